From an optimization exercise on the open Yosys and OpenROAD flow, aimed at small area, a short achievable clock period and few clock cycles per item; shortcuts taken in it are not production practice.
Where RTL was checked, it was by simulation tests only, not by an equivalence proof against the original.
The runs stand in the order in which they began. Some may have run side by side, so a run need not build on the results above it, and the first need not be the original design.
The series may have gaps, and a smaller design here may also do less where the tests do not look.
For runs 1 to 5, 13, 15, 20, 26, 30 and 31, only the layout was checked, not whether the RTL still works.

==> flow/design.v <==
module xtea_core (
    input  logic         clock,
    input  logic         reset_n,
    input  logic         in_valid,
    output logic         in_ready,
    input  logic         mode,
    input  logic [31:0]  data_in1,
    input  logic [31:0]  data_in2,
    input  logic [127:0] key_in,
    output logic         out_valid,
    input  logic         out_ready,
    output logic [31:0]  data_out1,
    output logic [31:0]  data_out2,
    output logic         busy
);
    localparam logic [31:0] DELTA   = 32'h9E3779B9;
    localparam logic [31:0] SUM_DEC = 32'hC6EF3720;
    logic         run;      
    logic         full;     
    logic         ph;       
    logic         mode_q;
    logic [31:0]  x;
    logic [31:0]  y;
    logic [31:0]  sum;
    logic [127:0] key_q;
    logic         accept;
    logic         last;
    logic [1:0]   idx;
    logic [31:0]  kw;
    logic [31:0]  kk;
    logic [31:0]  mx;
    logic [31:0]  g;
    logic [31:0]  y_new;
    assign in_ready  = !run && (!full || out_ready);
    assign accept    = in_valid && in_ready;
    assign out_valid = full;
    assign busy      = run || full;
    assign idx = (ph ^ mode_q) ? sum[12:11] : sum[1:0];
    always_comb begin
        case (idx)
            2'd0:    kw = key_q[127:96];
            2'd1:    kw = key_q[95:64];
            2'd2:    kw = key_q[63:32];
            default: kw = key_q[31:0];
        endcase
    end
    assign kk    = sum + kw;
    assign mx    = ((y << 4) ^ (y >> 5)) + y;
    assign g     = mx ^ kk;
    assign y_new = mode_q ? (x - g) : (x + g);
    assign last = ph && !(sum[0] || sum[1] || sum[20]);
    always_ff @(posedge clock or negedge reset_n) begin
        if (!reset_n) begin
            run  <= 1'b0;
            full <= 1'b0;
        end else begin
            if (accept) begin
                run  <= 1'b1;
                full <= 1'b0;
            end else if (run && last) begin
                run  <= 1'b0;
                full <= 1'b1;
            end else if (full && out_ready) begin
                full <= 1'b0;
            end
        end
    end
    always_ff @(posedge clock) begin
        if (accept) begin
            x      <= mode ? data_in2 : data_in1;
            y      <= mode ? data_in1 : data_in2;
            key_q  <= key_in;
            mode_q <= mode;
            sum    <= mode ? SUM_DEC : 32'd0;
            ph     <= 1'b0;
        end else if (run) begin
            x   <= y;
            y   <= y_new;
            ph  <= !ph;
            if (!ph) sum <= mode_q ? (sum - DELTA) : (sum + DELTA);
        end
    end
    assign data_out1 = mode_q ? y : x;
    assign data_out2 = mode_q ? x : y;
endmodule
==> flow/run.sh <==
#!/bin/bash
# synth_recipe.tcl (not shown) runs the flow's synth.tcl, then flattens the netlist and writes it again
# the make line also repeats each setting of config.mk as NAME=value (left out here)
make -C /OpenROAD-flow-scripts/flow DESIGN_CONFIG=/design/flow/config.mk WORK_HOME=/design/flow/orfs CLKGATE_MAP_FILE= SYNTH_SCRIPT=/design/flow/synth_recipe.tcl finish
==> flow/config.mk <==
export PLATFORM = sky130hd
export DESIGN_NAME = xtea_core
export DESIGN_NICKNAME = xtea_core
export VERILOG_FILES = /design/flow/design.v
export SDC_FILE = /design/flow/constraint.sdc
export NUM_CORES = 4
export LEC_CHECK = 0
export CAP_MARGIN = 20
export CORE_MARGIN = 2
export CORE_UTILIZATION = 40
export SLEW_MARGIN = 20
==> flow/constraint.sdc <==
create_clock -name core_clock -period 12.0 [get_ports {clock}]
set_input_delay 2.4000 -clock core_clock [delete_from_list [all_inputs] [get_ports {clock}]]
set_output_delay 2.4000 -clock core_clock [all_outputs]
set_load 0.01 [all_outputs]
==> results.rst, run 1 <==
.. list-table::
   :header-rows: 1

   * - Metric
     - Value
   * - Antenna viol nets, final
     - 0
   * - Crit Path Class
     - register to register
   * - CP max stage delay
     - 590 ps
   * - Number of buffers added for setup after CTS
     - 0
   * - Cells resized by post-CTS repair
     - 0
   * - Number of fillers in the final layout
     - 3720
   * - RSZ-0062 raised after global routing
     - no
   * - Root Buffer Master
     - sky130_fd_sc_hd__clkbuf_16
   * - Max-cap violations
     - 0
   * - Total overflow reported by the global router
     - 0
   * - Synth Cell Area
     - 0.0167 mm²
   * - Average wire per cell in the routed design
     - 18.5 µm
   * - EDFF count, synth
     - 225
   * - Place WS
     - 4170 ps
   * - H-Tree Depth
     - 1
   * - Pin count of the biggest net entering global routing
     - 107
   * - Fraction of the cycle the final worst path needs
     - 64.6%
   * - Vias per std cell
     - 5.40
   * - Terminus of the critical flop-to-flop path
     - y[31]
   * - Synth Register Bits
     - 228
   * - Post-layout nets
     - 2109
   * - Buffer levels on the longest clock path
     - 3
   * - Drt first pass iters
     - 5
   * - Layout-stage area growth over the synthesis result
     - 24.0%
   * - Data arrival time at the worst-slack endpoint
     - 8140 ps
   * - GRT Util Overall
     - 19.5%
   * - Hold buffers post-CTS
     - 0
   * - Initial standard-cell utilization of the core
     - 40.7%
   * - Critical path startpoint category
     - register
   * - Number of antenna violations at the first check in global routing
     - 0
   * - Horizontal die dimension
     - 209 µm
   * - CTS tree
     - built
   * - Final core utilization
     - 50.5%
   * - Antenna cells
     - 0
   * - Placeable Area
     - 0.0411 mm²
   * - Register-to-Register Setup Slack
     - 4250 ps
   * - Status
     - complete, no violations
   * - Number of buffers created by CTS
     - 27
   * - Via count of the first global-routing pass
     - 12801
   * - Worst hold margin
     - 579 ps
   * - Number of failing hold endpoints at the final stage
     - 0
   * - Worst skew pair latency
     - 540 ps
   * - Worst slew margin relative to its limit
     - 30.3%
   * - Setup skew after layout
     - 19.4 ps
   * - Number of distinct library cells after synthesis
     - 73
   * - Hold Path Class
     - register to register
   * - Standard-cell row count
     - 74
   * - Capture endpoint of the worst hold path
     - full
   * - Mapped Cells
     - 1527
   * - I/O pin total
     - 264
   * - Hold-critical path depth
     - 1
   * - Drt drc
     - 0
   * - PortBufs
     - 263
   * - Actual slew at the worst max-slew pin
     - 1050 ps
   * - Final setup vio count
     - 0
   * - Die outline height
     - 209 µm
   * - Ys flop type
     - sky130_fd_sc_hd__edfxtp_1
   * - Detailed-placement wirelength estimate
     - 32800 µm
   * - Cell class contributing the biggest share of worst-path delay
     - compound AO/OA/AOI/OAI gates
   * - Proportion of register bits with asynchronous set or reset after synthesis
     - 0.877%
   * - Maximum clock frequency
     - 0.129 GHz
   * - Number of buffer and inverter instances along the worst setup path
     - 1
   * - Worst-path cell with the longest stage delay
     - sky130_fd_sc_hd__mux4_2
   * - Share of post-route cells with drive strength above 1
     - 9.83%
   * - Required time at the endpoint of the critical path
     - 12390 ps
   * - Commonest non-fill, non-tap cell in the layout
     - sky130_fd_sc_hd__clkdlybuf4s50_1
   * - Number of warnings reported in the yosys synthesis log
     - 1
   * - Detailed router's first-iteration violation count
     - 555
   * - Number of clock sinks
     - 228
   * - Final setup slack of the worst path
     - 4250 ps
   * - Start point of the worst hold path
     - full
   * - Leading cell types in the layout, fill and taps excluded
     - 262 x sky130_fd_sc_hd__clkdlybuf4s50_1, 225 x sky130_fd_sc_hd__edfxtp_1, 128 x sky130_fd_sc_hd__ha_1, 124 x sky130_fd_sc_hd__xnor2_1, 118 x sky130_fd_sc_hd__o21ai_0
   * - Source of the worst register-to-register timing path
     - ph
   * - Wire length reported by the detailed router
     - 43200 µm
   * - Highest net fanout along the worst path
     - 32
   * - First-pass GRT wire length
     - 68100 µm
   * - Seq/Total Area, Yosys
     - 40.8%
   * - Nets in the synthesized netlist
     - 1856
   * - Total Neg Setup Slack
     - 0 ps
   * - Count of vias placed by the detailed router
     - 12593
   * - Worst r2r path cells
     - 33
   * - Number of max-slew violations in the final report
     - 0
   * - Average cell area after synthesis
     - 11.0 µm²
   * - Die footprint
     - 0.0435 mm²
   * - Category of the worst setup path capture point
     - register
   * - Post-layout min period
     - 7750 ps
   * - Most common cell on crit path
     - sky130_fd_sc_hd__nand2_1
   * - GP Congestion
     - 0.911
   * - CTS clk-pin slew, worst paths
     - 60 ps
-- routing by layer --
metal	part of all wire (%)	track usage, %	vias up
li1	-	-	6280
met1	49	28.0	5911
met2	43	30.6	336
met3	5.5	3.12	66
met4	2.2	5.07	0
met5	0	0	-
-- synth_stat cells, types with 40 or more instances --
library cell / n / area (µm²)
sky130_fd_sc_hd__a21o_1: 60 / 450
sky130_fd_sc_hd__a21oi_1: 111 / 556
sky130_fd_sc_hd__clkbuf_1: 40 / 150
sky130_fd_sc_hd__edfxtp_1: 225 / 6760
sky130_fd_sc_hd__ha_1: 128 / 1600
sky130_fd_sc_hd__mux2_2: 66 / 743
sky130_fd_sc_hd__mux2i_1: 58 / 581
sky130_fd_sc_hd__nand2_1: 102 / 383
sky130_fd_sc_hd__nor2_1: 79 / 297
sky130_fd_sc_hd__o21ai_0: 119 / 596
sky130_fd_sc_hd__xnor2_1: 124 / 1090
sky130_fd_sc_hd__xor2_1: 72 / 631
-- per-stage QoR --
stage / cells / area, µm²
after floorplan: 1527 / 16700
after global placement: 2283 / 19900
after detailed placement: 2283 / 19900
after CTS: 2332 / 20800
after global routing: 2332 / 20800
final: 2332 / 20800
-- state kept, by name (all words and copies together) (netlist names) --
name,cells
x,32
mode_q,1
sum,32
ph,1
y,32
key_q,128
full,1
run,1
-- area by class of cell --
class / count / area [µm²] / area share [%]
clock inverter: 12 / 60.1 / 0.289
tap: 532 / 666 / 3.21
inverter: 33 / 129 / 0.621
clock buffer: 37 / 743 / 3.58
sequential: 228 / 6830 / 32.9
multi-input combinational: 1218 / 9630 / 46.4
timing repair buffer: 272 / 2700 / 13.0
-- worst reg2reg max path, delay by kind of cell, from the launching register on --
kind | cells | cell delay, ps
and+or+nand+nor | 11 | 1330
adders and majority gates | 3 | 1060
DFF | 1 | 400
muxes | 1 | 600
buffers and inverters | 1 | 560
xor gates and xnor gates | 6 | 1700
AOI/OAI and AO/OA | 11 | 1960
-- worst max path at each step --
stage | startpoint | to | slack, ps | cells after the start
2_1_floorplan | out_ready | key_q[0] | 4710 | 5
3_3_place_gp | ph | y[31] | 4360 | 31
3_5_place_dp | ph | y[31] | 4170 | 33
4_1_cts | ph | y[31] | 4170 | 30
5_1_grt | ph | y[31] | 3490 | 31
6_report | ph | y[31] | 4250 | 33
-- kinds of logic after synthesis --
kind of cell | after synthesis | synth area share (%)
and+or+nand+nor | 314 | 8.93
buffers and inverters | 81 | 1.87
xor gates and xnor gates | 198 | 10.5
AOI/OAI and AO/OA | 418 | 15.6
muxes | 156 | 12.2
DFF | 228 | 40.8
adders and majority gates | 132 | 10.0
Power of run 1 is not shown: default switching activity piles up to over one toggle a cycle in this logic, so the estimate is an artifact.
==> inputs of run 2 (changes only) <==
--- a/flow/design.v
+++ b/flow/design.v
@@ -17,2 +17,3 @@
     localparam logic [31:0] SUM_DEC = 32'hC6EF3720;
+    logic         prep;     
     logic         run;      
@@ -23,4 +24,6 @@
     logic [31:0]  y;
-    logic [31:0]  sum;
+    logic [31:0]  sum;      
+    logic [31:0]  kk;       
     logic [127:0] key_q;
+    logic         idle;
     logic         accept;
@@ -29,10 +32,9 @@
     logic [31:0]  kw;
-    logic [31:0]  kk;
     logic [31:0]  mx;
-    logic [31:0]  g;
     logic [31:0]  y_new;
-    assign in_ready  = !run && (!full || out_ready);
+    assign idle      = !prep && !run;
+    assign in_ready  = idle && (!full || out_ready);
     assign accept    = in_valid && in_ready;
     assign out_valid = full;
-    assign busy      = run || full;
+    assign busy      = prep || run || full;
     assign idx = (ph ^ mode_q) ? sum[12:11] : sum[1:0];
@@ -46,9 +48,8 @@
     end
-    assign kk    = sum + kw;
     assign mx    = ((y << 4) ^ (y >> 5)) + y;
-    assign g     = mx ^ kk;
-    assign y_new = mode_q ? (x - g) : (x + g);
-    assign last = ph && !(sum[0] || sum[1] || sum[20]);
+    assign y_new = x + (mx ^ kk) + {31'd0, mode_q};
+    assign last = !ph && !(sum[0] || sum[1] || sum[20]);
     always_ff @(posedge clock or negedge reset_n) begin
         if (!reset_n) begin
+            prep <= 1'b0;
             run  <= 1'b0;
@@ -56,9 +57,11 @@
         end else begin
-            if (accept) begin
-                run  <= 1'b1;
-                full <= 1'b0;
+            prep <= accept;
+            if (prep) begin
+                run <= 1'b1;
             end else if (run && last) begin
-                run  <= 1'b0;
+                run <= 1'b0;
+            end
+            if (run && last) begin
                 full <= 1'b1;
-            end else if (full && out_ready) begin
+            end else if (out_ready) begin
                 full <= 1'b0;
@@ -71,9 +74,13 @@
             y      <= mode ? data_in1 : data_in2;
-            key_q  <= key_in;
             mode_q <= mode;
-            sum    <= mode ? SUM_DEC : 32'd0;
-            ph     <= 1'b0;
         end else if (run) begin
-            x   <= y;
-            y   <= y_new;
+            x <= y;
+            y <= y_new;
+        end
+        if (idle) begin
+            key_q <= key_in;
+            sum   <= mode ? SUM_DEC : 32'd0;
+            ph    <= 1'b0;
+        end else begin
+            kk  <= (sum + kw) ^ {32{mode_q}};
             ph  <= !ph;
==> run 2 against run 1 <==
  * Worst setup slack better by 1700 ps
  * Maximum frequency is 28% higher
  * Register-to-register slack better by 2100 ps
  * Clock-buffer cell count is 5 lower
  * Global-route usage is 0.80 points lower
  * Still clean
  * Synthesized cell count is 0.39% lower
  * Core utilization is 0.069 points higher
  * Worst hold slack worse by 110 ps
==> results.rst, run 2 <==
.. list-table::
   :header-rows: 1

   * - Metric
     - Value
   * - GRT Util Overall
     - 18.7%
   * - Share of post-route cells with drive strength above 1
     - 11.0%
   * - Antenna viol nets, final
     - 0
   * - Pin count of the biggest net entering global routing
     - 93
   * - H-Tree Depth
     - 1
   * - Post-layout min period
     - 6050 ps
   * - Most flops, register
     - key_q
   * - Ys flop type
     - sky130_fd_sc_hd__edfxtp_1
   * - First-pass GRT wire length
     - 67000 µm
   * - Maximum clock frequency
     - 0.165 GHz
   * - GP Congestion
     - 0.925
   * - Commonest non-fill, non-tap cell in the layout
     - sky130_fd_sc_hd__clkdlybuf4s50_1
   * - Worst path cell trace
     - clkdlybuf4s50_1, nand2b_1, and2_1, clkdlybuf4s50_1
   * - Commonest cells in the synthesized netlist
     - 257 x sky130_fd_sc_hd__edfxtp_1, 129 x sky130_fd_sc_hd__ha_1, 119 x sky130_fd_sc_hd__xnor2_1
   * - PortBufs
     - 263
   * - Mapped Cells
     - 1521
   * - Synth Cell Area
     - 0.0176 mm²
   * - Buffer levels on the longest clock path
     - 3
   * - Average wire per cell in the routed design
     - 17.9 µm
   * - Root Buffer Master
     - sky130_fd_sc_hd__clkbuf_16
   * - EDFF count, synth
     - 257
   * - Critical path startpoint category
     - input port
   * - Hold Path Class
     - register to register
   * - Largest area contributor in the synthesized netlist
     - sky130_fd_sc_hd__edfxtp_1
   * - Highest net fanout along the worst path
     - 2
   * - Initial standard-cell utilization of the core
     - 40.7%
   * - Fraction of the cycle the final worst path needs
     - 50.4%
   * - Worst skew pair latency
     - 580 ps
   * - Via count of the first global-routing pass
     - 12567
   * - Number of failing hold endpoints at the final stage
     - 0
   * - Top-area cell type share of the netlist area
     - 43.8%
   * - Number of distinct library cells after synthesis
     - 75
   * - Category of the worst setup path capture point
     - primary output
   * - Required time at the endpoint of the critical path
     - 9600 ps
   * - Detailed-placement wirelength estimate
     - 32500 µm
   * - Die footprint
     - 0.0457 mm²
   * - Cells resized by post-CTS repair
     - 0
   * - RSZ-0062 raised after global routing
     - no
   * - Layout-stage area growth over the synthesis result
     - 24.2%
   * - CTS tree
     - built
   * - Flip-flop count of the largest register after layout
     - 128
   * - I/O pin total
     - 264
   * - Final setup vio count
     - 0
   * - Worst-path cell with the longest stage delay
     - sky130_fd_sc_hd__clkdlybuf4s50_1
   * - Ranking of synthesized cells by area
     - sky130_fd_sc_hd__edfxtp_1 44%, sky130_fd_sc_hd__ha_1 9.2%, sky130_fd_sc_hd__xnor2_1 5.9%
   * - Synth Register Bits
     - 261
   * - Total Neg Setup Slack
     - 0 ps
   * - Wire length reported by the detailed router
     - 42900 µm
   * - Count of vias placed by the detailed router
     - 12511
   * - Horizontal die dimension
     - 214 µm
   * - Final core utilization
     - 50.5%
   * - Average cell area after synthesis
     - 11.6 µm²
   * - Die outline height
     - 214 µm
   * - Number of max-slew violations in the final report
     - 0
   * - Most numerous cell in the Yosys netlist
     - sky130_fd_sc_hd__edfxtp_1
   * - Status
     - complete, no violations
   * - Hold buffers post-CTS
     - 0
   * - Number of buffers added for setup after CTS
     - 0
   * - Most common cell on crit path
     - sky130_fd_sc_hd__clkdlybuf4s50_1
   * - Crit Path Class
     - input port to primary output
   * - Detailed router's first-iteration violation count
     - 618
   * - Data arrival time at the worst-slack endpoint
     - 3650 ps
   * - Worst slew margin relative to its limit
     - 31.9%
   * - Number of buffer and inverter instances along the worst setup path
     - 2
   * - Max-cap violations
     - 0
   * - Seq/Total Area, Yosys
     - 44.4%
   * - CP max stage delay
     - 540 ps
   * - Nets in the synthesized netlist
     - 1852
   * - Post-layout nets
     - 2111
   * - Leading cell types in the layout, fill and taps excluded
     - 262 x sky130_fd_sc_hd__clkdlybuf4s50_1, 257 x sky130_fd_sc_hd__edfxtp_1, 129 x sky130_fd_sc_hd__ha_1, 119 x sky130_fd_sc_hd__xnor2_1, 109 x sky130_fd_sc_hd__a21oi_1
   * - Actual slew at the worst max-slew pin
     - 1020 ps
   * - Number of antenna violations at the first check in global routing
     - 0
   * - Drt first pass iters
     - 5
   * - CTS clk-pin slew, worst paths
     - 60 ps
   * - Setup skew after layout
     - 8.50 ps
   * - Antenna cells
     - 0
   * - Number of warnings reported in the yosys synthesis log
     - 1
   * - Cell class contributing the biggest share of worst-path delay
     - buffers and inverters
   * - Placeable Area
     - 0.0433 mm²
   * - Number of clock sinks
     - 261
   * - Standard-cell row count
     - 76
   * - Total overflow reported by the global router
     - 0
   * - Vias per std cell
     - 5.23
   * - Number of buffers created by CTS
     - 31
   * - Drt drc
     - 0
   * - Proportion of register bits with asynchronous set or reset after synthesis
     - 1.15%
run 2: metal layers:
layer  global-route usage (%)  vias up  wire [µm]
met5                        0        -          0
li1                         -     6293          -
met4                     4.50        0        828
met3                     2.34       59       2220
met2                     30.4      306      19400
met1                     26.6     5853      20500
run 2: cell families after synthesis:
| group | Yosys count | share of synthesized area [%] |
|---|---|---|
| AOI/OAI and AO/OA | 401 | 14.8 |
| and+or+nand+nor | 292 | 7.87 |
| DFF | 261 | 44.4 |
| xor gates and xnor gates | 196 | 9.75 |
| muxes | 159 | 11.8 |
| adders and majority gates | 134 | 9.74 |
| buffers and inverters | 78 | 1.71 |
run 2: cell type report:
cell class,instances,area [µm²]
Multi-Input combinational cell,1182,9520
Clock inverter,26,189
Inverter,29,114
Fill cell,3891,21400
Timing Repair Buffer,275,2720
Clock buffer,32,779
Sequential cell,261,7810
Tap cell,585,732
run 2: stage by stage:
stage / area [µm²] / hold WS (ps) / std cells / setup WS (ps)
after global routing: 21900 / 501 / 2390 / 5880
after detailed placement: 20900 / 457 / 2332 / 5950
after floorplan: 17600 / 432 / 1521 / 6180
after global placement: 20900 / 448 / 2332 / 5940
final: 21900 / 473 / 2390 / 5950
after CTS: 21900 / 475 / 2390 / 5940
run 2: path summary, 6_finish.rpt:
check | startpoint | to | cells after the start | slack [ps]
min | prep | run | 1 | 470
max reg2reg | y[5] | y[29] | 23 | 6360
min reg2reg | prep | run | 1 | 470
max in group asynchronous | reset_n | full | 1 | 9850
max | out_ready | in_ready | 4 | 5950
min in group asynchronous | reset_n | prep | 1 | 2010
Power of run 2 is left out for the same reason.
==> inputs of run 3 (changes only) <==
--- a/flow/design.v
+++ b/flow/design.v
@@ -30,2 +30,3 @@
     logic         last;
+    logic         fin_dec;
     logic [1:0]   idx;
@@ -34,2 +35,24 @@
     logic [31:0]  y_new;
+    function automatic logic [31:0] add_bk(input logic [31:0] a, input logic [31:0] b,
+                                           input logic cin);
+        logic [32:0] gg;
+        logic [32:0] pp;
+        logic [31:0] p;
+        p  = a ^ b;
+        gg = {a & b, cin};
+        pp = {p, 1'b0};
+        for (int d = 1; d < 33; d = d * 2) begin
+            for (int i = 2 * d - 1; i < 33; i = i + 2 * d) begin
+                gg[i] = gg[i] | (pp[i] & gg[i - d]);
+                pp[i] = pp[i] & pp[i - d];
+            end
+        end
+        for (int d = 16; d >= 1; d = d / 2) begin
+            for (int i = 3 * d - 1; i < 33; i = i + 2 * d) begin
+                gg[i] = gg[i] | (pp[i] & gg[i - d]);
+                pp[i] = pp[i] & pp[i - d];
+            end
+        end
+        add_bk = p ^ gg[31:0];
+    endfunction
     assign idle      = !prep && !run;
@@ -50,3 +73,4 @@
     assign y_new = x + (mx ^ kk) + {31'd0, mode_q};
-    assign last = !ph && !(sum[0] || sum[1] || sum[20]);
+    assign last    = !ph && !(sum[0] || sum[1] || sum[20]);
+    assign fin_dec = last && mode_q;
     always_ff @(posedge clock or negedge reset_n) begin
@@ -72,8 +96,13 @@
         if (accept) begin
-            x      <= mode ? data_in2 : data_in1;
-            y      <= mode ? data_in1 : data_in2;
+            x      <= data_in1;
+            y      <= data_in2;
             mode_q <= mode;
+        end else if (prep) begin
+            if (mode_q) begin
+                x <= y;
+                y <= x;
+            end
         end else if (run) begin
-            x <= y;
-            y <= y_new;
+            x <= fin_dec ? y_new : y;
+            if (!fin_dec) y <= y_new;
         end
@@ -84,9 +113,9 @@
         end else begin
-            kk  <= (sum + kw) ^ {32{mode_q}};
-            ph  <= !ph;
-            if (!ph) sum <= mode_q ? (sum - DELTA) : (sum + DELTA);
+            ph <= !ph;
+            if (!ph) sum <= add_bk(sum, mode_q ? -DELTA : DELTA, 1'b0);
         end
+        kk <= add_bk(sum, kw, 1'b0) ^ {32{mode_q}};
     end
-    assign data_out1 = mode_q ? y : x;
-    assign data_out2 = mode_q ? x : y;
+    assign data_out1 = x;
+    assign data_out2 = y;
 endmodule
==> run 3 against run 2 <==
  * Still clean on timing, DRC and antenna
  * Via count is 7.1% lower
  * Worst hold slack better by 31 ps
  * Maximum frequency is 0.12% lower
  * Non-clock buffer count is 1 higher
==> results.rst, run 3 <==
.. list-table::
   :header-rows: 1

   * - Metric
     - Value
   * - Seq/Total Area, Yosys
     - 46.3%
   * - Flip-flop count of the largest register after layout
     - 128
   * - Number of distinct library cells after synthesis
     - 69
   * - Commonest cells in the synthesized netlist
     - 225 x sky130_fd_sc_hd__edfxtp_1, 129 x sky130_fd_sc_hd__ha_1, 107 x sky130_fd_sc_hd__a21oi_1
   * - Hold buffers post-CTS
     - 0
   * - RSZ-0062 raised after global routing
     - no
   * - Buffer levels on the longest clock path
     - 3
   * - CTS tree
     - built
   * - Via count of the first global-routing pass
     - 11995
   * - Horizontal die dimension
     - 205 µm
   * - Placeable Area
     - 0.0398 mm²
   * - Number of clock sinks
     - 261
   * - Drt first pass iters
     - 5
   * - GP Congestion
     - 0.936
   * - Share of post-route cells with drive strength above 1
     - 7.48%
   * - Post-layout nets
     - 2006
   * - Antenna viol nets, final
     - 0
   * - Standard-cell row count
     - 73
   * - CTS clk-pin slew, worst paths
     - 60 ps
   * - Layout-stage area growth over the synthesis result
     - 27.6%
   * - Max-cap violations
     - 0
   * - Most flops, register
     - key_q
   * - Fraction of the cycle the final worst path needs
     - 50.5%
   * - Commonest non-fill, non-tap cell in the layout
     - sky130_fd_sc_hd__clkdlybuf4s50_1
   * - Largest area contributor in the synthesized netlist
     - sky130_fd_sc_hd__edfxtp_1
   * - H-Tree Depth
     - 1
   * - Nets in the synthesized netlist
     - 1736
   * - Average cell area after synthesis
     - 11.7 µm²
   * - Pin count of the biggest net entering global routing
     - 92
   * - Setup skew after layout
     - 14.6 ps
   * - Synth Register Bits
     - 261
   * - Most numerous cell in the Yosys netlist
     - sky130_fd_sc_hd__edfxtp_1
   * - Vias per std cell
     - 5.30
   * - Category of the worst setup path capture point
     - primary output
   * - Synth Cell Area
     - 0.0162 mm²
   * - Proportion of register bits with asynchronous set or reset after synthesis
     - 1.15%
   * - Total overflow reported by the global router
     - 0
   * - First-pass GRT wire length
     - 66100 µm
   * - EDFF count, synth
     - 225
   * - Final setup vio count
     - 0
   * - Number of warnings reported in the yosys synthesis log
     - 1
   * - Number of buffers added for setup after CTS
     - 0
   * - Leading cell types in the layout, fill and taps excluded
     - 263 x sky130_fd_sc_hd__clkdlybuf4s50_1, 225 x sky130_fd_sc_hd__edfxtp_1, 129 x sky130_fd_sc_hd__ha_1, 106 x sky130_fd_sc_hd__a21oi_1, 105 x sky130_fd_sc_hd__xnor2_1
   * - I/O pin total
     - 264
   * - Top-area cell type share of the netlist area
     - 41.8%
   * - Maximum clock frequency
     - 0.165 GHz
   * - Root Buffer Master
     - sky130_fd_sc_hd__clkbuf_16
   * - Required time at the endpoint of the critical path
     - 9600 ps
   * - Drt drc
     - 0
   * - Ys flop type
     - sky130_fd_sc_hd__edfxtp_1
   * - Die outline height
     - 205 µm
   * - Detailed-placement wirelength estimate
     - 31700 µm
   * - Number of failing hold endpoints at the final stage
     - 0
   * - Ranking of synthesized cells by area
     - sky130_fd_sc_hd__edfxtp_1 42%, sky130_fd_sc_hd__ha_1 10%, sky130_fd_sc_hd__xnor2_1 5.7%
   * - Number of fillers in the final layout
     - 3560
   * - Count of vias placed by the detailed router
     - 11628
   * - Initial standard-cell utilization of the core
     - 40.6%
   * - Antenna cells
     - 0
   * - Highest net fanout along the worst path
     - 2
   * - Total Neg Setup Slack
     - 0 ps
   * - Actual slew at the worst max-slew pin
     - 897 ps
   * - PortBufs
     - 263
   * - Die footprint
     - 0.0420 mm²
   * - Number of max-slew violations in the final report
     - 0
   * - Crit Path Class
     - input port to primary output
   * - Cells resized by post-CTS repair
     - 0
   * - Critical path startpoint category
     - input port
   * - Worst skew pair latency
     - 580 ps
   * - Wire length reported by the detailed router
     - 42400 µm
   * - Mapped Cells
     - 1377
   * - Post-layout min period
     - 6060 ps
   * - Number of antenna violations at the first check in global routing
     - 0
   * - Data arrival time at the worst-slack endpoint
     - 3660 ps
   * - GRT Util Overall
     - 20.2%
   * - Detailed router's first-iteration violation count
     - 626
   * - Status
     - complete, no violations
   * - Average wire per cell in the routed design
     - 19.3 µm
   * - Number of buffers created by CTS
     - 30
   * - Worst slew margin relative to its limit
     - 40.2%
   * - Hold Path Class
     - register to register
run 3: final timing paths:
kind                       startpoint       end  slack (ps)  cells past startpoint
max in group asynchronous     reset_n       run        9800                      1
max reg2reg                    mode_q    kk[29]        6290                     18
min reg2reg                        ph        ph         500                      1
min                                ph        ph         500                      1
max                         out_ready  in_ready        5940                      4
min in group asynchronous     reset_n      full        2030                      1
run 3: routing by layer:
| layer | vias to the layer above | track usage [%] | wire, µm |
|---|---|---|---|
| met5 | - | 0 | 0 |
| met4 | 0 | 5.47 | 932 |
| met3 | 62 | 3.21 | 2860 |
| met2 | 371 | 32.4 | 19000 |
| met1 | 5532 | 28.4 | 19600 |
| li1 | 5663 | - | - |
run 3: final cells by class:
cell class / count / area [µm²] / area share, %
clock buffer: 33 / 783 / 3.80
clock inverter: 23 / 375 / 1.82
inverter: 41 / 159 / 0.770
multi-input combinational: 1037 / 8420 / 40.8
sequential: 261 / 7490 / 36.3
tap: 525 / 657 / 3.18
timing repair buffer: 276 / 2750 / 13.3
run 3: cells by family (layout without fill, tap and decap cells):
logic type / Yosys count / after routing / synth area share (%)
AO/OA/AOI/OAI: 382 / 382 / 15.4
XOR/XNOR: 181 / 181 / 9.81
adder cells (fa/ha/maj): 162 / 162 / 14.1
buffers and inverters: 79 / 373 / 1.86
flip-flops: 261 / 261 / 46.3
multiplexers: 38 / 38 / 4.83
AND/OR/NAND/NOR: 274 / 274 / 7.65
run 3: stage by stage:
stage               hold slack, ps  setup slack, ps  utilization [%]  cells  area [µm²]
detailed placement             489             5940             48.8   2139       19400
floorplan                      444             6090                -   1377       16200
finish                         503             5940             51.8   2196       20600
global placement               467             5930             48.8   2139       19400
CTS                            503             5930             51.7   2195       20600
global route                   519             5880             51.8   2196       20600
run 3: critical path, cell delays in order:
cell and delay [ps]:
sky130_fd_sc_hd__clkdlybuf4s50_1 440, sky130_fd_sc_hd__nand2b_1 110, sky130_fd_sc_hd__and2_1 160, sky130_fd_sc_hd__clkdlybuf4s50_1 550
Power of run 3 is left out for the same reason.
==> inputs of run 4 (changes only) <==
--- a/flow/design.v
+++ b/flow/design.v
@@ -71,4 +71,4 @@
     end
-    assign mx    = ((y << 4) ^ (y >> 5)) + y;
-    assign y_new = x + (mx ^ kk) + {31'd0, mode_q};
+    assign mx    = add_bk((y << 4) ^ (y >> 5), y, 1'b0);
+    assign y_new = add_bk(x, mx ^ kk, mode_q);
     assign last    = !ph && !(sum[0] || sum[1] || sum[20]);
==> run 4 against run 3 <==
  * First-iteration DRC count fell by 27%
  * Die area down 2.1%
  * Final area decreased by 2.4%
  * Synthesized cell count down 7.4%
  * Critical path depth grew 21
  * Clock-buffer cell count up 8
  * Critical path type is now register to register
==> results.rst, run 4 <==
.. list-table::
   :header-rows: 1

   * - Metric
     - Value
   * - Root Buffer Master
     - sky130_fd_sc_hd__clkbuf_16
   * - Number of distinct library cells after synthesis
     - 57
   * - Via count of the first global-routing pass
     - 11073
   * - Ranking of synthesized cells by area
     - sky130_fd_sc_hd__edfxtp_1 43%, sky130_fd_sc_hd__ha_1 9.6%, sky130_fd_sc_hd__fa_1 7.7%
   * - Hold buffers post-CTS
     - 0
   * - Cells resized by post-CTS repair
     - 0
   * - Maximum clock frequency
     - 0.156 GHz
   * - H-Tree Depth
     - 1
   * - Highest net fanout along the worst path
     - 6
   * - Drt drc
     - 0
   * - Most flops, register
     - key_q
   * - Share of post-route cells with drive strength above 1
     - 6.63%
   * - Detail Route met2 WL
     - 18300 µm
   * - EDFF count, synth
     - 225
   * - Antenna viol nets, final
     - 0
   * - Buffer levels on the longest clock path
     - 3
   * - Number of clock sinks
     - 261
   * - I/O pin total
     - 264
   * - Worst slew margin relative to its limit
     - 30.7%
   * - Layout-stage area growth over the synthesis result
     - 27.2%
   * - Max-cap violations
     - 0
   * - Number of antenna violations at the first check in global routing
     - 1
   * - Place WS
     - 5600 ps
   * - Top Layer Used
     - met4
   * - Number of buffers created by CTS
     - 30
   * - Die outline height
     - 203 µm
   * - Worst skew pair latency
     - 580 ps
   * - Standard-cell row count
     - 72
   * - Synth Cell Area
     - 0.0158 mm²
   * - Horizontal die dimension
     - 203 µm
   * - Top-area cell type share of the netlist area
     - 42.7%
   * - First-pass GRT wire length
     - 62600 µm
   * - Total overflow reported by the global router
     - 0
   * - Register-to-Register Setup Slack
     - 5590 ps
   * - Number of warnings reported in the yosys synthesis log
     - 1
   * - RSZ-0062 raised after global routing
     - no
   * - Largest area contributor in the synthesized netlist
     - sky130_fd_sc_hd__edfxtp_1
   * - Number of failing hold endpoints at the final stage
     - 0
   * - Detailed-placement wirelength estimate
     - 30100 µm
   * - Average wire per cell in the routed design
     - 19.3 µm
   * - Nets in the synthesized netlist
     - 1655
   * - Setup skew after layout
     - 12.0 ps
   * - GP Congestion
     - 0.850
   * - GRT Util Overall
     - 19.6%
   * - Crit Path Class
     - register to register
   * - CTS tree
     - built
   * - Final core utilization
     - 51.8%
   * - CTS clk-pin slew, worst paths
     - 60 ps
   * - Wire length reported by the detailed router
     - 40200 µm
   * - Routed length on met3
     - 2130 µm
   * - Average cell area after synthesis
     - 12.4 µm²
   * - Post-layout nets
     - 1925
   * - Number of max-slew violations in the final report
     - 0
   * - Final setup slack of the worst path
     - 5590 ps
   * - Leading cell types in the layout, fill and taps excluded
     - 263 x sky130_fd_sc_hd__clkdlybuf4s50_1, 225 x sky130_fd_sc_hd__edfxtp_1, 122 x sky130_fd_sc_hd__ha_1, 99 x sky130_fd_sc_hd__nand2_1, 80 x sky130_fd_sc_hd__xor2_1
   * - Hold Path Class
     - register to register
   * - Flip-flop count of the largest register after layout
     - 128
   * - Most numerous cell in the Yosys netlist
     - sky130_fd_sc_hd__edfxtp_1
   * - Required time at the endpoint of the critical path
     - 12290 ps
   * - Ys flop type
     - sky130_fd_sc_hd__edfxtp_1
   * - Total Neg Setup Slack
     - 0 ps
   * - Detailed-route wire length on metal 1
     - 18900 µm
   * - Status
     - complete, no violations
   * - Vias per std cell
     - 5.14
   * - Data arrival time at the worst-slack endpoint
     - 6690 ps
   * - Category of the worst setup path capture point
     - register
   * - PortBufs
     - 263
   * - Proportion of register bits with asynchronous set or reset after synthesis
     - 1.15%
   * - Mapped Cells
     - 1275
   * - Placeable Area
     - 0.0388 mm²
   * - Drt first pass iters
     - 5
   * - Final setup vio count
     - 0
   * - Number of buffers added for setup after CTS
     - 0
   * - Detailed router's first-iteration violation count
     - 459
   * - Seq/Total Area, Yosys
     - 47.3%
   * - Commonest non-fill, non-tap cell in the layout
     - sky130_fd_sc_hd__clkdlybuf4s50_1
   * - Commonest cells in the synthesized netlist
     - 225 x sky130_fd_sc_hd__edfxtp_1, 122 x sky130_fd_sc_hd__ha_1, 100 x sky130_fd_sc_hd__nand2_1
   * - Synth Register Bits
     - 261
   * - Fraction of the cycle the final worst path needs
     - 53.4%
   * - Pin count of the biggest net entering global routing
     - 99
   * - Actual slew at the worst max-slew pin
     - 1030 ps
   * - Die footprint
     - 0.0412 mm²
   * - Critical path startpoint category
     - register
   * - Initial standard-cell utilization of the core
     - 40.8%
   * - Antenna cells
     - 0
   * - Post-layout min period
     - 6410 ps
   * - Count of vias placed by the detailed router
     - 10720
-- run 4: cell count changes after synthesis, sizes merged, moves of 6 or more --
cell,delta
nor2,-42
inv,+37
nand2b,-8
a21o,-39
mux2i,+35
a31oi,-15
xnor2,-34
a22oi,-12
o22ai,-6
o211ai,+11
a21oi,-30
fa,+28
ha,-7
-- run 4: final cells by class --
| cell class | instances | area [µm²] |
|---|---|---|
| Fill cell | 3446 | 18700 |
| Tap cell | 518 | 648 |
| Inverter | 78 | 298 |
| Multi-Input combinational cell | 898 | 7920 |
| Clock inverter | 15 | 190 |
| Clock buffer | 41 | 833 |
| Timing Repair Buffer | 276 | 2750 |
| Sequential cell | 261 | 7490 |
-- run 4: critical path, stage by stage (launching register included) --
cell and delay (ps):
sky130_fd_sc_hd__edfxtp_1 530, sky130_fd_sc_hd__xor2_1 220, sky130_fd_sc_hd__ha_1 330, sky130_fd_sc_hd__a21oi_1 170, sky130_fd_sc_hd__o21ai_1 160, sky130_fd_sc_hd__o211a_1 280, sky130_fd_sc_hd__or3_1 420, sky130_fd_sc_hd__nor2_1 130
sky130_fd_sc_hd__o21bai_1 120, sky130_fd_sc_hd__a21o_1 200, sky130_fd_sc_hd__a21oi_1 190, sky130_fd_sc_hd__fa_1 450, sky130_fd_sc_hd__xnor2_1 270, sky130_fd_sc_hd__ha_1 310, sky130_fd_sc_hd__a21oi_1 210, sky130_fd_sc_hd__a21oi_1 100
sky130_fd_sc_hd__o31ai_1 240, sky130_fd_sc_hd__a31oi_1 110, sky130_fd_sc_hd__or2_1 310, sky130_fd_sc_hd__o21a_1 230, sky130_fd_sc_hd__a221oi_1 420, sky130_fd_sc_hd__fa_1 260, sky130_fd_sc_hd__xor2_1 170, sky130_fd_sc_hd__nor2_1 70
sky130_fd_sc_hd__a21oi_1 130, sky130_fd_sc_hd__o21ai_0 80
-- run 4: final timing paths --
path / start / end / cells past startpoint
setup / recovery: y[9] / x[30] / 25
hold / removal: ph / ph / 1
setup reg to reg: y[9] / x[30] / 25
hold reg to reg: ph / ph / 1
max in group asynchronous: reset_n / run / 1
min in group asynchronous: reset_n / full / 1
-- run 4: layer usage --
metal,up-vias,GRT usage [%]
li1,5196,-
met1,5172,27.8
met2,305,31.5
met3,47,3.00
met4,0,4.69
met5,-,0
-- run 4: cells by family after synthesis --
kind of cell	synth area share, %
buffers and inverters	2.78
multiplexers	7.23
adder cells (fa/ha/maj)	17.4
flip-flops	47.3
XOR/XNOR	8.59
AO/OA/AOI/OAI	10.6
AND/OR/NAND/NOR	6.05
-- run 4: per-stage QoR --
stage                     area, µm²  hold WS [ps]  instances
after CTS                     20100           505       2086
after floorplan               15800           457       1275
after global placement        19100           479       2030
after global routing          20100           530       2087
final                         20100           505       2087
after detailed placement      19100           491       2030
Power of run 4 is left out for the same reason.
==> inputs of run 5 (changes only) <==
--- a/flow/design.v
+++ b/flow/design.v
@@ -71,4 +71,4 @@
     end
-    assign mx    = add_bk((y << 4) ^ (y >> 5), y, 1'b0);
-    assign y_new = add_bk(x, mx ^ kk, mode_q);
+    assign mx    = ((y << 4) ^ (y >> 5)) + y;
+    assign y_new = x + (mx ^ kk) + {31'd0, mode_q};
     assign last    = !ph && !(sum[0] || sum[1] || sum[20]);
==> flow/flow/run.sh (new file) <==
#!/bin/bash
# Layout flow: the standard flow (standard.sh: the standard synthesis, floorplan, place,
# CTS, route, finish) with the ports buffered by the smallest buffer cell instead of the delay
# buffer buffer_ports picks by default. Each ORFS step logs to orfs/logs/; the whole make
# output goes to flow.log in this folder.
set -euo pipefail
export BUFFER_PORTS_ARGS="-buffer_cell sky130_fd_sc_hd__buf_1"
bash standard.sh > flow.log 2>&1
==> flow/standard.sh (new file) <==
#!/bin/bash
# synth_recipe.tcl (not shown) runs the flow's synth.tcl, then flattens the netlist and writes it again
# the make line also repeats each setting of config.mk as NAME=value (left out here)
make -C /OpenROAD-flow-scripts/flow DESIGN_CONFIG=/design/flow/config.mk WORK_HOME=/design/flow/orfs CLKGATE_MAP_FILE= SYNTH_SCRIPT=/design/flow/synth_recipe.tcl "${@:-finish}"
removed: flow/run.sh
==> run 5 against run 4 <==
  * Register-to-register slack better by 810 ps
  * Sequential cell count stayed put
  * Area after synthesis is 2.2% higher
  * Core utilization is 4.3 points lower
  * Synthesized cell count is 8.0% higher
  * Routed wire length is 7.5% higher
  * Highest routed layer unchanged
  * Non-clock buffer count stayed put
  * Worst setup slack better by 810 ps
==> results.rst, run 5 <==
.. list-table::
   :header-rows: 1

   * - Metric
     - Value
   * - Pin count of the biggest net entering global routing
     - 95
   * - Compound-gate portion of the synthesized area
     - 15.4%
   * - Number of fillers in the final layout
     - 3752
   * - Layout-stage area growth over the synthesis result
     - 17.1%
   * - Worst slew margin relative to its limit
     - 41.7%
   * - Detailed-placement wirelength estimate
     - 32000 µm
   * - CTS clk-pin slew, worst paths
     - 70 ps
   * - Source of the worst register-to-register timing path
     - mode_q
   * - Number of buffers added for setup after CTS
     - 0
   * - Number of warnings reported in the yosys synthesis log
     - 1
   * - Average cell area after synthesis
     - 11.7 µm²
   * - Share of post-route cells with drive strength above 1
     - 7.48%
   * - Max-cap violations
     - 0
   * - Commonest cells in the synthesized netlist
     - 225 x sky130_fd_sc_hd__edfxtp_1, 129 x sky130_fd_sc_hd__ha_1, 107 x sky130_fd_sc_hd__a21oi_1
   * - Mapped Cells
     - 1377
   * - Worst r2r path cells
     - 18
   * - Final setup slack of the worst path
     - 6400 ps
   * - Most numerous cell in the Yosys netlist
     - sky130_fd_sc_hd__edfxtp_1
   * - Fraction of the cycle the final worst path needs
     - 46.6%
   * - Total overflow reported by the global router
     - 0
   * - Count of vias placed by the detailed router
     - 11744
   * - Wire length reported by the detailed router
     - 43200 µm
   * - Actual slew at the worst max-slew pin
     - 872 ps
   * - Number of max-slew violations in the final report
     - 0
   * - Number of buffers created by CTS
     - 30
   * - GRT Util Overall
     - 20.6%
   * - Flip-flop count of the largest register after layout
     - 128
   * - Maximum clock frequency
     - 0.179 GHz
   * - Ranking of synthesized cells by area
     - sky130_fd_sc_hd__edfxtp_1 42%, sky130_fd_sc_hd__ha_1 10%, sky130_fd_sc_hd__xnor2_1 5.7%
   * - RSZ-0062 raised after global routing
     - no
   * - Number of failing hold endpoints at the final stage
     - 0
   * - Start point of the worst hold path
     - ph
   * - Area taken by multi-input logic gates
     - 0.00841 mm²
   * - Highest net fanout along the worst path
     - 32
   * - Leading cell types in the layout, fill and taps excluded
     - 263 x sky130_fd_sc_hd__buf_1, 225 x sky130_fd_sc_hd__edfxtp_1, 129 x sky130_fd_sc_hd__ha_1, 106 x sky130_fd_sc_hd__a21oi_1, 105 x sky130_fd_sc_hd__xnor2_1
   * - Post-synthesis simple-gate area fraction
     - 7.65%
   * - GP Congestion
     - 0.946
   * - Most flops, register
     - key_q
   * - Nets in the synthesized netlist
     - 1736
   * - Area share of fa/ha/maj cells after synthesis
     - 14.1%
   * - Combined flip-flop and latch cell area
     - 0.00749 mm²
   * - Die outline height
     - 205 µm
   * - Cells resized by post-CTS repair
     - 0
   * - Antenna cells
     - 0
   * - Main combinational cell family by area after synthesis
     - compound AO/OA/AOI/OAI gates
   * - CTS tree
     - built
   * - Placeable Area
     - 0.0398 mm²
   * - Area share of xor/xnor cells in the synthesized design
     - 9.81%
   * - Detailed router's first-iteration violation count
     - 663
   * - Proportion of register bits with asynchronous set or reset after synthesis
     - 1.15%
   * - Critical path startpoint category
     - register
   * - Via count of the first global-routing pass
     - 11749
   * - PortBufs
     - 263
   * - Mux contribution to synthesized area
     - 4.83%
   * - Die footprint
     - 0.0420 mm²
   * - Required time at the endpoint of the critical path
     - 12430 ps
   * - Area of all placed cells without fillers
     - 0.0189 mm²
   * - Hold Path Class
     - register to register
   * - Number of antenna violations at the first check in global routing
     - 0
   * - Commonest non-fill, non-tap cell in the layout
     - sky130_fd_sc_hd__buf_1
   * - Ys flop type
     - sky130_fd_sc_hd__edfxtp_1
   * - Largest area contributor in the synthesized netlist
     - sky130_fd_sc_hd__edfxtp_1
   * - Horizontal die dimension
     - 205 µm
   * - Top-area cell type share of the netlist area
     - 41.8%
   * - Average wire per cell in the routed design
     - 19.7 µm
   * - Initial standard-cell utilization of the core
     - 40.6%
   * - Terminus of the critical flop-to-flop path
     - kk[29]
   * - Worst skew pair latency
     - 580 ps
   * - Worst-path cell with the longest stage delay
     - sky130_fd_sc_hd__mux4_2
   * - Root Buffer Master
     - sky130_fd_sc_hd__clkbuf_16
   * - Drt drc
     - 0
   * - Vias per std cell
     - 5.35
   * - Register-to-Register Setup Slack
     - 6400 ps
   * - Antenna viol nets, final
     - 0
   * - H-Tree Depth
     - 1
   * - Number of distinct library cells after synthesis
     - 69
   * - Total Neg Setup Slack
     - 0 ps
   * - Crit Path Class
     - register to register
   * - Post-layout nets
     - 2006
   * - Worst path cell trace
     - xnor2_1, nor2_1, a21oi_4, buf_4, mux4_2, ha_1, a21o_1, a311o_1, a21o_1, nand4_1, a2111oi_0, or2_2, a211oi_1, nand2b_1, nand2b_1, a21oi_1, fa_1, xnor2_1
   * - Placed standard-cell area
     - 0.0178 mm²
   * - Number of clock sinks
     - 261
   * - CP max stage delay
     - 620 ps
   * - Synth Cell Area
     - 0.0162 mm²
   * - First-pass GRT wire length
     - 66700 µm
   * - Data arrival time at the worst-slack endpoint
     - 6030 ps
   * - Status
     - complete, no violations
   * - Hold buffers post-CTS
     - 0
   * - Place WS
     - 6330 ps
   * - EDFF count, synth
     - 225
   * - Buffer levels on the longest clock path
     - 3
   * - Standard-cell row count
     - 73
   * - Count of placed standard cells including taps
     - 2140
   * - Capture endpoint of the worst hold path
     - ph
   * - Post-layout min period
     - 5600 ps
   * - Seq/Total Area, Yosys
     - 46.3%
   * - Cell Count, Final, Fillers Out
     - 2196
   * - Category of the worst setup path capture point
     - register
   * - Synth Register Bits
     - 261
   * - Hold-critical path depth
     - 1
   * - I/O pin total
     - 264
   * - Drt first pass iters
     - 6
   * - Setup skew after layout
     - 18.3 ps
   * - Final setup vio count
     - 0
==> run 5: cell families (layout without fill, tap and decap cells) <==
group,count (synthesis),in the layout
AOI/OAI and AO/OA,382,382
and+or+nand+nor,274,274
DFF,261,261
xor gates and xnor gates,181,181
adders and majority gates,162,162
buffers and inverters,79,373
muxes,38,38
==> run 5: worst max-delay path by stage <==
stage	from	endpoint	depth (start not counted)
after floorplan	out_ready	y[0]	5
after global placement	mode_q	kk[29]	18
after detailed placement	mode_q	kk[29]	18
after CTS	mode_q	kk[29]	18
after global routing	y[5]	x[31]	22
final	mode_q	kk[29]	18
==> run 5: cell type report <==
| class | count | share of cell area, % |
|---|---|---|
| Tap cell | 525 | 3.47 |
| Inverter | 41 | 0.839 |
| Clock inverter | 22 | 1.80 |
| Multi-Input combinational cell | 1037 | 44.4 |
| Clock buffer | 34 | 4.16 |
| Sequential cell | 261 | 39.6 |
| Timing Repair Buffer | 276 | 5.73 |
==> run 5: critical path: cells and delay by family, from the launching register on <==
family,cells,cell delay [ps]
compound gates,7,1530
xor+xnor,2,650
fa+ha+maj,2,750
buf+inv,1,550
flops,1,400
mux,1,620
simple gates,5,910
==> run 5: through the flow <==
step | utilization [%] | hold WS, ps
2_1_floorplan | - | 444
3_3_place_gp | 44.7 | 466
3_5_place_dp | 44.7 | 473
4_1_cts | 47.5 | 488
5_1_grt | 47.5 | 505
6_report | 47.5 | 484
==> run 5: routing by layer <==
metal	GRT usage (%)	part of all wire (%)
met4	5.16	2.0
met5	0	0
met3	2.67	6.0
met1	29.2	46
met2	33.3	46
Power of run 5 is left out for the same reason.
==> inputs of run 6 (changes only) <==
--- a/flow/design.v
+++ b/flow/design.v
@@ -16,3 +16,2 @@
     localparam logic [31:0] DELTA   = 32'h9E3779B9;
-    localparam logic [31:0] SUM_DEC = 32'hC6EF3720;
     logic         prep;     
@@ -24,3 +23,3 @@
     logic [31:0]  y;
-    logic [31:0]  sum;      
+    logic [5:0]   n;        
     logic [31:0]  kk;       
@@ -31,3 +30,8 @@
     logic         fin_dec;
-    logic [1:0]   idx;
+    logic [1:0]   idx;      
+    logic [5:0]   n_nx;
+    logic         ph_nx;
+    logic [1:0]   idx_nx;
+    logic [31:0]  sum;      
+    logic [31:0]  sums [33];
     logic [31:0]  kw;
@@ -62,3 +66,17 @@
     assign busy      = prep || run || full;
-    assign idx = (ph ^ mode_q) ? sum[12:11] : sum[1:0];
+    for (genvar i = 0; i < 33; i++) begin : g_sum
+        assign sums[i] = 32'(i * DELTA);
+    end
+    assign sum = sums[n];
+    always_comb begin
+        if (idle) begin
+            n_nx   = mode ? 6'd32 : 6'd0;
+            ph_nx  = 1'b0;
+            idx_nx = mode ? sums[32][12:11] : sums[0][1:0];
+        end else begin
+            n_nx   = ph ? n : (mode_q ? n - 6'd1 : n + 6'd1);
+            ph_nx  = !ph;
+            idx_nx = (ph_nx ^ mode_q) ? sums[n_nx][12:11] : sums[n_nx][1:0];
+        end
+    end
     always_comb begin
@@ -73,3 +91,3 @@
     assign y_new = x + (mx ^ kk) + {31'd0, mode_q};
-    assign last    = !ph && !(sum[0] || sum[1] || sum[20]);
+    assign last    = !ph && (mode_q ? (n == 6'd0) : n[5]);
     assign fin_dec = last && mode_q;
@@ -108,10 +126,6 @@
         end
-        if (idle) begin
-            key_q <= key_in;
-            sum   <= mode ? SUM_DEC : 32'd0;
-            ph    <= 1'b0;
-        end else begin
-            ph <= !ph;
-            if (!ph) sum <= add_bk(sum, mode_q ? -DELTA : DELTA, 1'b0);
-        end
+        if (idle) key_q <= key_in;
+        n   <= n_nx;
+        ph  <= ph_nx;
+        idx <= idx_nx;
         kk <= add_bk(sum, kw, 1'b0) ^ {32{mode_q}};
==> flow/flow/run.sh (replaced) <==
#!/bin/bash
# Layout flow: the standard flow (standard.sh: the standard synthesis, floorplan, place,
# CTS, route, finish) with two changes: the ports are buffered by the smallest buffer cell
# instead of the delay buffer buffer_ports picks by default, and clock tree synthesis adds no
# dummy loads. Each ORFS step logs to orfs/logs/; the whole make output goes to flow.log here.
set -euo pipefail
export BUFFER_PORTS_ARGS="-buffer_cell sky130_fd_sc_hd__buf_1"
export CTS_ARGS="-sink_clustering_enable -repair_clock_nets -dont_use_dummy_load"
bash standard.sh > flow.log 2>&1
==> run 6 against run 5 <==
  * Routed wire length rose by 10%
  * Critical path depth rose by 2
  * Clock skew barely moved
  * Critical path type unchanged
  * Highest routed layer unchanged
==> results.rst, run 6 <==
.. list-table::
   :header-rows: 1

   * - Metric
     - Value
   * - Pin count of the biggest net entering global routing
     - 82
   * - Vias per std cell
     - 5.63
   * - Initial standard-cell utilization of the core
     - 40.6%
   * - CTS tree
     - built
   * - Antenna cells
     - 0
   * - Detailed-placement wirelength estimate
     - 37000 µm
   * - Number of clock sinks
     - 237
   * - Flip-flop count of the largest register after layout
     - 128
   * - Number of fillers in the final layout
     - 3700
   * - Ys flop type
     - sky130_fd_sc_hd__edfxtp_1
   * - Die footprint
     - 0.0408 mm²
   * - Worst path cell trace
     - ha_1, nand2_1, o21ai_0, nand2b_1, nor2_1, nand2_1, ha_1, a21o_1, a21o_1, a221o_1, a221o_1, o211ai_2, a31oi_2, a221oi_2, nor2b_1, o21ai_0, nand2b_1, fa_1, xnor2_1, xnor2_1
   * - Actual slew at the worst max-slew pin
     - 1010 ps
   * - Hold Path Class
     - register to register
   * - Cells resized by post-CTS repair
     - 0
   * - GRT Util Overall
     - 22.9%
   * - Total overflow reported by the global router
     - 0
   * - Data arrival time at the worst-slack endpoint
     - 6190 ps
   * - Nets in the synthesized netlist
     - 1863
   * - Final setup slack of the worst path
     - 6220 ps
   * - Post-layout nets
     - 2101
   * - Most Used Layer, Global Route
     - met2
   * - Status
     - complete, no violations
   * - Drt first pass iters
     - 5
   * - Critical path startpoint category
     - register
   * - Number of distinct library cells after synthesis
     - 69
   * - PortBufs
     - 263
   * - Leading cell types in the layout, fill and taps excluded
     - 263 x sky130_fd_sc_hd__buf_1, 193 x sky130_fd_sc_hd__edfxtp_1, 149 x sky130_fd_sc_hd__nand2_1, 148 x sky130_fd_sc_hd__a21oi_1, 143 x sky130_fd_sc_hd__nor2_1
   * - Area share of xor/xnor cells in the synthesized design
     - 9.71%
   * - Most flops, register
     - key_q
   * - Category of the worst setup path capture point
     - register
   * - Number of antenna violations at the first check in global routing
     - 0
   * - Required time at the endpoint of the critical path
     - 12410 ps
   * - I/O pin total
     - 264
   * - Mapped Cells
     - 1551
   * - Worst skew pair latency
     - 540 ps
   * - Terminus of the critical flop-to-flop path
     - kk[30]
   * - Source of the worst register-to-register timing path
     - n[0]
   * - Antenna viol nets, final
     - 0
   * - Number of max-slew violations in the final report
     - 0
   * - Final core utilization
     - 46.3%
   * - Share of post-route cells with drive strength above 1
     - 5.76%
   * - Max-cap violations
     - 0
   * - Standard-cell row count
     - 72
   * - First-pass GRT wire length
     - 72800 µm
   * - Detailed router's first-iteration violation count
     - 780
   * - Hold buffers post-CTS
     - 0
   * - Total Neg Setup Slack
     - 0 ps
   * - Worst-path cell with the longest stage delay
     - sky130_fd_sc_hd__ha_1
   * - Fraction of the cycle the final worst path needs
     - 48.2%
   * - CP max stage delay
     - 730 ps
   * - Number of failing hold endpoints at the final stage
     - 0
   * - Via count of the first global-routing pass
     - 12839
   * - Average wire per cell in the routed design
     - 20.7 µm
   * - Maximum clock frequency
     - 0.173 GHz
   * - H-Tree Depth
     - 1
   * - Root Buffer Master
     - sky130_fd_sc_hd__clkbuf_16
   * - Top-area cell type share of the netlist area
     - 36.9%
   * - Proportion of register bits with asynchronous set or reset after synthesis
     - 1.27%
   * - Synth Cell Area
     - 0.0157 mm²
   * - Count of vias placed by the detailed router
     - 12973
   * - CP endpoint
     - kk[30]
   * - Mux contribution to synthesized area
     - 5.37%
   * - Post-layout min period
     - 5780 ps
   * - Grt met1 use
     - 30.8%
   * - Main combinational cell family by area after synthesis
     - compound AO/OA/AOI/OAI gates
   * - Place WS
     - 6330 ps
   * - Most numerous cell in the Yosys netlist
     - sky130_fd_sc_hd__edfxtp_1
   * - Number of warnings reported in the yosys synthesis log
     - 2
   * - Placeable Area
     - 0.0386 mm²
   * - Highest net fanout along the worst path
     - 20
   * - EDFF count, synth
     - 193
   * - Largest area contributor in the synthesized netlist
     - sky130_fd_sc_hd__edfxtp_1
   * - GP Congestion
     - 1.01
   * - Compound-gate portion of the synthesized area
     - 16.6%
   * - Post-synthesis simple-gate area fraction
     - 12.7%
   * - Seq/Total Area, Yosys
     - 42.6%
   * - Drt drc
     - 0
   * - Commonest non-fill, non-tap cell in the layout
     - sky130_fd_sc_hd__buf_1
   * - Commonest cells in the synthesized netlist
     - 193 x sky130_fd_sc_hd__edfxtp_1, 150 x sky130_fd_sc_hd__nand2_1, 148 x sky130_fd_sc_hd__a21oi_1
   * - Fraction of met3 tracks used by global routing
     - 3.08%
   * - Die outline height
     - 202 µm
   * - Final setup vio count
     - 0
   * - Met2 capacity usage during global routing
     - 38.4%
   * - Number of buffers added for setup after CTS
     - 0
   * - CTS clk-pin slew, worst paths
     - 60 ps
   * - Average cell area after synthesis
     - 10.1 µm²
   * - Wire length reported by the detailed router
     - 47600 µm
   * - Layout-stage area growth over the synthesis result
     - 14.1%
   * - Worst r2r path cells
     - 20
   * - Area share of fa/ha/maj cells after synthesis
     - 10.0%
   * - Buffer levels on the longest clock path
     - 3
   * - Critical path launch point
     - n[0]
   * - RSZ-0062 raised after global routing
     - no
   * - Horizontal die dimension
     - 202 µm
   * - Register-to-Register Setup Slack
     - 6220 ps
   * - Crit Path Class
     - register to register
   * - Ranking of synthesized cells by area
     - sky130_fd_sc_hd__edfxtp_1 37%, sky130_fd_sc_hd__ha_1 7.7%, sky130_fd_sc_hd__xnor2_1 6.5%
   * - Number of buffers created by CTS
     - 27
   * - Worst slew margin relative to its limit
     - 32.6%
   * - Synth Register Bits
     - 237
   * - Setup skew after layout
     - 18.4 ps
run 6: cell count changes in the layout (fill, tap and decap cells not counted), sizes merged, moves of 9 or more:
cell	change
a21o	-45
a21oi	+40
a31oi	+10
edfxtp	-32
fa	-15
ha	-32
nand2	+47
nand3	+24
nor2	+51
nor3	+19
or3	+9
xnor2	+11
xor2	-18
run 6: worst min-delay path by stage:
stage               start   end  slack (ps)  cells after the start
finish                run  full         520                      1
floorplan             run  full         470                      1
global route          run  full         540                      1
detailed placement    run  full         510                      1
global placement      run  full         500                      1
CTS                   run  full         520                      1
run 6: logic make-up after synthesis:
| logic type | after synthesis |
|---|---|
| flip-flops | 237 |
| adder cells (fa/ha/maj) | 115 |
| XOR/XNOR | 174 |
| buffers and inverters | 122 |
| AND/OR/NAND/NOR | 442 |
| multiplexers | 44 |
| AO/OA/AOI/OAI | 417 |
run 6: metrics by stage:
stage	cells	hold slack [ps]	cell area, µm²
after floorplan	1551	473	15700
after global placement	2277	503	17200
after detailed placement	2277	507	17200
after CTS	2304	519	17900
after global routing	2305	538	17900
final	2305	521	17900
run 6: area by class of cell:
cell class	instances	area (µm²)	share of cell area, %
multi-input cells	1192	8570	47.8
flip-flops and latches	237	6690	37.4
repair buffers	281	1130	6.34
clock buffers	27	676	3.77
well taps	518	648	3.62
inverters	50	190	1.06
run 6: worst max-delay path: cells and delay by family (launching register included):
kind	cells	cell delay, ps
flip-flops	1	530
AND/OR/NAND/NOR	6	990
XOR/XNOR	2	270
AO/OA/AOI/OAI	9	2390
adder cells (fa/ha/maj)	3	1440
run 6: metal layers:
layer / share of wire, % / vias up / routed length [µm]
met5: 0 / - / 0
met4: 3.4 / 0 / 1600
met3: 7.2 / 88 / 3450
met2: 47 / 571 / 22500
met1: 42 / 6169 / 20100
li1: - / 6145 / -
Testbench counts for the RTL of run 6, summed over its fixed seeds: cycles 25,352, items 384.
Power of run 6 is left out for the same reason.
==> inputs of run 7 (changes only) <==
==> flow/flow/run.sh (replaced) <==
#!/bin/bash
# Layout flow: the standard flow (standard.sh: the standard synthesis, floorplan, place,
# CTS, route, finish) with the ports buffered by the smallest buffer cell instead of the delay
# buffer buffer_ports picks by default. Each ORFS step logs to orfs/logs/; the whole make
# output goes to flow.log in this folder.
set -euo pipefail
export BUFFER_PORTS_ARGS="-buffer_cell sky130_fd_sc_hd__buf_1"
bash standard.sh > flow.log 2>&1
==> run 7 against run 6 <==
  * Still clean on timing, DRC and antenna
  * Final cell count rose by 0.95%
  * Core utilization rose by 0.49 points
  * Synthesized cell count did not move
  * Critical endpoint unchanged
==> results.rst, run 7 <==
.. list-table::
   :header-rows: 1

   * - Metric
     - Value
   * - Hold Path Class
     - register to register
   * - Commonest non-fill, non-tap cell in the layout
     - sky130_fd_sc_hd__buf_1
   * - Number of distinct library cells after synthesis
     - 69
   * - Seq/Total Area, Yosys
     - 42.6%
   * - Standard-cell row count
     - 72
   * - Ranking of synthesized cells by area
     - sky130_fd_sc_hd__edfxtp_1 37%, sky130_fd_sc_hd__ha_1 7.7%, sky130_fd_sc_hd__xnor2_1 6.5%
   * - Final setup vio count
     - 0
   * - Number of clock sinks
     - 237
   * - Flip-flop count of the largest register after layout
     - 128
   * - Placed standard-cell area
     - 0.0172 mm²
   * - CP max stage delay
     - 740 ps
   * - Worst skew pair latency
     - 560 ps
   * - Fraction of the cycle the final worst path needs
     - 48.3%
   * - I/O pin total
     - 264
   * - Setup skew after layout
     - 24.4 ps
   * - Detailed router's first-iteration violation count
     - 754
   * - Buffer levels on the longest clock path
     - 3
   * - Maximum clock frequency
     - 0.173 GHz
   * - Die footprint
     - 0.0408 mm²
   * - Commonest cells in the synthesized netlist
     - 193 x sky130_fd_sc_hd__edfxtp_1, 150 x sky130_fd_sc_hd__nand2_1, 148 x sky130_fd_sc_hd__a21oi_1
   * - Average wire per cell in the routed design
     - 20.5 µm
   * - Total Neg Setup Slack
     - 0 ps
   * - Max-cap violations
     - 0
   * - Mapped Cells
     - 1551
   * - Pin count of the biggest net entering global routing
     - 82
   * - Wire length reported by the detailed router
     - 47700 µm
   * - Cell class contributing the biggest share of worst-path delay
     - compound AO/OA/AOI/OAI gates
   * - Required time at the endpoint of the critical path
     - 12440 ps
   * - Antenna cells
     - 0
   * - Nets in the synthesized netlist
     - 1863
   * - Number of fillers in the final layout
     - 3680
   * - Worst-path cell with the longest stage delay
     - sky130_fd_sc_hd__ha_1
   * - Drt first pass iters
     - 5
   * - Count of vias placed by the detailed router
     - 13050
   * - Hold buffers post-CTS
     - 0
   * - Final setup slack of the worst path
     - 6200 ps
   * - Placeable Area
     - 0.0386 mm²
   * - Leading cell types in the layout, fill and taps excluded
     - 263 x sky130_fd_sc_hd__buf_1, 193 x sky130_fd_sc_hd__edfxtp_1, 149 x sky130_fd_sc_hd__nand2_1, 148 x sky130_fd_sc_hd__a21oi_1, 143 x sky130_fd_sc_hd__nor2_1
   * - Proportion of register bits with asynchronous set or reset after synthesis
     - 1.27%
   * - First-pass GRT wire length
     - 72900 µm
   * - Number of failing hold endpoints at the final stage
     - 0
   * - Most numerous cell in the Yosys netlist
     - sky130_fd_sc_hd__edfxtp_1
   * - Number of buffers created by CTS
     - 27
   * - RSZ-0062 raised after global routing
     - no
   * - Worst path cell trace
     - ha_1, nand2_1, o21ai_0, nand2b_1, nor2_1, nand2_1, ha_1, a21o_1, a21o_1, a221o_1, a221o_1, o211ai_2, a31oi_2, a221oi_2, nor2b_1, o21ai_0, nand2b_1, fa_1, xnor2_1, xnor2_1
   * - Ys flop type
     - sky130_fd_sc_hd__edfxtp_1
   * - Number of antenna violations at the first check in global routing
     - 0
   * - Number of buffer and inverter instances along the worst setup path
     - 0
   * - Drt drc
     - 0
   * - Total overflow reported by the global router
     - 0
   * - Number of warnings reported in the yosys synthesis log
     - 2
   * - Layout-stage area growth over the synthesis result
     - 15.3%
   * - Antenna viol nets, final
     - 0
   * - Post-layout nets
     - 2101
   * - Area of all placed cells without fillers
     - 0.0181 mm²
   * - Horizontal die dimension
     - 202 µm
   * - Share of post-route cells with drive strength above 1
     - 6.52%
   * - Number of buffers added for setup after CTS
     - 0
   * - Count of placed standard cells including taps
     - 2277
   * - Data arrival time at the worst-slack endpoint
     - 6230 ps
   * - Crit Path Class
     - register to register
   * - CTS clk-pin slew, worst paths
     - 60 ps
   * - H-Tree Depth
     - 1
   * - Cells resized by post-CTS repair
     - 0
   * - Cell Count, Final, Fillers Out
     - 2327
   * - Average cell area after synthesis
     - 10.1 µm²
   * - PortBufs
     - 263
   * - Worst slew margin relative to its limit
     - 31.9%
   * - Actual slew at the worst max-slew pin
     - 1010 ps
   * - Place WS
     - 6330 ps
   * - Root Buffer Master
     - sky130_fd_sc_hd__clkbuf_16
   * - Initial standard-cell utilization of the core
     - 40.6%
   * - Highest net fanout along the worst path
     - 20
   * - Status
     - complete, no violations
   * - Detailed-placement wirelength estimate
     - 37000 µm
   * - Critical path startpoint category
     - register
   * - Via count of the first global-routing pass
     - 12847
   * - GRT Util Overall
     - 22.9%
   * - Vias per std cell
     - 5.61
   * - EDFF count, synth
     - 193
   * - Synth Register Bits
     - 237
   * - Number of max-slew violations in the final report
     - 0
   * - Category of the worst setup path capture point
     - register
   * - Synth Cell Area
     - 0.0157 mm²
   * - GP Congestion
     - 1.01
   * - Largest area contributor in the synthesized netlist
     - sky130_fd_sc_hd__edfxtp_1
   * - Post-layout min period
     - 5800 ps
   * - Die outline height
     - 202 µm
   * - CTS tree
     - built
   * - Most flops, register
     - key_q
   * - Top-area cell type share of the netlist area
     - 36.9%
run 7: path summary, 6_finish.rpt:
check	from	end	slack, ps	depth (start not counted)
worst min register to register	run	full	520	1
worst min-delay path	run	full	520	1
max in group asynchronous	reset_n	run	10200	1
worst max-delay path	n[0]	kk[30]	6200	20
min in group asynchronous	reset_n	full	1640	1
worst max register to register	n[0]	kk[30]	6200	20
run 7: cells by family (layout without fill, tap and decap cells):
family                     Yosys count  in the layout  synth area share [%]
adders and majority gates          115            115                  10.0
AOI/OAI and AO/OA                  417            417                  16.6
muxes                               44             44                  5.37
xor gates and xnor gates           174            174                  9.71
buffers and inverters              122            380                  2.94
and+or+nand+nor                    442            442                  12.7
DFF                                237            237                  42.6
run 7: per-stage QoR:
stage,hold slack [ps],utilization [%]
final,522,46.8
after global routing,539,46.8
after CTS,520,46.8
after detailed placement,507,44.5
after global placement,503,44.5
after floorplan,473,-
run 7: area by class of cell:
type                            instances  area (µm²)  share of cell area, %
Multi-Input combinational cell       1192        8570                   47.3
Sequential cell                       237        6690                   37.0
Timing Repair Buffer                  281        1130                   6.27
Clock buffer                           29         683                   3.77
Tap cell                              518         648                   3.58
Inverter                               50         190                   1.05
Clock inverter                         20         181                   1.00
run 7: layer usage:
layer	track usage [%]	part of all wire (%)
met1	30.8	42
met2	38.3	47
met3	3.29	7.2
met4	6.80	3.1
met5	0	0
Power of run 7 is left out for the same reason.
==> inputs of run 8 (changes only) <==
==> flow/flow/run.sh (replaced) <==
#!/bin/bash
# Layout flow: the standard flow (standard.sh: the standard synthesis, floorplan, place,
# CTS, route, finish) with two changes: the ports are buffered by the smallest buffer cell
# instead of the delay buffer buffer_ports picks by default, and clock tree synthesis adds no
# dummy loads. Each ORFS step logs to orfs/logs/; the whole make output goes to flow.log here.
set -euo pipefail
export BUFFER_PORTS_ARGS="-buffer_cell sky130_fd_sc_hd__buf_1"
export CTS_ARGS="-sink_clustering_enable -repair_clock_nets -dont_use_dummy_load"
export SETUP_SLACK_MARGIN=6.5
bash standard.sh > flow.log 2>&1
==> run 8 against run 7 <==
  * Sequential share of layout area about the same
  * Still clean on timing, DRC and antenna
  * Sequential cell count unchanged
  * Global-route usage decreased by 0.30 points
  * Critical endpoint is now y[31]
  * First-iteration DRC count increased by 12%
  * Largest cell class unchanged
==> results.rst, run 8 <==
.. list-table::
   :header-rows: 1

   * - Metric
     - Value
   * - Number of warnings reported in the yosys synthesis log
     - 2
   * - Crit Path Class
     - register to register
   * - Hold Path Class
     - register to register
   * - Nets in the synthesized netlist
     - 1863
   * - Count of vias placed by the detailed router
     - 12939
   * - GP Congestion
     - 1.01
   * - Root Buffer Master
     - sky130_fd_sc_hd__clkbuf_16
   * - Most flops, register
     - key_q
   * - GRT Util Overall
     - 22.6%
   * - Number of max-slew violations in the final report
     - 0
   * - Die outline height
     - 202 µm
   * - Post-layout min period
     - 5290 ps
   * - Placeable Area
     - 0.0386 mm²
   * - Detailed router's first-iteration violation count
     - 843
   * - Fraction of the cycle the final worst path needs
     - 44.0%
   * - CTS clk-pin slew, worst paths
     - 60 ps
   * - Number of antenna violations at the first check in global routing
     - 0
   * - Vias per std cell
     - 5.58
   * - Worst path cell trace
     - ha_1, fa_1, a21o_1, a21o_1, a21oi_2, nand2_1, a31o_2, a21o_1, a21o_1, a21oi_1, xnor2_1, ha_2, and3_4, and4_2, nand2_1, or3_1, nand4_1, a31oi_1, o21ai_1, xnor2_1, mux2i_1, a221o_1
   * - Drt first pass iters
     - 5
   * - Share of post-route cells with drive strength above 1
     - 7.78%
   * - Ranking of synthesized cells by area
     - sky130_fd_sc_hd__edfxtp_1 37%, sky130_fd_sc_hd__ha_1 7.7%, sky130_fd_sc_hd__xnor2_1 6.5%
   * - Post-layout nets
     - 2113
   * - Detailed-placement wirelength estimate
     - 36200 µm
   * - Buffer levels on the longest clock path
     - 3
   * - Layout-stage area growth over the synthesis result
     - 15.3%
   * - Antenna viol nets, final
     - 0
   * - Largest area contributor in the synthesized netlist
     - sky130_fd_sc_hd__edfxtp_1
   * - Required time at the endpoint of the critical path
     - 12280 ps
   * - Antenna cells
     - 0
   * - Drt drc
     - 0
   * - Initial standard-cell utilization of the core
     - 40.6%
   * - Worst slew margin relative to its limit
     - 34.1%
   * - Critical path startpoint category
     - register
   * - Number of buffers created by CTS
     - 27
   * - Synth Cell Area
     - 0.0157 mm²
   * - Category of the worst setup path capture point
     - register
   * - Setup skew after layout
     - 32.4 ps
   * - Via count of the first global-routing pass
     - 12448
   * - Die footprint
     - 0.0408 mm²
   * - First-pass GRT wire length
     - 72200 µm
   * - CP max stage delay
     - 460 ps
   * - Commonest non-fill, non-tap cell in the layout
     - sky130_fd_sc_hd__buf_1
   * - Max-cap violations
     - 0
   * - Most numerous cell in the Yosys netlist
     - sky130_fd_sc_hd__edfxtp_1
   * - Maximum clock frequency
     - 0.189 GHz
   * - Worst-path cell with the longest stage delay
     - sky130_fd_sc_hd__edfxtp_1
   * - Mapped Cells
     - 1551
   * - Proportion of register bits with asynchronous set or reset after synthesis
     - 1.27%
   * - Most common cell on crit path
     - sky130_fd_sc_hd__a21o_1
   * - Final setup vio count
     - 0
   * - Data arrival time at the worst-slack endpoint
     - 5570 ps
   * - Flip-flop count of the largest register after layout
     - 128
   * - Commonest cells in the synthesized netlist
     - 193 x sky130_fd_sc_hd__edfxtp_1, 150 x sky130_fd_sc_hd__nand2_1, 148 x sky130_fd_sc_hd__a21oi_1
   * - EDFF count, synth
     - 193
   * - Seq/Total Area, Yosys
     - 42.6%
   * - Number of distinct library cells after synthesis
     - 69
   * - Average cell area after synthesis
     - 10.1 µm²
   * - H-Tree Depth
     - 1
   * - Highest net fanout along the worst path
     - 6
   * - Top-area cell type share of the netlist area
     - 36.9%
   * - Synth Register Bits
     - 237
   * - Hold buffers post-CTS
     - 0
   * - Number of failing hold endpoints at the final stage
     - 0
   * - Pin count of the biggest net entering global routing
     - 72
   * - RSZ-0062 raised after global routing
     - no
   * - PortBufs
     - 263
   * - Standard-cell row count
     - 72
   * - Number of fillers in the final layout
     - 3680
   * - Ys flop type
     - sky130_fd_sc_hd__edfxtp_1
   * - Total Neg Setup Slack
     - 0 ps
   * - Wire length reported by the detailed router
     - 47000 µm
   * - CTS tree
     - built
   * - Horizontal die dimension
     - 202 µm
   * - Status
     - complete, no violations
   * - Total overflow reported by the global router
     - 0
   * - Number of clock sinks
     - 237
   * - Worst skew pair latency
     - 540 ps
   * - Actual slew at the worst max-slew pin
     - 982 ps
   * - I/O pin total
     - 264
   * - Leading cell types in the layout, fill and taps excluded
     - 263 x sky130_fd_sc_hd__buf_1, 193 x sky130_fd_sc_hd__edfxtp_1, 147 x sky130_fd_sc_hd__nand2_1, 145 x sky130_fd_sc_hd__a21oi_1, 140 x sky130_fd_sc_hd__nor2_1
   * - Average wire per cell in the routed design
     - 20.3 µm
## run 8: cell count changes in the layout (fill, tap and decap cells not counted), sizes merged
| cell | delta |
|---|---|
| clkinv | -14 |
| buf | +11 |
| clkbuf | -1 |
| bufinv | -3 |
| inv | -3 |
## run 8: cell type report
class	count	area (µm²)	share of cell area, %
Multi-Input combinational cell	1192	8660	47.8
Sequential cell	237	6700	37.0
Timing Repair Buffer	293	1220	6.75
Clock buffer	27	676	3.73
Tap cell	518	648	3.58
Inverter	50	198	1.09
## run 8: cells by family (layout without fill, tap and decap cells)
group | count (synthesis) | after routing | share of synthesized area (%)
simple gates | 442 | 442 | 12.7
fa+ha+maj | 115 | 115 | 10.0
flops | 237 | 237 | 42.6
xor+xnor | 174 | 174 | 9.71
mux | 44 | 44 | 5.37
buf+inv | 122 | 370 | 2.94
compound gates | 417 | 417 | 16.6
## run 8: worst max-delay path, delay by kind of cell, from the launching register on
kind / cells / cell delay (ps)
flip-flops: 1 / 460
AND/OR/NAND/NOR: 6 / 1250
adder cells (fa/ha/maj): 3 / 1070
AO/OA/AOI/OAI: 10 / 1830
XOR/XNOR: 2 / 310
multiplexers: 1 / 120
## run 8: path summary, 6_finish.rpt
| kind | depth (start not counted) | slack (ps) | start | end |
|---|---|---|---|---|
| min reg2reg | 1 | 530 | run | full |
| max reg2reg | 22 | 6710 | y[0] | y[31] |
| min | 1 | 530 | run | full |
| min in group asynchronous | 1 | 1670 | reset_n | full |
| max in group asynchronous | 1 | 10170 | reset_n | prep |
| max | 22 | 6710 | y[0] | y[31] |
## run 8: timing repair
item	4_1_cts	5_1_grt
gates resized for setup	6	27
endpoints found under the setup margin	2	23
setup buffers	2	12
pin swaps	0	4
endpoints found under the hold margin	0	0
## run 8: metal layers
metal / GRT usage (%) / wire length, µm / up-vias
met5: 0 / 0 / -
met4: 5.72 / 1260 / 0
met3: 3.32 / 3400 / 66
met2: 37.0 / 21600 / 568
met1: 31.4 / 20700 / 6124
li1: - / - / 6181
## run 8: through the flow
step / hold slack, ps / util (%) / worst slack (ps) / std cells / area, µm²
floorplan: 473 / - / 4690 / 1551 / 15700
global placement: 507 / 44.6 / 6200 / 2276 / 17200
detailed placement: 515 / 44.6 / 6350 / 2276 / 17200
CTS: 531 / 46.4 / 6530 / 2305 / 17900
global route: 569 / 46.8 / 6490 / 2317 / 18100
finish: 529 / 46.8 / 6710 / 2317 / 18100
Power of run 8 is left out for the same reason.
==> inputs of run 9 (changes only) <==
--- a/flow/flow/run.sh
+++ b/flow/flow/run.sh
@@ -8,3 +8,3 @@
 export CTS_ARGS="-sink_clustering_enable -repair_clock_nets -dont_use_dummy_load"
-export SETUP_SLACK_MARGIN=6.5
+export SETUP_SLACK_MARGIN=7.0
 bash standard.sh > flow.log 2>&1
==> run 9 against run 8 <==
  * Still clean on timing, DRC and antenna
  * Clock-buffer cell count did not move
  * Non-clock buffer count is 45 higher
  * Sequential cell count unchanged
  * Final area grew 4.3%
  * Core utilization increased by 2.0 points
  * Synthesized cell count is the same
  * Clock skew barely moved
  * Area after synthesis did not move
  * Worst hold slack gained 1.8 ps
  * Final cell count rose by 1.9%
  * Maximum frequency up 1.9%
  * Via count grew 2.4%
  * Critical path type is now input port to primary output
  * Critical endpoint is now in_ready
  * Largest cell class unchanged
==> results.rst, run 9 <==
.. list-table::
   :header-rows: 1

   * - Metric
     - Value
   * - First-pass GRT wire length
     - 72400 µm
   * - Number of fillers in the final layout
     - 3630
   * - Crit Path Class
     - input port to primary output
   * - EDFF count, synth
     - 193
   * - Ranking of synthesized cells by area
     - sky130_fd_sc_hd__edfxtp_1 37%, sky130_fd_sc_hd__ha_1 7.7%, sky130_fd_sc_hd__xnor2_1 6.5%
   * - Mapped Cells
     - 1551
   * - Actual slew at the worst max-slew pin
     - 997 ps
   * - Number of buffer and inverter instances along the worst setup path
     - 2
   * - Post-layout nets
     - 2158
   * - Total Neg Setup Slack
     - 0 ps
   * - Antenna cells
     - 0
   * - Most numerous cell in the Yosys netlist
     - sky130_fd_sc_hd__edfxtp_1
   * - Number of max-slew violations in the final report
     - 0
   * - Initial standard-cell utilization of the core
     - 40.6%
   * - Horizontal die dimension
     - 202 µm
   * - Root Buffer Master
     - sky130_fd_sc_hd__clkbuf_16
   * - Category of the worst setup path capture point
     - primary output
   * - Number of buffers created by CTS
     - 27
   * - Hold Path Class
     - register to register
   * - Required time at the endpoint of the critical path
     - 9600 ps
   * - Data arrival time at the worst-slack endpoint
     - 2790 ps
   * - Setup skew after layout
     - 32.2 ps
   * - Commonest cells in the synthesized netlist
     - 193 x sky130_fd_sc_hd__edfxtp_1, 150 x sky130_fd_sc_hd__nand2_1, 148 x sky130_fd_sc_hd__a21oi_1
   * - RSZ-0062 raised after global routing
     - yes
   * - Worst-path cell with the longest stage delay
     - sky130_fd_sc_hd__nor2b_4
   * - Antenna viol nets, final
     - 0
   * - Share of post-route cells with drive strength above 1
     - 12.7%
   * - Max-cap violations
     - 0
   * - Highest net fanout along the worst path
     - 2
   * - Hold buffers post-CTS
     - 0
   * - I/O pin total
     - 264
   * - Worst slew margin relative to its limit
     - 33.1%
   * - Worst skew pair latency
     - 550 ps
   * - Synth Cell Area
     - 0.0157 mm²
   * - Most common cell on crit path
     - sky130_fd_sc_hd__buf_6
   * - Number of warnings reported in the yosys synthesis log
     - 2
   * - Ys flop type
     - sky130_fd_sc_hd__edfxtp_1
   * - Nets in the synthesized netlist
     - 1863
   * - Average wire per cell in the routed design
     - 20.6 µm
   * - Number of antenna violations at the first check in global routing
     - 0
   * - CTS tree
     - built
   * - Die footprint
     - 0.0408 mm²
   * - Proportion of register bits with asynchronous set or reset after synthesis
     - 1.27%
   * - Number of distinct library cells after synthesis
     - 69
   * - Pin count of the biggest net entering global routing
     - 72
   * - H-Tree Depth
     - 1
   * - Die outline height
     - 202 µm
   * - GP Congestion
     - 1.01
   * - Synth Register Bits
     - 237
   * - Vias per std cell
     - 5.61
   * - Status
     - complete, no violations
   * - Commonest non-fill, non-tap cell in the layout
     - sky130_fd_sc_hd__buf_1
   * - Number of failing hold endpoints at the final stage
     - 0
   * - Final setup vio count
     - 0
   * - Top-area cell type share of the netlist area
     - 36.9%
   * - Wire length reported by the detailed router
     - 48700 µm
   * - Leading cell types in the layout, fill and taps excluded
     - 261 x sky130_fd_sc_hd__buf_1, 193 x sky130_fd_sc_hd__edfxtp_1, 143 x sky130_fd_sc_hd__nand2_1, 139 x sky130_fd_sc_hd__a21oi_1, 133 x sky130_fd_sc_hd__nor2_1
   * - Drt drc
     - 0
   * - Post-layout min period
     - 5190 ps
   * - GRT Util Overall
     - 22.7%
   * - Critical path startpoint category
     - input port
   * - Fraction of the cycle the final worst path needs
     - 43.2%
   * - PortBufs
     - 263
   * - Layout-stage area growth over the synthesis result
     - 20.3%
   * - Buffer levels on the longest clock path
     - 3
   * - Number of clock sinks
     - 237
   * - Largest area contributor in the synthesized netlist
     - sky130_fd_sc_hd__edfxtp_1
   * - Placeable Area
     - 0.0386 mm²
   * - Average cell area after synthesis
     - 10.1 µm²
   * - Flip-flop count of the largest register after layout
     - 128
   * - Total overflow reported by the global router
     - 0
   * - CTS clk-pin slew, worst paths
     - 60 ps
   * - Worst path cell trace
     - buf_6, nor2b_4, nor2_4, buf_6
   * - Via count of the first global-routing pass
     - 12565
   * - Final core utilization
     - 48.8%
   * - Most flops, register
     - key_q
   * - Drt first pass iters
     - 5
   * - Standard-cell row count
     - 72
   * - Detailed-placement wirelength estimate
     - 36200 µm
   * - Count of vias placed by the detailed router
     - 13254
   * - CP max stage delay
     - 130 ps
   * - Detailed router's first-iteration violation count
     - 1024
   * - Maximum clock frequency
     - 0.193 GHz
   * - Seq/Total Area, Yosys
     - 42.6%
   * - Cell class contributing the biggest share of worst-path delay
     - buffers and inverters
run 9: cell counts after synthesis:
Identical to the previous run, type by type.
run 9: cell type report:
type | count | area (µm²) | share of cell area (%)
repair buffers | 338 | 1640 | 8.71
multi-input cells | 1192 | 8990 | 47.6
flip-flops and latches | 237 | 6710 | 35.5
well taps | 518 | 648 | 3.43
inverters | 50 | 209 | 1.11
clock buffers | 27 | 676 | 3.58
run 9: logic make-up after synthesis:
logic type / Yosys count / synth area share, %
AND/OR/NAND/NOR: 442 / 12.7
AO/OA/AOI/OAI: 417 / 16.6
flip-flops: 237 / 42.6
XOR/XNOR: 174 / 9.71
buffers and inverters: 122 / 2.94
adder cells (fa/ha/maj): 115 / 10.0
multiplexers: 44 / 5.37
run 9: worst paths after layout:
path,startpoint,to,slack [ps],cells after the start
worst max-delay path,out_ready,in_ready,6810,4
worst min-delay path,run,full,530,1
worst max register to register,y[1],y[31],7000,22
worst min register to register,run,full,530,1
max in group asynchronous,reset_n,prep,10170,1
min in group asynchronous,reset_n,full,1670,1
run 9: worst register-to-register path, delay by kind of cell (launching register included):
kind / cells / cell delay, ps
compound gates: 10 / 1870
simple gates: 6 / 1150
fa+ha+maj: 2 / 700
flops: 1 / 500
xor+xnor: 2 / 270
buf+inv: 1 / 180
mux: 1 / 100
run 9: per-layer routing:
metal / track usage, % / routed length, µm / up-vias / share of wire (%)
met3: 4.01 / 3910 / 100 / 8.0
met1: 31.1 / 20900 / 6266 / 43
li1: - / - / 6271 / -
met4: 7.09 / 1670 / 0 / 3.4
met2: 36.7 / 22300 / 617 / 46
met5: 0 / 0 / - / 0
run 9: timing repair:
action / in CTS / in global routing
gates resized for setup: 51 / 70
endpoints found under the setup margin: 34 / 35
setup buffers: 20 / 36
pin swaps: 11 / 42
endpoints found under the hold margin: 0 / 0
gates cloned: 0 / 3
run 9: metrics by stage:
step                setup slack (ps)  instance area, µm²  hold WS [ps]  cells
finish                          6810               18900           531   2362
global route                    6800               18900           568   2362
CTS                             6820               18200           531   2323
global placement                6200               17200           507   2276
detailed placement              6350               17200           515   2276
floorplan                       4690               15700           473   1551
Power of run 9 is left out for the same reason.
==> inputs of run 10 (changes only) <==
--- a/flow/flow/run.sh
+++ b/flow/flow/run.sh
@@ -7,4 +7,4 @@
 export BUFFER_PORTS_ARGS="-buffer_cell sky130_fd_sc_hd__buf_1"
-export CTS_ARGS="-sink_clustering_enable -repair_clock_nets -dont_use_dummy_load"
-export SETUP_SLACK_MARGIN=7.0
+export CTS_ARGS="-sink_clustering_enable -repair_clock_nets -dont_use_dummy_load -buf_list {sky130_fd_sc_hd__clkbuf_4 sky130_fd_sc_hd__clkbuf_8}"
+export SETUP_SLACK_MARGIN=6.5
 bash standard.sh > flow.log 2>&1
==> run 10 against run 9 <==
  * Still clean on timing, DRC and antenna
  * Maximum frequency shrank 1.6%
  * Clock-buffer cell count grew 15
  * Final area shrank 4.6%
  * Clock skew grew 3.5 ps
  * Routed wire length shrank 2.9%
  * Critical path type unchanged
  * Highest routed layer unchanged
==> results.rst, run 10 <==
.. list-table::
   :header-rows: 1

   * - Metric
     - Value
   * - Number of max-slew violations in the final report
     - 0
   * - First-pass GRT wire length
     - 72800 µm
   * - Detailed-route wire length on metal 1
     - 20900 µm
   * - Detail Route met2 WL
     - 21500 µm
   * - Placeable Area
     - 0.0386 mm²
   * - Root Buffer Master
     - sky130_fd_sc_hd__clkbuf_8
   * - Hold buffers post-CTS
     - 0
   * - Main combinational cell family by area after synthesis
     - compound AO/OA/AOI/OAI gates
   * - Worst r2r path cells
     - 22
   * - Placed standard-cell area
     - 0.0172 mm²
   * - Layout-stage area growth over the synthesis result
     - 14.8%
   * - Worst slew margin relative to its limit
     - 32.4%
   * - Mapped Cells
     - 1551
   * - Area of all placed cells without fillers
     - 0.0180 mm²
   * - Status
     - complete, no violations
   * - Number of clock sinks
     - 237
   * - Via count of the first global-routing pass
     - 12642
   * - EDFF count, synth
     - 193
   * - Cell Count, Final, Fillers Out
     - 2334
   * - Maximum clock frequency
     - 0.190 GHz
   * - CTS clk-pin slew, worst paths
     - 50 ps
   * - Number of distinct library cells after synthesis
     - 69
   * - Top-area cell type share of the netlist area
     - 36.9%
   * - Flip-flop count of the largest register after layout
     - 128
   * - Area share of fa/ha/maj cells after synthesis
     - 10.0%
   * - Worst skew pair latency
     - 570 ps
   * - Share of post-route cells with drive strength above 1
     - 8.65%
   * - Post-layout min period
     - 5270 ps
   * - Number of buffers created by CTS
     - 42
   * - PortBufs
     - 263
   * - Standard-cell row count
     - 72
   * - Vias per std cell
     - 5.58
   * - Setup skew after layout
     - 35.7 ps
   * - Routed length on met3
     - 3470 µm
   * - Required time at the endpoint of the critical path
     - 9600 ps
   * - Antenna viol nets, final
     - 0
   * - Count of vias placed by the detailed router
     - 13034
   * - Data arrival time at the worst-slack endpoint
     - 2870 ps
   * - Critical path launch point
     - out_ready
   * - Mux contribution to synthesized area
     - 5.37%
   * - Pin count of the biggest net entering global routing
     - 72
   * - Number of antenna violations at the first check in global routing
     - 0
   * - Ranking of synthesized cells by area
     - sky130_fd_sc_hd__edfxtp_1 37%, sky130_fd_sc_hd__ha_1 7.7%, sky130_fd_sc_hd__xnor2_1 6.5%
   * - Drt first pass iters
     - 7
   * - Register-to-Register Setup Slack
     - 6750 ps
   * - Synth Register Bits
     - 237
   * - CP endpoint
     - in_ready
   * - Top Layer Used
     - met4
   * - Average wire per cell in the routed design
     - 20.3 µm
   * - Die outline height
     - 202 µm
   * - Average cell area after synthesis
     - 10.1 µm²
   * - Compound-gate portion of the synthesized area
     - 16.6%
   * - Die footprint
     - 0.0408 mm²
   * - Wire length reported by the detailed router
     - 47300 µm
   * - Post-synthesis simple-gate area fraction
     - 12.7%
   * - Synth Cell Area
     - 0.0157 mm²
   * - Detailed router's first-iteration violation count
     - 877
   * - Buffer levels on the longest clock path
     - 3
   * - Detailed-placement wirelength estimate
     - 36200 µm
   * - Antenna cells
     - 0
   * - H-Tree Depth
     - 2
   * - Max-cap violations
     - 0
   * - I/O pin total
     - 264
   * - Commonest cells in the synthesized netlist
     - 193 x sky130_fd_sc_hd__edfxtp_1, 150 x sky130_fd_sc_hd__nand2_1, 148 x sky130_fd_sc_hd__a21oi_1
   * - Number of failing hold endpoints at the final stage
     - 0
   * - Number of warnings reported in the yosys synthesis log
     - 2
   * - Source of the worst register-to-register timing path
     - y[5]
   * - Drt drc
     - 0
   * - Count of placed standard cells including taps
     - 2276
   * - Leading cell types in the layout, fill and taps excluded
     - 263 x sky130_fd_sc_hd__buf_1, 193 x sky130_fd_sc_hd__edfxtp_1, 147 x sky130_fd_sc_hd__nand2_1, 145 x sky130_fd_sc_hd__a21oi_1, 141 x sky130_fd_sc_hd__nor2_1
   * - Horizontal die dimension
     - 202 µm
   * - Total Neg Setup Slack
     - 0 ps
   * - Fraction of the cycle the final worst path needs
     - 43.9%
   * - Most flops, register
     - key_q
   * - Category of the worst setup path capture point
     - primary output
   * - Most numerous cell in the Yosys netlist
     - sky130_fd_sc_hd__edfxtp_1
   * - Area share of xor/xnor cells in the synthesized design
     - 9.71%
   * - Final core utilization
     - 46.6%
   * - Commonest non-fill, non-tap cell in the layout
     - sky130_fd_sc_hd__buf_1
   * - Crit Path Class
     - input port to primary output
   * - Seq/Total Area, Yosys
     - 42.6%
   * - CTS tree
     - built
   * - RSZ-0062 raised after global routing
     - yes
   * - GRT Util Overall
     - 22.9%
   * - Proportion of register bits with asynchronous set or reset after synthesis
     - 1.27%
   * - Initial standard-cell utilization of the core
     - 40.6%
   * - Terminus of the critical flop-to-flop path
     - y[31]
   * - Actual slew at the worst max-slew pin
     - 1010 ps
   * - GP Congestion
     - 1.01
   * - Ys flop type
     - sky130_fd_sc_hd__edfxtp_1
   * - Critical path startpoint category
     - input port
   * - Total overflow reported by the global router
     - 0
   * - Nets in the synthesized netlist
     - 1863
   * - Hold Path Class
     - register to register
   * - Largest area contributor in the synthesized netlist
     - sky130_fd_sc_hd__edfxtp_1
   * - Post-layout nets
     - 2130
   * - Highest net fanout along the worst path
     - 2
   * - Final setup vio count
     - 0
[run 10: changes by cell type in the layout (fill, tap and decap cells not counted), sizes merged]
cell	before	now
inv	43	46
clkbuf	30	42
clkinvlp	5	2
buf	335	295
[run 10: critical path, stage by stage]
cell                      delay (ps)
sky130_fd_sc_hd__buf_1           120
sky130_fd_sc_hd__nor2b_4          60
sky130_fd_sc_hd__nor2_4          130
sky130_fd_sc_hd__buf_1           160
[run 10: final cells by class]
type / instances / area (µm²)
clock buffer: 42 / 578
tap: 518 / 648
timing repair buffer: 295 / 1230
sequential: 237 / 6700
multi-input combinational: 1192 / 8660
fill: 3689 / 20600
inverter: 50 / 198
[run 10: worst min path at each step]
stage / from / endpoint / cells past startpoint / slack [ps]
3_3_place_gp: run / full / 1 / 510
2_1_floorplan: run / full / 1 / 470
4_1_cts: run / full / 1 / 530
3_5_place_dp: run / full / 1 / 520
6_report: run / full / 1 / 530
5_1_grt: run / full / 1 / 570
[run 10: repair_timing]
action,in CTS,in global routing
resized for setup,6,27
setup buffers,2,14
pin swaps,0,6
setup endpoints to repair,2,24
[run 10: metal layers]
layer | global-route usage [%] | vias to the layer above
met2 | 36.9 | 590
li1 | - | 6201
met3 | 3.63 | 93
met1 | 31.5 | 6150
met4 | 8.01 | 0
met5 | 0 | -
[run 10: stage by stage]
step	hold slack, ps	setup WS, ps
floorplan	473	4690
global placement	507	6200
detailed placement	515	6350
CTS	531	6510
global route	567	6480
finish	531	6730
[run 10: cells by family (layout without fill, tap and decap cells)]
| group | after synthesis | in the layout |
|---|---|---|
| mux | 44 | 44 |
| simple gates | 442 | 442 |
| compound gates | 417 | 417 |
| fa+ha+maj | 115 | 115 |
| xor+xnor | 174 | 174 |
| buf+inv | 122 | 387 |
| flops | 237 | 237 |
Power of run 10 is left out for the same reason.
==> inputs of run 11 (changes only) <==
--- a/flow/flow/run.sh
+++ b/flow/flow/run.sh
@@ -7,3 +7,3 @@
 export BUFFER_PORTS_ARGS="-buffer_cell sky130_fd_sc_hd__buf_1"
-export CTS_ARGS="-sink_clustering_enable -repair_clock_nets -dont_use_dummy_load -buf_list {sky130_fd_sc_hd__clkbuf_4 sky130_fd_sc_hd__clkbuf_8}"
+export CTS_ARGS="-sink_clustering_enable -repair_clock_nets -dont_use_dummy_load -buf_list {sky130_fd_sc_hd__clkbuf_8}"
 export SETUP_SLACK_MARGIN=6.5
==> run 11 against run 10 <==
  * Worst hold slack unchanged
  * Still clean
  * Highest routed layer unchanged
  * Non-clock buffer count did not move
  * Final cell count unchanged
  * Die area unchanged
  * Core utilization unchanged
  * Final area unchanged
  * Sequential share of layout area unchanged
  * Worst setup slack unchanged
==> results.rst, run 11 <==
.. list-table::
   :header-rows: 1

   * - Metric
     - Value
   * - Category of the worst setup path capture point
     - primary output
   * - Number of distinct library cells after synthesis
     - 69
   * - Flip-flop count of the largest register after layout
     - 128
   * - Total Neg Setup Slack
     - 0 ps
   * - PortBufs
     - 263
   * - Post-layout nets
     - 2130
   * - Actual slew at the worst max-slew pin
     - 1010 ps
   * - Buffer levels on the longest clock path
     - 3
   * - Wire length reported by the detailed router
     - 47300 µm
   * - Die outline height
     - 202 µm
   * - Count of vias placed by the detailed router
     - 13034
   * - Drt drc
     - 0
   * - Pin count of the biggest net entering global routing
     - 72
   * - Ranking of synthesized cells by area
     - sky130_fd_sc_hd__edfxtp_1 37%, sky130_fd_sc_hd__ha_1 7.7%, sky130_fd_sc_hd__xnor2_1 6.5%
   * - Root Buffer Master
     - sky130_fd_sc_hd__clkbuf_8
   * - Fraction of the cycle the final worst path needs
     - 43.9%
   * - Register-to-Register Setup Slack
     - 6750 ps
   * - Placed standard-cell area
     - 0.0172 mm²
   * - Worst slew margin relative to its limit
     - 32.4%
   * - GP Congestion
     - 1.01
   * - Hold Path Class
     - register to register
   * - Required time at the endpoint of the critical path
     - 9600 ps
   * - Mapped Cells
     - 1551
   * - Average cell area after synthesis
     - 10.1 µm²
   * - Leading cell types in the layout, fill and taps excluded
     - 263 x sky130_fd_sc_hd__buf_1, 193 x sky130_fd_sc_hd__edfxtp_1, 147 x sky130_fd_sc_hd__nand2_1, 145 x sky130_fd_sc_hd__a21oi_1, 141 x sky130_fd_sc_hd__nor2_1
   * - Total overflow reported by the global router
     - 0
   * - Via count of the first global-routing pass
     - 12642
   * - EDFF count, synth
     - 193
   * - Place WS
     - 6350 ps
   * - Horizontal die dimension
     - 202 µm
   * - Setup skew after layout
     - 35.7 ps
   * - Most numerous cell in the Yosys netlist
     - sky130_fd_sc_hd__edfxtp_1
   * - Maximum clock frequency
     - 0.190 GHz
   * - Number of failing hold endpoints at the final stage
     - 0
   * - Number of max-slew violations in the final report
     - 0
   * - Initial standard-cell utilization of the core
     - 40.6%
   * - Commonest non-fill, non-tap cell in the layout
     - sky130_fd_sc_hd__buf_1
   * - Vias per std cell
     - 5.58
   * - Data arrival time at the worst-slack endpoint
     - 2870 ps
   * - Standard-cell row count
     - 72
   * - Detailed router's first-iteration violation count
     - 877
   * - Antenna viol nets, final
     - 0
   * - CTS clk-pin slew, worst paths
     - 50 ps
   * - Die footprint
     - 0.0408 mm²
   * - First-pass GRT wire length
     - 72800 µm
   * - Post-layout min period
     - 5270 ps
   * - Largest area contributor in the synthesized netlist
     - sky130_fd_sc_hd__edfxtp_1
   * - Number of clock sinks
     - 237
   * - Placeable Area
     - 0.0386 mm²
   * - Final setup slack of the worst path
     - 6730 ps
   * - Proportion of register bits with asynchronous set or reset after synthesis
     - 1.27%
   * - Most flops, register
     - key_q
   * - Antenna cells
     - 0
   * - Crit Path Class
     - input port to primary output
   * - Drt first pass iters
     - 7
   * - Highest net fanout along the worst path
     - 2
   * - Number of buffers created by CTS
     - 42
   * - Number of antenna violations at the first check in global routing
     - 0
   * - H-Tree Depth
     - 2
   * - Top-area cell type share of the netlist area
     - 36.9%
   * - Share of post-route cells with drive strength above 1
     - 8.65%
   * - Status
     - complete, no violations
   * - Nets in the synthesized netlist
     - 1863
   * - GRT Util Overall
     - 22.9%
   * - Area of all placed cells without fillers
     - 0.0180 mm²
   * - Critical path startpoint category
     - input port
   * - Layout-stage area growth over the synthesis result
     - 14.8%
   * - Synth Register Bits
     - 237
   * - Synth Cell Area
     - 0.0157 mm²
   * - Final setup vio count
     - 0
   * - Detailed-placement wirelength estimate
     - 36200 µm
   * - CTS tree
     - built
   * - Max-cap violations
     - 0
   * - I/O pin total
     - 264
   * - Seq/Total Area, Yosys
     - 42.6%
   * - Commonest cells in the synthesized netlist
     - 193 x sky130_fd_sc_hd__edfxtp_1, 150 x sky130_fd_sc_hd__nand2_1, 148 x sky130_fd_sc_hd__a21oi_1
   * - RSZ-0062 raised after global routing
     - yes
   * - Worst skew pair latency
     - 570 ps
   * - Number of warnings reported in the yosys synthesis log
     - 2
   * - Ys flop type
     - sky130_fd_sc_hd__edfxtp_1
   * - Average wire per cell in the routed design
     - 20.3 µm
[run 11: kinds of logic after synthesis]
| logic type | synth area share [%] |
|---|---|
| xor gates and xnor gates | 9.71 |
| buffers and inverters | 2.94 |
| DFF | 42.6 |
| and+or+nand+nor | 12.7 |
| adders and majority gates | 10.0 |
| AOI/OAI and AO/OA | 16.6 |
| muxes | 5.37 |
[run 11: through the flow]
| stage | cells | utilization (%) | hold slack [ps] |
|---|---|---|---|
| after floorplan | 1551 | - | 473 |
| after global placement | 2276 | 44.6 | 507 |
| after detailed placement | 2276 | 44.6 | 515 |
| after CTS | 2320 | 46.1 | 531 |
| after global routing | 2334 | 46.6 | 567 |
| final | 2334 | 46.6 | 531 |
[run 11: cell type report]
type	count	area (µm²)
sequential	237	6700
clock buffer	42	578
inverter	50	198
tap	518	648
fill	3689	20600
timing repair buffer	295	1230
multi-input combinational	1192	8660
[run 11: path summary, 6_finish.rpt]
| check | startpoint | to | cells after the start |
|---|---|---|---|
| worst max register to register | y[5] | y[31] | 22 |
| max in group asynchronous | reset_n | prep | 1 |
| worst min-delay path | run | full | 1 |
| min in group asynchronous | reset_n | run | 1 |
| worst max-delay path | out_ready | in_ready | 4 |
| worst min register to register | run | full | 1 |
[run 11: routing by layer]
metal	vias to the layer above	routed length [µm]	global-route usage [%]
met5	-	0	0
met4	0	1450	8.01
met3	93	3470	3.63
met2	590	21500	36.9
met1	6150	20900	31.5
li1	6201	-	-
[run 11: timing repair]
action,CTS,global route
endpoints found under the hold margin,0,0
setup endpoints to repair,2,24
pin swaps,0,6
resized for setup,6,27
setup buffers,2,14
hold buffers,0,0
[run 11: worst max-delay path, cell delays in order]
cell	delay, ps
sky130_fd_sc_hd__buf_1	120
sky130_fd_sc_hd__nor2b_4	60
sky130_fd_sc_hd__nor2_4	130
sky130_fd_sc_hd__buf_1	160
Power of run 11 is left out for the same reason.
==> inputs of run 12 (changes only) <==
--- a/flow/config.mk
+++ b/flow/config.mk
@@ -9,3 +9,3 @@
 export CORE_MARGIN = 2
-export CORE_UTILIZATION = 40
+export CORE_UTILIZATION = 65
 export SLEW_MARGIN = 20
==> run 12 against run 11 <==
  * Largest cell class unchanged
  * Non-clock buffer count unchanged
  * Global-route usage increased by 11 points
  * Core utilization up 29 points
  * Register-to-register slack got worse by 120 ps
  * Still clean
  * Sequential cell count stayed put
  * Final cell count decreased by 8.7%
==> results.rst, run 12 <==
.. list-table::
   :header-rows: 1

   * - Metric
     - Value
   * - Die outline height
     - 159 µm
   * - CTS clk-pin slew, worst paths
     - 60 ps
   * - Pin count of the biggest net entering global routing
     - 89
   * - Actual slew at the worst max-slew pin
     - 1070 ps
   * - Status
     - complete, no violations
   * - Most numerous cell in the Yosys netlist
     - sky130_fd_sc_hd__edfxtp_1
   * - Cell class contributing the biggest share of worst-path delay
     - compound AO/OA/AOI/OAI gates
   * - Buffer levels on the longest clock path
     - 3
   * - Hold Path Class
     - register to register
   * - Most flops, register
     - key_q
   * - Source of the worst register-to-register timing path
     - n[2]
   * - Number of warnings reported in the yosys synthesis log
     - 2
   * - Terminus of the critical flop-to-flop path
     - kk[30]
   * - Antenna viol nets, final
     - 0
   * - Average cell area after synthesis
     - 10.1 µm²
   * - Cell Count, Final, Fillers Out
     - 2132
   * - First-pass GRT wire length
     - 68300 µm
   * - Count of vias placed by the detailed router
     - 13439
   * - Count of placed standard cells including taps
     - 2078
   * - Flip-flop count of the largest register after layout
     - 128
   * - RSZ-0062 raised after global routing
     - yes
   * - CTS tree
     - built
   * - Ranking of synthesized cells by area
     - sky130_fd_sc_hd__edfxtp_1 37%, sky130_fd_sc_hd__ha_1 7.7%, sky130_fd_sc_hd__xnor2_1 6.5%
   * - Horizontal die dimension
     - 159 µm
   * - Total Neg Setup Slack
     - 0 ps
   * - Share of post-route cells with drive strength above 1
     - 8.44%
   * - Total overflow reported by the global router
     - 0
   * - Nets in the synthesized netlist
     - 1863
   * - Synth Cell Area
     - 0.0157 mm²
   * - H-Tree Depth
     - 2
   * - Proportion of register bits with asynchronous set or reset after synthesis
     - 1.27%
   * - Seq/Total Area, Yosys
     - 42.6%
   * - Leading cell types in the layout, fill and taps excluded
     - 263 x sky130_fd_sc_hd__buf_1, 193 x sky130_fd_sc_hd__edfxtp_1, 148 x sky130_fd_sc_hd__nand2_1, 146 x sky130_fd_sc_hd__a21oi_1, 139 x sky130_fd_sc_hd__nor2_1
   * - Number of distinct library cells after synthesis
     - 69
   * - Wire length reported by the detailed router
     - 44000 µm
   * - PortBufs
     - 263
   * - Final setup vio count
     - 0
   * - Largest area contributor in the synthesized netlist
     - sky130_fd_sc_hd__edfxtp_1
   * - Fraction of the cycle the final worst path needs
     - 44.8%
   * - Die footprint
     - 0.0254 mm²
   * - Root Buffer Master
     - sky130_fd_sc_hd__clkbuf_8
   * - CP max stage delay
     - 490 ps
   * - Highest net fanout along the worst path
     - 42
   * - EDFF count, synth
     - 193
   * - I/O pin total
     - 264
   * - Critical path startpoint category
     - register
   * - Setup skew after layout
     - 79.6 ps
   * - Number of buffers created by CTS
     - 39
   * - Worst slew margin relative to its limit
     - 28.9%
   * - Data arrival time at the worst-slack endpoint
     - 5770 ps
   * - Maximum clock frequency
     - 0.186 GHz
   * - Detailed router's first-iteration violation count
     - 1647
   * - CP endpoint
     - kk[30]
   * - Top-area cell type share of the netlist area
     - 36.9%
   * - Routed length on met3
     - 4120 µm
   * - GRT Util Overall
     - 33.8%
   * - Number of antenna violations at the first check in global routing
     - 0
   * - Commonest non-fill, non-tap cell in the layout
     - sky130_fd_sc_hd__buf_1
   * - Worst path cell trace
     - buf_12, clkinvlp_4, nand2_1, a21boi_0, a21oi_1, a21oi_1, a21oi_1, nor2_1, or3_1, ha_1, and2_1, a221o_1, o211ai_2, a31oi_2, a221oi_2, nor2b_1, o21ai_0, nand2b_1, fa_1, xnor2_2, xnor2_1
   * - Crit Path Class
     - register to register
   * - Post-layout min period
     - 5370 ps
   * - Number of buffer and inverter instances along the worst setup path
     - 2
   * - Commonest cells in the synthesized netlist
     - 193 x sky130_fd_sc_hd__edfxtp_1, 150 x sky130_fd_sc_hd__nand2_1, 148 x sky130_fd_sc_hd__a21oi_1
   * - Layout-stage area growth over the synthesis result
     - 13.4%
   * - Worst r2r path cells
     - 21
   * - Standard-cell row count
     - 56
   * - Max-cap violations
     - 0
   * - Synth Register Bits
     - 237
   * - Required time at the endpoint of the critical path
     - 12400 ps
   * - Placeable Area
     - 0.0236 mm²
   * - Register-to-Register Setup Slack
     - 6630 ps
   * - Post-layout nets
     - 2127
   * - Drt first pass iters
     - 6
   * - Top Layer Used
     - met4
   * - Initial standard-cell utilization of the core
     - 66.5%
   * - GP Congestion
     - 0.994
   * - Mapped Cells
     - 1551
   * - Vias per std cell
     - 6.30
   * - Hold buffers post-CTS
     - 0
   * - Antenna cells
     - 0
   * - Stages on the worst setup path
     - 21
   * - Final core utilization
     - 75.3%
   * - Number of max-slew violations in the final report
     - 0
   * - Number of clock sinks
     - 237
   * - Category of the worst setup path capture point
     - register
   * - Number of failing hold endpoints at the final stage
     - 0
   * - Drt drc
     - 0
   * - Via count of the first global-routing pass
     - 12993
   * - Most common cell on crit path
     - sky130_fd_sc_hd__a21oi_1
   * - Detail Route met2 WL
     - 21300 µm
   * - Ys flop type
     - sky130_fd_sc_hd__edfxtp_1
   * - Number of fillers in the final layout
     - 1652
   * - Worst-path cell with the longest stage delay
     - sky130_fd_sc_hd__fa_1
   * - Worst skew pair latency
     - 550 ps
   * - Average wire per cell in the routed design
     - 20.7 µm
   * - Critical path launch point
     - n[2]
   * - Detailed-placement wirelength estimate
     - 33000 µm
   * - Detailed-route wire length on metal 1
     - 17000 µm
==> run 12: cell counts after synthesis <==
No cell type changed its count.
==> run 12: cell type report <==
class,count,area (µm²),share of cell area [%]
Clock buffer,39,537,3.02
Inverter,50,198,1.11
Multi-Input combinational cell,1192,8690,48.8
Sequential cell,237,6700,37.7
Tap cell,319,399,2.24
Timing Repair Buffer,295,1270,7.12
==> run 12: metrics by stage <==
stage	hold slack (ps)	worst slack [ps]	area, µm²
floorplan	473	4690	15700
global placement	515	6420	17000
detailed placement	518	6040	17000
CTS	530	6510	17600
global route	577	6470	17800
finish	534	6630	17800
==> run 12: logic make-up (layout without fill, tap and decap cells) <==
logic type	after synthesis	after routing	synth area share (%)
AND/OR/NAND/NOR	442	442	12.7
AO/OA/AOI/OAI	417	417	16.6
flip-flops	237	237	42.6
XOR/XNOR	174	174	9.71
buffers and inverters	122	384	2.94
adder cells (fa/ha/maj)	115	115	10.0
multiplexers	44	44	5.37
==> run 12: worst min path at each step <==
stage	start	end	slack, ps	cells after the start
after CTS	run	full	530	1
after global placement	run	full	520	1
after global routing	run	full	580	1
after detailed placement	run	full	520	1
after floorplan	run	full	470	1
final	run	full	530	1
==> run 12: per-layer routing <==
metal	global-route usage [%]	up-vias
met1	43.8	6264
met2	57.4	833
met4	12.4	0
met3	5.97	147
met5	0	-
li1	-	6195
==> run 12: what timing repair did <==
| item | 4_1_cts | 5_1_grt |
|---|---|---|
| setup buffers | 3 | 12 |
| pin swaps | 0 | 5 |
| resized for setup | 12 | 27 |
| setup endpoints to repair | 4 | 15 |
Power of run 12 is left out for the same reason.
==> inputs of run 13 (changes only) <==
--- a/flow/design.v
+++ b/flow/design.v
@@ -89,4 +89,4 @@
     end
-    assign mx    = ((y << 4) ^ (y >> 5)) + y;
-    assign y_new = x + (mx ^ kk) + {31'd0, mode_q};
+    assign mx    = add_bk((y << 4) ^ (y >> 5), y, 1'b0);
+    assign y_new = add_bk(x, mx ^ kk, mode_q);
     assign last    = !ph && (mode_q ? (n == 6'd0) : n[5]);
--- a/flow/config.mk
+++ b/flow/config.mk
@@ -9,3 +9,3 @@
 export CORE_MARGIN = 2
-export CORE_UTILIZATION = 65
+export CORE_UTILIZATION = 40
 export SLEW_MARGIN = 20
==> run 13 against run 12 <==
  * Still clean on timing, DRC and antenna
  * Area after synthesis shrank 1.5%
  * Final area grew 2.2%
  * Non-clock buffer count grew 33
  * Worst hold slack lost 5.5 ps
  * Final cell count grew 4.5%
  * Critical path type unchanged
  * Critical endpoint is now x[30]
  * Highest routed layer unchanged
==> results.rst, run 13 <==
.. list-table::
   :header-rows: 1

   * - Metric
     - Value
   * - Status
     - complete, no violations
   * - Capture endpoint of the worst hold path
     - full
   * - Main combinational cell family by area after synthesis
     - compound AO/OA/AOI/OAI gates
   * - Critical path startpoint category
     - register
   * - Start point of the worst hold path
     - run
   * - Ranking of synthesized cells by area
     - sky130_fd_sc_hd__edfxtp_1 37%, sky130_fd_sc_hd__ha_1 7.8%, sky130_fd_sc_hd__fa_1 6.0%
   * - Number of antenna violations at the first check in global routing
     - 0
   * - Top-area cell type share of the netlist area
     - 37.5%
   * - Antenna cells
     - 0
   * - H-Tree Depth
     - 2
   * - Place WS
     - 5980 ps
   * - Average cell area after synthesis
     - 11.0 µm²
   * - Number of clock sinks
     - 237
   * - Hold-critical path depth
     - 1
   * - Highest net fanout along the worst path
     - 4
   * - Count of vias placed by the detailed router
     - 11895
   * - Synth Register Bits
     - 237
   * - Share of post-route cells with drive strength above 1
     - 12.4%
   * - PortBufs
     - 263
   * - Mux contribution to synthesized area
     - 7.08%
   * - Post-layout min period
     - 5480 ps
   * - Worst r2r path cells
     - 23
   * - Final setup slack of the worst path
     - 6520 ps
   * - Max-cap violations
     - 0
   * - Drt drc
     - 0
   * - Initial standard-cell utilization of the core
     - 40.3%
   * - Worst path cell trace
     - buf_4, ha_1, o211ai_1, o211ai_1, nand4bb_1, a211oi_4, nor2_1, fa_1, xnor2_2, ha_1, a21oi_1, nand2_1, a221o_1, a22oi_2, a31oi_2, a41o_1, a21o_1, a21oi_2, fa_2, xor2_2, nor2_1, a21oi_1, o21ai_1
   * - Terminus of the critical flop-to-flop path
     - x[30]
   * - Area share of xor/xnor cells in the synthesized design
     - 8.78%
   * - Worst slew margin relative to its limit
     - 33.8%
   * - GRT Util Overall
     - 21.2%
   * - Compound-gate portion of the synthesized area
     - 14.1%
   * - I/O pin total
     - 264
   * - Area share of fa/ha/maj cells after synthesis
     - 13.7%
   * - Mapped Cells
     - 1411
   * - Detailed-placement wirelength estimate
     - 31900 µm
   * - Flip-flop count of the largest register after layout
     - 128
   * - Total overflow reported by the global router
     - 0
   * - Horizontal die dimension
     - 201 µm
   * - Largest area contributor in the synthesized netlist
     - sky130_fd_sc_hd__edfxtp_1
   * - Standard-cell row count
     - 72
   * - Number of warnings reported in the yosys synthesis log
     - 2
   * - Buffer levels on the longest clock path
     - 3
   * - Commonest non-fill, non-tap cell in the layout
     - sky130_fd_sc_hd__buf_1
   * - Commonest cells in the synthesized netlist
     - 193 x sky130_fd_sc_hd__edfxtp_1, 115 x sky130_fd_sc_hd__nor2_1, 113 x sky130_fd_sc_hd__nand2_1
   * - Average wire per cell in the routed design
     - 19.4 µm
   * - Worst-path cell with the longest stage delay
     - sky130_fd_sc_hd__fa_1
   * - Number of distinct library cells after synthesis
     - 78
   * - Most numerous cell in the Yosys netlist
     - sky130_fd_sc_hd__edfxtp_1
   * - Setup skew after layout
     - 47.3 ps
   * - Required time at the endpoint of the critical path
     - 12310 ps
   * - Maximum clock frequency
     - 0.182 GHz
   * - Synth Cell Area
     - 0.0155 mm²
   * - Number of max-slew violations in the final report
     - 0
   * - Via count of the first global-routing pass
     - 11721
   * - Root Buffer Master
     - sky130_fd_sc_hd__clkbuf_8
   * - Most flops, register
     - key_q
   * - Worst hold margin
     - 529 ps
   * - Die footprint
     - 0.0402 mm²
   * - Fraction of the cycle the final worst path needs
     - 45.7%
   * - Nets in the synthesized netlist
     - 1750
   * - Actual slew at the worst max-slew pin
     - 992 ps
   * - Drt first pass iters
     - 8
   * - Leading cell types in the layout, fill and taps excluded
     - 263 x sky130_fd_sc_hd__buf_1, 193 x sky130_fd_sc_hd__edfxtp_1, 112 x sky130_fd_sc_hd__nand2_1, 111 x sky130_fd_sc_hd__nor2_1, 101 x sky130_fd_sc_hd__a21oi_1
   * - Number of failing hold endpoints at the final stage
     - 0
   * - Total Neg Setup Slack
     - 0 ps
   * - Final setup vio count
     - 0
   * - Seq/Total Area, Yosys
     - 43.3%
   * - Ys flop type
     - sky130_fd_sc_hd__edfxtp_1
   * - Pin count of the biggest net entering global routing
     - 81
   * - RSZ-0062 raised after global routing
     - yes
   * - Category of the worst setup path capture point
     - register
   * - Source of the worst register-to-register timing path
     - y[8]
   * - CTS tree
     - built
   * - Number of buffer and inverter instances along the worst setup path
     - 1
   * - Antenna viol nets, final
     - 0
   * - Hold Path Class
     - register to register
   * - Post-synthesis simple-gate area fraction
     - 9.93%
   * - Number of buffers created by CTS
     - 42
   * - Die outline height
     - 201 µm
   * - Data arrival time at the worst-slack endpoint
     - 5790 ps
   * - Combined flip-flop and latch cell area
     - 0.00670 mm²
   * - Placeable Area
     - 0.0384 mm²
   * - CP max stage delay
     - 500 ps
   * - Vias per std cell
     - 5.34
   * - Register-to-Register Setup Slack
     - 6520 ps
   * - First-pass GRT wire length
     - 66600 µm
   * - Proportion of register bits with asynchronous set or reset after synthesis
     - 1.27%
   * - Worst skew pair latency
     - 600 ps
   * - Number of fillers in the final layout
     - 3611
   * - CTS clk-pin slew, worst paths
     - 50 ps
   * - EDFF count, synth
     - 193
   * - Area taken by multi-input logic gates
     - 0.00857 mm²
   * - Layout-stage area growth over the synthesis result
     - 17.6%
   * - Post-layout nets
     - 2052
   * - Wire length reported by the detailed router
     - 43400 µm
   * - Detailed router's first-iteration violation count
     - 943
   * - Crit Path Class
     - register to register
   * - Cell class contributing the biggest share of worst-path delay
     - compound AO/OA/AOI/OAI gates
   * - GP Congestion
     - 0.932
==> run 13: metal layers <==
metal,share of wire [%],GRT usage (%),up-vias
met4,2.7,6.88,0
met2,45,33.0,467
met3,7.2,4.09,80
met1,46,29.9,5625
li1,-,-,5723
met5,0,0,-
==> run 13: what timing repair did <==
item | in CTS | in global routing
pin swaps | 16 | 35
setup buffers | 22 | 23
endpoints found under the setup margin | 16 | 23
gates resized for setup | 16 | 41
hold buffers | 0 | 0
==> run 13: worst max path at each step <==
| stage | from | end | cells after the start |
|---|---|---|---|
| 6_report | y[8] | x[30] | 23 |
| 5_1_grt | y[8] | x[30] | 26 |
| 4_1_cts | y[6] | x[30] | 24 |
| 3_5_place_dp | y[13] | x[30] | 26 |
| 3_3_place_gp | y[9] | x[30] | 26 |
| 2_1_floorplan | out_ready | y[0] | 6 |
==> run 13: metrics by stage <==
| stage | util [%] | instances | cell area, µm² |
|---|---|---|---|
| floorplan | - | 1411 | 15500 |
| global placement | 44.3 | 2142 | 17000 |
| detailed placement | 44.3 | 2142 | 17000 |
| CTS | 46.5 | 2206 | 17800 |
| global route | 47.4 | 2229 | 18200 |
| finish | 47.4 | 2229 | 18200 |
==> run 13: cell families after synthesis <==
logic type	after synthesis
AO/OA/AOI/OAI	348
AND/OR/NAND/NOR	336
flip-flops	237
XOR/XNOR	155
adder cells (fa/ha/maj)	142
buffers and inverters	124
multiplexers	69
==> run 13: cell type report <==
class / instances / area share, %
Clock buffer: 42 / 3.18
Inverter: 54 / 1.17
Multi-Input combinational cell: 1050 / 47.1
Sequential cell: 237 / 36.8
Tap cell: 518 / 3.56
Timing Repair Buffer: 328 / 8.15
Power of run 13 is left out for the same reason.
==> inputs of run 14 (changes only) <==
--- a/flow/design.v
+++ b/flow/design.v
@@ -89,4 +89,4 @@
     end
-    assign mx    = add_bk((y << 4) ^ (y >> 5), y, 1'b0);
-    assign y_new = add_bk(x, mx ^ kk, mode_q);
+    assign mx    = ((y << 4) ^ (y >> 5)) + y;
+    assign y_new = x + (mx ^ kk) + {31'd0, mode_q};
     assign last    = !ph && (mode_q ? (n == 6'd0) : n[5]);
--- a/flow/flow/run.sh
+++ b/flow/flow/run.sh
@@ -7,3 +7,3 @@
 export BUFFER_PORTS_ARGS="-buffer_cell sky130_fd_sc_hd__buf_1"
-export CTS_ARGS="-sink_clustering_enable -repair_clock_nets -dont_use_dummy_load -buf_list {sky130_fd_sc_hd__clkbuf_8}"
+export CTS_ARGS="-sink_clustering_enable -repair_clock_nets -dont_use_dummy_load -buf_list {sky130_fd_sc_hd__clkbuf_4}"
 export SETUP_SLACK_MARGIN=6.5
==> run 14 against run 13 <==
  * Maximum frequency up 3.9%
  * Core utilization down 0.85 points
  * Clock skew up 13 ps
  * Via count grew 11%
  * Final cell count rose by 6.1%
  * Critical endpoint is now y[31]
  * Worst hold slack better by 18 ps
  * Sequential cell count did not move
  * Synthesized cell count increased by 9.9%
  * Largest cell class unchanged
==> results.rst, run 14 <==
.. list-table::
   :header-rows: 1

   * - Metric
     - Value
   * - H-Tree Depth
     - 3
   * - RSZ-0062 raised after global routing
     - no
   * - Mapped Cells
     - 1551
   * - Actual slew at the worst max-slew pin
     - 984 ps
   * - Final setup vio count
     - 0
   * - Pin count of the biggest net entering global routing
     - 72
   * - Total overflow reported by the global router
     - 0
   * - Average wire per cell in the routed design
     - 20.1 µm
   * - Standard-cell row count
     - 72
   * - Hold Path Class
     - register to register
   * - Drt first pass iters
     - 7
   * - Synth Cell Area
     - 0.0157 mm²
   * - Count of placed standard cells including taps
     - 2276
   * - Drt drc
     - 0
   * - Nets in the synthesized netlist
     - 1863
   * - Max-cap violations
     - 0
   * - Vias per std cell
     - 5.57
   * - Seq/Total Area, Yosys
     - 42.6%
   * - Number of antenna violations at the first check in global routing
     - 1
   * - Leading cell types in the layout, fill and taps excluded
     - 263 x sky130_fd_sc_hd__buf_1, 193 x sky130_fd_sc_hd__edfxtp_1, 147 x sky130_fd_sc_hd__nand2_1, 145 x sky130_fd_sc_hd__a21oi_1, 141 x sky130_fd_sc_hd__nor2_1
   * - Worst hold margin
     - 547 ps
   * - GRT Util Overall
     - 23.2%
   * - Cell class contributing the biggest share of worst-path delay
     - compound AO/OA/AOI/OAI gates
   * - Share of post-route cells with drive strength above 1
     - 10.0%
   * - Antenna viol nets, final
     - 0
   * - Highest net fanout along the worst path
     - 5
   * - CTS tree
     - built
   * - Post-layout min period
     - 5280 ps
   * - Proportion of register bits with asynchronous set or reset after synthesis
     - 1.27%
   * - Number of distinct library cells after synthesis
     - 69
   * - Die footprint
     - 0.0408 mm²
   * - Worst path cell trace
     - ha_2, fa_1, a21o_1, a21o_1, a21oi_2, nand2_1, a31o_2, a21o_1, a21o_1, a21oi_1, xnor2_1, ha_2, and3_4, and4_2, nand2_1, or3_1, nand4_1, a31oi_1, o21ai_1, xnor2_1, mux2i_1, a221o_1
   * - Initial standard-cell utilization of the core
     - 40.6%
   * - GP Congestion
     - 1.01
   * - Flip-flop count of the largest register after layout
     - 128
   * - Most flops, register
     - key_q
   * - Category of the worst setup path capture point
     - register
   * - Buffer levels on the longest clock path
     - 3
   * - Detailed-placement wirelength estimate
     - 36200 µm
   * - Data arrival time at the worst-slack endpoint
     - 5720 ps
   * - EDFF count, synth
     - 193
   * - Status
     - complete, no violations
   * - Critical path startpoint category
     - register
   * - Setup skew after layout
     - 60.5 ps
   * - Largest area contributor in the synthesized netlist
     - sky130_fd_sc_hd__edfxtp_1
   * - Fraction of the cycle the final worst path needs
     - 44.0%
   * - Hold buffers post-CTS
     - 0
   * - Number of failing hold endpoints at the final stage
     - 0
   * - Horizontal die dimension
     - 202 µm
   * - Count of vias placed by the detailed router
     - 13173
   * - Most common cell on crit path
     - sky130_fd_sc_hd__a21o_1
   * - Ys flop type
     - sky130_fd_sc_hd__edfxtp_1
   * - Ranking of synthesized cells by area
     - sky130_fd_sc_hd__edfxtp_1 37%, sky130_fd_sc_hd__ha_1 7.7%, sky130_fd_sc_hd__xnor2_1 6.5%
   * - Maximum clock frequency
     - 0.190 GHz
   * - Layout-stage area growth over the synthesis result
     - 14.6%
   * - Worst slew margin relative to its limit
     - 34.0%
   * - Commonest cells in the synthesized netlist
     - 193 x sky130_fd_sc_hd__edfxtp_1, 150 x sky130_fd_sc_hd__nand2_1, 148 x sky130_fd_sc_hd__a21oi_1
   * - Crit Path Class
     - register to register
   * - Most numerous cell in the Yosys netlist
     - sky130_fd_sc_hd__edfxtp_1
   * - Detailed router's first-iteration violation count
     - 907
   * - Number of buffers created by CTS
     - 69
   * - Synth Register Bits
     - 237
   * - Post-layout nets
     - 2158
   * - Commonest non-fill, non-tap cell in the layout
     - sky130_fd_sc_hd__buf_1
   * - Root Buffer Master
     - sky130_fd_sc_hd__clkbuf_4
   * - Placeable Area
     - 0.0386 mm²
   * - Worst skew pair latency
     - 740 ps
   * - Top-area cell type share of the netlist area
     - 36.9%
   * - Number of max-slew violations in the final report
     - 0
   * - I/O pin total
     - 264
   * - CP max stage delay
     - 470 ps
   * - Required time at the endpoint of the critical path
     - 12440 ps
   * - Number of buffer and inverter instances along the worst setup path
     - 0
   * - Number of warnings reported in the yosys synthesis log
     - 2
   * - Via count of the first global-routing pass
     - 12856
   * - CTS clk-pin slew, worst paths
     - 60 ps
   * - Average cell area after synthesis
     - 10.1 µm²
   * - First-pass GRT wire length
     - 73200 µm
   * - Total Neg Setup Slack
     - 0 ps
   * - Wire length reported by the detailed router
     - 47500 µm
   * - PortBufs
     - 263
   * - Die outline height
     - 202 µm
   * - Number of clock sinks
     - 237
   * - Worst-path cell with the longest stage delay
     - sky130_fd_sc_hd__edfxtp_1
   * - Cell Count, Final, Fillers Out
     - 2364
==> run 14: cell types whose count changed after synthesis, sizes merged, moves of 13 or more <==
| cell | previous run | this run |
|---|---|---|
| xor2 | 72 | 58 |
| nand2 | 113 | 150 |
| a21oi | 106 | 148 |
| mux2i | 34 | 10 |
| fa | 46 | 18 |
| nor3 | 10 | 23 |
| xnor2 | 83 | 116 |
| nor2 | 115 | 143 |
==> run 14: final cells by class <==
| type | count | area [µm²] |
|---|---|---|
| Multi-Input combinational cell | 1192 | 8680 |
| Tap cell | 518 | 648 |
| Timing Repair Buffer | 296 | 1240 |
| Antenna cell | 2 | 5.00 |
| Fill cell | 3715 | 20700 |
| Clock buffer | 69 | 518 |
| Sequential cell | 237 | 6700 |
| Inverter | 50 | 198 |
==> run 14: final timing paths <==
check	startpoint	to	slack [ps]	depth (start not counted)
max	y[0]	y[31]	6720	22
min	run	full	550	1
max reg2reg	y[0]	y[31]	6720	22
min reg2reg	run	full	550	1
max in group asynchronous	reset_n	prep	10340	1
min in group asynchronous	reset_n	run	1490	1
==> run 14: through the flow <==
stage	setup slack, ps	utilization [%]	area (µm²)
3_5_place_dp	6350	44.6	17200
4_1_cts	6510	46.0	17800
5_1_grt	6510	46.5	18000
6_report	6720	46.5	18000
2_1_floorplan	4690	-	15700
3_3_place_gp	6200	44.6	17200
==> run 14: layer usage <==
metal	vias to the layer above	track usage, %	routed length [µm]
met2	582	36.8	21700
met3	98	4.79	3570
li1	6292	-	-
met5	-	0	0
met4	0	8.98	1490
met1	6201	31.1	20800
==> run 14: logic make-up after synthesis <==
logic type	synth area share, %
AOI/OAI and AO/OA	16.6
xor gates and xnor gates	9.71
adders and majority gates	10.0
buffers and inverters	2.94
DFF	42.6
muxes	5.37
and+or+nand+nor	12.7
==> run 14: timing repair <==
action / in CTS / in global routing
setup endpoints to repair: 2 / 23
pin swaps: 0 / 7
resized for setup: 6 / 29
setup buffers: 2 / 15
Testbench counts for the RTL of run 14, summed over its fixed seeds: cycles 25,352, items 384.
Power of run 14 is left out for the same reason.
==> inputs of run 15 (changes only) <==
--- a/flow/design.v
+++ b/flow/design.v
@@ -17,2 +17,3 @@
     logic         prep;     
+    logic         post;     
     logic         run;      
@@ -29,3 +30,2 @@
     logic         last;
-    logic         fin_dec;
     logic [1:0]   idx;      
@@ -61,3 +61,3 @@
     endfunction
-    assign idle      = !prep && !run;
+    assign idle      = !prep && !run && !post;
     assign in_ready  = idle && (!full || out_ready);
@@ -65,3 +65,3 @@
     assign out_valid = full;
-    assign busy      = prep || run || full;
+    assign busy      = prep || run || post || full;
     for (genvar i = 0; i < 33; i++) begin : g_sum
@@ -92,3 +92,2 @@
     assign last    = !ph && (mode_q ? (n == 6'd0) : n[5]);
-    assign fin_dec = last && mode_q;
     always_ff @(posedge clock or negedge reset_n) begin
@@ -97,2 +96,3 @@
             run  <= 1'b0;
+            post <= 1'b0;
             full <= 1'b0;
@@ -100,2 +100,3 @@
             prep <= accept;
+            post <= run && last && mode_q;
             if (prep) begin
@@ -105,3 +106,3 @@
             end
-            if (run && last) begin
+            if ((run && last && !mode_q) || post) begin
                 full <= 1'b1;
@@ -117,10 +118,8 @@
             mode_q <= mode;
-        end else if (prep) begin
-            if (mode_q) begin
-                x <= y;
-                y <= x;
-            end
+        end else if ((prep && mode_q) || post) begin
+            x <= y;
+            y <= x;
         end else if (run) begin
-            x <= fin_dec ? y_new : y;
-            if (!fin_dec) y <= y_new;
+            x <= y;
+            y <= y_new;
         end
--- a/flow/flow/run.sh
+++ b/flow/flow/run.sh
@@ -7,3 +7,3 @@
 export BUFFER_PORTS_ARGS="-buffer_cell sky130_fd_sc_hd__buf_1"
-export CTS_ARGS="-sink_clustering_enable -repair_clock_nets -dont_use_dummy_load -buf_list {sky130_fd_sc_hd__clkbuf_4}"
+export CTS_ARGS="-sink_clustering_enable -repair_clock_nets -dont_use_dummy_load -buf_list {sky130_fd_sc_hd__clkbuf_8}"
 export SETUP_SLACK_MARGIN=6.5
==> run 15 against run 14 <==
  * First-iteration DRC count is 15% lower
  * Still clean
  * Global-route usage shrank 1.8 points
  * Routed wire length is 7.8% lower
  * Worst setup slack got worse by 130 ps
  * Final area down 1.4%
  * Area after synthesis fell by 0.44%
  * Critical path depth is 18 lower
==> results.rst, run 15 <==
.. list-table::
   :header-rows: 1

   * - Metric
     - Value
   * - CP endpoint
     - in_ready
   * - Ys flop type
     - sky130_fd_sc_hd__edfxtp_1
   * - Count of vias placed by the detailed router
     - 12500
   * - Commonest non-fill, non-tap cell in the layout
     - sky130_fd_sc_hd__buf_1
   * - Number of clock sinks
     - 238
   * - Worst-path cell with the longest stage delay
     - sky130_fd_sc_hd__nor2b_1
   * - Nets in the synthesized netlist
     - 1845
   * - Source of the worst register-to-register timing path
     - n[4]
   * - I/O pin total
     - 264
   * - Status
     - complete, no violations
   * - Cells resized by post-CTS repair
     - 0
   * - Antenna viol nets, final
     - 0
   * - Total overflow reported by the global router
     - 0
   * - Initial standard-cell utilization of the core
     - 40.5%
   * - GP Congestion
     - 0.924
   * - Number of failing hold endpoints at the final stage
     - 0
   * - H-Tree Depth
     - 2
   * - Placeable Area
     - 0.0386 mm²
   * - Post-layout min period
     - 5400 ps
   * - Mapped Cells
     - 1533
   * - Detailed router's first-iteration violation count
     - 774
   * - Detailed-placement wirelength estimate
     - 33300 µm
   * - PortBufs
     - 263
   * - Ranking of synthesized cells by area
     - sky130_fd_sc_hd__edfxtp_1 37%, sky130_fd_sc_hd__ha_1 7.8%, sky130_fd_sc_hd__xnor2_1 5.4%
   * - Number of warnings reported in the yosys synthesis log
     - 2
   * - Category of the worst setup path capture point
     - primary output
   * - Setup skew after layout
     - 27.2 ps
   * - Number of distinct library cells after synthesis
     - 80
   * - Wire length reported by the detailed router
     - 43800 µm
   * - CTS tree
     - built
   * - Share of post-route cells with drive strength above 1
     - 7.05%
   * - Hold Path Class
     - register to register
   * - Register-to-Register Setup Slack
     - 6840 ps
   * - Top-area cell type share of the netlist area
     - 37.1%
   * - Fraction of the cycle the final worst path needs
     - 45.0%
   * - Average wire per cell in the routed design
     - 19.0 µm
   * - Number of buffers added for setup after CTS
     - 0
   * - Critical path startpoint category
     - input port
   * - Final setup vio count
     - 0
   * - Average cell area after synthesis
     - 10.2 µm²
   * - Place WS
     - 6510 ps
   * - Vias per std cell
     - 5.42
   * - Pin count of the biggest net entering global routing
     - 79
   * - Number of buffers created by CTS
     - 43
   * - Highest net fanout along the worst path
     - 2
   * - Leading cell types in the layout, fill and taps excluded
     - 263 x sky130_fd_sc_hd__buf_1, 196 x sky130_fd_sc_hd__nand2_1, 193 x sky130_fd_sc_hd__edfxtp_1, 113 x sky130_fd_sc_hd__nor2_1, 109 x sky130_fd_sc_hd__a21oi_1
   * - First-pass GRT wire length
     - 68200 µm
   * - Hold buffers post-CTS
     - 0
   * - Flip-flop count of the largest register after layout
     - 128
   * - Maximum clock frequency
     - 0.185 GHz
   * - CP max stage delay
     - 250 ps
   * - Worst r2r path cells
     - 20
   * - Total Neg Setup Slack
     - 0 ps
   * - Synth Register Bits
     - 238
   * - Critical path launch point
     - out_ready
   * - Terminus of the critical flop-to-flop path
     - kk[17]
   * - Synth Cell Area
     - 0.0156 mm²
   * - Worst path cell trace
     - buf_1, nor2b_1, nor2b_2, buf_1
   * - Drt drc
     - 0
   * - Seq/Total Area, Yosys
     - 43.0%
   * - Die outline height
     - 202 µm
   * - Via count of the first global-routing pass
     - 12327
   * - Most numerous cell in the Yosys netlist
     - sky130_fd_sc_hd__nand2_1
   * - Required time at the endpoint of the critical path
     - 9600 ps
   * - Final core utilization
     - 46.0%
   * - EDFF count, synth
     - 193
   * - Commonest cells in the synthesized netlist
     - 196 x sky130_fd_sc_hd__nand2_1, 193 x sky130_fd_sc_hd__edfxtp_1, 114 x sky130_fd_sc_hd__nor2_1
   * - Post-layout nets
     - 2101
   * - Number of fillers in the final layout
     - 3729
   * - Drt first pass iters
     - 7
   * - Most flops, register
     - key_q
   * - Number of max-slew violations in the final report
     - 0
   * - Proportion of register bits with asynchronous set or reset after synthesis
     - 1.68%
   * - Layout-stage area growth over the synthesis result
     - 13.6%
   * - Final setup slack of the worst path
     - 6600 ps
   * - Antenna cells
     - 0
   * - Max-cap violations
     - 0
   * - Worst slew margin relative to its limit
     - 32.8%
   * - Die footprint
     - 0.0407 mm²
   * - CTS clk-pin slew, worst paths
     - 50 ps
   * - RSZ-0062 raised after global routing
     - yes
   * - Number of antenna violations at the first check in global routing
     - 0
   * - Worst skew pair latency
     - 580 ps
   * - GRT Util Overall
     - 21.4%
   * - Buffer levels on the longest clock path
     - 3
   * - Largest area contributor in the synthesized netlist
     - sky130_fd_sc_hd__edfxtp_1
   * - Data arrival time at the worst-slack endpoint
     - 3000 ps
   * - Actual slew at the worst max-slew pin
     - 1010 ps
   * - Root Buffer Master
     - sky130_fd_sc_hd__clkbuf_8
   * - Horizontal die dimension
     - 202 µm
   * - Most common cell on crit path
     - sky130_fd_sc_hd__buf_1
   * - Standard-cell row count
     - 72
   * - Crit Path Class
     - input port to primary output
==> run 15: cell type report <==
| cell class | instances | area, µm² | share of cell area (%) |
|---|---|---|---|
| multi-input cells | 1169 | 8450 | 47.6 |
| flip-flops and latches | 238 | 6720 | 37.9 |
| repair buffers | 280 | 1110 | 6.28 |
| well taps | 518 | 648 | 3.65 |
| clock buffers | 43 | 592 | 3.34 |
| inverters | 57 | 214 | 1.21 |
==> run 15: through the flow <==
step	area (µm²)	hold WS, ps	cells
after floorplan	15600	492	1533
final	17700	548	2305
after CTS	17700	553	2305
after global placement	17100	539	2262
after global routing	17700	605	2305
after detailed placement	17100	537	2262
==> run 15: logic make-up (layout without fill, tap and decap cells) <==
group                    count (synthesis)  count (layout)  synth area share [%]
multiplexers                            39              39                  5.06
buffers and inverters                  126             380                  3.06
AND/OR/NAND/NOR                        480             480                  14.1
adder cells (fa/ha/maj)                115             115                  10.1
flip-flops                             238             238                  43.0
AO/OA/AOI/OAI                          374             374                  15.6
XOR/XNOR                               161             161                  9.07
==> run 15: routing by layer <==
metal  routed length [µm]  track usage (%)  up-vias  share of wire, %
li1                     -                -     6079                 -
met3                 3100             3.87       75               7.1
met5                    0                0        -                 0
met2                19500             33.2      474                45
met1                20100             30.2     5872                46
met4                 1100             6.88        0               2.5
==> run 15: worst min-delay path by stage <==
| stage | from | to | slack, ps | depth (start not counted) |
|---|---|---|---|---|
| floorplan | prep | run | 490 | 1 |
| global placement | prep | run | 540 | 1 |
| detailed placement | prep | run | 540 | 1 |
| CTS | prep | run | 550 | 1 |
| global route | prep | run | 610 | 1 |
| finish | prep | run | 550 | 1 |
==> run 15: critical path: cells and delay by family <==
family                 cells  cell delay (ps)
buffers and inverters      2              220
AND/OR/NAND/NOR            2              370
Power of run 15 is left out for the same reason.
==> inputs of run 16 (changes only) <==
--- a/flow/design.v
+++ b/flow/design.v
@@ -17,3 +17,2 @@
     logic         prep;     
-    logic         post;     
     logic         run;      
@@ -30,2 +29,3 @@
     logic         last;
+    logic         fin_dec;
     logic [1:0]   idx;      
@@ -61,3 +61,3 @@
     endfunction
-    assign idle      = !prep && !run && !post;
+    assign idle      = !prep && !run;
     assign in_ready  = idle && (!full || out_ready);
@@ -65,3 +65,3 @@
     assign out_valid = full;
-    assign busy      = prep || run || post || full;
+    assign busy      = prep || run || full;
     for (genvar i = 0; i < 33; i++) begin : g_sum
@@ -92,2 +92,3 @@
     assign last    = !ph && (mode_q ? (n == 6'd0) : n[5]);
+    assign fin_dec = last && mode_q;
     always_ff @(posedge clock or negedge reset_n) begin
@@ -96,3 +97,2 @@
             run  <= 1'b0;
-            post <= 1'b0;
             full <= 1'b0;
@@ -100,3 +100,2 @@
             prep <= accept;
-            post <= run && last && mode_q;
             if (prep) begin
@@ -106,3 +105,3 @@
             end
-            if ((run && last && !mode_q) || post) begin
+            if (run && last) begin
                 full <= 1'b1;
@@ -118,8 +117,10 @@
             mode_q <= mode;
-        end else if ((prep && mode_q) || post) begin
-            x <= y;
-            y <= x;
+        end else if (prep) begin
+            if (mode_q) begin
+                x <= y;
+                y <= x;
+            end
         end else if (run) begin
-            x <= y;
-            y <= y_new;
+            x <= fin_dec ? y_new : y;
+            if (!fin_dec) y <= y_new;
         end
==> flow/flow/run.sh (replaced) <==
#!/bin/bash
# Layout flow: the standard flow with these changes:
# - synthesis: the standard flow's synthesis script (flow/synth.tcl) with ABC mapping by flow/map.abc,
#   run into syn/; its netlist is then handed to the standard flow as SYNTH_NETLIST_FILES;
# - the ports are buffered by the smallest buffer cell (buf_1);
# - clock tree synthesis adds no dummy loads and uses clkbuf_8;
# - timing repair aims at a setup slack of SETUP_SLACK_MARGIN.
# Logs: synth.log (synthesis make output), flow.log (the standard flow's make output), and
# ORFS's per-step logs under syn/logs and orfs/logs.
set -euo pipefail
here=$(pwd)
export FLOW_ABC_SCRIPT=$here/flow/map.abc
make -C "$FLOW_HOME" DESIGN_CONFIG="$here/config.mk" WORK_HOME="$here/syn" CLKGATE_MAP_FILE= \
  SYNTH_SCRIPT="$here/flow/synth.tcl" synth > synth.log 2>&1
export SYNTH_NETLIST_FILES=$here/syn/results/$FLOW_PLATFORM/xtea_core/base/1_2_yosys.v
export BUFFER_PORTS_ARGS="-buffer_cell sky130_fd_sc_hd__buf_1"
export CTS_ARGS="-sink_clustering_enable -repair_clock_nets -dont_use_dummy_load -buf_list {sky130_fd_sc_hd__clkbuf_8}"
export SETUP_SLACK_MARGIN=6.5
bash standard.sh > flow.log 2>&1
==> flow/flow/map.abc (new file) <==
&get -n
&st
&dch
&nf {D}
&put
buffer
upsize {D}
dnsize {D}
==> flow/flow/synth.tcl (new file) <==
# The standard flow's synthesis script (synth_recipe.tcl) with one change: Yosys's abc calls map the logic
# with the ABC script named by $::env(FLOW_ABC_SCRIPT) instead of ORFS's abc_speed.script.
proc synth {args} { yosys synth -nofsm -noshare {*}$args }
proc abc {args} {
  set i [lsearch -exact $args -script]
  if {$i >= 0} {
    set args [lreplace $args $i [expr {$i + 1}] -script $::env(FLOW_ABC_SCRIPT)]
  }
  yosys abc {*}$args
}
source $::env(SCRIPTS_DIR)/synth.tcl
# left out here: clear keep_hierarchy, flatten, clean up, hide names made inside functions, write 1_2_yosys.v
==> run 16 against run 15 <==
  * Global-route usage up 1.9 points
  * Critical path depth unchanged
  * Critical endpoint unchanged
  * Worst hold slack worse by 13 ps
  * Still clean
  * Area after synthesis down 1.8%
==> results.rst, run 16 <==
.. list-table::
   :header-rows: 1

   * - Metric
     - Value
   * - Status
     - complete, no violations
   * - Number of failing hold endpoints at the final stage
     - 0
   * - Number of fillers in the final layout
     - 3666
   * - Most common cell on crit path
     - sky130_fd_sc_hd__buf_1
   * - Share of post-route cells with drive strength above 1
     - 4.63%
   * - Number of clock sinks
     - 237
   * - Final core utilization
     - 46.3%
   * - Commonest non-fill, non-tap cell in the layout
     - sky130_fd_sc_hd__buf_1
   * - Nets in the synthesized netlist
     - 1911
   * - Drt drc
     - 0
   * - Worst slew margin relative to its limit
     - 34.5%
   * - Cells resized by post-CTS repair
     - 0
   * - CTS clk-pin slew, worst paths
     - 40 ps
   * - Number of max-slew violations in the final report
     - 0
   * - Setup skew after layout
     - 45.2 ps
   * - Count of vias placed by the detailed router
     - 13248
   * - Initial standard-cell utilization of the core
     - 40.6%
   * - Total overflow reported by the global router
     - 0
   * - Drt first pass iters
     - 5
   * - Placeable Area
     - 0.0378 mm²
   * - Detailed-placement wirelength estimate
     - 36900 µm
   * - Detailed-route wire length on metal 1
     - 20000 µm
   * - Die outline height
     - 200 µm
   * - Fraction of the cycle the final worst path needs
     - 44.1%
   * - Number of buffers added for setup after CTS
     - 0
   * - Post-layout nets
     - 2170
   * - Vias per std cell
     - 5.60
   * - Routed length on met3
     - 3300 µm
   * - Hold Path Class
     - register to register
   * - Average wire per cell in the routed design
     - 19.9 µm
   * - Required time at the endpoint of the critical path
     - 9600 ps
   * - Root Buffer Master
     - sky130_fd_sc_hd__clkbuf_8
   * - Crit Path Class
     - input port to primary output
   * - Actual slew at the worst max-slew pin
     - 980 ps
   * - Number of antenna violations at the first check in global routing
     - 0
   * - Detail Route met2 WL
     - 22300 µm
   * - RSZ-0062 raised after global routing
     - yes
   * - Top Layer Used
     - met4
   * - Data arrival time at the worst-slack endpoint
     - 2890 ps
   * - Number of buffers created by CTS
     - 41
   * - CP max stage delay
     - 170 ps
   * - Maximum clock frequency
     - 0.189 GHz
   * - Wire length reported by the detailed router
     - 47000 µm
   * - GP Congestion
     - 0.980
   * - Worst path cell trace
     - buf_1, nand2b_1, and2_1, buf_1
   * - Buffer levels on the longest clock path
     - 3
   * - Die footprint
     - 0.0399 mm²
   * - Category of the worst setup path capture point
     - primary output
   * - Pin count of the biggest net entering global routing
     - 68
   * - PortBufs
     - 263
   * - Antenna viol nets, final
     - 0
   * - Antenna cells
     - 0
   * - Detailed router's first-iteration violation count
     - 840
   * - Hold buffers post-CTS
     - 0
   * - Final setup vio count
     - 0
   * - Worst skew pair latency
     - 600 ps
   * - Most flops, register
     - key_q
   * - I/O pin total
     - 264
   * - CTS tree
     - built
   * - Via count of the first global-routing pass
     - 13106
   * - Worst-path cell with the longest stage delay
     - sky130_fd_sc_hd__and2_1
   * - H-Tree Depth
     - 2
   * - Standard-cell row count
     - 71
   * - Highest net fanout along the worst path
     - 2
   * - Layout-stage area growth over the synthesis result
     - 13.9%
   * - Flip-flop count of the largest register after layout
     - 128
   * - Synth Cell Area
     - 0.0153 mm²
   * - GRT Util Overall
     - 23.3%
   * - Mapped Cells
     - 1599
   * - Average cell area after synthesis
     - 9.60 µm²
   * - First-pass GRT wire length
     - 71400 µm
   * - Number of warnings reported in the yosys synthesis log
     - 0
   * - Critical path startpoint category
     - input port
   * - Leading cell types in the layout, fill and taps excluded
     - 263 x sky130_fd_sc_hd__buf_1, 222 x sky130_fd_sc_hd__nand2_1, 193 x sky130_fd_sc_hd__edfxtp_1, 137 x sky130_fd_sc_hd__nor2_1, 123 x sky130_fd_sc_hd__a21oi_1
   * - Post-layout min period
     - 5290 ps
   * - Total Neg Setup Slack
     - 0 ps
   * - Horizontal die dimension
     - 200 µm
   * - Max-cap violations
     - 0
[run 16: per-stage QoR]
stage	hold slack (ps)	setup slack, ps	cell area [µm²]	std cells
final	535	6710	17500	2367
after global placement	518	6700	16900	2325
after floorplan	522	6750	15400	1599
after detailed placement	527	6600	16900	2325
after global routing	600	6480	17500	2367
after CTS	538	6530	17400	2366
[run 16: path summary, 6_finish.rpt]
path | to | start | slack, ps | cells after the start
hold / removal | full | full | 530 | 2
max in group asynchronous | prep | reset_n | 10220 | 1
setup / recovery | in_ready | out_ready | 6710 | 4
min in group asynchronous | full | reset_n | 1630 | 1
setup reg to reg | kk[30] | n[1] | 6880 | 21
hold reg to reg | full | full | 530 | 2
[run 16: critical path: cells and delay by family]
kind,cells,cell delay (ps)
buf+inv,2,180
simple gates,2,310
[run 16: cell type report]
cell class / instances / area (µm²) / area share (%)
multi-input combinational: 1260 / 8320 / 47.6
sequential: 237 / 6700 / 38.3
timing repair buffer: 279 / 1110 / 6.34
tap: 511 / 639 / 3.66
clock buffer: 41 / 564 / 3.23
inverter: 39 / 146 / 0.838
[run 16: layer usage]
metal,vias to the layer above,global-route usage [%]
met5,-,0
li1,6377,-
met3,92,3.91
met1,6219,30.1
met4,0,8.20
met2,560,39.4
Testbench counts for the RTL of run 16, summed over its fixed seeds: cycles 25,352, items 384.
Power of run 16 is left out for the same reason.
==> inputs of run 17 (changes only) <==
==> flow/flow/map.abc (replaced) <==
strash
&get -n
&fraig -x
&put
scorr
dc2
strash
&get -n
&dch -f
&nf {D}
&put
buffer
upsize {D}
dnsize {D}
stime -p
==> run 17 against run 16 <==
  * Critical path depth increased by 27
  * Clock skew grew 24 ps
  * Via count decreased by 3.5%
  * Area after synthesis is 4.8% lower
  * Synthesized cell count shrank 8.1%
  * Register-to-register slack worse by 550 ps
  * Critical path type is now register to register
  * Critical endpoint is now x[26]
  * Largest cell class unchanged
==> results.rst, run 17 <==
.. list-table::
   :header-rows: 1

   * - Metric
     - Value
   * - Critical path startpoint category
     - register
   * - Drt first pass iters
     - 5
   * - Most common cell on crit path
     - sky130_fd_sc_hd__a21o_1
   * - Crit Path Class
     - register to register
   * - H-Tree Depth
     - 2
   * - I/O pin total
     - 264
   * - Final setup vio count
     - 0
   * - First-pass GRT wire length
     - 72100 µm
   * - RSZ-0062 raised after global routing
     - yes
   * - Worst slew margin relative to its limit
     - 39.0%
   * - Mapped Cells
     - 1470
   * - Worst skew pair latency
     - 600 ps
   * - Post-layout nets
     - 2167
   * - Category of the worst setup path capture point
     - register
   * - Detailed router's first-iteration violation count
     - 853
   * - Number of buffers created by CTS
     - 42
   * - Via count of the first global-routing pass
     - 12669
   * - Number of fillers in the final layout
     - 3336
   * - Detailed-placement wirelength estimate
     - 34300 µm
   * - Fraction of the cycle the final worst path needs
     - 47.2%
   * - Worst-path cell with the longest stage delay
     - sky130_fd_sc_hd__edfxtp_1
   * - Number of max-slew violations in the final report
     - 0
   * - Required time at the endpoint of the critical path
     - 12290 ps
   * - Count of vias placed by the detailed router
     - 12788
   * - Flip-flop count of the largest register after layout
     - 128
   * - GRT Util Overall
     - 24.6%
   * - CTS tree
     - built
   * - Number of antenna violations at the first check in global routing
     - 0
   * - Pin count of the biggest net entering global routing
     - 76
   * - Die footprint
     - 0.0381 mm²
   * - Average wire per cell in the routed design
     - 20.6 µm
   * - Max-cap violations
     - 0
   * - Number of failing hold endpoints at the final stage
     - 0
   * - Antenna viol nets, final
     - 0
   * - Post-layout min period
     - 5670 ps
   * - Layout-stage area growth over the synthesis result
     - 28.3%
   * - Hold buffers post-CTS
     - 0
   * - CTS clk-pin slew, worst paths
     - 50 ps
   * - PortBufs
     - 263
   * - Horizontal die dimension
     - 195 µm
   * - Vias per std cell
     - 5.51
   * - Cell class contributing the biggest share of worst-path delay
     - compound AO/OA/AOI/OAI gates
   * - Nets in the synthesized netlist
     - 1782
   * - Antenna cells
     - 0
   * - Placeable Area
     - 0.0363 mm²
   * - CP max stage delay
     - 430 ps
   * - Initial standard-cell utilization of the core
     - 40.3%
   * - Synth Cell Area
     - 0.0146 mm²
   * - Share of post-route cells with drive strength above 1
     - 19.6%
   * - Commonest non-fill, non-tap cell in the layout
     - sky130_fd_sc_hd__buf_1
   * - Hold Path Class
     - register to register
   * - Wire length reported by the detailed router
     - 47700 µm
   * - Actual slew at the worst max-slew pin
     - 915 ps
   * - GP Congestion
     - 0.986
   * - Maximum clock frequency
     - 0.176 GHz
   * - Drt drc
     - 0
   * - Standard-cell row count
     - 70
   * - Total overflow reported by the global router
     - 0
   * - Data arrival time at the worst-slack endpoint
     - 5950 ps
   * - Average cell area after synthesis
     - 9.94 µm²
   * - Most flops, register
     - key_q
   * - Buffer levels on the longest clock path
     - 3
   * - Total Neg Setup Slack
     - 0 ps
   * - Setup skew after layout
     - 69.6 ps
   * - Root Buffer Master
     - sky130_fd_sc_hd__clkbuf_8
   * - Status
     - complete, no violations
   * - Die outline height
     - 195 µm
   * - Number of clock sinks
     - 237
   * - Leading cell types in the layout, fill and taps excluded
     - 263 x sky130_fd_sc_hd__buf_1, 193 x sky130_fd_sc_hd__edfxtp_1, 173 x sky130_fd_sc_hd__nand2_1, 120 x sky130_fd_sc_hd__buf_4, 110 x sky130_fd_sc_hd__o21ai_0
   * - Number of warnings reported in the yosys synthesis log
     - 0
   * - Number of buffer and inverter instances along the worst setup path
     - 3
   * - Highest net fanout along the worst path
     - 3
==> run 17: stage by stage <==
step           utilization, %  cells  area [µm²]  setup WS, ps  hold WS, ps
6_report                 51.7   2321       18700          6330          601
5_1_grt                  51.7   2321       18700          5980          615
4_1_cts                  50.3   2286       18200          6380          598
3_5_place_dp             44.5   2156       16100          5520          599
3_3_place_gp             44.5   2156       16100          5610          570
2_1_floorplan               -   1470       14700          6510          489
==> run 17: routing by layer <==
layer	track usage, %	vias to the layer above	wire length [µm]	share of wire (%)
li1	-	6025	-	-
met1	33.3	6082	20800	44
met2	39.8	586	22100	46
met3	4.28	95	3420	7.2
met4	8.54	0	1420	3.0
met5	0	-	0	0
==> run 17: final timing paths <==
path | from | to | slack, ps | cells after the start
worst max-delay path | y[5] | x[26] | 6330 | 31
worst min-delay path | ph | ph | 600 | 1
worst max register to register | y[5] | x[26] | 6330 | 31
worst min register to register | ph | ph | 600 | 1
max in group asynchronous | reset_n | run | 10150 | 1
min in group asynchronous | reset_n | prep | 1660 | 1
==> run 17: final cells by class <==
type	count	area [µm²]	area share, %
repair buffers	400	2160	11.5
inverters	54	208	1.11
multi-input cells	1120	8500	45.3
clock buffers	42	578	3.08
flip-flops and latches	237	6720	35.8
well taps	468	586	3.12
==> run 17: repair_timing <==
action                                  CTS  global route
cloned                                    4             0
setup buffers                            84            35
endpoints found under the setup margin   29            29
pin swaps                                90            92
resized for setup                       186            48
Power of run 17 is left out for the same reason.
==> inputs of run 18 (changes only) <==
==> flow/flow/map.abc (replaced) <==
&get -n
&st
&dch -f
&nf -p
&put
buffer
upsize
dnsize
==> run 18 against run 17 <==
  * Critical path depth decreased by 27
  * Global-route usage decreased by 1.1 points
  * Sequential cell count unchanged
  * Area after synthesis increased by 6.2%
  * Core utilization down 5.8 points
  * Via count increased by 6.0%
  * Non-clock buffer count decreased by 120
  * Worst hold slack lost 51 ps
  * Worst setup slack gained 360 ps
  * Clock-buffer cell count decreased by 1
  * Sequential share of layout area is 2.1 points higher
  * Synthesized cell count grew 10%
==> results.rst, run 18 <==
.. list-table::
   :header-rows: 1

   * - Metric
     - Value
   * - CP max stage delay
     - 170 ps
   * - Average wire per cell in the routed design
     - 20.1 µm
   * - CTS tree
     - built
   * - Vias per std cell
     - 5.65
   * - Number of max-slew violations in the final report
     - 0
   * - CTS clk-pin slew, worst paths
     - 50 ps
   * - Wire length reported by the detailed router
     - 48100 µm
   * - Count of vias placed by the detailed router
     - 13558
   * - GRT Util Overall
     - 23.5%
   * - Final setup vio count
     - 0
   * - Detailed router's first-iteration violation count
     - 860
   * - Nets in the synthesized netlist
     - 1933
   * - Cell class contributing the biggest share of worst-path delay
     - simple AND/OR/NAND/NOR gates
   * - Highest net fanout along the worst path
     - 2
   * - Number of buffer and inverter instances along the worst setup path
     - 2
   * - Number of warnings reported in the yosys synthesis log
     - 0
   * - Final setup slack of the worst path
     - 6700 ps
   * - I/O pin total
     - 264
   * - PortBufs
     - 263
   * - Die outline height
     - 201 µm
   * - Post-layout min period
     - 5300 ps
   * - Placeable Area
     - 0.0385 mm²
   * - Number of antenna violations at the first check in global routing
     - 0
   * - Number of failing hold endpoints at the final stage
     - 0
   * - Share of post-route cells with drive strength above 1
     - 4.89%
   * - Via count of the first global-routing pass
     - 13308
   * - Status
     - complete, no violations
   * - Place WS
     - 6690 ps
   * - Initial standard-cell utilization of the core
     - 40.3%
   * - Worst-path cell with the longest stage delay
     - sky130_fd_sc_hd__and2_1
   * - Leading cell types in the layout, fill and taps excluded
     - 263 x sky130_fd_sc_hd__buf_1, 228 x sky130_fd_sc_hd__nand2_1, 193 x sky130_fd_sc_hd__edfxtp_1, 153 x sky130_fd_sc_hd__o21ai_0, 134 x sky130_fd_sc_hd__a21oi_1
   * - Total overflow reported by the global router
     - 0
   * - Average cell area after synthesis
     - 9.57 µm²
   * - Drt drc
     - 0
   * - Horizontal die dimension
     - 201 µm
   * - Number of buffers added for setup after CTS
     - 0
   * - Fraction of the cycle the final worst path needs
     - 44.2%
   * - Standard-cell row count
     - 72
   * - Crit Path Class
     - input port to primary output
   * - Layout-stage area growth over the synthesis result
     - 13.8%
   * - Required time at the endpoint of the critical path
     - 9600 ps
   * - Pin count of the biggest net entering global routing
     - 81
   * - Post-layout nets
     - 2194
   * - Data arrival time at the worst-slack endpoint
     - 2900 ps
   * - Hold buffers post-CTS
     - 0
   * - First-pass GRT wire length
     - 74300 µm
   * - H-Tree Depth
     - 2
   * - Worst slew margin relative to its limit
     - 35.9%
   * - Root Buffer Master
     - sky130_fd_sc_hd__clkbuf_8
   * - Worst skew pair latency
     - 600 ps
   * - Most flops, register
     - key_q
   * - Mapped Cells
     - 1621
   * - RSZ-0062 raised after global routing
     - no
   * - Most common cell on crit path
     - sky130_fd_sc_hd__buf_1
   * - Number of fillers in the final layout
     - 3773
   * - Number of buffers created by CTS
     - 41
   * - Maximum clock frequency
     - 0.189 GHz
   * - Max-cap violations
     - 0
   * - Commonest non-fill, non-tap cell in the layout
     - sky130_fd_sc_hd__buf_1
   * - Actual slew at the worst max-slew pin
     - 962 ps
   * - Die footprint
     - 0.0404 mm²
   * - Flip-flop count of the largest register after layout
     - 128
   * - Worst path cell trace
     - buf_1, nand2b_1, and2_1, buf_1
   * - Category of the worst setup path capture point
     - primary output
   * - Antenna viol nets, final
     - 0
   * - Buffer levels on the longest clock path
     - 3
   * - Hold Path Class
     - register to register
   * - GP Congestion
     - 0.976
   * - Antenna cells
     - 0
   * - Critical path startpoint category
     - input port
   * - Drt first pass iters
     - 7
   * - Number of clock sinks
     - 237
   * - Detailed-placement wirelength estimate
     - 37600 µm
   * - Setup skew after layout
     - 73.0 ps
   * - Synth Cell Area
     - 0.0155 mm²
   * - Total Neg Setup Slack
     - 0 ps
[run 18: changes by cell type in the layout (fill, tap and decap cells not counted), moves of 22 or more]
cell                      delta
sky130_fd_sc_hd__o21ai_0    +43
sky130_fd_sc_hd__buf_4     -103
sky130_fd_sc_hd__nand2_1    +55
sky130_fd_sc_hd__nand3_1    +22
sky130_fd_sc_hd__nor2_1     +26
sky130_fd_sc_hd__a21oi_1    +87
[run 18: worst paths after layout]
| path | startpoint | endpoint | slack, ps | cells after the start |
|---|---|---|---|---|
| max | out_ready | in_ready | 6700 | 4 |
| min | full | full | 550 | 2 |
| max reg2reg | y[5] | y[26] | 6890 | 18 |
| min reg2reg | full | full | 550 | 2 |
| max in group asynchronous | reset_n | prep | 10210 | 1 |
| min in group asynchronous | reset_n | run | 1640 | 1 |
[run 18: per-layer routing]
layer  GRT usage (%)  routed length, µm  up-vias
met5               0                  0        -
met4            9.95               1810        0
met3            3.65               3550       97
met2            37.5              21900      562
met1            31.7              20800     6395
li1                -                  -     6504
[run 18: worst reg2reg max path, stage by stage, from the launching register on]
cell and delay (ps):
sky130_fd_sc_hd__edfxtp_1 470, sky130_fd_sc_hd__ha_1 260, sky130_fd_sc_hd__fa_1 410, sky130_fd_sc_hd__a21o_1 170, sky130_fd_sc_hd__a21oi_1 340, sky130_fd_sc_hd__o21ai_0 210, sky130_fd_sc_hd__a21oi_1 250, sky130_fd_sc_hd__o31ai_1 140
sky130_fd_sc_hd__a21oi_1 260, sky130_fd_sc_hd__xnor2_1 140, sky130_fd_sc_hd__ha_1 370, sky130_fd_sc_hd__nand2_1 120, sky130_fd_sc_hd__nor4_2 600, sky130_fd_sc_hd__inv_1 100, sky130_fd_sc_hd__o211ai_1 410, sky130_fd_sc_hd__a21oi_1 160
sky130_fd_sc_hd__xnor2_1 240, sky130_fd_sc_hd__nor2_1 60, sky130_fd_sc_hd__o21ai_0 200
[run 18: cell type report]
cell class                      count  area [µm²]  share of cell area (%)
Clock buffer                       41         564                    3.20
Inverter                           37         139                   0.787
Timing Repair Buffer              280        1110                    6.32
Sequential cell                   237        6690                    37.9
Tap cell                          518         648                    3.67
Multi-Input combinational cell   1285        8500                    48.1
[run 18: repair_timing]
action | in CTS | in global routing
hold endpoints to repair | 0 | 0
resized for setup | 0 | 4
setup endpoints to repair | 0 | 6
[run 18: stage by stage]
step / instances / instance area [µm²] / utilization (%) / hold WS [ps]
2_1_floorplan: 1621 / 15500 / - / 522
3_3_place_gp: 2357 / 17100 / 44.4 / 507
3_5_place_dp: 2357 / 17100 / 44.4 / 532
4_1_cts: 2398 / 17600 / 45.8 / 546
5_1_grt: 2398 / 17700 / 45.9 / 579
6_report: 2398 / 17700 / 45.9 / 550
Power of run 18 is left out for the same reason.
==> inputs of run 19 (changes only) <==
==> flow/flow/map.abc (replaced) <==
strash
dch -f
map
topo
buffer
upsize
dnsize
==> run 19 against run 18 <==
  * Highest routed layer unchanged
  * Register-to-register slack improved by 70 ps
  * Critical path depth unchanged
  * Global-route usage is 1.6 points higher
  * Core utilization grew 0.26 points
  * Final area rose by 4.6%
==> results.rst, run 19 <==
.. list-table::
   :header-rows: 1

   * - Metric
     - Value
   * - Status
     - complete, no violations
   * - Number of fillers in the final layout
     - 3990
   * - Via count of the first global-routing pass
     - 14627
   * - Area taken by multi-input logic gates
     - 0.00882 mm²
   * - Buffer levels on the longest clock path
     - 3
   * - Pin count of the biggest net entering global routing
     - 91
   * - Flip-flop count of the largest register after layout
     - 128
   * - Category of the worst setup path capture point
     - primary output
   * - Setup skew after layout
     - 36.8 ps
   * - Die footprint
     - 0.0424 mm²
   * - First-pass GRT wire length
     - 81800 µm
   * - GRT Util Overall
     - 25.1%
   * - Combined flip-flop and latch cell area
     - 0.00669 mm²
   * - Vias per std cell
     - 5.55
   * - Detail Route met2 WL
     - 24400 µm
   * - Nets in the synthesized netlist
     - 2200
   * - Required time at the endpoint of the critical path
     - 9600 ps
   * - Hold buffers post-CTS
     - 0
   * - Number of failing hold endpoints at the final stage
     - 0
   * - CTS tree
     - built
   * - Count of vias placed by the detailed router
     - 14882
   * - Total Neg Setup Slack
     - 0 ps
   * - Average cell area after synthesis
     - 8.64 µm²
   * - Fraction of the cycle the final worst path needs
     - 43.6%
   * - H-Tree Depth
     - 2
   * - PortBufs
     - 263
   * - Drt drc
     - 0
   * - Routed length on met3
     - 3970 µm
   * - Highest net fanout along the worst path
     - 2
   * - Number of antenna violations at the first check in global routing
     - 0
   * - Worst slew margin relative to its limit
     - 33.6%
   * - Die outline height
     - 206 µm
   * - Detailed router's first-iteration violation count
     - 1241
   * - CTS clk-pin slew, worst paths
     - 40 ps
   * - Mapped Cells
     - 1888
   * - GP Congestion
     - 1.00
   * - Layout-stage area growth over the synthesis result
     - 13.1%
   * - Count of placed standard cells including taps
     - 2638
   * - Root Buffer Master
     - sky130_fd_sc_hd__clkbuf_8
   * - Number of clock sinks
     - 237
   * - Most flops, register
     - key_q
   * - Number of warnings reported in the yosys synthesis log
     - 0
   * - Crit Path Class
     - input port to primary output
   * - Antenna cells
     - 0
   * - Synth Cell Area
     - 0.0163 mm²
   * - Commonest non-fill, non-tap cell in the layout
     - sky130_fd_sc_hd__nand2_1
   * - Detailed-placement wirelength estimate
     - 42100 µm
   * - Wire length reported by the detailed router
     - 53400 µm
   * - Top Layer Used
     - met4
   * - Post-layout min period
     - 5230 ps
   * - Hold Path Class
     - register to register
   * - Worst hold margin
     - 555 ps
   * - Initial standard-cell utilization of the core
     - 40.8%
   * - Cells resized by post-CTS repair
     - 0
   * - Antenna viol nets, final
     - 0
   * - Share of post-route cells with drive strength above 1
     - 4.50%
   * - Number of max-slew violations in the final report
     - 0
   * - Worst skew pair latency
     - 600 ps
   * - Final core utilization
     - 46.2%
   * - Drt first pass iters
     - 6
   * - Data arrival time at the worst-slack endpoint
     - 2830 ps
   * - Post-layout nets
     - 2471
   * - I/O pin total
     - 264
   * - Standard-cell row count
     - 73
   * - Placeable Area
     - 0.0400 mm²
   * - Detailed-route wire length on metal 1
     - 23100 µm
   * - Number of buffers added for setup after CTS
     - 0
   * - Number of buffers created by CTS
     - 44
   * - Total overflow reported by the global router
     - 0
   * - Final setup vio count
     - 0
   * - Actual slew at the worst max-slew pin
     - 988 ps
   * - Leading cell types in the layout, fill and taps excluded
     - 287 x sky130_fd_sc_hd__nand2_1, 263 x sky130_fd_sc_hd__buf_1, 235 x sky130_fd_sc_hd__nor2_1, 193 x sky130_fd_sc_hd__edfxtp_1, 149 x sky130_fd_sc_hd__a21oi_1
   * - Cell Count, Final, Fillers Out
     - 2682
   * - Maximum clock frequency
     - 0.191 GHz
   * - Critical path startpoint category
     - input port
   * - RSZ-0062 raised after global routing
     - no
   * - Max-cap violations
     - 0
   * - Average wire per cell in the routed design
     - 19.9 µm
   * - Horizontal die dimension
     - 206 µm
run 19: metal layers:
layer,vias to the layer above,global-route usage [%]
met5,-,0
met4,0,9.95
met3,113,3.75
met2,648,40.8
met1,6917,33.5
li1,7204,-
run 19: metrics by stage:
| stage | area [µm²] | setup WS (ps) |
|---|---|---|
| after detailed placement | 17900 | 6760 |
| after global routing | 18500 | 6630 |
| final | 18500 | 6770 |
| after CTS | 18500 | 6760 |
| after floorplan | 16300 | 6600 |
| after global placement | 17900 | 6740 |
run 19: path summary, 6_finish.rpt:
kind | startpoint | to | slack, ps | depth (start not counted)
min in group asynchronous | reset_n | prep | 1660 | 1
setup / recovery | out_ready | in_ready | 6770 | 4
setup reg to reg | n[1] | kk[30] | 6960 | 20
max in group asynchronous | reset_n | full | 10140 | 1
hold reg to reg | run | full | 550 | 2
hold / removal | run | full | 550 | 2
run 19: final cells by class:
cell class / count / area share (%)
inverter: 155 / 3.15
clock buffer: 44 / 3.28
tap: 525 / 3.56
timing repair buffer: 279 / 6.00
sequential: 237 / 36.2
multi-input combinational: 1442 / 47.8
run 19: critical path: stages:
cell and delay, ps:
sky130_fd_sc_hd__buf_1 90, sky130_fd_sc_hd__nor2_1 50, sky130_fd_sc_hd__nor2_1 130, sky130_fd_sc_hd__buf_1 160
Power of run 19 is left out for the same reason.
==> inputs of run 20 (changes only) <==
--- a/flow/design.v
+++ b/flow/design.v
@@ -15,3 +15,4 @@
 );
-    localparam logic [31:0] DELTA   = 32'h9E3779B9;
+    localparam logic [31:0] DELTA       = 32'h9E3779B9;
+    localparam logic [31:0] NEG_SUM_DEC = 32'h3910C8E0;   
     logic         prep;     
@@ -19,2 +20,4 @@
     logic         full;     
+    logic         nrdy_a;   
+    logic         rdy_b;    
     logic         ph;       
@@ -23,3 +26,3 @@
     logic [31:0]  y;
-    logic [5:0]   n;        
+    logic [31:0]  sum;      
     logic [31:0]  kk;       
@@ -27,2 +30,6 @@
     logic         idle;
+    logic         prep_nx;
+    logic         run_nx;
+    logic         full_nx;
+    logic         idle_nx;
     logic         accept;
@@ -31,7 +38,6 @@
     logic [1:0]   idx;      
-    logic [5:0]   n_nx;
+    logic [31:0]  sum_nx;
+    logic [31:0]  s_nx;     
     logic         ph_nx;
     logic [1:0]   idx_nx;
-    logic [31:0]  sum;      
-    logic [31:0]  sums [33];
     logic [31:0]  kw;
@@ -62,3 +68,3 @@
     assign idle      = !prep && !run;
-    assign in_ready  = idle && (!full || out_ready);
+    assign in_ready  = !nrdy_a || (rdy_b && out_ready);
     assign accept    = in_valid && in_ready;
@@ -66,15 +72,13 @@
     assign busy      = prep || run || full;
-    for (genvar i = 0; i < 33; i++) begin : g_sum
-        assign sums[i] = 32'(i * DELTA);
-    end
-    assign sum = sums[n];
     always_comb begin
         if (idle) begin
-            n_nx   = mode ? 6'd32 : 6'd0;
+            sum_nx = mode ? NEG_SUM_DEC : 32'd0;
             ph_nx  = 1'b0;
-            idx_nx = mode ? sums[32][12:11] : sums[0][1:0];
+            s_nx   = 32'd0;
+            idx_nx = mode ? 2'd2 : 2'd0;   
         end else begin
-            n_nx   = ph ? n : (mode_q ? n - 6'd1 : n + 6'd1);
+            sum_nx = ph ? sum : add_bk(sum, DELTA, 1'b0);
             ph_nx  = !ph;
-            idx_nx = (ph_nx ^ mode_q) ? sums[n_nx][12:11] : sums[n_nx][1:0];
+            s_nx   = mode_q ? -sum_nx : sum_nx;
+            idx_nx = (ph_nx ^ mode_q) ? s_nx[12:11] : s_nx[1:0];
         end
@@ -91,21 +95,21 @@
     assign y_new = x + (mx ^ kk) + {31'd0, mode_q};
-    assign last    = !ph && (mode_q ? (n == 6'd0) : n[5]);
+    assign last    = !ph && !(sum[2] || sum[24] || sum[27]);
     assign fin_dec = last && mode_q;
+    assign prep_nx = accept;
+    assign run_nx  = prep || (run && !last);
+    assign full_nx = (run && last) || (full && !out_ready);
+    assign idle_nx = !prep_nx && !run_nx;
     always_ff @(posedge clock or negedge reset_n) begin
         if (!reset_n) begin
-            prep <= 1'b0;
-            run  <= 1'b0;
-            full <= 1'b0;
+            prep   <= 1'b0;
+            run    <= 1'b0;
+            full   <= 1'b0;
+            nrdy_a <= 1'b0;
+            rdy_b  <= 1'b0;
         end else begin
-            prep <= accept;
-            if (prep) begin
-                run <= 1'b1;
-            end else if (run && last) begin
-                run <= 1'b0;
-            end
-            if (run && last) begin
-                full <= 1'b1;
-            end else if (out_ready) begin
-                full <= 1'b0;
-            end
+            prep   <= prep_nx;
+            run    <= run_nx;
+            full   <= full_nx;
+            nrdy_a <= !(idle_nx && !full_nx);
+            rdy_b  <= idle_nx && full_nx;
         end
@@ -127,6 +131,6 @@
         if (idle) key_q <= key_in;
-        n   <= n_nx;
+        sum <= sum_nx;
         ph  <= ph_nx;
         idx <= idx_nx;
-        kk <= add_bk(sum, kw, 1'b0) ^ {32{mode_q}};
+        kk <= add_bk(sum, kw ^ {32{mode_q}}, 1'b0);
     end
==> flow/flow/map.abc (replaced) <==
&get -n
&st
&dch
&nf {D}
&put
buffer
upsize {D}
dnsize {D}
==> run 20 against run 19 <==
  * Highest routed layer unchanged
  * Final cell count decreased by 13%
  * Critical endpoint unchanged
  * Clock skew increased by 5.0 ps
  * Largest cell class unchanged
  * Sequential share of layout area increased by 5.4 points
  * Register-to-register slack better by 220 ps
==> results.rst, run 20 <==
.. list-table::
   :header-rows: 1

   * - Metric
     - Value
   * - Layout-stage area growth over the synthesis result
     - 14.2%
   * - Detailed-placement wirelength estimate
     - 34600 µm
   * - PortBufs
     - 263
   * - Buffer levels on the longest clock path
     - 3
   * - Setup skew after layout
     - 41.8 ps
   * - RSZ-0062 raised after global routing
     - no
   * - Total Neg Setup Slack
     - 0 ps
   * - Nets in the synthesized netlist
     - 1865
   * - Highest net fanout along the worst path
     - 2
   * - CTS clk-pin slew, worst paths
     - 50 ps
   * - Number of warnings reported in the yosys synthesis log
     - 0
   * - Number of clock sinks
     - 265
   * - First-pass GRT wire length
     - 70000 µm
   * - Crit Path Class
     - input port to primary output
   * - Flip-flop count of the largest register after layout
     - 128
   * - Die outline height
     - 202 µm
   * - Initial standard-cell utilization of the core
     - 40.5%
   * - Number of max-slew violations in the final report
     - 0
   * - Synth Cell Area
     - 0.0156 mm²
   * - Antenna viol nets, final
     - 0
   * - Required time at the endpoint of the critical path
     - 9600 ps
   * - Number of antenna violations at the first check in global routing
     - 0
   * - Root Buffer Master
     - sky130_fd_sc_hd__clkbuf_8
   * - Horizontal die dimension
     - 202 µm
   * - Post-layout min period
     - 5460 ps
   * - Cells resized by post-CTS repair
     - 0
   * - Standard-cell row count
     - 72
   * - Number of buffers added for setup after CTS
     - 0
   * - Hold buffers post-CTS
     - 0
   * - Detailed router's first-iteration violation count
     - 825
   * - Status
     - complete, no violations
   * - Placeable Area
     - 0.0386 mm²
   * - Commonest non-fill, non-tap cell in the layout
     - sky130_fd_sc_hd__buf_1
   * - Wire length reported by the detailed router
     - 45200 µm
   * - GP Congestion
     - 0.945
   * - Via count of the first global-routing pass
     - 12762
   * - Hold Path Class
     - register to register
   * - Category of the worst setup path capture point
     - primary output
   * - Number of buffers created by CTS
     - 45
   * - Total overflow reported by the global router
     - 0
   * - Drt first pass iters
     - 6
   * - Number of failing hold endpoints at the final stage
     - 0
   * - GRT Util Overall
     - 22.2%
   * - I/O pin total
     - 264
   * - Worst slew margin relative to its limit
     - 30.7%
   * - Most flops, register
     - key_q
   * - Count of vias placed by the detailed router
     - 12584
   * - Data arrival time at the worst-slack endpoint
     - 3060 ps
   * - CTS tree
     - built
   * - Actual slew at the worst max-slew pin
     - 1040 ps
   * - Average cell area after synthesis
     - 10.2 µm²
   * - Critical path startpoint category
     - input port
   * - Worst skew pair latency
     - 600 ps
   * - Average wire per cell in the routed design
     - 19.4 µm
   * - Antenna cells
     - 0
   * - Max-cap violations
     - 0
   * - Die footprint
     - 0.0406 mm²
   * - Fraction of the cycle the final worst path needs
     - 45.5%
   * - Drt drc
     - 0
   * - Mapped Cells
     - 1535
   * - Vias per std cell
     - 5.41
   * - Share of post-route cells with drive strength above 1
     - 4.59%
   * - Final setup vio count
     - 0
   * - Maximum clock frequency
     - 0.183 GHz
   * - H-Tree Depth
     - 2
   * - Pin count of the biggest net entering global routing
     - 90
   * - Post-layout nets
     - 2141
   * - Leading cell types in the layout, fill and taps excluded
     - 263 x sky130_fd_sc_hd__buf_1, 226 x sky130_fd_sc_hd__nand2_1, 210 x sky130_fd_sc_hd__edfxtp_1, 167 x sky130_fd_sc_hd__o21ai_0, 129 x sky130_fd_sc_hd__a21oi_1
==> run 20: changes by cell type in the layout (fill, tap and decap cells not counted), sizes merged, moves of 31 or more <==
cell and delta:
xnor2 +38, a222oi +32, nand3 -81, o21ai +75, nor2 -118, nand2 -66
inv -109, nor3 -32, a22oi -31
==> run 20: per-stage QoR <==
step	worst slack (ps)	instance area, µm²	instances	util [%]	hold WS (ps)
global route	6510	17800	2327	46.3	499
CTS	6550	17800	2327	46.3	488
global placement	6530	17200	2282	44.7	457
floorplan	6580	15600	1535	-	445
finish	6540	17800	2327	46.3	489
detailed placement	6550	17200	2282	44.7	467
==> run 20: worst paths after layout <==
| check | from | endpoint | slack (ps) | cells past startpoint |
|---|---|---|---|---|
| max | out_ready | in_ready | 6540 | 4 |
| min | sum[31] | sum[31] | 490 | 1 |
| max reg2reg | y[5] | y[31] | 7180 | 19 |
| min reg2reg | sum[31] | sum[31] | 490 | 1 |
| max in group asynchronous | reset_n | prep | 10030 | 1 |
| min in group asynchronous | reset_n | full | 1700 | 1 |
==> run 20: area by class of cell <==
type | instances | area [µm²]
Clock buffer | 45 | 619
Fill cell | 3833 | 20700
Inverter | 45 | 169
Multi-Input combinational cell | 1176 | 7870
Sequential cell | 265 | 7430
Tap cell | 518 | 648
Timing Repair Buffer | 278 | 1100
==> run 20: worst max-delay path, cell delays in order <==
cell and delay [ps]:
sky130_fd_sc_hd__buf_1 200, sky130_fd_sc_hd__nand2_1 80, sky130_fd_sc_hd__nand2_1 190, sky130_fd_sc_hd__buf_1 190
==> run 20: routing by layer <==
layer / vias up / part of all wire (%) / track usage (%)
li1: 6098 / - / -
met1: 5892 / 44 / 29.5
met2: 502 / 46 / 36.3
met3: 92 / 7.2 / 3.89
met4: 0 / 3.2 / 8.32
met5: - / 0 / 0
Power of run 20 is left out for the same reason.
==> inputs of run 21 (changes only) <==
--- a/flow/design.v
+++ b/flow/design.v
@@ -15,4 +15,3 @@
 );
-    localparam logic [31:0] DELTA       = 32'h9E3779B9;
-    localparam logic [31:0] NEG_SUM_DEC = 32'h3910C8E0;   
+    localparam logic [31:0] DELTA   = 32'h9E3779B9;
     logic         prep;     
@@ -26,3 +25,3 @@
     logic [31:0]  y;
-    logic [31:0]  sum;      
+    logic [5:0]   n;        
     logic [31:0]  kk;       
@@ -38,6 +37,7 @@
     logic [1:0]   idx;      
-    logic [31:0]  sum_nx;
-    logic [31:0]  s_nx;     
+    logic [5:0]   n_nx;
     logic         ph_nx;
     logic [1:0]   idx_nx;
+    logic [31:0]  sum;      
+    logic [31:0]  sums [33];
     logic [31:0]  kw;
@@ -72,13 +72,15 @@
     assign busy      = prep || run || full;
+    for (genvar i = 0; i < 33; i++) begin : g_sum
+        assign sums[i] = 32'(i * DELTA);
+    end
+    assign sum = sums[n];
     always_comb begin
         if (idle) begin
-            sum_nx = mode ? NEG_SUM_DEC : 32'd0;
+            n_nx   = mode ? 6'd32 : 6'd0;
             ph_nx  = 1'b0;
-            s_nx   = 32'd0;
-            idx_nx = mode ? 2'd2 : 2'd0;   
+            idx_nx = mode ? sums[32][12:11] : sums[0][1:0];
         end else begin
-            sum_nx = ph ? sum : add_bk(sum, DELTA, 1'b0);
+            n_nx   = ph ? n : (mode_q ? n - 6'd1 : n + 6'd1);
             ph_nx  = !ph;
-            s_nx   = mode_q ? -sum_nx : sum_nx;
-            idx_nx = (ph_nx ^ mode_q) ? s_nx[12:11] : s_nx[1:0];
+            idx_nx = (ph_nx ^ mode_q) ? sums[n_nx][12:11] : sums[n_nx][1:0];
         end
@@ -95,3 +97,3 @@
     assign y_new = x + (mx ^ kk) + {31'd0, mode_q};
-    assign last    = !ph && !(sum[2] || sum[24] || sum[27]);
+    assign last    = !ph && (mode_q ? (n == 6'd0) : n[5]);
     assign fin_dec = last && mode_q;
@@ -131,6 +133,6 @@
         if (idle) key_q <= key_in;
-        sum <= sum_nx;
+        n   <= n_nx;
         ph  <= ph_nx;
         idx <= idx_nx;
-        kk <= add_bk(sum, kw ^ {32{mode_q}}, 1'b0);
+        kk <= add_bk(sum, kw, 1'b0) ^ {32{mode_q}};
     end
==> run 21 against run 20 <==
  * Final cell count up 2.8%
  * Global-route usage is 0.80 points higher
  * Worst setup slack better by 290 ps
  * Critical path depth unchanged
  * Register-to-register slack got worse by 150 ps
  * Via count is 5.6% higher
  * Critical endpoint unchanged
  * Largest cell class unchanged
==> results.rst, run 21 <==
.. list-table::
   :header-rows: 1

   * - Metric
     - Value
   * - Status
     - complete, no violations
   * - Total Neg Setup Slack
     - 0 ps
   * - Combined flip-flop and latch cell area
     - 0.00674 mm²
   * - Setup skew after layout
     - 58.2 ps
   * - Detailed router's first-iteration violation count
     - 753
   * - Die footprint
     - 0.0402 mm²
   * - Number of failing hold endpoints at the final stage
     - 0
   * - Highest net fanout along the worst path
     - 2
   * - Crit Path Class
     - input port to primary output
   * - Detailed-placement wirelength estimate
     - 37200 µm
   * - CP max stage delay
     - 150 ps
   * - Worst slew margin relative to its limit
     - 30.6%
   * - Drt drc
     - 0
   * - Die outline height
     - 200 µm
   * - CTS clk-pin slew, worst paths
     - 50 ps
   * - GRT Util Overall
     - 23.0%
   * - Standard-cell row count
     - 71
   * - Maximum clock frequency
     - 0.193 GHz
   * - Total overflow reported by the global router
     - 0
   * - Leading cell types in the layout, fill and taps excluded
     - 263 x sky130_fd_sc_hd__buf_1, 220 x sky130_fd_sc_hd__nand2_1, 193 x sky130_fd_sc_hd__edfxtp_1, 164 x sky130_fd_sc_hd__o21ai_0, 137 x sky130_fd_sc_hd__nor2_1
   * - Category of the worst setup path capture point
     - primary output
   * - Wire length reported by the detailed router
     - 47200 µm
   * - Number of buffers created by CTS
     - 42
   * - Count of vias placed by the detailed router
     - 13283
   * - Number of warnings reported in the yosys synthesis log
     - 0
   * - CTS tree
     - built
   * - Actual slew at the worst max-slew pin
     - 1040 ps
   * - Synth Cell Area
     - 0.0154 mm²
   * - Nets in the synthesized netlist
     - 1941
   * - Most flops, register
     - key_q
   * - Number of max-slew violations in the final report
     - 0
   * - Area taken by multi-input logic gates
     - 0.00833 mm²
   * - Number of antenna violations at the first check in global routing
     - 0
   * - Horizontal die dimension
     - 200 µm
   * - Data arrival time at the worst-slack endpoint
     - 2770 ps
   * - Average wire per cell in the routed design
     - 19.8 µm
   * - Worst-path cell with the longest stage delay
     - sky130_fd_sc_hd__buf_1
   * - Drt first pass iters
     - 5
   * - Number of buffers added for setup after CTS
     - 0
   * - Mapped Cells
     - 1629
   * - PortBufs
     - 263
   * - Worst skew pair latency
     - 600 ps
   * - I/O pin total
     - 264
   * - Initial standard-cell utilization of the core
     - 40.8%
   * - Number of clock sinks
     - 239
   * - Post-layout nets
     - 2195
   * - Hold buffers post-CTS
     - 0
   * - Average cell area after synthesis
     - 9.48 µm²
   * - Number of fillers in the final layout
     - 3729
   * - Commonest non-fill, non-tap cell in the layout
     - sky130_fd_sc_hd__buf_1
   * - Area of all placed cells without fillers
     - 0.0175 mm²
   * - Required time at the endpoint of the critical path
     - 9600 ps
   * - Max-cap violations
     - 0
   * - First-pass GRT wire length
     - 72700 µm
   * - Placeable Area
     - 0.0378 mm²
   * - Fraction of the cycle the final worst path needs
     - 43.1%
   * - Hold Path Class
     - register to register
   * - H-Tree Depth
     - 2
   * - Final setup vio count
     - 0
   * - Antenna cells
     - 0
   * - Post-layout min period
     - 5170 ps
   * - Critical path startpoint category
     - input port
   * - Antenna viol nets, final
     - 0
   * - Root Buffer Master
     - sky130_fd_sc_hd__clkbuf_8
   * - Layout-stage area growth over the synthesis result
     - 13.5%
   * - Worst path cell trace
     - buf_1, nand2_1, nand2_1, buf_1
   * - Share of post-route cells with drive strength above 1
     - 4.09%
   * - Vias per std cell
     - 5.55
   * - Flip-flop count of the largest register after layout
     - 128
   * - RSZ-0062 raised after global routing
     - no
   * - Pin count of the biggest net entering global routing
     - 102
   * - Via count of the first global-routing pass
     - 13114
   * - GP Congestion
     - 0.935
   * - Buffer levels on the longest clock path
     - 3
   * - Placed standard-cell area
     - 0.0169 mm²
[run 21: cell types whose count changed in the layout (fill, tap and decap cells not counted), moves of 10 or more]
cell and delta:
sky130_fd_sc_hd__o22a_1 +10, sky130_fd_sc_hd__nor3_1 +29, sky130_fd_sc_hd__and3_1 +17, sky130_fd_sc_hd__nand3_1 +47, sky130_fd_sc_hd__ha_1 -18, sky130_fd_sc_hd__xor2_1 -15
sky130_fd_sc_hd__edfxtp_1 -17, sky130_fd_sc_hd__nor2_1 +17
[run 21: path summary, 6_finish.rpt]
path | startpoint | end | slack (ps) | cells past startpoint
max in group asynchronous | reset_n | nrdy_a | 10130 | 1
worst min register to register | ph | ph | 590 | 1
worst max-delay path | out_ready | in_ready | 6830 | 4
worst max register to register | n[2] | kk[30] | 7030 | 18
worst min-delay path | ph | ph | 590 | 1
min in group asynchronous | reset_n | prep | 1670 | 1
[run 21: cell type report]
type | instances | area share (%)
multi-input cells | 1286 | 47.6
well taps | 511 | 3.65
repair buffers | 277 | 6.23
flip-flops and latches | 239 | 38.5
inverters | 37 | 0.793
clock buffers | 42 | 3.30
[run 21: worst max-delay path: cells and delay by family]
kind / cells / cell delay, ps
AND/OR/NAND/NOR: 2 / 130
buffers and inverters: 2 / 240
[run 21: repair_timing]
action,4_1_cts,5_1_grt
setup endpoints to repair,0,2
gates resized for setup,0,1
hold endpoints to repair,0,0
[run 21: routing by layer]
layer	global-route usage [%]	vias up	wire [µm]
met5	0	-	0
met4	8.49	0	1400
met3	3.57	75	2960
met2	38.3	503	22400
met1	30.3	6273	20500
li1	-	6432	-
[run 21: stage by stage]
step           hold WS (ps)  util (%)  worst slack [ps]  cells
6_report                585      46.3              6830   2392
5_1_grt                 612      46.3              6630   2392
4_1_cts                 587      46.3              6820   2392
3_5_place_dp            580      44.8              6820   2350
3_3_place_gp            570      44.8              6810   2350
2_1_floorplan           490         -              6780   1629
Testbench counts for the RTL of run 21, summed over its fixed seeds: cycles 25,352, items 384.
Power of run 21 is left out for the same reason.
==> inputs of run 22 (changes only) <==
--- a/flow/flow/run.sh
+++ b/flow/flow/run.sh
@@ -17,3 +17,3 @@
 export CTS_ARGS="-sink_clustering_enable -repair_clock_nets -dont_use_dummy_load -buf_list {sky130_fd_sc_hd__clkbuf_8}"
-export SETUP_SLACK_MARGIN=6.5
+export SETUP_SLACK_MARGIN=7.0
 bash standard.sh > flow.log 2>&1
==> run 22 against run 21 <==
  * Routed wire length rose by 0.79%
  * Worst hold slack improved by 12 ps
  * Register-to-register slack improved by 220 ps
  * Clock skew rose by 29 ps
  * Worst setup slack improved by 48 ps
  * Final area rose by 1.1%
  * Area after synthesis did not move
  * Sequential cell count did not move
  * Critical endpoint unchanged
  * Non-clock buffer count rose by 15
  * Final cell count rose by 0.59%
  * Core utilization rose by 0.52 points
==> results.rst, run 22 <==
.. list-table::
   :header-rows: 1

   * - Metric
     - Value
   * - Status
     - complete, no violations
   * - Initial standard-cell utilization of the core
     - 40.8%
   * - Die outline height
     - 200 µm
   * - Die footprint
     - 0.0402 mm²
   * - I/O pin total
     - 264
   * - Nets in the synthesized netlist
     - 1941
   * - Number of warnings reported in the yosys synthesis log
     - 0
   * - Horizontal die dimension
     - 200 µm
   * - Pin count of the biggest net entering global routing
     - 102
   * - Number of max-slew violations in the final report
     - 0
   * - Actual slew at the worst max-slew pin
     - 974 ps
   * - Most flops, register
     - key_q
   * - Final setup vio count
     - 0
   * - Fraction of the cycle the final worst path needs
     - 42.7%
   * - Worst path cell trace
     - buf_8, nand2_4, nand2_2, buf_6
   * - CTS clk-pin slew, worst paths
     - 60 ps
   * - Crit Path Class
     - input port to primary output
   * - Commonest non-fill, non-tap cell in the layout
     - sky130_fd_sc_hd__buf_1
   * - Detailed router's first-iteration violation count
     - 819
   * - Drt drc
     - 0
   * - Required time at the endpoint of the critical path
     - 9600 ps
   * - Leading cell types in the layout, fill and taps excluded
     - 261 x sky130_fd_sc_hd__buf_1, 218 x sky130_fd_sc_hd__nand2_1, 193 x sky130_fd_sc_hd__edfxtp_1, 160 x sky130_fd_sc_hd__o21ai_0, 135 x sky130_fd_sc_hd__nor2_1
   * - Post-layout nets
     - 2209
   * - Top Layer Used
     - met4
   * - CP max stage delay
     - 120 ps
   * - Cell class contributing the biggest share of worst-path delay
     - buffers and inverters
   * - H-Tree Depth
     - 2
   * - Count of vias placed by the detailed router
     - 13289
   * - Number of antenna violations at the first check in global routing
     - 0
   * - Average cell area after synthesis
     - 9.48 µm²
   * - Mapped Cells
     - 1629
   * - Post-layout min period
     - 5120 ps
   * - Place WS
     - 6840 ps
   * - CTS tree
     - built
   * - Placeable Area
     - 0.0378 mm²
   * - Total Neg Setup Slack
     - 0 ps
   * - GRT Util Overall
     - 23.3%
   * - Standard-cell row count
     - 71
   * - Wire length reported by the detailed router
     - 47600 µm
   * - Worst slew margin relative to its limit
     - 35.1%
   * - Layout-stage area growth over the synthesis result
     - 14.8%
   * - Via count of the first global-routing pass
     - 13313
   * - Number of buffer and inverter instances along the worst setup path
     - 2
   * - Detail Route met2 WL
     - 22100 µm
   * - Number of failing hold endpoints at the final stage
     - 0
   * - Stages on the worst setup path
     - 4
   * - Number of clock sinks
     - 239
   * - Critical path startpoint category
     - input port
   * - GP Congestion
     - 0.990
   * - Max-cap violations
     - 0
   * - PortBufs
     - 263
   * - Category of the worst setup path capture point
     - primary output
   * - Total overflow reported by the global router
     - 0
   * - Buffer levels on the longest clock path
     - 3
   * - First-pass GRT wire length
     - 73600 µm
   * - Routed length on met3
     - 3290 µm
   * - Antenna viol nets, final
     - 0
   * - Drt first pass iters
     - 5
   * - Number of buffers created by CTS
     - 41
   * - Share of post-route cells with drive strength above 1
     - 5.80%
   * - Hold Path Class
     - register to register
   * - RSZ-0062 raised after global routing
     - yes
   * - Root Buffer Master
     - sky130_fd_sc_hd__clkbuf_8
   * - Average wire per cell in the routed design
     - 19.8 µm
   * - Detailed-route wire length on metal 1
     - 20400 µm
   * - Final setup slack of the worst path
     - 6880 ps
   * - Vias per std cell
     - 5.52
   * - Worst r2r path cells
     - 17
   * - Maximum clock frequency
     - 0.195 GHz
   * - Hold buffers post-CTS
     - 0
   * - Worst-path cell with the longest stage delay
     - sky130_fd_sc_hd__buf_6
   * - Flip-flop count of the largest register after layout
     - 128
   * - Hold-critical path depth
     - 1
   * - Synth Cell Area
     - 0.0154 mm²
   * - Detailed-placement wirelength estimate
     - 37300 µm
   * - Data arrival time at the worst-slack endpoint
     - 2720 ps
   * - Highest net fanout along the worst path
     - 2
   * - Setup skew after layout
     - 87.2 ps
   * - Worst skew pair latency
     - 580 ps
   * - Antenna cells
     - 0
## run 22: area by class of cell
cell class	instances	area, µm²
Multi-Input combinational cell	1286	8410
Timing Repair Buffer	292	1230
Inverter	37	139
Tap cell	511	639
Clock buffer	41	564
Sequential cell	239	6740
Fill cell	3745	20100
## run 22: worst register-to-register path: cells and delay by family, from the launching register on
kind | cells | cell delay, ps
fa+ha+maj | 2 | 720
simple gates | 3 | 790
xor+xnor | 2 | 280
compound gates | 9 | 2100
buf+inv | 1 | 400
flops | 1 | 300
## run 22: worst paths after layout
path,startpoint,end,slack (ps)
max reg2reg,idx[1],kk[30],7250
min in group asynchronous,reset_n,nrdy_a,1660
max,out_ready,in_ready,6880
max in group asynchronous,reset_n,prep,10130
min,ph,ph,600
min reg2reg,ph,ph,600
## run 22: routing by layer
layer / vias up / track usage [%]
met1: 6196 / 30.3
met3: 96 / 4.27
met2: 541 / 38.5
met4: 0 / 9.23
li1: 6456 / -
met5: - / 0
## run 22: per-stage QoR
step	std cells	hold WS (ps)	util (%)	instance area (µm²)
after floorplan	1629	490	-	15400
after global placement	2351	564	44.8	16900
after detailed placement	2351	580	44.8	16900
after CTS	2392	590	46.3	17500
after global routing	2406	616	46.8	17700
final	2406	597	46.8	17700
## run 22: repair_timing
item | 4_1_cts | 5_1_grt
setup endpoints to repair | 3 | 25
setup buffers | 0 | 13
pin swaps | 1 | 3
resized for setup | 5 | 26
Power of run 22 is left out for the same reason.
==> inputs of run 23 (changes only) <==
--- a/flow/flow/run.sh
+++ b/flow/flow/run.sh
@@ -17,3 +17,3 @@
 export CTS_ARGS="-sink_clustering_enable -repair_clock_nets -dont_use_dummy_load -buf_list {sky130_fd_sc_hd__clkbuf_8}"
-export SETUP_SLACK_MARGIN=7.0
+export SETUP_SLACK_MARGIN=6.8
 bash standard.sh > flow.log 2>&1
==> run 23 against run 22 <==
  * Still clean on timing, DRC and antenna
  * Via count down 0.35%
  * Sequential share of layout area up 0.34 points
  * Die area unchanged
  * Critical path type unchanged
==> results.rst, run 23 <==
.. list-table::
   :header-rows: 1

   * - Metric
     - Value
   * - Status
     - complete, no violations
   * - Post-layout min period
     - 5120 ps
   * - Category of the worst setup path capture point
     - primary output
   * - Number of antenna violations at the first check in global routing
     - 0
   * - Total overflow reported by the global router
     - 0
   * - Crit Path Class
     - input port to primary output
   * - Fraction of the cycle the final worst path needs
     - 42.7%
   * - CTS clk-pin slew, worst paths
     - 60 ps
   * - Vias per std cell
     - 5.53
   * - Met2 capacity usage during global routing
     - 38.6%
   * - Number of max-slew violations in the final report
     - 0
   * - Number of buffers added for setup after CTS
     - 0
   * - Number of fillers in the final layout
     - 3757
   * - Detailed router's first-iteration violation count
     - 841
   * - Nets in the synthesized netlist
     - 1941
   * - Die footprint
     - 0.0402 mm²
   * - Most Used Layer, Global Route
     - met2
   * - Capture endpoint of the worst hold path
     - ph
   * - Pin count of the biggest net entering global routing
     - 102
   * - GRT Util Overall
     - 23.3%
   * - Share of post-route cells with drive strength above 1
     - 4.57%
   * - PortBufs
     - 263
   * - Drt first pass iters
     - 7
   * - Critical path startpoint category
     - input port
   * - Worst r2r path cells
     - 18
   * - Wire length reported by the detailed router
     - 47500 µm
   * - Fraction of met3 tracks used by global routing
     - 4.27%
   * - Actual slew at the worst max-slew pin
     - 966 ps
   * - I/O pin total
     - 264
   * - Buffer levels on the longest clock path
     - 3
   * - Source of the worst register-to-register timing path
     - n[0]
   * - Initial standard-cell utilization of the core
     - 40.8%
   * - Average cell area after synthesis
     - 9.48 µm²
   * - Cells resized by post-CTS repair
     - 0
   * - Detailed-placement wirelength estimate
     - 37300 µm
   * - Root Buffer Master
     - sky130_fd_sc_hd__clkbuf_8
   * - Placeable Area
     - 0.0378 mm²
   * - Worst slew margin relative to its limit
     - 35.6%
   * - Commonest non-fill, non-tap cell in the layout
     - sky130_fd_sc_hd__buf_1
   * - Mapped Cells
     - 1629
   * - Critical path launch point
     - out_ready
   * - Grt met1 use
     - 30.3%
   * - CTS tree
     - built
   * - Setup skew after layout
     - 87.8 ps
   * - Antenna cells
     - 0
   * - Synth Cell Area
     - 0.0154 mm²
   * - Hold Path Class
     - register to register
   * - Highest net fanout along the worst path
     - 2
   * - Leading cell types in the layout, fill and taps excluded
     - 261 x sky130_fd_sc_hd__buf_1, 220 x sky130_fd_sc_hd__nand2_1, 193 x sky130_fd_sc_hd__edfxtp_1, 163 x sky130_fd_sc_hd__o21ai_0, 135 x sky130_fd_sc_hd__nor2_1
   * - Horizontal die dimension
     - 200 µm
   * - Area taken by multi-input logic gates
     - 0.00836 mm²
   * - Die outline height
     - 200 µm
   * - First-pass GRT wire length
     - 73600 µm
   * - Terminus of the critical flop-to-flop path
     - kk[29]
   * - Post-layout nets
     - 2196
   * - GP Congestion
     - 0.990
   * - Standard-cell row count
     - 71
   * - Drt drc
     - 0
   * - H-Tree Depth
     - 2
   * - Maximum clock frequency
     - 0.195 GHz
   * - Flip-flop count of the largest register after layout
     - 128
   * - Placed standard-cell area
     - 0.0169 mm²
   * - Average wire per cell in the routed design
     - 19.9 µm
   * - Final setup vio count
     - 0
   * - Required time at the endpoint of the critical path
     - 9600 ps
   * - Via count of the first global-routing pass
     - 13317
   * - Start point of the worst hold path
     - ph
   * - RSZ-0062 raised after global routing
     - yes
   * - Hold buffers post-CTS
     - 0
   * - Antenna viol nets, final
     - 0
   * - Combined flip-flop and latch cell area
     - 0.00674 mm²
   * - Number of warnings reported in the yosys synthesis log
     - 0
   * - Number of failing hold endpoints at the final stage
     - 0
   * - Total Neg Setup Slack
     - 0 ps
   * - Area of all placed cells without fillers
     - 0.0176 mm²
   * - Register-to-Register Setup Slack
     - 7120 ps
   * - Number of clock sinks
     - 239
   * - Layout-stage area growth over the synthesis result
     - 13.7%
   * - Number of buffers created by CTS
     - 41
   * - Data arrival time at the worst-slack endpoint
     - 2720 ps
   * - Count of vias placed by the detailed router
     - 13243
   * - Worst skew pair latency
     - 580 ps
   * - Final core utilization
     - 46.4%
   * - Most flops, register
     - key_q
   * - Max-cap violations
     - 0
   * - Hold-critical path depth
     - 1
[run 23: worst max path at each step]
stage,end,depth (start not counted)
final,in_ready,4
after global routing,kk[30],19
after CTS,in_ready,4
after detailed placement,in_ready,4
after global placement,in_ready,4
after floorplan,in_ready,2
[run 23: worst max-delay path, stage by stage]
cell and delay (ps):
sky130_fd_sc_hd__clkbuf_2 90, sky130_fd_sc_hd__nand2_1 50, sky130_fd_sc_hd__nand2_1 50, sky130_fd_sc_hd__buf_2 130
[run 23: per-stage QoR]
| step | setup slack (ps) | instances | hold WS (ps) |
|---|---|---|---|
| 4_1_cts | 6830 | 2392 | 590 |
| 3_5_place_dp | 6840 | 2351 | 580 |
| 5_1_grt | 6790 | 2393 | 616 |
| 6_report | 6880 | 2393 | 597 |
| 2_1_floorplan | 7060 | 1629 | 490 |
| 3_3_place_gp | 6810 | 2351 | 564 |
[run 23: final cells by class]
class / count / share of cell area, %
Tap cell: 511 / 3.64
Clock buffer: 41 / 3.21
Inverter: 37 / 0.791
Timing Repair Buffer: 279 / 6.36
Multi-Input combinational cell: 1286 / 47.6
Sequential cell: 239 / 38.4
[run 23: layer usage]
| metal | routed length [µm] | part of all wire, % | up-vias |
|---|---|---|---|
| met5 | 0 | 0 | - |
| li1 | - | - | 6433 |
| met1 | 20400 | 43 | 6191 |
| met3 | 3230 | 6.8 | 97 |
| met4 | 1810 | 3.8 | 0 |
| met2 | 22100 | 46 | 522 |
Power of run 23 is left out for the same reason.
==> inputs of run 24 (changes only) <==
--- a/flow/flow/run.sh
+++ b/flow/flow/run.sh
@@ -16,3 +16,3 @@
 export BUFFER_PORTS_ARGS="-buffer_cell sky130_fd_sc_hd__buf_1"
-export CTS_ARGS="-sink_clustering_enable -repair_clock_nets -dont_use_dummy_load -buf_list {sky130_fd_sc_hd__clkbuf_8}"
+export CTS_ARGS="-sink_clustering_enable -repair_clock_nets -dont_use_dummy_load -buf_list {sky130_fd_sc_hd__clkbuf_8} -sink_clustering_size 14 -sink_clustering_max_diameter 80"
 export SETUP_SLACK_MARGIN=6.8
==> run 24 against run 23 <==
  * Still clean on timing, DRC and antenna
  * Global-route usage fell by 0.40 points
  * Non-clock buffer count is 1 lower
  * Clock skew fell by 56 ps
  * Worst setup slack about the same
  * Clock-buffer cell count down 20
  * Routed wire length is 0.76% lower
  * Die area unchanged
  * Area after synthesis stayed put
  * Core utilization is 0.79 points lower
  * Sequential cell count stayed put
==> results.rst, run 24 <==
.. list-table::
   :header-rows: 1

   * - Metric
     - Value
   * - Final setup vio count
     - 0
   * - Detailed-placement wirelength estimate
     - 37300 µm
   * - Source of the worst register-to-register timing path
     - n[1]
   * - Commonest non-fill, non-tap cell in the layout
     - sky130_fd_sc_hd__buf_1
   * - Post-layout nets
     - 2175
   * - Critical path startpoint category
     - input port
   * - Mapped Cells
     - 1629
   * - Initial standard-cell utilization of the core
     - 40.8%
   * - Total overflow reported by the global router
     - 0
   * - Worst path cell trace
     - clkbuf_2, nand2_1, nand2_1, buf_2
   * - Cells resized by post-CTS repair
     - 0
   * - Worst slew margin relative to its limit
     - 29.8%
   * - Required time at the endpoint of the critical path
     - 9600 ps
   * - Layout-stage area growth over the synthesis result
     - 11.8%
   * - Antenna viol nets, final
     - 0
   * - Wire length reported by the detailed router
     - 47200 µm
   * - RSZ-0062 raised after global routing
     - yes
   * - Data arrival time at the worst-slack endpoint
     - 2720 ps
   * - Average wire per cell in the routed design
     - 19.9 µm
   * - Placeable Area
     - 0.0378 mm²
   * - Register-to-Register Setup Slack
     - 7090 ps
   * - First-pass GRT wire length
     - 72900 µm
   * - Flip-flop count of the largest register after layout
     - 128
   * - Number of max-slew violations in the final report
     - 0
   * - Number of antenna violations at the first check in global routing
     - 0
   * - Die footprint
     - 0.0402 mm²
   * - Antenna cells
     - 0
   * - Number of failing hold endpoints at the final stage
     - 0
   * - H-Tree Depth
     - 1
   * - Drt drc
     - 0
   * - Most common cell on crit path
     - sky130_fd_sc_hd__nand2_1
   * - Pin count of the biggest net entering global routing
     - 102
   * - CTS clk-pin slew, worst paths
     - 90 ps
   * - Share of post-route cells with drive strength above 1
     - 3.49%
   * - Count of vias placed by the detailed router
     - 13103
   * - Category of the worst setup path capture point
     - primary output
   * - Worst r2r path cells
     - 19
   * - Nets in the synthesized netlist
     - 1941
   * - Most flops, register
     - key_q
   * - Fraction of the cycle the final worst path needs
     - 42.7%
   * - CP max stage delay
     - 130 ps
   * - Detailed router's first-iteration violation count
     - 883
   * - Via count of the first global-routing pass
     - 13088
   * - Number of clock sinks
     - 239
   * - Total Neg Setup Slack
     - 0 ps
   * - Synth Cell Area
     - 0.0154 mm²
   * - Horizontal die dimension
     - 200 µm
   * - Number of buffers added for setup after CTS
     - 0
   * - Leading cell types in the layout, fill and taps excluded
     - 261 x sky130_fd_sc_hd__buf_1, 220 x sky130_fd_sc_hd__nand2_1, 193 x sky130_fd_sc_hd__edfxtp_1, 163 x sky130_fd_sc_hd__o21ai_0, 135 x sky130_fd_sc_hd__nor2_1
   * - Vias per std cell
     - 5.52
   * - Highest net fanout along the worst path
     - 2
   * - Terminus of the critical flop-to-flop path
     - kk[30]
   * - Standard-cell row count
     - 71
   * - CTS tree
     - built
   * - Status
     - complete, no violations
   * - PortBufs
     - 263
   * - Number of buffers created by CTS
     - 21
   * - Worst-path cell with the longest stage delay
     - sky130_fd_sc_hd__buf_2
   * - Die outline height
     - 200 µm
   * - Buffer levels on the longest clock path
     - 3
   * - Drt first pass iters
     - 5
   * - Actual slew at the worst max-slew pin
     - 1050 ps
   * - GRT Util Overall
     - 22.9%
   * - Hold buffers post-CTS
     - 0
   * - GP Congestion
     - 0.990
   * - Crit Path Class
     - input port to primary output
   * - Area of all placed cells without fillers
     - 0.0173 mm²
   * - Placed standard-cell area
     - 0.0169 mm²
   * - Number of warnings reported in the yosys synthesis log
     - 0
   * - Capture endpoint of the worst hold path
     - ph
   * - Post-layout min period
     - 5120 ps
   * - Max-cap violations
     - 0
   * - Hold-critical path depth
     - 1
   * - Root Buffer Master
     - sky130_fd_sc_hd__clkbuf_8
   * - Start point of the worst hold path
     - ph
   * - I/O pin total
     - 264
   * - Average cell area after synthesis
     - 9.48 µm²
   * - Setup skew after layout
     - 31.8 ps
   * - Hold Path Class
     - register to register
   * - Maximum clock frequency
     - 0.195 GHz
   * - Worst skew pair latency
     - 570 ps
-- run 24: metal layers --
| layer | share of wire, % | vias up | GRT usage, % |
|---|---|---|---|
| met1 | 44 | 6137 | 30.4 |
| li1 | - | 6395 | - |
| met5 | 0 | - | 0 |
| met3 | 5.9 | 83 | 2.94 |
| met2 | 47 | 488 | 38.7 |
| met4 | 3.6 | 0 | 7.67 |
-- run 24: through the flow --
stage	hold WS [ps]	std cells	setup WS, ps	utilization (%)
global placement	564	2351	6810	44.8
detailed placement	580	2351	6840	44.8
global route	626	2372	6740	45.6
CTS	599	2372	6830	45.5
floorplan	490	1629	7060	-
finish	596	2372	6880	45.6
-- run 24: worst max-delay path: cells and delay by family --
| kind | cells | cell delay (ps) |
|---|---|---|
| buffers and inverters | 2 | 220 |
| AND/OR/NAND/NOR | 2 | 100 |
-- run 24: layout make-up --
type                    count  area [µm²]
flip-flops and latches    239        6740
multi-input cells        1286        8350
inverters                  37         139
clock buffers              21         289
repair buffers            278        1100
well taps                 511         639
fillers                  3770       20600
-- run 24: worst max path at each step --
stage	start	to	slack, ps	cells past startpoint
2_1_floorplan	out_ready	in_ready	7060	2
3_3_place_gp	out_ready	in_ready	6810	4
6_report	out_ready	in_ready	6880	4
4_1_cts	out_ready	in_ready	6830	4
5_1_grt	n[1]	kk[30]	6740	19
3_5_place_dp	out_ready	in_ready	6840	4
Power of run 24 is left out for the same reason.
==> inputs of run 25 (changes only) <==
--- a/flow/flow/run.sh
+++ b/flow/flow/run.sh
@@ -16,3 +16,3 @@
 export BUFFER_PORTS_ARGS="-buffer_cell sky130_fd_sc_hd__buf_1"
-export CTS_ARGS="-sink_clustering_enable -repair_clock_nets -dont_use_dummy_load -buf_list {sky130_fd_sc_hd__clkbuf_8} -sink_clustering_size 14 -sink_clustering_max_diameter 80"
+export CTS_ARGS="-sink_clustering_enable -repair_clock_nets -dont_use_dummy_load -buf_list {sky130_fd_sc_hd__clkbuf_8 sky130_fd_sc_hd__clkbuf_16} -sink_clustering_size 20 -sink_clustering_max_diameter 100"
 export SETUP_SLACK_MARGIN=6.8
==> run 25 against run 24 <==
  * Via count decreased by 0.66%
  * Clock skew decreased by 4.0 ps
  * Final area increased by 0.64%
  * Critical endpoint unchanged
  * Final cell count decreased by 0.21%
  * Sequential cell count unchanged
  * Highest routed layer unchanged
  * Global-route usage about the same
  * Non-clock buffer count unchanged
  * Register-to-register slack improved by 30 ps
  * Critical path depth unchanged
  * Critical path type unchanged
==> results.rst, run 25 <==
.. list-table::
   :header-rows: 1

   * - Metric
     - Value
   * - I/O pin total
     - 264
   * - Cell class contributing the biggest share of worst-path delay
     - buffers and inverters
   * - Worst path cell trace
     - clkbuf_2, nand2_1, nand2_1, buf_2
   * - First-pass GRT wire length
     - 72900 µm
   * - Wire length reported by the detailed router
     - 47000 µm
   * - Max-cap violations
     - 0
   * - Post-layout nets
     - 2170
   * - Register-to-Register Setup Slack
     - 7120 ps
   * - GP Congestion
     - 0.990
   * - Number of fillers in the final layout
     - 3753
   * - Fraction of the cycle the final worst path needs
     - 42.7%
   * - Total Neg Setup Slack
     - 0 ps
   * - Horizontal die dimension
     - 200 µm
   * - Worst r2r path cells
     - 19
   * - Layout-stage area growth over the synthesis result
     - 12.5%
   * - CTS tree
     - built
   * - Highest net fanout along the worst path
     - 2
   * - CTS clk-pin slew, worst paths
     - 70 ps
   * - Average wire per cell in the routed design
     - 19.9 µm
   * - Mapped Cells
     - 1629
   * - Number of buffer and inverter instances along the worst setup path
     - 2
   * - Worst-path cell with the longest stage delay
     - sky130_fd_sc_hd__buf_2
   * - Data arrival time at the worst-slack endpoint
     - 2720 ps
   * - Placeable Area
     - 0.0378 mm²
   * - Share of post-route cells with drive strength above 1
     - 3.23%
   * - Number of warnings reported in the yosys synthesis log
     - 0
   * - CP max stage delay
     - 130 ps
   * - Number of max-slew violations in the final report
     - 0
   * - Setup skew after layout
     - 27.8 ps
   * - Total overflow reported by the global router
     - 0
   * - Pin count of the biggest net entering global routing
     - 102
   * - Buffer levels on the longest clock path
     - 3
   * - Capture endpoint of the worst hold path
     - ph
   * - Leading cell types in the layout, fill and taps excluded
     - 261 x sky130_fd_sc_hd__buf_1, 220 x sky130_fd_sc_hd__nand2_1, 193 x sky130_fd_sc_hd__edfxtp_1, 163 x sky130_fd_sc_hd__o21ai_0, 135 x sky130_fd_sc_hd__nor2_1
   * - Worst slew margin relative to its limit
     - 29.6%
   * - Antenna cells
     - 0
   * - Detailed-placement wirelength estimate
     - 37300 µm
   * - Crit Path Class
     - input port to primary output
   * - Hold buffers post-CTS
     - 0
   * - Commonest non-fill, non-tap cell in the layout
     - sky130_fd_sc_hd__buf_1
   * - Place WS
     - 6840 ps
   * - Synth Cell Area
     - 0.0154 mm²
   * - Number of clock sinks
     - 239
   * - Antenna viol nets, final
     - 0
   * - Average cell area after synthesis
     - 9.48 µm²
   * - Hold Path Class
     - register to register
   * - Worst skew pair latency
     - 510 ps
   * - Status
     - complete, no violations
   * - Most flops, register
     - key_q
   * - Required time at the endpoint of the critical path
     - 9600 ps
   * - Nets in the synthesized netlist
     - 1941
   * - Flip-flop count of the largest register after layout
     - 128
   * - Drt drc
     - 0
   * - Count of vias placed by the detailed router
     - 13017
   * - GRT Util Overall
     - 22.9%
   * - Initial standard-cell utilization of the core
     - 40.8%
   * - Most common cell on crit path
     - sky130_fd_sc_hd__nand2_1
   * - Critical path startpoint category
     - input port
   * - Actual slew at the worst max-slew pin
     - 1050 ps
   * - Category of the worst setup path capture point
     - primary output
   * - Final setup slack of the worst path
     - 6880 ps
   * - Drt first pass iters
     - 7
   * - Number of antenna violations at the first check in global routing
     - 0
   * - Final setup vio count
     - 0
   * - RSZ-0062 raised after global routing
     - yes
   * - Die outline height
     - 200 µm
   * - Standard-cell row count
     - 71
   * - Via count of the first global-routing pass
     - 13042
   * - Detailed router's first-iteration violation count
     - 846
   * - Vias per std cell
     - 5.50
   * - H-Tree Depth
     - 1
   * - Die footprint
     - 0.0402 mm²
   * - Maximum clock frequency
     - 0.195 GHz
   * - Source of the worst register-to-register timing path
     - n[0]
   * - Number of failing hold endpoints at the final stage
     - 0
   * - Terminus of the critical flop-to-flop path
     - kk[30]
   * - PortBufs
     - 263
   * - Start point of the worst hold path
     - ph
   * - Root Buffer Master
     - sky130_fd_sc_hd__clkbuf_16
   * - Post-layout min period
     - 5120 ps
   * - Hold-critical path depth
     - 1
   * - Number of buffers created by CTS
     - 16
-- run 25: changes by cell type in the layout (fill, tap and decap cells not counted) --
| cell | previous run | this run |
|---|---|---|
| sky130_fd_sc_hd__clkbuf_16 | 0 | 16 |
| sky130_fd_sc_hd__clkbuf_8 | 21 | 0 |
-- run 25: worst max path at each step --
stage | startpoint | endpoint | slack, ps | cells after the start
2_1_floorplan | out_ready | in_ready | 7060 | 2
3_3_place_gp | out_ready | in_ready | 6810 | 4
3_5_place_dp | out_ready | in_ready | 6840 | 4
4_1_cts | out_ready | in_ready | 6830 | 4
5_1_grt | n[1] | kk[30] | 6740 | 19
6_report | out_ready | in_ready | 6880 | 4
-- run 25: metrics by stage --
| step | cells | util (%) | instance area [µm²] | hold WS [ps] |
|---|---|---|---|---|
| 6_report | 2367 | 45.9 | 17400 | 599 |
| 2_1_floorplan | 1629 | - | 15400 | 490 |
| 5_1_grt | 2367 | 45.9 | 17400 | 620 |
| 3_3_place_gp | 2351 | 44.8 | 16900 | 564 |
| 4_1_cts | 2367 | 45.8 | 17300 | 593 |
| 3_5_place_dp | 2351 | 44.8 | 16900 | 580 |
-- run 25: area by class of cell --
cell class | instances | area [µm²] | area share [%]
Multi-Input combinational cell | 1286 | 8350 | 48.1
Sequential cell | 239 | 6740 | 38.8
Timing Repair Buffer | 278 | 1100 | 6.34
Tap cell | 511 | 639 | 3.68
Clock buffer | 16 | 400 | 2.30
Inverter | 37 | 139 | 0.799
-- run 25: layer usage --
layer  vias to the layer above  track usage (%)  routed length (µm)
met5                         -                0                   0
met4                         0             8.02                1740
met3                        74             2.52                2860
met2                       486             38.7               22000
met1                      6074             30.5               20400
li1                       6383                -                   -
-- run 25: timing repair --
item,CTS,global route
setup buffers,0,0
endpoints found under the setup margin,0,9
hold endpoints to repair,0,0
gates resized for setup,0,12
Power of run 25 is left out for the same reason.
==> inputs of run 26 (changes only) <==
--- a/flow/design.v
+++ b/flow/design.v
@@ -17,2 +17,3 @@
     logic         prep;     
+    logic         post;     
     logic         run;      
@@ -31,2 +32,3 @@
     logic         run_nx;
+    logic         post_nx;
     logic         full_nx;
@@ -35,3 +37,2 @@
     logic         last;
-    logic         fin_dec;
     logic [1:0]   idx;      
@@ -67,3 +68,3 @@
     endfunction
-    assign idle      = !prep && !run;
+    assign idle      = !prep && !run && !post;
     assign in_ready  = !nrdy_a || (rdy_b && out_ready);
@@ -71,3 +72,3 @@
     assign out_valid = full;
-    assign busy      = prep || run || full;
+    assign busy      = prep || run || post || full;
     for (genvar i = 0; i < 33; i++) begin : g_sum
@@ -98,7 +99,7 @@
     assign last    = !ph && (mode_q ? (n == 6'd0) : n[5]);
-    assign fin_dec = last && mode_q;
     assign prep_nx = accept;
     assign run_nx  = prep || (run && !last);
-    assign full_nx = (run && last) || (full && !out_ready);
-    assign idle_nx = !prep_nx && !run_nx;
+    assign post_nx = run && last && mode_q;
+    assign full_nx = (run && last && !mode_q) || post || (full && !out_ready);
+    assign idle_nx = !prep_nx && !run_nx && !post_nx;
     always_ff @(posedge clock or negedge reset_n) begin
@@ -107,2 +108,3 @@
             run    <= 1'b0;
+            post   <= 1'b0;
             full   <= 1'b0;
@@ -113,2 +115,3 @@
             run    <= run_nx;
+            post   <= post_nx;
             full   <= full_nx;
@@ -123,10 +126,8 @@
             mode_q <= mode;
-        end else if (prep) begin
-            if (mode_q) begin
-                x <= y;
-                y <= x;
-            end
+        end else if ((prep && mode_q) || post) begin
+            x <= y;
+            y <= x;
         end else if (run) begin
-            x <= fin_dec ? y_new : y;
-            if (!fin_dec) y <= y_new;
+            x <= y;
+            y <= y_new;
         end
--- a/flow/flow/run.sh
+++ b/flow/flow/run.sh
@@ -16,3 +16,3 @@
 export BUFFER_PORTS_ARGS="-buffer_cell sky130_fd_sc_hd__buf_1"
-export CTS_ARGS="-sink_clustering_enable -repair_clock_nets -dont_use_dummy_load -buf_list {sky130_fd_sc_hd__clkbuf_8 sky130_fd_sc_hd__clkbuf_16} -sink_clustering_size 20 -sink_clustering_max_diameter 100"
+export CTS_ARGS="-sink_clustering_enable -repair_clock_nets -dont_use_dummy_load -buf_list {sky130_fd_sc_hd__clkbuf_8} -sink_clustering_size 14 -sink_clustering_max_diameter 80"
 export SETUP_SLACK_MARGIN=6.8
==> run 26 against run 25 <==
  * Core utilization is 0.43 points lower
  * Die area is 1.1% lower
  * First-iteration DRC count is 17% lower
  * Global-route usage is 0.88 points lower
  * Worst setup slack worse by 25 ps
  * Still clean
  * Synthesized cell count is 2.9% lower
  * Clock-buffer cell count is 6 higher
  * Register-to-register slack worse by 90 ps
  * Sequential share of layout area is 0.70 points higher
  * Clock skew is 57 ps higher
  * Final cell count is 1.3% lower
  * Maximum frequency is 0.48% lower
==> results.rst, run 26 <==
.. list-table::
   :header-rows: 1

   * - Metric
     - Value
   * - Status
     - complete, no violations
   * - Max-cap violations
     - 0
   * - Final setup vio count
     - 0
   * - Actual slew at the worst max-slew pin
     - 1250 ps
   * - Most flops, register
     - key_q
   * - Drt first pass iters
     - 5
   * - Standard-cell row count
     - 71
   * - Number of buffers created by CTS
     - 22
   * - CTS clk-pin slew, worst paths
     - 90 ps
   * - Root Buffer Master
     - sky130_fd_sc_hd__clkbuf_8
   * - Fraction of the cycle the final worst path needs
     - 42.9%
   * - First-pass GRT wire length
     - 68100 µm
   * - Maximum clock frequency
     - 0.194 GHz
   * - Antenna viol nets, final
     - 0
   * - Synth Cell Area
     - 0.0153 mm²
   * - Number of antenna violations at the first check in global routing
     - 1
   * - Die footprint
     - 0.0398 mm²
   * - Layout-stage area growth over the synthesis result
     - 12.2%
   * - Buffer levels on the longest clock path
     - 3
   * - Worst path cell trace
     - buf_1, nand2_1, nand2_2, buf_2
   * - Setup skew after layout
     - 85.0 ps
   * - Number of buffer and inverter instances along the worst setup path
     - 2
   * - Detailed router's first-iteration violation count
     - 699
   * - Number of max-slew violations in the final report
     - 0
   * - Flip-flop count of the largest register after layout
     - 128
   * - Number of fillers in the final layout
     - 3730
   * - Total Neg Setup Slack
     - 0 ps
   * - Number of clock sinks
     - 240
   * - Mapped Cells
     - 1582
   * - Commonest non-fill, non-tap cell in the layout
     - sky130_fd_sc_hd__buf_1
   * - Leading cell types in the layout, fill and taps excluded
     - 262 x sky130_fd_sc_hd__buf_1, 258 x sky130_fd_sc_hd__nand2_1, 193 x sky130_fd_sc_hd__edfxtp_1, 135 x sky130_fd_sc_hd__a21oi_1, 128 x sky130_fd_sc_hd__nor2_1
   * - Hold Path Class
     - register to register
   * - Vias per std cell
     - 5.46
   * - Hold buffers post-CTS
     - 0
   * - Post-layout nets
     - 2140
   * - Worst hold margin
     - 607 ps
   * - Share of post-route cells with drive strength above 1
     - 4.05%
   * - Number of warnings reported in the yosys synthesis log
     - 0
   * - Category of the worst setup path capture point
     - primary output
   * - Number of failing hold endpoints at the final stage
     - 0
   * - Final core utilization
     - 45.5%
   * - Detailed-placement wirelength estimate
     - 35100 µm
   * - H-Tree Depth
     - 1
   * - Worst skew pair latency
     - 600 ps
   * - Worst slew margin relative to its limit
     - 15.8%
   * - Post-layout min period
     - 5150 ps
   * - Worst-path cell with the longest stage delay
     - sky130_fd_sc_hd__buf_2
   * - Die outline height
     - 199 µm
   * - CTS tree
     - built
   * - Antenna cells
     - 0
   * - Required time at the endpoint of the critical path
     - 9600 ps
   * - Average wire per cell in the routed design
     - 19.0 µm
   * - GRT Util Overall
     - 22.0%
   * - CP max stage delay
     - 120 ps
   * - I/O pin total
     - 264
   * - GP Congestion
     - 0.982
   * - Drt drc
     - 0
   * - Average cell area after synthesis
     - 9.65 µm²
   * - Critical path startpoint category
     - input port
   * - PortBufs
     - 263
   * - Placeable Area
     - 0.0377 mm²
   * - RSZ-0062 raised after global routing
     - yes
   * - Count of vias placed by the detailed router
     - 12771
   * - Pin count of the biggest net entering global routing
     - 75
   * - Place WS
     - 6810 ps
   * - Via count of the first global-routing pass
     - 12545
   * - Wire length reported by the detailed router
     - 44500 µm
   * - Nets in the synthesized netlist
     - 1894
   * - Cell class contributing the biggest share of worst-path delay
     - buffers and inverters
   * - Crit Path Class
     - input port to primary output
   * - Data arrival time at the worst-slack endpoint
     - 2750 ps
   * - Total overflow reported by the global router
     - 0
   * - Highest net fanout along the worst path
     - 2
   * - Initial standard-cell utilization of the core
     - 40.5%
   * - Final setup slack of the worst path
     - 6850 ps
   * - Horizontal die dimension
     - 199 µm
[run 26: per-layer routing]
metal / up-vias / GRT usage [%] / share of wire, %
met5: - / 0 / 0.025
met2: 482 / 36.9 / 47
met1: 5960 / 29.6 / 44
met4: 2 / 7.05 / 3.3
li1: 6242 / - / -
met3: 85 / 2.58 / 5.9
[run 26: cell type report]
cell class	instances	area [µm²]	area share [%]
multi-input cells	1242	8150	47.6
inverters	43	161	0.942
flip-flops and latches	240	6770	39.5
well taps	511	639	3.73
clock buffers	22	303	1.77
repair buffers	279	1110	6.47
[run 26: metrics by stage]
| step | instance area, µm² | instances |
|---|---|---|
| 3_3_place_gp | 16800 | 2313 |
| 3_5_place_dp | 16800 | 2313 |
| 5_1_grt | 17100 | 2337 |
| 6_report | 17100 | 2337 |
| 2_1_floorplan | 15300 | 1582 |
| 4_1_cts | 17100 | 2335 |
[run 26: repair_timing]
action                     in CTS  in global routing
resized for setup               0                  7
setup endpoints to repair       0                  6
setup buffers                   0                  2
[run 26: worst paths after layout]
check | slack, ps | end | cells after the start | start
max | 6850 | in_ready | 4 | out_ready
min | 610 | run | 1 | run
max reg2reg | 7030 | y[30] | 17 | y[5]
min reg2reg | 610 | run | 1 | run
max in group asynchronous | 10060 | nrdy_a | 1 | reset_n
min in group asynchronous | 1700 | run | 1 | reset_n
[run 26: worst reg2reg max path: cells and delay by family, from the launching register on]
kind                       cells  cell delay [ps]
buffers and inverters          1               60
adders and majority gates      3             1010
AOI/OAI and AO/OA              6             2100
and+or+nand+nor                5              890
DFF                            1              480
xor gates and xnor gates       2              300
Power of run 26 is left out for the same reason.
==> inputs of run 27 (changes only) <==
--- a/flow/design.v
+++ b/flow/design.v
@@ -17,3 +17,2 @@
     logic         prep;     
-    logic         post;     
     logic         run;      
@@ -32,3 +31,2 @@
     logic         run_nx;
-    logic         post_nx;
     logic         full_nx;
@@ -37,2 +35,3 @@
     logic         last;
+    logic         fin_dec;
     logic [1:0]   idx;      
@@ -68,3 +67,3 @@
     endfunction
-    assign idle      = !prep && !run && !post;
+    assign idle      = !prep && !run;
     assign in_ready  = !nrdy_a || (rdy_b && out_ready);
@@ -72,3 +71,3 @@
     assign out_valid = full;
-    assign busy      = prep || run || post || full;
+    assign busy      = prep || run || full;
     for (genvar i = 0; i < 33; i++) begin : g_sum
@@ -99,7 +98,7 @@
     assign last    = !ph && (mode_q ? (n == 6'd0) : n[5]);
+    assign fin_dec = last && mode_q;
     assign prep_nx = accept;
     assign run_nx  = prep || (run && !last);
-    assign post_nx = run && last && mode_q;
-    assign full_nx = (run && last && !mode_q) || post || (full && !out_ready);
-    assign idle_nx = !prep_nx && !run_nx && !post_nx;
+    assign full_nx = (run && last) || (full && !out_ready);
+    assign idle_nx = !prep_nx && !run_nx;
     always_ff @(posedge clock or negedge reset_n) begin
@@ -108,3 +107,2 @@
             run    <= 1'b0;
-            post   <= 1'b0;
             full   <= 1'b0;
@@ -115,3 +113,2 @@
             run    <= run_nx;
-            post   <= post_nx;
             full   <= full_nx;
@@ -126,8 +123,10 @@
             mode_q <= mode;
-        end else if ((prep && mode_q) || post) begin
-            x <= y;
-            y <= x;
+        end else if (prep) begin
+            if (mode_q) begin
+                x <= y;
+                y <= x;
+            end
         end else if (run) begin
-            x <= y;
-            y <= y_new;
+            x <= fin_dec ? y_new : y;
+            if (!fin_dec) y <= y_new;
         end
--- a/flow/flow/run.sh
+++ b/flow/flow/run.sh
@@ -17,3 +17,3 @@
 export CTS_ARGS="-sink_clustering_enable -repair_clock_nets -dont_use_dummy_load -buf_list {sky130_fd_sc_hd__clkbuf_8} -sink_clustering_size 14 -sink_clustering_max_diameter 80"
-export SETUP_SLACK_MARGIN=6.8
+export SETUP_SLACK_MARGIN=7.0
 bash standard.sh > flow.log 2>&1
==> run 27 against run 26 <==
  * Critical path type unchanged
  * Routed wire length rose by 6.5%
  * Global-route usage rose by 0.93 points
  * Die area rose by 1.1%
  * Still clean on timing, DRC and antenna
  * Synthesized cell count rose by 3.0%
  * Clock skew fell by 58 ps
  * Clock-buffer cell count fell by 1
==> results.rst, run 27 <==
.. list-table::
   :header-rows: 1

   * - Metric
     - Value
   * - Status
     - complete, no violations
   * - Actual slew at the worst max-slew pin
     - 1090 ps
   * - Number of clock sinks
     - 239
   * - Number of max-slew violations in the final report
     - 0
   * - Worst r2r path cells
     - 18
   * - Max-cap violations
     - 0
   * - Initial standard-cell utilization of the core
     - 40.8%
   * - Final setup slack of the worst path
     - 6880 ps
   * - Placeable Area
     - 0.0378 mm²
   * - I/O pin total
     - 264
   * - Cell Count, Final, Fillers Out
     - 2387
   * - Layout-stage area growth over the synthesis result
     - 13.3%
   * - Horizontal die dimension
     - 200 µm
   * - Flip-flop count of the largest register after layout
     - 128
   * - Average wire per cell in the routed design
     - 19.8 µm
   * - Number of failing hold endpoints at the final stage
     - 0
   * - Category of the worst setup path capture point
     - primary output
   * - RSZ-0062 raised after global routing
     - yes
   * - Most Used Layer, Global Route
     - met2
   * - Die footprint
     - 0.0402 mm²
   * - Number of buffers created by CTS
     - 21
   * - CTS clk-pin slew, worst paths
     - 90 ps
   * - Nets in the synthesized netlist
     - 1941
   * - Required time at the endpoint of the critical path
     - 9600 ps
   * - Setup skew after layout
     - 27.1 ps
   * - CP max stage delay
     - 120 ps
   * - Die outline height
     - 200 µm
   * - Buffer levels on the longest clock path
     - 3
   * - GRT Util Overall
     - 22.9%
   * - Fraction of the cycle the final worst path needs
     - 42.7%
   * - CTS tree
     - built
   * - Place WS
     - 6840 ps
   * - Critical path startpoint category
     - input port
   * - Total Neg Setup Slack
     - 0 ps
   * - Worst skew pair latency
     - 570 ps
   * - Hold Path Class
     - register to register
   * - Antenna cells
     - 0
   * - Worst slew margin relative to its limit
     - 27.4%
   * - Post-layout min period
     - 5120 ps
   * - Met2 capacity usage during global routing
     - 38.7%
   * - Drt first pass iters
     - 7
   * - Detailed-placement wirelength estimate
     - 37300 µm
   * - Wire length reported by the detailed router
     - 47300 µm
   * - GP Congestion
     - 0.990
   * - Antenna viol nets, final
     - 0
   * - Drt drc
     - 0
   * - Mapped Cells
     - 1629
   * - Leading cell types in the layout, fill and taps excluded
     - 261 x sky130_fd_sc_hd__buf_1, 217 x sky130_fd_sc_hd__nand2_1, 193 x sky130_fd_sc_hd__edfxtp_1, 161 x sky130_fd_sc_hd__o21ai_0, 135 x sky130_fd_sc_hd__nor2_1
   * - Commonest non-fill, non-tap cell in the layout
     - sky130_fd_sc_hd__buf_1
   * - Total overflow reported by the global router
     - 0
   * - Register-to-Register Setup Slack
     - 7320 ps
   * - Number of fillers in the final layout
     - 3745
   * - Hold-critical path depth
     - 1
   * - Worst path cell trace
     - buf_8, nand2_4, nand2_2, buf_6
   * - Detailed router's first-iteration violation count
     - 882
   * - Count of placed standard cells including taps
     - 2351
   * - Worst hold margin
     - 603 ps
   * - H-Tree Depth
     - 1
   * - Average cell area after synthesis
     - 9.48 µm²
   * - Most flops, register
     - key_q
   * - Synth Cell Area
     - 0.0154 mm²
   * - Post-layout nets
     - 2190
   * - Vias per std cell
     - 5.52
   * - Grt met1 use
     - 30.4%
   * - Highest net fanout along the worst path
     - 2
   * - Root Buffer Master
     - sky130_fd_sc_hd__clkbuf_8
   * - Data arrival time at the worst-slack endpoint
     - 2720 ps
   * - Final setup vio count
     - 0
   * - Share of post-route cells with drive strength above 1
     - 5.12%
   * - Worst-path cell with the longest stage delay
     - sky130_fd_sc_hd__buf_6
   * - Maximum clock frequency
     - 0.195 GHz
   * - First-pass GRT wire length
     - 72900 µm
   * - Fraction of met3 tracks used by global routing
     - 2.94%
   * - Number of warnings reported in the yosys synthesis log
     - 0
   * - Pin count of the biggest net entering global routing
     - 102
   * - Count of vias placed by the detailed router
     - 13187
   * - Number of antenna violations at the first check in global routing
     - 0
   * - Crit Path Class
     - input port to primary output
   * - Via count of the first global-routing pass
     - 13088
   * - Standard-cell row count
     - 71
   * - Hold buffers post-CTS
     - 0
   * - PortBufs
     - 263
run 27: changes by cell type in the layout (fill, tap and decap cells not counted), moves of 7 or more:
cell | previous run | this run
sky130_fd_sc_hd__o21ai_0 | 92 | 161
sky130_fd_sc_hd__nand2_1 | 258 | 217
sky130_fd_sc_hd__nor3_1 | 22 | 36
sky130_fd_sc_hd__buf_4 | 16 | 29
sky130_fd_sc_hd__nor4_1 | 18 | 9
sky130_fd_sc_hd__nand4_1 | 35 | 27
sky130_fd_sc_hd__xnor2_1 | 91 | 99
sky130_fd_sc_hd__nor2_1 | 128 | 135
run 27: critical path: cells and delay by family:
kind / cells / cell delay [ps]
buf+inv: 2 / 220
simple gates: 2 / 100
run 27: worst paths after layout:
| path | startpoint | end |
|---|---|---|
| setup / recovery | out_ready | in_ready |
| hold / removal | ph | ph |
| setup reg to reg | n[0] | kk[29] |
| hold reg to reg | ph | ph |
| max in group asynchronous | reset_n | prep |
| min in group asynchronous | reset_n | nrdy_a |
run 27: routing by layer:
layer / wire [µm] / up-vias
met3: 2970 / 84
met2: 22400 / 490
met5: 0 / -
met4: 1650 / 0
met1: 20400 / 6196
li1: - / 6417
run 27: stage by stage:
stage	utilization (%)	instance area [µm²]
floorplan	-	15400
global placement	44.8	16900
detailed placement	44.8	16900
CTS	45.6	17300
global route	46.2	17500
finish	46.2	17500
run 27: final cells by class:
class                   instances  area, µm²  share of cell area, %
well taps                     511        639                   3.66
clock buffers                  21        289                   1.65
repair buffers                293       1230                   7.06
flip-flops and latches        239       6750                   38.6
multi-input cells            1286       8440                   48.3
inverters                      37        139                  0.794
run 27: timing repair:
action / CTS / global route
resized for setup: 6 / 36
pin swaps: 1 / 2
setup buffers: 0 / 15
endpoints found under the setup margin: 2 / 24
Testbench counts for the RTL of run 27, summed over its fixed seeds: cycles 25,352, items 384.
Power of run 27 is left out for the same reason.
==> inputs of run 28 (changes only) <==
--- a/flow/flow/run.sh
+++ b/flow/flow/run.sh
@@ -6,3 +6,4 @@
 # - clock tree synthesis adds no dummy loads and uses clkbuf_8;
-# - timing repair aims at a setup slack of SETUP_SLACK_MARGIN.
+# - timing repair aims at a setup slack of SETUP_SLACK_MARGIN;
+# - the port buffers of in_ready and out_ready are upsized after global placement (flow/ports.tcl).
 # Logs: synth.log (synthesis make output), flow.log (the standard flow's make output), and
@@ -18,2 +19,3 @@
 export SETUP_SLACK_MARGIN=7.0
+export POST_GLOBAL_PLACE_TCL=$here/flow/ports.tcl
 bash standard.sh > flow.log 2>&1
==> flow/flow/ports.tcl (new file) <==
# Run after global placement (POST_GLOBAL_PLACE_TCL): the ports on the combinational path from
# out_ready to in_ready get a stronger port buffer than the buf_1 every other port has.
foreach {port cell} {in_ready sky130_fd_sc_hd__buf_4 out_ready sky130_fd_sc_hd__buf_2} {
  foreach pin [get_pins -of_objects [get_nets -of_objects [get_ports $port]]] {
    set inst [get_cells -of_objects $pin]
    if {[get_property $inst ref_name] eq "sky130_fd_sc_hd__buf_1"} {
      puts "ports.tcl: [get_property $inst full_name] -> $cell"
      replace_cell $inst $cell
    }
  }
}
==> run 28 against run 27 <==
  * The flow now stops in global placement
  * Area after synthesis did not move
  * Synthesized cell count did not move
==> results.rst, run 28 <==
.. list-table::
   :header-rows: 1

   * - Metric
     - Value
   * - Number of warnings reported in the yosys synthesis log
     - 0
   * - Halt Stage
     - global placement
   * - Horizontal die dimension
     - 200 µm
   * - Standard-cell row count
     - 71
   * - I/O pin total
     - 264
   * - PortBufs
     - 263
   * - Mapped Cells
     - 1629
   * - Synth Cell Area
     - 0.0154 mm²
   * - Tool error
     - [ERROR STA-0100] unsupported object type Port.
   * - Nets in the synthesized netlist
     - 1941
   * - Status
     - stopped before the end
   * - Initial standard-cell utilization of the core
     - 40.8%
   * - Average cell area after synthesis
     - 9.48 µm²
   * - Die outline height
     - 200 µm
==> inputs of run 29 (changes only) <==
--- a/flow/flow/ports.tcl
+++ b/flow/flow/ports.tcl
@@ -3,3 +3,3 @@
 foreach {port cell} {in_ready sky130_fd_sc_hd__buf_4 out_ready sky130_fd_sc_hd__buf_2} {
-  foreach pin [get_pins -of_objects [get_nets -of_objects [get_ports $port]]] {
+  foreach pin [get_pins -of_objects [get_nets $port]] {
     set inst [get_cells -of_objects $pin]
==> run 29 against run 28 <==
  * Now clean on timing, DRC and antenna
  * Synthesized cell count is the same
  * Area after synthesis is the same
==> results.rst, run 29 <==
.. list-table::
   :header-rows: 1

   * - Metric
     - Value
   * - Status
     - complete, no violations
   * - Flip-flop count of the largest register after layout
     - 128
   * - First-pass GRT wire length
     - 73200 µm
   * - Fraction of the cycle the final worst path needs
     - 42.8%
   * - GRT Util Overall
     - 23.0%
   * - Wire length reported by the detailed router
     - 47700 µm
   * - Category of the worst setup path capture point
     - primary output
   * - Post-layout nets
     - 2202
   * - Buffer levels on the longest clock path
     - 3
   * - Area of all placed cells without fillers
     - 0.0176 mm²
   * - CTS tree
     - built
   * - Hold Path Class
     - register to register
   * - Synth Cell Area
     - 0.0154 mm²
   * - Total overflow reported by the global router
     - 0
   * - Total Neg Setup Slack
     - 0 ps
   * - Antenna viol nets, final
     - 0
   * - Worst skew pair latency
     - 570 ps
   * - Crit Path Class
     - input port to primary output
   * - Maximum clock frequency
     - 0.195 GHz
   * - Mapped Cells
     - 1629
   * - Commonest non-fill, non-tap cell in the layout
     - sky130_fd_sc_hd__buf_1
   * - Die footprint
     - 0.0402 mm²
   * - Horizontal die dimension
     - 200 µm
   * - Actual slew at the worst max-slew pin
     - 1060 ps
   * - Leading cell types in the layout, fill and taps excluded
     - 261 x sky130_fd_sc_hd__buf_1, 218 x sky130_fd_sc_hd__nand2_1, 193 x sky130_fd_sc_hd__edfxtp_1, 162 x sky130_fd_sc_hd__o21ai_0, 135 x sky130_fd_sc_hd__nor2_1
   * - Worst hold margin
     - 604 ps
   * - Root Buffer Master
     - sky130_fd_sc_hd__clkbuf_8
   * - Placeable Area
     - 0.0378 mm²
   * - Post-layout min period
     - 5130 ps
   * - I/O pin total
     - 264
   * - Detailed router's first-iteration violation count
     - 874
   * - Hold buffers post-CTS
     - 0
   * - Share of post-route cells with drive strength above 1
     - 5.51%
   * - Pin count of the biggest net entering global routing
     - 102
   * - Final core utilization
     - 46.4%
   * - Die outline height
     - 200 µm
   * - Average cell area after synthesis
     - 9.48 µm²
   * - PortBufs
     - 263
   * - CTS clk-pin slew, worst paths
     - 90 ps
   * - Critical path startpoint category
     - input port
   * - Number of fillers in the final layout
     - 3730
   * - Data arrival time at the worst-slack endpoint
     - 2730 ps
   * - Detailed-placement wirelength estimate
     - 37200 µm
   * - Number of clock sinks
     - 239
   * - Number of warnings reported in the yosys synthesis log
     - 0
   * - Most flops, register
     - key_q
   * - Placed standard-cell area
     - 0.0170 mm²
   * - Number of antenna violations at the first check in global routing
     - 0
   * - Antenna cells
     - 0
   * - Worst slew margin relative to its limit
     - 29.4%
   * - Initial standard-cell utilization of the core
     - 40.8%
   * - Vias per std cell
     - 5.55
   * - H-Tree Depth
     - 1
   * - Final setup vio count
     - 0
   * - Drt first pass iters
     - 6
   * - Average wire per cell in the routed design
     - 19.9 µm
   * - Required time at the endpoint of the critical path
     - 9600 ps
   * - RSZ-0062 raised after global routing
     - yes
   * - Number of failing hold endpoints at the final stage
     - 0
   * - Drt drc
     - 0
   * - Setup skew after layout
     - 37.3 ps
   * - Via count of the first global-routing pass
     - 13109
   * - Standard-cell row count
     - 71
   * - Layout-stage area growth over the synthesis result
     - 13.7%
   * - Max-cap violations
     - 0
   * - Nets in the synthesized netlist
     - 1941
   * - Highest net fanout along the worst path
     - 2
   * - Number of buffers created by CTS
     - 21
   * - Count of vias placed by the detailed router
     - 13303
   * - Number of max-slew violations in the final report
     - 0
[run 29: final timing paths]
check | startpoint | endpoint | slack (ps) | cells after the start
hold reg to reg | ph | ph | 600 | 1
setup / recovery | out_ready | in_ready | 6870 | 4
setup reg to reg | n[5] | kk[29] | 7230 | 18
max in group asynchronous | reset_n | full | 10120 | 1
min in group asynchronous | reset_n | run | 1660 | 1
hold / removal | ph | ph | 600 | 1
[run 29: stage by stage]
| step | setup slack, ps | cells |
|---|---|---|
| finish | 6870 | 2399 |
| global route | 6860 | 2399 |
| CTS | 6890 | 2385 |
| detailed placement | 6840 | 2351 |
| global placement | 6810 | 2351 |
| floorplan | 7060 | 1629 |
[run 29: critical path, cell delays in order]
cell,delay [ps]
sky130_fd_sc_hd__buf_8,100
sky130_fd_sc_hd__nand2_4,60
sky130_fd_sc_hd__nand2_4,60
sky130_fd_sc_hd__buf_6,120
[run 29: final cells by class]
| class | instances | area [µm²] | share of cell area, % |
|---|---|---|---|
| multi-input cells | 1286 | 8420 | 47.9 |
| flip-flops and latches | 239 | 6740 | 38.4 |
| repair buffers | 305 | 1340 | 7.62 |
| well taps | 511 | 639 | 3.64 |
| clock buffers | 21 | 289 | 1.65 |
| inverters | 37 | 139 | 0.791 |
[run 29: metal layers]
metal / wire length [µm] / GRT usage, % / vias to the layer above
met4: 1290 / 6.59 / 0
met3: 3120 / 3.26 / 67
met2: 22900 / 39.4 / 526
met1: 20300 / 30.4 / 6260
li1: - / - / 6450
met5: 0 / 0 / -
[run 29: what timing repair did]
action	4_1_cts	5_1_grt
setup endpoints to repair	2	69
resized for setup	9	26
pin swaps	1	3
setup buffers	13	14
Power of run 29 is left out for the same reason.
==> inputs of run 30 (changes only) <==
--- a/flow/design.v
+++ b/flow/design.v
@@ -19,4 +19,3 @@
     logic         full;     
-    logic         nrdy_a;   
-    logic         rdy_b;    
+    logic         nrdy;     
     logic         ph;       
@@ -68,3 +67,3 @@
     assign idle      = !prep && !run;
-    assign in_ready  = !nrdy_a || (rdy_b && out_ready);
+    assign in_ready  = !nrdy;
     assign accept    = in_valid && in_ready;
@@ -108,4 +107,3 @@
             full   <= 1'b0;
-            nrdy_a <= 1'b0;
-            rdy_b  <= 1'b0;
+            nrdy   <= 1'b0;
         end else begin
@@ -114,4 +112,3 @@
             full   <= full_nx;
-            nrdy_a <= !(idle_nx && !full_nx);
-            rdy_b  <= idle_nx && full_nx;
+            nrdy   <= !(idle_nx && !full_nx);
         end
--- a/flow/flow/run.sh
+++ b/flow/flow/run.sh
@@ -6,4 +6,3 @@
 # - clock tree synthesis adds no dummy loads and uses clkbuf_8;
-# - timing repair aims at a setup slack of SETUP_SLACK_MARGIN;
-# - the port buffers of in_ready and out_ready are upsized after global placement (flow/ports.tcl).
+# - timing repair aims at a setup slack of SETUP_SLACK_MARGIN.
 # Logs: synth.log (synthesis make output), flow.log (the standard flow's make output), and
@@ -19,3 +18,2 @@
 export SETUP_SLACK_MARGIN=7.0
-export POST_GLOBAL_PLACE_TCL=$here/flow/ports.tcl
 bash standard.sh > flow.log 2>&1
removed: flow/flow/ports.tcl
==> run 30 against run 29 <==
  * Sequential share of layout area down 0.64 points
  * Maximum frequency grew 7.1%
  * Still clean
  * Final cell count is 1.1% higher
  * Worst setup slack improved by 340 ps
  * Final area up 1.4%
  * Critical path type is now register to register
  * Worst hold slack lost 18 ps
  * Die area is 1.9% higher
  * Routed wire length increased by 7.1%
==> results.rst, run 30 <==
.. list-table::
   :header-rows: 1

   * - Metric
     - Value
   * - Number of buffers created by CTS
     - 23
   * - Number of failing hold endpoints at the final stage
     - 0
   * - Number of antenna violations at the first check in global routing
     - 0
   * - First-pass GRT wire length
     - 77000 µm
   * - Drt drc
     - 0
   * - Detailed-placement wirelength estimate
     - 39800 µm
   * - Worst hold margin
     - 586 ps
   * - Die footprint
     - 0.0409 mm²
   * - Average wire per cell in the routed design
     - 21.1 µm
   * - Buffer levels on the longest clock path
     - 3
   * - Antenna viol nets, final
     - 0
   * - Number of warnings reported in the yosys synthesis log
     - 0
   * - Total Neg Setup Slack
     - 0 ps
   * - Placeable Area
     - 0.0387 mm²
   * - Worst skew pair latency
     - 600 ps
   * - Initial standard-cell utilization of the core
     - 40.6%
   * - Layout-stage area growth over the synthesis result
     - 13.2%
   * - Vias per std cell
     - 5.62
   * - Start point of the worst hold path
     - full
   * - Crit Path Class
     - register to register
   * - Fraction of the cycle the final worst path needs
     - 39.9%
   * - Category of the worst setup path capture point
     - register
   * - GRT Util Overall
     - 24.2%
   * - Most flops, register
     - key_q
   * - Drt first pass iters
     - 6
   * - Synth Cell Area
     - 0.0157 mm²
   * - Leading cell types in the layout, fill and taps excluded
     - 263 x sky130_fd_sc_hd__buf_1, 211 x sky130_fd_sc_hd__nand2_1, 193 x sky130_fd_sc_hd__edfxtp_1, 145 x sky130_fd_sc_hd__a21oi_1, 139 x sky130_fd_sc_hd__nor2_1
   * - Cell Count, Final, Fillers Out
     - 2425
   * - Hold Path Class
     - register to register
   * - Worst path cell trace
     - xor2_1, ha_1, a21o_1, a31o_1, or2_1, a31oi_2, o21bai_1, a21oi_1, o21bai_1, xnor2_2, ha_2, nand4_1, nor2_1, or4b_1, a21oi_1, o21ai_0, a21oi_1, o21ai_1
   * - Detailed router's first-iteration violation count
     - 981
   * - I/O pin total
     - 264
   * - PortBufs
     - 263
   * - Die outline height
     - 202 µm
   * - Status
     - complete, no violations
   * - Most common cell on crit path
     - sky130_fd_sc_hd__a21oi_1
   * - Flip-flop count of the largest register after layout
     - 128
   * - CTS clk-pin slew, worst paths
     - 100 ps
   * - Mapped Cells
     - 1658
   * - CP max stage delay
     - 490 ps
   * - Actual slew at the worst max-slew pin
     - 989 ps
   * - Pin count of the biggest net entering global routing
     - 99
   * - Critical path launch point
     - y[9]
   * - Number of clock sinks
     - 238
   * - Total overflow reported by the global router
     - 0
   * - Antenna cells
     - 0
   * - Commonest non-fill, non-tap cell in the layout
     - sky130_fd_sc_hd__buf_1
   * - CTS tree
     - built
   * - Highest net fanout along the worst path
     - 8
   * - Source of the worst register-to-register timing path
     - y[9]
   * - GP Congestion
     - 1.04
   * - Horizontal die dimension
     - 202 µm
   * - Post-layout min period
     - 4790 ps
   * - Number of fillers in the final layout
     - 3760
   * - Number of max-slew violations in the final report
     - 0
   * - Share of post-route cells with drive strength above 1
     - 5.77%
   * - Nets in the synthesized netlist
     - 1970
   * - Wire length reported by the detailed router
     - 51100 µm
   * - Post-layout nets
     - 2221
   * - RSZ-0062 raised after global routing
     - yes
   * - Root Buffer Master
     - sky130_fd_sc_hd__clkbuf_8
   * - Average cell area after synthesis
     - 9.49 µm²
   * - Worst-path cell with the longest stage delay
     - sky130_fd_sc_hd__edfxtp_1
   * - Count of placed standard cells including taps
     - 2385
   * - Final setup vio count
     - 0
   * - Maximum clock frequency
     - 0.209 GHz
   * - Max-cap violations
     - 0
   * - Via count of the first global-routing pass
     - 13388
   * - Critical path startpoint category
     - register
   * - Data arrival time at the worst-slack endpoint
     - 5120 ps
   * - Required time at the endpoint of the critical path
     - 12320 ps
   * - Worst slew margin relative to its limit
     - 34.1%
   * - H-Tree Depth
     - 1
   * - Setup skew after layout
     - 78.4 ps
   * - Count of vias placed by the detailed router
     - 13640
   * - Standard-cell row count
     - 72
[run 30: critical path, delay by kind of cell, from the launching register on]
family	cells	cell delay (ps)
adders and majority gates	2	790
and+or+nand+nor	4	1040
AOI/OAI and AO/OA	10	1870
DFF	1	490
xor gates and xnor gates	2	380
[run 30: stage by stage]
stage          cell area [µm²]  setup slack [ps]  utilization (%)
6_report                 17800              7210             46.0
5_1_grt                  17800              6940             46.0
4_1_cts                  17600              7010             45.4
3_3_place_gp             17200              6790             44.5
2_1_floorplan            15700              7370                -
3_5_place_dp             17200              6760             44.5
[run 30: routing by layer]
metal | share of wire [%] | track usage, % | vias to the layer above | wire length, µm
li1 | - | - | 6562 | -
met1 | 43 | 32.3 | 6396 | 22000
met2 | 47 | 41.0 | 595 | 24100
met3 | 6.9 | 3.47 | 87 | 3540
met4 | 2.7 | 6.70 | 0 | 1400
met5 | 0 | 0 | - | 0
[run 30: cell type report]
type | count | area, µm² | area share [%]
Sequential cell | 238 | 6720 | 37.7
Timing Repair Buffer | 294 | 1220 | 6.87
Inverter | 38 | 143 | 0.801
Tap cell | 518 | 648 | 3.64
Clock buffer | 23 | 317 | 1.78
Multi-Input combinational cell | 1314 | 8750 | 49.2
[run 30: final timing paths]
path | endpoint | slack, ps | depth (start not counted)
hold reg to reg | full | 590 | 2
hold / removal | full | 590 | 2
min in group asynchronous | full | 1640 | 1
max in group asynchronous | prep | 10160 | 1
setup reg to reg | y[26] | 7210 | 18
setup / recovery | y[26] | 7210 | 18
[run 30: timing repair]
item                                   in CTS  in global routing
endpoints found under the hold margin       0                  0
cloned                                      0                  0
setup buffers                               1                 15
pin swaps                                   0                  4
resized for setup                           5                 30
hold buffers                                0                  0
setup endpoints to repair                   9                 20
Power of run 30 is left out for the same reason.
==> inputs of run 31 (changes only) <==
--- a/flow/flow/run.sh
+++ b/flow/flow/run.sh
@@ -17,3 +17,3 @@
 export CTS_ARGS="-sink_clustering_enable -repair_clock_nets -dont_use_dummy_load -buf_list {sky130_fd_sc_hd__clkbuf_8} -sink_clustering_size 14 -sink_clustering_max_diameter 80"
-export SETUP_SLACK_MARGIN=7.0
+export SETUP_SLACK_MARGIN=7.3
 bash standard.sh > flow.log 2>&1
==> run 31 against run 30 <==
  * Still clean on timing, DRC and antenna
  * Area after synthesis did not move
  * Global-route usage rose by 0.26 points
  * Via count rose by 1.2%
==> results.rst, run 31 <==
.. list-table::
   :header-rows: 1

   * - Metric
     - Value
   * - Flip-flop count of the largest register after layout
     - 128
   * - Average wire per cell in the routed design
     - 21.2 µm
   * - Root Buffer Master
     - sky130_fd_sc_hd__clkbuf_8
   * - CTS clk-pin slew, worst paths
     - 90 ps
   * - Die outline height
     - 202 µm
   * - Post-layout nets
     - 2245
   * - Data arrival time at the worst-slack endpoint
     - 4900 ps
   * - Status
     - complete, no violations
   * - Max-cap violations
     - 0
   * - Drt first pass iters
     - 5
   * - Hold Path Class
     - register to register
   * - Critical path startpoint category
     - register
   * - I/O pin total
     - 264
   * - Wire length reported by the detailed router
     - 52000 µm
   * - GP Congestion
     - 1.04
   * - Number of max-slew violations in the final report
     - 0
   * - Count of placed standard cells including taps
     - 2385
   * - Fraction of the cycle the final worst path needs
     - 38.5%
   * - Die footprint
     - 0.0409 mm²
   * - Maximum clock frequency
     - 0.217 GHz
   * - Share of post-route cells with drive strength above 1
     - 9.94%
   * - Vias per std cell
     - 5.64
   * - Actual slew at the worst max-slew pin
     - 982 ps
   * - Mapped Cells
     - 1658
   * - First-pass GRT wire length
     - 77800 µm
   * - Number of fillers in the final layout
     - 3709
   * - RSZ-0062 raised after global routing
     - yes
   * - Required time at the endpoint of the critical path
     - 12290 ps
   * - Synth Cell Area
     - 0.0157 mm²
   * - Final setup vio count
     - 0
   * - H-Tree Depth
     - 1
   * - PortBufs
     - 263
   * - Standard-cell row count
     - 72
   * - Highest net fanout along the worst path
     - 5
   * - CP max stage delay
     - 560 ps
   * - Number of buffers created by CTS
     - 23
   * - Number of failing hold endpoints at the final stage
     - 0
   * - Total Neg Setup Slack
     - 0 ps
   * - Antenna cells
     - 0
   * - Pin count of the biggest net entering global routing
     - 99
   * - Cell Count, Final, Fillers Out
     - 2449
   * - Crit Path Class
     - register to register
   * - Commonest non-fill, non-tap cell in the layout
     - sky130_fd_sc_hd__buf_1
   * - Total overflow reported by the global router
     - 0
   * - Count of vias placed by the detailed router
     - 13802
   * - Worst slew margin relative to its limit
     - 34.5%
   * - Buffer levels on the longest clock path
     - 3
   * - Worst skew pair latency
     - 610 ps
   * - Leading cell types in the layout, fill and taps excluded
     - 263 x sky130_fd_sc_hd__buf_1, 207 x sky130_fd_sc_hd__nand2_1, 193 x sky130_fd_sc_hd__edfxtp_1, 136 x sky130_fd_sc_hd__nor2_1, 129 x sky130_fd_sc_hd__a21oi_1
   * - CTS tree
     - built
   * - Nets in the synthesized netlist
     - 1970
   * - Setup skew after layout
     - 80.6 ps
   * - Register-to-Register Setup Slack
     - 7380 ps
   * - Detailed router's first-iteration violation count
     - 1034
   * - Placeable Area
     - 0.0387 mm²
   * - Post-layout min period
     - 4620 ps
   * - Number of clock sinks
     - 238
   * - Via count of the first global-routing pass
     - 13462
   * - Worst-path cell with the longest stage delay
     - sky130_fd_sc_hd__edfxtp_1
   * - GRT Util Overall
     - 24.5%
   * - Number of antenna violations at the first check in global routing
     - 1
   * - Horizontal die dimension
     - 202 µm
   * - Initial standard-cell utilization of the core
     - 40.6%
   * - Antenna viol nets, final
     - 0
   * - Most flops, register
     - key_q
   * - Average cell area after synthesis
     - 9.49 µm²
   * - Worst path cell trace
     - buf_4, xor2_1, ha_1, a21oi_1, o21ai_0, a221o_1, a31oi_2, xnor2_1, ha_1, a21oi_2, nor2_1, a211o_1, a221o_1, a31o_2, and3_1, o31ai_2, o21ai_1
   * - Category of the worst setup path capture point
     - register
   * - Drt drc
     - 0
   * - Number of warnings reported in the yosys synthesis log
     - 0
   * - Worst r2r path cells
     - 17
   * - Detailed-placement wirelength estimate
     - 39800 µm
   * - Layout-stage area growth over the synthesis result
     - 16.5%
   * - Hold-critical path depth
     - 2
-- run 31: critical path: cells and delay by family (launching register included) --
| family | cells | cell delay [ps] |
|---|---|---|
| AOI/OAI and AO/OA | 10 | 2250 |
| adders and majority gates | 2 | 720 |
| DFF | 1 | 560 |
| xor gates and xnor gates | 2 | 350 |
| and+or+nand+nor | 2 | 240 |
| buffers and inverters | 1 | 210 |
-- run 31: worst paths after layout --
path                         end     from
max reg2reg                y[31]    y[21]
max                        y[31]    y[21]
min                         full      run
min in group asynchronous   full  reset_n
max in group asynchronous   prep  reset_n
min reg2reg                 full      run
-- run 31: routing by layer --
layer	part of all wire, %	GRT usage, %	up-vias	routed length, µm
met5	0.025	0	-	13
met4	2.6	6.39	2	1370
met3	7.1	3.53	87	3670
met2	48	41.5	615	24700
met1	43	32.8	6481	22200
li1	-	-	6617	-
-- run 31: cell type report --
cell class	instances	area, µm²	area share (%)
Multi-Input combinational cell	1314	9090	49.6
Tap cell	518	648	3.54
Sequential cell	238	6730	36.7
Inverter	38	143	0.778
Clock buffer	23	317	1.73
Timing Repair Buffer	318	1400	7.66
-- run 31: repair_timing --
item,CTS,global route
resized for setup,30,88
setup endpoints to repair,33,35
setup buffers,21,19
hold buffers,0,0
pin swaps,10,27
-- run 31: stage by stage --
step	worst slack [ps]	hold slack, ps	util (%)	area (µm²)
finish	7380	583	47.3	18300
global route	7160	618	47.3	18300
CTS	7300	589	46.0	17800
detailed placement	6760	573	44.5	17200
global placement	6790	569	44.5	17200
floorplan	7370	505	-	15700
Power of run 31 is left out for the same reason.
==> inputs of run 32 (changes only) <==
--- a/flow/design.v
+++ b/flow/design.v
@@ -95,3 +95,3 @@
     assign mx    = ((y << 4) ^ (y >> 5)) + y;
-    assign y_new = x + (mx ^ kk) + {31'd0, mode_q};
+    assign y_new = x + (mx ^ kk ^ {32{mode_q}}) + {31'd0, mode_q};
     assign last    = !ph && (mode_q ? (n == 6'd0) : n[5]);
@@ -133,3 +133,3 @@
         idx <= idx_nx;
-        kk <= add_bk(sum, kw, 1'b0) ^ {32{mode_q}};
+        kk <= add_bk(sum, kw, 1'b0);
     end
--- a/flow/flow/run.sh
+++ b/flow/flow/run.sh
@@ -17,3 +17,3 @@
 export CTS_ARGS="-sink_clustering_enable -repair_clock_nets -dont_use_dummy_load -buf_list {sky130_fd_sc_hd__clkbuf_8} -sink_clustering_size 14 -sink_clustering_max_diameter 80"
-export SETUP_SLACK_MARGIN=7.3
+export SETUP_SLACK_MARGIN=7.0
 bash standard.sh > flow.log 2>&1
==> run 32 against run 31 <==
  * Still clean
  * Global-route usage fell by 1.3 points
  * Die area fell by 0.88%
  * Via count fell by 3.7%
  * Final cell count fell by 3.5%
  * Sequential cell count did not move
  * Area after synthesis fell by 0.90%
  * Sequential share of layout area rose by 1.6 points
  * Final area fell by 4.2%
  * Critical path type unchanged
  * Critical endpoint is now y[27]
==> results.rst, run 32 <==
.. list-table::
   :header-rows: 1

   * - Metric
     - Value
   * - Most flops, register
     - key_q
   * - Antenna viol nets, final
     - 0
   * - Detail Route met2 WL
     - 22000 µm
   * - RSZ-0062 raised after global routing
     - no
   * - Critical path startpoint category
     - register
   * - Stages on the worst setup path
     - 17
   * - Average wire per cell in the routed design
     - 20.3 µm
   * - Average cell area after synthesis
     - 9.75 µm²
   * - Actual slew at the worst max-slew pin
     - 903 ps
   * - Standard-cell row count
     - 72
   * - Max-cap violations
     - 0
   * - Buffer levels on the longest clock path
     - 3
   * - Routed length on met3
     - 3080 µm
   * - Crit Path Class
     - register to register
   * - H-Tree Depth
     - 1
   * - Top Layer Used
     - met4
   * - Via count of the first global-routing pass
     - 13138
   * - Commonest non-fill, non-tap cell in the layout
     - sky130_fd_sc_hd__buf_1
   * - I/O pin total
     - 264
   * - Final setup vio count
     - 0
   * - Mapped Cells
     - 1599
   * - Worst slew margin relative to its limit
     - 39.8%
   * - GP Congestion
     - 0.929
   * - Worst r2r path cells
     - 17
   * - Worst path cell trace
     - xor2_1, ha_1, a21oi_1, o21ai_1, a21oi_2, o21ai_0, xnor2_1, ha_1, nand2_1, o21ai_0, o21bai_1, a21oi_1, o21ai_0, a21oi_1, xnor2_1, mux2i_1, o21ai_0
   * - Terminus of the critical flop-to-flop path
     - y[27]
   * - Drt drc
     - 0
   * - CP max stage delay
     - 570 ps
   * - Die outline height
     - 201 µm
   * - Maximum clock frequency
     - 0.211 GHz
   * - Number of max-slew violations in the final report
     - 0
   * - Detailed-route wire length on metal 1
     - 21300 µm
   * - Synth Cell Area
     - 0.0156 mm²
   * - Horizontal die dimension
     - 201 µm
   * - CTS clk-pin slew, worst paths
     - 100 ps
   * - First-pass GRT wire length
     - 73900 µm
   * - Number of buffer and inverter instances along the worst setup path
     - 0
   * - GRT Util Overall
     - 23.2%
   * - Vias per std cell
     - 5.62
   * - Detailed router's first-iteration violation count
     - 942
   * - Post-layout nets
     - 2166
   * - Status
     - complete, no violations
   * - Pin count of the biggest net entering global routing
     - 95
   * - Nets in the synthesized netlist
     - 1917
   * - Leading cell types in the layout, fill and taps excluded
     - 263 x sky130_fd_sc_hd__buf_1, 231 x sky130_fd_sc_hd__nand2_1, 193 x sky130_fd_sc_hd__edfxtp_1, 124 x sky130_fd_sc_hd__a21oi_1, 121 x sky130_fd_sc_hd__nor2_1
   * - Worst-path cell with the longest stage delay
     - sky130_fd_sc_hd__edfxtp_1
   * - Total overflow reported by the global router
     - 0
   * - Register-to-Register Setup Slack
     - 7270 ps
   * - Root Buffer Master
     - sky130_fd_sc_hd__clkbuf_8
   * - Drt first pass iters
     - 7
   * - Detailed-placement wirelength estimate
     - 38500 µm
   * - Number of clock sinks
     - 238
   * - Number of antenna violations at the first check in global routing
     - 0
   * - Worst skew pair latency
     - 630 ps
   * - Antenna cells
     - 0
   * - Hold Path Class
     - register to register
   * - Required time at the endpoint of the critical path
     - 12450 ps
   * - Hold-critical path depth
     - 2
   * - Most common cell on crit path
     - sky130_fd_sc_hd__o21ai_0
   * - Share of post-route cells with drive strength above 1
     - 4.50%
   * - Number of fillers in the final layout
     - 3791
   * - Critical path launch point
     - y[11]
   * - Fraction of the cycle the final worst path needs
     - 39.4%
   * - Highest net fanout along the worst path
     - 7
   * - Initial standard-cell utilization of the core
     - 40.4%
   * - Category of the worst setup path capture point
     - register
   * - Placeable Area
     - 0.0386 mm²
   * - Source of the worst register-to-register timing path
     - y[11]
   * - Number of warnings reported in the yosys synthesis log
     - 0
   * - CP endpoint
     - y[27]
   * - Number of failing hold endpoints at the final stage
     - 0
   * - Cell class contributing the biggest share of worst-path delay
     - compound AO/OA/AOI/OAI gates
   * - Flip-flop count of the largest register after layout
     - 128
   * - Data arrival time at the worst-slack endpoint
     - 5180 ps
   * - Wire length reported by the detailed router
     - 48000 µm
   * - PortBufs
     - 263
   * - Setup skew after layout
     - 108 ps
   * - CTS tree
     - built
   * - Die footprint
     - 0.0406 mm²
   * - Post-layout min period
     - 4730 ps
   * - Total Neg Setup Slack
     - 0 ps
   * - Count of vias placed by the detailed router
     - 13291
   * - Layout-stage area growth over the synthesis result
     - 12.6%
   * - Number of buffers created by CTS
     - 23
==> run 32: cell types whose count changed in the layout (fill, tap and decap cells not counted), moves of 15 or more <==
cell	previous run	this run
sky130_fd_sc_hd__buf_4	54	19
sky130_fd_sc_hd__ha_1	86	104
sky130_fd_sc_hd__nand2_1	207	231
sky130_fd_sc_hd__o21ai_0	124	96
sky130_fd_sc_hd__mux2i_1	9	32
sky130_fd_sc_hd__o221ai_1	3	30
sky130_fd_sc_hd__o21ai_1	27	8
sky130_fd_sc_hd__nor2_1	136	121
==> run 32: worst min path at each step <==
stage | start | to | slack [ps]
after floorplan | run | full | 520
after CTS | full | full | 600
final | run | full | 600
after global placement | full | full | 570
after detailed placement | full | full | 580
after global routing | run | full | 660
==> run 32: tightest hold or removal path, cell delays in order (launching register included) <==
cell and delay [ps]:
sky130_fd_sc_hd__dfrtp_1 430, sky130_fd_sc_hd__inv_1 70, sky130_fd_sc_hd__o22ai_1 60
==> run 32: layout make-up <==
type / instances / area (µm²) / share of cell area [%]
multi-input combinational: 1259 / 8570 / 48.8
timing repair buffer: 283 / 1140 / 6.50
clock buffer: 23 / 317 / 1.80
sequential: 238 / 6720 / 38.3
tap: 518 / 648 / 3.69
inverter: 43 / 161 / 0.919
==> run 32: repair_timing <==
action                                  CTS  global route
setup buffers                             0             7
resized for setup                         0            16
endpoints found under the setup margin    0            26
hold buffers                              0             0
==> run 32: layer usage <==
| layer | vias to the layer above | track usage, % |
|---|---|---|
| li1 | 6388 | - |
| met1 | 6300 | 31.3 |
| met2 | 510 | 38.0 |
| met3 | 93 | 3.50 |
| met4 | 0 | 8.01 |
| met5 | - | 0 |
==> run 32: metrics by stage <==
| stage | worst slack [ps] | area, µm² | cells | util (%) | hold WS [ps] |
|---|---|---|---|---|---|
| after floorplan | 7470 | 15600 | 1599 | - | 521 |
| after global placement | 6940 | 17100 | 2334 | 44.4 | 566 |
| after detailed placement | 6950 | 17100 | 2334 | 44.4 | 579 |
| after CTS | 7010 | 17400 | 2357 | 45.2 | 600 |
| after global routing | 7010 | 17600 | 2364 | 45.5 | 655 |
| final | 7270 | 17600 | 2364 | 45.5 | 601 |
Testbench counts for the RTL of run 32, summed over its fixed seeds: cycles 25,728, items 384.
Power of run 32 is left out for the same reason.
==> inputs of run 33 (changes only) <==
--- a/flow/flow/run.sh
+++ b/flow/flow/run.sh
@@ -17,3 +17,3 @@
 export CTS_ARGS="-sink_clustering_enable -repair_clock_nets -dont_use_dummy_load -buf_list {sky130_fd_sc_hd__clkbuf_8} -sink_clustering_size 14 -sink_clustering_max_diameter 80"
-export SETUP_SLACK_MARGIN=7.0
+export SETUP_SLACK_MARGIN=7.3
 bash standard.sh > flow.log 2>&1
==> run 33 against run 32 <==
  * Critical endpoint unchanged
  * Maximum frequency rose by 4.3%
  * Clock skew is 4.6 ps lower
  * Die area unchanged
  * Routed wire length is 0.21% higher
  * Worst hold slack about the same
  * Clock-buffer cell count unchanged
  * Register-to-register slack improved by 190 ps
  * Critical path depth up 1
  * Final cell count increased by 0.63%
==> results.rst, run 33 <==
.. list-table::
   :header-rows: 1

   * - Metric
     - Value
   * - Status
     - complete, no violations
   * - CTS tree
     - built
   * - Buffer levels on the longest clock path
     - 3
   * - Count of placed standard cells including taps
     - 2334
   * - Required time at the endpoint of the critical path
     - 12440 ps
   * - Layout-stage area growth over the synthesis result
     - 14.0%
   * - Crit Path Class
     - register to register
   * - CTS clk-pin slew, worst paths
     - 100 ps
   * - Most common cell on crit path
     - sky130_fd_sc_hd__o21ai_0
   * - Commonest non-fill, non-tap cell in the layout
     - sky130_fd_sc_hd__buf_1
   * - Root Buffer Master
     - sky130_fd_sc_hd__clkbuf_8
   * - Highest net fanout along the worst path
     - 7
   * - RSZ-0062 raised after global routing
     - no
   * - Total Neg Setup Slack
     - 0 ps
   * - Hold Path Class
     - register to register
   * - GRT Util Overall
     - 23.3%
   * - Total overflow reported by the global router
     - 0
   * - Pin count of the biggest net entering global routing
     - 95
   * - Number of buffers created by CTS
     - 23
   * - Final setup vio count
     - 0
   * - Hold buffers post-CTS
     - 0
   * - Horizontal die dimension
     - 201 µm
   * - Number of warnings reported in the yosys synthesis log
     - 0
   * - Category of the worst setup path capture point
     - register
   * - Detailed router's first-iteration violation count
     - 878
   * - Drt drc
     - 0
   * - Vias per std cell
     - 5.61
   * - Most flops, register
     - key_q
   * - Leading cell types in the layout, fill and taps excluded
     - 263 x sky130_fd_sc_hd__buf_1, 230 x sky130_fd_sc_hd__nand2_1, 193 x sky130_fd_sc_hd__edfxtp_1, 121 x sky130_fd_sc_hd__nor2_1, 118 x sky130_fd_sc_hd__a21oi_1
   * - Setup skew after layout
     - 104 ps
   * - Drt first pass iters
     - 5
   * - Standard-cell row count
     - 72
   * - Worst-path cell with the longest stage delay
     - sky130_fd_sc_hd__edfxtp_1
   * - Data arrival time at the worst-slack endpoint
     - 4980 ps
   * - Initial standard-cell utilization of the core
     - 40.4%
   * - Antenna viol nets, final
     - 0
   * - Number of antenna violations at the first check in global routing
     - 0
   * - Wire length reported by the detailed router
     - 48100 µm
   * - Average cell area after synthesis
     - 9.75 µm²
   * - Detailed-placement wirelength estimate
     - 38500 µm
   * - Worst skew pair latency
     - 620 ps
   * - Share of post-route cells with drive strength above 1
     - 6.50%
   * - H-Tree Depth
     - 1
   * - GP Congestion
     - 0.929
   * - Placeable Area
     - 0.0386 mm²
   * - Actual slew at the worst max-slew pin
     - 907 ps
   * - Count of vias placed by the detailed router
     - 13336
   * - Average wire per cell in the routed design
     - 20.2 µm
   * - Nets in the synthesized netlist
     - 1917
   * - First-pass GRT wire length
     - 74100 µm
   * - Worst path cell trace
     - buf_4, xor2_1, ha_1, a21oi_1, o21ai_1, a21oi_2, o21ai_1, xnor2_1, ha_1, nand2_1, o21ai_0, o21bai_1, a21oi_2, o21ai_0, a21oi_1, xnor2_1, mux2i_1, o21ai_0
   * - Via count of the first global-routing pass
     - 13139
   * - Critical path startpoint category
     - register
   * - PortBufs
     - 263
   * - Max-cap violations
     - 0
   * - Die footprint
     - 0.0406 mm²
   * - Flip-flop count of the largest register after layout
     - 128
   * - Number of clock sinks
     - 238
   * - Maximum clock frequency
     - 0.221 GHz
   * - Mapped Cells
     - 1599
   * - Antenna cells
     - 0
   * - Final setup slack of the worst path
     - 7460 ps
   * - I/O pin total
     - 264
   * - CP max stage delay
     - 430 ps
   * - Place WS
     - 6950 ps
   * - Number of fillers in the final layout
     - 3792
   * - Post-layout min period
     - 4540 ps
   * - Fraction of the cycle the final worst path needs
     - 37.8%
   * - Combined flip-flop and latch cell area
     - 0.00672 mm²
   * - Number of max-slew violations in the final report
     - 0
   * - Cell Count, Final, Fillers Out
     - 2379
   * - Worst slew margin relative to its limit
     - 39.5%
   * - Post-layout nets
     - 2181
   * - Synth Cell Area
     - 0.0156 mm²
   * - Area taken by multi-input logic gates
     - 0.00867 mm²
   * - Die outline height
     - 201 µm
   * - Number of failing hold endpoints at the final stage
     - 0
## run 33: metrics by stage
step           cell area (µm²)  hold slack [ps]  util (%)
6_report                 17800              601      46.1
5_1_grt                  17800              655      46.1
4_1_cts                  17500              600      45.4
3_5_place_dp             17100              579      44.4
3_3_place_gp             17100              566      44.4
2_1_floorplan            15600              521         -
## run 33: layer usage
metal  share of wire (%)  track usage (%)  wire length (µm)
met5                   0                0                 0
met4                 3.6             7.88              1730
met3                 6.4             3.48              3080
met2                  46             38.2             21900
met1                  44             31.5             21400
## run 33: critical path: cells and delay by family (launching register included)
kind / cells / cell delay, ps
AO/OA/AOI/OAI: 10 / 2250
adder cells (fa/ha/maj): 2 / 810
XOR/XNOR: 3 / 590
flip-flops: 1 / 430
buffers and inverters: 1 / 160
multiplexers: 1 / 100
AND/OR/NAND/NOR: 1 / 80
## run 33: repair_timing
action                                  in CTS  in global routing
resized for setup                           12                 34
setup buffers                                2                 20
endpoints found under the setup margin      23                 32
pin swaps                                    2                 13
hold endpoints to repair                     0                  0
## run 33: area by class of cell
type | instances | area share, %
Multi-Input combinational cell | 1259 | 48.8
Sequential cell | 238 | 37.8
Timing Repair Buffer | 298 | 7.07
Tap cell | 518 | 3.65
Clock buffer | 23 | 1.78
Inverter | 43 | 0.908
## run 33: final timing paths
kind | startpoint | to | slack (ps) | cells after the start
max | y[0] | y[27] | 7460 | 18
min | run | full | 600 | 2
max reg2reg | y[0] | y[27] | 7460 | 18
min reg2reg | run | full | 600 | 2
max in group asynchronous | reset_n | prep | 10140 | 1
min in group asynchronous | reset_n | full | 1660 | 1
Power of run 33 is left out for the same reason.
==> inputs of run 34 (changes only) <==
--- a/flow/flow/run.sh
+++ b/flow/flow/run.sh
@@ -17,3 +17,3 @@
 export CTS_ARGS="-sink_clustering_enable -repair_clock_nets -dont_use_dummy_load -buf_list {sky130_fd_sc_hd__clkbuf_8} -sink_clustering_size 14 -sink_clustering_max_diameter 80"
-export SETUP_SLACK_MARGIN=7.3
+export SETUP_SLACK_MARGIN=7.6
 bash standard.sh > flow.log 2>&1
==> run 34 against run 33 <==
  * Still clean on timing, DRC and antenna
  * Sequential share of layout area fell by 2.5 points
  * Die area did not move
  * Worst hold slack got worse by 12 ps
  * Critical path type unchanged
==> results.rst, run 34 <==
.. list-table::
   :header-rows: 1

   * - Metric
     - Value
   * - Status
     - complete, no violations
   * - Antenna viol nets, final
     - 0
   * - Required time at the endpoint of the critical path
     - 12320 ps
   * - Synth Cell Area
     - 0.0156 mm²
   * - Average cell area after synthesis
     - 9.75 µm²
   * - Die footprint
     - 0.0406 mm²
   * - Number of buffers created by CTS
     - 23
   * - Place WS
     - 6900 ps
   * - CTS clk-pin slew, worst paths
     - 100 ps
   * - Final setup vio count
     - 0
   * - Placeable Area
     - 0.0386 mm²
   * - Category of the worst setup path capture point
     - register
   * - Detailed router's first-iteration violation count
     - 996
   * - Total overflow reported by the global router
     - 0
   * - First-pass GRT wire length
     - 75600 µm
   * - Number of warnings reported in the yosys synthesis log
     - 0
   * - Count of vias placed by the detailed router
     - 13684
   * - Hold Path Class
     - register to register
   * - Root Buffer Master
     - sky130_fd_sc_hd__clkbuf_8
   * - Worst skew pair latency
     - 600 ps
   * - Layout-stage area growth over the synthesis result
     - 22.4%
   * - Detailed-placement wirelength estimate
     - 38400 µm
   * - Actual slew at the worst max-slew pin
     - 921 ps
   * - Wire length reported by the detailed router
     - 50100 µm
   * - Critical path startpoint category
     - register
   * - RSZ-0062 raised after global routing
     - yes
   * - Data arrival time at the worst-slack endpoint
     - 4760 ps
   * - Max-cap violations
     - 0
   * - PortBufs
     - 263
   * - H-Tree Depth
     - 1
   * - Number of max-slew violations in the final report
     - 0
   * - Number of antenna violations at the first check in global routing
     - 0
   * - Standard-cell row count
     - 72
   * - Post-layout nets
     - 2248
   * - Final core utilization
     - 49.5%
   * - Commonest non-fill, non-tap cell in the layout
     - sky130_fd_sc_hd__buf_1
   * - Crit Path Class
     - register to register
   * - Setup skew after layout
     - 67.7 ps
   * - Die outline height
     - 201 µm
   * - Number of fillers in the final layout
     - 3660
   * - Fraction of the cycle the final worst path needs
     - 37.0%
   * - Leading cell types in the layout, fill and taps excluded
     - 263 x sky130_fd_sc_hd__buf_1, 211 x sky130_fd_sc_hd__nand2_1, 193 x sky130_fd_sc_hd__edfxtp_1, 113 x sky130_fd_sc_hd__nor2_1, 99 x sky130_fd_sc_hd__buf_4
   * - Drt first pass iters
     - 7
   * - Source of the worst register-to-register timing path
     - y[6]
   * - Count of placed standard cells including taps
     - 2334
   * - Terminus of the critical flop-to-flop path
     - y[31]
   * - Total Neg Setup Slack
     - 0 ps
   * - Worst slew margin relative to its limit
     - 38.6%
   * - Via count of the first global-routing pass
     - 13170
   * - GRT Util Overall
     - 23.7%
   * - Cell Count, Final, Fillers Out
     - 2446
   * - Start point of the worst hold path
     - full
   * - Mapped Cells
     - 1599
   * - Capture endpoint of the worst hold path
     - full
   * - Share of post-route cells with drive strength above 1
     - 15.9%
   * - Average wire per cell in the routed design
     - 20.5 µm
   * - Most flops, register
     - key_q
   * - Hold-critical path depth
     - 2
   * - Highest net fanout along the worst path
     - 5
   * - Vias per std cell
     - 5.59
   * - Worst r2r path cells
     - 19
   * - Number of clock sinks
     - 238
   * - Horizontal die dimension
     - 201 µm
   * - Post-layout min period
     - 4440 ps
   * - GP Congestion
     - 0.989
   * - Drt drc
     - 0
   * - Register-to-Register Setup Slack
     - 7560 ps
   * - CTS tree
     - built
   * - I/O pin total
     - 264
   * - Final setup slack of the worst path
     - 7560 ps
   * - Antenna cells
     - 0
   * - Buffer levels on the longest clock path
     - 3
   * - Number of failing hold endpoints at the final stage
     - 0
   * - Nets in the synthesized netlist
     - 1917
   * - Maximum clock frequency
     - 0.225 GHz
   * - Pin count of the biggest net entering global routing
     - 102
   * - Initial standard-cell utilization of the core
     - 40.4%
   * - Flip-flop count of the largest register after layout
     - 128
==> run 34: per-layer routing <==
layer  global-route usage [%]  wire length [µm]  vias to the layer above
met5                        0                 0                        -
met4                     6.93              1710                        0
met3                     3.40              3800                       91
met1                     32.8             21800                     6443
li1                         -                 -                     6549
met2                     38.6             22900                      601
==> run 34: how the worst max path moves through the flow <==
stage | startpoint | to | slack [ps] | cells after the start
after floorplan | n[0] | kk[30] | 7620 | 19
after global placement | n[4] | kk[30] | 6760 | 17
after CTS | y[10] | x[30] | 7610 | 17
after global routing | y[6] | x[31] | 7410 | 19
after detailed placement | n[2] | kk[30] | 6900 | 17
final | y[6] | y[31] | 7560 | 19
==> run 34: layout make-up <==
cell class	count	area [µm²]	area share [%]
clock buffers	23	317	1.66
inverters	43	170	0.892
multi-input cells	1259	9440	49.4
flip-flops and latches	238	6740	35.3
well taps	518	648	3.40
repair buffers	365	1770	9.29
==> run 34: worst max-delay path, stage by stage, from the launching register on <==
cell and delay (ps):
sky130_fd_sc_hd__edfxtp_1 500, sky130_fd_sc_hd__buf_4 210, sky130_fd_sc_hd__xor2_1 230, sky130_fd_sc_hd__ha_4 270
sky130_fd_sc_hd__a21oi_2 190, sky130_fd_sc_hd__o21ai_0 170, sky130_fd_sc_hd__a21oi_2 210, sky130_fd_sc_hd__o41ai_4 120
sky130_fd_sc_hd__a21oi_1 240, sky130_fd_sc_hd__xnor2_2 150, sky130_fd_sc_hd__ha_1 370, sky130_fd_sc_hd__nand2_1 160
sky130_fd_sc_hd__nor2_4 150, sky130_fd_sc_hd__nand2_2 80, sky130_fd_sc_hd__nor4_4 290, sky130_fd_sc_hd__a21oi_2 140
sky130_fd_sc_hd__o31ai_2 320, sky130_fd_sc_hd__xnor2_2 120, sky130_fd_sc_hd__mux2i_1 160, sky130_fd_sc_hd__o21ai_1 70
==> run 34: metrics by stage <==
stage / cell area, µm² / hold slack (ps)
after CTS: 17800 / 596
after floorplan: 15600 / 521
after global placement: 17100 / 567
after detailed placement: 17100 / 575
after global routing: 19100 / 633
final: 19100 / 589
==> run 34: what timing repair did <==
action	in CTS	in global routing
pin swaps	15	72
hold buffers	0	0
setup buffers	22	67
gates resized for setup	53	172
endpoints found under the setup margin	49	39
gates cloned	0	0
Power of run 34 is left out for the same reason.
==> inputs of run 35 (changes only) <==
--- a/flow/design.v
+++ b/flow/design.v
@@ -116,3 +116,6 @@
     always_ff @(posedge clock) begin
-        if (accept) begin
+        if (run) begin
+            x <= fin_dec ? y_new : y;
+            if (!fin_dec) y <= y_new;
+        end else if (accept) begin
             x      <= data_in1;
@@ -120,10 +123,5 @@
             mode_q <= mode;
-        end else if (prep) begin
-            if (mode_q) begin
-                x <= y;
-                y <= x;
-            end
-        end else if (run) begin
-            x <= fin_dec ? y_new : y;
-            if (!fin_dec) y <= y_new;
+        end else if (prep && mode_q) begin
+            x <= y;
+            y <= x;
         end
--- a/flow/flow/run.sh
+++ b/flow/flow/run.sh
@@ -17,3 +17,3 @@
 export CTS_ARGS="-sink_clustering_enable -repair_clock_nets -dont_use_dummy_load -buf_list {sky130_fd_sc_hd__clkbuf_8} -sink_clustering_size 14 -sink_clustering_max_diameter 80"
-export SETUP_SLACK_MARGIN=7.6
+export SETUP_SLACK_MARGIN=7.3
 bash standard.sh > flow.log 2>&1
==> run 35 against run 34 <==
  * Critical endpoint unchanged
  * First-iteration DRC count rose by 5.1%
  * Sequential cell count did not move
  * Critical path depth fell by 2
  * Synthesized cell count fell by 1.3%
  * Clock skew rose by 14 ps
  * Maximum frequency fell by 3.1%
  * Non-clock buffer count fell by 74
  * Global-route usage rose by 0.93 points
  * Register-to-register slack got worse by 140 ps
  * Routed wire length rose by 0.96%
  * Final area fell by 7.8%
  * Clock-buffer cell count did not move
  * Critical path type unchanged
==> results.rst, run 35 <==
.. list-table::
   :header-rows: 1

   * - Metric
     - Value
   * - Start point of the worst hold path
     - nrdy
   * - Average cell area after synthesis
     - 9.77 µm²
   * - Register-to-Register Setup Slack
     - 7420 ps
   * - Status
     - complete, no violations
   * - Number of clock sinks
     - 238
   * - Required time at the endpoint of the critical path
     - 12310 ps
   * - Total Neg Setup Slack
     - 0 ps
   * - Actual slew at the worst max-slew pin
     - 830 ps
   * - Detailed router's first-iteration violation count
     - 1047
   * - Maximum clock frequency
     - 0.218 GHz
   * - Cell class contributing the biggest share of worst-path delay
     - compound AO/OA/AOI/OAI gates
   * - Final core utilization
     - 46.5%
   * - Terminus of the critical flop-to-flop path
     - y[31]
   * - Category of the worst setup path capture point
     - register
   * - Root Buffer Master
     - sky130_fd_sc_hd__clkbuf_8
   * - Worst slew margin relative to its limit
     - 44.6%
   * - Worst skew pair latency
     - 620 ps
   * - Drt drc
     - 0
   * - Stages on the worst setup path
     - 17
   * - Number of failing hold endpoints at the final stage
     - 0
   * - Setup skew after layout
     - 82.0 ps
   * - Cell Count, Final, Fillers Out
     - 2349
   * - Most common cell on crit path
     - sky130_fd_sc_hd__o21ai_0
   * - Share of post-route cells with drive strength above 1
     - 6.75%
   * - RSZ-0062 raised after global routing
     - yes
   * - Crit Path Class
     - register to register
   * - CTS clk-pin slew, worst paths
     - 100 ps
   * - Critical path startpoint category
     - register
   * - Hold buffers post-CTS
     - 0
   * - Flip-flop count of the largest register after layout
     - 128
   * - Leading cell types in the layout, fill and taps excluded
     - 263 x sky130_fd_sc_hd__buf_1, 232 x sky130_fd_sc_hd__nand2_1, 193 x sky130_fd_sc_hd__edfxtp_1, 125 x sky130_fd_sc_hd__a21oi_1, 110 x sky130_fd_sc_hd__nor2_1
   * - Most flops, register
     - key_q
   * - Count of vias placed by the detailed router
     - 13392
   * - Hold Path Class
     - register to register
   * - Detailed-placement wirelength estimate
     - 39800 µm
   * - Average wire per cell in the routed design
     - 21.6 µm
   * - Via count of the first global-routing pass
     - 13127
   * - Number of warnings reported in the yosys synthesis log
     - 0
   * - Pin count of the biggest net entering global routing
     - 74
   * - Commonest non-fill, non-tap cell in the layout
     - sky130_fd_sc_hd__buf_1
   * - GRT Util Overall
     - 24.6%
   * - Total overflow reported by the global router
     - 0
   * - Worst-path cell with the longest stage delay
     - sky130_fd_sc_hd__edfxtp_1
   * - Source of the worst register-to-register timing path
     - y[12]
   * - CP max stage delay
     - 550 ps
   * - Buffer levels on the longest clock path
     - 3
   * - Final setup vio count
     - 0
   * - CTS tree
     - built
   * - Worst path cell trace
     - xor2_2, ha_1, a21o_1, a31o_2, o21bai_1, a31o_2, a21boi_0, xnor2_1, ha_1, a21oi_1, o21ai_0, a21oi_1, o21ai_0, a21oi_2, o41ai_2, xnor2_1, o21ai_0
   * - Layout-stage area growth over the synthesis result
     - 14.0%
   * - Wire length reported by the detailed router
     - 50600 µm
   * - Number of buffers created by CTS
     - 23
   * - Post-layout nets
     - 2158
   * - Number of max-slew violations in the final report
     - 0
   * - Die footprint
     - 0.0402 mm²
   * - Die outline height
     - 200 µm
   * - Standard-cell row count
     - 71
   * - H-Tree Depth
     - 1
   * - I/O pin total
     - 264
   * - Mapped Cells
     - 1579
   * - Initial standard-cell utilization of the core
     - 40.8%
   * - Antenna cells
     - 0
   * - Worst r2r path cells
     - 17
   * - Horizontal die dimension
     - 200 µm
   * - Data arrival time at the worst-slack endpoint
     - 4890 ps
   * - Synth Cell Area
     - 0.0154 mm²
   * - Placeable Area
     - 0.0378 mm²
   * - Fraction of the cycle the final worst path needs
     - 38.2%
   * - Max-cap violations
     - 0
   * - Count of placed standard cells including taps
     - 2312
   * - Critical path launch point
     - y[12]
   * - First-pass GRT wire length
     - 78000 µm
   * - CP endpoint
     - y[31]
   * - Nets in the synthesized netlist
     - 1897
   * - Post-layout min period
     - 4580 ps
   * - GP Congestion
     - 0.980
   * - PortBufs
     - 263
   * - Number of antenna violations at the first check in global routing
     - 0
   * - Number of buffer and inverter instances along the worst setup path
     - 0
   * - Vias per std cell
     - 5.70
   * - Highest net fanout along the worst path
     - 6
   * - Drt first pass iters
     - 8
   * - Antenna viol nets, final
     - 0
==> run 35: cell types whose count changed in the layout (fill, tap and decap cells not counted), sizes merged, moves of 6 or more <==
cell | previous run | this run
nand3 | 49 | 73
mux2i | 32 | 1
o21ai | 105 | 73
nor3 | 41 | 25
a22o | 0 | 8
buf | 365 | 291
a22oi | 1 | 56
a21o | 6 | 18
o221ai | 30 | 1
inv | 42 | 34
a21oi | 127 | 134
nor2 | 125 | 118
o21a | 15 | 9
==> run 35: worst min path at each step <==
stage,slack [ps],cells past startpoint,to
3_5_place_dp,470,1,prep
6_report,480,1,prep
5_1_grt,520,1,prep
3_3_place_gp,470,1,prep
4_1_cts,490,1,prep
2_1_floorplan,430,1,prep
==> run 35: per-stage QoR <==
stage / setup WS, ps / cell area (µm²) / hold WS (ps)
after global placement: 7130 / 17000 / 467
final: 7420 / 17600 / 481
after detailed placement: 7140 / 17000 / 474
after global routing: 7220 / 17600 / 519
after CTS: 7260 / 17300 / 487
after floorplan: 7630 / 15400 / 428
==> run 35: metal layers <==
| layer | share of wire [%] | track usage [%] | vias up | wire [µm] |
|---|---|---|---|---|
| met5 | 0 | 0 | - | 0 |
| li1 | - | - | 6356 | - |
| met4 | 3.3 | 7.17 | 0 | 1660 |
| met1 | 43 | 33.6 | 6309 | 21800 |
| met2 | 47 | 41.0 | 637 | 23600 |
| met3 | 6.9 | 3.08 | 90 | 3500 |
==> run 35: timing repair <==
item                                    CTS  global route
pin swaps                                 0             3
resized for setup                         7            49
gates cloned                              0             0
endpoints found under the setup margin    8            34
setup buffers                             0            14
==> run 35: final cells by class <==
type                       instances  area (µm²)
clock buffer                      23         317
fill                            3762       20300
inverter                          34         128
multi-input combinational       1252        8550
sequential                       238        6720
tap                              511         639
timing repair buffer             291        1220
Testbench counts for the RTL of run 35, summed over its fixed seeds: cycles 25,728, items 384.
Power of run 35 is left out for the same reason.
==> inputs of run 36 (changes only) <==
--- a/flow/config.mk
+++ b/flow/config.mk
@@ -10,2 +10,3 @@
 export CORE_UTILIZATION = 40
+export PLACE_DENSITY = 0.75
 export SLEW_MARGIN = 20
==> run 36 against run 35 <==
  * Clock skew down 25 ps
  * Sequential share of layout area rose by 0.094 points
  * Global-route usage fell by 0.41 points
  * Clock-buffer cell count did not move
  * First-iteration DRC count grew 2.2%
  * Critical path type unchanged
  * Worst hold slack better by 18 ps
  * Critical endpoint is now y[27]
  * Maximum frequency about the same
  * Final cell count decreased by 0.17%
  * Area after synthesis unchanged
  * Core utilization decreased by 0.15 points
==> results.rst, run 36 <==
.. list-table::
   :header-rows: 1

   * - Metric
     - Value
   * - CTS tree
     - built
   * - Root Buffer Master
     - sky130_fd_sc_hd__clkbuf_8
   * - Fraction of the cycle the final worst path needs
     - 38.2%
   * - Standard-cell row count
     - 71
   * - Source of the worst register-to-register timing path
     - y[5]
   * - Category of the worst setup path capture point
     - register
   * - Share of post-route cells with drive strength above 1
     - 6.00%
   * - Start point of the worst hold path
     - nrdy
   * - Critical path launch point
     - y[5]
   * - Total overflow reported by the global router
     - 0
   * - Setup skew after layout
     - 56.8 ps
   * - Number of warnings reported in the yosys synthesis log
     - 0
   * - Buffer levels on the longest clock path
     - 3
   * - Worst path cell trace
     - ha_1, fa_1, nand3_1, nand2_1, a31oi_1, o21bai_1, a31o_2, a21oi_2, o31ai_1, xnor2_1, ha_1, nand2_1, nor2_1, nand2_1, nor4_2, a21oi_1, xnor2_1, a22oi_1, nand2_1
   * - Vias per std cell
     - 5.78
   * - GP Congestion
     - 0.989
   * - Number of buffers created by CTS
     - 23
   * - Layout-stage area growth over the synthesis result
     - 13.6%
   * - Register-to-Register Setup Slack
     - 7420 ps
   * - Worst-path cell with the longest stage delay
     - sky130_fd_sc_hd__edfxtp_1
   * - Placeable Area
     - 0.0378 mm²
   * - Most common cell on crit path
     - sky130_fd_sc_hd__nand2_1
   * - Antenna cells
     - 0
   * - Required time at the endpoint of the critical path
     - 12310 ps
   * - Post-layout nets
     - 2154
   * - Most flops, register
     - key_q
   * - Pin count of the biggest net entering global routing
     - 85
   * - Mapped Cells
     - 1579
   * - Capture endpoint of the worst hold path
     - prep
   * - Die footprint
     - 0.0402 mm²
   * - Hold Path Class
     - register to register
   * - Wire length reported by the detailed router
     - 50400 µm
   * - RSZ-0062 raised after global routing
     - yes
   * - Max-cap violations
     - 0
   * - Die outline height
     - 200 µm
   * - Hold-critical path depth
     - 1
   * - Drt first pass iters
     - 7
   * - Final setup vio count
     - 0
   * - Post-layout min period
     - 4580 ps
   * - Number of fillers in the final layout
     - 3702
   * - CTS clk-pin slew, worst paths
     - 90 ps
   * - Worst r2r path cells
     - 19
   * - Data arrival time at the worst-slack endpoint
     - 4890 ps
   * - I/O pin total
     - 264
   * - GRT Util Overall
     - 24.2%
   * - Crit Path Class
     - register to register
   * - Via count of the first global-routing pass
     - 13195
   * - Number of clock sinks
     - 238
   * - Synth Cell Area
     - 0.0154 mm²
   * - First-pass GRT wire length
     - 76200 µm
   * - Number of antenna violations at the first check in global routing
     - 2
   * - Initial standard-cell utilization of the core
     - 40.8%
   * - Drt drc
     - 0
   * - Actual slew at the worst max-slew pin
     - 1020 ps
   * - CP max stage delay
     - 500 ps
   * - Leading cell types in the layout, fill and taps excluded
     - 263 x sky130_fd_sc_hd__buf_1, 234 x sky130_fd_sc_hd__nand2_1, 193 x sky130_fd_sc_hd__edfxtp_1, 123 x sky130_fd_sc_hd__a21oi_1, 111 x sky130_fd_sc_hd__nor2_1
   * - Average wire per cell in the routed design
     - 21.5 µm
   * - Hold buffers post-CTS
     - 0
   * - Status
     - complete, no violations
   * - Number of failing hold endpoints at the final stage
     - 0
   * - Critical path startpoint category
     - register
   * - Nets in the synthesized netlist
     - 1897
   * - Number of max-slew violations in the final report
     - 0
   * - Flip-flop count of the largest register after layout
     - 128
   * - Detailed-placement wirelength estimate
     - 39700 µm
   * - H-Tree Depth
     - 1
   * - Horizontal die dimension
     - 200 µm
   * - Count of vias placed by the detailed router
     - 13551
   * - Detailed router's first-iteration violation count
     - 1070
   * - Commonest non-fill, non-tap cell in the layout
     - sky130_fd_sc_hd__buf_1
   * - PortBufs
     - 263
   * - Antenna viol nets, final
     - 0
   * - Average cell area after synthesis
     - 9.77 µm²
   * - Worst skew pair latency
     - 610 ps
   * - Terminus of the critical flop-to-flop path
     - y[27]
   * - Worst slew margin relative to its limit
     - 32.3%
   * - Maximum clock frequency
     - 0.218 GHz
   * - Highest net fanout along the worst path
     - 6
   * - Total Neg Setup Slack
     - 0 ps
run 36: routing by layer:
| layer | global-route usage (%) | vias to the layer above | part of all wire (%) |
|---|---|---|---|
| li1 | - | 6337 | - |
| met1 | 32.0 | 6422 | 42 |
| met2 | 40.5 | 688 | 47 |
| met3 | 3.71 | 102 | 7.8 |
| met4 | 8.31 | 2 | 3.7 |
| met5 | 0 | - | 0.026 |
run 36: worst max path at each step:
| stage | slack, ps | to | depth (start not counted) |
|---|---|---|---|
| after floorplan | 7630 | busy | 4 |
| after global placement | 6980 | kk[30] | 17 |
| after detailed placement | 6940 | kk[30] | 17 |
| after CTS | 7310 | kk[30] | 17 |
| after global routing | 7170 | kk[30] | 18 |
| final | 7420 | y[27] | 19 |
run 36: through the flow:
stage / setup slack [ps] / hold slack (ps) / area [µm²] / cells / utilization [%]
detailed placement: 6940 / 506 / 17000 / 2314 / 44.9
floorplan: 7630 / 428 / 15400 / 1579 / -
global route: 7170 / 534 / 17500 / 2345 / 46.3
finish: 7420 / 499 / 17500 / 2345 / 46.3
CTS: 7310 / 517 / 17300 / 2337 / 45.8
global placement: 6980 / 467 / 17000 / 2313 / 44.8
run 36: final cells by class:
| type | instances | area (µm²) | area share, % |
|---|---|---|---|
| Timing Repair Buffer | 287 | 1190 | 6.80 |
| Sequential cell | 238 | 6720 | 38.3 |
| Multi-Input combinational cell | 1252 | 8530 | 48.7 |
| Clock buffer | 23 | 317 | 1.81 |
| Inverter | 34 | 128 | 0.728 |
| Tap cell | 511 | 639 | 3.65 |
run 36: worst max-delay path, delay by kind of cell, from the launching register on:
kind | cells | cell delay, ps
and+or+nand+nor | 7 | 990
DFF | 1 | 500
adders and majority gates | 3 | 1110
AOI/OAI and AO/OA | 7 | 1390
xor gates and xnor gates | 2 | 330
run 36: repair_timing:
action,in CTS,in global routing
endpoints found under the setup margin,4,35
setup buffers,0,8
cloned,0,0
gates resized for setup,6,37
Power of run 36 is left out for the same reason.
==> inputs of run 37 (changes only) <==
--- a/flow/config.mk
+++ b/flow/config.mk
@@ -9,4 +9,3 @@
 export CORE_MARGIN = 2
-export CORE_UTILIZATION = 40
-export PLACE_DENSITY = 0.75
+export CORE_UTILIZATION = 55
 export SLEW_MARGIN = 20
==> run 37 against run 36 <==
  * Via count shrank 1.3%
  * Non-clock buffer count up 2
  * Clock-buffer cell count shrank 2
  * Sequential cell count unchanged
  * Final cell count shrank 5.7%
  * First-iteration DRC count increased by 12%
  * Maximum frequency grew 0.51%
==> results.rst, run 37 <==
.. list-table::
   :header-rows: 1

   * - Metric
     - Value
   * - Final setup slack of the worst path
     - 7440 ps
   * - Worst-path cell with the longest stage delay
     - sky130_fd_sc_hd__nor3b_1
   * - Via count of the first global-routing pass
     - 12911
   * - H-Tree Depth
     - 1
   * - Number of antenna violations at the first check in global routing
     - 0
   * - Layout-stage area growth over the synthesis result
     - 12.6%
   * - Area taken by multi-input logic gates
     - 0.00854 mm²
   * - Number of failing hold endpoints at the final stage
     - 0
   * - Area of all placed cells without fillers
     - 0.0174 mm²
   * - Number of buffers created by CTS
     - 21
   * - Pin count of the biggest net entering global routing
     - 91
   * - Total Neg Setup Slack
     - 0 ps
   * - Worst path cell trace
     - inv_1, ha_2, or3b_4, nor3b_1, nor2_1, nand4_1, ha_1, nand2_1, nor2_1, a211oi_2, a21oi_1, a31o_2, a31oi_4, o21ai_1, a31o_2, fa_1, xor2_1
   * - Post-layout nets
     - 2154
   * - RSZ-0062 raised after global routing
     - yes
   * - Wire length reported by the detailed router
     - 45500 µm
   * - First-pass GRT wire length
     - 68000 µm
   * - I/O pin total
     - 264
   * - Share of post-route cells with drive strength above 1
     - 6.32%
   * - Number of clock sinks
     - 238
   * - Initial standard-cell utilization of the core
     - 55.7%
   * - Category of the worst setup path capture point
     - register
   * - Data arrival time at the worst-slack endpoint
     - 4990 ps
   * - Actual slew at the worst max-slew pin
     - 738 ps
   * - CTS clk-pin slew, worst paths
     - 90 ps
   * - PortBufs
     - 263
   * - GP Congestion
     - 1.02
   * - Synth Cell Area
     - 0.0154 mm²
   * - Worst slew margin relative to its limit
     - 50.4%
   * - Mapped Cells
     - 1579
   * - Setup skew after layout
     - 50.6 ps
   * - Final setup vio count
     - 0
   * - Number of buffer and inverter instances along the worst setup path
     - 1
   * - CTS tree
     - built
   * - Crit Path Class
     - register to register
   * - Critical path startpoint category
     - register
   * - Horizontal die dimension
     - 171 µm
   * - Maximum clock frequency
     - 0.219 GHz
   * - Placeable Area
     - 0.0277 mm²
   * - Root Buffer Master
     - sky130_fd_sc_hd__clkbuf_8
   * - Antenna cells
     - 0
   * - Vias per std cell
     - 6.05
   * - Count of vias placed by the detailed router
     - 13379
   * - Hold Path Class
     - register to register
   * - Total overflow reported by the global router
     - 0
   * - Average wire per cell in the routed design
     - 20.6 µm
   * - Die footprint
     - 0.0294 mm²
   * - Detailed-placement wirelength estimate
     - 36000 µm
   * - Commonest non-fill, non-tap cell in the layout
     - sky130_fd_sc_hd__buf_1
   * - Average cell area after synthesis
     - 9.77 µm²
   * - Cell class contributing the biggest share of worst-path delay
     - simple AND/OR/NAND/NOR gates
   * - Required time at the endpoint of the critical path
     - 12430 ps
   * - Number of warnings reported in the yosys synthesis log
     - 0
   * - Detailed router's first-iteration violation count
     - 1198
   * - CP max stage delay
     - 580 ps
   * - Die outline height
     - 171 µm
   * - Drt drc
     - 0
   * - Number of max-slew violations in the final report
     - 0
   * - Post-layout min period
     - 4560 ps
   * - Number of fillers in the final layout
     - 2339
   * - Leading cell types in the layout, fill and taps excluded
     - 263 x sky130_fd_sc_hd__buf_1, 233 x sky130_fd_sc_hd__nand2_1, 193 x sky130_fd_sc_hd__edfxtp_1, 124 x sky130_fd_sc_hd__a21oi_1, 110 x sky130_fd_sc_hd__nor2_1
   * - Hold buffers post-CTS
     - 0
   * - Most flops, register
     - key_q
   * - Highest net fanout along the worst path
     - 8
   * - Max-cap violations
     - 0
   * - Fraction of the cycle the final worst path needs
     - 38.0%
   * - Buffer levels on the longest clock path
     - 3
   * - Placed standard-cell area
     - 0.0168 mm²
   * - Place WS
     - 6860 ps
   * - Drt first pass iters
     - 10
   * - Flip-flop count of the largest register after layout
     - 128
   * - Worst skew pair latency
     - 550 ps
   * - Status
     - complete, no violations
   * - Standard-cell row count
     - 61
   * - Antenna viol nets, final
     - 0
   * - GRT Util Overall
     - 30.0%
   * - Nets in the synthesized netlist
     - 1897
   * - Combined flip-flop and latch cell area
     - 0.00672 mm²
[run 37: changes by cell type in the layout (fill, tap and decap cells not counted), moves of 3 or more]
cell / previous run / this run
sky130_fd_sc_hd__nand3_2: 6 / 3
sky130_fd_sc_hd__ha_1: 102 / 99
sky130_fd_sc_hd__dfxtp_2: 2 / 6
sky130_fd_sc_hd__dfxtp_1: 39 / 35
sky130_fd_sc_hd__nand3_1: 67 / 70
sky130_fd_sc_hd__ha_2: 2 / 5
[run 37: cell type report]
type	instances	area share, %
Sequential cell	238	38.7
Timing Repair Buffer	289	7.04
Multi-Input combinational cell	1252	49.1
Inverter	34	0.735
Clock buffer	21	1.66
Tap cell	378	2.72
[run 37: per-layer routing]
layer,share of wire (%),track usage (%),vias to the layer above
met3,7.2,4.19,104
met2,48,52.2,615
met5,0,0,-
met1,40,37.4,6323
met4,4.1,12.3,0
li1,-,-,6337
[run 37: stage by stage]
stage / hold WS, ps / util [%] / std cells
detailed placement: 507 / 60.6 / 2178
CTS: 518 / 61.8 / 2202
global placement: 471 / 60.6 / 2178
floorplan: 428 / - / 1579
finish: 503 / 62.7 / 2212
global route: 551 / 62.7 / 2212
[run 37: timing repair]
action	4_1_cts	5_1_grt
resized for setup	9	44
pin swaps	0	2
setup endpoints to repair	16	31
setup buffers	3	8
hold endpoints to repair	0	0
[run 37: worst paths after layout]
| kind | startpoint | end | slack [ps] | depth (start not counted) |
|---|---|---|---|---|
| max | n[0] | kk[30] | 7440 | 17 |
| min | nrdy | prep | 500 | 1 |
| max reg2reg | n[0] | kk[30] | 7440 | 17 |
| min reg2reg | nrdy | prep | 500 | 1 |
| max in group asynchronous | reset_n | nrdy | 10130 | 1 |
| min in group asynchronous | reset_n | full | 1680 | 1 |
[run 37: worst register-to-register path, delay by kind of cell (launching register included)]
family | cells | cell delay (ps)
AND/OR/NAND/NOR | 6 | 1600
AO/OA/AOI/OAI | 6 | 1320
adder cells (fa/ha/maj) | 3 | 890
flip-flops | 1 | 380
XOR/XNOR | 1 | 160
buffers and inverters | 1 | 120
Power of run 37 is left out for the same reason.
==> inputs of run 38 (changes only) <==
--- a/flow/config.mk
+++ b/flow/config.mk
@@ -9,3 +9,3 @@
 export CORE_MARGIN = 2
-export CORE_UTILIZATION = 55
+export CORE_UTILIZATION = 65
 export SLEW_MARGIN = 20
==> run 38 against run 37 <==
  * Maximum frequency about the same
  * Sequential share of layout area up 0.25 points
  * Routed wire length up 0.66%
  * Final cell count down 2.5%
  * Still clean
  * Global-route usage up 5.9 points
  * Core utilization up 11 points
  * Synthesized cell count unchanged
  * Final area down 0.67%
  * Clock-buffer cell count unchanged
  * Critical endpoint is now y[29]
  * Non-clock buffer count up 4
  * Register-to-register slack about the same
  * Highest routed layer unchanged
  * Sequential cell count unchanged
==> results.rst, run 38 <==
.. list-table::
   :header-rows: 1

   * - Metric
     - Value
   * - GRT Util Overall
     - 35.9%
   * - Average cell area after synthesis
     - 9.77 µm²
   * - Worst slew margin relative to its limit
     - 27.9%
   * - Max-cap violations
     - 0
   * - I/O pin total
     - 264
   * - Mapped Cells
     - 1579
   * - Total Neg Setup Slack
     - 0 ps
   * - Critical path launch point
     - y[0]
   * - PortBufs
     - 263
   * - CTS clk-pin slew, worst paths
     - 100 ps
   * - Most flops, register
     - key_q
   * - Horizontal die dimension
     - 158 µm
   * - Number of clock sinks
     - 238
   * - Pin count of the biggest net entering global routing
     - 92
   * - CP endpoint
     - y[29]
   * - Number of fillers in the final layout
     - 1695
   * - Drt first pass iters
     - 7
   * - Maximum clock frequency
     - 0.219 GHz
   * - Crit Path Class
     - register to register
   * - Highest net fanout along the worst path
     - 5
   * - Source of the worst register-to-register timing path
     - y[0]
   * - CTS tree
     - built
   * - Initial standard-cell utilization of the core
     - 65.9%
   * - Hold buffers post-CTS
     - 0
   * - CP max stage delay
     - 500 ps
   * - Flip-flop count of the largest register after layout
     - 128
   * - H-Tree Depth
     - 1
   * - Number of failing hold endpoints at the final stage
     - 0
   * - Synth Cell Area
     - 0.0154 mm²
   * - Number of buffers created by CTS
     - 21
   * - Via count of the first global-routing pass
     - 13475
   * - GP Congestion
     - 1.03
   * - Cell Count, Final, Fillers Out
     - 2157
   * - Layout-stage area growth over the synthesis result
     - 11.8%
   * - Number of max-slew violations in the final report
     - 0
   * - Antenna cells
     - 0
   * - Root Buffer Master
     - sky130_fd_sc_hd__clkbuf_8
   * - Stages on the worst setup path
     - 18
   * - Worst-path cell with the longest stage delay
     - sky130_fd_sc_hd__or3_1
   * - Final setup vio count
     - 0
   * - Critical path startpoint category
     - register
   * - Worst r2r path cells
     - 18
   * - Wire length reported by the detailed router
     - 45800 µm
   * - Total overflow reported by the global router
     - 0
   * - Hold Path Class
     - register to register
   * - Standard-cell row count
     - 56
   * - Actual slew at the worst max-slew pin
     - 1080 ps
   * - Antenna viol nets, final
     - 0
   * - Leading cell types in the layout, fill and taps excluded
     - 263 x sky130_fd_sc_hd__buf_1, 234 x sky130_fd_sc_hd__nand2_1, 193 x sky130_fd_sc_hd__edfxtp_1, 127 x sky130_fd_sc_hd__a21oi_1, 110 x sky130_fd_sc_hd__nor2_1
   * - Cell class contributing the biggest share of worst-path delay
     - compound AO/OA/AOI/OAI gates
   * - Required time at the endpoint of the critical path
     - 12320 ps
   * - Placeable Area
     - 0.0234 mm²
   * - Data arrival time at the worst-slack endpoint
     - 4880 ps
   * - Share of post-route cells with drive strength above 1
     - 5.77%
   * - RSZ-0062 raised after global routing
     - yes
   * - Category of the worst setup path capture point
     - register
   * - Vias per std cell
     - 6.48
   * - Worst skew pair latency
     - 560 ps
   * - Nets in the synthesized netlist
     - 1897
   * - Count of placed standard cells including taps
     - 2121
   * - Die outline height
     - 158 µm
   * - Die footprint
     - 0.0250 mm²
   * - Detailed router's first-iteration violation count
     - 1727
   * - Post-layout nets
     - 2158
   * - Number of warnings reported in the yosys synthesis log
     - 0
   * - Worst path cell trace
     - buf_4, xor2_1, ha_1, a21oi_1, o21ai_0, a21oi_1, o21ai_0, nand3_1, nand2_1, xnor2_1, ha_1, nand2_1, or3_1, o21ai_1, a21oi_1, xnor2_1, a22oi_1, nand2_1
   * - Register-to-Register Setup Slack
     - 7440 ps
   * - First-pass GRT wire length
     - 69800 µm
   * - Fraction of the cycle the final worst path needs
     - 38.0%
   * - Drt drc
     - 0
   * - Count of vias placed by the detailed router
     - 13973
   * - Detailed-placement wirelength estimate
     - 35500 µm
   * - Average wire per cell in the routed design
     - 21.3 µm
   * - Number of buffer and inverter instances along the worst setup path
     - 1
   * - Buffer levels on the longest clock path
     - 3
   * - Setup skew after layout
     - 71.6 ps
   * - Number of antenna violations at the first check in global routing
     - 0
   * - Terminus of the critical flop-to-flop path
     - y[29]
   * - Commonest non-fill, non-tap cell in the layout
     - sky130_fd_sc_hd__buf_1
   * - Status
     - complete, no violations
   * - Post-layout min period
     - 4560 ps
==> run 38: cell types whose count changed in the layout (fill, tap and decap cells not counted), moves of 3 or more <==
cell                      change
sky130_fd_sc_hd__a21oi_2      -3
sky130_fd_sc_hd__a21oi_1      +3
sky130_fd_sc_hd__ha_1         +3
sky130_fd_sc_hd__o21ai_2      -3
sky130_fd_sc_hd__ha_2         -3
sky130_fd_sc_hd__buf_4        +5
==> run 38: what timing repair did <==
action / 4_1_cts / 5_1_grt
hold endpoints to repair: 0 / 0
setup endpoints to repair: 3 / 35
pin swaps: 0 / 1
setup buffers: 0 / 15
gates resized for setup: 4 / 33
==> run 38: per-layer routing <==
| layer | share of wire (%) | wire length, µm | track usage, % |
|---|---|---|---|
| met5 | 0 | 0 | 0 |
| met4 | 5.8 | 2640 | 18.1 |
| met3 | 9.6 | 4420 | 5.83 |
| met1 | 37 | 17100 | 44.6 |
| met2 | 47 | 21700 | 60.8 |
==> run 38: layout make-up <==
| cell class | instances | area, µm² | area share, % |
|---|---|---|---|
| multi-input combinational | 1252 | 8490 | 49.2 |
| sequential | 238 | 6720 | 39.0 |
| timing repair buffer | 293 | 1230 | 7.14 |
| tap | 319 | 399 | 2.31 |
| clock buffer | 21 | 289 | 1.67 |
| inverter | 34 | 128 | 0.740 |
==> run 38: worst min-delay path by stage <==
stage               from  endpoint  slack, ps  depth (start not counted)
global placement    nrdy      prep        460                          1
CTS                 nrdy      prep        480                          1
finish              nrdy      prep        480                          1
detailed placement  nrdy      prep        470                          1
global route        nrdy      prep        510                          1
floorplan           nrdy      prep        430                          1
==> run 38: worst reg2reg max path: cells and delay by family, from the launching register on <==
family / cells / cell delay [ps]
AO/OA/AOI/OAI: 7 / 1540
XOR/XNOR: 3 / 470
adder cells (fa/ha/maj): 2 / 710
buffers and inverters: 1 / 170
flip-flops: 1 / 460
AND/OR/NAND/NOR: 5 / 990
==> run 38: stage by stage <==
stage / setup WS [ps] / hold WS, ps / instance area [µm²] / utilization, %
6_report: 7440 / 481 / 17300 / 73.7
2_1_floorplan: 7630 / 428 / 15400 / -
3_3_place_gp: 7230 / 461 / 16700 / 71.5
3_5_place_dp: 7200 / 467 / 16800 / 71.6
5_1_grt: 7210 / 507 / 17300 / 73.7
4_1_cts: 7300 / 482 / 17100 / 72.9
Power of run 38 is left out for the same reason.
==> inputs of run 39 (changes only) <==
--- a/flow/flow/run.sh
+++ b/flow/flow/run.sh
@@ -17,3 +17,3 @@
 export CTS_ARGS="-sink_clustering_enable -repair_clock_nets -dont_use_dummy_load -buf_list {sky130_fd_sc_hd__clkbuf_8} -sink_clustering_size 14 -sink_clustering_max_diameter 80"
-export SETUP_SLACK_MARGIN=7.3
+export SETUP_SLACK_MARGIN=7.4
 bash standard.sh > flow.log 2>&1
--- a/flow/config.mk
+++ b/flow/config.mk
@@ -9,3 +9,3 @@
 export CORE_MARGIN = 2
-export CORE_UTILIZATION = 65
+export CORE_UTILIZATION = 55
 export SLEW_MARGIN = 20
==> run 39 against run 38 <==
  * First-iteration DRC count is 32% lower
  * Largest cell class unchanged
  * Final area grew 1.4%
  * Global-route usage fell by 5.9 points
==> results.rst, run 39 <==
.. list-table::
   :header-rows: 1

   * - Metric
     - Value
   * - Maximum clock frequency
     - 0.220 GHz
   * - Vias per std cell
     - 6.06
   * - CTS tree
     - built
   * - Placeable Area
     - 0.0277 mm²
   * - Average cell area after synthesis
     - 9.77 µm²
   * - Final core utilization
     - 63.2%
   * - Buffer levels on the longest clock path
     - 3
   * - H-Tree Depth
     - 1
   * - GRT Util Overall
     - 30.0%
   * - Most Used Layer, Global Route
     - met2
   * - Grt met1 use
     - 37.4%
   * - Data arrival time at the worst-slack endpoint
     - 4980 ps
   * - Worst path cell trace
     - inv_1, ha_2, or3b_4, nor3b_1, nor2_1, nand4_1, ha_1, nand2_1, nor2_1, a211oi_2, a21oi_1, a31o_2, a31oi_2, o21ai_1, a31o_2, fa_1, xor2_1
   * - Horizontal die dimension
     - 171 µm
   * - Post-layout nets
     - 2164
   * - Worst-path cell with the longest stage delay
     - sky130_fd_sc_hd__nor3b_1
   * - Pin count of the biggest net entering global routing
     - 91
   * - Flip-flop count of the largest register after layout
     - 128
   * - Commonest non-fill, non-tap cell in the layout
     - sky130_fd_sc_hd__buf_1
   * - Die outline height
     - 171 µm
   * - Die footprint
     - 0.0294 mm²
   * - Count of placed standard cells including taps
     - 2178
   * - Number of failing hold endpoints at the final stage
     - 0
   * - Final setup vio count
     - 0
   * - Hold Path Class
     - register to register
   * - Average wire per cell in the routed design
     - 20.5 µm
   * - CP max stage delay
     - 560 ps
   * - Initial standard-cell utilization of the core
     - 55.7%
   * - Number of antenna violations at the first check in global routing
     - 0
   * - Number of warnings reported in the yosys synthesis log
     - 0
   * - GP Congestion
     - 1.02
   * - Category of the worst setup path capture point
     - register
   * - Max-cap violations
     - 0
   * - CTS clk-pin slew, worst paths
     - 90 ps
   * - Root Buffer Master
     - sky130_fd_sc_hd__clkbuf_8
   * - Crit Path Class
     - register to register
   * - Total overflow reported by the global router
     - 0
   * - Actual slew at the worst max-slew pin
     - 704 ps
   * - Layout-stage area growth over the synthesis result
     - 13.4%
   * - Antenna cells
     - 0
   * - Leading cell types in the layout, fill and taps excluded
     - 263 x sky130_fd_sc_hd__buf_1, 230 x sky130_fd_sc_hd__nand2_1, 193 x sky130_fd_sc_hd__edfxtp_1, 120 x sky130_fd_sc_hd__a21oi_1, 110 x sky130_fd_sc_hd__nor2_1
   * - Cell Count, Final, Fillers Out
     - 2222
   * - Hold buffers post-CTS
     - 0
   * - Number of fillers in the final layout
     - 2331
   * - Status
     - complete, no violations
   * - Worst slew margin relative to its limit
     - 52.8%
   * - Detailed router's first-iteration violation count
     - 1180
   * - Via count of the first global-routing pass
     - 12927
   * - Drt first pass iters
     - 6
   * - Share of post-route cells with drive strength above 1
     - 7.54%
   * - Standard-cell row count
     - 61
   * - Fraction of the cycle the final worst path needs
     - 37.9%
   * - Worst skew pair latency
     - 550 ps
   * - Nets in the synthesized netlist
     - 1897
   * - Antenna viol nets, final
     - 0
   * - Mapped Cells
     - 1579
   * - I/O pin total
     - 264
   * - Fraction of met3 tracks used by global routing
     - 4.21%
   * - Highest net fanout along the worst path
     - 8
   * - Setup skew after layout
     - 48.3 ps
   * - Required time at the endpoint of the critical path
     - 12430 ps
   * - Critical path startpoint category
     - register
   * - Number of buffers created by CTS
     - 21
   * - First-pass GRT wire length
     - 68100 µm
   * - PortBufs
     - 263
   * - Drt drc
     - 0
   * - Count of vias placed by the detailed router
     - 13468
   * - RSZ-0062 raised after global routing
     - yes
   * - Most flops, register
     - key_q
   * - Number of max-slew violations in the final report
     - 0
   * - Met2 capacity usage during global routing
     - 52.2%
   * - Total Neg Setup Slack
     - 0 ps
   * - Number of clock sinks
     - 238
   * - Synth Cell Area
     - 0.0154 mm²
   * - Detailed-placement wirelength estimate
     - 36000 µm
   * - Post-layout min period
     - 4550 ps
   * - Wire length reported by the detailed router
     - 45500 µm
-- run 39: cell type report --
cell class	instances	area [µm²]	share of cell area [%]
inverters	34	128	0.729
well taps	378	473	2.70
clock buffers	21	289	1.65
flip-flops and latches	238	6720	38.4
multi-input cells	1252	8590	49.1
repair buffers	299	1300	7.42
-- run 39: path summary, 6_finish.rpt --
kind	from	to	slack, ps	cells after the start
setup / recovery	n[0]	kk[30]	7450	17
hold / removal	nrdy	prep	500	1
setup reg to reg	n[0]	kk[30]	7450	17
hold reg to reg	nrdy	prep	500	1
max in group asynchronous	reset_n	nrdy	10130	1
min in group asynchronous	reset_n	full	1680	1
-- run 39: stage by stage --
stage / hold slack (ps) / instance area (µm²) / worst slack (ps)
after detailed placement: 507 / 16800 / 6860
after CTS: 518 / 17100 / 7370
after global placement: 471 / 16800 / 6990
after global routing: 551 / 17500 / 7280
after floorplan: 428 / 15400 / 7630
final: 503 / 17500 / 7450
-- run 39: routing by layer --
layer | routed length [µm] | vias to the layer above
li1 | - | 6359
met1 | 18400 | 6363
met2 | 22100 | 644
met3 | 3210 | 102
met4 | 1850 | 0
met5 | 0 | -
-- run 39: what timing repair did --
item	4_1_cts	5_1_grt
gates resized for setup	17	51
endpoints found under the setup margin	23	36
pin swaps	0	3
setup buffers	3	18
-- run 39: worst max-delay path, delay by kind of cell (launching register included) --
kind / cells / cell delay (ps)
simple gates: 6 / 1560
buf+inv: 1 / 120
xor+xnor: 1 / 160
flops: 1 / 380
fa+ha+maj: 3 / 900
compound gates: 6 / 1330
Power of run 39 is left out for the same reason.
==> inputs of run 40 (changes only) <==
--- a/flow/flow/run.sh
+++ b/flow/flow/run.sh
@@ -5,6 +5,3 @@
 # - the ports are buffered by the smallest buffer cell (buf_1);
-# - clock tree synthesis adds no dummy loads and uses clkbuf_8;
-# - timing repair aims at a setup slack of SETUP_SLACK_MARGIN.
-# Logs: synth.log (synthesis make output), flow.log (the standard flow's make output), and
-# ORFS's per-step logs under syn/logs and orfs/logs.
+# - clock tree synthesis adds no dummy loads, uses clkbuf_8 and clusters up to 14 sinks;
 set -euo pipefail
@@ -17,3 +14,3 @@
 export CTS_ARGS="-sink_clustering_enable -repair_clock_nets -dont_use_dummy_load -buf_list {sky130_fd_sc_hd__clkbuf_8} -sink_clustering_size 14 -sink_clustering_max_diameter 80"
-export SETUP_SLACK_MARGIN=7.4
+export SETUP_SLACK_MARGIN=7.3
 bash standard.sh > flow.log 2>&1
==> run 40 against run 39 <==
  * Still clean
  * Die area stayed put
  * Critical path depth unchanged
  * Register-to-register slack hardly changed
  * Worst setup slack got worse by 11 ps
  * Final cell count decreased by 0.45%
  * Worst hold slack about the same
  * Sequential share of layout area rose by 0.28 points
  * Clock-buffer cell count unchanged
  * Global-route usage barely moved
  * Routed wire length is essentially flat
  * First-iteration DRC count up 1.5%
  * Critical endpoint unchanged
==> results.rst, run 40 <==
.. list-table::
   :header-rows: 1

   * - Metric
     - Value
   * - Status
     - complete, no violations
   * - Number of antenna violations at the first check in global routing
     - 0
   * - CP endpoint
     - kk[30]
   * - Data arrival time at the worst-slack endpoint
     - 4990 ps
   * - GP Congestion
     - 1.02
   * - Placeable Area
     - 0.0277 mm²
   * - Wire length reported by the detailed router
     - 45500 µm
   * - Source of the worst register-to-register timing path
     - n[0]
   * - Drt drc
     - 0
   * - Critical path launch point
     - n[0]
   * - Fraction of the cycle the final worst path needs
     - 38.0%
   * - Final setup slack of the worst path
     - 7440 ps
   * - Worst slew margin relative to its limit
     - 50.4%
   * - Category of the worst setup path capture point
     - register
   * - Antenna viol nets, final
     - 0
   * - Via count of the first global-routing pass
     - 12911
   * - Number of buffers created by CTS
     - 21
   * - Die footprint
     - 0.0294 mm²
   * - Grt met1 use
     - 37.4%
   * - Maximum clock frequency
     - 0.219 GHz
   * - Horizontal die dimension
     - 171 µm
   * - Leading cell types in the layout, fill and taps excluded
     - 263 x sky130_fd_sc_hd__buf_1, 233 x sky130_fd_sc_hd__nand2_1, 193 x sky130_fd_sc_hd__edfxtp_1, 124 x sky130_fd_sc_hd__a21oi_1, 110 x sky130_fd_sc_hd__nor2_1
   * - Drt first pass iters
     - 10
   * - Number of clock sinks
     - 238
   * - Mapped Cells
     - 1579
   * - Fraction of met3 tracks used by global routing
     - 4.19%
   * - Detailed router's first-iteration violation count
     - 1198
   * - Required time at the endpoint of the critical path
     - 12430 ps
   * - Average wire per cell in the routed design
     - 20.6 µm
   * - Buffer levels on the longest clock path
     - 3
   * - Worst r2r path cells
     - 17
   * - Flip-flop count of the largest register after layout
     - 128
   * - Highest net fanout along the worst path
     - 8
   * - Met2 capacity usage during global routing
     - 52.2%
   * - First-pass GRT wire length
     - 68000 µm
   * - Standard-cell row count
     - 61
   * - Commonest non-fill, non-tap cell in the layout
     - sky130_fd_sc_hd__buf_1
   * - Detailed-placement wirelength estimate
     - 36000 µm
   * - Initial standard-cell utilization of the core
     - 55.7%
   * - Post-layout min period
     - 4560 ps
   * - Count of vias placed by the detailed router
     - 13379
   * - Area taken by multi-input logic gates
     - 0.00854 mm²
   * - Terminus of the critical flop-to-flop path
     - kk[30]
   * - Average cell area after synthesis
     - 9.77 µm²
   * - Layout-stage area growth over the synthesis result
     - 12.6%
   * - Hold Path Class
     - register to register
   * - Nets in the synthesized netlist
     - 1897
   * - GRT Util Overall
     - 30.0%
   * - Post-layout nets
     - 2154
   * - Total overflow reported by the global router
     - 0
   * - Final setup vio count
     - 0
   * - Place WS
     - 6860 ps
   * - Number of max-slew violations in the final report
     - 0
   * - Share of post-route cells with drive strength above 1
     - 6.32%
   * - Synth Cell Area
     - 0.0154 mm²
   * - Most Used Layer, Global Route
     - met2
   * - Setup skew after layout
     - 50.6 ps
   * - Critical path startpoint category
     - register
   * - Register-to-Register Setup Slack
     - 7440 ps
   * - Number of fillers in the final layout
     - 2339
   * - Number of failing hold endpoints at the final stage
     - 0
   * - Actual slew at the worst max-slew pin
     - 738 ps
   * - I/O pin total
     - 264
   * - Total Neg Setup Slack
     - 0 ps
   * - Die outline height
     - 171 µm
   * - PortBufs
     - 263
   * - CTS tree
     - built
   * - Worst skew pair latency
     - 550 ps
   * - Most flops, register
     - key_q
   * - Max-cap violations
     - 0
   * - Vias per std cell
     - 6.05
   * - Pin count of the biggest net entering global routing
     - 91
   * - H-Tree Depth
     - 1
   * - Root Buffer Master
     - sky130_fd_sc_hd__clkbuf_8
   * - CTS clk-pin slew, worst paths
     - 90 ps
   * - Number of warnings reported in the yosys synthesis log
     - 0
   * - Combined flip-flop and latch cell area
     - 0.00672 mm²
   * - RSZ-0062 raised after global routing
     - yes
   * - Antenna cells
     - 0
   * - Hold buffers post-CTS
     - 0
   * - Crit Path Class
     - register to register
run 40: cell count changes in the layout (fill, tap and decap cells not counted), moves of 3 or more:
cell | before | now
sky130_fd_sc_hd__buf_4 | 34 | 24
sky130_fd_sc_hd__a21oi_1 | 120 | 124
sky130_fd_sc_hd__a21oi_2 | 12 | 8
sky130_fd_sc_hd__nand2_1 | 230 | 233
sky130_fd_sc_hd__nand2_2 | 6 | 3
run 40: metrics by stage:
step                util [%]  instance area, µm²  hold slack (ps)  cells
floorplan                  -               15400              428   1579
global placement        60.6               16800              471   2178
detailed placement      60.6               16800              507   2178
CTS                     61.8               17100              518   2202
global route            62.7               17400              551   2212
finish                  62.7               17400              503   2212
run 40: worst max-delay path, stage by stage, from the launching register on:
cell                       delay [ps]
sky130_fd_sc_hd__dfxtp_2          380
sky130_fd_sc_hd__inv_1            120
sky130_fd_sc_hd__ha_2             220
sky130_fd_sc_hd__or3b_4           430
sky130_fd_sc_hd__nor3b_1          580
sky130_fd_sc_hd__nor2_1           240
sky130_fd_sc_hd__nand4_1          170
sky130_fd_sc_hd__ha_1             290
sky130_fd_sc_hd__nand2_1          110
sky130_fd_sc_hd__nor2_1            50
sky130_fd_sc_hd__a211oi_2         240
sky130_fd_sc_hd__a21oi_1          150
sky130_fd_sc_hd__a31o_2           320
sky130_fd_sc_hd__a31oi_4          190
sky130_fd_sc_hd__o21ai_1          130
sky130_fd_sc_hd__a31o_2           290
sky130_fd_sc_hd__fa_1             370
sky130_fd_sc_hd__xor2_1           160
run 40: layout make-up:
| cell class | instances | area share, % |
|---|---|---|
| multi-input cells | 1252 | 49.1 |
| flip-flops and latches | 238 | 38.7 |
| repair buffers | 289 | 7.04 |
| well taps | 378 | 2.72 |
| clock buffers | 21 | 1.66 |
| inverters | 34 | 0.735 |
run 40: routing by layer:
layer	vias to the layer above	wire length (µm)	part of all wire (%)
met5	-	0	0
met4	0	1870	4.1
met3	104	3260	7.2
met2	615	22100	48
met1	6323	18400	40
li1	6337	-	-
run 40: how the worst min path moves through the flow:
stage	depth (start not counted)	slack, ps	start	to
2_1_floorplan	1	430	nrdy	prep
3_3_place_gp	1	470	nrdy	prep
3_5_place_dp	1	510	nrdy	prep
4_1_cts	1	520	nrdy	prep
5_1_grt	1	550	nrdy	prep
6_report	1	500	nrdy	prep
run 40: repair_timing:
item	in CTS	in global routing
setup buffers	3	8
endpoints found under the setup margin	16	31
resized for setup	9	44
cloned	0	0
pin swaps	0	2
endpoints found under the hold margin	0	0
Power of run 40 is left out for the same reason.
==> inputs of run 41 (changes only) <==
--- a/flow/design.v
+++ b/flow/design.v
@@ -17,2 +17,3 @@
     logic         prep;     
+    logic         post;     
     logic         run;      
@@ -30,2 +31,3 @@
     logic         run_nx;
+    logic         post_nx;
     logic         full_nx;
@@ -34,3 +36,2 @@
     logic         last;
-    logic         fin_dec;
     logic [1:0]   idx;      
@@ -66,3 +67,3 @@
     endfunction
-    assign idle      = !prep && !run;
+    assign idle      = !prep && !run && !post;
     assign in_ready  = !nrdy;
@@ -70,3 +71,3 @@
     assign out_valid = full;
-    assign busy      = prep || run || full;
+    assign busy      = prep || run || post || full;
     for (genvar i = 0; i < 33; i++) begin : g_sum
@@ -97,7 +98,7 @@
     assign last    = !ph && (mode_q ? (n == 6'd0) : n[5]);
-    assign fin_dec = last && mode_q;
     assign prep_nx = accept;
     assign run_nx  = prep || (run && !last);
-    assign full_nx = (run && last) || (full && !out_ready);
-    assign idle_nx = !prep_nx && !run_nx;
+    assign post_nx = run && last && mode_q;
+    assign full_nx = (run && last && !mode_q) || post || (full && !out_ready);
+    assign idle_nx = !prep_nx && !run_nx && !post_nx;
     always_ff @(posedge clock or negedge reset_n) begin
@@ -106,2 +107,3 @@
             run    <= 1'b0;
+            post   <= 1'b0;
             full   <= 1'b0;
@@ -111,2 +113,3 @@
             run    <= run_nx;
+            post   <= post_nx;
             full   <= full_nx;
@@ -117,4 +120,4 @@
         if (run) begin
-            x <= fin_dec ? y_new : y;
-            if (!fin_dec) y <= y_new;
+            x <= y;
+            y <= y_new;
         end else if (accept) begin
@@ -123,3 +126,3 @@
             mode_q <= mode;
-        end else if (prep && mode_q) begin
+        end else if ((prep && mode_q) || post) begin
             x <= y;
==> run 41 against run 40 <==
  * Largest cell class unchanged
  * Clock skew is 22 ps lower
  * Area after synthesis decreased by 3.3%
  * Critical path depth is 1 higher
  * Still clean on timing, DRC and antenna
  * Highest routed layer unchanged
  * Worst hold slack gained 27 ps
  * Critical path type unchanged
==> results.rst, run 41 <==
.. list-table::
   :header-rows: 1

   * - Metric
     - Value
   * - Post-layout min period
     - 4540 ps
   * - Required time at the endpoint of the critical path
     - 12330 ps
   * - H-Tree Depth
     - 1
   * - Mapped Cells
     - 1427
   * - CTS tree
     - built
   * - Detailed-placement wirelength estimate
     - 31900 µm
   * - Crit Path Class
     - register to register
   * - Buffer levels on the longest clock path
     - 3
   * - Place WS
     - 6920 ps
   * - Standard-cell row count
     - 60
   * - Start point of the worst hold path
     - full
   * - CP max stage delay
     - 540 ps
   * - Horizontal die dimension
     - 169 µm
   * - Leading cell types in the layout, fill and taps excluded
     - 263 x sky130_fd_sc_hd__buf_1, 193 x sky130_fd_sc_hd__edfxtp_1, 126 x sky130_fd_sc_hd__nand2_1, 109 x sky130_fd_sc_hd__a21oi_1, 105 x sky130_fd_sc_hd__xnor2_1
   * - Hold buffers post-CTS
     - 0
   * - Count of placed standard cells including taps
     - 1995
   * - Most flops, register
     - key_q
   * - Detailed router's first-iteration violation count
     - 1205
   * - Max-cap violations
     - 0
   * - Combined flip-flop and latch cell area
     - 0.00675 mm²
   * - Initial standard-cell utilization of the core
     - 55.7%
   * - Drt first pass iters
     - 8
   * - Register-to-Register Setup Slack
     - 7460 ps
   * - First-pass GRT wire length
     - 62500 µm
   * - I/O pin total
     - 264
   * - Total overflow reported by the global router
     - 0
   * - Routed length on met3
     - 2990 µm
   * - Drt drc
     - 0
   * - Detailed-route wire length on metal 1
     - 17000 µm
   * - CTS clk-pin slew, worst paths
     - 100 ps
   * - Capture endpoint of the worst hold path
     - full
   * - Worst skew pair latency
     - 550 ps
   * - Number of fillers in the final layout
     - 2232
   * - Detail Route met2 WL
     - 20200 µm
   * - Number of buffers created by CTS
     - 21
   * - Number of clock sinks
     - 239
   * - Status
     - complete, no violations
   * - Worst path cell trace
     - xor2_1, ha_1, nand2_2, a2111oi_4, a211oi_2, buf_4, o31ai_4, a21boi_4, o31ai_4, a21oi_2, xnor2_2, ha_4, nand4_1, and4b_1, a211oi_2, xnor2_1, a222oi_1, inv_1
   * - Worst-path cell with the longest stage delay
     - sky130_fd_sc_hd__edfxtp_1
   * - RSZ-0062 raised after global routing
     - yes
   * - Synth Cell Area
     - 0.0149 mm²
   * - Fraction of the cycle the final worst path needs
     - 37.9%
   * - Category of the worst setup path capture point
     - register
   * - Final setup vio count
     - 0
   * - Die outline height
     - 169 µm
   * - Pin count of the biggest net entering global routing
     - 77
   * - Area of all placed cells without fillers
     - 0.0171 mm²
   * - Setup skew after layout
     - 29.0 ps
   * - Terminus of the critical flop-to-flop path
     - y[27]
   * - Number of buffer and inverter instances along the worst setup path
     - 2
   * - PortBufs
     - 263
   * - Nets in the synthesized netlist
     - 1739
   * - Antenna cells
     - 0
   * - Hold Path Class
     - register to register
   * - Number of max-slew violations in the final report
     - 0
   * - Layout-stage area growth over the synthesis result
     - 14.8%
   * - Critical path startpoint category
     - register
   * - Number of warnings reported in the yosys synthesis log
     - 0
   * - Placeable Area
     - 0.0268 mm²
   * - Vias per std cell
     - 6.11
   * - Share of post-route cells with drive strength above 1
     - 10.4%
   * - Highest net fanout along the worst path
     - 5
   * - Placed standard-cell area
     - 0.0163 mm²
   * - Area taken by multi-input logic gates
     - 0.00816 mm²
   * - Number of failing hold endpoints at the final stage
     - 0
   * - Hold-critical path depth
     - 2
   * - Cell Count, Final, Fillers Out
     - 2044
   * - GRT Util Overall
     - 27.8%
   * - Final setup slack of the worst path
     - 7460 ps
   * - Average wire per cell in the routed design
     - 20.4 µm
   * - GP Congestion
     - 1.02
   * - Antenna viol nets, final
     - 0
   * - Count of vias placed by the detailed router
     - 12485
   * - Data arrival time at the worst-slack endpoint
     - 4870 ps
   * - Source of the worst register-to-register timing path
     - y[6]
   * - Number of antenna violations at the first check in global routing
     - 0
   * - Average cell area after synthesis
     - 10.5 µm²
   * - Via count of the first global-routing pass
     - 11743
   * - Root Buffer Master
     - sky130_fd_sc_hd__clkbuf_8
   * - Actual slew at the worst max-slew pin
     - 976 ps
   * - Worst r2r path cells
     - 18
   * - Total Neg Setup Slack
     - 0 ps
   * - Cell class contributing the biggest share of worst-path delay
     - compound AO/OA/AOI/OAI gates
   * - Flip-flop count of the largest register after layout
     - 128
   * - Post-layout nets
     - 2017
   * - Worst slew margin relative to its limit
     - 34.9%
   * - Maximum clock frequency
     - 0.220 GHz
   * - Top Layer Used
     - met4
   * - Die footprint
     - 0.0285 mm²
   * - Wire length reported by the detailed router
     - 41800 µm
   * - Commonest non-fill, non-tap cell in the layout
     - sky130_fd_sc_hd__buf_1
-- run 41: worst register-to-register path, stage by stage (launching register included) --
cell and delay, ps:
sky130_fd_sc_hd__edfxtp_1 540, sky130_fd_sc_hd__xor2_1 200, sky130_fd_sc_hd__ha_1 390, sky130_fd_sc_hd__nand2_2 130, sky130_fd_sc_hd__a2111oi_4 350, sky130_fd_sc_hd__a211oi_2 60, sky130_fd_sc_hd__buf_4 160, sky130_fd_sc_hd__o31ai_4 360
sky130_fd_sc_hd__a21boi_4 130, sky130_fd_sc_hd__o31ai_4 300, sky130_fd_sc_hd__a21oi_2 130, sky130_fd_sc_hd__xnor2_2 260, sky130_fd_sc_hd__ha_4 270, sky130_fd_sc_hd__nand4_1 170, sky130_fd_sc_hd__and4b_1 230, sky130_fd_sc_hd__a211oi_2 220
sky130_fd_sc_hd__xnor2_1 110, sky130_fd_sc_hd__a222oi_1 250, sky130_fd_sc_hd__inv_1 60
-- run 41: timing repair --
item,CTS,global route
pin swaps,0,33
resized for setup,5,77
cloned,0,0
setup buffers,0,28
hold endpoints to repair,0,0
endpoints found under the setup margin,9,20
-- run 41: layout make-up --
type	count	area share, %
Multi-Input combinational cell	1084	47.7
Inverter	56	1.23
Tap cell	341	2.49
Timing Repair Buffer	303	7.54
Sequential cell	239	39.4
Clock buffer	21	1.69
-- run 41: worst max-delay path by stage --
stage             start  endpoint  slack [ps]  depth (start not counted)
2_1_floorplan  in_valid      x[0]        7750                          4
3_3_place_gp       n[2]    kk[30]        6930                         18
3_5_place_dp       n[2]    kk[30]        6920                         18
4_1_cts            n[2]    kk[30]        7300                         17
5_1_grt            y[6]     y[29]        7270                         18
6_report           y[6]     y[27]        7460                         18
-- run 41: metal layers --
layer	track usage, %	vias to the layer above
li1	-	5884
met1	36.4	5923
met2	47.6	581
met3	3.65	97
met4	9.97	0
met5	0	-
-- run 41: stage by stage --
stage,utilization (%),hold WS [ps]
after floorplan,-,427
after global placement,60.6,511
after detailed placement,60.6,518
after CTS,61.8,534
after global routing,63.9,551
final,63.9,531
Testbench counts for the RTL of run 41, summed over its fixed seeds: cycles 25,917, items 384.
Power of run 41 is left out for the same reason.
==> inputs of run 42 (changes only) <==
--- a/flow/flow/run.sh
+++ b/flow/flow/run.sh
@@ -14,3 +14,3 @@
 export CTS_ARGS="-sink_clustering_enable -repair_clock_nets -dont_use_dummy_load -buf_list {sky130_fd_sc_hd__clkbuf_8} -sink_clustering_size 14 -sink_clustering_max_diameter 80"
-export SETUP_SLACK_MARGIN=7.3
+export SETUP_SLACK_MARGIN=7.2
 bash standard.sh > flow.log 2>&1
==> run 42 against run 41 <==
  * Still clean on timing, DRC and antenna
  * Non-clock buffer count is 10 lower
  * Worst setup slack worse by 87 ps
  * Sequential cell count unchanged
  * Via count shrank 0.63%
  * First-iteration DRC count down 5.5%
  * Die area unchanged
  * Core utilization fell by 1.2 points
  * Area after synthesis did not move
  * Maximum frequency down 1.9%
  * Sequential share of layout area grew 0.77 points
  * Clock-buffer cell count stayed put
==> results.rst, run 42 <==
.. list-table::
   :header-rows: 1

   * - Metric
     - Value
   * - Status
     - complete, no violations
   * - Register-to-Register Setup Slack
     - 7370 ps
   * - Total Neg Setup Slack
     - 0 ps
   * - Max-cap violations
     - 0
   * - Area taken by multi-input logic gates
     - 0.00791 mm²
   * - Post-layout min period
     - 4630 ps
   * - Fraction of the cycle the final worst path needs
     - 38.6%
   * - Pin count of the biggest net entering global routing
     - 77
   * - Number of max-slew violations in the final report
     - 0
   * - Number of failing hold endpoints at the final stage
     - 0
   * - Number of warnings reported in the yosys synthesis log
     - 0
   * - Number of fillers in the final layout
     - 2254
   * - Drt drc
     - 0
   * - Worst slew margin relative to its limit
     - 34.1%
   * - Hold buffers post-CTS
     - 0
   * - Buffer levels on the longest clock path
     - 3
   * - Root Buffer Master
     - sky130_fd_sc_hd__clkbuf_8
   * - Most flops, register
     - key_q
   * - Post-layout nets
     - 2007
   * - Worst skew pair latency
     - 560 ps
   * - Maximum clock frequency
     - 0.216 GHz
   * - Number of antenna violations at the first check in global routing
     - 0
   * - Worst r2r path cells
     - 18
   * - Initial standard-cell utilization of the core
     - 55.7%
   * - Number of clock sinks
     - 239
   * - Required time at the endpoint of the critical path
     - 12450 ps
   * - Hold-critical path depth
     - 2
   * - Detailed-placement wirelength estimate
     - 31900 µm
   * - GRT Util Overall
     - 27.8%
   * - Antenna viol nets, final
     - 0
   * - First-pass GRT wire length
     - 62600 µm
   * - Count of vias placed by the detailed router
     - 12406
   * - CTS tree
     - built
   * - I/O pin total
     - 264
   * - Placeable Area
     - 0.0268 mm²
   * - Average wire per cell in the routed design
     - 20.2 µm
   * - Hold Path Class
     - register to register
   * - Critical path startpoint category
     - register
   * - Via count of the first global-routing pass
     - 11752
   * - Commonest non-fill, non-tap cell in the layout
     - sky130_fd_sc_hd__buf_1
   * - Synth Cell Area
     - 0.0149 mm²
   * - Actual slew at the worst max-slew pin
     - 989 ps
   * - GP Congestion
     - 1.02
   * - Final setup vio count
     - 0
   * - Layout-stage area growth over the synthesis result
     - 12.6%
   * - Detailed router's first-iteration violation count
     - 1139
   * - Nets in the synthesized netlist
     - 1739
   * - Setup skew after layout
     - 31.7 ps
   * - PortBufs
     - 263
   * - Share of post-route cells with drive strength above 1
     - 7.62%
   * - Leading cell types in the layout, fill and taps excluded
     - 263 x sky130_fd_sc_hd__buf_1, 193 x sky130_fd_sc_hd__edfxtp_1, 133 x sky130_fd_sc_hd__nand2_1, 116 x sky130_fd_sc_hd__a21oi_1, 111 x sky130_fd_sc_hd__xnor2_1
   * - H-Tree Depth
     - 1
   * - Die outline height
     - 169 µm
   * - Vias per std cell
     - 6.10
   * - Standard-cell row count
     - 60
   * - Total overflow reported by the global router
     - 0
   * - RSZ-0062 raised after global routing
     - yes
   * - Mapped Cells
     - 1427
   * - Flip-flop count of the largest register after layout
     - 128
   * - Crit Path Class
     - register to register
   * - Drt first pass iters
     - 9
   * - Horizontal die dimension
     - 169 µm
   * - Category of the worst setup path capture point
     - register
   * - Antenna cells
     - 0
   * - Wire length reported by the detailed router
     - 41100 µm
   * - CTS clk-pin slew, worst paths
     - 90 ps
   * - Highest net fanout along the worst path
     - 10
   * - Data arrival time at the worst-slack endpoint
     - 5080 ps
   * - Number of buffers created by CTS
     - 21
   * - Average cell area after synthesis
     - 10.5 µm²
   * - Die footprint
     - 0.0285 mm²
   * - Combined flip-flop and latch cell area
     - 0.00675 mm²
[run 42: cell count changes in the layout (fill, tap and decap cells not counted), moves of 6 or more]
cell                      before  now
sky130_fd_sc_hd__a21oi_1     109  116
sky130_fd_sc_hd__nand2_2       8    2
sky130_fd_sc_hd__xnor2_1     105  111
sky130_fd_sc_hd__ha_1         90   96
sky130_fd_sc_hd__nand2_1     126  133
sky130_fd_sc_hd__a21oi_2      10    4
sky130_fd_sc_hd__buf_4        39   30
sky130_fd_sc_hd__xnor2_2       6    0
[run 42: layout make-up]
type,instances,share of cell area [%]
multi-input combinational,1084,47.1
sequential,239,40.2
tap,341,2.54
timing repair buffer,293,7.22
clock buffer,21,1.72
inverter,56,1.25
[run 42: metrics by stage]
stage                     hold WS, ps  util (%)  worst slack [ps]  instance area (µm²)  cells
final                             529      62.7              7370                16800   2034
after detailed placement          518      60.6              6920                16300   1995
after global routing              550      62.7              7160                16800   2034
after floorplan                   427         -              7750                14900   1427
after global placement            511      60.6              6930                16300   1995
after CTS                         534      61.8              7230                16500   2016
[run 42: path summary, 6_finish.rpt]
| kind | start | to |
|---|---|---|
| max | n[0] | kk[30] |
| min | full | full |
| max reg2reg | n[0] | kk[30] |
| min reg2reg | full | full |
| max in group asynchronous | reset_n | full |
| min in group asynchronous | reset_n | prep |
[run 42: worst max-delay path, stage by stage (launching register included)]
cell and delay (ps):
sky130_fd_sc_hd__dfxtp_2 430, sky130_fd_sc_hd__inv_1 110, sky130_fd_sc_hd__ha_1 350, sky130_fd_sc_hd__nand3_1 220, sky130_fd_sc_hd__nand2_1 150, sky130_fd_sc_hd__nor2_1 300
sky130_fd_sc_hd__nand3_1 110, sky130_fd_sc_hd__or3_1 360, sky130_fd_sc_hd__ha_1 360, sky130_fd_sc_hd__a21o_1 200, sky130_fd_sc_hd__a31oi_2 190, sky130_fd_sc_hd__o21a_1 200
sky130_fd_sc_hd__o31a_1 250, sky130_fd_sc_hd__o31ai_4 120, sky130_fd_sc_hd__a31oi_4 240, sky130_fd_sc_hd__o21ai_1 140, sky130_fd_sc_hd__a31o_1 260, sky130_fd_sc_hd__fa_1 390
sky130_fd_sc_hd__xor2_1 170
[run 42: routing by layer]
layer	routed length, µm	global-route usage [%]	share of wire, %
met1	16800	36.4	41
met2	19900	47.6	48
met3	2910	3.79	7.1
met5	0	0	0
met4	1450	10.0	3.5
[run 42: repair_timing]
action                                  4_1_cts  5_1_grt
cloned                                        0        0
endpoints found under the setup margin        3       18
gates resized for setup                       3       27
pin swaps                                     0       10
setup buffers                                 0       18
Power of run 42 is left out for the same reason.
==> inputs of run 43 (changes only) <==
--- a/flow/flow/run.sh
+++ b/flow/flow/run.sh
@@ -5,3 +5,3 @@
 # - the ports are buffered by the smallest buffer cell (buf_1);
-# - clock tree synthesis adds no dummy loads, uses clkbuf_8 and clusters up to 14 sinks;
+# - clock tree synthesis adds no dummy loads, uses clkbuf_8 and clusters up to 17 sinks;
 set -euo pipefail
@@ -13,4 +13,4 @@
 export BUFFER_PORTS_ARGS="-buffer_cell sky130_fd_sc_hd__buf_1"
-export CTS_ARGS="-sink_clustering_enable -repair_clock_nets -dont_use_dummy_load -buf_list {sky130_fd_sc_hd__clkbuf_8} -sink_clustering_size 14 -sink_clustering_max_diameter 80"
-export SETUP_SLACK_MARGIN=7.2
+export CTS_ARGS="-sink_clustering_enable -repair_clock_nets -dont_use_dummy_load -buf_list {sky130_fd_sc_hd__clkbuf_8} -sink_clustering_size 17 -sink_clustering_max_diameter 80"
+export SETUP_SLACK_MARGIN=7.3
 bash standard.sh > flow.log 2>&1
==> run 43 against run 42 <==
  * Still clean on timing, DRC and antenna
  * Worst hold slack improved by 3.5 ps
  * Worst setup slack improved by 75 ps
  * Area after synthesis did not move
  * Core utilization rose by 0.89 points
  * Die area unchanged
  * Sequential cell count is the same
  * Synthesized cell count did not move
  * Final cell count is 0.25% higher
==> results.rst, run 43 <==
.. list-table::
   :header-rows: 1

   * - Metric
     - Value
   * - Die outline height
     - 169 µm
   * - CP endpoint
     - y[27]
   * - Flip-flop count of the largest register after layout
     - 128
   * - Final core utilization
     - 63.6%
   * - Number of max-slew violations in the final report
     - 0
   * - H-Tree Depth
     - 1
   * - Post-layout nets
     - 2012
   * - Source of the worst register-to-register timing path
     - y[6]
   * - Setup skew after layout
     - 44.2 ps
   * - First-pass GRT wire length
     - 62800 µm
   * - Leading cell types in the layout, fill and taps excluded
     - 263 x sky130_fd_sc_hd__buf_1, 193 x sky130_fd_sc_hd__edfxtp_1, 127 x sky130_fd_sc_hd__nand2_1, 110 x sky130_fd_sc_hd__a21oi_1, 106 x sky130_fd_sc_hd__xnor2_1
   * - Actual slew at the worst max-slew pin
     - 980 ps
   * - Worst path cell trace
     - xor2_1, ha_1, nand2_2, a2111oi_4, a211oi_2, buf_4, o31ai_4, a21boi_2, o31ai_4, a21oi_2, xnor2_2, ha_4, nand4_1, and4b_1, a211oi_2, xnor2_1, a222oi_1, inv_1
   * - Antenna viol nets, final
     - 0
   * - Root Buffer Master
     - sky130_fd_sc_hd__clkbuf_8
   * - Fraction of met3 tracks used by global routing
     - 3.55%
   * - Final setup vio count
     - 0
   * - Maximum clock frequency
     - 0.219 GHz
   * - Critical path launch point
     - y[6]
   * - Cell Count, Final, Fillers Out
     - 2039
   * - Most flops, register
     - key_q
   * - Vias per std cell
     - 6.08
   * - Average wire per cell in the routed design
     - 20.4 µm
   * - Area of all placed cells without fillers
     - 0.0170 mm²
   * - Count of placed standard cells including taps
     - 1995
   * - Count of vias placed by the detailed router
     - 12392
   * - Max-cap violations
     - 0
   * - Worst skew pair latency
     - 560 ps
   * - Mapped Cells
     - 1427
   * - Detailed router's first-iteration violation count
     - 1105
   * - RSZ-0062 raised after global routing
     - yes
   * - Hold Path Class
     - register to register
   * - Horizontal die dimension
     - 169 µm
   * - Detailed-placement wirelength estimate
     - 31900 µm
   * - Number of clock sinks
     - 239
   * - Antenna cells
     - 0
   * - Combined flip-flop and latch cell area
     - 0.00675 mm²
   * - I/O pin total
     - 264
   * - Standard-cell row count
     - 60
   * - Area taken by multi-input logic gates
     - 0.00812 mm²
   * - Worst-path cell with the longest stage delay
     - sky130_fd_sc_hd__edfxtp_1
   * - Most Used Layer, Global Route
     - met2
   * - Total overflow reported by the global router
     - 0
   * - CTS tree
     - built
   * - Met2 capacity usage during global routing
     - 48.3%
   * - Worst r2r path cells
     - 18
   * - Start point of the worst hold path
     - full
   * - Highest net fanout along the worst path
     - 6
   * - Number of failing hold endpoints at the final stage
     - 0
   * - Placeable Area
     - 0.0268 mm²
   * - Number of warnings reported in the yosys synthesis log
     - 0
   * - Average cell area after synthesis
     - 10.5 µm²
   * - Die footprint
     - 0.0285 mm²
   * - Total Neg Setup Slack
     - 0 ps
   * - Commonest non-fill, non-tap cell in the layout
     - sky130_fd_sc_hd__buf_1
   * - Number of buffers created by CTS
     - 19
   * - Nets in the synthesized netlist
     - 1739
   * - Drt drc
     - 0
   * - Stages on the worst setup path
     - 18
   * - Placed standard-cell area
     - 0.0163 mm²
   * - Worst slew margin relative to its limit
     - 34.7%
   * - Fraction of the cycle the final worst path needs
     - 38.0%
   * - Status
     - complete, no violations
   * - CTS clk-pin slew, worst paths
     - 110 ps
   * - Critical path startpoint category
     - register
   * - CP max stage delay
     - 560 ps
   * - Required time at the endpoint of the critical path
     - 12320 ps
   * - Post-layout min period
     - 4560 ps
   * - Via count of the first global-routing pass
     - 11806
   * - Pin count of the biggest net entering global routing
     - 77
   * - Buffer levels on the longest clock path
     - 3
   * - Crit Path Class
     - register to register
   * - Cell class contributing the biggest share of worst-path delay
     - compound AO/OA/AOI/OAI gates
   * - Register-to-Register Setup Slack
     - 7440 ps
   * - Number of antenna violations at the first check in global routing
     - 0
   * - Share of post-route cells with drive strength above 1
     - 9.89%
   * - Number of buffer and inverter instances along the worst setup path
     - 2
   * - Wire length reported by the detailed router
     - 41500 µm
   * - Initial standard-cell utilization of the core
     - 55.7%
   * - Terminus of the critical flop-to-flop path
     - y[27]
   * - GRT Util Overall
     - 27.9%
   * - GP Congestion
     - 1.02
   * - Drt first pass iters
     - 6
   * - Data arrival time at the worst-slack endpoint
     - 4880 ps
   * - Number of fillers in the final layout
     - 2229
   * - Synth Cell Area
     - 0.0149 mm²
   * - Hold-critical path depth
     - 2
   * - Grt met1 use
     - 36.3%
   * - PortBufs
     - 263
   * - Layout-stage area growth over the synthesis result
     - 14.2%
   * - Category of the worst setup path capture point
     - register
-- run 43: worst min path at each step --
stage	to
2_1_floorplan	prep
3_3_place_gp	full
3_5_place_dp	run
4_1_cts	full
5_1_grt	prep
6_report	full
-- run 43: worst reg2reg max path, cell delays in order, from the launching register on --
cell and delay (ps):
sky130_fd_sc_hd__edfxtp_1 560, sky130_fd_sc_hd__xor2_1 210, sky130_fd_sc_hd__ha_1 390, sky130_fd_sc_hd__nand2_2 130, sky130_fd_sc_hd__a2111oi_4 350, sky130_fd_sc_hd__a211oi_2 60, sky130_fd_sc_hd__buf_4 160, sky130_fd_sc_hd__o31ai_4 320
sky130_fd_sc_hd__a21boi_2 160, sky130_fd_sc_hd__o31ai_4 310, sky130_fd_sc_hd__a21oi_2 130, sky130_fd_sc_hd__xnor2_2 260, sky130_fd_sc_hd__ha_4 270, sky130_fd_sc_hd__nand4_1 160, sky130_fd_sc_hd__and4b_1 230, sky130_fd_sc_hd__a211oi_2 210
sky130_fd_sc_hd__xnor2_1 110, sky130_fd_sc_hd__a222oi_1 250, sky130_fd_sc_hd__inv_1 60
-- run 43: layout make-up --
type                            count  share of cell area, %
Multi-Input combinational cell   1084                   47.7
Clock buffer                       19                   1.54
Inverter                           56                   1.23
Tap cell                          341                   2.50
Timing Repair Buffer              300                   7.45
Sequential cell                   239                   39.6
-- run 43: per-stage QoR --
step	hold slack [ps]	worst slack, ps
floorplan	427	7750
global placement	511	6930
detailed placement	518	6920
CTS	534	7310
global route	571	7260
finish	532	7440
-- run 43: timing repair --
action	4_1_cts	5_1_grt
gates resized for setup	6	67
hold buffers	0	0
pin swaps	0	30
setup buffers	0	25
endpoints found under the setup margin	8	20
-- run 43: layer usage --
layer	up-vias	share of wire [%]
met4	0	3.5
met1	5885	41
met2	549	49
met3	91	6.7
li1	5867	-
met5	-	0
Power of run 43 is left out for the same reason.
==> inputs of run 44 (changes only) <==
--- a/flow/flow/run.sh
+++ b/flow/flow/run.sh
@@ -5,3 +5,3 @@
 # - the ports are buffered by the smallest buffer cell (buf_1);
-# - clock tree synthesis adds no dummy loads, uses clkbuf_8 and clusters up to 17 sinks;
+# - clock tree synthesis adds no dummy loads, uses clkbuf_8 and clusters up to 14 sinks;
 set -euo pipefail
@@ -13,4 +13,4 @@
 export BUFFER_PORTS_ARGS="-buffer_cell sky130_fd_sc_hd__buf_1"
-export CTS_ARGS="-sink_clustering_enable -repair_clock_nets -dont_use_dummy_load -buf_list {sky130_fd_sc_hd__clkbuf_8} -sink_clustering_size 17 -sink_clustering_max_diameter 80"
-export SETUP_SLACK_MARGIN=7.3
+export CTS_ARGS="-sink_clustering_enable -repair_clock_nets -dont_use_dummy_load -buf_list {sky130_fd_sc_hd__clkbuf_8} -sink_clustering_size 14 -sink_clustering_max_diameter 80"
+export SETUP_SLACK_MARGIN=7.5
 bash standard.sh > flow.log 2>&1
==> run 44 against run 43 <==
  * Area after synthesis unchanged
  * Critical path depth unchanged
  * Routed wire length up 1.5%
  * Via count up 1.8%
  * Worst setup slack better by 69 ps
  * Worst hold slack worse by 2.0 ps
  * Sequential share of layout area down 0.80 points
  * Die area unchanged
  * Core utilization up 1.4 points
  * Non-clock buffer count up 20
  * Sequential cell count unchanged
  * Final area up 2.1%
  * Largest cell class unchanged
==> results.rst, run 44 <==
.. list-table::
   :header-rows: 1

   * - Metric
     - Value
   * - Hold buffers post-CTS
     - 0
   * - Most flops, register
     - key_q
   * - Top Layer Used
     - met4
   * - H-Tree Depth
     - 1
   * - Number of fillers in the final layout
     - 2180
   * - Horizontal die dimension
     - 169 µm
   * - Number of antenna violations at the first check in global routing
     - 0
   * - Number of buffers created by CTS
     - 21
   * - Cell Count, Final, Fillers Out
     - 2061
   * - Mapped Cells
     - 1427
   * - Category of the worst setup path capture point
     - register
   * - CTS clk-pin slew, worst paths
     - 100 ps
   * - PortBufs
     - 263
   * - Die outline height
     - 169 µm
   * - Total Neg Setup Slack
     - 0 ps
   * - Average cell area after synthesis
     - 10.5 µm²
   * - Post-layout min period
     - 4490 ps
   * - Placeable Area
     - 0.0268 mm²
   * - Required time at the endpoint of the critical path
     - 12320 ps
   * - I/O pin total
     - 264
   * - Status
     - complete, no violations
   * - Leading cell types in the layout, fill and taps excluded
     - 263 x sky130_fd_sc_hd__buf_1, 193 x sky130_fd_sc_hd__edfxtp_1, 121 x sky130_fd_sc_hd__nand2_1, 106 x sky130_fd_sc_hd__a21oi_1, 105 x sky130_fd_sc_hd__xnor2_1
   * - Detail Route met2 WL
     - 20300 µm
   * - Crit Path Class
     - register to register
   * - Pin count of the biggest net entering global routing
     - 77
   * - Wire length reported by the detailed router
     - 42100 µm
   * - Average wire per cell in the routed design
     - 20.4 µm
   * - Register-to-Register Setup Slack
     - 7510 ps
   * - Worst slew margin relative to its limit
     - 44.1%
   * - Number of failing hold endpoints at the final stage
     - 0
   * - Detailed-route wire length on metal 1
     - 17100 µm
   * - Terminus of the critical flop-to-flop path
     - y[27]
   * - RSZ-0062 raised after global routing
     - yes
   * - Count of vias placed by the detailed router
     - 12610
   * - Number of warnings reported in the yosys synthesis log
     - 0
   * - Highest net fanout along the worst path
     - 5
   * - Number of max-slew violations in the final report
     - 0
   * - Die footprint
     - 0.0285 mm²
   * - Final core utilization
     - 64.9%
   * - CP endpoint
     - y[27]
   * - Detailed-placement wirelength estimate
     - 31900 µm
   * - Post-layout nets
     - 2034
   * - Data arrival time at the worst-slack endpoint
     - 4810 ps
   * - CTS tree
     - built
   * - First-pass GRT wire length
     - 63000 µm
   * - Critical path startpoint category
     - register
   * - Worst path cell trace
     - xor2_1, ha_1, nand2_4, a2111oi_4, a211oi_2, o31ai_4, buf_4, a21boi_4, o31ai_4, a21oi_2, xnor2_2, ha_4, nand4_1, and4b_1, a211oi_2, xnor2_1, a222oi_1, inv_1
   * - Source of the worst register-to-register timing path
     - y[6]
   * - GP Congestion
     - 1.02
   * - Root Buffer Master
     - sky130_fd_sc_hd__clkbuf_8
   * - Hold Path Class
     - register to register
   * - Antenna viol nets, final
     - 0
   * - Standard-cell row count
     - 60
   * - Final setup vio count
     - 0
   * - GRT Util Overall
     - 28.0%
   * - Max-cap violations
     - 0
   * - Actual slew at the worst max-slew pin
     - 838 ps
   * - Routed length on met3
     - 3130 µm
   * - Maximum clock frequency
     - 0.223 GHz
   * - Setup skew after layout
     - 31.3 ps
   * - Vias per std cell
     - 6.12
   * - Count of placed standard cells including taps
     - 1995
   * - Worst skew pair latency
     - 550 ps
   * - Antenna cells
     - 0
   * - CP max stage delay
     - 540 ps
   * - Initial standard-cell utilization of the core
     - 55.7%
   * - Worst-path cell with the longest stage delay
     - sky130_fd_sc_hd__edfxtp_1
   * - Flip-flop count of the largest register after layout
     - 128
   * - Via count of the first global-routing pass
     - 11811
   * - Buffer levels on the longest clock path
     - 3
   * - Layout-stage area growth over the synthesis result
     - 16.6%
   * - Worst r2r path cells
     - 18
   * - Commonest non-fill, non-tap cell in the layout
     - sky130_fd_sc_hd__buf_1
   * - Synth Cell Area
     - 0.0149 mm²
   * - Drt first pass iters
     - 8
   * - Drt drc
     - 0
   * - Critical path launch point
     - y[6]
   * - Detailed router's first-iteration violation count
     - 1176
   * - Number of clock sinks
     - 239
   * - Nets in the synthesized netlist
     - 1739
   * - Fraction of the cycle the final worst path needs
     - 37.4%
   * - Share of post-route cells with drive strength above 1
     - 12.7%
   * - Total overflow reported by the global router
     - 0
run 44: per-layer routing:
| layer | track usage (%) | vias up |
|---|---|---|
| li1 | - | 5918 |
| met1 | 36.8 | 5978 |
| met2 | 47.9 | 618 |
| met3 | 3.72 | 96 |
| met4 | 9.67 | 0 |
| met5 | 0 | - |
run 44: per-stage QoR:
step | setup WS (ps) | hold slack, ps | cell area, µm²
after floorplan | 7750 | 427 | 14900
after global placement | 6930 | 511 | 16300
after detailed placement | 6920 | 518 | 16300
after CTS | 7420 | 534 | 16600
after global routing | 7360 | 549 | 17400
final | 7510 | 530 | 17400
run 44: area by class of cell:
class	count	area (µm²)	share of cell area, %
multi-input cells	1084	8290	47.7
flip-flops and latches	239	6750	38.8
repair buffers	320	1430	8.19
well taps	341	427	2.45
clock buffers	21	289	1.66
inverters	56	210	1.21
run 44: what timing repair did:
item | in CTS | in global routing
endpoints found under the setup margin | 18 | 26
resized for setup | 15 | 101
pin swaps | 0 | 48
endpoints found under the hold margin | 0 | 0
setup buffers | 7 | 38
run 44: critical path: cells and delay by family, from the launching register on:
family | cells | cell delay (ps)
AO/OA/AOI/OAI | 8 | 1700
XOR/XNOR | 3 | 570
flip-flops | 1 | 540
adder cells (fa/ha/maj) | 2 | 680
buffers and inverters | 2 | 240
AND/OR/NAND/NOR | 3 | 510
run 44: worst min path at each step:
stage / depth (start not counted) / startpoint / to / slack (ps)
after floorplan: 1 / nrdy / prep / 430
after global placement: 2 / full / full / 510
after detailed placement: 1 / prep / run / 520
after CTS: 1 / nrdy / prep / 530
after global routing: 1 / nrdy / prep / 550
final: 1 / nrdy / prep / 530
Power of run 44 is left out for the same reason.
==> inputs of run 45 (changes only) <==
--- a/flow/flow/run.sh
+++ b/flow/flow/run.sh
@@ -5,3 +5,3 @@
 # - the ports are buffered by the smallest buffer cell (buf_1);
-# - clock tree synthesis adds no dummy loads, uses clkbuf_8 and clusters up to 14 sinks;
+# - clock tree synthesis adds no dummy loads, uses clkbuf_8 and clusters up to 17 sinks;
 set -euo pipefail
@@ -13,4 +13,4 @@
 export BUFFER_PORTS_ARGS="-buffer_cell sky130_fd_sc_hd__buf_1"
-export CTS_ARGS="-sink_clustering_enable -repair_clock_nets -dont_use_dummy_load -buf_list {sky130_fd_sc_hd__clkbuf_8} -sink_clustering_size 14 -sink_clustering_max_diameter 80"
-export SETUP_SLACK_MARGIN=7.5
+export CTS_ARGS="-sink_clustering_enable -repair_clock_nets -dont_use_dummy_load -buf_list {sky130_fd_sc_hd__clkbuf_8} -sink_clustering_size 17 -sink_clustering_max_diameter 80"
+export SETUP_SLACK_MARGIN=7.4
 bash standard.sh > flow.log 2>&1
==> run 45 against run 44 <==
  * Die area did not move
  * Critical path depth fell by 1
  * Global-route usage barely moved
  * First-iteration DRC count fell by 7.2%
  * Final area fell by 2.1%
  * Routed wire length fell by 1.6%
  * Largest cell class unchanged
==> results.rst, run 45 <==
.. list-table::
   :header-rows: 1

   * - Metric
     - Value
   * - Max-cap violations
     - 0
   * - Share of post-route cells with drive strength above 1
     - 9.87%
   * - CTS clk-pin slew, worst paths
     - 110 ps
   * - Crit Path Class
     - register to register
   * - Fraction of the cycle the final worst path needs
     - 37.1%
   * - Mapped Cells
     - 1427
   * - Final setup vio count
     - 0
   * - Synth Cell Area
     - 0.0149 mm²
   * - I/O pin total
     - 264
   * - Post-layout min period
     - 4450 ps
   * - Root Buffer Master
     - sky130_fd_sc_hd__clkbuf_8
   * - Number of buffers created by CTS
     - 19
   * - Horizontal die dimension
     - 169 µm
   * - Placeable Area
     - 0.0268 mm²
   * - H-Tree Depth
     - 1
   * - Antenna cells
     - 0
   * - Initial standard-cell utilization of the core
     - 55.7%
   * - Antenna viol nets, final
     - 0
   * - RSZ-0062 raised after global routing
     - yes
   * - Final core utilization
     - 63.6%
   * - First-pass GRT wire length
     - 62900 µm
   * - Wire length reported by the detailed router
     - 41500 µm
   * - Critical path startpoint category
     - register
   * - Place WS
     - 6920 ps
   * - GRT Util Overall
     - 28.0%
   * - Total Neg Setup Slack
     - 0 ps
   * - Worst r2r path cells
     - 17
   * - Worst skew pair latency
     - 560 ps
   * - Number of max-slew violations in the final report
     - 0
   * - GP Congestion
     - 1.02
   * - Standard-cell row count
     - 60
   * - Vias per std cell
     - 6.10
   * - Drt drc
     - 0
   * - Number of warnings reported in the yosys synthesis log
     - 0
   * - Hold-critical path depth
     - 2
   * - Detailed router's first-iteration violation count
     - 1091
   * - Pin count of the biggest net entering global routing
     - 77
   * - Worst slew margin relative to its limit
     - 43.8%
   * - Maximum clock frequency
     - 0.225 GHz
   * - Commonest non-fill, non-tap cell in the layout
     - sky130_fd_sc_hd__buf_1
   * - Actual slew at the worst max-slew pin
     - 843 ps
   * - Hold Path Class
     - register to register
   * - Setup skew after layout
     - 44.9 ps
   * - Number of failing hold endpoints at the final stage
     - 0
   * - Flip-flop count of the largest register after layout
     - 128
   * - Buffer levels on the longest clock path
     - 3
   * - Leading cell types in the layout, fill and taps excluded
     - 263 x sky130_fd_sc_hd__buf_1, 193 x sky130_fd_sc_hd__edfxtp_1, 130 x sky130_fd_sc_hd__nand2_1, 111 x sky130_fd_sc_hd__a21oi_1, 109 x sky130_fd_sc_hd__xnor2_1
   * - Via count of the first global-routing pass
     - 11837
   * - Most flops, register
     - key_q
   * - Layout-stage area growth over the synthesis result
     - 14.2%
   * - Average cell area after synthesis
     - 10.5 µm²
   * - Required time at the endpoint of the critical path
     - 12320 ps
   * - Detailed-placement wirelength estimate
     - 31900 µm
   * - Data arrival time at the worst-slack endpoint
     - 4780 ps
   * - Category of the worst setup path capture point
     - register
   * - Nets in the synthesized netlist
     - 1739
   * - Number of antenna violations at the first check in global routing
     - 0
   * - Die outline height
     - 169 µm
   * - Status
     - complete, no violations
   * - Post-layout nets
     - 2016
   * - Final setup slack of the worst path
     - 7550 ps
   * - Hold buffers post-CTS
     - 0
   * - PortBufs
     - 263
   * - Die footprint
     - 0.0285 mm²
   * - Total overflow reported by the global router
     - 0
   * - Highest net fanout along the worst path
     - 5
   * - Average wire per cell in the routed design
     - 20.3 µm
   * - Count of vias placed by the detailed router
     - 12466
   * - CTS tree
     - built
   * - Drt first pass iters
     - 8
   * - Number of clock sinks
     - 239
-- run 45: changes by cell type in the layout (fill, tap and decap cells not counted), moves of 4 or more --
cell / previous run / this run
sky130_fd_sc_hd__xnor2_1: 105 / 109
sky130_fd_sc_hd__a21oi_2: 13 / 8
sky130_fd_sc_hd__ha_4: 5 / 1
sky130_fd_sc_hd__ha_1: 86 / 93
sky130_fd_sc_hd__nand2_1: 121 / 130
sky130_fd_sc_hd__nand2_4: 4 / 0
sky130_fd_sc_hd__xnor2_2: 6 / 2
sky130_fd_sc_hd__buf_4: 55 / 40
sky130_fd_sc_hd__a21oi_1: 106 / 111
sky130_fd_sc_hd__nand2_2: 10 / 5
-- run 45: final timing paths --
check | from | slack, ps | endpoint
min reg2reg | full | 530 | full
max reg2reg | y[9] | 7550 | y[27]
max in group asynchronous | reset_n | 10070 | post
min | full | 530 | full
min in group asynchronous | reset_n | 1680 | nrdy
max | y[9] | 7550 | y[27]
-- run 45: cell type report --
| cell class | count | area (µm²) |
|---|---|---|
| timing repair buffer | 304 | 1300 |
| fill | 2230 | 9760 |
| clock buffer | 19 | 262 |
| multi-input combinational | 1084 | 8100 |
| sequential | 239 | 6750 |
| inverter | 56 | 210 |
| tap | 341 | 427 |
-- run 45: through the flow --
| step | cell area [µm²] | hold slack (ps) | std cells |
|---|---|---|---|
| after floorplan | 14900 | 427 | 1427 |
| after global placement | 16300 | 511 | 1995 |
| after detailed placement | 16300 | 518 | 1995 |
| after CTS | 16600 | 534 | 2015 |
| after global routing | 17000 | 571 | 2043 |
| final | 17000 | 531 | 2043 |
-- run 45: layer usage --
layer	up-vias	wire, µm	track usage, %
met5	-	0	0
met4	0	1560	10.0
met3	98	2880	3.69
met2	578	20100	48.3
met1	5909	17000	36.3
li1	5881	-	-
-- run 45: timing repair --
item | CTS | global route
setup endpoints to repair | 14 | 26
resized for setup | 13 | 60
setup buffers | 1 | 28
pin swaps | 0 | 22
endpoints found under the hold margin | 0 | 0
-- run 45: critical path, cell delays in order (launching register included) --
cell,delay [ps]
sky130_fd_sc_hd__edfxtp_1,500
sky130_fd_sc_hd__xor2_1,210
sky130_fd_sc_hd__ha_1,370
sky130_fd_sc_hd__nand4_1,180
sky130_fd_sc_hd__a2111oi_4,370
sky130_fd_sc_hd__a211oi_2,100
sky130_fd_sc_hd__o31ai_4,340
sky130_fd_sc_hd__a21boi_2,140
sky130_fd_sc_hd__o31ai_4,240
sky130_fd_sc_hd__a21oi_2,110
sky130_fd_sc_hd__xnor2_1,270
sky130_fd_sc_hd__ha_1,340
sky130_fd_sc_hd__nand4_1,180
sky130_fd_sc_hd__and4b_1,230
sky130_fd_sc_hd__a211oi_2,260
sky130_fd_sc_hd__xnor2_1,100
sky130_fd_sc_hd__a222oi_1,230
sky130_fd_sc_hd__inv_1,60
Power of run 45 is left out for the same reason.
==> inputs of run 46 (changes only) <==
--- a/flow/flow/run.sh
+++ b/flow/flow/run.sh
@@ -5,3 +5,3 @@
 # - the ports are buffered by the smallest buffer cell (buf_1);
-# - clock tree synthesis adds no dummy loads, uses clkbuf_8 and clusters up to 17 sinks;
+# - clock tree synthesis adds no dummy loads, uses clkbuf_8 and clusters up to 14 sinks;
 set -euo pipefail
@@ -13,3 +13,3 @@
 export BUFFER_PORTS_ARGS="-buffer_cell sky130_fd_sc_hd__buf_1"
-export CTS_ARGS="-sink_clustering_enable -repair_clock_nets -dont_use_dummy_load -buf_list {sky130_fd_sc_hd__clkbuf_8} -sink_clustering_size 17 -sink_clustering_max_diameter 80"
+export CTS_ARGS="-sink_clustering_enable -repair_clock_nets -dont_use_dummy_load -buf_list {sky130_fd_sc_hd__clkbuf_8} -sink_clustering_size 14 -sink_clustering_max_diameter 80"
 export SETUP_SLACK_MARGIN=7.4
==> run 46 against run 45 <==
  * Final area increased by 0.14%
  * Sequential share of layout area fell by 0.055 points
  * Via count shrank 0.30%
  * Highest routed layer unchanged
  * Largest cell class unchanged
  * First-iteration DRC count decreased by 3.8%
  * Worst setup slack gained 13 ps
  * Maximum frequency up 0.29%
  * Routed wire length is 0.40% higher
  * Worst hold slack better by 0.65 ps
  * Still clean on timing, DRC and antenna
  * Synthesized cell count stayed put
  * Area after synthesis did not move
==> results.rst, run 46 <==
.. list-table::
   :header-rows: 1

   * - Metric
     - Value
   * - Mapped Cells
     - 1427
   * - GRT Util Overall
     - 27.9%
   * - Leading cell types in the layout, fill and taps excluded
     - 263 x sky130_fd_sc_hd__buf_1, 193 x sky130_fd_sc_hd__edfxtp_1, 130 x sky130_fd_sc_hd__nand2_1, 112 x sky130_fd_sc_hd__a21oi_1, 107 x sky130_fd_sc_hd__xnor2_1
   * - GP Congestion
     - 1.02
   * - Capture endpoint of the worst hold path
     - full
   * - Required time at the endpoint of the critical path
     - 12320 ps
   * - Place WS
     - 6920 ps
   * - Setup skew after layout
     - 30.2 ps
   * - First-pass GRT wire length
     - 62700 µm
   * - Number of warnings reported in the yosys synthesis log
     - 0
   * - Most flops, register
     - key_q
   * - Standard-cell row count
     - 60
   * - Root Buffer Master
     - sky130_fd_sc_hd__clkbuf_8
   * - Detailed router's first-iteration violation count
     - 1050
   * - Hold Path Class
     - register to register
   * - Number of failing hold endpoints at the final stage
     - 0
   * - Total overflow reported by the global router
     - 0
   * - Post-layout nets
     - 2018
   * - Category of the worst setup path capture point
     - register
   * - Antenna cells
     - 0
   * - Final setup vio count
     - 0
   * - Total Neg Setup Slack
     - 0 ps
   * - Final core utilization
     - 63.7%
   * - Highest net fanout along the worst path
     - 5
   * - Number of clock sinks
     - 239
   * - Data arrival time at the worst-slack endpoint
     - 4760 ps
   * - CTS tree
     - built
   * - Fraction of the cycle the final worst path needs
     - 37.0%
   * - Number of max-slew violations in the final report
     - 0
   * - Critical path startpoint category
     - register
   * - Die outline height
     - 169 µm
   * - PortBufs
     - 263
   * - Detailed-placement wirelength estimate
     - 31900 µm
   * - Nets in the synthesized netlist
     - 1739
   * - Vias per std cell
     - 6.08
   * - Worst slew margin relative to its limit
     - 44.6%
   * - Worst r2r path cells
     - 17
   * - Number of buffers created by CTS
     - 21
   * - Layout-stage area growth over the synthesis result
     - 14.4%
   * - Status
     - complete, no violations
   * - Drt drc
     - 0
   * - Actual slew at the worst max-slew pin
     - 831 ps
   * - Placeable Area
     - 0.0268 mm²
   * - Wire length reported by the detailed router
     - 41600 µm
   * - Flip-flop count of the largest register after layout
     - 128
   * - Hold-critical path depth
     - 2
   * - Buffer levels on the longest clock path
     - 3
   * - I/O pin total
     - 264
   * - H-Tree Depth
     - 1
   * - CTS clk-pin slew, worst paths
     - 100 ps
   * - Commonest non-fill, non-tap cell in the layout
     - sky130_fd_sc_hd__buf_1
   * - Drt first pass iters
     - 8
   * - Start point of the worst hold path
     - full
   * - Max-cap violations
     - 0
   * - Horizontal die dimension
     - 169 µm
   * - Share of post-route cells with drive strength above 1
     - 9.92%
   * - Post-layout min period
     - 4440 ps
   * - Register-to-Register Setup Slack
     - 7560 ps
   * - Initial standard-cell utilization of the core
     - 55.7%
   * - RSZ-0062 raised after global routing
     - yes
   * - Average wire per cell in the routed design
     - 20.4 µm
   * - Crit Path Class
     - register to register
   * - Count of vias placed by the detailed router
     - 12428
   * - Worst skew pair latency
     - 550 ps
   * - Maximum clock frequency
     - 0.225 GHz
   * - Die footprint
     - 0.0285 mm²
   * - Average cell area after synthesis
     - 10.5 µm²
   * - Terminus of the critical flop-to-flop path
     - y[27]
   * - Final setup slack of the worst path
     - 7560 ps
   * - Number of antenna violations at the first check in global routing
     - 0
   * - Antenna viol nets, final
     - 0
   * - Source of the worst register-to-register timing path
     - y[9]
   * - Via count of the first global-routing pass
     - 11789
   * - Synth Cell Area
     - 0.0149 mm²
   * - Pin count of the biggest net entering global routing
     - 77
==> run 46: what timing repair did <==
item	in CTS	in global routing
pin swaps	0	22
gates resized for setup	14	57
setup buffers	0	29
hold buffers	0	0
setup endpoints to repair	16	25
==> run 46: worst max-delay path, stage by stage (launching register included) <==
cell and delay [ps]:
sky130_fd_sc_hd__edfxtp_1 490, sky130_fd_sc_hd__xor2_1 200, sky130_fd_sc_hd__ha_1 370, sky130_fd_sc_hd__nand4_1 190, sky130_fd_sc_hd__a2111oi_4 370, sky130_fd_sc_hd__a211oi_2 100
sky130_fd_sc_hd__o31ai_4 350, sky130_fd_sc_hd__a21boi_2 140, sky130_fd_sc_hd__o31ai_4 270, sky130_fd_sc_hd__a21oi_2 130, sky130_fd_sc_hd__xnor2_2 170, sky130_fd_sc_hd__ha_1 380
sky130_fd_sc_hd__nand4_1 190, sky130_fd_sc_hd__nor4_1 330, sky130_fd_sc_hd__a211oi_2 100, sky130_fd_sc_hd__xnor2_1 140, sky130_fd_sc_hd__a222oi_1 230, sky130_fd_sc_hd__inv_1 60
==> run 46: through the flow <==
step | cell area, µm² | hold slack (ps) | std cells
floorplan | 14900 | 427 | 1427
global placement | 16300 | 511 | 1995
detailed placement | 16300 | 518 | 1995
CTS | 16600 | 534 | 2016
global route | 17100 | 550 | 2045
finish | 17100 | 532 | 2045
==> run 46: worst max-delay path by stage <==
stage               startpoint     end  slack [ps]  depth (start not counted)
global placement          n[2]  kk[30]        6930                         18
CTS                       n[1]  kk[30]        7410                         19
floorplan             in_valid    x[0]        7750                          4
finish                    y[9]   y[27]        7560                         17
global route              y[9]   y[30]        7340                         18
detailed placement        n[2]  kk[30]        6920                         18
==> run 46: final cells by class <==
type / count / area, µm²
Inverter: 56 / 210
Timing Repair Buffer: 304 / 1300
Clock buffer: 21 / 289
Multi-Input combinational cell: 1084 / 8090
Tap cell: 341 / 427
Sequential cell: 239 / 6750
Fill cell: 2236 / 9740
==> run 46: per-layer routing <==
metal	share of wire, %	wire [µm]	global-route usage, %
met2	48	20100	47.7
met1	41	16900	36.4
met4	4.0	1660	10.0
met3	7.2	3000	3.74
met5	0	0	0
Power of run 46 is left out for the same reason.
==> inputs of run 47 (changes only) <==
==> flow/flow/map.abc (replaced) <==
&get -n
&st
&dch -f
&nf
&put
buffer
upsize
dnsize
==> run 47 against run 46 <==
  * Worst setup slack got worse by 75 ps
  * Worst hold slack got worse by 23 ps
  * Final cell count rose by 3.3%
  * Critical path type unchanged
  * Highest routed layer unchanged
==> results.rst, run 47 <==
.. list-table::
   :header-rows: 1

   * - Metric
     - Value
   * - Buffer levels on the longest clock path
     - 3
   * - Final setup vio count
     - 0
   * - Hold Path Class
     - register to register
   * - Die outline height
     - 170 µm
   * - Category of the worst setup path capture point
     - register
   * - Data arrival time at the worst-slack endpoint
     - 4800 ps
   * - RSZ-0062 raised after global routing
     - yes
   * - H-Tree Depth
     - 1
   * - Drt first pass iters
     - 9
   * - Placeable Area
     - 0.0270 mm²
   * - Share of post-route cells with drive strength above 1
     - 9.94%
   * - Horizontal die dimension
     - 170 µm
   * - I/O pin total
     - 264
   * - CTS tree
     - built
   * - Most flops, register
     - key_q
   * - Number of warnings reported in the yosys synthesis log
     - 0
   * - Status
     - complete, no violations
   * - Crit Path Class
     - register to register
   * - Synth Cell Area
     - 0.0151 mm²
   * - Via count of the first global-routing pass
     - 12379
   * - Number of failing hold endpoints at the final stage
     - 0
   * - Post-layout nets
     - 2085
   * - Final setup slack of the worst path
     - 7480 ps
   * - Worst skew pair latency
     - 550 ps
   * - Layout-stage area growth over the synthesis result
     - 14.2%
   * - First-pass GRT wire length
     - 65800 µm
   * - Required time at the endpoint of the critical path
     - 12290 ps
   * - Standard-cell row count
     - 60
   * - Number of antenna violations at the first check in global routing
     - 0
   * - Root Buffer Master
     - sky130_fd_sc_hd__clkbuf_8
   * - Nets in the synthesized netlist
     - 1801
   * - Maximum clock frequency
     - 0.221 GHz
   * - Detailed-route wire length on metal 1
     - 17200 µm
   * - Post-layout min period
     - 4520 ps
   * - Number of fillers in the final layout
     - 2192
   * - CTS clk-pin slew, worst paths
     - 100 ps
   * - Actual slew at the worst max-slew pin
     - 867 ps
   * - Antenna viol nets, final
     - 0
   * - Leading cell types in the layout, fill and taps excluded
     - 263 x sky130_fd_sc_hd__buf_1, 193 x sky130_fd_sc_hd__edfxtp_1, 165 x sky130_fd_sc_hd__nand2_1, 112 x sky130_fd_sc_hd__xnor2_1, 109 x sky130_fd_sc_hd__a21oi_1
   * - Critical path startpoint category
     - register
   * - Total Neg Setup Slack
     - 0 ps
   * - Wire length reported by the detailed router
     - 43800 µm
   * - Drt drc
     - 0
   * - GP Congestion
     - 1.02
   * - Pin count of the biggest net entering global routing
     - 80
   * - Flip-flop count of the largest register after layout
     - 128
   * - Average wire per cell in the routed design
     - 20.7 µm
   * - GRT Util Overall
     - 29.2%
   * - Place WS
     - 6860 ps
   * - Detailed router's first-iteration violation count
     - 1408
   * - Initial standard-cell utilization of the core
     - 56.0%
   * - Top Layer Used
     - met4
   * - Number of clock sinks
     - 239
   * - Mapped Cells
     - 1489
   * - Number of buffers created by CTS
     - 22
   * - Max-cap violations
     - 0
   * - Die footprint
     - 0.0288 mm²
   * - Fraction of the cycle the final worst path needs
     - 37.6%
   * - Antenna cells
     - 0
   * - Worst slew margin relative to its limit
     - 41.6%
   * - Detailed-placement wirelength estimate
     - 33900 µm
   * - Routed length on met3
     - 3050 µm
   * - Number of max-slew violations in the final report
     - 0
   * - PortBufs
     - 263
   * - Total overflow reported by the global router
     - 0
   * - Average cell area after synthesis
     - 10.1 µm²
   * - Commonest non-fill, non-tap cell in the layout
     - sky130_fd_sc_hd__buf_1
   * - Highest net fanout along the worst path
     - 5
   * - Setup skew after layout
     - 58.4 ps
   * - Count of vias placed by the detailed router
     - 13047
   * - Vias per std cell
     - 6.18
   * - Detail Route met2 WL
     - 21400 µm
   * - Hold buffers post-CTS
     - 0
==> run 47: worst max-delay path, cell delays in order (launching register included) <==
cell and delay [ps]:
sky130_fd_sc_hd__edfxtp_1 540, sky130_fd_sc_hd__ha_1 280, sky130_fd_sc_hd__fa_1 400, sky130_fd_sc_hd__nand3_1 120
sky130_fd_sc_hd__nand2_1 150, sky130_fd_sc_hd__a21oi_2 220, sky130_fd_sc_hd__o21ai_2 100, sky130_fd_sc_hd__a21oi_1 280
sky130_fd_sc_hd__xnor2_1 150, sky130_fd_sc_hd__ha_1 360, sky130_fd_sc_hd__nand2_1 170, sky130_fd_sc_hd__o21ai_0 450
sky130_fd_sc_hd__a21oi_1 150, sky130_fd_sc_hd__o21ai_0 200, sky130_fd_sc_hd__a21oi_1 90, sky130_fd_sc_hd__o21ai_0 340
sky130_fd_sc_hd__xnor2_1 150, sky130_fd_sc_hd__o21ai_0 90
==> run 47: final cells by class <==
cell class	instances	area [µm²]	area share [%]
sequential	239	6760	39.2
timing repair buffer	311	1370	7.94
inverter	61	229	1.33
clock buffer	22	303	1.76
multi-input combinational	1138	8150	47.3
tap	341	427	2.47
==> run 47: path summary, 6_finish.rpt <==
check | slack [ps] | start | endpoint | cells after the start
min in group asynchronous | 1690 | reset_n | post | 1
hold reg to reg | 510 | nrdy | prep | 1
max in group asynchronous | 10060 | reset_n | run | 1
setup reg to reg | 7480 | y[5] | y[31] | 17
hold / removal | 510 | nrdy | prep | 1
setup / recovery | 7480 | y[5] | y[31] | 17
==> run 47: timing repair <==
action | 4_1_cts | 5_1_grt
pin swaps | 0 | 12
setup buffers | 0 | 36
setup endpoints to repair | 18 | 28
resized for setup | 22 | 57
==> run 47: layer usage <==
metal	GRT usage [%]	vias up
met3	3.66	133
met5	0	-
met2	50.9	652
li1	-	6110
met1	36.6	6152
met4	12.7	0
==> run 47: through the flow <==
stage	hold slack (ps)	instance area [µm²]	instances	util, %
floorplan	427	15100	1489	-
global placement	461	16400	2054	60.9
detailed placement	502	16400	2054	60.9
CTS	514	16800	2076	62.3
global route	536	17200	2112	64.0
finish	509	17200	2112	64.0
Power of run 47 is left out for the same reason.
==> inputs of run 48 (changes only) <==
==> flow/flow/map.abc (replaced) <==
&get -n
&st
&dch -f
&nf -p
&put
buffer
upsize
dnsize
==> run 48 against run 47 <==
  * Non-clock buffer count shrank 13
  * Critical path depth grew 1
  * Global-route usage is essentially flat
  * Worst hold slack lost 33 ps
  * Register-to-register slack gained 60 ps
  * Routed wire length shrank 0.62%
  * Critical endpoint is now kk[30]
  * Area after synthesis is essentially flat
  * Largest cell class unchanged
  * Sequential share of layout area grew 0.30 points
==> results.rst, run 48 <==
.. list-table::
   :header-rows: 1

   * - Metric
     - Value
   * - CP max stage delay
     - 450 ps
   * - Average cell area after synthesis
     - 10.1 µm²
   * - Number of failing hold endpoints at the final stage
     - 0
   * - Category of the worst setup path capture point
     - register
   * - Area taken by multi-input logic gates
     - 0.00813 mm²
   * - Standard-cell row count
     - 60
   * - Synth Cell Area
     - 0.0151 mm²
   * - Number of clock sinks
     - 239
   * - Number of antenna violations at the first check in global routing
     - 1
   * - Horizontal die dimension
     - 170 µm
   * - Placeable Area
     - 0.0270 mm²
   * - Required time at the endpoint of the critical path
     - 12440 ps
   * - Final setup vio count
     - 0
   * - Drt drc
     - 0
   * - Worst-path cell with the longest stage delay
     - sky130_fd_sc_hd__or4_1
   * - H-Tree Depth
     - 1
   * - Layout-stage area growth over the synthesis result
     - 13.3%
   * - Detailed-placement wirelength estimate
     - 33900 µm
   * - Worst slew margin relative to its limit
     - 35.5%
   * - Vias per std cell
     - 6.15
   * - RSZ-0062 raised after global routing
     - yes
   * - Leading cell types in the layout, fill and taps excluded
     - 263 x sky130_fd_sc_hd__buf_1, 193 x sky130_fd_sc_hd__edfxtp_1, 170 x sky130_fd_sc_hd__nand2_1, 111 x sky130_fd_sc_hd__xnor2_1, 107 x sky130_fd_sc_hd__a21oi_1
   * - Hold-critical path depth
     - 1
   * - Mapped Cells
     - 1487
   * - CTS clk-pin slew, worst paths
     - 90 ps
   * - Detailed router's first-iteration violation count
     - 1396
   * - Total overflow reported by the global router
     - 0
   * - GRT Util Overall
     - 29.2%
   * - Count of vias placed by the detailed router
     - 12908
   * - Worst r2r path cells
     - 18
   * - Actual slew at the worst max-slew pin
     - 967 ps
   * - Via count of the first global-routing pass
     - 12307
   * - Max-cap violations
     - 0
   * - Nets in the synthesized netlist
     - 1799
   * - I/O pin total
     - 264
   * - Fraction of the cycle the final worst path needs
     - 37.2%
   * - Critical path startpoint category
     - register
   * - Antenna viol nets, final
     - 0
   * - Average wire per cell in the routed design
     - 20.7 µm
   * - Post-layout min period
     - 4460 ps
   * - PortBufs
     - 263
   * - Total Neg Setup Slack
     - 0 ps
   * - Setup skew after layout
     - 23.9 ps
   * - Wire length reported by the detailed router
     - 43500 µm
   * - Share of post-route cells with drive strength above 1
     - 8.83%
   * - Post-layout nets
     - 2070
   * - Worst skew pair latency
     - 560 ps
   * - Status
     - complete, no violations
   * - Pin count of the biggest net entering global routing
     - 81
   * - CTS tree
     - built
   * - Buffer levels on the longest clock path
     - 3
   * - Worst path cell trace
     - inv_1, ha_1, nand3_1, nand2_1, nor2_1, nand3_1, or4_1, ha_1, a21oi_1, o21ai_1, a21oi_2, o31ai_2, a21o_1, a31oi_4, o21ai_2, a31o_2, fa_1, xor2_1
   * - Die footprint
     - 0.0288 mm²
   * - GP Congestion
     - 1.06
   * - First-pass GRT wire length
     - 65500 µm
   * - Initial standard-cell utilization of the core
     - 56.0%
   * - Commonest non-fill, non-tap cell in the layout
     - sky130_fd_sc_hd__buf_1
   * - Die outline height
     - 170 µm
   * - Flip-flop count of the largest register after layout
     - 128
   * - Highest net fanout along the worst path
     - 10
   * - Data arrival time at the worst-slack endpoint
     - 4900 ps
   * - Root Buffer Master
     - sky130_fd_sc_hd__clkbuf_8
   * - Hold buffers post-CTS
     - 0
   * - Number of warnings reported in the yosys synthesis log
     - 0
   * - Maximum clock frequency
     - 0.224 GHz
   * - Most flops, register
     - key_q
   * - Number of buffers created by CTS
     - 21
   * - Drt first pass iters
     - 8
   * - Combined flip-flop and latch cell area
     - 0.00675 mm²
   * - Number of fillers in the final layout
     - 2253
   * - Hold Path Class
     - register to register
   * - Number of max-slew violations in the final report
     - 0
   * - Crit Path Class
     - register to register
run 48: changes by cell type in the layout (fill, tap and decap cells not counted), sizes merged:
cell	before	now
or2	3	2
diode	0	1
nand4b	3	5
nor4b	2	1
nor4	18	20
or3	4	3
nand4	33	28
nand2	172	173
clkbuf	23	21
nand3	57	56
nor3	30	29
buf	310	298
nand2b	7	11
run 48: layer usage:
layer	part of all wire, %	GRT usage (%)	routed length (µm)
met1	39	36.8	17200
met2	48	50.3	21000
met3	7.5	4.31	3280
met4	4.7	12.6	2060
met5	0	0	0
run 48: stage by stage:
| step | worst slack (ps) | util, % | std cells | cell area [µm²] | hold WS, ps |
|---|---|---|---|---|---|
| after global routing | 7330 | 63.4 | 2097 | 17100 | 529 |
| after floorplan | 7750 | - | 1487 | 15100 | 427 |
| after global placement | 6910 | 60.8 | 2052 | 16400 | 457 |
| after detailed placement | 6830 | 60.8 | 2052 | 16400 | 459 |
| after CTS | 7340 | 62.2 | 2078 | 16800 | 476 |
| final | 7540 | 63.4 | 2098 | 17100 | 476 |
run 48: worst max-delay path: cells and delay by family (launching register included):
kind	cells	cell delay (ps)
fa+ha+maj	3	1060
simple gates	5	1150
compound gates	8	1450
buf+inv	1	110
xor+xnor	1	170
flops	1	410
run 48: final timing paths:
check                      startpoint  endpoint  slack (ps)
max                              n[1]    kk[30]        7540
min                              nrdy      prep         480
max reg2reg                      n[1]    kk[30]        7540
min reg2reg                      nrdy      prep         480
max in group asynchronous     reset_n      full       10090
min in group asynchronous     reset_n      nrdy        1670
run 48: what timing repair did:
item                                    in CTS  in global routing
setup buffers                                5                 19
resized for setup                           21                 47
endpoints found under the setup margin      21                 27
pin swaps                                    0                 11
run 48: layout make-up:
| type | count | share of cell area (%) |
|---|---|---|
| timing repair buffer | 298 | 7.39 |
| tap | 341 | 2.50 |
| inverter | 61 | 1.34 |
| sequential | 239 | 39.5 |
| clock buffer | 21 | 1.69 |
| antenna | 1 | 0.0146 |
| multi-input combinational | 1137 | 47.6 |
Power of run 48 is left out for the same reason.

==> separate check: timing with driven ports <==
The flow's constraints put no driver on any port. The routed layouts listed below were extracted and timed again, unchanged, in two steps. Step 1 sets driving cells, clkbuf_16 on the clock port and buf_2 on the other inputs (assumed; they add their load-dependent delay and slew). Step 2 times the ports against the registers' clock, not the clock port: input delays grow and output delays shrink by t, the midpoint of the rising clock arrivals with the driver on. a / b / c = no drivers / after step 1 / after step 2; a / b = the first two.
| run | t, ns | setup WS [ns] | hold WS [ns] | worst setup path after step 2 | pins driven straight from the clock port |
|---|---|---|---|---|---|
| run 1 | 0.583 | 4.250 / 4.250 / 4.250 | 0.579 / 0.579 / 0.579 | register to register | 1 |
| run 2 | 0.629 | 5.951 / 5.919 / 5.919 | 0.473 / 0.473 / 0.473 | input to output | 1 |
| run 3 | 0.626 | 5.944 / 5.918 / 5.918 | 0.503 / 0.503 / 0.503 | input to output | 1 |
| run 4 | 0.618 | 5.593 / 5.593 / 5.593 | 0.505 / 0.505 / 0.505 | register to register | 1 |
| run 5 | 0.620 | 6.403 / 6.403 / 6.403 | 0.484 / 0.484 / 0.484 | register to register | 1 |
| run 6 | 0.583 | 6.220 / 6.220 / 6.220 | 0.521 / 0.521 / 0.521 | register to register | 1 |
| run 7 | 0.603 | 6.205 / 6.205 / 6.205 | 0.522 / 0.522 / 0.522 | register to register | 1 |
| run 8 | 0.576 | 6.715 / 6.702 / 6.702 | 0.529 / 0.529 / 0.529 | input to output | 1 |
| run 9 | 0.575 | 6.813 / 6.780 / 6.780 | 0.531 / 0.531 / 0.531 | input to output | 1 |
| run 10 | 0.598 | 6.729 / 6.702 / 6.702 | 0.531 / 0.531 / 0.531 | input to output | 1 |
| run 11 | 0.598 | 6.729 / 6.702 / 6.702 | 0.531 / 0.531 / 0.531 | input to output | 1 |
| run 12 | 0.557 | 6.627 / 6.627 / 6.627 | 0.534 / 0.534 / 0.534 | register to register | 1 |
| run 13 | 0.621 | 6.520 / 6.520 / 6.520 | 0.529 / 0.529 / 0.529 | register to register | 1 |
| run 14 | 0.764 | 6.724 / 6.702 / 6.702 | 0.547 / 0.547 / 0.547 | input to output | 1 |
| run 15 | 0.613 | 6.598 / 6.579 / 6.579 | 0.548 / 0.548 / 0.548 | input to output | 1 |
| run 16 | 0.623 | 6.714 / 6.695 / 6.695 | 0.535 / 0.535 / 0.535 | input to output | 1 |
| run 17 | 0.611 | 6.334 / 6.334 / 6.334 | 0.601 / 0.601 / 0.601 | register to register | 1 |
| run 18 | 0.610 | 6.696 / 6.676 / 6.676 | 0.550 / 0.550 / 0.550 | input to output | 1 |
| run 19 | 0.633 | 6.769 / 6.747 / 6.747 | 0.555 / 0.555 / 0.555 | input to output | 1 |
| run 20 | 0.624 | 6.536 / 6.513 / 6.513 | 0.489 / 0.489 / 0.489 | input to output | 1 |
| run 21 | 0.614 | 6.829 / 6.807 / 6.807 | 0.585 / 0.585 / 0.585 | input to output | 1 |
| run 22 | 0.593 | 6.877 / 6.838 / 6.838 | 0.597 / 0.597 / 0.597 | input to output | 1 |
| run 23 | 0.592 | 6.876 / 6.854 / 6.854 | 0.597 / 0.597 / 0.597 | input to output | 1 |
| run 24 | 0.601 | 6.877 / 6.854 / 6.854 | 0.596 / 0.596 / 0.596 | input to output | 1 |
| run 25 | 0.555 | 6.876 / 6.854 / 6.854 | 0.599 / 0.599 / 0.599 | input to output | 1 |
| run 26 | 0.610 | 6.851 / 6.827 / 6.827 | 0.607 / 0.607 / 0.607 | input to output | 1 |
| run 27 | 0.601 | 6.878 / 6.839 / 6.839 | 0.603 / 0.603 / 0.603 | input to output | 1 |
| run 29 | 0.595 | 6.868 / 6.829 / 6.398 | 0.604 / 0.604 / 0.604 | input to register | 1 |
| run 30 | 0.613 | 7.207 / 7.207 / 7.207 | 0.586 / 0.586 / 0.586 | register to register | 1 |
| run 31 | 0.619 | 7.385 / 7.385 / 7.385 | 0.583 / 0.583 / 0.583 | register to register | 1 |
| run 32 | 0.624 | 7.270 / 7.270 / 7.270 | 0.601 / 0.601 / 0.601 | register to register | 1 |
| run 33 | 0.621 | 7.465 / 7.465 / 7.465 | 0.601 / 0.601 / 0.601 | register to register | 1 |
| run 34 | 0.616 | 7.562 / 7.562 / 7.562 | 0.589 / 0.589 / 0.589 | register to register | 1 |
| run 35 | 0.622 | 7.419 / 7.419 / 7.419 | 0.481 / 0.481 / 0.481 | register to register | 1 |
| run 36 | 0.633 | 7.420 / 7.420 / 7.420 | 0.499 / 0.499 / 0.499 | register to register | 1 |
| run 37 | 0.566 | 7.444 / 7.444 / 7.444 | 0.503 / 0.503 / 0.503 | register to register | 1 |
| run 38 | 0.575 | 7.443 / 7.443 / 7.405 | 0.481 / 0.481 / 0.481 | input to register | 1 |
| run 39 | 0.569 | 7.455 / 7.455 / 7.455 | 0.503 / 0.503 / 0.503 | register to register | 1 |
| run 40 | 0.566 | 7.444 / 7.444 / 7.444 | 0.503 / 0.503 / 0.503 | register to register | 1 |
| run 41 | 0.592 | 7.456 / 7.456 / 7.456 | 0.531 / 0.531 / 0.531 | register to register | 1 |
| run 42 | 0.592 | 7.369 / 7.369 / 7.369 | 0.529 / 0.529 / 0.529 | register to register | 1 |
| run 43 | 0.587 | 7.444 / 7.444 / 7.444 | 0.532 / 0.532 / 0.532 | register to register | 1 |
| run 44 | 0.587 | 7.513 / 7.513 / 7.513 | 0.530 / 0.530 / 0.530 | register to register | 1 |
| run 45 | 0.585 | 7.547 / 7.547 / 7.511 | 0.531 / 0.531 / 0.531 | input to register | 1 |
| run 46 | 0.589 | 7.559 / 7.559 / 7.523 | 0.532 / 0.532 / 0.532 | input to register | 1 |
| run 47 | 0.572 | 7.485 / 7.485 / 7.485 | 0.509 / 0.509 / 0.509 | register to register | 1 |
| run 48 | 0.591 | 7.540 / 7.535 / 7.540 | 0.476 / 0.476 / 0.476 | register to register | 1 |
After both steps setup and hold are still met in every run listed. For run 29, which loses most, drivers alone change the setup slack by -0.039 ns; drivers and shift together by -0.470 ns.
